This design comes from an exercise in tuning for small area, a short achievable clock period and few clock cycles per item on the open sky130 flow, not from production work. At most, simulation tests tie the RTL to the original design; equivalence was not proved. Runs are listed by start time; runs that overlapped did not see each other's results, and the first one shown may already differ from the original design. The series may have gaps, and a smaller design here may also do less where the tests do not look. No functional check of the RTL was part of runs 4, 5, 10, 12 and 21.

## run.sh

```bash
#!/bin/bash
# synth_recipe.tcl (not shown) runs the flow's synth.tcl, then flattens the netlist and writes it again
# the make line also repeats each setting of config.mk as NAME=value (left out here)
make -C /OpenROAD-flow-scripts/flow DESIGN_CONFIG=/design/flow/config.mk WORK_HOME=/design/flow/orfs CLKGATE_MAP_FILE= SYNTH_SCRIPT=/design/flow/synth_recipe.tcl finish
```

## config.mk

```make
export PLATFORM = sky130hd
export DESIGN_NAME = fmul_top
export DESIGN_NICKNAME = fmul_top
export VERILOG_FILES = /design/flow/design.v
export SDC_FILE = /design/flow/constraint.sdc
export NUM_CORES = 4
export LEC_CHECK = 0
export CAP_MARGIN = 20
export CORE_MARGIN = 2
export CORE_UTILIZATION = 40
export SLEW_MARGIN = 20
```

## constraint.sdc

```tcl
create_clock -name core_clock -period 8.0 [get_ports {clk}]
set_input_delay 1.6000 -clock core_clock [delete_from_list [all_inputs] [get_ports {clk}]]
set_output_delay 1.6000 -clock core_clock [all_outputs]
set_load 0.01 [all_outputs]
```

## design.v

```verilog
`timescale 1ns/10ps
`default_nettype none
package fmul_pkg;
  localparam int word_w    = 32;
  localparam int exp_w     = 8;
  localparam int frac_w    = 23;
  localparam int sig_w     = 24;
  localparam int prod_w    = 48;
  localparam int exp_ext_w = 10;
  typedef logic [word_w-1:0]           fp_word_t;
  typedef logic [exp_w-1:0]            exp_t;
  typedef logic [frac_w-1:0]           frac_t;
  typedef logic [sig_w-1:0]            sig_t;
  typedef logic [prod_w-1:0]           prod_t;
  typedef logic signed [exp_ext_w-1:0] exp_ext_t;
  localparam int   exp_bias = 127;
  localparam exp_t exp_max  = 8'hFF;
  localparam fp_word_t qnan_pos = 32'h7FC0_0000;
  localparam fp_word_t qnan_neg = 32'hFFC0_0000;
  localparam int flags_w = 4;
  localparam int flag_nx = 0;
  localparam int flag_uf = 1;
  localparam int flag_of = 2;
  localparam int flag_nv = 3;
  typedef logic [flags_w-1:0] flags_t;
  typedef enum logic [1:0] {
    cls_zero,
    cls_normal,
    cls_inf,
    cls_nan
  } op_class_e;
endpackage
`default_nettype wire
`timescale 1ns/10ps
`default_nettype none
import fmul_pkg::*;
module fmul_special (
  input  logic     clk,
  input  logic     rst_n,
  input  logic     valid_in,
  input  logic     ready_in,
  input  fmul_pkg::fp_word_t op_a,
  input  fmul_pkg::fp_word_t op_b,
  output logic     valid_out,
  output logic     ready_out,
  output logic     sign_a,
  output logic     sign_b,
  output fmul_pkg::exp_t     exp_a,
  output fmul_pkg::exp_t     exp_b,
  output fmul_pkg::frac_t    frac_a,
  output fmul_pkg::frac_t    frac_b,
  output logic     spec_override,
  output fmul_pkg::fp_word_t spec_result,
  output fmul_pkg::flags_t   spec_flags
);
  function automatic fmul_pkg::op_class_e classify(input fmul_pkg::fp_word_t op);
    fmul_pkg::exp_t  e;
    fmul_pkg::frac_t f;
    e = op[frac_w +: exp_w];
    f = op[frac_w-1:0];
    if (e == '0) classify = cls_zero;
    else if (e != exp_max) classify = cls_normal;
    else if (f != '0) classify = cls_nan;
    else classify = cls_inf;
  endfunction
  fmul_pkg::op_class_e cls_a;
  fmul_pkg::op_class_e cls_b;
  logic      sign_r;
  logic      take;
  logic      override_d;
  fmul_pkg::fp_word_t  result_d;
  fmul_pkg::flags_t    flags_d;
  assign cls_a     = classify(op_a);
  assign cls_b     = classify(op_b);
  assign sign_r    = op_a[word_w-1] ^ op_b[word_w-1];
  assign ready_out = !valid_out || ready_in;
  assign take      = valid_in && ready_out;
  always_comb begin
    override_d = 1'b1;
    result_d   = '0;
    flags_d    = '0;
    if (cls_a == cls_nan || cls_b == cls_nan) begin
      result_d         = qnan_pos;
      flags_d[flag_nv] = 1'b1;
    end else if ((cls_a == cls_inf && cls_b == cls_zero) ||
                 (cls_a == cls_zero && cls_b == cls_inf)) begin
      result_d         = qnan_neg;
      flags_d[flag_nv] = 1'b1;
    end else if (cls_a == cls_inf || cls_b == cls_inf) begin
      result_d = {sign_r, exp_max, {frac_w{1'b0}}};
    end else if (cls_a == cls_zero || cls_b == cls_zero) begin
      result_d = {sign_r, {(word_w-1){1'b0}}};
    end else begin
      override_d = 1'b0;
    end
  end
  always_ff @(posedge clk or negedge rst_n) begin
    if (!rst_n) begin
      valid_out <= 1'b0;
    end else if (ready_out) begin
      valid_out <= valid_in;
    end
  end
  always_ff @(posedge clk) begin
    if (take) begin
      sign_a        <= op_a[word_w-1];
      sign_b        <= op_b[word_w-1];
      exp_a         <= op_a[frac_w +: exp_w];
      exp_b         <= op_b[frac_w +: exp_w];
      frac_a        <= (cls_a == cls_zero) ? '0 : op_a[frac_w-1:0];
      frac_b        <= (cls_b == cls_zero) ? '0 : op_b[frac_w-1:0];
      spec_override <= override_d;
      spec_result   <= result_d;
      spec_flags    <= flags_d;
    end
  end
endmodule
`default_nettype wire
`timescale 1ns/10ps
`default_nettype none
import fmul_pkg::*;
module fmul_multiply (
  input  logic     clk,
  input  logic     rst_n,
  input  logic     valid_in,
  input  logic     ready_in,
  input  logic     sign_a,
  input  logic     sign_b,
  input  fmul_pkg::exp_t     exp_a,
  input  fmul_pkg::exp_t     exp_b,
  input  fmul_pkg::frac_t    frac_a,
  input  fmul_pkg::frac_t    frac_b,
  input  logic     spec_override,
  input  fmul_pkg::fp_word_t spec_result,
  input  fmul_pkg::flags_t   spec_flags,
  output logic     valid_out,
  output logic     ready_out,
  output logic     sign,
  output fmul_pkg::exp_ext_t exp_sum,
  output fmul_pkg::prod_t    prod,
  output logic     spec_override_q,
  output fmul_pkg::fp_word_t spec_result_q,
  output fmul_pkg::flags_t   spec_flags_q
);
  fmul_pkg::sig_t     sig_a;
  fmul_pkg::sig_t     sig_b;
  fmul_pkg::exp_ext_t exp_sum_d;
  logic     take;
  assign sig_a = {exp_a != '0, frac_a};
  assign sig_b = {exp_b != '0, frac_b};
  assign exp_sum_d = fmul_pkg::exp_ext_t'(exp_a) + fmul_pkg::exp_ext_t'(exp_b) - fmul_pkg::exp_ext_t'(exp_bias);
  assign ready_out = !valid_out || ready_in;
  assign take      = valid_in && ready_out;
  always_ff @(posedge clk or negedge rst_n) begin
    if (!rst_n) begin
      valid_out <= 1'b0;
    end else if (ready_out) begin
      valid_out <= valid_in;
    end
  end
  always_ff @(posedge clk) begin
    if (take) begin
      sign            <= sign_a ^ sign_b;
      exp_sum         <= exp_sum_d;
      prod            <= sig_a * sig_b;
      spec_override_q <= spec_override;
      spec_result_q   <= spec_result;
      spec_flags_q    <= spec_flags;
    end
  end
endmodule
`default_nettype wire
`timescale 1ns/10ps
`default_nettype none
import fmul_pkg::*;
module fmul_round (
  input  logic     clk,
  input  logic     rst_n,
  input  logic     valid_in,
  input  logic     ready_in,
  input  logic     sign,
  input  fmul_pkg::exp_ext_t exp_sum,
  input  fmul_pkg::prod_t    prod,
  input  logic     spec_override,
  input  fmul_pkg::fp_word_t spec_result,
  input  fmul_pkg::flags_t   spec_flags,
  output logic     valid_out,
  output logic     ready_out,
  output logic     sign_q,
  output fmul_pkg::exp_t     exp_final,
  output fmul_pkg::frac_t    frac_final,
  output fmul_pkg::flags_t   flags,
  output logic     spec_override_q,
  output fmul_pkg::fp_word_t spec_result_q
);
  fmul_pkg::prod_t          prod_n;
  fmul_pkg::exp_ext_t       exp_norm;
  fmul_pkg::sig_t           kept;
  logic           guard;
  logic           rnd;
  logic           sticky;
  logic           round_up;
  logic [sig_w:0] sig_rnd;
  fmul_pkg::frac_t          frac_post;
  fmul_pkg::exp_ext_t       exp_post;
  logic           overflow;
  logic           underflow;
  fmul_pkg::exp_t           exp_res;
  fmul_pkg::frac_t          frac_res;
  fmul_pkg::flags_t         calc_flags;
  logic           take;
  assign prod_n   = prod[prod_w-1] ? prod : prod << 1;
  assign exp_norm = exp_sum + fmul_pkg::exp_ext_t'(prod[prod_w-1]);
  assign kept   = prod_n[prod_w-1 -: sig_w];
  assign guard  = prod_n[prod_w-sig_w-1];
  assign rnd    = prod_n[prod_w-sig_w-2];
  assign sticky = |prod_n[prod_w-sig_w-3:0];
  assign round_up  = guard && (rnd || sticky || kept[0]);
  assign sig_rnd   = {1'b0, kept} + {{sig_w{1'b0}}, round_up};
  assign frac_post = sig_rnd[sig_w] ? sig_rnd[frac_w:1] : sig_rnd[frac_w-1:0];
  assign exp_post  = exp_norm + fmul_pkg::exp_ext_t'(sig_rnd[sig_w]);
  assign overflow  = !exp_post[exp_ext_w-1] && (exp_post[exp_ext_w-2:0] >= 9'(exp_max));
  assign underflow = exp_post[exp_ext_w-1] || (exp_post == '0);
  always_comb begin
    calc_flags = '0;
    exp_res    = exp_post[exp_w-1:0];
    frac_res   = frac_post;
    if (overflow) begin
      exp_res             = exp_max;
      frac_res            = '0;
      calc_flags[flag_of] = 1'b1;
      calc_flags[flag_nx] = 1'b1;
    end else if (underflow) begin
      exp_res             = '0;
      frac_res            = '0;
      calc_flags[flag_uf] = 1'b1;
      calc_flags[flag_nx] = 1'b1;
    end else begin
      calc_flags[flag_nx] = guard || rnd || sticky;
    end
    if (spec_override) calc_flags = '0;
  end
  assign ready_out = !valid_out || ready_in;
  assign take      = valid_in && ready_out;
  always_ff @(posedge clk or negedge rst_n) begin
    if (!rst_n) begin
      valid_out <= 1'b0;
    end else if (ready_out) begin
      valid_out <= valid_in;
    end
  end
  always_ff @(posedge clk) begin
    if (take) begin
      sign_q          <= sign;
      exp_final       <= exp_res;
      frac_final      <= frac_res;
      flags           <= spec_flags | calc_flags;
      spec_override_q <= spec_override;
      spec_result_q   <= spec_result;
    end
  end
endmodule
`default_nettype wire
`timescale 1ns/10ps
`default_nettype none
import fmul_pkg::*;
module fmul_pack (
  input  logic     clk,
  input  logic     rst_n,
  input  logic     valid_in,
  input  logic     ready_in,
  input  logic     sign,
  input  fmul_pkg::exp_t     exp_final,
  input  fmul_pkg::frac_t    frac_final,
  input  fmul_pkg::flags_t   flags,
  input  logic     spec_override,
  input  fmul_pkg::fp_word_t spec_result,
  output logic     valid_out,
  output logic     ready_out,
  output fmul_pkg::fp_word_t result,
  output fmul_pkg::flags_t   flags_out
);
  fmul_pkg::fp_word_t result_d;
  logic     take;
  assign result_d  = spec_override ? spec_result : {sign, exp_final, frac_final};
  assign ready_out = !valid_out || ready_in;
  assign take      = valid_in && ready_out;
  always_ff @(posedge clk or negedge rst_n) begin
    if (!rst_n) begin
      valid_out <= 1'b0;
      result    <= '0;
      flags_out <= '0;
    end else begin
      if (ready_out) begin
        valid_out <= valid_in;
      end
      if (take) begin
        result    <= result_d;
        flags_out <= flags;
      end
    end
  end
endmodule
`default_nettype wire
`timescale 1ns/10ps
`default_nettype none
import fmul_pkg::*;
module fmul_top (
  input  logic     clk,
  input  logic     rst_n,
  input  fmul_pkg::fp_word_t op_a,
  input  fmul_pkg::fp_word_t op_b,
  input  logic     start,
  input  logic     ready_in,
  output logic     valid_out,
  output logic     ready_out,
  output fmul_pkg::fp_word_t result,
  output fmul_pkg::flags_t   flags
);
  logic     s1_valid;
  logic     s1_sign_a;
  logic     s1_sign_b;
  fmul_pkg::exp_t     s1_exp_a;
  fmul_pkg::exp_t     s1_exp_b;
  fmul_pkg::frac_t    s1_frac_a;
  fmul_pkg::frac_t    s1_frac_b;
  logic     s1_override;
  fmul_pkg::fp_word_t s1_result;
  fmul_pkg::flags_t   s1_flags;
  logic     s2_valid;
  logic     s2_ready;
  logic     s2_sign;
  fmul_pkg::exp_ext_t s2_exp_sum;
  fmul_pkg::prod_t    s2_prod;
  logic     s2_override;
  fmul_pkg::fp_word_t s2_result;
  fmul_pkg::flags_t   s2_flags;
  logic     s3_valid;
  logic     s3_ready;
  logic     s3_sign;
  fmul_pkg::exp_t     s3_exp;
  fmul_pkg::frac_t    s3_frac;
  fmul_pkg::flags_t   s3_flags;
  logic     s3_override;
  fmul_pkg::fp_word_t s3_result;
  logic     s4_ready;
  fmul_special u_special (
    .clk(clk), .rst_n(rst_n),
    .valid_in(start), .ready_in(s2_ready), .op_a(op_a), .op_b(op_b),
    .valid_out(s1_valid), .ready_out(ready_out),
    .sign_a(s1_sign_a), .sign_b(s1_sign_b), .exp_a(s1_exp_a), .exp_b(s1_exp_b),
    .frac_a(s1_frac_a), .frac_b(s1_frac_b),
    .spec_override(s1_override), .spec_result(s1_result), .spec_flags(s1_flags)
  );
  fmul_multiply u_multiply (
    .clk(clk), .rst_n(rst_n),
    .valid_in(s1_valid), .ready_in(s3_ready),
    .sign_a(s1_sign_a), .sign_b(s1_sign_b), .exp_a(s1_exp_a), .exp_b(s1_exp_b),
    .frac_a(s1_frac_a), .frac_b(s1_frac_b),
    .spec_override(s1_override), .spec_result(s1_result), .spec_flags(s1_flags),
    .valid_out(s2_valid), .ready_out(s2_ready),
    .sign(s2_sign), .exp_sum(s2_exp_sum), .prod(s2_prod),
    .spec_override_q(s2_override), .spec_result_q(s2_result), .spec_flags_q(s2_flags)
  );
  fmul_round u_round (
    .clk(clk), .rst_n(rst_n),
    .valid_in(s2_valid), .ready_in(s4_ready),
    .sign(s2_sign), .exp_sum(s2_exp_sum), .prod(s2_prod),
    .spec_override(s2_override), .spec_result(s2_result), .spec_flags(s2_flags),
    .valid_out(s3_valid), .ready_out(s3_ready),
    .sign_q(s3_sign), .exp_final(s3_exp), .frac_final(s3_frac), .flags(s3_flags),
    .spec_override_q(s3_override), .spec_result_q(s3_result)
  );
  fmul_pack u_pack (
    .clk(clk), .rst_n(rst_n),
    .valid_in(s3_valid), .ready_in(ready_in),
    .sign(s3_sign), .exp_final(s3_exp), .frac_final(s3_frac), .flags(s3_flags),
    .spec_override(s3_override), .spec_result(s3_result),
    .valid_out(valid_out), .ready_out(s4_ready),
    .result(result), .flags_out(flags)
  );
endmodule
`default_nettype wire
```

==> impl_metrics.ini, run 1 <==
[logic_synthesis]
yosysSeqAreaShare_pct = 22.1
yosys.cell_types.count = 68
netlist_area_before_placement_mm2 = 0.0280
synth_async_sr_flop_share_pct = 18.8
syn_inst = 2880
yosys_register_bits = 213
synth_compound_gate_area_share_pct = 5.65
synth_simple_gate_area_share_pct = 16.7
edff_count_synth = 173
synth_fa_ha_area_share_pct = 42.9
main_combinational_cell_family_by_area_after_synthesis = adder cells
synth.area.mux_share_pct = 0.853
synthXorXnorAreaFrac_pct = 2.81
ys.flop_type = edfxtp_1
syn-mean-instance-area_um2 = 9.73
synth-warning-count = 4

[layout]
final_nets = 3691
top_library_cells_by_usage_in_the_layout_fill_and_taps_aside = inv_1 (526), fa_1 (484), nand2_1 (480)
final_layout_size_suffix_gt1_share_pct = 5.08
n_antenna_cell = 0
area_growth_syn_to_layout_pct = 11.4
n_fill_cell = 6620
layout.cells.most_common = inv_1

[route]
vias_per_cell = 5.14
wl_um = 75100
ant_nets = 0
detailedRoute.firstIterationViolations = 1493
detail_route.first_pass.iterations = 5
post-route-drc-count = 0
drt-wirelength-per-cell_um = 19.2
detailroute.via_count = 20100

[worst_setup_path]
path_max_fanout = 14
critical_path.endpoint_type = flip-flop
arrival_time_worst_endpoint_ps = 7940
cp_num_buf_inv = 6
worstPathCellList = buf_4 -> nand2_1 -> fa_1 -> inv_1 -> fa_1 -> inv_1 -> fa_1 -> inv_1 -> fa_1 -> inv_1 -> fa_1 -> fa_1 -> inv_1 -> fa_1 -> ha_1 -> a21oi_1 -> o21ai_1 -> nor2_1 -> a21o_1 -> o41ai_2 -> a41oi_1 -> o311ai_0 -> o211ai_1
worst_path_dominant_cell_family = adder cells
crit_path_required_time_ps = 8250
critical_path.slowest_cell = edfxtp_1
timing.critical_path.mode_cell = fa_1
delay_of_the_slowest_critical_path_stage_ps = 690
timing.critical_path.from_type = flip-flop
crit_type = reg2reg

[sta]
finalHoldViolations = 0
rsz0062_at_grt = false
slew_violations = 0
min_period_ps = 7690
period_share_pct = 96.1
fin_tns_setup_ps = 0
maxClockFrequency_ghz = 0.130
tightestPinTransition_ps = 1160
timing.clock.skew_ps = 36.7
setup_failing_eps_final = 0
relSlewSlack_pct = 22.5

[run]
max-cap-violations = 0

[floorplanning]
floorplan.core_area_mm2 = 0.0697
width_of_the_die_um = 269
num_io_pins = 106
floorplan.die_area_mm2 = 0.0722
die_h_um = 269
row_count = 97
floorplan.initialDensity_pct = 40.2

[clocking]
cts_max_path_buffers = 3
clock_tree_from_tritoncts = done
cts_root_buffer = clkbuf_16
clk_pin_slew_ps = 60
clk_latency_ps = 580
cts_hold_repair.buffers = 0
tritoncts.num_buffers = 26
clock_sinks = 213
cts_max_level = 1

[grt]
largest_net_degree_at_the_start_of_global_routing = 69
initial_antenna_violation_count = 4
grt_overflow_total = 0
wire_length_of_the_first_global_routing_pass_um = 119000
grt.total_usage_pct = 21.5
via_count_of_the_first_global_routing_pass = 21700

[placement]
post-dp-hpwl_um = 59300
routabilityCongestion = 0.916
io_buffer_count = 105

[worst_hold_path]
hold_path_class = reg2reg

[run_status]
run_status = complete, no violations
Yosys cell counts (3+ instances only):
cell type  count  area (µm²)
buf_1          5        18.8
buf_2          3        15.0
a22oi_1        3        22.5
and3_1         9        56.3
o21bai_1       7        52.6
edfxtp_1     173        5190
a21o_1        32         240
dfrtp_1       40        1000
nor2_1        57         214
a41oi_1        4        35.0
a21boi_0       3        22.5
nor3_1        18        90.1
xor2_1        41         359
clkbuf_1     130         488
nor4_1        26         163
nand2_1      481        1810
mux2i_1       16         160
fa_1         484        9690
and2_1       270        1690
inv_1        526        1970
o211a_1        3        30.0
a221oi_1       3        26.3
nand3_1       27         135
o21ai_0       75         375
nor2b_1       11        68.8
o211ai_1       4        30.0
a31oi_1        7        43.8
ha_1         186        2330
or2_2          6        37.5
nand4_1       25         156
xnor2_1       49         429
o31ai_1        3        22.5
nor3b_1        3        22.5
a211oi_1       8        60.1
a21oi_1       83         415
and4_1         3        26.3
nand2b_1      14        87.6
mux2_2         7        78.8
flip-flops by register name, indices dropped and copies added, names as in the netlist, 8 cells and up:
register,count
u_multiply.prod,48
u_pack.result,32
u_round.frac_final,23
u_special.frac_a,23
u_special.frac_b,23
u_multiply.exp_sum,10
u_round.exp_final,8
u_special.exp_a,8
u_special.exp_b,8
routing by layer:
metal | share of wire, % | vias up | global-route usage [%]
met2 | 48 | 648 | 36.0
met1 | 40 | 10200 | 27.5
met3 | 7.7 | 154 | 3.98
li1 | - | 9072 | -
met5 | 0.017 | - | 0
met4 | 4.2 | 2 | 8.33
cell type report:
cell class,count,area (µm²),share of cell area (%)
timing repair buffer,186,1690,5.42
clock buffer,32,683,2.19
multi-input combinational,2000,19300,61.9
inverter,526,1970,6.32
sequential,213,6200,19.8
tap,940,1180,3.77
clock inverter,14,168,0.537
worst paths after layout:
check,to,start,cells after the start,slack (ps)
max in group asynchronous,u_pack.result[3]$_DFFE_PN0P_,rst_n,1,6310
min in group asynchronous,u_pack.flags_out[2]$_DFFE_PN0P_,rst_n,1,1140
min,u_round.sign_q$_DFFE_PP_,u_multiply.sign$_DFFE_PP_,0,400
max,u_multiply.prod[47]$_DFFE_PP_,u_special.frac_a[12]$_SDFFCE_PP0P_,23,310
min reg2reg,u_round.sign_q$_DFFE_PP_,u_multiply.sign$_DFFE_PP_,0,400
max reg2reg,u_multiply.prod[47]$_DFFE_PP_,u_special.frac_a[12]$_SDFFCE_PP0P_,23,310
cell families (layout without fill, tap and decap cells):
family / after synthesis / in the layout
xor+xnor: 90 / 90
fa+ha+maj: 670 / 670
mux: 23 / 23
buf+inv: 667 / 758
simple gates: 961 / 961
flops: 213 / 213
compound gates: 256 / 256
stage by stage:
stage               utilization, %  setup WS (ps)  std cells  hold WS, ps  instance area, µm²
finish                        44.8            310       3911          401               31200
global route                  44.8           11.1       3911          428               31200
CTS                           44.7            231       3903          401               31100
detailed placement            43.5            314       3857          406               30300
global placement              43.5            466       3857          407               30300
floorplan                        -           1120       2880          400               28000
what timing repair did:
item,CTS,global route
setup buffers,0,8
resized for setup,0,3
endpoints found under the setup margin,0,5
Testbench counts, summed over its fixed seeds: cycles 8,032, items 8,000.
Power of run 1 is left out: the tool's default activity adds up to more than one toggle a clock period on the data nets, which glitch-free logic cannot reach.
==> run 2: changes to the inputs <==
==> design.v (replaced) <==
`timescale 1ns/10ps
`default_nettype none
module fmul_fa (
  input  logic a,
  input  logic b,
  input  logic c,
  output logic s,
  output logic co
);
  assign s  = a ^ b ^ c;
  assign co = (a & b) | (a & c) | (b & c);
endmodule
module fmul_ha (
  input  logic a,
  input  logic b,
  output logic s,
  output logic co
);
  assign s  = a ^ b;
  assign co = a & b;
endmodule
module fmul_bsel (
  input  logic x1,
  input  logic x0,
  input  logic one,
  input  logic two,
  input  logic neg,
  output logic p
);
  assign p = ((one & x1) | (two & x0)) ^ neg;
endmodule
`timescale 1ns/10ps
`default_nettype none
module fmul_top (
  input  logic        clk,
  input  logic        rst_n,
  input  logic [31:0] op_a,
  input  logic [31:0] op_b,
  input  logic        start,
  input  logic        ready_in,
  output logic        valid_out,
  output logic        ready_out,
  output logic [31:0] result,
  output logic [3:0]  flags
);
  logic [7:0] ea, eb;
  logic       a_zero, b_zero, a_max, b_max, a_fz, b_fz;
  logic       a_nan, b_nan, a_inf, b_inf;
  logic       s0_nan, s0_inf, s0_spec, s0_sign;
  logic [9:0] s0_esum;
  assign ea     = op_a[30:23];
  assign eb     = op_b[30:23];
  assign a_zero = (ea == 8'h00);
  assign b_zero = (eb == 8'h00);
  assign a_max  = (ea == 8'hFF);
  assign b_max  = (eb == 8'hFF);
  assign a_fz   = (op_a[22:0] == 23'd0);
  assign b_fz   = (op_b[22:0] == 23'd0);
  assign a_nan  = a_max & ~a_fz;
  assign b_nan  = b_max & ~b_fz;
  assign a_inf  = a_max & a_fz;
  assign b_inf  = b_max & b_fz;
  assign s0_nan  = a_nan | b_nan | (a_inf & b_zero) | (a_zero & b_inf);
  assign s0_inf  = a_max | b_max;
  assign s0_spec = s0_inf | a_zero | b_zero;
  assign s0_sign = (a_nan | b_nan) ? 1'b0 :
                   ((a_inf & b_zero) | (a_zero & b_inf)) ? 1'b1 :
                   (op_a[31] ^ op_b[31]);
  assign s0_esum = {2'b00, ea} + {2'b00, eb} - 10'd127;
  logic adv;
  logic v1, v2, vh;
  assign adv       = ~vh | ready_in;
  assign ready_out = adv;
  logic [22:0] b1_fa, b1_fb;
  logic [9:0]  b1_esum;
  logic        b1_sign, b1_spec, b1_inf, b1_nan;
  always_ff @(posedge clk or negedge rst_n) begin
    if (!rst_n) v1 <= 1'b0;
    else if (adv) v1 <= start;
  end
  always_ff @(posedge clk) begin
    if (adv) begin
      b1_fa   <= op_a[22:0];
      b1_fb   <= op_b[22:0];
      b1_esum <= s0_esum;
      b1_sign <= s0_sign;
      b1_spec <= s0_spec;
      b1_inf  <= s0_inf;
      b1_nan  <= s0_nan;
    end
  end
  logic [25:0] by;
  assign by = {1'b0, 1'b1, b1_fb, 1'b0};
  logic [24:0] bx1, bx2;
  assign bx1 = {1'b0, 1'b1, b1_fa};
  assign bx2 = {1'b1, b1_fa, 1'b0};
  logic bo0, bt0, bn0;
  assign bo0 = by[1] ^ by[0];
  assign bt0 = (by[2] & ~by[1] & ~by[0]) | (~by[2] & by[1] & by[0]);
  assign bn0 = by[2];
  logic [24:0] pp0;
  assign pp0[0] = ((bo0 & bx1[0]) | (bt0 & bx2[0])) ^ bn0;
  fmul_bsel u_pp0_1 (.x1(bx1[1]), .x0(bx2[1]), .one(bo0), .two(bt0), .neg(bn0), .p(pp0[1]));
  fmul_bsel u_pp0_2 (.x1(bx1[2]), .x0(bx2[2]), .one(bo0), .two(bt0), .neg(bn0), .p(pp0[2]));
  fmul_bsel u_pp0_3 (.x1(bx1[3]), .x0(bx2[3]), .one(bo0), .two(bt0), .neg(bn0), .p(pp0[3]));
  fmul_bsel u_pp0_4 (.x1(bx1[4]), .x0(bx2[4]), .one(bo0), .two(bt0), .neg(bn0), .p(pp0[4]));
  fmul_bsel u_pp0_5 (.x1(bx1[5]), .x0(bx2[5]), .one(bo0), .two(bt0), .neg(bn0), .p(pp0[5]));
  fmul_bsel u_pp0_6 (.x1(bx1[6]), .x0(bx2[6]), .one(bo0), .two(bt0), .neg(bn0), .p(pp0[6]));
  fmul_bsel u_pp0_7 (.x1(bx1[7]), .x0(bx2[7]), .one(bo0), .two(bt0), .neg(bn0), .p(pp0[7]));
  fmul_bsel u_pp0_8 (.x1(bx1[8]), .x0(bx2[8]), .one(bo0), .two(bt0), .neg(bn0), .p(pp0[8]));
  fmul_bsel u_pp0_9 (.x1(bx1[9]), .x0(bx2[9]), .one(bo0), .two(bt0), .neg(bn0), .p(pp0[9]));
  fmul_bsel u_pp0_10 (.x1(bx1[10]), .x0(bx2[10]), .one(bo0), .two(bt0), .neg(bn0), .p(pp0[10]));
  fmul_bsel u_pp0_11 (.x1(bx1[11]), .x0(bx2[11]), .one(bo0), .two(bt0), .neg(bn0), .p(pp0[11]));
  fmul_bsel u_pp0_12 (.x1(bx1[12]), .x0(bx2[12]), .one(bo0), .two(bt0), .neg(bn0), .p(pp0[12]));
  fmul_bsel u_pp0_13 (.x1(bx1[13]), .x0(bx2[13]), .one(bo0), .two(bt0), .neg(bn0), .p(pp0[13]));
  fmul_bsel u_pp0_14 (.x1(bx1[14]), .x0(bx2[14]), .one(bo0), .two(bt0), .neg(bn0), .p(pp0[14]));
  fmul_bsel u_pp0_15 (.x1(bx1[15]), .x0(bx2[15]), .one(bo0), .two(bt0), .neg(bn0), .p(pp0[15]));
  fmul_bsel u_pp0_16 (.x1(bx1[16]), .x0(bx2[16]), .one(bo0), .two(bt0), .neg(bn0), .p(pp0[16]));
  fmul_bsel u_pp0_17 (.x1(bx1[17]), .x0(bx2[17]), .one(bo0), .two(bt0), .neg(bn0), .p(pp0[17]));
  fmul_bsel u_pp0_18 (.x1(bx1[18]), .x0(bx2[18]), .one(bo0), .two(bt0), .neg(bn0), .p(pp0[18]));
  fmul_bsel u_pp0_19 (.x1(bx1[19]), .x0(bx2[19]), .one(bo0), .two(bt0), .neg(bn0), .p(pp0[19]));
  fmul_bsel u_pp0_20 (.x1(bx1[20]), .x0(bx2[20]), .one(bo0), .two(bt0), .neg(bn0), .p(pp0[20]));
  fmul_bsel u_pp0_21 (.x1(bx1[21]), .x0(bx2[21]), .one(bo0), .two(bt0), .neg(bn0), .p(pp0[21]));
  fmul_bsel u_pp0_22 (.x1(bx1[22]), .x0(bx2[22]), .one(bo0), .two(bt0), .neg(bn0), .p(pp0[22]));
  assign pp0[23] = ((bo0 & bx1[23]) | (bt0 & bx2[23])) ^ bn0;
  assign pp0[24] = ((bo0 & bx1[24]) | (bt0 & bx2[24])) ^ bn0;
  logic bo1, bt1, bn1;
  assign bo1 = by[3] ^ by[2];
  assign bt1 = (by[4] & ~by[3] & ~by[2]) | (~by[4] & by[3] & by[2]);
  assign bn1 = by[4];
  logic [24:0] pp1;
  assign pp1[0] = ((bo1 & bx1[0]) | (bt1 & bx2[0])) ^ bn1;
  fmul_bsel u_pp1_1 (.x1(bx1[1]), .x0(bx2[1]), .one(bo1), .two(bt1), .neg(bn1), .p(pp1[1]));
  fmul_bsel u_pp1_2 (.x1(bx1[2]), .x0(bx2[2]), .one(bo1), .two(bt1), .neg(bn1), .p(pp1[2]));
  fmul_bsel u_pp1_3 (.x1(bx1[3]), .x0(bx2[3]), .one(bo1), .two(bt1), .neg(bn1), .p(pp1[3]));
  fmul_bsel u_pp1_4 (.x1(bx1[4]), .x0(bx2[4]), .one(bo1), .two(bt1), .neg(bn1), .p(pp1[4]));
  fmul_bsel u_pp1_5 (.x1(bx1[5]), .x0(bx2[5]), .one(bo1), .two(bt1), .neg(bn1), .p(pp1[5]));
  fmul_bsel u_pp1_6 (.x1(bx1[6]), .x0(bx2[6]), .one(bo1), .two(bt1), .neg(bn1), .p(pp1[6]));
  fmul_bsel u_pp1_7 (.x1(bx1[7]), .x0(bx2[7]), .one(bo1), .two(bt1), .neg(bn1), .p(pp1[7]));
  fmul_bsel u_pp1_8 (.x1(bx1[8]), .x0(bx2[8]), .one(bo1), .two(bt1), .neg(bn1), .p(pp1[8]));
  fmul_bsel u_pp1_9 (.x1(bx1[9]), .x0(bx2[9]), .one(bo1), .two(bt1), .neg(bn1), .p(pp1[9]));
  fmul_bsel u_pp1_10 (.x1(bx1[10]), .x0(bx2[10]), .one(bo1), .two(bt1), .neg(bn1), .p(pp1[10]));
  fmul_bsel u_pp1_11 (.x1(bx1[11]), .x0(bx2[11]), .one(bo1), .two(bt1), .neg(bn1), .p(pp1[11]));
  fmul_bsel u_pp1_12 (.x1(bx1[12]), .x0(bx2[12]), .one(bo1), .two(bt1), .neg(bn1), .p(pp1[12]));
  fmul_bsel u_pp1_13 (.x1(bx1[13]), .x0(bx2[13]), .one(bo1), .two(bt1), .neg(bn1), .p(pp1[13]));
  fmul_bsel u_pp1_14 (.x1(bx1[14]), .x0(bx2[14]), .one(bo1), .two(bt1), .neg(bn1), .p(pp1[14]));
  fmul_bsel u_pp1_15 (.x1(bx1[15]), .x0(bx2[15]), .one(bo1), .two(bt1), .neg(bn1), .p(pp1[15]));
  fmul_bsel u_pp1_16 (.x1(bx1[16]), .x0(bx2[16]), .one(bo1), .two(bt1), .neg(bn1), .p(pp1[16]));
  fmul_bsel u_pp1_17 (.x1(bx1[17]), .x0(bx2[17]), .one(bo1), .two(bt1), .neg(bn1), .p(pp1[17]));
  fmul_bsel u_pp1_18 (.x1(bx1[18]), .x0(bx2[18]), .one(bo1), .two(bt1), .neg(bn1), .p(pp1[18]));
  fmul_bsel u_pp1_19 (.x1(bx1[19]), .x0(bx2[19]), .one(bo1), .two(bt1), .neg(bn1), .p(pp1[19]));
  fmul_bsel u_pp1_20 (.x1(bx1[20]), .x0(bx2[20]), .one(bo1), .two(bt1), .neg(bn1), .p(pp1[20]));
  fmul_bsel u_pp1_21 (.x1(bx1[21]), .x0(bx2[21]), .one(bo1), .two(bt1), .neg(bn1), .p(pp1[21]));
  fmul_bsel u_pp1_22 (.x1(bx1[22]), .x0(bx2[22]), .one(bo1), .two(bt1), .neg(bn1), .p(pp1[22]));
  assign pp1[23] = ((bo1 & bx1[23]) | (bt1 & bx2[23])) ^ bn1;
  assign pp1[24] = ((bo1 & bx1[24]) | (bt1 & bx2[24])) ^ bn1;
  logic bo2, bt2, bn2;
  assign bo2 = by[5] ^ by[4];
  assign bt2 = (by[6] & ~by[5] & ~by[4]) | (~by[6] & by[5] & by[4]);
  assign bn2 = by[6];
  logic [24:0] pp2;
  assign pp2[0] = ((bo2 & bx1[0]) | (bt2 & bx2[0])) ^ bn2;
  fmul_bsel u_pp2_1 (.x1(bx1[1]), .x0(bx2[1]), .one(bo2), .two(bt2), .neg(bn2), .p(pp2[1]));
  fmul_bsel u_pp2_2 (.x1(bx1[2]), .x0(bx2[2]), .one(bo2), .two(bt2), .neg(bn2), .p(pp2[2]));
  fmul_bsel u_pp2_3 (.x1(bx1[3]), .x0(bx2[3]), .one(bo2), .two(bt2), .neg(bn2), .p(pp2[3]));
  fmul_bsel u_pp2_4 (.x1(bx1[4]), .x0(bx2[4]), .one(bo2), .two(bt2), .neg(bn2), .p(pp2[4]));
  fmul_bsel u_pp2_5 (.x1(bx1[5]), .x0(bx2[5]), .one(bo2), .two(bt2), .neg(bn2), .p(pp2[5]));
  fmul_bsel u_pp2_6 (.x1(bx1[6]), .x0(bx2[6]), .one(bo2), .two(bt2), .neg(bn2), .p(pp2[6]));
  fmul_bsel u_pp2_7 (.x1(bx1[7]), .x0(bx2[7]), .one(bo2), .two(bt2), .neg(bn2), .p(pp2[7]));
  fmul_bsel u_pp2_8 (.x1(bx1[8]), .x0(bx2[8]), .one(bo2), .two(bt2), .neg(bn2), .p(pp2[8]));
  fmul_bsel u_pp2_9 (.x1(bx1[9]), .x0(bx2[9]), .one(bo2), .two(bt2), .neg(bn2), .p(pp2[9]));
  fmul_bsel u_pp2_10 (.x1(bx1[10]), .x0(bx2[10]), .one(bo2), .two(bt2), .neg(bn2), .p(pp2[10]));
  fmul_bsel u_pp2_11 (.x1(bx1[11]), .x0(bx2[11]), .one(bo2), .two(bt2), .neg(bn2), .p(pp2[11]));
  fmul_bsel u_pp2_12 (.x1(bx1[12]), .x0(bx2[12]), .one(bo2), .two(bt2), .neg(bn2), .p(pp2[12]));
  fmul_bsel u_pp2_13 (.x1(bx1[13]), .x0(bx2[13]), .one(bo2), .two(bt2), .neg(bn2), .p(pp2[13]));
  fmul_bsel u_pp2_14 (.x1(bx1[14]), .x0(bx2[14]), .one(bo2), .two(bt2), .neg(bn2), .p(pp2[14]));
  fmul_bsel u_pp2_15 (.x1(bx1[15]), .x0(bx2[15]), .one(bo2), .two(bt2), .neg(bn2), .p(pp2[15]));
  fmul_bsel u_pp2_16 (.x1(bx1[16]), .x0(bx2[16]), .one(bo2), .two(bt2), .neg(bn2), .p(pp2[16]));
  fmul_bsel u_pp2_17 (.x1(bx1[17]), .x0(bx2[17]), .one(bo2), .two(bt2), .neg(bn2), .p(pp2[17]));
  fmul_bsel u_pp2_18 (.x1(bx1[18]), .x0(bx2[18]), .one(bo2), .two(bt2), .neg(bn2), .p(pp2[18]));
  fmul_bsel u_pp2_19 (.x1(bx1[19]), .x0(bx2[19]), .one(bo2), .two(bt2), .neg(bn2), .p(pp2[19]));
  fmul_bsel u_pp2_20 (.x1(bx1[20]), .x0(bx2[20]), .one(bo2), .two(bt2), .neg(bn2), .p(pp2[20]));
  fmul_bsel u_pp2_21 (.x1(bx1[21]), .x0(bx2[21]), .one(bo2), .two(bt2), .neg(bn2), .p(pp2[21]));
  fmul_bsel u_pp2_22 (.x1(bx1[22]), .x0(bx2[22]), .one(bo2), .two(bt2), .neg(bn2), .p(pp2[22]));
  assign pp2[23] = ((bo2 & bx1[23]) | (bt2 & bx2[23])) ^ bn2;
  assign pp2[24] = ((bo2 & bx1[24]) | (bt2 & bx2[24])) ^ bn2;
  logic bo3, bt3, bn3;
  assign bo3 = by[7] ^ by[6];
  assign bt3 = (by[8] & ~by[7] & ~by[6]) | (~by[8] & by[7] & by[6]);
  assign bn3 = by[8];
  logic [24:0] pp3;
  assign pp3[0] = ((bo3 & bx1[0]) | (bt3 & bx2[0])) ^ bn3;
  fmul_bsel u_pp3_1 (.x1(bx1[1]), .x0(bx2[1]), .one(bo3), .two(bt3), .neg(bn3), .p(pp3[1]));
  fmul_bsel u_pp3_2 (.x1(bx1[2]), .x0(bx2[2]), .one(bo3), .two(bt3), .neg(bn3), .p(pp3[2]));
  fmul_bsel u_pp3_3 (.x1(bx1[3]), .x0(bx2[3]), .one(bo3), .two(bt3), .neg(bn3), .p(pp3[3]));
  fmul_bsel u_pp3_4 (.x1(bx1[4]), .x0(bx2[4]), .one(bo3), .two(bt3), .neg(bn3), .p(pp3[4]));
  fmul_bsel u_pp3_5 (.x1(bx1[5]), .x0(bx2[5]), .one(bo3), .two(bt3), .neg(bn3), .p(pp3[5]));
  fmul_bsel u_pp3_6 (.x1(bx1[6]), .x0(bx2[6]), .one(bo3), .two(bt3), .neg(bn3), .p(pp3[6]));
  fmul_bsel u_pp3_7 (.x1(bx1[7]), .x0(bx2[7]), .one(bo3), .two(bt3), .neg(bn3), .p(pp3[7]));
  fmul_bsel u_pp3_8 (.x1(bx1[8]), .x0(bx2[8]), .one(bo3), .two(bt3), .neg(bn3), .p(pp3[8]));
  fmul_bsel u_pp3_9 (.x1(bx1[9]), .x0(bx2[9]), .one(bo3), .two(bt3), .neg(bn3), .p(pp3[9]));
  fmul_bsel u_pp3_10 (.x1(bx1[10]), .x0(bx2[10]), .one(bo3), .two(bt3), .neg(bn3), .p(pp3[10]));
  fmul_bsel u_pp3_11 (.x1(bx1[11]), .x0(bx2[11]), .one(bo3), .two(bt3), .neg(bn3), .p(pp3[11]));
  fmul_bsel u_pp3_12 (.x1(bx1[12]), .x0(bx2[12]), .one(bo3), .two(bt3), .neg(bn3), .p(pp3[12]));
  fmul_bsel u_pp3_13 (.x1(bx1[13]), .x0(bx2[13]), .one(bo3), .two(bt3), .neg(bn3), .p(pp3[13]));
  fmul_bsel u_pp3_14 (.x1(bx1[14]), .x0(bx2[14]), .one(bo3), .two(bt3), .neg(bn3), .p(pp3[14]));
  fmul_bsel u_pp3_15 (.x1(bx1[15]), .x0(bx2[15]), .one(bo3), .two(bt3), .neg(bn3), .p(pp3[15]));
  fmul_bsel u_pp3_16 (.x1(bx1[16]), .x0(bx2[16]), .one(bo3), .two(bt3), .neg(bn3), .p(pp3[16]));
  fmul_bsel u_pp3_17 (.x1(bx1[17]), .x0(bx2[17]), .one(bo3), .two(bt3), .neg(bn3), .p(pp3[17]));
  fmul_bsel u_pp3_18 (.x1(bx1[18]), .x0(bx2[18]), .one(bo3), .two(bt3), .neg(bn3), .p(pp3[18]));
  fmul_bsel u_pp3_19 (.x1(bx1[19]), .x0(bx2[19]), .one(bo3), .two(bt3), .neg(bn3), .p(pp3[19]));
  fmul_bsel u_pp3_20 (.x1(bx1[20]), .x0(bx2[20]), .one(bo3), .two(bt3), .neg(bn3), .p(pp3[20]));
  fmul_bsel u_pp3_21 (.x1(bx1[21]), .x0(bx2[21]), .one(bo3), .two(bt3), .neg(bn3), .p(pp3[21]));
  fmul_bsel u_pp3_22 (.x1(bx1[22]), .x0(bx2[22]), .one(bo3), .two(bt3), .neg(bn3), .p(pp3[22]));
  assign pp3[23] = ((bo3 & bx1[23]) | (bt3 & bx2[23])) ^ bn3;
  assign pp3[24] = ((bo3 & bx1[24]) | (bt3 & bx2[24])) ^ bn3;
  logic bo4, bt4, bn4;
  assign bo4 = by[9] ^ by[8];
  assign bt4 = (by[10] & ~by[9] & ~by[8]) | (~by[10] & by[9] & by[8]);
  assign bn4 = by[10];
  logic [24:0] pp4;
  assign pp4[0] = ((bo4 & bx1[0]) | (bt4 & bx2[0])) ^ bn4;
  fmul_bsel u_pp4_1 (.x1(bx1[1]), .x0(bx2[1]), .one(bo4), .two(bt4), .neg(bn4), .p(pp4[1]));
  fmul_bsel u_pp4_2 (.x1(bx1[2]), .x0(bx2[2]), .one(bo4), .two(bt4), .neg(bn4), .p(pp4[2]));
  fmul_bsel u_pp4_3 (.x1(bx1[3]), .x0(bx2[3]), .one(bo4), .two(bt4), .neg(bn4), .p(pp4[3]));
  fmul_bsel u_pp4_4 (.x1(bx1[4]), .x0(bx2[4]), .one(bo4), .two(bt4), .neg(bn4), .p(pp4[4]));
  fmul_bsel u_pp4_5 (.x1(bx1[5]), .x0(bx2[5]), .one(bo4), .two(bt4), .neg(bn4), .p(pp4[5]));
  fmul_bsel u_pp4_6 (.x1(bx1[6]), .x0(bx2[6]), .one(bo4), .two(bt4), .neg(bn4), .p(pp4[6]));
  fmul_bsel u_pp4_7 (.x1(bx1[7]), .x0(bx2[7]), .one(bo4), .two(bt4), .neg(bn4), .p(pp4[7]));
  fmul_bsel u_pp4_8 (.x1(bx1[8]), .x0(bx2[8]), .one(bo4), .two(bt4), .neg(bn4), .p(pp4[8]));
  fmul_bsel u_pp4_9 (.x1(bx1[9]), .x0(bx2[9]), .one(bo4), .two(bt4), .neg(bn4), .p(pp4[9]));
  fmul_bsel u_pp4_10 (.x1(bx1[10]), .x0(bx2[10]), .one(bo4), .two(bt4), .neg(bn4), .p(pp4[10]));
  fmul_bsel u_pp4_11 (.x1(bx1[11]), .x0(bx2[11]), .one(bo4), .two(bt4), .neg(bn4), .p(pp4[11]));
  fmul_bsel u_pp4_12 (.x1(bx1[12]), .x0(bx2[12]), .one(bo4), .two(bt4), .neg(bn4), .p(pp4[12]));
  fmul_bsel u_pp4_13 (.x1(bx1[13]), .x0(bx2[13]), .one(bo4), .two(bt4), .neg(bn4), .p(pp4[13]));
  fmul_bsel u_pp4_14 (.x1(bx1[14]), .x0(bx2[14]), .one(bo4), .two(bt4), .neg(bn4), .p(pp4[14]));
  fmul_bsel u_pp4_15 (.x1(bx1[15]), .x0(bx2[15]), .one(bo4), .two(bt4), .neg(bn4), .p(pp4[15]));
  fmul_bsel u_pp4_16 (.x1(bx1[16]), .x0(bx2[16]), .one(bo4), .two(bt4), .neg(bn4), .p(pp4[16]));
  fmul_bsel u_pp4_17 (.x1(bx1[17]), .x0(bx2[17]), .one(bo4), .two(bt4), .neg(bn4), .p(pp4[17]));
  fmul_bsel u_pp4_18 (.x1(bx1[18]), .x0(bx2[18]), .one(bo4), .two(bt4), .neg(bn4), .p(pp4[18]));
  fmul_bsel u_pp4_19 (.x1(bx1[19]), .x0(bx2[19]), .one(bo4), .two(bt4), .neg(bn4), .p(pp4[19]));
  fmul_bsel u_pp4_20 (.x1(bx1[20]), .x0(bx2[20]), .one(bo4), .two(bt4), .neg(bn4), .p(pp4[20]));
  fmul_bsel u_pp4_21 (.x1(bx1[21]), .x0(bx2[21]), .one(bo4), .two(bt4), .neg(bn4), .p(pp4[21]));
  fmul_bsel u_pp4_22 (.x1(bx1[22]), .x0(bx2[22]), .one(bo4), .two(bt4), .neg(bn4), .p(pp4[22]));
  assign pp4[23] = ((bo4 & bx1[23]) | (bt4 & bx2[23])) ^ bn4;
  assign pp4[24] = ((bo4 & bx1[24]) | (bt4 & bx2[24])) ^ bn4;
  logic bo5, bt5, bn5;
  assign bo5 = by[11] ^ by[10];
  assign bt5 = (by[12] & ~by[11] & ~by[10]) | (~by[12] & by[11] & by[10]);
  assign bn5 = by[12];
  logic [24:0] pp5;
  assign pp5[0] = ((bo5 & bx1[0]) | (bt5 & bx2[0])) ^ bn5;
  fmul_bsel u_pp5_1 (.x1(bx1[1]), .x0(bx2[1]), .one(bo5), .two(bt5), .neg(bn5), .p(pp5[1]));
  fmul_bsel u_pp5_2 (.x1(bx1[2]), .x0(bx2[2]), .one(bo5), .two(bt5), .neg(bn5), .p(pp5[2]));
  fmul_bsel u_pp5_3 (.x1(bx1[3]), .x0(bx2[3]), .one(bo5), .two(bt5), .neg(bn5), .p(pp5[3]));
  fmul_bsel u_pp5_4 (.x1(bx1[4]), .x0(bx2[4]), .one(bo5), .two(bt5), .neg(bn5), .p(pp5[4]));
  fmul_bsel u_pp5_5 (.x1(bx1[5]), .x0(bx2[5]), .one(bo5), .two(bt5), .neg(bn5), .p(pp5[5]));
  fmul_bsel u_pp5_6 (.x1(bx1[6]), .x0(bx2[6]), .one(bo5), .two(bt5), .neg(bn5), .p(pp5[6]));
  fmul_bsel u_pp5_7 (.x1(bx1[7]), .x0(bx2[7]), .one(bo5), .two(bt5), .neg(bn5), .p(pp5[7]));
  fmul_bsel u_pp5_8 (.x1(bx1[8]), .x0(bx2[8]), .one(bo5), .two(bt5), .neg(bn5), .p(pp5[8]));
  fmul_bsel u_pp5_9 (.x1(bx1[9]), .x0(bx2[9]), .one(bo5), .two(bt5), .neg(bn5), .p(pp5[9]));
  fmul_bsel u_pp5_10 (.x1(bx1[10]), .x0(bx2[10]), .one(bo5), .two(bt5), .neg(bn5), .p(pp5[10]));
  fmul_bsel u_pp5_11 (.x1(bx1[11]), .x0(bx2[11]), .one(bo5), .two(bt5), .neg(bn5), .p(pp5[11]));
  fmul_bsel u_pp5_12 (.x1(bx1[12]), .x0(bx2[12]), .one(bo5), .two(bt5), .neg(bn5), .p(pp5[12]));
  fmul_bsel u_pp5_13 (.x1(bx1[13]), .x0(bx2[13]), .one(bo5), .two(bt5), .neg(bn5), .p(pp5[13]));
  fmul_bsel u_pp5_14 (.x1(bx1[14]), .x0(bx2[14]), .one(bo5), .two(bt5), .neg(bn5), .p(pp5[14]));
  fmul_bsel u_pp5_15 (.x1(bx1[15]), .x0(bx2[15]), .one(bo5), .two(bt5), .neg(bn5), .p(pp5[15]));
  fmul_bsel u_pp5_16 (.x1(bx1[16]), .x0(bx2[16]), .one(bo5), .two(bt5), .neg(bn5), .p(pp5[16]));
  fmul_bsel u_pp5_17 (.x1(bx1[17]), .x0(bx2[17]), .one(bo5), .two(bt5), .neg(bn5), .p(pp5[17]));
  fmul_bsel u_pp5_18 (.x1(bx1[18]), .x0(bx2[18]), .one(bo5), .two(bt5), .neg(bn5), .p(pp5[18]));
  fmul_bsel u_pp5_19 (.x1(bx1[19]), .x0(bx2[19]), .one(bo5), .two(bt5), .neg(bn5), .p(pp5[19]));
  fmul_bsel u_pp5_20 (.x1(bx1[20]), .x0(bx2[20]), .one(bo5), .two(bt5), .neg(bn5), .p(pp5[20]));
  fmul_bsel u_pp5_21 (.x1(bx1[21]), .x0(bx2[21]), .one(bo5), .two(bt5), .neg(bn5), .p(pp5[21]));
  fmul_bsel u_pp5_22 (.x1(bx1[22]), .x0(bx2[22]), .one(bo5), .two(bt5), .neg(bn5), .p(pp5[22]));
  assign pp5[23] = ((bo5 & bx1[23]) | (bt5 & bx2[23])) ^ bn5;
  assign pp5[24] = ((bo5 & bx1[24]) | (bt5 & bx2[24])) ^ bn5;
  logic bo6, bt6, bn6;
  assign bo6 = by[13] ^ by[12];
  assign bt6 = (by[14] & ~by[13] & ~by[12]) | (~by[14] & by[13] & by[12]);
  assign bn6 = by[14];
  logic [24:0] pp6;
  assign pp6[0] = ((bo6 & bx1[0]) | (bt6 & bx2[0])) ^ bn6;
  fmul_bsel u_pp6_1 (.x1(bx1[1]), .x0(bx2[1]), .one(bo6), .two(bt6), .neg(bn6), .p(pp6[1]));
  fmul_bsel u_pp6_2 (.x1(bx1[2]), .x0(bx2[2]), .one(bo6), .two(bt6), .neg(bn6), .p(pp6[2]));
  fmul_bsel u_pp6_3 (.x1(bx1[3]), .x0(bx2[3]), .one(bo6), .two(bt6), .neg(bn6), .p(pp6[3]));
  fmul_bsel u_pp6_4 (.x1(bx1[4]), .x0(bx2[4]), .one(bo6), .two(bt6), .neg(bn6), .p(pp6[4]));
  fmul_bsel u_pp6_5 (.x1(bx1[5]), .x0(bx2[5]), .one(bo6), .two(bt6), .neg(bn6), .p(pp6[5]));
  fmul_bsel u_pp6_6 (.x1(bx1[6]), .x0(bx2[6]), .one(bo6), .two(bt6), .neg(bn6), .p(pp6[6]));
  fmul_bsel u_pp6_7 (.x1(bx1[7]), .x0(bx2[7]), .one(bo6), .two(bt6), .neg(bn6), .p(pp6[7]));
  fmul_bsel u_pp6_8 (.x1(bx1[8]), .x0(bx2[8]), .one(bo6), .two(bt6), .neg(bn6), .p(pp6[8]));
  fmul_bsel u_pp6_9 (.x1(bx1[9]), .x0(bx2[9]), .one(bo6), .two(bt6), .neg(bn6), .p(pp6[9]));
  fmul_bsel u_pp6_10 (.x1(bx1[10]), .x0(bx2[10]), .one(bo6), .two(bt6), .neg(bn6), .p(pp6[10]));
  fmul_bsel u_pp6_11 (.x1(bx1[11]), .x0(bx2[11]), .one(bo6), .two(bt6), .neg(bn6), .p(pp6[11]));
  fmul_bsel u_pp6_12 (.x1(bx1[12]), .x0(bx2[12]), .one(bo6), .two(bt6), .neg(bn6), .p(pp6[12]));
  fmul_bsel u_pp6_13 (.x1(bx1[13]), .x0(bx2[13]), .one(bo6), .two(bt6), .neg(bn6), .p(pp6[13]));
  fmul_bsel u_pp6_14 (.x1(bx1[14]), .x0(bx2[14]), .one(bo6), .two(bt6), .neg(bn6), .p(pp6[14]));
  fmul_bsel u_pp6_15 (.x1(bx1[15]), .x0(bx2[15]), .one(bo6), .two(bt6), .neg(bn6), .p(pp6[15]));
  fmul_bsel u_pp6_16 (.x1(bx1[16]), .x0(bx2[16]), .one(bo6), .two(bt6), .neg(bn6), .p(pp6[16]));
  fmul_bsel u_pp6_17 (.x1(bx1[17]), .x0(bx2[17]), .one(bo6), .two(bt6), .neg(bn6), .p(pp6[17]));
  fmul_bsel u_pp6_18 (.x1(bx1[18]), .x0(bx2[18]), .one(bo6), .two(bt6), .neg(bn6), .p(pp6[18]));
  fmul_bsel u_pp6_19 (.x1(bx1[19]), .x0(bx2[19]), .one(bo6), .two(bt6), .neg(bn6), .p(pp6[19]));
  fmul_bsel u_pp6_20 (.x1(bx1[20]), .x0(bx2[20]), .one(bo6), .two(bt6), .neg(bn6), .p(pp6[20]));
  fmul_bsel u_pp6_21 (.x1(bx1[21]), .x0(bx2[21]), .one(bo6), .two(bt6), .neg(bn6), .p(pp6[21]));
  fmul_bsel u_pp6_22 (.x1(bx1[22]), .x0(bx2[22]), .one(bo6), .two(bt6), .neg(bn6), .p(pp6[22]));
  assign pp6[23] = ((bo6 & bx1[23]) | (bt6 & bx2[23])) ^ bn6;
  assign pp6[24] = ((bo6 & bx1[24]) | (bt6 & bx2[24])) ^ bn6;
  logic bo7, bt7, bn7;
  assign bo7 = by[15] ^ by[14];
  assign bt7 = (by[16] & ~by[15] & ~by[14]) | (~by[16] & by[15] & by[14]);
  assign bn7 = by[16];
  logic [24:0] pp7;
  assign pp7[0] = ((bo7 & bx1[0]) | (bt7 & bx2[0])) ^ bn7;
  fmul_bsel u_pp7_1 (.x1(bx1[1]), .x0(bx2[1]), .one(bo7), .two(bt7), .neg(bn7), .p(pp7[1]));
  fmul_bsel u_pp7_2 (.x1(bx1[2]), .x0(bx2[2]), .one(bo7), .two(bt7), .neg(bn7), .p(pp7[2]));
  fmul_bsel u_pp7_3 (.x1(bx1[3]), .x0(bx2[3]), .one(bo7), .two(bt7), .neg(bn7), .p(pp7[3]));
  fmul_bsel u_pp7_4 (.x1(bx1[4]), .x0(bx2[4]), .one(bo7), .two(bt7), .neg(bn7), .p(pp7[4]));
  fmul_bsel u_pp7_5 (.x1(bx1[5]), .x0(bx2[5]), .one(bo7), .two(bt7), .neg(bn7), .p(pp7[5]));
  fmul_bsel u_pp7_6 (.x1(bx1[6]), .x0(bx2[6]), .one(bo7), .two(bt7), .neg(bn7), .p(pp7[6]));
  fmul_bsel u_pp7_7 (.x1(bx1[7]), .x0(bx2[7]), .one(bo7), .two(bt7), .neg(bn7), .p(pp7[7]));
  fmul_bsel u_pp7_8 (.x1(bx1[8]), .x0(bx2[8]), .one(bo7), .two(bt7), .neg(bn7), .p(pp7[8]));
  fmul_bsel u_pp7_9 (.x1(bx1[9]), .x0(bx2[9]), .one(bo7), .two(bt7), .neg(bn7), .p(pp7[9]));
  fmul_bsel u_pp7_10 (.x1(bx1[10]), .x0(bx2[10]), .one(bo7), .two(bt7), .neg(bn7), .p(pp7[10]));
  fmul_bsel u_pp7_11 (.x1(bx1[11]), .x0(bx2[11]), .one(bo7), .two(bt7), .neg(bn7), .p(pp7[11]));
  fmul_bsel u_pp7_12 (.x1(bx1[12]), .x0(bx2[12]), .one(bo7), .two(bt7), .neg(bn7), .p(pp7[12]));
  fmul_bsel u_pp7_13 (.x1(bx1[13]), .x0(bx2[13]), .one(bo7), .two(bt7), .neg(bn7), .p(pp7[13]));
  fmul_bsel u_pp7_14 (.x1(bx1[14]), .x0(bx2[14]), .one(bo7), .two(bt7), .neg(bn7), .p(pp7[14]));
  fmul_bsel u_pp7_15 (.x1(bx1[15]), .x0(bx2[15]), .one(bo7), .two(bt7), .neg(bn7), .p(pp7[15]));
  fmul_bsel u_pp7_16 (.x1(bx1[16]), .x0(bx2[16]), .one(bo7), .two(bt7), .neg(bn7), .p(pp7[16]));
  fmul_bsel u_pp7_17 (.x1(bx1[17]), .x0(bx2[17]), .one(bo7), .two(bt7), .neg(bn7), .p(pp7[17]));
  fmul_bsel u_pp7_18 (.x1(bx1[18]), .x0(bx2[18]), .one(bo7), .two(bt7), .neg(bn7), .p(pp7[18]));
  fmul_bsel u_pp7_19 (.x1(bx1[19]), .x0(bx2[19]), .one(bo7), .two(bt7), .neg(bn7), .p(pp7[19]));
  fmul_bsel u_pp7_20 (.x1(bx1[20]), .x0(bx2[20]), .one(bo7), .two(bt7), .neg(bn7), .p(pp7[20]));
  fmul_bsel u_pp7_21 (.x1(bx1[21]), .x0(bx2[21]), .one(bo7), .two(bt7), .neg(bn7), .p(pp7[21]));
  fmul_bsel u_pp7_22 (.x1(bx1[22]), .x0(bx2[22]), .one(bo7), .two(bt7), .neg(bn7), .p(pp7[22]));
  assign pp7[23] = ((bo7 & bx1[23]) | (bt7 & bx2[23])) ^ bn7;
  assign pp7[24] = ((bo7 & bx1[24]) | (bt7 & bx2[24])) ^ bn7;
  logic bo8, bt8, bn8;
  assign bo8 = by[17] ^ by[16];
  assign bt8 = (by[18] & ~by[17] & ~by[16]) | (~by[18] & by[17] & by[16]);
  assign bn8 = by[18];
  logic [24:0] pp8;
  assign pp8[0] = ((bo8 & bx1[0]) | (bt8 & bx2[0])) ^ bn8;
  fmul_bsel u_pp8_1 (.x1(bx1[1]), .x0(bx2[1]), .one(bo8), .two(bt8), .neg(bn8), .p(pp8[1]));
  fmul_bsel u_pp8_2 (.x1(bx1[2]), .x0(bx2[2]), .one(bo8), .two(bt8), .neg(bn8), .p(pp8[2]));
  fmul_bsel u_pp8_3 (.x1(bx1[3]), .x0(bx2[3]), .one(bo8), .two(bt8), .neg(bn8), .p(pp8[3]));
  fmul_bsel u_pp8_4 (.x1(bx1[4]), .x0(bx2[4]), .one(bo8), .two(bt8), .neg(bn8), .p(pp8[4]));
  fmul_bsel u_pp8_5 (.x1(bx1[5]), .x0(bx2[5]), .one(bo8), .two(bt8), .neg(bn8), .p(pp8[5]));
  fmul_bsel u_pp8_6 (.x1(bx1[6]), .x0(bx2[6]), .one(bo8), .two(bt8), .neg(bn8), .p(pp8[6]));
  fmul_bsel u_pp8_7 (.x1(bx1[7]), .x0(bx2[7]), .one(bo8), .two(bt8), .neg(bn8), .p(pp8[7]));
  fmul_bsel u_pp8_8 (.x1(bx1[8]), .x0(bx2[8]), .one(bo8), .two(bt8), .neg(bn8), .p(pp8[8]));
  fmul_bsel u_pp8_9 (.x1(bx1[9]), .x0(bx2[9]), .one(bo8), .two(bt8), .neg(bn8), .p(pp8[9]));
  fmul_bsel u_pp8_10 (.x1(bx1[10]), .x0(bx2[10]), .one(bo8), .two(bt8), .neg(bn8), .p(pp8[10]));
  fmul_bsel u_pp8_11 (.x1(bx1[11]), .x0(bx2[11]), .one(bo8), .two(bt8), .neg(bn8), .p(pp8[11]));
  fmul_bsel u_pp8_12 (.x1(bx1[12]), .x0(bx2[12]), .one(bo8), .two(bt8), .neg(bn8), .p(pp8[12]));
  fmul_bsel u_pp8_13 (.x1(bx1[13]), .x0(bx2[13]), .one(bo8), .two(bt8), .neg(bn8), .p(pp8[13]));
  fmul_bsel u_pp8_14 (.x1(bx1[14]), .x0(bx2[14]), .one(bo8), .two(bt8), .neg(bn8), .p(pp8[14]));
  fmul_bsel u_pp8_15 (.x1(bx1[15]), .x0(bx2[15]), .one(bo8), .two(bt8), .neg(bn8), .p(pp8[15]));
  fmul_bsel u_pp8_16 (.x1(bx1[16]), .x0(bx2[16]), .one(bo8), .two(bt8), .neg(bn8), .p(pp8[16]));
  fmul_bsel u_pp8_17 (.x1(bx1[17]), .x0(bx2[17]), .one(bo8), .two(bt8), .neg(bn8), .p(pp8[17]));
  fmul_bsel u_pp8_18 (.x1(bx1[18]), .x0(bx2[18]), .one(bo8), .two(bt8), .neg(bn8), .p(pp8[18]));
  fmul_bsel u_pp8_19 (.x1(bx1[19]), .x0(bx2[19]), .one(bo8), .two(bt8), .neg(bn8), .p(pp8[19]));
  fmul_bsel u_pp8_20 (.x1(bx1[20]), .x0(bx2[20]), .one(bo8), .two(bt8), .neg(bn8), .p(pp8[20]));
  fmul_bsel u_pp8_21 (.x1(bx1[21]), .x0(bx2[21]), .one(bo8), .two(bt8), .neg(bn8), .p(pp8[21]));
  fmul_bsel u_pp8_22 (.x1(bx1[22]), .x0(bx2[22]), .one(bo8), .two(bt8), .neg(bn8), .p(pp8[22]));
  assign pp8[23] = ((bo8 & bx1[23]) | (bt8 & bx2[23])) ^ bn8;
  assign pp8[24] = ((bo8 & bx1[24]) | (bt8 & bx2[24])) ^ bn8;
  logic bo9, bt9, bn9;
  assign bo9 = by[19] ^ by[18];
  assign bt9 = (by[20] & ~by[19] & ~by[18]) | (~by[20] & by[19] & by[18]);
  assign bn9 = by[20];
  logic [24:0] pp9;
  assign pp9[0] = ((bo9 & bx1[0]) | (bt9 & bx2[0])) ^ bn9;
  fmul_bsel u_pp9_1 (.x1(bx1[1]), .x0(bx2[1]), .one(bo9), .two(bt9), .neg(bn9), .p(pp9[1]));
  fmul_bsel u_pp9_2 (.x1(bx1[2]), .x0(bx2[2]), .one(bo9), .two(bt9), .neg(bn9), .p(pp9[2]));
  fmul_bsel u_pp9_3 (.x1(bx1[3]), .x0(bx2[3]), .one(bo9), .two(bt9), .neg(bn9), .p(pp9[3]));
  fmul_bsel u_pp9_4 (.x1(bx1[4]), .x0(bx2[4]), .one(bo9), .two(bt9), .neg(bn9), .p(pp9[4]));
  fmul_bsel u_pp9_5 (.x1(bx1[5]), .x0(bx2[5]), .one(bo9), .two(bt9), .neg(bn9), .p(pp9[5]));
  fmul_bsel u_pp9_6 (.x1(bx1[6]), .x0(bx2[6]), .one(bo9), .two(bt9), .neg(bn9), .p(pp9[6]));
  fmul_bsel u_pp9_7 (.x1(bx1[7]), .x0(bx2[7]), .one(bo9), .two(bt9), .neg(bn9), .p(pp9[7]));
  fmul_bsel u_pp9_8 (.x1(bx1[8]), .x0(bx2[8]), .one(bo9), .two(bt9), .neg(bn9), .p(pp9[8]));
  fmul_bsel u_pp9_9 (.x1(bx1[9]), .x0(bx2[9]), .one(bo9), .two(bt9), .neg(bn9), .p(pp9[9]));
  fmul_bsel u_pp9_10 (.x1(bx1[10]), .x0(bx2[10]), .one(bo9), .two(bt9), .neg(bn9), .p(pp9[10]));
  fmul_bsel u_pp9_11 (.x1(bx1[11]), .x0(bx2[11]), .one(bo9), .two(bt9), .neg(bn9), .p(pp9[11]));
  fmul_bsel u_pp9_12 (.x1(bx1[12]), .x0(bx2[12]), .one(bo9), .two(bt9), .neg(bn9), .p(pp9[12]));
  fmul_bsel u_pp9_13 (.x1(bx1[13]), .x0(bx2[13]), .one(bo9), .two(bt9), .neg(bn9), .p(pp9[13]));
  fmul_bsel u_pp9_14 (.x1(bx1[14]), .x0(bx2[14]), .one(bo9), .two(bt9), .neg(bn9), .p(pp9[14]));
  fmul_bsel u_pp9_15 (.x1(bx1[15]), .x0(bx2[15]), .one(bo9), .two(bt9), .neg(bn9), .p(pp9[15]));
  fmul_bsel u_pp9_16 (.x1(bx1[16]), .x0(bx2[16]), .one(bo9), .two(bt9), .neg(bn9), .p(pp9[16]));
  fmul_bsel u_pp9_17 (.x1(bx1[17]), .x0(bx2[17]), .one(bo9), .two(bt9), .neg(bn9), .p(pp9[17]));
  fmul_bsel u_pp9_18 (.x1(bx1[18]), .x0(bx2[18]), .one(bo9), .two(bt9), .neg(bn9), .p(pp9[18]));
  fmul_bsel u_pp9_19 (.x1(bx1[19]), .x0(bx2[19]), .one(bo9), .two(bt9), .neg(bn9), .p(pp9[19]));
  fmul_bsel u_pp9_20 (.x1(bx1[20]), .x0(bx2[20]), .one(bo9), .two(bt9), .neg(bn9), .p(pp9[20]));
  fmul_bsel u_pp9_21 (.x1(bx1[21]), .x0(bx2[21]), .one(bo9), .two(bt9), .neg(bn9), .p(pp9[21]));
  fmul_bsel u_pp9_22 (.x1(bx1[22]), .x0(bx2[22]), .one(bo9), .two(bt9), .neg(bn9), .p(pp9[22]));
  assign pp9[23] = ((bo9 & bx1[23]) | (bt9 & bx2[23])) ^ bn9;
  assign pp9[24] = ((bo9 & bx1[24]) | (bt9 & bx2[24])) ^ bn9;
  logic bo10, bt10, bn10;
  assign bo10 = by[21] ^ by[20];
  assign bt10 = (by[22] & ~by[21] & ~by[20]) | (~by[22] & by[21] & by[20]);
  assign bn10 = by[22];
  logic [24:0] pp10;
  assign pp10[0] = ((bo10 & bx1[0]) | (bt10 & bx2[0])) ^ bn10;
  fmul_bsel u_pp10_1 (.x1(bx1[1]), .x0(bx2[1]), .one(bo10), .two(bt10), .neg(bn10), .p(pp10[1]));
  fmul_bsel u_pp10_2 (.x1(bx1[2]), .x0(bx2[2]), .one(bo10), .two(bt10), .neg(bn10), .p(pp10[2]));
  fmul_bsel u_pp10_3 (.x1(bx1[3]), .x0(bx2[3]), .one(bo10), .two(bt10), .neg(bn10), .p(pp10[3]));
  fmul_bsel u_pp10_4 (.x1(bx1[4]), .x0(bx2[4]), .one(bo10), .two(bt10), .neg(bn10), .p(pp10[4]));
  fmul_bsel u_pp10_5 (.x1(bx1[5]), .x0(bx2[5]), .one(bo10), .two(bt10), .neg(bn10), .p(pp10[5]));
  fmul_bsel u_pp10_6 (.x1(bx1[6]), .x0(bx2[6]), .one(bo10), .two(bt10), .neg(bn10), .p(pp10[6]));
  fmul_bsel u_pp10_7 (.x1(bx1[7]), .x0(bx2[7]), .one(bo10), .two(bt10), .neg(bn10), .p(pp10[7]));
  fmul_bsel u_pp10_8 (.x1(bx1[8]), .x0(bx2[8]), .one(bo10), .two(bt10), .neg(bn10), .p(pp10[8]));
  fmul_bsel u_pp10_9 (.x1(bx1[9]), .x0(bx2[9]), .one(bo10), .two(bt10), .neg(bn10), .p(pp10[9]));
  fmul_bsel u_pp10_10 (.x1(bx1[10]), .x0(bx2[10]), .one(bo10), .two(bt10), .neg(bn10), .p(pp10[10]));
  fmul_bsel u_pp10_11 (.x1(bx1[11]), .x0(bx2[11]), .one(bo10), .two(bt10), .neg(bn10), .p(pp10[11]));
  fmul_bsel u_pp10_12 (.x1(bx1[12]), .x0(bx2[12]), .one(bo10), .two(bt10), .neg(bn10), .p(pp10[12]));
  fmul_bsel u_pp10_13 (.x1(bx1[13]), .x0(bx2[13]), .one(bo10), .two(bt10), .neg(bn10), .p(pp10[13]));
  fmul_bsel u_pp10_14 (.x1(bx1[14]), .x0(bx2[14]), .one(bo10), .two(bt10), .neg(bn10), .p(pp10[14]));
  fmul_bsel u_pp10_15 (.x1(bx1[15]), .x0(bx2[15]), .one(bo10), .two(bt10), .neg(bn10), .p(pp10[15]));
  fmul_bsel u_pp10_16 (.x1(bx1[16]), .x0(bx2[16]), .one(bo10), .two(bt10), .neg(bn10), .p(pp10[16]));
  fmul_bsel u_pp10_17 (.x1(bx1[17]), .x0(bx2[17]), .one(bo10), .two(bt10), .neg(bn10), .p(pp10[17]));
  fmul_bsel u_pp10_18 (.x1(bx1[18]), .x0(bx2[18]), .one(bo10), .two(bt10), .neg(bn10), .p(pp10[18]));
  fmul_bsel u_pp10_19 (.x1(bx1[19]), .x0(bx2[19]), .one(bo10), .two(bt10), .neg(bn10), .p(pp10[19]));
  fmul_bsel u_pp10_20 (.x1(bx1[20]), .x0(bx2[20]), .one(bo10), .two(bt10), .neg(bn10), .p(pp10[20]));
  fmul_bsel u_pp10_21 (.x1(bx1[21]), .x0(bx2[21]), .one(bo10), .two(bt10), .neg(bn10), .p(pp10[21]));
  fmul_bsel u_pp10_22 (.x1(bx1[22]), .x0(bx2[22]), .one(bo10), .two(bt10), .neg(bn10), .p(pp10[22]));
  assign pp10[23] = ((bo10 & bx1[23]) | (bt10 & bx2[23])) ^ bn10;
  assign pp10[24] = ((bo10 & bx1[24]) | (bt10 & bx2[24])) ^ bn10;
  logic bo11, bt11, bn11;
  assign bo11 = by[23] ^ by[22];
  assign bt11 = (by[24] & ~by[23] & ~by[22]) | (~by[24] & by[23] & by[22]);
  assign bn11 = by[24];
  logic [24:0] pp11;
  assign pp11[0] = ((bo11 & bx1[0]) | (bt11 & bx2[0])) ^ bn11;
  fmul_bsel u_pp11_1 (.x1(bx1[1]), .x0(bx2[1]), .one(bo11), .two(bt11), .neg(bn11), .p(pp11[1]));
  fmul_bsel u_pp11_2 (.x1(bx1[2]), .x0(bx2[2]), .one(bo11), .two(bt11), .neg(bn11), .p(pp11[2]));
  fmul_bsel u_pp11_3 (.x1(bx1[3]), .x0(bx2[3]), .one(bo11), .two(bt11), .neg(bn11), .p(pp11[3]));
  fmul_bsel u_pp11_4 (.x1(bx1[4]), .x0(bx2[4]), .one(bo11), .two(bt11), .neg(bn11), .p(pp11[4]));
  fmul_bsel u_pp11_5 (.x1(bx1[5]), .x0(bx2[5]), .one(bo11), .two(bt11), .neg(bn11), .p(pp11[5]));
  fmul_bsel u_pp11_6 (.x1(bx1[6]), .x0(bx2[6]), .one(bo11), .two(bt11), .neg(bn11), .p(pp11[6]));
  fmul_bsel u_pp11_7 (.x1(bx1[7]), .x0(bx2[7]), .one(bo11), .two(bt11), .neg(bn11), .p(pp11[7]));
  fmul_bsel u_pp11_8 (.x1(bx1[8]), .x0(bx2[8]), .one(bo11), .two(bt11), .neg(bn11), .p(pp11[8]));
  fmul_bsel u_pp11_9 (.x1(bx1[9]), .x0(bx2[9]), .one(bo11), .two(bt11), .neg(bn11), .p(pp11[9]));
  fmul_bsel u_pp11_10 (.x1(bx1[10]), .x0(bx2[10]), .one(bo11), .two(bt11), .neg(bn11), .p(pp11[10]));
  fmul_bsel u_pp11_11 (.x1(bx1[11]), .x0(bx2[11]), .one(bo11), .two(bt11), .neg(bn11), .p(pp11[11]));
  fmul_bsel u_pp11_12 (.x1(bx1[12]), .x0(bx2[12]), .one(bo11), .two(bt11), .neg(bn11), .p(pp11[12]));
  fmul_bsel u_pp11_13 (.x1(bx1[13]), .x0(bx2[13]), .one(bo11), .two(bt11), .neg(bn11), .p(pp11[13]));
  fmul_bsel u_pp11_14 (.x1(bx1[14]), .x0(bx2[14]), .one(bo11), .two(bt11), .neg(bn11), .p(pp11[14]));
  fmul_bsel u_pp11_15 (.x1(bx1[15]), .x0(bx2[15]), .one(bo11), .two(bt11), .neg(bn11), .p(pp11[15]));
  fmul_bsel u_pp11_16 (.x1(bx1[16]), .x0(bx2[16]), .one(bo11), .two(bt11), .neg(bn11), .p(pp11[16]));
  fmul_bsel u_pp11_17 (.x1(bx1[17]), .x0(bx2[17]), .one(bo11), .two(bt11), .neg(bn11), .p(pp11[17]));
  fmul_bsel u_pp11_18 (.x1(bx1[18]), .x0(bx2[18]), .one(bo11), .two(bt11), .neg(bn11), .p(pp11[18]));
  fmul_bsel u_pp11_19 (.x1(bx1[19]), .x0(bx2[19]), .one(bo11), .two(bt11), .neg(bn11), .p(pp11[19]));
  fmul_bsel u_pp11_20 (.x1(bx1[20]), .x0(bx2[20]), .one(bo11), .two(bt11), .neg(bn11), .p(pp11[20]));
  fmul_bsel u_pp11_21 (.x1(bx1[21]), .x0(bx2[21]), .one(bo11), .two(bt11), .neg(bn11), .p(pp11[21]));
  fmul_bsel u_pp11_22 (.x1(bx1[22]), .x0(bx2[22]), .one(bo11), .two(bt11), .neg(bn11), .p(pp11[22]));
  assign pp11[23] = ((bo11 & bx1[23]) | (bt11 & bx2[23])) ^ bn11;
  assign pp11[24] = ((bo11 & bx1[24]) | (bt11 & bx2[24])) ^ bn11;
  logic hs1, hc2;
  fmul_ha u_hs1 (.a(pp0[16]), .b(pp1[14]), .s(hs1), .co(hc2));
  logic hs3, hc4;
  fmul_ha u_hs3 (.a(pp0[17]), .b(pp1[15]), .s(hs3), .co(hc4));
  logic fs5, fc6;
  fmul_fa u_fs5 (.a(pp0[18]), .b(pp1[16]), .c(pp2[14]), .s(fs5), .co(fc6));
  logic hs7, hc8;
  fmul_ha u_hs7 (.a(pp3[12]), .b(pp4[10]), .s(hs7), .co(hc8));
  logic fs9, fc10;
  fmul_fa u_fs9 (.a(pp0[19]), .b(pp1[17]), .c(pp2[15]), .s(fs9), .co(fc10));
  logic hs11, hc12;
  fmul_ha u_hs11 (.a(pp3[13]), .b(pp4[11]), .s(hs11), .co(hc12));
  logic fs13, fc14;
  fmul_fa u_fs13 (.a(pp0[20]), .b(pp1[18]), .c(pp2[16]), .s(fs13), .co(fc14));
  logic fs15, fc16;
  fmul_fa u_fs15 (.a(pp3[14]), .b(pp4[12]), .c(pp5[10]), .s(fs15), .co(fc16));
  logic hs17, hc18;
  fmul_ha u_hs17 (.a(pp6[8]), .b(pp7[6]), .s(hs17), .co(hc18));
  logic fs19, fc20;
  fmul_fa u_fs19 (.a(pp0[21]), .b(pp1[19]), .c(pp2[17]), .s(fs19), .co(fc20));
  logic fs21, fc22;
  fmul_fa u_fs21 (.a(pp3[15]), .b(pp4[13]), .c(pp5[11]), .s(fs21), .co(fc22));
  logic hs23, hc24;
  fmul_ha u_hs23 (.a(pp6[9]), .b(pp7[7]), .s(hs23), .co(hc24));
  logic fs25, fc26;
  fmul_fa u_fs25 (.a(pp0[22]), .b(pp1[20]), .c(pp2[18]), .s(fs25), .co(fc26));
  logic fs27, fc28;
  fmul_fa u_fs27 (.a(pp3[16]), .b(pp4[14]), .c(pp5[12]), .s(fs27), .co(fc28));
  logic fs29, fc30;
  fmul_fa u_fs29 (.a(pp6[10]), .b(pp7[8]), .c(pp8[6]), .s(fs29), .co(fc30));
  logic hs31, hc32;
  fmul_ha u_hs31 (.a(pp9[4]), .b(pp10[2]), .s(hs31), .co(hc32));
  logic fs33, fc34;
  fmul_fa u_fs33 (.a(pp0[23]), .b(pp1[21]), .c(pp2[19]), .s(fs33), .co(fc34));
  logic fs35, fc36;
  fmul_fa u_fs35 (.a(pp3[17]), .b(pp4[15]), .c(pp5[13]), .s(fs35), .co(fc36));
  logic fs37, fc38;
  fmul_fa u_fs37 (.a(pp6[11]), .b(pp7[9]), .c(pp8[7]), .s(fs37), .co(fc38));
  logic hs39, hc40;
  fmul_ha u_hs39 (.a(pp9[5]), .b(pp10[3]), .s(hs39), .co(hc40));
  logic fs41, fc42;
  fmul_fa u_fs41 (.a(pp0[24]), .b(pp1[22]), .c(pp2[20]), .s(fs41), .co(fc42));
  logic fs43, fc44;
  fmul_fa u_fs43 (.a(pp3[18]), .b(pp4[16]), .c(pp5[14]), .s(fs43), .co(fc44));
  logic fs45, fc46;
  fmul_fa u_fs45 (.a(pp6[12]), .b(pp7[10]), .c(pp8[8]), .s(fs45), .co(fc46));
  logic fs47, fc48;
  fmul_fa u_fs47 (.a(pp9[6]), .b(pp10[4]), .c(pp11[2]), .s(fs47), .co(fc48));
  logic fs49, fc50;
  fmul_fa u_fs49 (.a(bn0), .b(pp1[23]), .c(pp2[21]), .s(fs49), .co(fc50));
  logic fs51, fc52;
  fmul_fa u_fs51 (.a(pp3[19]), .b(pp4[17]), .c(pp5[15]), .s(fs51), .co(fc52));
  logic fs53, fc54;
  fmul_fa u_fs53 (.a(pp6[13]), .b(pp7[11]), .c(pp8[9]), .s(fs53), .co(fc54));
  logic fs55, fc56;
  fmul_fa u_fs55 (.a(pp9[7]), .b(pp10[5]), .c(pp11[3]), .s(fs55), .co(fc56));
  logic fs57, fc58;
  fmul_fa u_fs57 (.a(bn0), .b(pp1[24]), .c(pp2[22]), .s(fs57), .co(fc58));
  logic fs59, fc60;
  fmul_fa u_fs59 (.a(pp3[20]), .b(pp4[18]), .c(pp5[16]), .s(fs59), .co(fc60));
  logic fs61, fc62;
  fmul_fa u_fs61 (.a(pp6[14]), .b(pp7[12]), .c(pp8[10]), .s(fs61), .co(fc62));
  logic fs63, fc64;
  fmul_fa u_fs63 (.a(pp9[8]), .b(pp10[6]), .c(pp11[4]), .s(fs63), .co(fc64));
  logic fs65, fc66;
  fmul_fa u_fs65 (.a(~bn0), .b(~bn1), .c(pp2[23]), .s(fs65), .co(fc66));
  logic fs67, fc68;
  fmul_fa u_fs67 (.a(pp3[21]), .b(pp4[19]), .c(pp5[17]), .s(fs67), .co(fc68));
  logic fs69, fc70;
  fmul_fa u_fs69 (.a(pp6[15]), .b(pp7[13]), .c(pp8[11]), .s(fs69), .co(fc70));
  logic fs71, fc72;
  fmul_fa u_fs71 (.a(pp9[9]), .b(pp10[7]), .c(pp11[5]), .s(fs71), .co(fc72));
  logic fs73, fc74;
  fmul_fa u_fs73 (.a(pp2[24]), .b(pp3[22]), .c(pp4[20]), .s(fs73), .co(fc74));
  logic fs75, fc76;
  fmul_fa u_fs75 (.a(pp5[18]), .b(pp6[16]), .c(pp7[14]), .s(fs75), .co(fc76));
  logic fs77, fc78;
  fmul_fa u_fs77 (.a(pp8[12]), .b(pp9[10]), .c(pp10[8]), .s(fs77), .co(fc78));
  logic hs79, hc80;
  fmul_ha u_hs79 (.a(pp11[6]), .b(bx1[4]), .s(hs79), .co(hc80));
  logic fs81, fc82;
  fmul_fa u_fs81 (.a(~bn2), .b(pp3[23]), .c(pp4[21]), .s(fs81), .co(fc82));
  logic fs83, fc84;
  fmul_fa u_fs83 (.a(pp5[19]), .b(pp6[17]), .c(pp7[15]), .s(fs83), .co(fc84));
  logic fs85, fc86;
  fmul_fa u_fs85 (.a(pp8[13]), .b(pp9[11]), .c(pp10[9]), .s(fs85), .co(fc86));
  logic fs87, fc88;
  fmul_fa u_fs87 (.a(pp3[24]), .b(pp4[22]), .c(pp5[20]), .s(fs87), .co(fc88));
  logic fs89, fc90;
  fmul_fa u_fs89 (.a(pp6[18]), .b(pp7[16]), .c(pp8[14]), .s(fs89), .co(fc90));
  logic hs91, hc92;
  fmul_ha u_hs91 (.a(pp9[12]), .b(pp10[10]), .s(hs91), .co(hc92));
  logic fs93, fc94;
  fmul_fa u_fs93 (.a(~bn3), .b(pp4[23]), .c(pp5[21]), .s(fs93), .co(fc94));
  logic fs95, fc96;
  fmul_fa u_fs95 (.a(pp6[19]), .b(pp7[17]), .c(pp8[15]), .s(fs95), .co(fc96));
  logic fs97, fc98;
  fmul_fa u_fs97 (.a(pp4[24]), .b(pp5[22]), .c(pp6[20]), .s(fs97), .co(fc98));
  logic hs99, hc100;
  fmul_ha u_hs99 (.a(pp7[18]), .b(pp8[16]), .s(hs99), .co(hc100));
  logic fs101, fc102;
  fmul_fa u_fs101 (.a(~bn4), .b(pp5[23]), .c(pp6[21]), .s(fs101), .co(fc102));
  logic hs103, hc104;
  fmul_ha u_hs103 (.a(pp5[24]), .b(pp6[22]), .s(hs103), .co(hc104));
  logic hs105, hc106;
  fmul_ha u_hs105 (.a(pp0[10]), .b(pp1[8]), .s(hs105), .co(hc106));
  logic hs107, hc108;
  fmul_ha u_hs107 (.a(pp0[11]), .b(pp1[9]), .s(hs107), .co(hc108));
  logic fs109, fc110;
  fmul_fa u_fs109 (.a(pp0[12]), .b(pp1[10]), .c(pp2[8]), .s(fs109), .co(fc110));
  logic hs111, hc112;
  fmul_ha u_hs111 (.a(pp3[6]), .b(pp4[4]), .s(hs111), .co(hc112));
  logic fs113, fc114;
  fmul_fa u_fs113 (.a(pp0[13]), .b(pp1[11]), .c(pp2[9]), .s(fs113), .co(fc114));
  logic hs115, hc116;
  fmul_ha u_hs115 (.a(pp3[7]), .b(pp4[5]), .s(hs115), .co(hc116));
  logic fs117, fc118;
  fmul_fa u_fs117 (.a(pp0[14]), .b(pp1[12]), .c(pp2[10]), .s(fs117), .co(fc118));
  logic fs119, fc120;
  fmul_fa u_fs119 (.a(pp3[8]), .b(pp4[6]), .c(pp5[4]), .s(fs119), .co(fc120));
  logic hs121, hc122;
  fmul_ha u_hs121 (.a(pp6[2]), .b(pp7[0]), .s(hs121), .co(hc122));
  logic fs123, fc124;
  fmul_fa u_fs123 (.a(pp0[15]), .b(pp1[13]), .c(pp2[11]), .s(fs123), .co(fc124));
  logic fs125, fc126;
  fmul_fa u_fs125 (.a(pp3[9]), .b(pp4[7]), .c(pp5[5]), .s(fs125), .co(fc126));
  logic hs127, hc128;
  fmul_ha u_hs127 (.a(pp6[3]), .b(pp7[1]), .s(hs127), .co(hc128));
  logic fs129, fc130;
  fmul_fa u_fs129 (.a(hs1), .b(pp2[12]), .c(pp3[10]), .s(fs129), .co(fc130));
  logic fs131, fc132;
  fmul_fa u_fs131 (.a(pp4[8]), .b(pp5[6]), .c(pp6[4]), .s(fs131), .co(fc132));
  logic fs133, fc134;
  fmul_fa u_fs133 (.a(pp7[2]), .b(pp8[0]), .c(bn8), .s(fs133), .co(fc134));
  logic fs135, fc136;
  fmul_fa u_fs135 (.a(hc2), .b(hs3), .c(pp2[13]), .s(fs135), .co(fc136));
  logic fs137, fc138;
  fmul_fa u_fs137 (.a(pp3[11]), .b(pp4[9]), .c(pp5[7]), .s(fs137), .co(fc138));
  logic fs139, fc140;
  fmul_fa u_fs139 (.a(pp6[5]), .b(pp7[3]), .c(pp8[1]), .s(fs139), .co(fc140));
  logic fs141, fc142;
  fmul_fa u_fs141 (.a(hc4), .b(fs5), .c(hs7), .s(fs141), .co(fc142));
  logic fs143, fc144;
  fmul_fa u_fs143 (.a(pp5[8]), .b(pp6[6]), .c(pp7[4]), .s(fs143), .co(fc144));
  logic fs145, fc146;
  fmul_fa u_fs145 (.a(pp8[2]), .b(pp9[0]), .c(bn9), .s(fs145), .co(fc146));
  logic fs147, fc148;
  fmul_fa u_fs147 (.a(fc6), .b(hc8), .c(fs9), .s(fs147), .co(fc148));
  logic fs149, fc150;
  fmul_fa u_fs149 (.a(hs11), .b(pp5[9]), .c(pp6[7]), .s(fs149), .co(fc150));
  logic fs151, fc152;
  fmul_fa u_fs151 (.a(pp7[5]), .b(pp8[3]), .c(pp9[1]), .s(fs151), .co(fc152));
  logic fs153, fc154;
  fmul_fa u_fs153 (.a(fc10), .b(hc12), .c(fs13), .s(fs153), .co(fc154));
  logic fs155, fc156;
  fmul_fa u_fs155 (.a(fs15), .b(hs17), .c(pp8[4]), .s(fs155), .co(fc156));
  logic fs157, fc158;
  fmul_fa u_fs157 (.a(pp9[2]), .b(pp10[0]), .c(bn10), .s(fs157), .co(fc158));
  logic fs159, fc160;
  fmul_fa u_fs159 (.a(fc14), .b(fc16), .c(hc18), .s(fs159), .co(fc160));
  logic fs161, fc162;
  fmul_fa u_fs161 (.a(fs19), .b(fs21), .c(hs23), .s(fs161), .co(fc162));
  logic fs163, fc164;
  fmul_fa u_fs163 (.a(pp8[5]), .b(pp9[3]), .c(pp10[1]), .s(fs163), .co(fc164));
  logic fs165, fc166;
  fmul_fa u_fs165 (.a(fc20), .b(fc22), .c(hc24), .s(fs165), .co(fc166));
  logic fs167, fc168;
  fmul_fa u_fs167 (.a(fs25), .b(fs27), .c(fs29), .s(fs167), .co(fc168));
  logic fs169, fc170;
  assign fs169 = ~(hs31 ^ pp11[0]);
  assign fc170 = hs31 | pp11[0];
  logic fs171, fc172;
  fmul_fa u_fs171 (.a(fc26), .b(fc28), .c(fc30), .s(fs171), .co(fc172));
  logic fs173, fc174;
  fmul_fa u_fs173 (.a(hc32), .b(fs33), .c(fs35), .s(fs173), .co(fc174));
  logic fs175, fc176;
  fmul_fa u_fs175 (.a(fs37), .b(hs39), .c(pp11[1]), .s(fs175), .co(fc176));
  logic fs177, fc178;
  fmul_fa u_fs177 (.a(fc34), .b(fc36), .c(fc38), .s(fs177), .co(fc178));
  logic fs179, fc180;
  fmul_fa u_fs179 (.a(hc40), .b(fs41), .c(fs43), .s(fs179), .co(fc180));
  logic fs181, fc182;
  fmul_fa u_fs181 (.a(fs45), .b(fs47), .c(bx1[0]), .s(fs181), .co(fc182));
  logic fs183, fc184;
  fmul_fa u_fs183 (.a(fc42), .b(fc44), .c(fc46), .s(fs183), .co(fc184));
  logic fs185, fc186;
  fmul_fa u_fs185 (.a(fc48), .b(fs49), .c(fs51), .s(fs185), .co(fc186));
  logic fs187, fc188;
  fmul_fa u_fs187 (.a(fs53), .b(fs55), .c(bx1[1]), .s(fs187), .co(fc188));
  logic fs189, fc190;
  fmul_fa u_fs189 (.a(fc50), .b(fc52), .c(fc54), .s(fs189), .co(fc190));
  logic fs191, fc192;
  fmul_fa u_fs191 (.a(fc56), .b(fs57), .c(fs59), .s(fs191), .co(fc192));
  logic fs193, fc194;
  fmul_fa u_fs193 (.a(fs61), .b(fs63), .c(bx1[2]), .s(fs193), .co(fc194));
  logic fs195, fc196;
  fmul_fa u_fs195 (.a(fc58), .b(fc60), .c(fc62), .s(fs195), .co(fc196));
  logic fs197, fc198;
  fmul_fa u_fs197 (.a(fc64), .b(fs65), .c(fs67), .s(fs197), .co(fc198));
  logic fs199, fc200;
  fmul_fa u_fs199 (.a(fs69), .b(fs71), .c(bx1[3]), .s(fs199), .co(fc200));
  logic fs201, fc202;
  fmul_fa u_fs201 (.a(fc66), .b(fc68), .c(fc70), .s(fs201), .co(fc202));
  logic fs203, fc204;
  fmul_fa u_fs203 (.a(fc72), .b(fs73), .c(fs75), .s(fs203), .co(fc204));
  logic fs205, fc206;
  assign fs205 = ~(fs77 ^ hs79);
  assign fc206 = fs77 | hs79;
  logic fs207, fc208;
  fmul_fa u_fs207 (.a(fc74), .b(fc76), .c(fc78), .s(fs207), .co(fc208));
  logic fs209, fc210;
  fmul_fa u_fs209 (.a(hc80), .b(fs81), .c(fs83), .s(fs209), .co(fc210));
  logic fs211, fc212;
  fmul_fa u_fs211 (.a(fs85), .b(pp11[7]), .c(bx1[5]), .s(fs211), .co(fc212));
  logic fs213, fc214;
  fmul_fa u_fs213 (.a(fc82), .b(fc84), .c(fc86), .s(fs213), .co(fc214));
  logic fs215, fc216;
  fmul_fa u_fs215 (.a(fs87), .b(fs89), .c(hs91), .s(fs215), .co(fc216));
  logic fs217, fc218;
  assign fs217 = ~(pp11[8] ^ bx1[6]);
  assign fc218 = pp11[8] | bx1[6];
  logic fs219, fc220;
  fmul_fa u_fs219 (.a(fc88), .b(fc90), .c(hc92), .s(fs219), .co(fc220));
  logic fs221, fc222;
  fmul_fa u_fs221 (.a(fs93), .b(fs95), .c(pp9[13]), .s(fs221), .co(fc222));
  logic fs223, fc224;
  fmul_fa u_fs223 (.a(pp10[11]), .b(pp11[9]), .c(bx1[7]), .s(fs223), .co(fc224));
  logic fs225, fc226;
  fmul_fa u_fs225 (.a(fc94), .b(fc96), .c(fs97), .s(fs225), .co(fc226));
  logic fs227, fc228;
  fmul_fa u_fs227 (.a(hs99), .b(pp9[14]), .c(pp10[12]), .s(fs227), .co(fc228));
  logic fs229, fc230;
  assign fs229 = ~(pp11[10] ^ bx1[8]);
  assign fc230 = pp11[10] | bx1[8];
  logic fs231, fc232;
  fmul_fa u_fs231 (.a(fc98), .b(hc100), .c(fs101), .s(fs231), .co(fc232));
  logic fs233, fc234;
  fmul_fa u_fs233 (.a(pp7[19]), .b(pp8[17]), .c(pp9[15]), .s(fs233), .co(fc234));
  logic fs235, fc236;
  fmul_fa u_fs235 (.a(pp10[13]), .b(pp11[11]), .c(bx1[9]), .s(fs235), .co(fc236));
  logic fs237, fc238;
  fmul_fa u_fs237 (.a(fc102), .b(hs103), .c(pp7[20]), .s(fs237), .co(fc238));
  logic fs239, fc240;
  fmul_fa u_fs239 (.a(pp8[18]), .b(pp9[16]), .c(pp10[14]), .s(fs239), .co(fc240));
  logic fs241, fc242;
  assign fs241 = ~(pp11[12] ^ bx1[10]);
  assign fc242 = pp11[12] | bx1[10];
  logic fs243, fc244;
  fmul_fa u_fs243 (.a(hc104), .b(~bn5), .c(pp6[23]), .s(fs243), .co(fc244));
  logic fs245, fc246;
  fmul_fa u_fs245 (.a(pp7[21]), .b(pp8[19]), .c(pp9[17]), .s(fs245), .co(fc246));
  logic fs247, fc248;
  fmul_fa u_fs247 (.a(pp10[15]), .b(pp11[13]), .c(bx1[11]), .s(fs247), .co(fc248));
  logic fs249, fc250;
  fmul_fa u_fs249 (.a(pp6[24]), .b(pp7[22]), .c(pp8[20]), .s(fs249), .co(fc250));
  logic fs251, fc252;
  fmul_fa u_fs251 (.a(pp9[18]), .b(pp10[16]), .c(pp11[14]), .s(fs251), .co(fc252));
  logic hs253, hc254;
  assign hs253 = ~bx1[12];
  assign hc254 = bx1[12];
  logic fs255, fc256;
  fmul_fa u_fs255 (.a(~bn6), .b(pp7[23]), .c(pp8[21]), .s(fs255), .co(fc256));
  logic fs257, fc258;
  fmul_fa u_fs257 (.a(pp9[19]), .b(pp10[17]), .c(pp11[15]), .s(fs257), .co(fc258));
  logic fs259, fc260;
  fmul_fa u_fs259 (.a(pp7[24]), .b(pp8[22]), .c(pp9[20]), .s(fs259), .co(fc260));
  logic hs261, hc262;
  fmul_ha u_hs261 (.a(pp10[18]), .b(pp11[16]), .s(hs261), .co(hc262));
  logic fs263, fc264;
  fmul_fa u_fs263 (.a(~bn7), .b(pp8[23]), .c(pp9[21]), .s(fs263), .co(fc264));
  logic hs265, hc266;
  fmul_ha u_hs265 (.a(pp8[24]), .b(pp9[22]), .s(hs265), .co(hc266));
  logic hs267, hc268;
  fmul_ha u_hs267 (.a(pp0[6]), .b(pp1[4]), .s(hs267), .co(hc268));
  logic hs269, hc270;
  fmul_ha u_hs269 (.a(pp0[7]), .b(pp1[5]), .s(hs269), .co(hc270));
  logic fs271, fc272;
  fmul_fa u_fs271 (.a(pp0[8]), .b(pp1[6]), .c(pp2[4]), .s(fs271), .co(fc272));
  logic hs273, hc274;
  fmul_ha u_hs273 (.a(pp3[2]), .b(pp4[0]), .s(hs273), .co(hc274));
  logic fs275, fc276;
  fmul_fa u_fs275 (.a(pp0[9]), .b(pp1[7]), .c(pp2[5]), .s(fs275), .co(fc276));
  logic hs277, hc278;
  fmul_ha u_hs277 (.a(pp3[3]), .b(pp4[1]), .s(hs277), .co(hc278));
  logic fs279, fc280;
  fmul_fa u_fs279 (.a(hs105), .b(pp2[6]), .c(pp3[4]), .s(fs279), .co(fc280));
  logic fs281, fc282;
  fmul_fa u_fs281 (.a(pp4[2]), .b(pp5[0]), .c(bn5), .s(fs281), .co(fc282));
  logic fs283, fc284;
  fmul_fa u_fs283 (.a(hc106), .b(hs107), .c(pp2[7]), .s(fs283), .co(fc284));
  logic fs285, fc286;
  fmul_fa u_fs285 (.a(pp3[5]), .b(pp4[3]), .c(pp5[1]), .s(fs285), .co(fc286));
  logic fs287, fc288;
  fmul_fa u_fs287 (.a(hc108), .b(fs109), .c(hs111), .s(fs287), .co(fc288));
  logic fs289, fc290;
  fmul_fa u_fs289 (.a(pp5[2]), .b(pp6[0]), .c(bn6), .s(fs289), .co(fc290));
  logic fs291, fc292;
  fmul_fa u_fs291 (.a(fc110), .b(hc112), .c(fs113), .s(fs291), .co(fc292));
  logic fs293, fc294;
  fmul_fa u_fs293 (.a(hs115), .b(pp5[3]), .c(pp6[1]), .s(fs293), .co(fc294));
  logic fs295, fc296;
  fmul_fa u_fs295 (.a(fc114), .b(hc116), .c(fs117), .s(fs295), .co(fc296));
  logic fs297, fc298;
  fmul_fa u_fs297 (.a(fs119), .b(hs121), .c(bn7), .s(fs297), .co(fc298));
  logic fs299, fc300;
  fmul_fa u_fs299 (.a(fc118), .b(fc120), .c(hc122), .s(fs299), .co(fc300));
  logic fs301, fc302;
  fmul_fa u_fs301 (.a(fs123), .b(fs125), .c(hs127), .s(fs301), .co(fc302));
  logic fs303, fc304;
  fmul_fa u_fs303 (.a(fc124), .b(fc126), .c(hc128), .s(fs303), .co(fc304));
  logic fs305, fc306;
  fmul_fa u_fs305 (.a(fs129), .b(fs131), .c(fs133), .s(fs305), .co(fc306));
  logic fs307, fc308;
  fmul_fa u_fs307 (.a(fc130), .b(fc132), .c(fc134), .s(fs307), .co(fc308));
  logic fs309, fc310;
  fmul_fa u_fs309 (.a(fs135), .b(fs137), .c(fs139), .s(fs309), .co(fc310));
  logic fs311, fc312;
  fmul_fa u_fs311 (.a(fc136), .b(fc138), .c(fc140), .s(fs311), .co(fc312));
  logic fs313, fc314;
  fmul_fa u_fs313 (.a(fs141), .b(fs143), .c(fs145), .s(fs313), .co(fc314));
  logic fs315, fc316;
  fmul_fa u_fs315 (.a(fc142), .b(fc144), .c(fc146), .s(fs315), .co(fc316));
  logic fs317, fc318;
  fmul_fa u_fs317 (.a(fs147), .b(fs149), .c(fs151), .s(fs317), .co(fc318));
  logic fs319, fc320;
  fmul_fa u_fs319 (.a(fc148), .b(fc150), .c(fc152), .s(fs319), .co(fc320));
  logic fs321, fc322;
  fmul_fa u_fs321 (.a(fs153), .b(fs155), .c(fs157), .s(fs321), .co(fc322));
  logic fs323, fc324;
  fmul_fa u_fs323 (.a(fc154), .b(fc156), .c(fc158), .s(fs323), .co(fc324));
  logic fs325, fc326;
  fmul_fa u_fs325 (.a(fs159), .b(fs161), .c(fs163), .s(fs325), .co(fc326));
  logic fs327, fc328;
  fmul_fa u_fs327 (.a(fc160), .b(fc162), .c(fc164), .s(fs327), .co(fc328));
  logic fs329, fc330;
  fmul_fa u_fs329 (.a(fs165), .b(fs167), .c(fs169), .s(fs329), .co(fc330));
  logic fs331, fc332;
  fmul_fa u_fs331 (.a(fc166), .b(fc168), .c(fc170), .s(fs331), .co(fc332));
  logic fs333, fc334;
  fmul_fa u_fs333 (.a(fs171), .b(fs173), .c(fs175), .s(fs333), .co(fc334));
  logic fs335, fc336;
  fmul_fa u_fs335 (.a(fc172), .b(fc174), .c(fc176), .s(fs335), .co(fc336));
  logic fs337, fc338;
  fmul_fa u_fs337 (.a(fs177), .b(fs179), .c(fs181), .s(fs337), .co(fc338));
  logic fs339, fc340;
  fmul_fa u_fs339 (.a(fc178), .b(fc180), .c(fc182), .s(fs339), .co(fc340));
  logic fs341, fc342;
  fmul_fa u_fs341 (.a(fs183), .b(fs185), .c(fs187), .s(fs341), .co(fc342));
  logic fs343, fc344;
  fmul_fa u_fs343 (.a(fc184), .b(fc186), .c(fc188), .s(fs343), .co(fc344));
  logic fs345, fc346;
  fmul_fa u_fs345 (.a(fs189), .b(fs191), .c(fs193), .s(fs345), .co(fc346));
  logic fs347, fc348;
  fmul_fa u_fs347 (.a(fc190), .b(fc192), .c(fc194), .s(fs347), .co(fc348));
  logic fs349, fc350;
  fmul_fa u_fs349 (.a(fs195), .b(fs197), .c(fs199), .s(fs349), .co(fc350));
  logic fs351, fc352;
  fmul_fa u_fs351 (.a(fc196), .b(fc198), .c(fc200), .s(fs351), .co(fc352));
  logic fs353, fc354;
  fmul_fa u_fs353 (.a(fs201), .b(fs203), .c(fs205), .s(fs353), .co(fc354));
  logic fs355, fc356;
  fmul_fa u_fs355 (.a(fc202), .b(fc204), .c(fc206), .s(fs355), .co(fc356));
  logic fs357, fc358;
  fmul_fa u_fs357 (.a(fs207), .b(fs209), .c(fs211), .s(fs357), .co(fc358));
  logic fs359, fc360;
  fmul_fa u_fs359 (.a(fc208), .b(fc210), .c(fc212), .s(fs359), .co(fc360));
  logic fs361, fc362;
  fmul_fa u_fs361 (.a(fs213), .b(fs215), .c(fs217), .s(fs361), .co(fc362));
  logic fs363, fc364;
  fmul_fa u_fs363 (.a(fc214), .b(fc216), .c(fc218), .s(fs363), .co(fc364));
  logic fs365, fc366;
  fmul_fa u_fs365 (.a(fs219), .b(fs221), .c(fs223), .s(fs365), .co(fc366));
  logic fs367, fc368;
  fmul_fa u_fs367 (.a(fc220), .b(fc222), .c(fc224), .s(fs367), .co(fc368));
  logic fs369, fc370;
  fmul_fa u_fs369 (.a(fs225), .b(fs227), .c(fs229), .s(fs369), .co(fc370));
  logic fs371, fc372;
  fmul_fa u_fs371 (.a(fc226), .b(fc228), .c(fc230), .s(fs371), .co(fc372));
  logic fs373, fc374;
  fmul_fa u_fs373 (.a(fs231), .b(fs233), .c(fs235), .s(fs373), .co(fc374));
  logic fs375, fc376;
  fmul_fa u_fs375 (.a(fc232), .b(fc234), .c(fc236), .s(fs375), .co(fc376));
  logic fs377, fc378;
  fmul_fa u_fs377 (.a(fs237), .b(fs239), .c(fs241), .s(fs377), .co(fc378));
  logic fs379, fc380;
  fmul_fa u_fs379 (.a(fc238), .b(fc240), .c(fc242), .s(fs379), .co(fc380));
  logic fs381, fc382;
  fmul_fa u_fs381 (.a(fs243), .b(fs245), .c(fs247), .s(fs381), .co(fc382));
  logic fs383, fc384;
  fmul_fa u_fs383 (.a(fc244), .b(fc246), .c(fc248), .s(fs383), .co(fc384));
  logic fs385, fc386;
  fmul_fa u_fs385 (.a(fs249), .b(fs251), .c(hs253), .s(fs385), .co(fc386));
  logic fs387, fc388;
  fmul_fa u_fs387 (.a(fc250), .b(fc252), .c(hc254), .s(fs387), .co(fc388));
  logic fs389, fc390;
  fmul_fa u_fs389 (.a(fs255), .b(fs257), .c(bx1[13]), .s(fs389), .co(fc390));
  logic fs391, fc392;
  fmul_fa u_fs391 (.a(fc256), .b(fc258), .c(fs259), .s(fs391), .co(fc392));
  logic fs393, fc394;
  assign fs393 = ~(hs261 ^ bx1[14]);
  assign fc394 = hs261 | bx1[14];
  logic fs395, fc396;
  fmul_fa u_fs395 (.a(fc260), .b(hc262), .c(fs263), .s(fs395), .co(fc396));
  logic fs397, fc398;
  fmul_fa u_fs397 (.a(pp10[19]), .b(pp11[17]), .c(bx1[15]), .s(fs397), .co(fc398));
  logic fs399, fc400;
  fmul_fa u_fs399 (.a(fc264), .b(hs265), .c(pp10[20]), .s(fs399), .co(fc400));
  logic fs401, fc402;
  assign fs401 = ~(pp11[18] ^ bx1[16]);
  assign fc402 = pp11[18] | bx1[16];
  logic fs403, fc404;
  fmul_fa u_fs403 (.a(hc266), .b(~bn8), .c(pp9[23]), .s(fs403), .co(fc404));
  logic fs405, fc406;
  fmul_fa u_fs405 (.a(pp10[21]), .b(pp11[19]), .c(bx1[17]), .s(fs405), .co(fc406));
  logic fs407, fc408;
  fmul_fa u_fs407 (.a(pp9[24]), .b(pp10[22]), .c(pp11[20]), .s(fs407), .co(fc408));
  logic hs409, hc410;
  assign hs409 = ~bx1[18];
  assign hc410 = bx1[18];
  logic fs411, fc412;
  fmul_fa u_fs411 (.a(~bn9), .b(pp10[23]), .c(pp11[21]), .s(fs411), .co(fc412));
  logic hs413, hc414;
  fmul_ha u_hs413 (.a(pp10[24]), .b(pp11[22]), .s(hs413), .co(hc414));
  logic hs415, hc416;
  fmul_ha u_hs415 (.a(pp0[4]), .b(pp1[2]), .s(hs415), .co(hc416));
  logic hs417, hc418;
  fmul_ha u_hs417 (.a(pp0[5]), .b(pp1[3]), .s(hs417), .co(hc418));
  logic fs419, fc420;
  fmul_fa u_fs419 (.a(hs267), .b(pp2[2]), .c(pp3[0]), .s(fs419), .co(fc420));
  logic fs421, fc422;
  fmul_fa u_fs421 (.a(hc268), .b(hs269), .c(pp2[3]), .s(fs421), .co(fc422));
  logic fs423, fc424;
  fmul_fa u_fs423 (.a(hc270), .b(fs271), .c(hs273), .s(fs423), .co(fc424));
  logic fs425, fc426;
  fmul_fa u_fs425 (.a(fc272), .b(hc274), .c(fs275), .s(fs425), .co(fc426));
  logic fs427, fc428;
  fmul_fa u_fs427 (.a(fc276), .b(hc278), .c(fs279), .s(fs427), .co(fc428));
  logic fs429, fc430;
  fmul_fa u_fs429 (.a(fc280), .b(fc282), .c(fs283), .s(fs429), .co(fc430));
  logic fs431, fc432;
  fmul_fa u_fs431 (.a(fc284), .b(fc286), .c(fs287), .s(fs431), .co(fc432));
  logic fs433, fc434;
  fmul_fa u_fs433 (.a(fc288), .b(fc290), .c(fs291), .s(fs433), .co(fc434));
  logic fs435, fc436;
  fmul_fa u_fs435 (.a(fc292), .b(fc294), .c(fs295), .s(fs435), .co(fc436));
  logic fs437, fc438;
  fmul_fa u_fs437 (.a(fc296), .b(fc298), .c(fs299), .s(fs437), .co(fc438));
  logic fs439, fc440;
  fmul_fa u_fs439 (.a(fc300), .b(fc302), .c(fs303), .s(fs439), .co(fc440));
  logic fs441, fc442;
  fmul_fa u_fs441 (.a(fc304), .b(fc306), .c(fs307), .s(fs441), .co(fc442));
  logic fs443, fc444;
  fmul_fa u_fs443 (.a(fc308), .b(fc310), .c(fs311), .s(fs443), .co(fc444));
  logic fs445, fc446;
  fmul_fa u_fs445 (.a(fc312), .b(fc314), .c(fs315), .s(fs445), .co(fc446));
  logic fs447, fc448;
  fmul_fa u_fs447 (.a(fc316), .b(fc318), .c(fs319), .s(fs447), .co(fc448));
  logic fs449, fc450;
  fmul_fa u_fs449 (.a(fc320), .b(fc322), .c(fs323), .s(fs449), .co(fc450));
  logic fs451, fc452;
  fmul_fa u_fs451 (.a(fc324), .b(fc326), .c(fs327), .s(fs451), .co(fc452));
  logic fs453, fc454;
  fmul_fa u_fs453 (.a(fc328), .b(fc330), .c(fs331), .s(fs453), .co(fc454));
  logic fs455, fc456;
  fmul_fa u_fs455 (.a(fc332), .b(fc334), .c(fs335), .s(fs455), .co(fc456));
  logic fs457, fc458;
  fmul_fa u_fs457 (.a(fc336), .b(fc338), .c(fs339), .s(fs457), .co(fc458));
  logic fs459, fc460;
  fmul_fa u_fs459 (.a(fc340), .b(fc342), .c(fs343), .s(fs459), .co(fc460));
  logic fs461, fc462;
  fmul_fa u_fs461 (.a(fc344), .b(fc346), .c(fs347), .s(fs461), .co(fc462));
  logic fs463, fc464;
  fmul_fa u_fs463 (.a(fc348), .b(fc350), .c(fs351), .s(fs463), .co(fc464));
  logic fs465, fc466;
  fmul_fa u_fs465 (.a(fc352), .b(fc354), .c(fs355), .s(fs465), .co(fc466));
  logic fs467, fc468;
  fmul_fa u_fs467 (.a(fc356), .b(fc358), .c(fs359), .s(fs467), .co(fc468));
  logic fs469, fc470;
  fmul_fa u_fs469 (.a(fc360), .b(fc362), .c(fs363), .s(fs469), .co(fc470));
  logic fs471, fc472;
  fmul_fa u_fs471 (.a(fc364), .b(fc366), .c(fs367), .s(fs471), .co(fc472));
  logic fs473, fc474;
  fmul_fa u_fs473 (.a(fc368), .b(fc370), .c(fs371), .s(fs473), .co(fc474));
  logic fs475, fc476;
  fmul_fa u_fs475 (.a(fc372), .b(fc374), .c(fs375), .s(fs475), .co(fc476));
  logic fs477, fc478;
  fmul_fa u_fs477 (.a(fc376), .b(fc378), .c(fs379), .s(fs477), .co(fc478));
  logic fs479, fc480;
  fmul_fa u_fs479 (.a(fc380), .b(fc382), .c(fs383), .s(fs479), .co(fc480));
  logic fs481, fc482;
  fmul_fa u_fs481 (.a(fc384), .b(fc386), .c(fs387), .s(fs481), .co(fc482));
  logic fs483, fc484;
  fmul_fa u_fs483 (.a(fc388), .b(fc390), .c(fs391), .s(fs483), .co(fc484));
  logic fs485, fc486;
  fmul_fa u_fs485 (.a(fc392), .b(fc394), .c(fs395), .s(fs485), .co(fc486));
  logic fs487, fc488;
  fmul_fa u_fs487 (.a(fc396), .b(fc398), .c(fs399), .s(fs487), .co(fc488));
  logic fs489, fc490;
  fmul_fa u_fs489 (.a(fc400), .b(fc402), .c(fs403), .s(fs489), .co(fc490));
  logic fs491, fc492;
  fmul_fa u_fs491 (.a(fc404), .b(fc406), .c(fs407), .s(fs491), .co(fc492));
  logic fs493, fc494;
  fmul_fa u_fs493 (.a(fc408), .b(hc410), .c(fs411), .s(fs493), .co(fc494));
  logic fs495, fc496;
  fmul_fa u_fs495 (.a(fc412), .b(hs413), .c(bx1[20]), .s(fs495), .co(fc496));
  logic fs497, fc498;
  fmul_fa u_fs497 (.a(hc414), .b(~bn10), .c(pp11[23]), .s(fs497), .co(fc498));
  logic hs499, hc500;
  fmul_ha u_hs499 (.a(pp11[24]), .b(bx1[22]), .s(hs499), .co(hc500));
  logic hs501, hc502;
  fmul_ha u_hs501 (.a(pp0[2]), .b(pp1[0]), .s(hs501), .co(hc502));
  logic hs503, hc504;
  fmul_ha u_hs503 (.a(pp0[3]), .b(pp1[1]), .s(hs503), .co(hc504));
  logic fs505, fc506;
  fmul_fa u_fs505 (.a(hs415), .b(pp2[0]), .c(bn2), .s(fs505), .co(fc506));
  logic fs507, fc508;
  fmul_fa u_fs507 (.a(hc416), .b(hs417), .c(pp2[1]), .s(fs507), .co(fc508));
  logic fs509, fc510;
  fmul_fa u_fs509 (.a(hc418), .b(fs419), .c(bn3), .s(fs509), .co(fc510));
  logic fs511, fc512;
  fmul_fa u_fs511 (.a(fc420), .b(fs421), .c(pp3[1]), .s(fs511), .co(fc512));
  logic fs513, fc514;
  fmul_fa u_fs513 (.a(fc422), .b(fs423), .c(bn4), .s(fs513), .co(fc514));
  logic fs515, fc516;
  fmul_fa u_fs515 (.a(fc424), .b(fs425), .c(hs277), .s(fs515), .co(fc516));
  logic fs517, fc518;
  fmul_fa u_fs517 (.a(fc426), .b(fs427), .c(fs281), .s(fs517), .co(fc518));
  logic fs519, fc520;
  fmul_fa u_fs519 (.a(fc428), .b(fs429), .c(fs285), .s(fs519), .co(fc520));
  logic fs521, fc522;
  fmul_fa u_fs521 (.a(fc430), .b(fs431), .c(fs289), .s(fs521), .co(fc522));
  logic fs523, fc524;
  fmul_fa u_fs523 (.a(fc432), .b(fs433), .c(fs293), .s(fs523), .co(fc524));
  logic fs525, fc526;
  fmul_fa u_fs525 (.a(fc434), .b(fs435), .c(fs297), .s(fs525), .co(fc526));
  logic fs527, fc528;
  fmul_fa u_fs527 (.a(fc436), .b(fs437), .c(fs301), .s(fs527), .co(fc528));
  logic fs529, fc530;
  fmul_fa u_fs529 (.a(fc438), .b(fs439), .c(fs305), .s(fs529), .co(fc530));
  logic fs531, fc532;
  fmul_fa u_fs531 (.a(fc440), .b(fs441), .c(fs309), .s(fs531), .co(fc532));
  logic fs533, fc534;
  fmul_fa u_fs533 (.a(fc442), .b(fs443), .c(fs313), .s(fs533), .co(fc534));
  logic fs535, fc536;
  fmul_fa u_fs535 (.a(fc444), .b(fs445), .c(fs317), .s(fs535), .co(fc536));
  logic fs537, fc538;
  fmul_fa u_fs537 (.a(fc446), .b(fs447), .c(fs321), .s(fs537), .co(fc538));
  logic fs539, fc540;
  fmul_fa u_fs539 (.a(fc448), .b(fs449), .c(fs325), .s(fs539), .co(fc540));
  logic fs541, fc542;
  fmul_fa u_fs541 (.a(fc450), .b(fs451), .c(fs329), .s(fs541), .co(fc542));
  logic fs543, fc544;
  fmul_fa u_fs543 (.a(fc452), .b(fs453), .c(fs333), .s(fs543), .co(fc544));
  logic fs545, fc546;
  fmul_fa u_fs545 (.a(fc454), .b(fs455), .c(fs337), .s(fs545), .co(fc546));
  logic fs547, fc548;
  fmul_fa u_fs547 (.a(fc456), .b(fs457), .c(fs341), .s(fs547), .co(fc548));
  logic fs549, fc550;
  fmul_fa u_fs549 (.a(fc458), .b(fs459), .c(fs345), .s(fs549), .co(fc550));
  logic fs551, fc552;
  fmul_fa u_fs551 (.a(fc460), .b(fs461), .c(fs349), .s(fs551), .co(fc552));
  logic fs553, fc554;
  fmul_fa u_fs553 (.a(fc462), .b(fs463), .c(fs353), .s(fs553), .co(fc554));
  logic fs555, fc556;
  fmul_fa u_fs555 (.a(fc464), .b(fs465), .c(fs357), .s(fs555), .co(fc556));
  logic fs557, fc558;
  fmul_fa u_fs557 (.a(fc466), .b(fs467), .c(fs361), .s(fs557), .co(fc558));
  logic fs559, fc560;
  fmul_fa u_fs559 (.a(fc468), .b(fs469), .c(fs365), .s(fs559), .co(fc560));
  logic fs561, fc562;
  fmul_fa u_fs561 (.a(fc470), .b(fs471), .c(fs369), .s(fs561), .co(fc562));
  logic fs563, fc564;
  fmul_fa u_fs563 (.a(fc472), .b(fs473), .c(fs373), .s(fs563), .co(fc564));
  logic fs565, fc566;
  fmul_fa u_fs565 (.a(fc474), .b(fs475), .c(fs377), .s(fs565), .co(fc566));
  logic fs567, fc568;
  fmul_fa u_fs567 (.a(fc476), .b(fs477), .c(fs381), .s(fs567), .co(fc568));
  logic fs569, fc570;
  fmul_fa u_fs569 (.a(fc478), .b(fs479), .c(fs385), .s(fs569), .co(fc570));
  logic fs571, fc572;
  fmul_fa u_fs571 (.a(fc480), .b(fs481), .c(fs389), .s(fs571), .co(fc572));
  logic fs573, fc574;
  fmul_fa u_fs573 (.a(fc482), .b(fs483), .c(fs393), .s(fs573), .co(fc574));
  logic fs575, fc576;
  fmul_fa u_fs575 (.a(fc484), .b(fs485), .c(fs397), .s(fs575), .co(fc576));
  logic fs577, fc578;
  fmul_fa u_fs577 (.a(fc486), .b(fs487), .c(fs401), .s(fs577), .co(fc578));
  logic fs579, fc580;
  fmul_fa u_fs579 (.a(fc488), .b(fs489), .c(fs405), .s(fs579), .co(fc580));
  logic fs581, fc582;
  fmul_fa u_fs581 (.a(fc490), .b(fs491), .c(hs409), .s(fs581), .co(fc582));
  logic fs583, fc584;
  fmul_fa u_fs583 (.a(fc492), .b(fs493), .c(bx1[19]), .s(fs583), .co(fc584));
  logic fs585, fc586;
  assign fs585 = ~(fc494 ^ fs495);
  assign fc586 = fc494 | fs495;
  logic fs587, fc588;
  fmul_fa u_fs587 (.a(fc496), .b(fs497), .c(bx1[21]), .s(fs587), .co(fc588));
  logic fs589, fc590;
  assign fs589 = ~(fc498 ^ hs499);
  assign fc590 = fc498 | hs499;
  logic hs591, hc592;
  fmul_ha u_hs591 (.a(hc500), .b(bx1[23]), .s(hs591), .co(hc592));
  logic [47:0] b2_r0;
  logic [47:0] b2_r1;
  logic [9:0]  b2_esum;
  logic        b2_sign, b2_spec, b2_inf, b2_nan;
  always_ff @(posedge clk or negedge rst_n) begin
    if (!rst_n) v2 <= 1'b0;
    else if (adv) v2 <= v1;
  end
  always_ff @(posedge clk) begin
    if (adv) begin
      b2_r0[0] <= pp0[0];
      b2_r1[0] <= bn0;
      b2_r0[1] <= pp0[1];
      b2_r0[2] <= hs501;
      b2_r1[2] <= bn1;
      b2_r0[3] <= hc502;
      b2_r1[3] <= hs503;
      b2_r0[4] <= hc504;
      b2_r1[4] <= fs505;
      b2_r0[5] <= fc506;
      b2_r1[5] <= fs507;
      b2_r0[6] <= fc508;
      b2_r1[6] <= fs509;
      b2_r0[7] <= fc510;
      b2_r1[7] <= fs511;
      b2_r0[8] <= fc512;
      b2_r1[8] <= fs513;
      b2_r0[9] <= fc514;
      b2_r1[9] <= fs515;
      b2_r0[10] <= fc516;
      b2_r1[10] <= fs517;
      b2_r0[11] <= fc518;
      b2_r1[11] <= fs519;
      b2_r0[12] <= fc520;
      b2_r1[12] <= fs521;
      b2_r0[13] <= fc522;
      b2_r1[13] <= fs523;
      b2_r0[14] <= fc524;
      b2_r1[14] <= fs525;
      b2_r0[15] <= fc526;
      b2_r1[15] <= fs527;
      b2_r0[16] <= fc528;
      b2_r1[16] <= fs529;
      b2_r0[17] <= fc530;
      b2_r1[17] <= fs531;
      b2_r0[18] <= fc532;
      b2_r1[18] <= fs533;
      b2_r0[19] <= fc534;
      b2_r1[19] <= fs535;
      b2_r0[20] <= fc536;
      b2_r1[20] <= fs537;
      b2_r0[21] <= fc538;
      b2_r1[21] <= fs539;
      b2_r0[22] <= fc540;
      b2_r1[22] <= fs541;
      b2_r0[23] <= fc542;
      b2_r1[23] <= fs543;
      b2_r0[24] <= fc544;
      b2_r1[24] <= fs545;
      b2_r0[25] <= fc546;
      b2_r1[25] <= fs547;
      b2_r0[26] <= fc548;
      b2_r1[26] <= fs549;
      b2_r0[27] <= fc550;
      b2_r1[27] <= fs551;
      b2_r0[28] <= fc552;
      b2_r1[28] <= fs553;
      b2_r0[29] <= fc554;
      b2_r1[29] <= fs555;
      b2_r0[30] <= fc556;
      b2_r1[30] <= fs557;
      b2_r0[31] <= fc558;
      b2_r1[31] <= fs559;
      b2_r0[32] <= fc560;
      b2_r1[32] <= fs561;
      b2_r0[33] <= fc562;
      b2_r1[33] <= fs563;
      b2_r0[34] <= fc564;
      b2_r1[34] <= fs565;
      b2_r0[35] <= fc566;
      b2_r1[35] <= fs567;
      b2_r0[36] <= fc568;
      b2_r1[36] <= fs569;
      b2_r0[37] <= fc570;
      b2_r1[37] <= fs571;
      b2_r0[38] <= fc572;
      b2_r1[38] <= fs573;
      b2_r0[39] <= fc574;
      b2_r1[39] <= fs575;
      b2_r0[40] <= fc576;
      b2_r1[40] <= fs577;
      b2_r0[41] <= fc578;
      b2_r1[41] <= fs579;
      b2_r0[42] <= fc580;
      b2_r1[42] <= fs581;
      b2_r0[43] <= fc582;
      b2_r1[43] <= fs583;
      b2_r0[44] <= fc584;
      b2_r1[44] <= fs585;
      b2_r0[45] <= fc586;
      b2_r1[45] <= fs587;
      b2_r0[46] <= fc588;
      b2_r1[46] <= fs589;
      b2_r0[47] <= fc590;
      b2_r1[47] <= hs591;
      b2_esum <= b1_esum;
      b2_sign <= b1_sign;
      b2_spec <= b1_spec;
      b2_inf  <= b1_inf;
      b2_nan  <= b1_nan;
    end
  end
  logic [47:0] s2_sa, s2_sb;
  assign s2_sa = {b2_r0[47], b2_r0[46], b2_r0[45], b2_r0[44], b2_r0[43], b2_r0[42], b2_r0[41], b2_r0[40], b2_r0[39], b2_r0[38], b2_r0[37], b2_r0[36], b2_r0[35], b2_r0[34], b2_r0[33], b2_r0[32], b2_r0[31], b2_r0[30], b2_r0[29], b2_r0[28], b2_r0[27], b2_r0[26], b2_r0[25], b2_r0[24], b2_r0[23], b2_r0[22], b2_r0[21], b2_r0[20], b2_r0[19], b2_r0[18], b2_r0[17], b2_r0[16], b2_r0[15], b2_r0[14], b2_r0[13], b2_r0[12], b2_r0[11], b2_r0[10], b2_r0[9], b2_r0[8], b2_r0[7], b2_r0[6], b2_r0[5], b2_r0[4], b2_r0[3], b2_r0[2], b2_r0[1], b2_r0[0]};
  assign s2_sb = {b2_r1[47], b2_r1[46], b2_r1[45], b2_r1[44], b2_r1[43], b2_r1[42], b2_r1[41], b2_r1[40], b2_r1[39], b2_r1[38], b2_r1[37], b2_r1[36], b2_r1[35], b2_r1[34], b2_r1[33], b2_r1[32], b2_r1[31], b2_r1[30], b2_r1[29], b2_r1[28], b2_r1[27], b2_r1[26], b2_r1[25], b2_r1[24], b2_r1[23], b2_r1[22], b2_r1[21], b2_r1[20], b2_r1[19], b2_r1[18], b2_r1[17], b2_r1[16], b2_r1[15], b2_r1[14], b2_r1[13], b2_r1[12], b2_r1[11], b2_r1[10], b2_r1[9], b2_r1[8], b2_r1[7], b2_r1[6], b2_r1[5], b2_r1[4], b2_r1[3], b2_r1[2], 1'b0, b2_r1[0]};
  logic [47:0] prod;
  logic        p47, g, st, rup, rc;
  logic [23:0] kept;
  logic [24:0] sr;
  logic [9:0]  ee;
  logic        of, uf, nx;
  logic [31:0] s2_result;
  logic [3:0]  s2_flags;
  assign prod = s2_sa + s2_sb;
  assign p47  = prod[47];
  assign kept = p47 ? prod[47:24] : prod[46:23];
  assign g    = p47 ? prod[23] : prod[22];
  assign st   = (|prod[21:0]) | (p47 & prod[22]);
  assign rup  = g & (st | kept[0]);
  assign sr   = {1'b0, kept} + {24'd0, rup};
  assign rc   = sr[24];
  assign ee   = b2_esum + {8'd0, p47} + {9'd0, rc};
  assign of   = ~ee[9] & (ee[8] | (ee[7:0] == 8'hFF));
  assign uf   = ee[9] | (ee == 10'd0);
  assign nx   = g | st;
  always_comb begin
    if (b2_spec) begin
      s2_result = {b2_sign, {8{b2_inf}}, b2_nan, 22'd0};
      s2_flags  = {b2_nan, 3'b000};
    end else if (of) begin
      s2_result = {b2_sign, 8'hFF, 23'd0};
      s2_flags  = 4'b0101;
    end else if (uf) begin
      s2_result = {b2_sign, 31'd0};
      s2_flags  = 4'b0011;
    end else begin
      s2_result = {b2_sign, ee[7:0], sr[22:0]};
      s2_flags  = {3'b000, nx};
    end
  end
  logic [31:0] h_result;
  logic [3:0]  h_flags;
  always_ff @(posedge clk or negedge rst_n) begin
    if (!rst_n) vh <= 1'b0;
    else if (adv) vh <= v2;
  end
  always_ff @(posedge clk) begin
    if (adv) begin
      h_result <= s2_result;
      h_flags  <= s2_flags;
    end
  end
  assign valid_out = vh;
  assign result    = h_result;
  assign flags     = h_flags;
endmodule
`default_nettype wire
--- a/config.mk
+++ b/config.mk
@@ -5,7 +5,11 @@
 export SDC_FILE = /design/flow/constraint.sdc
 export NUM_CORES = 4
 export LEC_CHECK = 0
+export ABC_CLOCK_PERIOD_IN_PS = 3500
 export CAP_MARGIN = 20
 export CORE_MARGIN = 2
 export CORE_UTILIZATION = 40
+export SETUP_SLACK_MARGIN = 4.3
 export SLEW_MARGIN = 20
+export SYNTH_HIERARCHICAL = 1
+export SYNTH_MINIMUM_KEEP_SIZE = 0
==> run 2 against run 1 <==
Still clean. Final cell count decreased by 15%. Count of clock-buffer cells in the layout decreased by 4. Utilization increased by 9.8 points. Routed wire length increased by 16%. Setup slack improved by 1400 ps. Via count increased by 0.82%. Critical path type unchanged.
==> impl_metrics.ini, run 2 <==
[run_status]
run_status = complete, no violations

[layout]
reg_top3 = b2_r0 x48, b2_r1 x47, h_result x32
top_register = b2_r0
n_antenna_cell = 0
top_library_cells_by_usage_in_the_layout_fill_and_taps_aside = a22oi_2 (265), xnor2_1 (248), edfxtp_1 (205)
layout.cells.most_common = a22oi_2
n_fill_cell = 4990
largest_register_ff_count = 48
area_growth_syn_to_layout_pct = 35.5
final_nets = 2953
multi_input_comb_area_mm2 = 0.0198
regArea_mm2 = 0.00623
final_layout_size_suffix_gt1_share_pct = 42.5

[worst_setup_path]
timing.rr.end = h_result[21]$_SDFFCE_PP0P_
worstSetupEndpoint = h_result[21]$_SDFFCE_PP0P_
arrival_time_worst_endpoint_ps = 6630
r2r_setup_slack_ps = 1690
timing.critical_path.mode_cell = or2_4
cp-startpoint = b2_r1[4]$_DFFE_PP_
rr_startpoint = b2_r1[4]$_DFFE_PP_
critical_path.slowest_cell = a2111o_1
crit_type = reg2reg
critical_path.endpoint_type = flip-flop
crit_path_required_time_ps = 8320
reg2reg_depth = 26
delay_of_the_slowest_critical_path_stage_ps = 470
timing.critical_path.from_type = flip-flop
path_max_fanout = 5

[logic_synthesis]
synth_async_sr_flop_share_pct = 1.44
synth_area_leaders = edfxtp_1 (25%), fa_1 (21%), a22oi_2 (14%)
ys.flop_type = edfxtp_1
yosysTopAreaCellShare_pct = 25.5
syn_inst = 2106
yosys_register_bits = 208
netlist_area_before_placement_mm2 = 0.0242
yosys.cell_count.top_type = xnor2_1
cell_type_with_the_largest_total_area_after_synthesis = edfxtp_1
syn-mean-instance-area_um2 = 11.5
edff_count_synth = 205
yosysSeqAreaShare_pct = 25.8
synth-warning-count = 7
yosys.cell_types.count = 94
synth.top_cells.by_count = xnor2_1 (308), a22oi_2 (264), fa_1 (256), edfxtp_1 (205), ha_1 (105)

[grt]
grt_overflow_total = 0
wire_length_of_the_first_global_routing_pass_um = 130000
largest_net_degree_at_the_start_of_global_routing = 160
grt.total_usage_pct = 27.2
initial_antenna_violation_count = 1
via_count_of_the_first_global_routing_pass = 21200

[route]
detailedRoute.firstIterationViolations = 1663
wl_um = 86800
drt-wirelength-per-cell_um = 26.1
ant_nets = 0
detail_route.first_pass.iterations = 5
vias_per_cell = 6.09
post-route-drc-count = 0
detailroute.via_count = 20200

[floorplanning]
die_h_um = 250
floorplan.die_area_mm2 = 0.0624
width_of_the_die_um = 250
floorplan.initialDensity_pct = 40.3
row_count = 90
num_io_pins = 106
floorplan.core_area_mm2 = 0.0600

[sta]
rsz0062_at_grt = true
min_period_ps = 6310
finalHoldViolations = 0
setup_failing_eps_final = 0
tightestPinTransition_ps = 821
maxClockFrequency_ghz = 0.159
fin_tns_setup_ps = 0
timing.clock.skew_ps = 23.9
relSlewSlack_pct = 45.3
slew_violations = 0
period_share_pct = 78.8

[clocking]
cts_max_level = 1
clk_pin_slew_ps = 60
clock_tree_from_tritoncts = done
clock_sinks = 208
clk_latency_ps = 570
cts_hold_repair.buffers = 0
cts_max_path_buffers = 3
cts_root_buffer = clkbuf_16
tritoncts.num_buffers = 25

[placement]
routabilityCongestion = 0.906
post-dp-hpwl_um = 52500
io_buffer_count = 105

[worst_hold_path]
hold_path_class = reg2reg
holdPathStages = 0

[run]
max-cap-violations = 0
-- run 2: critical path, delay by kind of cell, from the launching register on --
kind / cells / cell delay [ps]
simple gates: 10 / 2150
xor+xnor: 1 / 260
fa+ha+maj: 3 / 830
flops: 1 / 400
buf+inv: 3 / 440
mux: 1 / 260
compound gates: 8 / 1740
-- run 2: per-module statistics from Yosys (local to each module, per instance) --
module | flops+latches | cells inside
fmul_ha | 0 | 1
fmul_top | 208 | 1293
fmul_bsel | 0 | 2
fmul_fa | 0 | 1
-- run 2: area by class of cell --
cell class	count	area share, %
inverters	82	1.05
clock buffers	28	1.94
flip-flops and latches	208	19.0
repair inverters	1	0.0191
well taps	782	2.99
multi-input cells	1797	60.4
clock inverters	17	0.580
repair buffers	409	14.0
-- run 2: logic make-up after synthesis --
family	synth area share (%)
buf+inv	2.25
simple gates	9.32
mux	0.724
flops	25.8
other cells	0.0155
xor+xnor	12.6
compound gates	22.3
fa+ha+maj	27.0
-- run 2: stage by stage --
step | std cells | cell area, µm² | hold WS (ps) | worst slack [ps] | util (%)
floorplan | 2128 | 25200 | 400 | 1420 | -
global route | 3324 | 32800 | 423 | 1370 | 54.6
global placement | 3012 | 27300 | 401 | 946 | 45.5
finish | 3324 | 32800 | 415 | 1690 | 54.6
CTS | 3271 | 31800 | 420 | 1760 | 52.9
detailed placement | 3014 | 27300 | 405 | 798 | 45.5
-- run 2: routing by layer --
metal | vias to the layer above | share of wire [%] | global-route usage (%)
met5 | - | 0.013 | 0
met4 | 2 | 6.1 | 15.1
met3 | 305 | 8.3 | 6.32
met2 | 1010 | 46 | 44.1
met1 | 10200 | 39 | 33.6
li1 | 8706 | - | -
-- run 2: what timing repair did --
item                                    in CTS  in global routing
pin swaps                                  162                125
gates cloned                                34                  2
setup buffers                              178                 51
endpoints found under the setup margin     109                 99
gates resized for setup                    288                112
-- run 2: how the worst min path moves through the flow --
| stage | end | start |
|---|---|---|
| after global routing | b2_esum[2]$_DFFE_PP_ | b1_esum[2]$_DFFE_PP_ |
| final | b2_esum[6]$_DFFE_PP_ | b1_esum[6]$_DFFE_PP_ |
| after CTS | b2_esum[4]$_DFFE_PP_ | b1_esum[4]$_DFFE_PP_ |
| after detailed placement | b2_esum[9]$_DFFE_PP_ | b1_esum[9]$_DFFE_PP_ |
| after floorplan | b2_esum[0]$_DFFE_PP_ | b1_esum[0]$_DFFE_PP_ |
| after global placement | b2_esum[4]$_DFFE_PP_ | b1_esum[4]$_DFFE_PP_ |
Testbench counts for the RTL of run 2, summed over its fixed seeds: cycles 8,024, items 8,000.
Power of run 2 is left out for the same reason.
==> run 3: changes to the inputs <==
--- a/design.v
+++ b/design.v
@@ -963,215 +963,258 @@
   fmul_fa u_fs497 (.a(hc414), .b(~bn10), .c(pp11[23]), .s(fs497), .co(fc498));
   logic hs499, hc500;
   fmul_ha u_hs499 (.a(pp11[24]), .b(bx1[22]), .s(hs499), .co(hc500));
+  logic [47:0] b2_r0;
+  logic [47:0] b2_r1;
+  logic [45:0] b2_r2;
+  logic [9:0]  b2_esum;
+  logic        b2_sign, b2_spec, b2_inf, b2_nan;
+  always_ff @(posedge clk or negedge rst_n) begin
+    if (!rst_n) v2 <= 1'b0;
+    else if (adv) v2 <= v1;
+  end
+  always_ff @(posedge clk) begin
+    if (adv) begin
+      b2_r0[0] <= pp0[0];
+      b2_r1[0] <= bn0;
+      b2_r0[1] <= pp0[1];
+      b2_r0[2] <= pp0[2];
+      b2_r1[2] <= pp1[0];
+      b2_r2[2] <= bn1;
+      b2_r0[3] <= pp0[3];
+      b2_r1[3] <= pp1[1];
+      b2_r0[4] <= hs415;
+      b2_r1[4] <= pp2[0];
+      b2_r2[4] <= bn2;
+      b2_r0[5] <= hc416;
+      b2_r1[5] <= hs417;
+      b2_r2[5] <= pp2[1];
+      b2_r0[6] <= hc418;
+      b2_r1[6] <= fs419;
+      b2_r2[6] <= bn3;
+      b2_r0[7] <= fc420;
+      b2_r1[7] <= fs421;
+      b2_r2[7] <= pp3[1];
+      b2_r0[8] <= fc422;
+      b2_r1[8] <= fs423;
+      b2_r2[8] <= bn4;
+      b2_r0[9] <= fc424;
+      b2_r1[9] <= fs425;
+      b2_r2[9] <= hs277;
+      b2_r0[10] <= fc426;
+      b2_r1[10] <= fs427;
+      b2_r2[10] <= fs281;
+      b2_r0[11] <= fc428;
+      b2_r1[11] <= fs429;
+      b2_r2[11] <= fs285;
+      b2_r0[12] <= fc430;
+      b2_r1[12] <= fs431;
+      b2_r2[12] <= fs289;
+      b2_r0[13] <= fc432;
+      b2_r1[13] <= fs433;
+      b2_r2[13] <= fs293;
+      b2_r0[14] <= fc434;
+      b2_r1[14] <= fs435;
+      b2_r2[14] <= fs297;
+      b2_r0[15] <= fc436;
+      b2_r1[15] <= fs437;
+      b2_r2[15] <= fs301;
+      b2_r0[16] <= fc438;
+      b2_r1[16] <= fs439;
+      b2_r2[16] <= fs305;
+      b2_r0[17] <= fc440;
+      b2_r1[17] <= fs441;
+      b2_r2[17] <= fs309;
+      b2_r0[18] <= fc442;
+      b2_r1[18] <= fs443;
+      b2_r2[18] <= fs313;
+      b2_r0[19] <= fc444;
+      b2_r1[19] <= fs445;
+      b2_r2[19] <= fs317;
+      b2_r0[20] <= fc446;
+      b2_r1[20] <= fs447;
+      b2_r2[20] <= fs321;
+      b2_r0[21] <= fc448;
+      b2_r1[21] <= fs449;
+      b2_r2[21] <= fs325;
+      b2_r0[22] <= fc450;
+      b2_r1[22] <= fs451;
+      b2_r2[22] <= fs329;
+      b2_r0[23] <= fc452;
+      b2_r1[23] <= fs453;
+      b2_r2[23] <= fs333;
+      b2_r0[24] <= fc454;
+      b2_r1[24] <= fs455;
+      b2_r2[24] <= fs337;
+      b2_r0[25] <= fc456;
+      b2_r1[25] <= fs457;
+      b2_r2[25] <= fs341;
+      b2_r0[26] <= fc458;
+      b2_r1[26] <= fs459;
+      b2_r2[26] <= fs345;
+      b2_r0[27] <= fc460;
+      b2_r1[27] <= fs461;
+      b2_r2[27] <= fs349;
+      b2_r0[28] <= fc462;
+      b2_r1[28] <= fs463;
+      b2_r2[28] <= fs353;
+      b2_r0[29] <= fc464;
+      b2_r1[29] <= fs465;
+      b2_r2[29] <= fs357;
+      b2_r0[30] <= fc466;
+      b2_r1[30] <= fs467;
+      b2_r2[30] <= fs361;
+      b2_r0[31] <= fc468;
+      b2_r1[31] <= fs469;
+      b2_r2[31] <= fs365;
+      b2_r0[32] <= fc470;
+      b2_r1[32] <= fs471;
+      b2_r2[32] <= fs369;
+      b2_r0[33] <= fc472;
+      b2_r1[33] <= fs473;
+      b2_r2[33] <= fs373;
+      b2_r0[34] <= fc474;
+      b2_r1[34] <= fs475;
+      b2_r2[34] <= fs377;
+      b2_r0[35] <= fc476;
+      b2_r1[35] <= fs477;
+      b2_r2[35] <= fs381;
+      b2_r0[36] <= fc478;
+      b2_r1[36] <= fs479;
+      b2_r2[36] <= fs385;
+      b2_r0[37] <= fc480;
+      b2_r1[37] <= fs481;
+      b2_r2[37] <= fs389;
+      b2_r0[38] <= fc482;
+      b2_r1[38] <= fs483;
+      b2_r2[38] <= fs393;
+      b2_r0[39] <= fc484;
+      b2_r1[39] <= fs485;
+      b2_r2[39] <= fs397;
+      b2_r0[40] <= fc486;
+      b2_r1[40] <= fs487;
+      b2_r2[40] <= fs401;
+      b2_r0[41] <= fc488;
+      b2_r1[41] <= fs489;
+      b2_r2[41] <= fs405;
+      b2_r0[42] <= fc490;
+      b2_r1[42] <= fs491;
+      b2_r2[42] <= hs409;
+      b2_r0[43] <= fc492;
+      b2_r1[43] <= fs493;
+      b2_r2[43] <= bx1[19];
+      b2_r0[44] <= fc494;
+      b2_r1[44] <= fs495;
+      b2_r0[45] <= fc496;
+      b2_r1[45] <= fs497;
+      b2_r2[45] <= bx1[21];
+      b2_r0[46] <= fc498;
+      b2_r1[46] <= hs499;
+      b2_r0[47] <= hc500;
+      b2_r1[47] <= bx1[23];
+      b2_esum <= b1_esum;
+      b2_sign <= b1_sign;
+      b2_spec <= b1_spec;
+      b2_inf  <= b1_inf;
+      b2_nan  <= b1_nan;
+    end
+  end
   logic hs501, hc502;
-  fmul_ha u_hs501 (.a(pp0[2]), .b(pp1[0]), .s(hs501), .co(hc502));
+  fmul_ha u_hs501 (.a(b2_r0[2]), .b(b2_r1[2]), .s(hs501), .co(hc502));
   logic hs503, hc504;
-  fmul_ha u_hs503 (.a(pp0[3]), .b(pp1[1]), .s(hs503), .co(hc504));
+  fmul_ha u_hs503 (.a(b2_r0[3]), .b(b2_r1[3]), .s(hs503), .co(hc504));
   logic fs505, fc506;
-  fmul_fa u_fs505 (.a(hs415), .b(pp2[0]), .c(bn2), .s(fs505), .co(fc506));
+  fmul_fa u_fs505 (.a(b2_r0[4]), .b(b2_r1[4]), .c(b2_r2[4]), .s(fs505), .co(fc506));
   logic fs507, fc508;
-  fmul_fa u_fs507 (.a(hc416), .b(hs417), .c(pp2[1]), .s(fs507), .co(fc508));
+  fmul_fa u_fs507 (.a(b2_r0[5]), .b(b2_r1[5]), .c(b2_r2[5]), .s(fs507), .co(fc508));
   logic fs509, fc510;
-  fmul_fa u_fs509 (.a(hc418), .b(fs419), .c(bn3), .s(fs509), .co(fc510));
+  fmul_fa u_fs509 (.a(b2_r0[6]), .b(b2_r1[6]), .c(b2_r2[6]), .s(fs509), .co(fc510));
   logic fs511, fc512;
-  fmul_fa u_fs511 (.a(fc420), .b(fs421), .c(pp3[1]), .s(fs511), .co(fc512));
+  fmul_fa u_fs511 (.a(b2_r0[7]), .b(b2_r1[7]), .c(b2_r2[7]), .s(fs511), .co(fc512));
   logic fs513, fc514;
-  fmul_fa u_fs513 (.a(fc422), .b(fs423), .c(bn4), .s(fs513), .co(fc514));
+  fmul_fa u_fs513 (.a(b2_r0[8]), .b(b2_r1[8]), .c(b2_r2[8]), .s(fs513), .co(fc514));
   logic fs515, fc516;
-  fmul_fa u_fs515 (.a(fc424), .b(fs425), .c(hs277), .s(fs515), .co(fc516));
+  fmul_fa u_fs515 (.a(b2_r0[9]), .b(b2_r1[9]), .c(b2_r2[9]), .s(fs515), .co(fc516));
   logic fs517, fc518;
-  fmul_fa u_fs517 (.a(fc426), .b(fs427), .c(fs281), .s(fs517), .co(fc518));
+  fmul_fa u_fs517 (.a(b2_r0[10]), .b(b2_r1[10]), .c(b2_r2[10]), .s(fs517), .co(fc518));
   logic fs519, fc520;
-  fmul_fa u_fs519 (.a(fc428), .b(fs429), .c(fs285), .s(fs519), .co(fc520));
+  fmul_fa u_fs519 (.a(b2_r0[11]), .b(b2_r1[11]), .c(b2_r2[11]), .s(fs519), .co(fc520));
   logic fs521, fc522;
-  fmul_fa u_fs521 (.a(fc430), .b(fs431), .c(fs289), .s(fs521), .co(fc522));
+  fmul_fa u_fs521 (.a(b2_r0[12]), .b(b2_r1[12]), .c(b2_r2[12]), .s(fs521), .co(fc522));
   logic fs523, fc524;
-  fmul_fa u_fs523 (.a(fc432), .b(fs433), .c(fs293), .s(fs523), .co(fc524));
+  fmul_fa u_fs523 (.a(b2_r0[13]), .b(b2_r1[13]), .c(b2_r2[13]), .s(fs523), .co(fc524));
   logic fs525, fc526;
-  fmul_fa u_fs525 (.a(fc434), .b(fs435), .c(fs297), .s(fs525), .co(fc526));
+  fmul_fa u_fs525 (.a(b2_r0[14]), .b(b2_r1[14]), .c(b2_r2[14]), .s(fs525), .co(fc526));
   logic fs527, fc528;
-  fmul_fa u_fs527 (.a(fc436), .b(fs437), .c(fs301), .s(fs527), .co(fc528));
+  fmul_fa u_fs527 (.a(b2_r0[15]), .b(b2_r1[15]), .c(b2_r2[15]), .s(fs527), .co(fc528));
   logic fs529, fc530;
-  fmul_fa u_fs529 (.a(fc438), .b(fs439), .c(fs305), .s(fs529), .co(fc530));
+  fmul_fa u_fs529 (.a(b2_r0[16]), .b(b2_r1[16]), .c(b2_r2[16]), .s(fs529), .co(fc530));
   logic fs531, fc532;
-  fmul_fa u_fs531 (.a(fc440), .b(fs441), .c(fs309), .s(fs531), .co(fc532));
+  fmul_fa u_fs531 (.a(b2_r0[17]), .b(b2_r1[17]), .c(b2_r2[17]), .s(fs531), .co(fc532));
   logic fs533, fc534;
-  fmul_fa u_fs533 (.a(fc442), .b(fs443), .c(fs313), .s(fs533), .co(fc534));
+  fmul_fa u_fs533 (.a(b2_r0[18]), .b(b2_r1[18]), .c(b2_r2[18]), .s(fs533), .co(fc534));
   logic fs535, fc536;
-  fmul_fa u_fs535 (.a(fc444), .b(fs445), .c(fs317), .s(fs535), .co(fc536));
+  fmul_fa u_fs535 (.a(b2_r0[19]), .b(b2_r1[19]), .c(b2_r2[19]), .s(fs535), .co(fc536));
   logic fs537, fc538;
-  fmul_fa u_fs537 (.a(fc446), .b(fs447), .c(fs321), .s(fs537), .co(fc538));
+  fmul_fa u_fs537 (.a(b2_r0[20]), .b(b2_r1[20]), .c(b2_r2[20]), .s(fs537), .co(fc538));
   logic fs539, fc540;
-  fmul_fa u_fs539 (.a(fc448), .b(fs449), .c(fs325), .s(fs539), .co(fc540));
+  fmul_fa u_fs539 (.a(b2_r0[21]), .b(b2_r1[21]), .c(b2_r2[21]), .s(fs539), .co(fc540));
   logic fs541, fc542;
-  fmul_fa u_fs541 (.a(fc450), .b(fs451), .c(fs329), .s(fs541), .co(fc542));
+  fmul_fa u_fs541 (.a(b2_r0[22]), .b(b2_r1[22]), .c(b2_r2[22]), .s(fs541), .co(fc542));
   logic fs543, fc544;
-  fmul_fa u_fs543 (.a(fc452), .b(fs453), .c(fs333), .s(fs543), .co(fc544));
+  fmul_fa u_fs543 (.a(b2_r0[23]), .b(b2_r1[23]), .c(b2_r2[23]), .s(fs543), .co(fc544));
   logic fs545, fc546;
-  fmul_fa u_fs545 (.a(fc454), .b(fs455), .c(fs337), .s(fs545), .co(fc546));
+  fmul_fa u_fs545 (.a(b2_r0[24]), .b(b2_r1[24]), .c(b2_r2[24]), .s(fs545), .co(fc546));
   logic fs547, fc548;
-  fmul_fa u_fs547 (.a(fc456), .b(fs457), .c(fs341), .s(fs547), .co(fc548));
+  fmul_fa u_fs547 (.a(b2_r0[25]), .b(b2_r1[25]), .c(b2_r2[25]), .s(fs547), .co(fc548));
   logic fs549, fc550;
-  fmul_fa u_fs549 (.a(fc458), .b(fs459), .c(fs345), .s(fs549), .co(fc550));
+  fmul_fa u_fs549 (.a(b2_r0[26]), .b(b2_r1[26]), .c(b2_r2[26]), .s(fs549), .co(fc550));
   logic fs551, fc552;
-  fmul_fa u_fs551 (.a(fc460), .b(fs461), .c(fs349), .s(fs551), .co(fc552));
+  fmul_fa u_fs551 (.a(b2_r0[27]), .b(b2_r1[27]), .c(b2_r2[27]), .s(fs551), .co(fc552));
   logic fs553, fc554;
-  fmul_fa u_fs553 (.a(fc462), .b(fs463), .c(fs353), .s(fs553), .co(fc554));
+  fmul_fa u_fs553 (.a(b2_r0[28]), .b(b2_r1[28]), .c(b2_r2[28]), .s(fs553), .co(fc554));
   logic fs555, fc556;
-  fmul_fa u_fs555 (.a(fc464), .b(fs465), .c(fs357), .s(fs555), .co(fc556));
+  fmul_fa u_fs555 (.a(b2_r0[29]), .b(b2_r1[29]), .c(b2_r2[29]), .s(fs555), .co(fc556));
   logic fs557, fc558;
-  fmul_fa u_fs557 (.a(fc466), .b(fs467), .c(fs361), .s(fs557), .co(fc558));
+  fmul_fa u_fs557 (.a(b2_r0[30]), .b(b2_r1[30]), .c(b2_r2[30]), .s(fs557), .co(fc558));
   logic fs559, fc560;
-  fmul_fa u_fs559 (.a(fc468), .b(fs469), .c(fs365), .s(fs559), .co(fc560));
+  fmul_fa u_fs559 (.a(b2_r0[31]), .b(b2_r1[31]), .c(b2_r2[31]), .s(fs559), .co(fc560));
   logic fs561, fc562;
-  fmul_fa u_fs561 (.a(fc470), .b(fs471), .c(fs369), .s(fs561), .co(fc562));
+  fmul_fa u_fs561 (.a(b2_r0[32]), .b(b2_r1[32]), .c(b2_r2[32]), .s(fs561), .co(fc562));
   logic fs563, fc564;
-  fmul_fa u_fs563 (.a(fc472), .b(fs473), .c(fs373), .s(fs563), .co(fc564));
+  fmul_fa u_fs563 (.a(b2_r0[33]), .b(b2_r1[33]), .c(b2_r2[33]), .s(fs563), .co(fc564));
   logic fs565, fc566;
-  fmul_fa u_fs565 (.a(fc474), .b(fs475), .c(fs377), .s(fs565), .co(fc566));
+  fmul_fa u_fs565 (.a(b2_r0[34]), .b(b2_r1[34]), .c(b2_r2[34]), .s(fs565), .co(fc566));
   logic fs567, fc568;
-  fmul_fa u_fs567 (.a(fc476), .b(fs477), .c(fs381), .s(fs567), .co(fc568));
+  fmul_fa u_fs567 (.a(b2_r0[35]), .b(b2_r1[35]), .c(b2_r2[35]), .s(fs567), .co(fc568));
   logic fs569, fc570;
-  fmul_fa u_fs569 (.a(fc478), .b(fs479), .c(fs385), .s(fs569), .co(fc570));
+  fmul_fa u_fs569 (.a(b2_r0[36]), .b(b2_r1[36]), .c(b2_r2[36]), .s(fs569), .co(fc570));
   logic fs571, fc572;
-  fmul_fa u_fs571 (.a(fc480), .b(fs481), .c(fs389), .s(fs571), .co(fc572));
+  fmul_fa u_fs571 (.a(b2_r0[37]), .b(b2_r1[37]), .c(b2_r2[37]), .s(fs571), .co(fc572));
   logic fs573, fc574;
-  fmul_fa u_fs573 (.a(fc482), .b(fs483), .c(fs393), .s(fs573), .co(fc574));
+  fmul_fa u_fs573 (.a(b2_r0[38]), .b(b2_r1[38]), .c(b2_r2[38]), .s(fs573), .co(fc574));
   logic fs575, fc576;
-  fmul_fa u_fs575 (.a(fc484), .b(fs485), .c(fs397), .s(fs575), .co(fc576));
+  fmul_fa u_fs575 (.a(b2_r0[39]), .b(b2_r1[39]), .c(b2_r2[39]), .s(fs575), .co(fc576));
   logic fs577, fc578;
-  fmul_fa u_fs577 (.a(fc486), .b(fs487), .c(fs401), .s(fs577), .co(fc578));
+  fmul_fa u_fs577 (.a(b2_r0[40]), .b(b2_r1[40]), .c(b2_r2[40]), .s(fs577), .co(fc578));
   logic fs579, fc580;
-  fmul_fa u_fs579 (.a(fc488), .b(fs489), .c(fs405), .s(fs579), .co(fc580));
+  fmul_fa u_fs579 (.a(b2_r0[41]), .b(b2_r1[41]), .c(b2_r2[41]), .s(fs579), .co(fc580));
   logic fs581, fc582;
-  fmul_fa u_fs581 (.a(fc490), .b(fs491), .c(hs409), .s(fs581), .co(fc582));
+  fmul_fa u_fs581 (.a(b2_r0[42]), .b(b2_r1[42]), .c(b2_r2[42]), .s(fs581), .co(fc582));
   logic fs583, fc584;
-  fmul_fa u_fs583 (.a(fc492), .b(fs493), .c(bx1[19]), .s(fs583), .co(fc584));
+  fmul_fa u_fs583 (.a(b2_r0[43]), .b(b2_r1[43]), .c(b2_r2[43]), .s(fs583), .co(fc584));
   logic fs585, fc586;
-  assign fs585 = ~(fc494 ^ fs495);
-  assign fc586 = fc494 | fs495;
+  assign fs585 = ~(b2_r0[44] ^ b2_r1[44]);
+  assign fc586 = b2_r0[44] | b2_r1[44];
   logic fs587, fc588;
-  fmul_fa u_fs587 (.a(fc496), .b(fs497), .c(bx1[21]), .s(fs587), .co(fc588));
+  fmul_fa u_fs587 (.a(b2_r0[45]), .b(b2_r1[45]), .c(b2_r2[45]), .s(fs587), .co(fc588));
   logic fs589, fc590;
-  assign fs589 = ~(fc498 ^ hs499);
-  assign fc590 = fc498 | hs499;
+  assign fs589 = ~(b2_r0[46] ^ b2_r1[46]);
+  assign fc590 = b2_r0[46] | b2_r1[46];
   logic hs591, hc592;
-  fmul_ha u_hs591 (.a(hc500), .b(bx1[23]), .s(hs591), .co(hc592));
-  logic [47:0] b2_r0;
-  logic [47:0] b2_r1;
-  logic [9:0]  b2_esum;
-  logic        b2_sign, b2_spec, b2_inf, b2_nan;
-  always_ff @(posedge clk or negedge rst_n) begin
-    if (!rst_n) v2 <= 1'b0;
-    else if (adv) v2 <= v1;
-  end
-  always_ff @(posedge clk) begin
-    if (adv) begin
-      b2_r0[0] <= pp0[0];
-      b2_r1[0] <= bn0;
-      b2_r0[1] <= pp0[1];
-      b2_r0[2] <= hs501;
-      b2_r1[2] <= bn1;
-      b2_r0[3] <= hc502;
-      b2_r1[3] <= hs503;
-      b2_r0[4] <= hc504;
-      b2_r1[4] <= fs505;
-      b2_r0[5] <= fc506;
-      b2_r1[5] <= fs507;
-      b2_r0[6] <= fc508;
-      b2_r1[6] <= fs509;
-      b2_r0[7] <= fc510;
-      b2_r1[7] <= fs511;
-      b2_r0[8] <= fc512;
-      b2_r1[8] <= fs513;
-      b2_r0[9] <= fc514;
-      b2_r1[9] <= fs515;
-      b2_r0[10] <= fc516;
-      b2_r1[10] <= fs517;
-      b2_r0[11] <= fc518;
-      b2_r1[11] <= fs519;
-      b2_r0[12] <= fc520;
-      b2_r1[12] <= fs521;
-      b2_r0[13] <= fc522;
-      b2_r1[13] <= fs523;
-      b2_r0[14] <= fc524;
-      b2_r1[14] <= fs525;
-      b2_r0[15] <= fc526;
-      b2_r1[15] <= fs527;
-      b2_r0[16] <= fc528;
-      b2_r1[16] <= fs529;
-      b2_r0[17] <= fc530;
-      b2_r1[17] <= fs531;
-      b2_r0[18] <= fc532;
-      b2_r1[18] <= fs533;
-      b2_r0[19] <= fc534;
-      b2_r1[19] <= fs535;
-      b2_r0[20] <= fc536;
-      b2_r1[20] <= fs537;
-      b2_r0[21] <= fc538;
-      b2_r1[21] <= fs539;
-      b2_r0[22] <= fc540;
-      b2_r1[22] <= fs541;
-      b2_r0[23] <= fc542;
-      b2_r1[23] <= fs543;
-      b2_r0[24] <= fc544;
-      b2_r1[24] <= fs545;
-      b2_r0[25] <= fc546;
-      b2_r1[25] <= fs547;
-      b2_r0[26] <= fc548;
-      b2_r1[26] <= fs549;
-      b2_r0[27] <= fc550;
-      b2_r1[27] <= fs551;
-      b2_r0[28] <= fc552;
-      b2_r1[28] <= fs553;
-      b2_r0[29] <= fc554;
-      b2_r1[29] <= fs555;
-      b2_r0[30] <= fc556;
-      b2_r1[30] <= fs557;
-      b2_r0[31] <= fc558;
-      b2_r1[31] <= fs559;
-      b2_r0[32] <= fc560;
-      b2_r1[32] <= fs561;
-      b2_r0[33] <= fc562;
-      b2_r1[33] <= fs563;
-      b2_r0[34] <= fc564;
-      b2_r1[34] <= fs565;
-      b2_r0[35] <= fc566;
-      b2_r1[35] <= fs567;
-      b2_r0[36] <= fc568;
-      b2_r1[36] <= fs569;
-      b2_r0[37] <= fc570;
-      b2_r1[37] <= fs571;
-      b2_r0[38] <= fc572;
-      b2_r1[38] <= fs573;
-      b2_r0[39] <= fc574;
-      b2_r1[39] <= fs575;
-      b2_r0[40] <= fc576;
-      b2_r1[40] <= fs577;
-      b2_r0[41] <= fc578;
-      b2_r1[41] <= fs579;
-      b2_r0[42] <= fc580;
-      b2_r1[42] <= fs581;
-      b2_r0[43] <= fc582;
-      b2_r1[43] <= fs583;
-      b2_r0[44] <= fc584;
-      b2_r1[44] <= fs585;
-      b2_r0[45] <= fc586;
-      b2_r1[45] <= fs587;
-      b2_r0[46] <= fc588;
-      b2_r1[46] <= fs589;
-      b2_r0[47] <= fc590;
-      b2_r1[47] <= hs591;
-      b2_esum <= b1_esum;
-      b2_sign <= b1_sign;
-      b2_spec <= b1_spec;
-      b2_inf  <= b1_inf;
-      b2_nan  <= b1_nan;
-    end
-  end
+  fmul_ha u_hs591 (.a(b2_r0[47]), .b(b2_r1[47]), .s(hs591), .co(hc592));
   logic [47:0] s2_sa, s2_sb;
-  assign s2_sa = {b2_r0[47], b2_r0[46], b2_r0[45], b2_r0[44], b2_r0[43], b2_r0[42], b2_r0[41], b2_r0[40], b2_r0[39], b2_r0[38], b2_r0[37], b2_r0[36], b2_r0[35], b2_r0[34], b2_r0[33], b2_r0[32], b2_r0[31], b2_r0[30], b2_r0[29], b2_r0[28], b2_r0[27], b2_r0[26], b2_r0[25], b2_r0[24], b2_r0[23], b2_r0[22], b2_r0[21], b2_r0[20], b2_r0[19], b2_r0[18], b2_r0[17], b2_r0[16], b2_r0[15], b2_r0[14], b2_r0[13], b2_r0[12], b2_r0[11], b2_r0[10], b2_r0[9], b2_r0[8], b2_r0[7], b2_r0[6], b2_r0[5], b2_r0[4], b2_r0[3], b2_r0[2], b2_r0[1], b2_r0[0]};
-  assign s2_sb = {b2_r1[47], b2_r1[46], b2_r1[45], b2_r1[44], b2_r1[43], b2_r1[42], b2_r1[41], b2_r1[40], b2_r1[39], b2_r1[38], b2_r1[37], b2_r1[36], b2_r1[35], b2_r1[34], b2_r1[33], b2_r1[32], b2_r1[31], b2_r1[30], b2_r1[29], b2_r1[28], b2_r1[27], b2_r1[26], b2_r1[25], b2_r1[24], b2_r1[23], b2_r1[22], b2_r1[21], b2_r1[20], b2_r1[19], b2_r1[18], b2_r1[17], b2_r1[16], b2_r1[15], b2_r1[14], b2_r1[13], b2_r1[12], b2_r1[11], b2_r1[10], b2_r1[9], b2_r1[8], b2_r1[7], b2_r1[6], b2_r1[5], b2_r1[4], b2_r1[3], b2_r1[2], 1'b0, b2_r1[0]};
+  assign s2_sa = {fc590, fc588, fc586, fc584, fc582, fc580, fc578, fc576, fc574, fc572, fc570, fc568, fc566, fc564, fc562, fc560, fc558, fc556, fc554, fc552, fc550, fc548, fc546, fc544, fc542, fc540, fc538, fc536, fc534, fc532, fc530, fc528, fc526, fc524, fc522, fc520, fc518, fc516, fc514, fc512, fc510, fc508, fc506, hc504, hc502, hs501, b2_r0[1], b2_r0[0]};
+  assign s2_sb = {hs591, fs589, fs587, fs585, fs583, fs581, fs579, fs577, fs575, fs573, fs571, fs569, fs567, fs565, fs563, fs561, fs559, fs557, fs555, fs553, fs551, fs549, fs547, fs545, fs543, fs541, fs539, fs537, fs535, fs533, fs531, fs529, fs527, fs525, fs523, fs521, fs519, fs517, fs515, fs513, fs511, fs509, fs507, fs505, hs503, b2_r2[2], 1'b0, b2_r1[0]};
   logic [47:0] prod;
   logic        p47, g, st, rup, rc;
   logic [23:0] kept;
==> run 3 against run 2 <==
Global-route usage shrank 2.6 points. Hold slack gained 0.93 ps. Cell area shrank 1.3%. Non-clock buffer count shrank 67. Routed wire length shrank 6.2%.
==> impl_metrics.ini, run 3 <==
[run_status]
run_status = complete, no violations

[grt]
use_met3_pct = 5.23
wire_length_of_the_first_global_routing_pass_um = 120000
grt_overflow_total = 0
layer_carrying_the_most_global_route_usage = met2
largest_net_degree_at_the_start_of_global_routing = 79
via_count_of_the_first_global_routing_pass = 19400
gr-usage-met2_pct = 39.2
grt.total_usage_pct = 24.7
met1_capacity_usage_during_global_routing_pct = 32.9
initial_antenna_violation_count = 1

[floorplanning]
num_io_pins = 106
floorplan.core_area_mm2 = 0.0617
die_h_um = 254
row_count = 91
width_of_the_die_um = 254
floorplan.die_area_mm2 = 0.0645
floorplan.initialDensity_pct = 40.5

[layout]
top_register = b2_r0
n_antenna_cell = 0
final_nets = 2838
largest_register_ff_count = 48
top_library_cells_by_usage_in_the_layout_fill_and_taps_aside = xnor2_1 (272), a22oi_2 (264), edfxtp_1 (246)
area_growth_syn_to_layout_pct = 29.4
layout.cells.most_common = xnor2_1
reg_top3 = b2_r0 x48, b2_r1 x46, b2_r2 x42
final-instance-count-excl-fill = 3264
finalCoreUtilization_pct = 52.4
final_layout_size_suffix_gt1_share_pct = 37.6

[worst_setup_path]
critical_path.slowest_cell = fa_1
rr_startpoint = b2_r0[10]$_DFFE_PP_
crit_path_required_time_ps = 8440
delay_of_the_slowest_critical_path_stage_ps = 520
arrival_time_worst_endpoint_ps = 7030
path_max_fanout = 6
timing.rr.end = h_result[12]$_SDFFCE_PP0P_
r2r_setup_slack_ps = 1410
reg2reg_depth = 33
crit_type = reg2reg
timing.critical_path.from_type = flip-flop
critical_path.endpoint_type = flip-flop

[sta]
maxClockFrequency_ghz = 0.152
rsz0062_at_grt = true
min_period_ps = 6590
fin_tns_setup_ps = 0
final.setup.worst_slack_ps = 1410
relSlewSlack_pct = 41.0
period_share_pct = 82.4
timing.clock.skew_ps = 16.4
slew_violations = 0
finalHoldViolations = 0
tightestPinTransition_ps = 884
setup_failing_eps_final = 0

[placement]
routabilityCongestion = 0.903
post-dp-hpwl_um = 50900
dp.cells = 3030
dp_worst_setup_slack_ps = 411
io_buffer_count = 105

[logic_synthesis]
synth.top_cells.by_count = xnor2_1 (325), a22oi_2 (264), fa_1 (256), edfxtp_1 (246), ha_1 (105)
synth-warning-count = 7
yosys.cell_types.count = 93
edff_count_synth = 246
yosysTopAreaCellShare_pct = 29.6
netlist_area_before_placement_mm2 = 0.0250
syn-mean-instance-area_um2 = 12.2
synth_area_leaders = edfxtp_1 (30%), fa_1 (21%), a22oi_2 (13%)
synth_async_sr_flop_share_pct = 1.20
yosysSeqAreaShare_pct = 29.9
yosys.cell_count.top_type = xnor2_1
syn_inst = 2049
cell_type_with_the_largest_total_area_after_synthesis = edfxtp_1
ys.flop_type = edfxtp_1
yosys_register_bits = 249

[route]
wl_um = 81400
drt-wirelength-per-cell_um = 24.9
post-route-drc-count = 0
detail_route.first_pass.iterations = 5
vias_per_cell = 5.79
detailroute.via_count = 18900
detailedRoute.firstIterationViolations = 1513
ant_nets = 0

[clocking]
clk_pin_slew_ps = 60
cts_root_buffer = clkbuf_16
cts_max_level = 1
cts_hold_repair.buffers = 0
clk_latency_ps = 600
clock_sinks = 249
tritoncts.num_buffers = 28
cts_max_path_buffers = 3
clock_tree_from_tritoncts = done

[worst_hold_path]
holdPathStages = 0
whs_endpoint = b2_esum[2]$_DFFE_PP_
hold_path_class = reg2reg
hold_path.startpoint = b1_esum[2]$_DFFE_PP_

[run]
max-cap-violations = 0
-- run 3: cell types whose count changed in the layout (fill, tap and decap cells not counted), sizes merged, moves of 6 or more --
cell	previous run	this run
nand4	37	26
buf	295	221
o211ai	12	4
clkbuf	30	39
a21oi	87	76
nor2	92	80
or4	10	3
o21ai	106	94
xnor2	309	325
or2	15	5
edfxtp	205	246
nor4	30	24
nor3	30	21
-- run 3: area by class of cell --
class / instances / area [µm²]
tap: 837 / 1050
sequential: 249 / 7460
clock inverter: 16 / 140
inverter: 83 / 332
timing repair buffer: 342 / 3770
multi-input combinational: 1705 / 18900
clock buffer: 32 / 716
fill: 5297 / 29400
-- run 3: critical path: cells and delay by family (launching register included) --
kind	cells	cell delay (ps)
AOI/OAI and AO/OA	10	1360
adders and majority gates	5	1620
buffers and inverters	3	300
DFF	1	400
and+or+nand+nor	15	2770
-- run 3: what timing repair did --
action,in CTS,in global routing
pin swaps,79,86
gates cloned,23,6
setup buffers,101,56
setup endpoints to repair,262,69
gates resized for setup,154,122
-- run 3: cells by family after synthesis --
family / synth area share [%]
buffers and inverters: 2.03
other: 0.0150
DFF: 29.9
muxes: 0.761
and+or+nand+nor: 7.87
AOI/OAI and AO/OA: 20.3
adders and majority gates: 26.1
xor gates and xnor gates: 13.0
-- run 3: per-module statistics from Yosys (local to each module, per instance) --
module | cells | times used
fmul_ha | 1 | 31
fmul_bsel | 2 | 264
fmul_fa | 1 | 254
fmul_top | 1236 | 1
-- run 3: how the worst max path moves through the flow --
stage | cells after the start | end | startpoint
CTS | 34 | h_result[11]$_SDFFCE_PP0P_ | b2_r2[9]$_DFFE_PP_
floorplan | 37 | h_result[12]$_SDFFCE_PP0P_ | b2_r2[8]$_DFFE_PP_
global placement | 29 | h_result[8]$_SDFFCE_PP0P_ | b2_r0[7]$_DFFE_PP_
global route | 33 | h_result[12]$_SDFFCE_PP0P_ | b2_r0[9]$_DFFE_PP_
detailed placement | 29 | h_result[11]$_SDFFCE_PP0P_ | b2_r0[7]$_DFFE_PP_
finish | 33 | h_result[12]$_SDFFCE_PP0P_ | b2_r0[10]$_DFFE_PP_
-- run 3: metrics by stage --
step / cell area (µm²) / hold WS [ps]
2_1_floorplan: 25900 / 400
3_3_place_gp: 28200 / 403
3_5_place_dp: 28200 / 405
4_1_cts: 31200 / 418
5_1_grt: 32300 / 424
6_report: 32300 / 416
-- run 3: metal layers --
layer / up-vias / part of all wire [%]
li1: 8330 / -
met1: 9599 / 42
met2: 796 / 46
met3: 185 / 7.9
met4: 2 / 4.4
met5: - / 0.015
Testbench counts for the RTL of run 3, summed over its fixed seeds: cycles 8,024, items 8,000.
Power of run 3 is left out for the same reason.
==> run 4: changes to the inputs <==
--- a/design.v
+++ b/design.v
@@ -67,11 +67,25 @@
                    ((a_inf & b_zero) | (a_zero & b_inf)) ? 1'b1 :
                    (op_a[31] ^ op_b[31]);
   assign s0_esum = {2'b00, ea} + {2'b00, eb} - 10'd127;
+  logic [25:0] s0_by;
+  logic [11:0] s0_bo, s0_bt;
+  logic [10:0] s0_bn;
+  assign s0_by = {1'b0, 1'b1, op_b[22:0], 1'b0};
+  always_comb begin
+    for (int j = 0; j < 12; j++) begin
+      s0_bo[j] = s0_by[2*j+1] ^ s0_by[2*j];
+      s0_bt[j] = (s0_by[2*j+2] & ~s0_by[2*j+1] & ~s0_by[2*j]) |
+                 (~s0_by[2*j+2] & s0_by[2*j+1] & s0_by[2*j]);
+    end
+    for (int j = 0; j < 11; j++) s0_bn[j] = s0_by[2*j+2];
+  end
   logic adv;
   logic v1, v2, vh;
   assign adv       = ~vh | ready_in;
   assign ready_out = adv;
-  logic [22:0] b1_fa, b1_fb;
+  logic [22:0] b1_fa;
+  logic [11:0] b1_bo, b1_bt;
+  logic [10:0] b1_bn;
   logic [9:0]  b1_esum;
   logic        b1_sign, b1_spec, b1_inf, b1_nan;
   always_ff @(posedge clk or negedge rst_n) begin
@@ -81,7 +95,9 @@
   always_ff @(posedge clk) begin
     if (adv) begin
       b1_fa   <= op_a[22:0];
-      b1_fb   <= op_b[22:0];
+      b1_bo   <= s0_bo;
+      b1_bt   <= s0_bt;
+      b1_bn   <= s0_bn;
       b1_esum <= s0_esum;
       b1_sign <= s0_sign;
       b1_spec <= s0_spec;
@@ -89,15 +105,57 @@
       b1_nan  <= s0_nan;
     end
   end
-  logic [25:0] by;
-  assign by = {1'b0, 1'b1, b1_fb, 1'b0};
   logic [24:0] bx1, bx2;
   assign bx1 = {1'b0, 1'b1, b1_fa};
   assign bx2 = {1'b1, b1_fa, 1'b0};
   logic bo0, bt0, bn0;
-  assign bo0 = by[1] ^ by[0];
-  assign bt0 = (by[2] & ~by[1] & ~by[0]) | (~by[2] & by[1] & by[0]);
-  assign bn0 = by[2];
+  assign bo0 = b1_bo[0];
+  assign bt0 = b1_bt[0];
+  assign bn0 = b1_bn[0];
+  logic bo1, bt1, bn1;
+  assign bo1 = b1_bo[1];
+  assign bt1 = b1_bt[1];
+  assign bn1 = b1_bn[1];
+  logic bo2, bt2, bn2;
+  assign bo2 = b1_bo[2];
+  assign bt2 = b1_bt[2];
+  assign bn2 = b1_bn[2];
+  logic bo3, bt3, bn3;
+  assign bo3 = b1_bo[3];
+  assign bt3 = b1_bt[3];
+  assign bn3 = b1_bn[3];
+  logic bo4, bt4, bn4;
+  assign bo4 = b1_bo[4];
+  assign bt4 = b1_bt[4];
+  assign bn4 = b1_bn[4];
+  logic bo5, bt5, bn5;
+  assign bo5 = b1_bo[5];
+  assign bt5 = b1_bt[5];
+  assign bn5 = b1_bn[5];
+  logic bo6, bt6, bn6;
+  assign bo6 = b1_bo[6];
+  assign bt6 = b1_bt[6];
+  assign bn6 = b1_bn[6];
+  logic bo7, bt7, bn7;
+  assign bo7 = b1_bo[7];
+  assign bt7 = b1_bt[7];
+  assign bn7 = b1_bn[7];
+  logic bo8, bt8, bn8;
+  assign bo8 = b1_bo[8];
+  assign bt8 = b1_bt[8];
+  assign bn8 = b1_bn[8];
+  logic bo9, bt9, bn9;
+  assign bo9 = b1_bo[9];
+  assign bt9 = b1_bt[9];
+  assign bn9 = b1_bn[9];
+  logic bo10, bt10, bn10;
+  assign bo10 = b1_bo[10];
+  assign bt10 = b1_bt[10];
+  assign bn10 = b1_bn[10];
+  logic bo11, bt11, bn11;
+  assign bo11 = b1_bo[11];
+  assign bt11 = b1_bt[11];
+  assign bn11 = 1'b1;
   logic [24:0] pp0;
   assign pp0[0] = ((bo0 & bx1[0]) | (bt0 & bx2[0])) ^ bn0;
   fmul_bsel u_pp0_1 (.x1(bx1[1]), .x0(bx2[1]), .one(bo0), .two(bt0), .neg(bn0), .p(pp0[1]));
@@ -124,10 +182,6 @@
   fmul_bsel u_pp0_22 (.x1(bx1[22]), .x0(bx2[22]), .one(bo0), .two(bt0), .neg(bn0), .p(pp0[22]));
   assign pp0[23] = ((bo0 & bx1[23]) | (bt0 & bx2[23])) ^ bn0;
   assign pp0[24] = ((bo0 & bx1[24]) | (bt0 & bx2[24])) ^ bn0;
-  logic bo1, bt1, bn1;
-  assign bo1 = by[3] ^ by[2];
-  assign bt1 = (by[4] & ~by[3] & ~by[2]) | (~by[4] & by[3] & by[2]);
-  assign bn1 = by[4];
   logic [24:0] pp1;
   assign pp1[0] = ((bo1 & bx1[0]) | (bt1 & bx2[0])) ^ bn1;
   fmul_bsel u_pp1_1 (.x1(bx1[1]), .x0(bx2[1]), .one(bo1), .two(bt1), .neg(bn1), .p(pp1[1]));
@@ -154,10 +208,6 @@
   fmul_bsel u_pp1_22 (.x1(bx1[22]), .x0(bx2[22]), .one(bo1), .two(bt1), .neg(bn1), .p(pp1[22]));
   assign pp1[23] = ((bo1 & bx1[23]) | (bt1 & bx2[23])) ^ bn1;
   assign pp1[24] = ((bo1 & bx1[24]) | (bt1 & bx2[24])) ^ bn1;
-  logic bo2, bt2, bn2;
-  assign bo2 = by[5] ^ by[4];
-  assign bt2 = (by[6] & ~by[5] & ~by[4]) | (~by[6] & by[5] & by[4]);
-  assign bn2 = by[6];
   logic [24:0] pp2;
   assign pp2[0] = ((bo2 & bx1[0]) | (bt2 & bx2[0])) ^ bn2;
   fmul_bsel u_pp2_1 (.x1(bx1[1]), .x0(bx2[1]), .one(bo2), .two(bt2), .neg(bn2), .p(pp2[1]));
@@ -184,10 +234,6 @@
   fmul_bsel u_pp2_22 (.x1(bx1[22]), .x0(bx2[22]), .one(bo2), .two(bt2), .neg(bn2), .p(pp2[22]));
   assign pp2[23] = ((bo2 & bx1[23]) | (bt2 & bx2[23])) ^ bn2;
   assign pp2[24] = ((bo2 & bx1[24]) | (bt2 & bx2[24])) ^ bn2;
-  logic bo3, bt3, bn3;
-  assign bo3 = by[7] ^ by[6];
-  assign bt3 = (by[8] & ~by[7] & ~by[6]) | (~by[8] & by[7] & by[6]);
-  assign bn3 = by[8];
   logic [24:0] pp3;
   assign pp3[0] = ((bo3 & bx1[0]) | (bt3 & bx2[0])) ^ bn3;
   fmul_bsel u_pp3_1 (.x1(bx1[1]), .x0(bx2[1]), .one(bo3), .two(bt3), .neg(bn3), .p(pp3[1]));
@@ -214,10 +260,6 @@
   fmul_bsel u_pp3_22 (.x1(bx1[22]), .x0(bx2[22]), .one(bo3), .two(bt3), .neg(bn3), .p(pp3[22]));
   assign pp3[23] = ((bo3 & bx1[23]) | (bt3 & bx2[23])) ^ bn3;
   assign pp3[24] = ((bo3 & bx1[24]) | (bt3 & bx2[24])) ^ bn3;
-  logic bo4, bt4, bn4;
-  assign bo4 = by[9] ^ by[8];
-  assign bt4 = (by[10] & ~by[9] & ~by[8]) | (~by[10] & by[9] & by[8]);
-  assign bn4 = by[10];
   logic [24:0] pp4;
   assign pp4[0] = ((bo4 & bx1[0]) | (bt4 & bx2[0])) ^ bn4;
   fmul_bsel u_pp4_1 (.x1(bx1[1]), .x0(bx2[1]), .one(bo4), .two(bt4), .neg(bn4), .p(pp4[1]));
@@ -244,10 +286,6 @@
   fmul_bsel u_pp4_22 (.x1(bx1[22]), .x0(bx2[22]), .one(bo4), .two(bt4), .neg(bn4), .p(pp4[22]));
   assign pp4[23] = ((bo4 & bx1[23]) | (bt4 & bx2[23])) ^ bn4;
   assign pp4[24] = ((bo4 & bx1[24]) | (bt4 & bx2[24])) ^ bn4;
-  logic bo5, bt5, bn5;
-  assign bo5 = by[11] ^ by[10];
-  assign bt5 = (by[12] & ~by[11] & ~by[10]) | (~by[12] & by[11] & by[10]);
-  assign bn5 = by[12];
   logic [24:0] pp5;
   assign pp5[0] = ((bo5 & bx1[0]) | (bt5 & bx2[0])) ^ bn5;
   fmul_bsel u_pp5_1 (.x1(bx1[1]), .x0(bx2[1]), .one(bo5), .two(bt5), .neg(bn5), .p(pp5[1]));
@@ -274,10 +312,6 @@
   fmul_bsel u_pp5_22 (.x1(bx1[22]), .x0(bx2[22]), .one(bo5), .two(bt5), .neg(bn5), .p(pp5[22]));
   assign pp5[23] = ((bo5 & bx1[23]) | (bt5 & bx2[23])) ^ bn5;
   assign pp5[24] = ((bo5 & bx1[24]) | (bt5 & bx2[24])) ^ bn5;
-  logic bo6, bt6, bn6;
-  assign bo6 = by[13] ^ by[12];
-  assign bt6 = (by[14] & ~by[13] & ~by[12]) | (~by[14] & by[13] & by[12]);
-  assign bn6 = by[14];
   logic [24:0] pp6;
   assign pp6[0] = ((bo6 & bx1[0]) | (bt6 & bx2[0])) ^ bn6;
   fmul_bsel u_pp6_1 (.x1(bx1[1]), .x0(bx2[1]), .one(bo6), .two(bt6), .neg(bn6), .p(pp6[1]));
@@ -304,10 +338,6 @@
   fmul_bsel u_pp6_22 (.x1(bx1[22]), .x0(bx2[22]), .one(bo6), .two(bt6), .neg(bn6), .p(pp6[22]));
   assign pp6[23] = ((bo6 & bx1[23]) | (bt6 & bx2[23])) ^ bn6;
   assign pp6[24] = ((bo6 & bx1[24]) | (bt6 & bx2[24])) ^ bn6;
-  logic bo7, bt7, bn7;
-  assign bo7 = by[15] ^ by[14];
-  assign bt7 = (by[16] & ~by[15] & ~by[14]) | (~by[16] & by[15] & by[14]);
-  assign bn7 = by[16];
   logic [24:0] pp7;
   assign pp7[0] = ((bo7 & bx1[0]) | (bt7 & bx2[0])) ^ bn7;
   fmul_bsel u_pp7_1 (.x1(bx1[1]), .x0(bx2[1]), .one(bo7), .two(bt7), .neg(bn7), .p(pp7[1]));
@@ -334,10 +364,6 @@
   fmul_bsel u_pp7_22 (.x1(bx1[22]), .x0(bx2[22]), .one(bo7), .two(bt7), .neg(bn7), .p(pp7[22]));
   assign pp7[23] = ((bo7 & bx1[23]) | (bt7 & bx2[23])) ^ bn7;
   assign pp7[24] = ((bo7 & bx1[24]) | (bt7 & bx2[24])) ^ bn7;
-  logic bo8, bt8, bn8;
-  assign bo8 = by[17] ^ by[16];
-  assign bt8 = (by[18] & ~by[17] & ~by[16]) | (~by[18] & by[17] & by[16]);
-  assign bn8 = by[18];
   logic [24:0] pp8;
   assign pp8[0] = ((bo8 & bx1[0]) | (bt8 & bx2[0])) ^ bn8;
   fmul_bsel u_pp8_1 (.x1(bx1[1]), .x0(bx2[1]), .one(bo8), .two(bt8), .neg(bn8), .p(pp8[1]));
@@ -364,10 +390,6 @@
   fmul_bsel u_pp8_22 (.x1(bx1[22]), .x0(bx2[22]), .one(bo8), .two(bt8), .neg(bn8), .p(pp8[22]));
   assign pp8[23] = ((bo8 & bx1[23]) | (bt8 & bx2[23])) ^ bn8;
   assign pp8[24] = ((bo8 & bx1[24]) | (bt8 & bx2[24])) ^ bn8;
-  logic bo9, bt9, bn9;
-  assign bo9 = by[19] ^ by[18];
-  assign bt9 = (by[20] & ~by[19] & ~by[18]) | (~by[20] & by[19] & by[18]);
-  assign bn9 = by[20];
   logic [24:0] pp9;
   assign pp9[0] = ((bo9 & bx1[0]) | (bt9 & bx2[0])) ^ bn9;
   fmul_bsel u_pp9_1 (.x1(bx1[1]), .x0(bx2[1]), .one(bo9), .two(bt9), .neg(bn9), .p(pp9[1]));
@@ -394,10 +416,6 @@
   fmul_bsel u_pp9_22 (.x1(bx1[22]), .x0(bx2[22]), .one(bo9), .two(bt9), .neg(bn9), .p(pp9[22]));
   assign pp9[23] = ((bo9 & bx1[23]) | (bt9 & bx2[23])) ^ bn9;
   assign pp9[24] = ((bo9 & bx1[24]) | (bt9 & bx2[24])) ^ bn9;
-  logic bo10, bt10, bn10;
-  assign bo10 = by[21] ^ by[20];
-  assign bt10 = (by[22] & ~by[21] & ~by[20]) | (~by[22] & by[21] & by[20]);
-  assign bn10 = by[22];
   logic [24:0] pp10;
   assign pp10[0] = ((bo10 & bx1[0]) | (bt10 & bx2[0])) ^ bn10;
   fmul_bsel u_pp10_1 (.x1(bx1[1]), .x0(bx2[1]), .one(bo10), .two(bt10), .neg(bn10), .p(pp10[1]));
@@ -424,10 +442,6 @@
   fmul_bsel u_pp10_22 (.x1(bx1[22]), .x0(bx2[22]), .one(bo10), .two(bt10), .neg(bn10), .p(pp10[22]));
   assign pp10[23] = ((bo10 & bx1[23]) | (bt10 & bx2[23])) ^ bn10;
   assign pp10[24] = ((bo10 & bx1[24]) | (bt10 & bx2[24])) ^ bn10;
-  logic bo11, bt11, bn11;
-  assign bo11 = by[23] ^ by[22];
-  assign bt11 = (by[24] & ~by[23] & ~by[22]) | (~by[24] & by[23] & by[22]);
-  assign bn11 = by[24];
   logic [24:0] pp11;
   assign pp11[0] = ((bo11 & bx1[0]) | (bt11 & bx2[0])) ^ bn11;
   fmul_bsel u_pp11_1 (.x1(bx1[1]), .x0(bx2[1]), .one(bo11), .two(bt11), .neg(bn11), .p(pp11[1]));
@@ -963,278 +977,256 @@
   fmul_fa u_fs497 (.a(hc414), .b(~bn10), .c(pp11[23]), .s(fs497), .co(fc498));
   logic hs499, hc500;
   fmul_ha u_hs499 (.a(pp11[24]), .b(bx1[22]), .s(hs499), .co(hc500));
-  logic [47:0] b2_r0;
-  logic [47:0] b2_r1;
-  logic [45:0] b2_r2;
-  logic [9:0]  b2_esum;
-  logic        b2_sign, b2_spec, b2_inf, b2_nan;
-  always_ff @(posedge clk or negedge rst_n) begin
-    if (!rst_n) v2 <= 1'b0;
-    else if (adv) v2 <= v1;
-  end
-  always_ff @(posedge clk) begin
-    if (adv) begin
-      b2_r0[0] <= pp0[0];
-      b2_r1[0] <= bn0;
-      b2_r0[1] <= pp0[1];
-      b2_r0[2] <= pp0[2];
-      b2_r1[2] <= pp1[0];
-      b2_r2[2] <= bn1;
-      b2_r0[3] <= pp0[3];
-      b2_r1[3] <= pp1[1];
-      b2_r0[4] <= hs415;
-      b2_r1[4] <= pp2[0];
-      b2_r2[4] <= bn2;
-      b2_r0[5] <= hc416;
-      b2_r1[5] <= hs417;
-      b2_r2[5] <= pp2[1];
-      b2_r0[6] <= hc418;
-      b2_r1[6] <= fs419;
-      b2_r2[6] <= bn3;
-      b2_r0[7] <= fc420;
-      b2_r1[7] <= fs421;
-      b2_r2[7] <= pp3[1];
-      b2_r0[8] <= fc422;
-      b2_r1[8] <= fs423;
-      b2_r2[8] <= bn4;
-      b2_r0[9] <= fc424;
-      b2_r1[9] <= fs425;
-      b2_r2[9] <= hs277;
-      b2_r0[10] <= fc426;
-      b2_r1[10] <= fs427;
-      b2_r2[10] <= fs281;
-      b2_r0[11] <= fc428;
-      b2_r1[11] <= fs429;
-      b2_r2[11] <= fs285;
-      b2_r0[12] <= fc430;
-      b2_r1[12] <= fs431;
-      b2_r2[12] <= fs289;
-      b2_r0[13] <= fc432;
-      b2_r1[13] <= fs433;
-      b2_r2[13] <= fs293;
-      b2_r0[14] <= fc434;
-      b2_r1[14] <= fs435;
-      b2_r2[14] <= fs297;
-      b2_r0[15] <= fc436;
-      b2_r1[15] <= fs437;
-      b2_r2[15] <= fs301;
-      b2_r0[16] <= fc438;
-      b2_r1[16] <= fs439;
-      b2_r2[16] <= fs305;
-      b2_r0[17] <= fc440;
-      b2_r1[17] <= fs441;
-      b2_r2[17] <= fs309;
-      b2_r0[18] <= fc442;
-      b2_r1[18] <= fs443;
-      b2_r2[18] <= fs313;
-      b2_r0[19] <= fc444;
-      b2_r1[19] <= fs445;
-      b2_r2[19] <= fs317;
-      b2_r0[20] <= fc446;
-      b2_r1[20] <= fs447;
-      b2_r2[20] <= fs321;
-      b2_r0[21] <= fc448;
-      b2_r1[21] <= fs449;
-      b2_r2[21] <= fs325;
-      b2_r0[22] <= fc450;
-      b2_r1[22] <= fs451;
-      b2_r2[22] <= fs329;
-      b2_r0[23] <= fc452;
-      b2_r1[23] <= fs453;
-      b2_r2[23] <= fs333;
-      b2_r0[24] <= fc454;
-      b2_r1[24] <= fs455;
-      b2_r2[24] <= fs337;
-      b2_r0[25] <= fc456;
-      b2_r1[25] <= fs457;
-      b2_r2[25] <= fs341;
-      b2_r0[26] <= fc458;
-      b2_r1[26] <= fs459;
-      b2_r2[26] <= fs345;
-      b2_r0[27] <= fc460;
-      b2_r1[27] <= fs461;
-      b2_r2[27] <= fs349;
-      b2_r0[28] <= fc462;
-      b2_r1[28] <= fs463;
-      b2_r2[28] <= fs353;
-      b2_r0[29] <= fc464;
-      b2_r1[29] <= fs465;
-      b2_r2[29] <= fs357;
-      b2_r0[30] <= fc466;
-      b2_r1[30] <= fs467;
-      b2_r2[30] <= fs361;
-      b2_r0[31] <= fc468;
-      b2_r1[31] <= fs469;
-      b2_r2[31] <= fs365;
-      b2_r0[32] <= fc470;
-      b2_r1[32] <= fs471;
-      b2_r2[32] <= fs369;
-      b2_r0[33] <= fc472;
-      b2_r1[33] <= fs473;
-      b2_r2[33] <= fs373;
-      b2_r0[34] <= fc474;
-      b2_r1[34] <= fs475;
-      b2_r2[34] <= fs377;
-      b2_r0[35] <= fc476;
-      b2_r1[35] <= fs477;
-      b2_r2[35] <= fs381;
-      b2_r0[36] <= fc478;
-      b2_r1[36] <= fs479;
-      b2_r2[36] <= fs385;
-      b2_r0[37] <= fc480;
-      b2_r1[37] <= fs481;
-      b2_r2[37] <= fs389;
-      b2_r0[38] <= fc482;
-      b2_r1[38] <= fs483;
-      b2_r2[38] <= fs393;
-      b2_r0[39] <= fc484;
-      b2_r1[39] <= fs485;
-      b2_r2[39] <= fs397;
-      b2_r0[40] <= fc486;
-      b2_r1[40] <= fs487;
-      b2_r2[40] <= fs401;
-      b2_r0[41] <= fc488;
-      b2_r1[41] <= fs489;
-      b2_r2[41] <= fs405;
-      b2_r0[42] <= fc490;
-      b2_r1[42] <= fs491;
-      b2_r2[42] <= hs409;
-      b2_r0[43] <= fc492;
-      b2_r1[43] <= fs493;
-      b2_r2[43] <= bx1[19];
-      b2_r0[44] <= fc494;
-      b2_r1[44] <= fs495;
-      b2_r0[45] <= fc496;
-      b2_r1[45] <= fs497;
-      b2_r2[45] <= bx1[21];
-      b2_r0[46] <= fc498;
-      b2_r1[46] <= hs499;
-      b2_r0[47] <= hc500;
-      b2_r1[47] <= bx1[23];
-      b2_esum <= b1_esum;
-      b2_sign <= b1_sign;
-      b2_spec <= b1_spec;
-      b2_inf  <= b1_inf;
-      b2_nan  <= b1_nan;
-    end
-  end
   logic hs501, hc502;
-  fmul_ha u_hs501 (.a(b2_r0[2]), .b(b2_r1[2]), .s(hs501), .co(hc502));
+  fmul_ha u_hs501 (.a(pp0[2]), .b(pp1[0]), .s(hs501), .co(hc502));
   logic hs503, hc504;
-  fmul_ha u_hs503 (.a(b2_r0[3]), .b(b2_r1[3]), .s(hs503), .co(hc504));
+  fmul_ha u_hs503 (.a(pp0[3]), .b(pp1[1]), .s(hs503), .co(hc504));
   logic fs505, fc506;
-  fmul_fa u_fs505 (.a(b2_r0[4]), .b(b2_r1[4]), .c(b2_r2[4]), .s(fs505), .co(fc506));
+  fmul_fa u_fs505 (.a(hs415), .b(pp2[0]), .c(bn2), .s(fs505), .co(fc506));
   logic fs507, fc508;
-  fmul_fa u_fs507 (.a(b2_r0[5]), .b(b2_r1[5]), .c(b2_r2[5]), .s(fs507), .co(fc508));
+  fmul_fa u_fs507 (.a(hc416), .b(hs417), .c(pp2[1]), .s(fs507), .co(fc508));
   logic fs509, fc510;
-  fmul_fa u_fs509 (.a(b2_r0[6]), .b(b2_r1[6]), .c(b2_r2[6]), .s(fs509), .co(fc510));
+  fmul_fa u_fs509 (.a(hc418), .b(fs419), .c(bn3), .s(fs509), .co(fc510));
   logic fs511, fc512;
-  fmul_fa u_fs511 (.a(b2_r0[7]), .b(b2_r1[7]), .c(b2_r2[7]), .s(fs511), .co(fc512));
+  fmul_fa u_fs511 (.a(fc420), .b(fs421), .c(pp3[1]), .s(fs511), .co(fc512));
   logic fs513, fc514;
-  fmul_fa u_fs513 (.a(b2_r0[8]), .b(b2_r1[8]), .c(b2_r2[8]), .s(fs513), .co(fc514));
+  fmul_fa u_fs513 (.a(fc422), .b(fs423), .c(bn4), .s(fs513), .co(fc514));
   logic fs515, fc516;
-  fmul_fa u_fs515 (.a(b2_r0[9]), .b(b2_r1[9]), .c(b2_r2[9]), .s(fs515), .co(fc516));
+  fmul_fa u_fs515 (.a(fc424), .b(fs425), .c(hs277), .s(fs515), .co(fc516));
   logic fs517, fc518;
-  fmul_fa u_fs517 (.a(b2_r0[10]), .b(b2_r1[10]), .c(b2_r2[10]), .s(fs517), .co(fc518));
+  fmul_fa u_fs517 (.a(fc426), .b(fs427), .c(fs281), .s(fs517), .co(fc518));
   logic fs519, fc520;
-  fmul_fa u_fs519 (.a(b2_r0[11]), .b(b2_r1[11]), .c(b2_r2[11]), .s(fs519), .co(fc520));
+  fmul_fa u_fs519 (.a(fc428), .b(fs429), .c(fs285), .s(fs519), .co(fc520));
   logic fs521, fc522;
-  fmul_fa u_fs521 (.a(b2_r0[12]), .b(b2_r1[12]), .c(b2_r2[12]), .s(fs521), .co(fc522));
+  fmul_fa u_fs521 (.a(fc430), .b(fs431), .c(fs289), .s(fs521), .co(fc522));
   logic fs523, fc524;
-  fmul_fa u_fs523 (.a(b2_r0[13]), .b(b2_r1[13]), .c(b2_r2[13]), .s(fs523), .co(fc524));
+  fmul_fa u_fs523 (.a(fc432), .b(fs433), .c(fs293), .s(fs523), .co(fc524));
   logic fs525, fc526;
-  fmul_fa u_fs525 (.a(b2_r0[14]), .b(b2_r1[14]), .c(b2_r2[14]), .s(fs525), .co(fc526));
+  fmul_fa u_fs525 (.a(fc434), .b(fs435), .c(fs297), .s(fs525), .co(fc526));
   logic fs527, fc528;
-  fmul_fa u_fs527 (.a(b2_r0[15]), .b(b2_r1[15]), .c(b2_r2[15]), .s(fs527), .co(fc528));
+  fmul_fa u_fs527 (.a(fc436), .b(fs437), .c(fs301), .s(fs527), .co(fc528));
   logic fs529, fc530;
-  fmul_fa u_fs529 (.a(b2_r0[16]), .b(b2_r1[16]), .c(b2_r2[16]), .s(fs529), .co(fc530));
+  fmul_fa u_fs529 (.a(fc438), .b(fs439), .c(fs305), .s(fs529), .co(fc530));
   logic fs531, fc532;
-  fmul_fa u_fs531 (.a(b2_r0[17]), .b(b2_r1[17]), .c(b2_r2[17]), .s(fs531), .co(fc532));
+  fmul_fa u_fs531 (.a(fc440), .b(fs441), .c(fs309), .s(fs531), .co(fc532));
   logic fs533, fc534;
-  fmul_fa u_fs533 (.a(b2_r0[18]), .b(b2_r1[18]), .c(b2_r2[18]), .s(fs533), .co(fc534));
+  fmul_fa u_fs533 (.a(fc442), .b(fs443), .c(fs313), .s(fs533), .co(fc534));
   logic fs535, fc536;
-  fmul_fa u_fs535 (.a(b2_r0[19]), .b(b2_r1[19]), .c(b2_r2[19]), .s(fs535), .co(fc536));
+  fmul_fa u_fs535 (.a(fc444), .b(fs445), .c(fs317), .s(fs535), .co(fc536));
   logic fs537, fc538;
-  fmul_fa u_fs537 (.a(b2_r0[20]), .b(b2_r1[20]), .c(b2_r2[20]), .s(fs537), .co(fc538));
+  fmul_fa u_fs537 (.a(fc446), .b(fs447), .c(fs321), .s(fs537), .co(fc538));
   logic fs539, fc540;
-  fmul_fa u_fs539 (.a(b2_r0[21]), .b(b2_r1[21]), .c(b2_r2[21]), .s(fs539), .co(fc540));
+  fmul_fa u_fs539 (.a(fc448), .b(fs449), .c(fs325), .s(fs539), .co(fc540));
   logic fs541, fc542;
-  fmul_fa u_fs541 (.a(b2_r0[22]), .b(b2_r1[22]), .c(b2_r2[22]), .s(fs541), .co(fc542));
+  fmul_fa u_fs541 (.a(fc450), .b(fs451), .c(fs329), .s(fs541), .co(fc542));
   logic fs543, fc544;
-  fmul_fa u_fs543 (.a(b2_r0[23]), .b(b2_r1[23]), .c(b2_r2[23]), .s(fs543), .co(fc544));
+  fmul_fa u_fs543 (.a(fc452), .b(fs453), .c(fs333), .s(fs543), .co(fc544));
   logic fs545, fc546;
-  fmul_fa u_fs545 (.a(b2_r0[24]), .b(b2_r1[24]), .c(b2_r2[24]), .s(fs545), .co(fc546));
+  fmul_fa u_fs545 (.a(fc454), .b(fs455), .c(fs337), .s(fs545), .co(fc546));
   logic fs547, fc548;
-  fmul_fa u_fs547 (.a(b2_r0[25]), .b(b2_r1[25]), .c(b2_r2[25]), .s(fs547), .co(fc548));
+  fmul_fa u_fs547 (.a(fc456), .b(fs457), .c(fs341), .s(fs547), .co(fc548));
   logic fs549, fc550;
-  fmul_fa u_fs549 (.a(b2_r0[26]), .b(b2_r1[26]), .c(b2_r2[26]), .s(fs549), .co(fc550));
+  fmul_fa u_fs549 (.a(fc458), .b(fs459), .c(fs345), .s(fs549), .co(fc550));
   logic fs551, fc552;
-  fmul_fa u_fs551 (.a(b2_r0[27]), .b(b2_r1[27]), .c(b2_r2[27]), .s(fs551), .co(fc552));
+  fmul_fa u_fs551 (.a(fc460), .b(fs461), .c(fs349), .s(fs551), .co(fc552));
   logic fs553, fc554;
-  fmul_fa u_fs553 (.a(b2_r0[28]), .b(b2_r1[28]), .c(b2_r2[28]), .s(fs553), .co(fc554));
+  fmul_fa u_fs553 (.a(fc462), .b(fs463), .c(fs353), .s(fs553), .co(fc554));
   logic fs555, fc556;
-  fmul_fa u_fs555 (.a(b2_r0[29]), .b(b2_r1[29]), .c(b2_r2[29]), .s(fs555), .co(fc556));
+  fmul_fa u_fs555 (.a(fc464), .b(fs465), .c(fs357), .s(fs555), .co(fc556));
   logic fs557, fc558;
-  fmul_fa u_fs557 (.a(b2_r0[30]), .b(b2_r1[30]), .c(b2_r2[30]), .s(fs557), .co(fc558));
+  fmul_fa u_fs557 (.a(fc466), .b(fs467), .c(fs361), .s(fs557), .co(fc558));
   logic fs559, fc560;
-  fmul_fa u_fs559 (.a(b2_r0[31]), .b(b2_r1[31]), .c(b2_r2[31]), .s(fs559), .co(fc560));
+  fmul_fa u_fs559 (.a(fc468), .b(fs469), .c(fs365), .s(fs559), .co(fc560));
   logic fs561, fc562;
-  fmul_fa u_fs561 (.a(b2_r0[32]), .b(b2_r1[32]), .c(b2_r2[32]), .s(fs561), .co(fc562));
+  fmul_fa u_fs561 (.a(fc470), .b(fs471), .c(fs369), .s(fs561), .co(fc562));
   logic fs563, fc564;
-  fmul_fa u_fs563 (.a(b2_r0[33]), .b(b2_r1[33]), .c(b2_r2[33]), .s(fs563), .co(fc564));
+  fmul_fa u_fs563 (.a(fc472), .b(fs473), .c(fs373), .s(fs563), .co(fc564));
   logic fs565, fc566;
-  fmul_fa u_fs565 (.a(b2_r0[34]), .b(b2_r1[34]), .c(b2_r2[34]), .s(fs565), .co(fc566));
+  fmul_fa u_fs565 (.a(fc474), .b(fs475), .c(fs377), .s(fs565), .co(fc566));
   logic fs567, fc568;
-  fmul_fa u_fs567 (.a(b2_r0[35]), .b(b2_r1[35]), .c(b2_r2[35]), .s(fs567), .co(fc568));
+  fmul_fa u_fs567 (.a(fc476), .b(fs477), .c(fs381), .s(fs567), .co(fc568));
   logic fs569, fc570;
-  fmul_fa u_fs569 (.a(b2_r0[36]), .b(b2_r1[36]), .c(b2_r2[36]), .s(fs569), .co(fc570));
+  fmul_fa u_fs569 (.a(fc478), .b(fs479), .c(fs385), .s(fs569), .co(fc570));
   logic fs571, fc572;
-  fmul_fa u_fs571 (.a(b2_r0[37]), .b(b2_r1[37]), .c(b2_r2[37]), .s(fs571), .co(fc572));
+  fmul_fa u_fs571 (.a(fc480), .b(fs481), .c(fs389), .s(fs571), .co(fc572));
   logic fs573, fc574;
-  fmul_fa u_fs573 (.a(b2_r0[38]), .b(b2_r1[38]), .c(b2_r2[38]), .s(fs573), .co(fc574));
+  fmul_fa u_fs573 (.a(fc482), .b(fs483), .c(fs393), .s(fs573), .co(fc574));
   logic fs575, fc576;
-  fmul_fa u_fs575 (.a(b2_r0[39]), .b(b2_r1[39]), .c(b2_r2[39]), .s(fs575), .co(fc576));
+  fmul_fa u_fs575 (.a(fc484), .b(fs485), .c(fs397), .s(fs575), .co(fc576));
   logic fs577, fc578;
-  fmul_fa u_fs577 (.a(b2_r0[40]), .b(b2_r1[40]), .c(b2_r2[40]), .s(fs577), .co(fc578));
+  fmul_fa u_fs577 (.a(fc486), .b(fs487), .c(fs401), .s(fs577), .co(fc578));
   logic fs579, fc580;
-  fmul_fa u_fs579 (.a(b2_r0[41]), .b(b2_r1[41]), .c(b2_r2[41]), .s(fs579), .co(fc580));
+  fmul_fa u_fs579 (.a(fc488), .b(fs489), .c(fs405), .s(fs579), .co(fc580));
   logic fs581, fc582;
-  fmul_fa u_fs581 (.a(b2_r0[42]), .b(b2_r1[42]), .c(b2_r2[42]), .s(fs581), .co(fc582));
+  fmul_fa u_fs581 (.a(fc490), .b(fs491), .c(hs409), .s(fs581), .co(fc582));
   logic fs583, fc584;
-  fmul_fa u_fs583 (.a(b2_r0[43]), .b(b2_r1[43]), .c(b2_r2[43]), .s(fs583), .co(fc584));
+  fmul_fa u_fs583 (.a(fc492), .b(fs493), .c(bx1[19]), .s(fs583), .co(fc584));
   logic fs585, fc586;
-  assign fs585 = ~(b2_r0[44] ^ b2_r1[44]);
-  assign fc586 = b2_r0[44] | b2_r1[44];
+  assign fs585 = ~(fc494 ^ fs495);
+  assign fc586 = fc494 | fs495;
   logic fs587, fc588;
-  fmul_fa u_fs587 (.a(b2_r0[45]), .b(b2_r1[45]), .c(b2_r2[45]), .s(fs587), .co(fc588));
+  fmul_fa u_fs587 (.a(fc496), .b(fs497), .c(bx1[21]), .s(fs587), .co(fc588));
   logic fs589, fc590;
-  assign fs589 = ~(b2_r0[46] ^ b2_r1[46]);
-  assign fc590 = b2_r0[46] | b2_r1[46];
+  assign fs589 = ~(fc498 ^ hs499);
+  assign fc590 = fc498 | hs499;
   logic hs591, hc592;
-  fmul_ha u_hs591 (.a(b2_r0[47]), .b(b2_r1[47]), .s(hs591), .co(hc592));
+  fmul_ha u_hs591 (.a(hc500), .b(bx1[23]), .s(hs591), .co(hc592));
+  logic [47:0] b2_r0;
+  logic [47:0] b2_r1;
+  logic [9:0]  b2_esum;
+  logic        b2_sign, b2_spec, b2_inf, b2_nan;
+  always_ff @(posedge clk or negedge rst_n) begin
+    if (!rst_n) v2 <= 1'b0;
+    else if (adv) v2 <= v1;
+  end
+  always_ff @(posedge clk) begin
+    if (adv) begin
+      b2_r0[0] <= pp0[0];
+      b2_r1[0] <= bn0;
+      b2_r0[1] <= pp0[1];
+      b2_r0[2] <= hs501;
+      b2_r1[2] <= bn1;
+      b2_r0[3] <= hc502;
+      b2_r1[3] <= hs503;
+      b2_r0[4] <= hc504;
+      b2_r1[4] <= fs505;
+      b2_r0[5] <= fc506;
+      b2_r1[5] <= fs507;
+      b2_r0[6] <= fc508;
+      b2_r1[6] <= fs509;
+      b2_r0[7] <= fc510;
+      b2_r1[7] <= fs511;
+      b2_r0[8] <= fc512;
+      b2_r1[8] <= fs513;
+      b2_r0[9] <= fc514;
+      b2_r1[9] <= fs515;
+      b2_r0[10] <= fc516;
+      b2_r1[10] <= fs517;
+      b2_r0[11] <= fc518;
+      b2_r1[11] <= fs519;
+      b2_r0[12] <= fc520;
+      b2_r1[12] <= fs521;
+      b2_r0[13] <= fc522;
+      b2_r1[13] <= fs523;
+      b2_r0[14] <= fc524;
+      b2_r1[14] <= fs525;
+      b2_r0[15] <= fc526;
+      b2_r1[15] <= fs527;
+      b2_r0[16] <= fc528;
+      b2_r1[16] <= fs529;
+      b2_r0[17] <= fc530;
+      b2_r1[17] <= fs531;
+      b2_r0[18] <= fc532;
+      b2_r1[18] <= fs533;
+      b2_r0[19] <= fc534;
+      b2_r1[19] <= fs535;
+      b2_r0[20] <= fc536;
+      b2_r1[20] <= fs537;
+      b2_r0[21] <= fc538;
+      b2_r1[21] <= fs539;
+      b2_r0[22] <= fc540;
+      b2_r1[22] <= fs541;
+      b2_r0[23] <= fc542;
+      b2_r1[23] <= fs543;
+      b2_r0[24] <= fc544;
+      b2_r1[24] <= fs545;
+      b2_r0[25] <= fc546;
+      b2_r1[25] <= fs547;
+      b2_r0[26] <= fc548;
+      b2_r1[26] <= fs549;
+      b2_r0[27] <= fc550;
+      b2_r1[27] <= fs551;
+      b2_r0[28] <= fc552;
+      b2_r1[28] <= fs553;
+      b2_r0[29] <= fc554;
+      b2_r1[29] <= fs555;
+      b2_r0[30] <= fc556;
+      b2_r1[30] <= fs557;
+      b2_r0[31] <= fc558;
+      b2_r1[31] <= fs559;
+      b2_r0[32] <= fc560;
+      b2_r1[32] <= fs561;
+      b2_r0[33] <= fc562;
+      b2_r1[33] <= fs563;
+      b2_r0[34] <= fc564;
+      b2_r1[34] <= fs565;
+      b2_r0[35] <= fc566;
+      b2_r1[35] <= fs567;
+      b2_r0[36] <= fc568;
+      b2_r1[36] <= fs569;
+      b2_r0[37] <= fc570;
+      b2_r1[37] <= fs571;
+      b2_r0[38] <= fc572;
+      b2_r1[38] <= fs573;
+      b2_r0[39] <= fc574;
+      b2_r1[39] <= fs575;
+      b2_r0[40] <= fc576;
+      b2_r1[40] <= fs577;
+      b2_r0[41] <= fc578;
+      b2_r1[41] <= fs579;
+      b2_r0[42] <= fc580;
+      b2_r1[42] <= fs581;
+      b2_r0[43] <= fc582;
+      b2_r1[43] <= fs583;
+      b2_r0[44] <= fc584;
+      b2_r1[44] <= fs585;
+      b2_r0[45] <= fc586;
+      b2_r1[45] <= fs587;
+      b2_r0[46] <= fc588;
+      b2_r1[46] <= fs589;
+      b2_r0[47] <= fc590;
+      b2_r1[47] <= hs591;
+      b2_esum <= b1_esum;
+      b2_sign <= b1_sign;
+      b2_spec <= b1_spec;
+      b2_inf  <= b1_inf;
+      b2_nan  <= b1_nan;
+    end
+  end
   logic [47:0] s2_sa, s2_sb;
-  assign s2_sa = {fc590, fc588, fc586, fc584, fc582, fc580, fc578, fc576, fc574, fc572, fc570, fc568, fc566, fc564, fc562, fc560, fc558, fc556, fc554, fc552, fc550, fc548, fc546, fc544, fc542, fc540, fc538, fc536, fc534, fc532, fc530, fc528, fc526, fc524, fc522, fc520, fc518, fc516, fc514, fc512, fc510, fc508, fc506, hc504, hc502, hs501, b2_r0[1], b2_r0[0]};
-  assign s2_sb = {hs591, fs589, fs587, fs585, fs583, fs581, fs579, fs577, fs575, fs573, fs571, fs569, fs567, fs565, fs563, fs561, fs559, fs557, fs555, fs553, fs551, fs549, fs547, fs545, fs543, fs541, fs539, fs537, fs535, fs533, fs531, fs529, fs527, fs525, fs523, fs521, fs519, fs517, fs515, fs513, fs511, fs509, fs507, fs505, hs503, b2_r2[2], 1'b0, b2_r1[0]};
+  assign s2_sa = {b2_r0[47], b2_r0[46], b2_r0[45], b2_r0[44], b2_r0[43], b2_r0[42], b2_r0[41], b2_r0[40], b2_r0[39], b2_r0[38], b2_r0[37], b2_r0[36], b2_r0[35], b2_r0[34], b2_r0[33], b2_r0[32], b2_r0[31], b2_r0[30], b2_r0[29], b2_r0[28], b2_r0[27], b2_r0[26], b2_r0[25], b2_r0[24], b2_r0[23], b2_r0[22], b2_r0[21], b2_r0[20], b2_r0[19], b2_r0[18], b2_r0[17], b2_r0[16], b2_r0[15], b2_r0[14], b2_r0[13], b2_r0[12], b2_r0[11], b2_r0[10], b2_r0[9], b2_r0[8], b2_r0[7], b2_r0[6], b2_r0[5], b2_r0[4], b2_r0[3], b2_r0[2], b2_r0[1], b2_r0[0]};
+  assign s2_sb = {b2_r1[47], b2_r1[46], b2_r1[45], b2_r1[44], b2_r1[43], b2_r1[42], b2_r1[41], b2_r1[40], b2_r1[39], b2_r1[38], b2_r1[37], b2_r1[36], b2_r1[35], b2_r1[34], b2_r1[33], b2_r1[32], b2_r1[31], b2_r1[30], b2_r1[29], b2_r1[28], b2_r1[27], b2_r1[26], b2_r1[25], b2_r1[24], b2_r1[23], b2_r1[22], b2_r1[21], b2_r1[20], b2_r1[19], b2_r1[18], b2_r1[17], b2_r1[16], b2_r1[15], b2_r1[14], b2_r1[13], b2_r1[12], b2_r1[11], b2_r1[10], b2_r1[9], b2_r1[8], b2_r1[7], b2_r1[6], b2_r1[5], b2_r1[4], b2_r1[3], b2_r1[2], 1'b0, b2_r1[0]};
   logic [47:0] prod;
-  logic        p47, g, st, rup, rc;
-  logic [23:0] kept;
-  logic [24:0] sr;
-  logic [9:0]  ee;
-  logic        of, uf, nx;
+  logic        p47;
+  logic [23:0] k1, k0, i1, i0;
+  logic        g1, g0, t1, t0, r1, r0, c1, c0;
+  logic [22:0] mant;
+  logic [9:0]  e0, e1, e2;
+  logic        of0, of1, of2, uf0, uf1, uf2;
+  logic        inc2, inc1, of, uf, nx;
+  logic [7:0]  ee;
   logic [31:0] s2_result;
   logic [3:0]  s2_flags;
   assign prod = s2_sa + s2_sb;
   assign p47  = prod[47];
-  assign kept = p47 ? prod[47:24] : prod[46:23];
-  assign g    = p47 ? prod[23] : prod[22];
-  assign st   = (|prod[21:0]) | (p47 & prod[22]);
-  assign rup  = g & (st | kept[0]);
-  assign sr   = {1'b0, kept} + {24'd0, rup};
-  assign rc   = sr[24];
-  assign ee   = b2_esum + {8'd0, p47} + {9'd0, rc};
-  assign of   = ~ee[9] & (ee[8] | (ee[7:0] == 8'hFF));
-  assign uf   = ee[9] | (ee == 10'd0);
-  assign nx   = g | st;
+  assign k1   = prod[47:24];
+  assign g1   = prod[23];
+  assign t1   = |prod[22:0];
+  assign k0   = prod[46:23];
+  assign g0   = prod[22];
+  assign t0   = |prod[21:0];
+  assign r1   = g1 & (t1 | k1[0]);
+  assign r0   = g0 & (t0 | k0[0]);
+  assign i1   = k1 + 24'd1;
+  assign i0   = k0 + 24'd1;
+  assign c1   = r1 & (&k1);
+  assign c0   = r0 & (&k0);
+  assign mant = p47 ? (r1 ? i1[22:0] : k1[22:0]) : (r0 ? i0[22:0] : k0[22:0]);
+  assign nx   = p47 ? (g1 | t1) : (g0 | t0);
+  assign e0   = b2_esum;
+  assign e1   = b2_esum + 10'd1;
+  assign e2   = b2_esum + 10'd2;
+  assign of0  = ~e0[9] & (e0[8] | (&e0[7:0]));
+  assign of1  = ~e1[9] & (e1[8] | (&e1[7:0]));
+  assign of2  = ~e2[9] & (e2[8] | (&e2[7:0]));
+  assign uf0  = e0[9] | (e0 == 10'd0);
+  assign uf1  = e1[9] | (e1 == 10'd0);
+  assign uf2  = e2[9] | (e2 == 10'd0);
+  assign inc2 = p47 & c1;
+  assign inc1 = p47 ? ~c1 : c0;
+  assign of   = inc2 ? of2 : inc1 ? of1 : of0;
+  assign uf   = inc2 ? uf2 : inc1 ? uf1 : uf0;
+  assign ee   = inc2 ? e2[7:0] : inc1 ? e1[7:0] : e0[7:0];
   always_comb begin
     if (b2_spec) begin
       s2_result = {b2_sign, {8{b2_inf}}, b2_nan, 22'd0};
@@ -1246,7 +1238,7 @@
       s2_result = {b2_sign, 31'd0};
       s2_flags  = 4'b0011;
     end else begin
-      s2_result = {b2_sign, ee[7:0], sr[22:0]};
+      s2_result = {b2_sign, ee, mant};
       s2_flags  = {3'b000, nx};
     end
   end
--- a/config.mk
+++ b/config.mk
@@ -9,7 +9,7 @@
 export CAP_MARGIN = 20
 export CORE_MARGIN = 2
 export CORE_UTILIZATION = 40
-export SETUP_SLACK_MARGIN = 4.3
+export SETUP_SLACK_MARGIN = 4.4
 export SLEW_MARGIN = 20
 export SYNTH_HIERARCHICAL = 1
 export SYNTH_MINIMUM_KEEP_SIZE = 0
==> run 4 against run 3 <==
Global-route usage up 0.67 points. Hold slack gained 2.8 ps. Routed wire length increased by 2.2%. Clock skew fell by 2.5 ps. Critical endpoint is now h_result[22]$_DFFE_PP_. Highest routed layer is now met4.
==> impl_metrics.ini, run 4 <==
[clocking]
tritoncts.num_buffers = 27
clock_tree_from_tritoncts = done
clock_sinks = 220
clk_pin_slew_ps = 70
clk_latency_ps = 590
cts_max_path_buffers = 3
cts_max_level = 1
cts_root_buffer = clkbuf_16
cts_hold_repair.buffers = 0

[route]
post-route-drc-count = 0
vias_per_cell = 5.96
detailedRoute.firstIterationViolations = 1298
ant_nets = 0
detail_route.first_pass.iterations = 9
detailroute.via_count = 19900
drt-wirelength-per-cell_um = 24.9
wl_um = 83200

[grt]
grt_overflow_total = 0
initial_antenna_violation_count = 0
via_count_of_the_first_global_routing_pass = 20800
grt.total_usage_pct = 25.3
largest_net_degree_at_the_start_of_global_routing = 160
wire_length_of_the_first_global_routing_pass_um = 125000

[worst_setup_path]
cp-startpoint = b2_r0[12]$_DFFE_PP_
critical_path.slowest_cell = edfxtp_1
timing.critical_path.depth = 17
cp_num_buf_inv = 3
reg2reg_depth = 17
critical_path.endpoint_type = flip-flop
crit_path_required_time_ps = 8340
r2r_setup_slack_ps = 3720
worstSetupEndpoint = h_result[22]$_DFFE_PP_
arrival_time_worst_endpoint_ps = 4620
timing.critical_path.from_type = flip-flop
timing.rr.end = h_result[22]$_DFFE_PP_
rr_startpoint = b2_r0[12]$_DFFE_PP_
path_max_fanout = 10
delay_of_the_slowest_critical_path_stage_ps = 420
worstPathCellList = ha_4 -> a21oi_1 -> o21a_1 -> o21a_1 -> o211ai_4 -> buf_4 -> a31oi_2 -> nor3b_1 -> a311oi_2 -> and4_4 -> a41o_4 -> mux2i_4 -> mux2i_4 -> buf_12 -> buf_4 -> nand2b_4 -> o21bai_1
crit_type = reg2reg
worst_path_dominant_cell_family = compound AO/OA/AOI/OAI gates

[floorplanning]
floorplan.core_area_mm2 = 0.0627
row_count = 92
floorplan.initialDensity_pct = 40.2
num_io_pins = 106
width_of_the_die_um = 255
floorplan.die_area_mm2 = 0.0651
die_h_um = 255

[placement]
post-dp-hpwl_um = 52000
postPlaceCellArea_mm2 = 0.0280
routabilityCongestion = 0.891
io_buffer_count = 105
dp_worst_setup_slack_ps = 2370

[sta]
final.setup.worst_slack_ps = 3720
setup_failing_eps_final = 0
finalHoldViolations = 0
fin_tns_setup_ps = 0
tightestPinTransition_ps = 863
slew_violations = 0
period_share_pct = 53.6
min_period_ps = 4280
timing.clock.skew_ps = 13.9
maxClockFrequency_ghz = 0.233
rsz0062_at_grt = true
relSlewSlack_pct = 42.5

[logic_synthesis]
synth-warning-count = 7
synth_area_leaders = edfxtp_1 (26%), fa_1 (20%), a22oi_2 (13%)
yosys_register_bits = 220
cell_type_with_the_largest_total_area_after_synthesis = edfxtp_1
synth.top_cells.by_count = xnor2_1 (328), a22oi_2 (265), fa_1 (255), edfxtp_1 (217), nand2_1 (123)
yosys.cell_count.top_type = xnor2_1
edff_count_synth = 217
yosys.cell_types.count = 100
yosysTopAreaCellShare_pct = 25.8
syn_inst = 2177
syn-mean-instance-area_um2 = 11.6
ys.flop_type = edfxtp_1
synth_async_sr_flop_share_pct = 1.36
yosysSeqAreaShare_pct = 26.1
netlist_area_before_placement_mm2 = 0.0252

[layout]
area_growth_syn_to_layout_pct = 27.4
reg_top3 = b2_r0 x48, b2_r1 x47, h_result x32
final_layout_size_suffix_gt1_share_pct = 34.7
top_library_cells_by_usage_in_the_layout_fill_and_taps_aside = xnor2_1 (295), a22oi_2 (266), edfxtp_1 (217)
top_register = b2_r0
n_antenna_cell = 0
layout.cells.most_common = xnor2_1
fin_area_mm2 = 0.0321
largest_register_ff_count = 48
final_nets = 2909

[run_status]
run_status = complete, no violations

[run]
max-cap-violations = 0

[worst_hold_path]
hold_path_class = reg2reg
==> run 4: cell count changes after synthesis, moves of 9 or more <==
cell / before / now
a211oi_2: 1 / 20
a21oi_1: 76 / 90
a31oi_1: 6 / 21
buf_2: 12 / 21
edfxtp_1: 246 / 217
maj3_1: 9 / 0
mux2i_1: 12 / 3
nand2_1: 89 / 123
nand3_1: 55 / 36
nor2_1: 78 / 97
nor3_1: 15 / 26
o21ai_0: 83 / 59
o21ai_1: 8 / 17
xor2_1: 42 / 52
==> run 4: per-module statistics from Yosys, one instance, submodules excluded <==
module     cells  times used  area, µm²
fmul_top    1364           1      14100
fmul_bsel      2         264       21.3
fmul_fa        1         254       20.0
fmul_ha        1          31       12.5
==> run 4: timing repair <==
| item | in CTS | in global routing |
|---|---|---|
| cloned | 16 | 7 |
| setup endpoints to repair | 72 | 75 |
| resized for setup | 319 | 116 |
| setup buffers | 61 | 45 |
| pin swaps | 105 | 71 |
==> run 4: worst min-delay path by stage <==
stage / start / endpoint / slack (ps) / cells after the start
after global placement: b1_esum[3]$_DFFE_PP_ / b2_esum[3]$_DFFE_PP_ / 400 / 0
after global routing: b1_esum[9]$_DFFE_PP_ / b2_esum[9]$_DFFE_PP_ / 430 / 0
after detailed placement: b1_esum[3]$_DFFE_PP_ / b2_esum[3]$_DFFE_PP_ / 410 / 0
after CTS: b1_esum[3]$_DFFE_PP_ / b2_esum[3]$_DFFE_PP_ / 420 / 0
after floorplan: b1_esum[0]$_DFFE_PP_ / b2_esum[0]$_DFFE_PP_ / 400 / 0
final: b1_esum[3]$_DFFE_PP_ / b2_esum[3]$_DFFE_PP_ / 420 / 0
==> run 4: metrics by stage <==
stage	cells	hold slack [ps]	utilization (%)
2_1_floorplan	2199	400	-
3_3_place_gp	3163	402	44.7
4_1_cts	3288	421	49.6
5_1_grt	3340	426	51.2
6_report	3340	418	51.2
3_5_place_dp	3163	407	44.7
==> run 4: layout make-up <==
class	instances	area (µm²)
Inverter	82	313
Tap cell	846	1060
Sequential cell	220	6590
Clock inverter	18	189
Timing Repair Buffer	289	3420
Fill cell	5466	30600
Multi-Input combinational cell	1855	19900
Clock buffer	30	687
==> run 4: cells by family after synthesis <==
| kind of cell | synth area share, % |
|---|---|
| compound gates | 23.2 |
| mux | 0.441 |
| buf+inv | 2.21 |
| simple gates | 9.04 |
| fa+ha+maj | 25.7 |
| flops | 26.1 |
| xor+xnor | 13.3 |
| other cells | 0.0149 |
==> run 4: metal layers <==
layer | GRT usage [%] | up-vias | share of wire [%]
met5 | 0 | - | 0
met1 | 32.8 | 10000 | 41
met2 | 42.2 | 871 | 47
met3 | 4.43 | 248 | 6.9
met4 | 9.96 | 0 | 5.0
li1 | - | 8753 | -
Power of run 4 is left out for the same reason.
==> run 5: changes to the inputs <==
--- a/config.mk
+++ b/config.mk
@@ -9,7 +9,7 @@
 export CAP_MARGIN = 20
 export CORE_MARGIN = 2
 export CORE_UTILIZATION = 40
-export SETUP_SLACK_MARGIN = 4.4
+export SETUP_SLACK_MARGIN = 0
 export SLEW_MARGIN = 20
 export SYNTH_HIERARCHICAL = 1
 export SYNTH_MINIMUM_KEEP_SIZE = 0
==> run 5 against run 4 <==
Largest cell class unchanged. Critical endpoint is now h_result[0]$_SDFFCE_PP0P_. Non-clock buffer count shrank 122. Count of clock-buffer cells in the layout grew 1. Final cell count shrank 3.8%. Register-to-register slack lost 1400 ps. Setup slack lost 1400 ps. Routed wire length shrank 9.6%.
==> impl_metrics.ini, run 5 <==
[logic_synthesis]
synth_area_leaders = edfxtp_1 (26%), fa_1 (20%), a22oi_2 (13%)
yosys.cell_types.count = 100
ys.flop_type = edfxtp_1
synth-warning-count = 7
syn_inst = 2177
yosys_register_bits = 220
syn-mean-instance-area_um2 = 11.6
synth.top_cells.by_count = xnor2_1 (328), a22oi_2 (265), fa_1 (255), edfxtp_1 (217), nand2_1 (123)
cell_type_with_the_largest_total_area_after_synthesis = edfxtp_1
netlist_area_before_placement_mm2 = 0.0252
yosysTopAreaCellShare_pct = 25.8
yosys.cell_count.top_type = xnor2_1
synth_async_sr_flop_share_pct = 1.36
yosysSeqAreaShare_pct = 26.1
edff_count_synth = 217

[clocking]
cts_repair_resize_count = 0
cts_root_buffer = clkbuf_16
clock_tree_from_tritoncts = done
cts_max_level = 1
tritoncts.num_buffers = 27
cts_max_path_buffers = 3
postCtsSetupRepairBufs = 0
clock_sinks = 220
clk_pin_slew_ps = 60
cts_hold_repair.buffers = 0
clk_latency_ps = 600

[sta]
slew_violations = 0
maxClockFrequency_ghz = 0.176
finalHoldViolations = 0
relSlewSlack_pct = 41.3
timing.clock.skew_ps = 35.0
setup_failing_eps_final = 0
fin_tns_setup_ps = 0
rsz0062_at_grt = false
period_share_pct = 71.2
finalHoldWorstSlack_ps = 417
tightestPinTransition_ps = 880
min_period_ps = 5700

[run]
max-cap-violations = 0

[route]
wl_um = 75200
detail_route.first_pass.iterations = 5
vias_per_cell = 5.91
ant_nets = 0
detailedRoute.firstIterationViolations = 1412
detailroute.via_count = 19000
drt-wirelength-per-cell_um = 23.4
post-route-drc-count = 0

[layout]
top_register = b2_r0
fin_area_mm2 = 0.0286
final_layout_size_suffix_gt1_share_pct = 18.4
layout.cells.most_common = xnor2_1
top_library_cells_by_usage_in_the_layout_fill_and_taps_aside = xnor2_1 (327), a22oi_2 (265), fa_1 (255)
reg_top3 = b2_r0 x48, b2_r1 x47, h_result x32
n_antenna_cell = 0
largest_register_ff_count = 48
finalCoreUtilization_pct = 45.5
area_growth_syn_to_layout_pct = 13.2
final_nets = 2781

[grt]
initial_antenna_violation_count = 0
via_count_of_the_first_global_routing_pass = 19900
grt_overflow_total = 0
wire_length_of_the_first_global_routing_pass_um = 117000
largest_net_degree_at_the_start_of_global_routing = 160
grt.total_usage_pct = 23.3

[floorplanning]
num_io_pins = 106
floorplan.core_area_mm2 = 0.0627
row_count = 92
floorplan.die_area_mm2 = 0.0651
die_h_um = 255
width_of_the_die_um = 255
floorplan.initialDensity_pct = 40.2

[worst_setup_path]
critical_path.endpoint_type = flip-flop
worstPathCellList = ha_1 -> a21oi_1 -> o22ai_2 -> a2111oi_4 -> nor3_2 -> or3b_2 -> xor2_2 -> nand3_1 -> nor3_2 -> nand4_1 -> o211ai_4 -> nand2b_4 -> nor2_1
arrival_time_worst_endpoint_ps = 6000
timing.critical_path.from_type = flip-flop
crit_path_required_time_ps = 8300
crit_type = reg2reg
path_max_fanout = 23
critical_path.slowest_cell = nor3_2
timing.critical_path.mode_cell = nor3_2
delay_of_the_slowest_critical_path_stage_ps = 630

[run_status]
run_status = complete, no violations

[placement]
postPlaceCellArea_mm2 = 0.0277
io_buffer_count = 105
post-dp-hpwl_um = 51500
routabilityCongestion = 0.915

[worst_hold_path]
hold_path_class = reg2reg
[run 5: cell counts after synthesis]
No cell type changed its count.
[run 5: critical path: cells and delay by family, from the launching register on]
| family | cells | cell delay (ps) |
|---|---|---|
| AND/OR/NAND/NOR | 7 | 2710 |
| AO/OA/AOI/OAI | 4 | 1480 |
| adder cells (fa/ha/maj) | 1 | 450 |
| XOR/XNOR | 1 | 390 |
| flip-flops | 1 | 380 |
[run 5: Yosys stat by module, one instance, submodules excluded]
module,flops+latches,cells inside,times used
fmul_top,220,1364,1
fmul_bsel,0,2,264
fmul_fa,0,1,254
fmul_ha,0,1,31
[run 5: through the flow]
stage / std cells / setup WS [ps]
finish: 3213 / 2300
global route: 3213 / 1810
CTS: 3212 / 2360
detailed placement: 3163 / 2370
global placement: 3163 / 2520
floorplan: 2199 / 1990
[run 5: area by class of cell]
cell class,count,area (µm²)
flip-flops and latches,220,6590
clock inverters,18,189
repair buffers,167,1540
clock buffers,31,691
multi-input cells,1849,18200
inverters,82,313
well taps,846,1060
fillers,5777,34200
[run 5: layer usage]
layer  routed length, µm  part of all wire, %  vias to the layer above  GRT usage (%)
li1                    -                    -                     8459              -
met1               32000                   43                     9603           31.0
met2               35500                   47                      742           38.5
met3                5280                  7.0                      176           3.96
met4                2420                  3.2                        0           7.72
met5                   0                    0                        -              0
[run 5: cell families (layout without fill, tap and decap cells)]
family,after synthesis,after routing,synth area share [%]
AO/OA/AOI/OAI,623,623,23.2
XOR/XNOR,381,381,13.3
adder cells (fa/ha/maj),366,366,25.7
buffers and inverters,130,298,2.21
flip-flops,220,220,26.1
multiplexers,9,9,0.441
other,1,23,0.0149
AND/OR/NAND/NOR,447,447,9.04
[run 5: path summary, 6_finish.rpt]
check	startpoint	depth (start not counted)	slack, ps	to
hold reg to reg	b1_esum[3]$_DFFE_PP_	0	420	b2_esum[3]$_DFFE_PP_
hold / removal	b1_esum[3]$_DFFE_PP_	0	420	b2_esum[3]$_DFFE_PP_
max in group asynchronous	rst_n	1	6670	v1$_DFFE_PN0P_
min in group asynchronous	rst_n	1	1190	v2$_DFFE_PN0P_
setup reg to reg	b2_r1[8]$_DFFE_PP_	13	2300	h_result[0]$_SDFFCE_PP0P_
setup / recovery	b2_r1[8]$_DFFE_PP_	13	2300	h_result[0]$_SDFFCE_PP0P_
Power of run 5 is left out for the same reason.
==> run 6: changes to the inputs <==
--- a/design.v
+++ b/design.v
@@ -1195,8 +1195,6 @@
   logic        of0, of1, of2, uf0, uf1, uf2;
   logic        inc2, inc1, of, uf, nx;
   logic [7:0]  ee;
-  logic [31:0] s2_result;
-  logic [3:0]  s2_flags;
   assign prod = s2_sa + s2_sb;
   assign p47  = prod[47];
   assign k1   = prod[47:24];
@@ -1227,35 +1225,41 @@
   assign of   = inc2 ? of2 : inc1 ? of1 : of0;
   assign uf   = inc2 ? uf2 : inc1 ? uf1 : uf0;
   assign ee   = inc2 ? e2[7:0] : inc1 ? e1[7:0] : e0[7:0];
-  always_comb begin
-    if (b2_spec) begin
-      s2_result = {b2_sign, {8{b2_inf}}, b2_nan, 22'd0};
-      s2_flags  = {b2_nan, 3'b000};
-    end else if (of) begin
-      s2_result = {b2_sign, 8'hFF, 23'd0};
-      s2_flags  = 4'b0101;
-    end else if (uf) begin
-      s2_result = {b2_sign, 31'd0};
-      s2_flags  = 4'b0011;
-    end else begin
-      s2_result = {b2_sign, ee, mant};
-      s2_flags  = {3'b000, nx};
-    end
-  end
-  logic [31:0] h_result;
-  logic [3:0]  h_flags;
+  logic        h_sign, h_spec, h_inf, h_nan, h_of, h_uf, h_nx;
+  logic [7:0]  h_ee;
+  logic [22:0] h_mant;
   always_ff @(posedge clk or negedge rst_n) begin
     if (!rst_n) vh <= 1'b0;
     else if (adv) vh <= v2;
   end
   always_ff @(posedge clk) begin
     if (adv) begin
-      h_result <= s2_result;
-      h_flags  <= s2_flags;
+      h_sign <= b2_sign;
+      h_spec <= b2_spec;
+      h_inf  <= b2_inf;
+      h_nan  <= b2_nan;
+      h_of   <= of;
+      h_uf   <= uf;
+      h_nx   <= nx;
+      h_ee   <= ee;
+      h_mant <= mant;
+    end
+  end
+  always_comb begin
+    if (h_spec) begin
+      result = {h_sign, {8{h_inf}}, h_nan, 22'd0};
+      flags  = {h_nan, 3'b000};
+    end else if (h_of) begin
+      result = {h_sign, 8'hFF, 23'd0};
+      flags  = 4'b0101;
+    end else if (h_uf) begin
+      result = {h_sign, 31'd0};
+      flags  = 4'b0011;
+    end else begin
+      result = {h_sign, h_ee, h_mant};
+      flags  = {3'b000, h_nx};
     end
   end
   assign valid_out = vh;
-  assign result    = h_result;
-  assign flags     = h_flags;
 endmodule
 `default_nettype wire
--- a/config.mk
+++ b/config.mk
@@ -9,7 +9,8 @@
 export CAP_MARGIN = 20
 export CORE_MARGIN = 2
 export CORE_UTILIZATION = 40
-export SETUP_SLACK_MARGIN = 0
+export SETUP_SLACK_MARGIN = 4.4
 export SLEW_MARGIN = 20
 export SYNTH_HIERARCHICAL = 1
 export SYNTH_MINIMUM_KEEP_SIZE = 0
+export TNS_END_PERCENT = 20
==> run 6 against run 5 <==
Sequential cell count increased by 2. Clock skew decreased by 5.1 ps. Final cell count increased by 6.1%. Die area increased by 0.47%. Hold slack got worse by 6.4 ps. Setup slack improved by 1600 ps. Critical endpoint is now h_uf$_DFFE_PP_. Cell area increased by 15%. Count of clock-buffer cells in the layout decreased by 1. Register-to-register slack improved by 1600 ps.
==> impl_metrics.ini, run 6 <==
[run_status]
run_status = complete, no violations

[clocking]
cts_max_level = 1
clock_sinks = 222
cts_hold_repair.buffers = 0
clock_tree_from_tritoncts = done
tritoncts.num_buffers = 26
clk_latency_ps = 580
clk_pin_slew_ps = 60
cts_root_buffer = clkbuf_16
cts_max_path_buffers = 3

[route]
detailedRoute.firstIterationViolations = 1367
drt-wirelength-per-cell_um = 23.9
post-route-drc-count = 0
detail_route.first_pass.iterations = 5
detailroute.via_count = 19900
vias_per_cell = 5.84
wl_um = 81600
ant_nets = 0

[sta]
period_share_pct = 51.0
slew_violations = 0
min_period_ps = 4080
fin_tns_setup_ps = 0
maxClockFrequency_ghz = 0.245
tightestPinTransition_ps = 938
rsz0062_at_grt = true
timing.clock.skew_ps = 30.0
setup_failing_eps_final = 0
relSlewSlack_pct = 37.4
finalHoldViolations = 0
finalHoldWorstSlack_ps = 411

[run]
max-cap-violations = 0

[logic_synthesis]
yosys.cell_count.top_type = xnor2_1
synth_async_sr_flop_share_pct = 1.35
yosysTopAreaCellShare_pct = 25.9
yosysSeqAreaShare_pct = 26.2
syn-mean-instance-area_um2 = 11.6
netlist_area_before_placement_mm2 = 0.0253
yosys.cell_types.count = 93
cell_type_with_the_largest_total_area_after_synthesis = edfxtp_1
synth.top_cells.by_count = xnor2_1 (327), a22oi_2 (265), fa_1 (255), edfxtp_1 (219)
ys.flop_type = edfxtp_1
synth-warning-count = 7
edff_count_synth = 219
synth_area_leaders = edfxtp_1 (26%), fa_1 (20%), a22oi_2 (13%)
yosys_register_bits = 222
syn_inst = 2177

[worst_setup_path]
timing.critical_path.mode_cell = buf_4
crit_type = reg2reg
critical_path.slowest_cell = edfxtp_1
delay_of_the_slowest_critical_path_stage_ps = 430
worstPathCellList = ha_4 -> nand4_1 -> nor2_2 -> a22oi_2 -> buf_4 -> buf_4 -> nand4_1 -> buf_4 -> and2_4 -> a211oi_4 -> nor4b_4 -> nand4_4 -> o31a_1 -> and3_1 -> nor4_1 -> nor2_1
cp_num_buf_inv = 3
crit_path_required_time_ps = 8310
timing.critical_path.from_type = flip-flop
worst_path_dominant_cell_family = simple AND/OR/NAND/NOR gates
arrival_time_worst_endpoint_ps = 4390
critical_path.endpoint_type = flip-flop
path_max_fanout = 6
r2r_setup_slack_ps = 3920

[layout]
final_layout_size_suffix_gt1_share_pct = 33.4
finalCoreUtilization_pct = 52.2
n_antenna_cell = 0
n_fill_cell = 5427
largest_register_ff_count = 48
multi_input_comb_area_mm2 = 0.0197
top_library_cells_by_usage_in_the_layout_fill_and_taps_aside = xnor2_1 (313), a22oi_2 (267), edfxtp_1 (219)
area_growth_syn_to_layout_pct = 29.4
reg_top3 = b2_r0 x48, b2_r1 x47
final_nets = 2976
top_register = b2_r0
layout.cells.most_common = xnor2_1
regArea_mm2 = 0.00665

[grt]
grt_overflow_total = 0
grt.total_usage_pct = 24.4
largest_net_degree_at_the_start_of_global_routing = 83
initial_antenna_violation_count = 0
via_count_of_the_first_global_routing_pass = 20700
wire_length_of_the_first_global_routing_pass_um = 124000

[floorplanning]
num_io_pins = 106
floorplan.die_area_mm2 = 0.0654
width_of_the_die_um = 256
row_count = 92
die_h_um = 256
floorplan.core_area_mm2 = 0.0629
floorplan.initialDensity_pct = 40.3

[worst_hold_path]
hold_path_class = reg2reg

[placement]
io_buffer_count = 105
routabilityCongestion = 0.888
post-dp-hpwl_um = 50300
-- run 6: changes by cell type after synthesis, sizes merged, moves of 9 or more --
cell,before,now
nand2,124,112
nor2,97,72
nor3,29,41
a211oi,34,12
nand4,32,45
nand2b,16,26
and2,18,42
nand3,36,22
or3,12,21
clkbuf,19,33
-- run 6: worst paths after layout --
kind / from / end / cells past startpoint
max: b2_r0[11]$_DFFE_PP_ / h_uf$_DFFE_PP_ / 16
min: b1_esum[8]$_DFFE_PP_ / b2_esum[8]$_DFFE_PP_ / 0
max reg2reg: b2_r0[11]$_DFFE_PP_ / h_uf$_DFFE_PP_ / 16
min reg2reg: b1_esum[8]$_DFFE_PP_ / b2_esum[8]$_DFFE_PP_ / 0
max in group asynchronous: rst_n / vh$_DFFE_PN0P_ / 1
min in group asynchronous: rst_n / v2$_DFFE_PN0P_ / 1
-- run 6: cell type report --
cell class / count / share of cell area, %
repair buffers: 371 / 13.0
well taps: 846 / 3.23
inverters: 78 / 0.900
clock inverters: 18 / 0.549
multi-input cells: 1843 / 60.0
clock buffers: 30 / 2.03
flip-flops and latches: 222 / 20.3
-- run 6: per-module statistics from Yosys, one instance, submodules excluded --
module,copies in the design,flops+latches
fmul_bsel,264,0
fmul_top,1,222
fmul_fa,254,0
fmul_ha,31,0
-- run 6: cells by family after synthesis --
| kind of cell | Yosys count | share of synthesized area, % |
|---|---|---|
| buffers and inverters | 134 | 2.20 |
| and+or+nand+nor | 480 | 10.6 |
| other | 1 | 0.0148 |
| DFF | 222 | 26.2 |
| AOI/OAI and AO/OA | 576 | 21.5 |
| xor gates and xnor gates | 383 | 13.2 |
| muxes | 15 | 0.617 |
| adders and majority gates | 366 | 25.6 |
-- run 6: layer usage --
layer / global-route usage (%) / part of all wire (%)
met1: 31.0 / 40
met2: 40.0 / 47
met3: 5.47 / 8.1
met4: 10.3 / 5.0
met5: 0 / 0
-- run 6: per-stage QoR --
| stage | worst slack, ps | instances | area [µm²] |
|---|---|---|---|
| after floorplan | 3210 | 2199 | 25400 |
| after global placement | 3140 | 3157 | 27800 |
| after detailed placement | 2960 | 3157 | 27800 |
| after CTS | 3920 | 3359 | 32000 |
| after global routing | 3790 | 3408 | 32800 |
| final | 3920 | 3408 | 32800 |
-- run 6: what timing repair did --
item	in CTS	in global routing
pin swaps	147	64
setup endpoints to repair	203	200
resized for setup	408	104
gates cloned	21	2
setup buffers	133	47
hold endpoints to repair	0	0
Testbench counts for the RTL of run 6, summed over its fixed seeds: cycles 8,024, items 8,000.
Power of run 6 is left out for the same reason.
==> run 7: changes to the inputs <==
--- a/config.mk
+++ b/config.mk
@@ -13,4 +13,4 @@
 export SLEW_MARGIN = 20
 export SYNTH_HIERARCHICAL = 1
 export SYNTH_MINIMUM_KEEP_SIZE = 0
-export TNS_END_PERCENT = 20
+export TNS_END_PERCENT = 0
==> run 7 against run 6 <==
Critical endpoint is now ready_out. Clock skew barely moved. Final cell count down 3.8%. Still clean on timing, DRC and antenna. Utilization decreased by 4.6 points.
==> impl_metrics.ini, run 7 <==
[run_status]
run_status = complete, no violations

[route]
detailroute.via_count = 19000
vias_per_cell = 5.81
wl_met3_um = 5520
dr_wl_met2_um = 34800
ant_nets = 0
met1_wirelength_um = 31900
post-route-drc-count = 0
drt-wirelength-per-cell_um = 22.7
detail_route.first_pass.iterations = 5
route.top_layer_used = met4
detailedRoute.firstIterationViolations = 1237
wl_um = 74400

[sta]
maxClockFrequency_ghz = 0.247
relSlewSlack_pct = 36.7
period_share_pct = 50.6
min_period_ps = 4050
final.setup.worst_slack_ps = 3950
finalHoldViolations = 0
timing.clock.skew_ps = 29.6
setup_failing_eps_final = 0
slew_violations = 0
rsz0062_at_grt = true
tightestPinTransition_ps = 949
fin_tns_setup_ps = 0
finalHoldWorstSlack_ps = 411

[floorplanning]
num_io_pins = 106
width_of_the_die_um = 256
die_h_um = 256
row_count = 92
floorplan.core_area_mm2 = 0.0629
floorplan.die_area_mm2 = 0.0654
floorplan.initialDensity_pct = 40.3

[run]
max-cap-violations = 0

[logic_synthesis]
syn-mean-instance-area_um2 = 11.6
ys.flop_type = edfxtp_1
yosysSeqAreaShare_pct = 26.2
syn_inst = 2177
yosys.cell_types.count = 93
yosys.cell_count.top_type = xnor2_1
synth.top_cells.by_count = xnor2_1 (327), a22oi_2 (265), fa_1 (255), edfxtp_1 (219)
cell_type_with_the_largest_total_area_after_synthesis = edfxtp_1
yosysTopAreaCellShare_pct = 25.9
netlist_area_before_placement_mm2 = 0.0253
synth_async_sr_flop_share_pct = 1.35
synth-warning-count = 7
edff_count_synth = 219
synth_area_leaders = edfxtp_1 (26%), fa_1 (20%), a22oi_2 (13%)
yosys_register_bits = 222

[worst_hold_path]
hold_path_class = reg2reg

[grt]
wire_length_of_the_first_global_routing_pass_um = 116000
grt.total_usage_pct = 22.6
largest_net_degree_at_the_start_of_global_routing = 83
via_count_of_the_first_global_routing_pass = 20000
initial_antenna_violation_count = 0
grt_overflow_total = 0

[clocking]
clock_tree_from_tritoncts = done
clock_sinks = 222
cts_max_level = 1
cts_root_buffer = clkbuf_16
clk_pin_slew_ps = 60
tritoncts.num_buffers = 26
clk_latency_ps = 580
cts_max_path_buffers = 3

[layout]
top_register = b2_r0
top_library_cells_by_usage_in_the_layout_fill_and_taps_aside = xnor2_1 (322), a22oi_2 (267), fa_1 (255)
area_growth_syn_to_layout_pct = 18.0
final_layout_size_suffix_gt1_share_pct = 24.2
layout.cells.most_common = xnor2_1
final_nets = 2847
largest_register_ff_count = 48
reg_top3 = b2_r0 x48, b2_r1 x47
n_antenna_cell = 0

[worst_setup_path]
crit_path_required_time_ps = 6400
path_max_fanout = 2
crit_type = in2out
delay_of_the_slowest_critical_path_stage_ps = 450
critical_path.slowest_cell = clkdlybuf4s50_1
arrival_time_worst_endpoint_ps = 2450
worstPathCellList = clkdlybuf4s50_1 -> nand2b_4 -> dlygate4sd2_1
critical_path.endpoint_type = output port
timing.critical_path.from_type = input port

[placement]
dp_worst_setup_slack_ps = 2960
io_buffer_count = 105
routabilityCongestion = 0.888
post-dp-hpwl_um = 50300
## run 7: cells by family after synthesis
| group | Yosys count | share of synthesized area [%] |
|---|---|---|
| XOR/XNOR | 383 | 13.2 |
| flip-flops | 222 | 26.2 |
| AO/OA/AOI/OAI | 576 | 21.5 |
| multiplexers | 15 | 0.617 |
| other | 1 | 0.0148 |
| adder cells (fa/ha/maj) | 366 | 25.6 |
| buffers and inverters | 134 | 2.20 |
| AND/OR/NAND/NOR | 480 | 10.6 |
## run 7: area by class of cell
type	count	area [µm²]
fillers	5731	32900
multi-input cells	1843	19000
flip-flops and latches	222	6650
repair buffers	242	2100
well taps	846	1060
clock buffers	30	666
inverters	78	295
clock inverters	18	180
## run 7: through the flow
stage,instance area [µm²],utilization [%],std cells
final,29900,47.6,3279
after global routing,29900,47.6,3279
after CTS,29400,46.8,3250
after detailed placement,27800,44.2,3157
after global placement,27800,44.2,3157
after floorplan,25400,-,2199
## run 7: path summary, 6_finish.rpt
| check | from | endpoint | slack, ps | cells after the start |
|---|---|---|---|---|
| max | ready_in | ready_out | 3950 | 3 |
| min | b1_esum[8]$_DFFE_PP_ | b2_esum[8]$_DFFE_PP_ | 410 | 0 |
| max reg2reg | b2_r0[11]$_DFFE_PP_ | h_uf$_DFFE_PP_ | 3960 | 15 |
| min reg2reg | b1_esum[8]$_DFFE_PP_ | b2_esum[8]$_DFFE_PP_ | 410 | 0 |
| max in group asynchronous | rst_n | v1$_DFFE_PN0P_ | 6640 | 1 |
| min in group asynchronous | rst_n | v2$_DFFE_PN0P_ | 1220 | 1 |
## run 7: per-module statistics from Yosys, one instance, submodules excluded
module     cells  flops+latches
fmul_ha        1              0
fmul_bsel      2              0
fmul_top    1364            222
fmul_fa        1              0
## run 7: metal layers
layer | global-route usage [%] | up-vias
met5 | 0 | -
met3 | 4.71 | 155
met2 | 37.0 | 744
met4 | 7.18 | 0
li1 | - | 8535
met1 | 29.9 | 9605
## run 7: timing repair
item | in CTS | in global routing
pin swaps | 45 | 43
setup buffers | 44 | 29
endpoints found under the setup margin | 203 | 197
gates resized for setup | 94 | 63
hold buffers | 0 | 0
gates cloned | 1 | 0
## run 7: critical path, delay by kind of cell
kind | cells | cell delay, ps
and+or+nand+nor | 1 | 130
buffers and inverters | 2 | 720
Power of run 7 is left out for the same reason.
==> run 8: changes to the inputs <==
==> flow/run.sh (new file) <==
#!/bin/bash
# The standard layout (standard.sh: ORFS synthesis to finish), with the
# ports buffered by sky130_fd_sc_hd__buf_2 instead of the flow's default pick.
set -euo pipefail
bash standard.sh 'BUFFER_PORTS_ARGS=-buffer_cell sky130_fd_sc_hd__buf_2'  finish > orfs_make.log 2>&1
==> standard.sh (new file) <==
#!/bin/bash
# synth_recipe.tcl (not shown) runs the flow's synth.tcl, then flattens the netlist and writes it again
# the make line also repeats each setting of config.mk as NAME=value (left out here)
make -C /OpenROAD-flow-scripts/flow DESIGN_CONFIG=/design/flow/config.mk WORK_HOME=/design/flow/orfs CLKGATE_MAP_FILE= SYNTH_SCRIPT=/design/flow/synth_recipe.tcl "${@:-finish}"
removed: run.sh
==> run 8 against run 7 <==
Still clean. Die area did not move. Global-route usage grew 0.12 points. Hold slack better by 7.3 ps. Sequential cell count unchanged. Cell area is 2.0% lower. Clock skew shrank 0.76 ps. Setup slack got worse by 130 ps. Register-to-register slack lost 140 ps. Routed wire length rose by 0.72%. Area after synthesis is the same. Sequential share of layout area grew 0.44 points. Non-clock buffer count down 1. Highest routed layer unchanged.
==> impl_metrics.ini, run 8 <==
[run_status]
run_status = complete, no violations

[sta]
tightestPinTransition_ps = 1030
finalHoldViolations = 0
timing.clock.skew_ps = 28.9
fin_tns_setup_ps = 0
min_period_ps = 4180
period_share_pct = 52.3
relSlewSlack_pct = 31.1
slew_violations = 0
maxClockFrequency_ghz = 0.239
rsz0062_at_grt = true
setup_failing_eps_final = 0

[run]
max-cap-violations = 0

[layout]
top_register = b2_r0
final_layout_size_suffix_gt1_share_pct = 28.3
reg_top3 = b2_r0 x48, b2_r1 x47
area_growth_syn_to_layout_pct = 15.7
largest_register_ff_count = 48
top_library_cells_by_usage_in_the_layout_fill_and_taps_aside = xnor2_1 (322), a22oi_2 (267), fa_1 (255)
finalCoreUtilization_pct = 46.7
layout.cells.most_common = xnor2_1
final_nets = 2846
fin_area_mm2 = 0.0293

[grt]
largest_net_degree_at_the_start_of_global_routing = 83
grt.total_usage_pct = 22.7
grt_overflow_total = 0
via_count_of_the_first_global_routing_pass = 20100
initial_antenna_violation_count = 1
wire_length_of_the_first_global_routing_pass_um = 117000

[floorplanning]
floorplan.die_area_mm2 = 0.0654
floorplan.core_area_mm2 = 0.0629
width_of_the_die_um = 256
row_count = 92
floorplan.initialDensity_pct = 40.3
die_h_um = 256
num_io_pins = 106

[logic_synthesis]
synth.top_cells.by_count = xnor2_1 (327), a22oi_2 (265), fa_1 (255), edfxtp_1 (219)
synth-warning-count = 7
yosysTopAreaCellShare_pct = 25.9
yosys_register_bits = 222
ys.flop_type = edfxtp_1
yosys.cell_count.top_type = xnor2_1
synth_area_leaders = edfxtp_1 (26%), fa_1 (20%), a22oi_2 (13%)
yosys.cell_types.count = 93
syn-mean-instance-area_um2 = 11.6
yosysSeqAreaShare_pct = 26.2
cell_type_with_the_largest_total_area_after_synthesis = edfxtp_1
syn_inst = 2177
edff_count_synth = 219
synth_async_sr_flop_share_pct = 1.35
netlist_area_before_placement_mm2 = 0.0253

[clocking]
clk_latency_ps = 570
clock_tree_from_tritoncts = done
cts_max_level = 1
cts_max_path_buffers = 3
tritoncts.num_buffers = 26
clk_pin_slew_ps = 60
cts_root_buffer = clkbuf_16
clock_sinks = 222

[route]
detailedRoute.firstIterationViolations = 1360
ant_nets = 0
detailroute.via_count = 19100
detail_route.first_pass.iterations = 5
post-route-drc-count = 0
wl_um = 75000
drt-wirelength-per-cell_um = 22.9
vias_per_cell = 5.82

[worst_hold_path]
hold_path_class = reg2reg
holdPathStages = 0

[worst_setup_path]
timing.critical_path.from_type = flip-flop
crit_type = reg2reg
critical_path.slowest_cell = edfxtp_1
crit_path_required_time_ps = 8310
worstPathCellList = ha_4 -> a21oi_4 -> o21ai_4 -> o211ai_1 -> buf_4 -> a21oi_1 -> or3_4 -> inv_4 -> ha_4 -> inv_2 -> or2_4 -> a311oi_4 -> nand3_2 -> o31a_1 -> buf_4 -> or2_4 -> xnor2_2
delay_of_the_slowest_critical_path_stage_ps = 420
reg2reg_depth = 17
path_max_fanout = 7
critical_path.endpoint_type = flip-flop
arrival_time_worst_endpoint_ps = 4490

[placement]
post-dp-hpwl_um = 49900
routabilityCongestion = 0.915
postPlaceCellArea_mm2 = 0.0272
io_buffer_count = 105
[run 8: changes by cell type in the layout (fill, tap and decap cells not counted), sizes merged]
cell           previous run  this run
buf                     137       241
clkdlybuf4s50           104         0
clkinv                   12         5
clkbuf                   30        36
bufinv                    3         1
clkinvlp                  1         3
diode                     0         1
dlygate4sd2               1         0
[run 8: layout make-up]
type                            instances  area (µm²)
Antenna cell                            1        2.50
Tap cell                              846        1060
Clock buffer                           36         688
Fill cell                            5838       33500
Sequential cell                       222        6650
Timing Repair Buffer                  241        1550
Inverter                               78         295
Multi-Input combinational cell       1843       19000
Clock inverter                         11         109
[run 8: path summary, 6_finish.rpt]
check,from,end,slack [ps]
max,b2_r1[8]$_DFFE_PP_,h_ee[0]$_DFFE_PP_,3820
min,b1_esum[2]$_DFFE_PP_,b2_esum[2]$_DFFE_PP_,420
max reg2reg,b2_r1[8]$_DFFE_PP_,h_ee[0]$_DFFE_PP_,3820
min reg2reg,b1_esum[2]$_DFFE_PP_,b2_esum[2]$_DFFE_PP_,420
max in group asynchronous,rst_n,vh$_DFFE_PN0P_,7050
min in group asynchronous,rst_n,v1$_DFFE_PN0P_,840
[run 8: logic make-up after synthesis]
logic type | synth area share, %
simple gates | 10.6
flops | 26.2
other cells | 0.0148
mux | 0.617
compound gates | 21.5
fa+ha+maj | 25.6
buf+inv | 2.20
xor+xnor | 13.2
[run 8: worst max-delay path: cells and delay by family, from the launching register on]
family	cells	cell delay (ps)
AOI/OAI and AO/OA	6	1450
DFF	1	420
buffers and inverters	4	460
xor gates and xnor gates	1	120
adders and majority gates	2	430
and+or+nand+nor	4	1020
[run 8: Yosys stat by module, one instance, submodules excluded]
| module | times used | cells inside | flip-flops and latches | cell area, µm² |
|---|---|---|---|---|
| fmul_bsel | 264 | 2 | 0 | 21.3 |
| fmul_fa | 254 | 1 | 0 | 20.0 |
| fmul_ha | 31 | 1 | 0 | 12.5 |
| fmul_top | 1 | 1364 | 222 | 14300 |
[run 8: what timing repair did]
| item | 4_1_cts | 5_1_grt |
|---|---|---|
| setup endpoints to repair | 77 | 85 |
| hold endpoints to repair | 0 | 0 |
| hold buffers | 0 | 0 |
| pin swaps | 41 | 35 |
| resized for setup | 98 | 48 |
| setup buffers | 39 | 34 |
[run 8: per-layer routing]
metal / up-vias / wire length, µm / global-route usage [%]
met3: 158 / 4920 / 3.88
met2: 751 / 35400 / 37.0
met5: - / 0 / 0
met1: 9633 / 32600 / 30.9
li1: 8531 / - / -
met4: 0 / 2050 / 7.02
[run 8: through the flow]
step | hold WS, ps | worst slack, ps | instances
after global routing | 425 | 3600 | 3277
after global placement | 403 | 3100 | 3157
final | 418 | 3820 | 3278
after CTS | 420 | 3850 | 3243
after detailed placement | 405 | 3020 | 3157
after floorplan | 400 | 3210 | 2199
Power of run 8 is left out for the same reason.
==> run 9: changes to the inputs <==
==> flow/run.sh (replaced) <==
#!/bin/bash
# The standard layout (standard.sh: ORFS synthesis to finish), with the
# ports buffered by sky130_fd_sc_hd__buf_2 instead of the flow's default pick.
set -euo pipefail
bash standard.sh 'BUFFER_PORTS_ARGS=-buffer_cell sky130_fd_sc_hd__buf_2' RECOVER_POWER=100 finish > orfs_make.log 2>&1
==> run 9 against run 8 <==
The layout now fails its checks (max-capacitance violations, max-slew violations). Sequential share of layout area up 0.28 points. Final cell count unchanged. Hold slack about the same. Area after synthesis unchanged. Non-clock buffer count unchanged. Register-to-register slack worse by 1200 ps. Clock skew down 0.72 ps. Cell area down 1.2%. Routed wire length about the same. Critical path depth down 13. Largest cell class unchanged. Highest routed layer unchanged.
==> impl_metrics.ini, run 9 <==
[logic_synthesis]
ys.flop_type = edfxtp_1
edff_count_synth = 219
syn-mean-instance-area_um2 = 11.6
cell_type_with_the_largest_total_area_after_synthesis = edfxtp_1
yosys.cell_types.count = 93
netlist_area_before_placement_mm2 = 0.0253
synth-warning-count = 7
yosys_register_bits = 222
yosys.cell_count.top_type = xnor2_1
yosysSeqAreaShare_pct = 26.2
synth_area_leaders = edfxtp_1 (26%), fa_1 (20%), a22oi_2 (13%)
syn_inst = 2177
synth.top_cells.by_count = xnor2_1 (327), a22oi_2 (265), fa_1 (255), edfxtp_1 (219)
synth_async_sr_flop_share_pct = 1.35
yosysTopAreaCellShare_pct = 25.9

[sta]
period_share_pct = 69.4
relSlewSlack_pct = -160
fin_tns_setup_ps = 0
setup_failing_eps_final = 0
slew_violations = 224
min_period_ps = 5550
tightestPinTransition_ps = 3900
finalHoldViolations = 0
timing.clock.skew_ps = 28.1
rsz0062_at_grt = true
maxClockFrequency_ghz = 0.180

[worst_setup_path]
timing.rr.end = b2_r1[23]$_DFFE_PP_
reg2reg_depth = 7
arrival_time_worst_endpoint_ps = 5620
r2r_setup_slack_ps = 2590
crit_path_required_time_ps = 8060
timing.critical_path.from_type = input port
cp-startpoint = ready_in
crit_type = in2reg
critical_path.endpoint_type = flip-flop
rr_startpoint = b1_bn[0]$_DFFE_PP_
worstSetupEndpoint = b2_r1[16]$_DFFE_PP_
path_max_fanout = 82

[layout]
area_growth_syn_to_layout_pct = 14.3
largest_register_ff_count = 48
final_nets = 2846
n_fill_cell = 5923
layout.cells.most_common = xnor2_1
reg_top3 = b2_r0 x48, b2_r1 x47
top_register = b2_r0
fin_area_mm2 = 0.0290
top_library_cells_by_usage_in_the_layout_fill_and_taps_aside = xnor2_1 (323), a22oi_2 (258), fa_1 (255)
final_layout_size_suffix_gt1_share_pct = 24.1

[clocking]
clock_sinks = 222
cts_root_buffer = clkbuf_16
clock_tree_from_tritoncts = done
cts_max_level = 1
cts_hold_repair.buffers = 0
cts_max_path_buffers = 3
clk_latency_ps = 570
tritoncts.num_buffers = 26
clk_pin_slew_ps = 60

[route]
detail_route.first_pass.iterations = 5
detailroute.via_count = 19000
post-route-drc-count = 0
detailedRoute.firstIterationViolations = 1315
drt-wirelength-per-cell_um = 22.9
ant_nets = 0
vias_per_cell = 5.81
wl_um = 75000

[floorplanning]
floorplan.initialDensity_pct = 40.3
width_of_the_die_um = 256
row_count = 92
die_h_um = 256
floorplan.core_area_mm2 = 0.0629
floorplan.die_area_mm2 = 0.0654
num_io_pins = 106

[placement]
routabilityCongestion = 0.915
io_buffer_count = 105
post-dp-hpwl_um = 49900
postPlaceCellArea_mm2 = 0.0272

[grt]
initial_antenna_violation_count = 1
via_count_of_the_first_global_routing_pass = 20100
largest_net_degree_at_the_start_of_global_routing = 83
wire_length_of_the_first_global_routing_pass_um = 117000
grt_overflow_total = 0
grt.total_usage_pct = 22.7

[run_status]
checkFailReasons = max-capacitance violations, max-slew violations
run_status = failed layout checks

[worst_hold_path]
hold_path_class = reg2reg

[run]
max-cap-violations = 5
## run 9: per-stage QoR
stage | setup slack [ps] | hold slack, ps | std cells | util (%)
after CTS | 3850 | 420 | 3243 | 45.9
after global placement | 3100 | 403 | 3157 | 43.3
final | 2450 | 418 | 3278 | 46.1
after global routing | 1870 | 425 | 3277 | 46.1
after floorplan | 3210 | 400 | 2199 | -
after detailed placement | 3020 | 405 | 3157 | 43.3
## run 9: per-module statistics from Yosys (local to each module, per instance)
module	cells inside	flip-flops and latches	times used
fmul_ha	1	0	31
fmul_top	1364	222	1
fmul_fa	1	0	254
fmul_bsel	2	0	264
## run 9: worst min path at each step
stage / from / end / depth (start not counted) / slack, ps
after floorplan: b1_esum[0]$_DFFE_PP_ / b2_esum[0]$_DFFE_PP_ / 0 / 400
final: b1_nan$_DFFE_PP_ / b2_nan$_DFFE_PP_ / 0 / 420
after CTS: b1_esum[3]$_DFFE_PP_ / b2_esum[3]$_DFFE_PP_ / 0 / 420
after detailed placement: b1_esum[6]$_DFFE_PP_ / b2_esum[6]$_DFFE_PP_ / 0 / 400
after global routing: b1_esum[9]$_DFFE_PP_ / b2_esum[9]$_DFFE_PP_ / 0 / 430
after global placement: b1_esum[3]$_DFFE_PP_ / b2_esum[3]$_DFFE_PP_ / 0 / 400
## run 9: logic make-up (layout without fill, tap and decap cells)
| logic type | count (synthesis) | count (layout) | synth area share [%] |
|---|---|---|---|
| compound gates | 576 | 576 | 21.5 |
| xor+xnor | 383 | 383 | 13.2 |
| fa+ha+maj | 366 | 366 | 25.6 |
| buf+inv | 134 | 366 | 2.20 |
| flops | 222 | 222 | 26.2 |
| mux | 15 | 15 | 0.617 |
| other cells | 1 | 24 | 0.0148 |
| simple gates | 480 | 480 | 10.6 |
## run 9: critical path: stages
cell and delay [ps]:
buf_2 70, nand2b_1 270, buf_4 820, clkbuf_1 2810
## run 9: layer usage
| layer | vias up | wire length, µm | global-route usage [%] |
|---|---|---|---|
| met5 | - | 0 | 0 |
| li1 | 8537 | - | - |
| met4 | 0 | 2170 | 7.02 |
| met2 | 691 | 35400 | 37.0 |
| met3 | 158 | 4760 | 3.88 |
| met1 | 9654 | 32700 | 30.9 |
## run 9: timing repair
action,in CTS,in global routing
setup buffers,39,34
gates resized for setup,98,48
setup endpoints to repair,77,85
pin swaps,41,35
endpoints found under the hold margin,0,0
gates cloned,0,0
## run 9: layout make-up
cell class / instances / area [µm²] / share of cell area (%)
clock inverters: 11 / 109 / 0.376
multi-input cells: 1843 / 18700 / 64.7
flip-flops and latches: 222 / 6650 / 23.0
well taps: 846 / 1060 / 3.65
diodes: 1 / 2.50 / 0.00864
clock buffers: 36 / 688 / 2.37
inverters: 78 / 295 / 1.02
repair buffers: 241 / 1430 / 4.93
Power of run 9 is left out for the same reason.
==> run 10: changes to the inputs <==
--- a/design.v
+++ b/design.v
@@ -1195,14 +1195,265 @@
   logic        of0, of1, of2, uf0, uf1, uf2;
   logic        inc2, inc1, of, uf, nx;
   logic [7:0]  ee;
-  assign prod = s2_sa + s2_sb;
+  logic [47:0] cp, cg, cor, zd;
+  logic        st22, st23;
+  assign cp  = s2_sa ^ s2_sb;
+  assign cg  = s2_sa & s2_sb;
+  assign cor = s2_sa | s2_sb;
+  assign zd  = cp ^ {cor[46:0], 1'b0};
+  assign st22 = |zd[21:0];
+  assign st23 = |zd[22:0];
+  logic pg1, pp_1;
+  assign pg1 = cg[21] | (cp[21] & cg[20]);
+  assign pp_1 = cp[21] & cp[20];
+  logic pg2, pp_2;
+  assign pg2 = pg1 | (pp_1 & cg[19]);
+  assign pp_2 = pp_1 & cp[19];
+  logic pg3, pp_3;
+  assign pg3 = cg[18] | (cp[18] & cg[17]);
+  assign pp_3 = cp[18] & cp[17];
+  logic pg4, pp_4;
+  assign pg4 = pg3 | (pp_3 & cg[16]);
+  assign pp_4 = pp_3 & cp[16];
+  logic pg5, pp_5;
+  assign pg5 = pg2 | (pp_2 & pg4);
+  assign pp_5 = pp_2 & pp_4;
+  logic pg6, pp_6;
+  assign pg6 = cg[15] | (cp[15] & cg[14]);
+  assign pp_6 = cp[15] & cp[14];
+  logic pg7, pp_7;
+  assign pg7 = pg6 | (pp_6 & cg[13]);
+  assign pp_7 = pp_6 & cp[13];
+  logic pg8, pp_8;
+  assign pg8 = cg[12] | (cp[12] & cg[11]);
+  assign pp_8 = cp[12] & cp[11];
+  logic pg9, pp_9;
+  assign pg9 = pg7 | (pp_7 & pg8);
+  assign pp_9 = pp_7 & pp_8;
+  logic pg10, pp_10;
+  assign pg10 = pg5 | (pp_5 & pg9);
+  assign pp_10 = pp_5 & pp_9;
+  logic pg11, pp_11;
+  assign pg11 = cg[10] | (cp[10] & cg[9]);
+  assign pp_11 = cp[10] & cp[9];
+  logic pg12, pp_12;
+  assign pg12 = pg11 | (pp_11 & cg[8]);
+  assign pp_12 = pp_11 & cp[8];
+  logic pg13, pp_13;
+  assign pg13 = cg[7] | (cp[7] & cg[6]);
+  assign pp_13 = cp[7] & cp[6];
+  logic pg14, pp_14;
+  assign pg14 = pg13 | (pp_13 & cg[5]);
+  assign pp_14 = pp_13 & cp[5];
+  logic pg15, pp_15;
+  assign pg15 = pg12 | (pp_12 & pg14);
+  assign pp_15 = pp_12 & pp_14;
+  logic pg16, pp_16;
+  assign pg16 = cg[4] | (cp[4] & cg[3]);
+  assign pp_16 = cp[4] & cp[3];
+  logic pg17, pp_17;
+  assign pg17 = pg16 | (pp_16 & cg[2]);
+  assign pp_17 = pp_16 & cp[2];
+  logic pg18, pp_18;
+  assign pg18 = cg[1] | (cp[1] & cg[0]);
+  assign pp_18 = cp[1] & cp[0];
+  logic pg19, pp_19;
+  assign pg19 = pg17 | (pp_17 & pg18);
+  assign pp_19 = pp_17 & pp_18;
+  logic pg20, pp_20;
+  assign pg20 = pg15 | (pp_15 & pg19);
+  assign pp_20 = pp_15 & pp_19;
+  logic pg21, pp_21;
+  assign pg21 = pg10 | (pp_10 & pg20);
+  assign pp_21 = pp_10 & pp_20;
+  logic pg22;
+  assign pg22 = cg[22] | (cp[22] & pg21);
+  logic pg23, pp_23;
+  assign pg23 = cg[24] | (cp[24] & cg[23]);
+  assign pp_23 = cp[24] & cp[23];
+  logic pg24, pp_24;
+  assign pg24 = cg[26] | (cp[26] & cg[25]);
+  assign pp_24 = cp[26] & cp[25];
+  logic pg25, pp_25;
+  assign pg25 = cg[28] | (cp[28] & cg[27]);
+  assign pp_25 = cp[28] & cp[27];
+  logic pg26, pp_26;
+  assign pg26 = cg[30] | (cp[30] & cg[29]);
+  assign pp_26 = cp[30] & cp[29];
+  logic pg27, pp_27;
+  assign pg27 = cg[32] | (cp[32] & cg[31]);
+  assign pp_27 = cp[32] & cp[31];
+  logic pg28, pp_28;
+  assign pg28 = cg[34] | (cp[34] & cg[33]);
+  assign pp_28 = cp[34] & cp[33];
+  logic pg29, pp_29;
+  assign pg29 = cg[36] | (cp[36] & cg[35]);
+  assign pp_29 = cp[36] & cp[35];
+  logic pg30, pp_30;
+  assign pg30 = cg[38] | (cp[38] & cg[37]);
+  assign pp_30 = cp[38] & cp[37];
+  logic pg31, pp_31;
+  assign pg31 = cg[40] | (cp[40] & cg[39]);
+  assign pp_31 = cp[40] & cp[39];
+  logic pg32, pp_32;
+  assign pg32 = cg[42] | (cp[42] & cg[41]);
+  assign pp_32 = cp[42] & cp[41];
+  logic pg33, pp_33;
+  assign pg33 = cg[44] | (cp[44] & cg[43]);
+  assign pp_33 = cp[44] & cp[43];
+  logic pg34, pp_34;
+  assign pg34 = cg[46] | (cp[46] & cg[45]);
+  assign pp_34 = cp[46] & cp[45];
+  logic pg35;
+  assign pg35 = cg[23] | (cp[23] & pg22);
+  logic pg36;
+  assign pg36 = pg23 | (pp_23 & pg22);
+  logic pg37, pp_37;
+  assign pg37 = cg[27] | (cp[27] & pg24);
+  assign pp_37 = cp[27] & pp_24;
+  logic pg38, pp_38;
+  assign pg38 = pg25 | (pp_25 & pg24);
+  assign pp_38 = pp_25 & pp_24;
+  logic pg39, pp_39;
+  assign pg39 = cg[31] | (cp[31] & pg26);
+  assign pp_39 = cp[31] & pp_26;
+  logic pg40, pp_40;
+  assign pg40 = pg27 | (pp_27 & pg26);
+  assign pp_40 = pp_27 & pp_26;
+  logic pg41, pp_41;
+  assign pg41 = cg[35] | (cp[35] & pg28);
+  assign pp_41 = cp[35] & pp_28;
+  logic pg42, pp_42;
+  assign pg42 = pg29 | (pp_29 & pg28);
+  assign pp_42 = pp_29 & pp_28;
+  logic pg43, pp_43;
+  assign pg43 = cg[39] | (cp[39] & pg30);
+  assign pp_43 = cp[39] & pp_30;
+  logic pg44, pp_44;
+  assign pg44 = pg31 | (pp_31 & pg30);
+  assign pp_44 = pp_31 & pp_30;
+  logic pg45, pp_45;
+  assign pg45 = cg[43] | (cp[43] & pg32);
+  assign pp_45 = cp[43] & pp_32;
+  logic pg46, pp_46;
+  assign pg46 = pg33 | (pp_33 & pg32);
+  assign pp_46 = pp_33 & pp_32;
+  logic pg47, pp_47;
+  assign pg47 = cg[47] | (cp[47] & pg34);
+  assign pp_47 = cp[47] & pp_34;
+  logic pg48;
+  assign pg48 = cg[25] | (cp[25] & pg36);
+  logic pg49;
+  assign pg49 = pg24 | (pp_24 & pg36);
+  logic pg50;
+  assign pg50 = pg37 | (pp_37 & pg36);
+  logic pg51;
+  assign pg51 = pg38 | (pp_38 & pg36);
+  logic pg52, pp_52;
+  assign pg52 = cg[33] | (cp[33] & pg40);
+  assign pp_52 = cp[33] & pp_40;
+  logic pg53, pp_53;
+  assign pg53 = pg28 | (pp_28 & pg40);
+  assign pp_53 = pp_28 & pp_40;
+  logic pg54, pp_54;
+  assign pg54 = pg41 | (pp_41 & pg40);
+  assign pp_54 = pp_41 & pp_40;
+  logic pg55, pp_55;
+  assign pg55 = pg42 | (pp_42 & pg40);
+  assign pp_55 = pp_42 & pp_40;
+  logic pg56, pp_56;
+  assign pg56 = cg[41] | (cp[41] & pg44);
+  assign pp_56 = cp[41] & pp_44;
+  logic pg57, pp_57;
+  assign pg57 = pg32 | (pp_32 & pg44);
+  assign pp_57 = pp_32 & pp_44;
+  logic pg58, pp_58;
+  assign pg58 = pg45 | (pp_45 & pg44);
+  assign pp_58 = pp_45 & pp_44;
+  logic pg59, pp_59;
+  assign pg59 = pg46 | (pp_46 & pg44);
+  assign pp_59 = pp_46 & pp_44;
+  logic pg60;
+  assign pg60 = cg[29] | (cp[29] & pg51);
+  logic pg61;
+  assign pg61 = pg26 | (pp_26 & pg51);
+  logic pg62;
+  assign pg62 = pg39 | (pp_39 & pg51);
+  logic pg63;
+  assign pg63 = pg40 | (pp_40 & pg51);
+  logic pg64;
+  assign pg64 = pg52 | (pp_52 & pg51);
+  logic pg65;
+  assign pg65 = pg53 | (pp_53 & pg51);
+  logic pg66;
+  assign pg66 = pg54 | (pp_54 & pg51);
+  logic pg67;
+  assign pg67 = pg55 | (pp_55 & pg51);
+  logic pg68, pp_68;
+  assign pg68 = cg[45] | (cp[45] & pg59);
+  assign pp_68 = cp[45] & pp_59;
+  logic pg69, pp_69;
+  assign pg69 = pg34 | (pp_34 & pg59);
+  assign pp_69 = pp_34 & pp_59;
+  logic pg70, pp_70;
+  assign pg70 = pg47 | (pp_47 & pg59);
+  assign pp_70 = pp_47 & pp_59;
+  logic pg71;
+  assign pg71 = cg[37] | (cp[37] & pg67);
+  logic pg72;
+  assign pg72 = pg30 | (pp_30 & pg67);
+  logic pg73;
+  assign pg73 = pg43 | (pp_43 & pg67);
+  logic pg74;
+  assign pg74 = pg44 | (pp_44 & pg67);
+  logic pg75;
+  assign pg75 = pg56 | (pp_56 & pg67);
+  logic pg76;
+  assign pg76 = pg57 | (pp_57 & pg67);
+  logic pg77;
+  assign pg77 = pg58 | (pp_58 & pg67);
+  logic pg78;
+  assign pg78 = pg59 | (pp_59 & pg67);
+  logic pg79;
+  assign pg79 = pg68 | (pp_68 & pg67);
+  logic pg80;
+  assign pg80 = pg69 | (pp_69 & pg67);
+  logic pg81;
+  assign pg81 = pg70 | (pp_70 & pg67);
+  assign prod[22] = cp[22] ^ pg21;
+  assign prod[23] = cp[23] ^ pg22;
+  assign prod[24] = cp[24] ^ pg35;
+  assign prod[25] = cp[25] ^ pg36;
+  assign prod[26] = cp[26] ^ pg48;
+  assign prod[27] = cp[27] ^ pg49;
+  assign prod[28] = cp[28] ^ pg50;
+  assign prod[29] = cp[29] ^ pg51;
+  assign prod[30] = cp[30] ^ pg60;
+  assign prod[31] = cp[31] ^ pg61;
+  assign prod[32] = cp[32] ^ pg62;
+  assign prod[33] = cp[33] ^ pg63;
+  assign prod[34] = cp[34] ^ pg64;
+  assign prod[35] = cp[35] ^ pg65;
+  assign prod[36] = cp[36] ^ pg66;
+  assign prod[37] = cp[37] ^ pg67;
+  assign prod[38] = cp[38] ^ pg71;
+  assign prod[39] = cp[39] ^ pg72;
+  assign prod[40] = cp[40] ^ pg73;
+  assign prod[41] = cp[41] ^ pg74;
+  assign prod[42] = cp[42] ^ pg75;
+  assign prod[43] = cp[43] ^ pg76;
+  assign prod[44] = cp[44] ^ pg77;
+  assign prod[45] = cp[45] ^ pg78;
+  assign prod[46] = cp[46] ^ pg79;
+  assign prod[47] = cp[47] ^ pg80;
+  assign prod[21:0] = 22'd0;    
   assign p47  = prod[47];
   assign k1   = prod[47:24];
   assign g1   = prod[23];
-  assign t1   = |prod[22:0];
+  assign t1   = st23;
   assign k0   = prod[46:23];
   assign g0   = prod[22];
-  assign t0   = |prod[21:0];
+  assign t0   = st22;
   assign r1   = g1 & (t1 | k1[0]);
   assign r0   = g0 & (t0 | k0[0]);
   assign i1   = k1 + 24'd1;
==> run.sh (new file) <==
#!/bin/bash
# synth_recipe.tcl (not shown) runs the flow's synth.tcl, then flattens the netlist and writes it again
# the make line also repeats each setting of config.mk as NAME=value (left out here)
make -C /OpenROAD-flow-scripts/flow DESIGN_CONFIG=/design/flow/config.mk WORK_HOME=/design/flow/orfs CLKGATE_MAP_FILE= SYNTH_SCRIPT=/design/flow/synth_recipe.tcl finish
removed: flow/run.sh
removed: standard.sh
==> run 10 against run 9 <==
Now clean on timing, DRC and antenna. Critical path type is now reg2reg. Register-to-register slack got worse by 440 ps. Routed wire length decreased by 9.8%. Synthesized cell count decreased by 9.8%. Clock skew decreased by 13 ps. Largest cell class unchanged. Sequential share of layout area increased by 1.0 points.
==> impl_metrics.ini, run 10 <==
[logic_synthesis]
synthXorXnorAreaFrac_pct = 15.1
ys.flop_type = edfxtp_1
synth-warning-count = 7
yosysTopAreaCellShare_pct = 27.3
synth.top_cells.by_count = xnor2_1 (354), a22oi_2 (264), fa_1 (260), edfxtp_1 (219), ha_1 (131)
synth_compound_gate_area_share_pct = 18.7
synth_fa_ha_area_share_pct = 28.4
yosys_register_bits = 222
cell_type_with_the_largest_total_area_after_synthesis = edfxtp_1
yosys.cell_types.count = 75
synth_async_sr_flop_share_pct = 1.35
main_combinational_cell_family_by_area_after_synthesis = adder cells
netlist_area_before_placement_mm2 = 0.0241
syn-mean-instance-area_um2 = 12.3
synth_simple_gate_area_share_pct = 7.38
synth.area.mux_share_pct = 0.560
yosysSeqAreaShare_pct = 27.6
synth_area_leaders = edfxtp_1 (27%), fa_1 (22%), a22oi_2 (14%)
yosys.cell_count.top_type = xnor2_1
syn_inst = 1963
edff_count_synth = 219

[clocking]
clk_latency_ps = 560
cts_root_buffer = clkbuf_16
clock_tree_from_tritoncts = done
clock_sinks = 222
tritoncts.num_buffers = 25
cts_max_level = 1
clk_pin_slew_ps = 60
cts_max_path_buffers = 3

[floorplanning]
floorplan.die_area_mm2 = 0.0623
row_count = 89
floorplan.initialDensity_pct = 40.6
floorplan.core_area_mm2 = 0.0594
width_of_the_die_um = 250
num_io_pins = 106
die_h_um = 250

[layout]
n_antenna_cell = 0
largest_register_ff_count = 48
final_nets = 2635
final_layout_size_suffix_gt1_share_pct = 19.9
layout.cells.most_common = xnor2_1
top_register = b2_r0
fin_area_mm2 = 0.0278
top_library_cells_by_usage_in_the_layout_fill_and_taps_aside = xnor2_1 (354), a22oi_2 (264), fa_1 (257)
area_growth_syn_to_layout_pct = 15.1
reg_top3 = b2_r0 x48, b2_r1 x47

[sta]
min_period_ps = 5850
tightestPinTransition_ps = 894
rsz0062_at_grt = true
final.setup.worst_slack_ps = 2150
slew_violations = 0
setup_failing_eps_final = 0
fin_tns_setup_ps = 0
period_share_pct = 73.1
finalHoldViolations = 0
relSlewSlack_pct = 39.8
timing.clock.skew_ps = 15.5
finalHoldWorstSlack_ps = 411
maxClockFrequency_ghz = 0.171

[worst_setup_path]
r2r_setup_slack_ps = 2150
cp_num_buf_inv = 2
reg2reg_depth = 27
crit_type = reg2reg
rr_startpoint = b2_r1[2]$_DFFE_PP_
worst_path_dominant_cell_family = compound AO/OA/AOI/OAI gates
critical_path.slowest_cell = fa_2
timing.critical_path.mode_cell = a21o_1
path_max_fanout = 5
timing.rr.end = h_uf$_DFFE_PP_
arrival_time_worst_endpoint_ps = 6170
crit_path_required_time_ps = 8320
timing.critical_path.from_type = flip-flop
delay_of_the_slowest_critical_path_stage_ps = 570
critical_path.endpoint_type = flip-flop

[worst_hold_path]
holdPathStages = 0
whs_endpoint = b2_esum[5]$_DFFE_PP_
hold_path_class = reg2reg
hold_path.startpoint = b1_esum[5]$_DFFE_PP_

[grt]
initial_antenna_violation_count = 1
wire_length_of_the_first_global_routing_pass_um = 105000
largest_net_degree_at_the_start_of_global_routing = 70
grt_overflow_total = 0
via_count_of_the_first_global_routing_pass = 17900
grt.total_usage_pct = 21.7

[route]
ant_nets = 0
wl_um = 67700
post-route-drc-count = 0
detailedRoute.firstIterationViolations = 1347
detail_route.first_pass.iterations = 5
drt-wirelength-per-cell_um = 22.8
detailroute.via_count = 16800
vias_per_cell = 5.65

[placement]
dp_worst_setup_slack_ps = 1410
io_buffer_count = 105
routabilityCongestion = 0.888
postPlaceCellArea_mm2 = 0.0266
post-dp-hpwl_um = 44800

[run_status]
run_status = complete, no violations

[run]
max-cap-violations = 0
==> run 10: per-stage QoR <==
stage | instances | utilization (%)
finish | 2968 | 46.8
global route | 2968 | 46.8
floorplan | 1985 | -
CTS | 2961 | 46.6
global placement | 2900 | 44.8
detailed placement | 2900 | 44.8
==> run 10: cell type report <==
| class | instances | area (µm²) |
|---|---|---|
| clock buffer | 29 | 641 |
| clock inverter | 17 | 233 |
| fill | 5361 | 31600 |
| inverter | 121 | 454 |
| multi-input combinational | 1617 | 17100 |
| sequential | 222 | 6650 |
| tap | 773 | 967 |
| timing repair buffer | 189 | 1690 |
==> run 10: timing repair <==
| action | 4_1_cts | 5_1_grt |
|---|---|---|
| gates cloned | 1 | 0 |
| hold buffers | 0 | 0 |
| setup endpoints to repair | 221 | 224 |
| gates resized for setup | 16 | 12 |
| pin swaps | 18 | 19 |
| setup buffers | 14 | 7 |
==> run 10: layer usage <==
| metal | wire length (µm) | global-route usage, % | part of all wire (%) | vias to the layer above |
|---|---|---|---|---|
| met5 | 13 | 0 | 0.019 | - |
| met4 | 1870 | 6.37 | 2.8 | 2 |
| met3 | 5140 | 4.01 | 7.6 | 140 |
| met2 | 30500 | 34.5 | 45 | 665 |
| met1 | 30200 | 30.2 | 45 | 8469 |
| li1 | - | - | - | 7499 |
==> run 10: modules after synthesis (local to each module, per instance) <==
module,times used,flip-flops and latches
fmul_fa,254,0
fmul_bsel,264,0
fmul_top,1,222
fmul_ha,31,0
==> run 10: worst max-delay path by stage <==
stage / from / endpoint / slack, ps / cells past startpoint
finish: b2_r1[2]$_DFFE_PP_ / h_uf$_DFFE_PP_ / 2150 / 27
global placement: b2_r0[12]$_DFFE_PP_ / h_of$_DFFE_PP_ / 1610 / 24
floorplan: b2_r1[2]$_DFFE_PP_ / h_uf$_DFFE_PP_ / 2280 / 27
global route: b2_r1[12]$_DFFE_PP_ / h_of$_DFFE_PP_ / 1830 / 26
CTS: b2_r1[2]$_DFFE_PP_ / h_uf$_DFFE_PP_ / 2060 / 27
detailed placement: b2_r0[2]$_DFFE_PP_ / h_of$_DFFE_PP_ / 1410 / 26
==> run 10: cells by family after synthesis <==
group                      Yosys count
and+or+nand+nor                    333
xor gates and xnor gates           413
buffers and inverters              146
AOI/OAI and AO/OA                  444
muxes                               13
other                                1
DFF                                222
adders and majority gates          391
Power of run 10 is not shown: the default activity estimate is doubtful for this run.
==> run 11: changes to the inputs <==
==> design.v: back to that of run 6 <==
--- a/config.mk
+++ b/config.mk
@@ -5,7 +5,7 @@
 export SDC_FILE = /design/flow/constraint.sdc
 export NUM_CORES = 4
 export LEC_CHECK = 0
-export ABC_CLOCK_PERIOD_IN_PS = 3500
+export ABC_CLOCK_PERIOD_IN_PS = 2500
 export CAP_MARGIN = 20
 export CORE_MARGIN = 2
 export CORE_UTILIZATION = 40
==> run 11 against run 10 <==
Hold slack is essentially flat. Critical endpoint is now ready_out. First-iteration DRC count down 8.2%. Utilization rose by 0.82 points. Sequential cell count unchanged. Global-route usage increased by 0.89 points. Synthesized cell count is 11% higher. Area after synthesis up 5.1%. Fmax increased by 44%. Sequential share of layout area is 1.7 points lower.
==> impl_metrics.ini, run 11 <==
[logic_synthesis]
synth_area_leaders = edfxtp_1 (26%), fa_1 (20%), a22oi_2 (13%)
edff_count_synth = 219
syn-mean-instance-area_um2 = 11.6
syn_inst = 2177
yosys.cell_count.top_type = xnor2_1
synth_async_sr_flop_share_pct = 1.35
ys.flop_type = edfxtp_1
yosys_register_bits = 222
cell_type_with_the_largest_total_area_after_synthesis = edfxtp_1
yosysSeqAreaShare_pct = 26.2
netlist_area_before_placement_mm2 = 0.0253
synth.top_cells.by_count = xnor2_1 (327), a22oi_2 (265), fa_1 (255), edfxtp_1 (219)
yosys.cell_types.count = 93
yosysTopAreaCellShare_pct = 25.9
synth-warning-count = 7

[clocking]
cts_root_buffer = clkbuf_16
clk_latency_ps = 580
clock_tree_from_tritoncts = done
cts_max_path_buffers = 3
tritoncts.num_buffers = 26
clk_pin_slew_ps = 60
cts_max_level = 1
clock_sinks = 222

[route]
drt-wirelength-per-cell_um = 22.7
detailroute.via_count = 19000
wl_um = 74400
vias_per_cell = 5.81
post-route-drc-count = 0
detail_route.first_pass.iterations = 5
ant_nets = 0
detailedRoute.firstIterationViolations = 1237

[worst_setup_path]
path_max_fanout = 2
critical_path.endpoint_type = output port
arrival_time_worst_endpoint_ps = 2450
crit_type = in2out
timing.critical_path.from_type = input port
crit_path_required_time_ps = 6400

[sta]
rsz0062_at_grt = true
min_period_ps = 4050
timing.clock.skew_ps = 29.6
finalHoldViolations = 0
setup_failing_eps_final = 0
slew_violations = 0
relSlewSlack_pct = 36.7
period_share_pct = 50.6
fin_tns_setup_ps = 0
tightestPinTransition_ps = 949
maxClockFrequency_ghz = 0.247

[floorplanning]
floorplan.die_area_mm2 = 0.0654
row_count = 92
width_of_the_die_um = 256
num_io_pins = 106
floorplan.initialDensity_pct = 40.3
floorplan.core_area_mm2 = 0.0629
die_h_um = 256

[layout]
layout.cells.most_common = xnor2_1
largest_register_ff_count = 48
final_nets = 2847
multi_input_comb_area_mm2 = 0.0190
n_fill_cell = 5731
regArea_mm2 = 0.00665
reg_top3 = b2_r0 x48, b2_r1 x47
finalCoreUtilization_pct = 47.6
top_library_cells_by_usage_in_the_layout_fill_and_taps_aside = xnor2_1 (322), a22oi_2 (267), fa_1 (255)
area_growth_syn_to_layout_pct = 18.0
n_antenna_cell = 0
top_register = b2_r0
final_layout_size_suffix_gt1_share_pct = 24.2

[run_status]
run_status = complete, no violations

[placement]
routabilityCongestion = 0.888
post-dp-hpwl_um = 50300
io_buffer_count = 105

[grt]
wire_length_of_the_first_global_routing_pass_um = 116000
largest_net_degree_at_the_start_of_global_routing = 83
via_count_of_the_first_global_routing_pass = 20000
grt_overflow_total = 0
initial_antenna_violation_count = 0
grt.total_usage_pct = 22.6

[worst_hold_path]
hold_path_class = reg2reg

[run]
max-cap-violations = 0
## run 11: path summary, 6_finish.rpt
kind / startpoint / to / slack, ps / cells after the start
setup / recovery: ready_in / ready_out / 3950 / 3
hold / removal: b1_esum[8]$_DFFE_PP_ / b2_esum[8]$_DFFE_PP_ / 410 / 0
setup reg to reg: b2_r0[11]$_DFFE_PP_ / h_uf$_DFFE_PP_ / 3960 / 15
hold reg to reg: b1_esum[8]$_DFFE_PP_ / b2_esum[8]$_DFFE_PP_ / 410 / 0
max in group asynchronous: rst_n / v1$_DFFE_PN0P_ / 6640 / 1
min in group asynchronous: rst_n / v2$_DFFE_PN0P_ / 1220 / 1
## run 11: critical path, cell delays in order
cell and delay (ps):
clkdlybuf4s50_1 450, nand2b_4 130, dlygate4sd2_1 270
## run 11: area by class of cell
cell class | count | area share [%]
multi-input combinational | 1843 | 63.4
tap | 846 | 3.54
timing repair buffer | 242 | 7.01
clock inverter | 18 | 0.602
sequential | 222 | 22.2
clock buffer | 30 | 2.23
inverter | 78 | 0.987
## run 11: timing repair
action,4_1_cts,5_1_grt
pin swaps,45,43
hold buffers,0,0
cloned,1,0
gates resized for setup,94,63
endpoints found under the setup margin,203,197
setup buffers,44,29
## run 11: kinds of logic after synthesis
| kind of cell | Yosys count | synth area share (%) |
|---|---|---|
| XOR/XNOR | 383 | 13.2 |
| adder cells (fa/ha/maj) | 366 | 25.6 |
| buffers and inverters | 134 | 2.20 |
| multiplexers | 15 | 0.617 |
| AND/OR/NAND/NOR | 480 | 10.6 |
| other | 1 | 0.0148 |
| AO/OA/AOI/OAI | 576 | 21.5 |
| flip-flops | 222 | 26.2 |
## run 11: routing by layer
layer / up-vias / share of wire (%) / wire (µm) / track usage [%]
li1: 8535 / - / - / -
met1: 9605 / 43 / 31900 / 29.9
met2: 744 / 47 / 34800 / 37.0
met3: 155 / 7.4 / 5520 / 4.71
met4: 0 / 3.0 / 2240 / 7.18
met5: - / 0 / 0 / 0
## run 11: modules after synthesis (local to each module, per instance)
module | cells inside | area [µm²] | times used | flip-flops and latches
fmul_fa | 1 | 20.0 | 254 | 0
fmul_top | 1364 | 14300 | 1 | 222
fmul_ha | 1 | 12.5 | 31 | 0
fmul_bsel | 2 | 21.3 | 264 | 0
## run 11: through the flow
step           cells  cell area [µm²]  hold slack [ps]  worst slack [ps]
2_1_floorplan   2199            25400              400              3210
3_3_place_gp    3157            27800              401              3140
3_5_place_dp    3157            27800              405              2960
4_1_cts         3250            29400              412              3910
5_1_grt         3279            29900              422              3830
6_report        3279            29900              411              3950
Testbench counts for the RTL of run 11, summed over its fixed seeds: cycles 8,024, items 8,000.
Power of run 11 is not shown: default switching activity piles up to over one toggle a cycle in this logic, so the estimate is an artifact.
==> run 12: changes to the inputs <==
--- a/design.v
+++ b/design.v
@@ -10,6 +10,39 @@
   assign s  = a ^ b ^ c;
   assign co = (a & b) | (a & c) | (b & c);
 endmodule
+module fmul_bsel8 (
+  input  logic m1,
+  input  logic m2,
+  input  logic m3,
+  input  logic m4,
+  input  logic s1,
+  input  logic s2,
+  input  logic s3,
+  input  logic s4,
+  input  logic neg,
+  output logic p
+);
+  assign p = ((s1 & m1) | (s2 & m2) | (s3 & m3) | (s4 & m4)) ^ neg;
+endmodule
+module fmul_pg (
+  input  logic gh,
+  input  logic ph,
+  input  logic gl,
+  input  logic pl,
+  output logic g,
+  output logic p
+);
+  assign g = gh | (ph & gl);
+  assign p = ph & pl;
+endmodule
+module fmul_g (
+  input  logic gh,
+  input  logic ph,
+  input  logic gl,
+  output logic g
+);
+  assign g = gh | (ph & gl);
+endmodule
 module fmul_ha (
   input  logic a,
   input  logic b,
@@ -1195,14 +1228,254 @@
   logic        of0, of1, of2, uf0, uf1, uf2;
   logic        inc2, inc1, of, uf, nx;
   logic [7:0]  ee;
-  assign prod = s2_sa + s2_sb;
+  logic [47:0] cp, cg, cor, zd;
+  logic        st22, st23;
+  assign cp  = s2_sa ^ s2_sb;
+  assign cg  = s2_sa & s2_sb;
+  assign cor = s2_sa | s2_sb;
+  assign zd  = cp ^ {cor[46:0], 1'b0};
+  assign st22 = |zd[21:0];
+  assign st23 = |zd[22:0];
+  logic pg1, pp_1;
+  fmul_pg u_pg1 (.gh(cg[21]), .ph(cp[21]), .gl(cg[20]), .pl(cp[20]), .g(pg1), .p(pp_1));
+  logic pg2, pp_2;
+  fmul_pg u_pg2 (.gh(pg1), .ph(pp_1), .gl(cg[19]), .pl(cp[19]), .g(pg2), .p(pp_2));
+  logic pg3, pp_3;
+  fmul_pg u_pg3 (.gh(cg[18]), .ph(cp[18]), .gl(cg[17]), .pl(cp[17]), .g(pg3), .p(pp_3));
+  logic pg4, pp_4;
+  fmul_pg u_pg4 (.gh(pg3), .ph(pp_3), .gl(cg[16]), .pl(cp[16]), .g(pg4), .p(pp_4));
+  logic pg5, pp_5;
+  fmul_pg u_pg5 (.gh(pg2), .ph(pp_2), .gl(pg4), .pl(pp_4), .g(pg5), .p(pp_5));
+  logic pg6, pp_6;
+  fmul_pg u_pg6 (.gh(cg[15]), .ph(cp[15]), .gl(cg[14]), .pl(cp[14]), .g(pg6), .p(pp_6));
+  logic pg7, pp_7;
+  fmul_pg u_pg7 (.gh(pg6), .ph(pp_6), .gl(cg[13]), .pl(cp[13]), .g(pg7), .p(pp_7));
+  logic pg8, pp_8;
+  fmul_pg u_pg8 (.gh(cg[12]), .ph(cp[12]), .gl(cg[11]), .pl(cp[11]), .g(pg8), .p(pp_8));
+  logic pg9, pp_9;
+  fmul_pg u_pg9 (.gh(pg7), .ph(pp_7), .gl(pg8), .pl(pp_8), .g(pg9), .p(pp_9));
+  logic pg10, pp_10;
+  fmul_pg u_pg10 (.gh(pg5), .ph(pp_5), .gl(pg9), .pl(pp_9), .g(pg10), .p(pp_10));
+  logic pg11, pp_11;
+  fmul_pg u_pg11 (.gh(cg[10]), .ph(cp[10]), .gl(cg[9]), .pl(cp[9]), .g(pg11), .p(pp_11));
+  logic pg12, pp_12;
+  fmul_pg u_pg12 (.gh(pg11), .ph(pp_11), .gl(cg[8]), .pl(cp[8]), .g(pg12), .p(pp_12));
+  logic pg13, pp_13;
+  fmul_pg u_pg13 (.gh(cg[7]), .ph(cp[7]), .gl(cg[6]), .pl(cp[6]), .g(pg13), .p(pp_13));
+  logic pg14, pp_14;
+  fmul_pg u_pg14 (.gh(pg13), .ph(pp_13), .gl(cg[5]), .pl(cp[5]), .g(pg14), .p(pp_14));
+  logic pg15, pp_15;
+  fmul_pg u_pg15 (.gh(pg12), .ph(pp_12), .gl(pg14), .pl(pp_14), .g(pg15), .p(pp_15));
+  logic pg16, pp_16;
+  fmul_pg u_pg16 (.gh(cg[4]), .ph(cp[4]), .gl(cg[3]), .pl(cp[3]), .g(pg16), .p(pp_16));
+  logic pg17, pp_17;
+  fmul_pg u_pg17 (.gh(pg16), .ph(pp_16), .gl(cg[2]), .pl(cp[2]), .g(pg17), .p(pp_17));
+  logic pg18, pp_18;
+  fmul_pg u_pg18 (.gh(cg[1]), .ph(cp[1]), .gl(cg[0]), .pl(cp[0]), .g(pg18), .p(pp_18));
+  logic pg19, pp_19;
+  fmul_pg u_pg19 (.gh(pg17), .ph(pp_17), .gl(pg18), .pl(pp_18), .g(pg19), .p(pp_19));
+  logic pg20, pp_20;
+  fmul_pg u_pg20 (.gh(pg15), .ph(pp_15), .gl(pg19), .pl(pp_19), .g(pg20), .p(pp_20));
+  logic pg21, pp_21;
+  fmul_pg u_pg21 (.gh(pg10), .ph(pp_10), .gl(pg20), .pl(pp_20), .g(pg21), .p(pp_21));
+  logic pg22, pp_22;
+  fmul_pg u_pg22 (.gh(cg[23]), .ph(cp[23]), .gl(cg[22]), .pl(cp[22]), .g(pg22), .p(pp_22));
+  logic pg23, pp_23;
+  fmul_pg u_pg23 (.gh(cg[25]), .ph(cp[25]), .gl(cg[24]), .pl(cp[24]), .g(pg23), .p(pp_23));
+  logic pg24, pp_24;
+  fmul_pg u_pg24 (.gh(cg[27]), .ph(cp[27]), .gl(cg[26]), .pl(cp[26]), .g(pg24), .p(pp_24));
+  logic pg25, pp_25;
+  fmul_pg u_pg25 (.gh(cg[29]), .ph(cp[29]), .gl(cg[28]), .pl(cp[28]), .g(pg25), .p(pp_25));
+  logic pg26, pp_26;
+  fmul_pg u_pg26 (.gh(cg[31]), .ph(cp[31]), .gl(cg[30]), .pl(cp[30]), .g(pg26), .p(pp_26));
+  logic pg27, pp_27;
+  fmul_pg u_pg27 (.gh(cg[33]), .ph(cp[33]), .gl(cg[32]), .pl(cp[32]), .g(pg27), .p(pp_27));
+  logic pg28, pp_28;
+  fmul_pg u_pg28 (.gh(cg[35]), .ph(cp[35]), .gl(cg[34]), .pl(cp[34]), .g(pg28), .p(pp_28));
+  logic pg29, pp_29;
+  fmul_pg u_pg29 (.gh(cg[37]), .ph(cp[37]), .gl(cg[36]), .pl(cp[36]), .g(pg29), .p(pp_29));
+  logic pg30, pp_30;
+  fmul_pg u_pg30 (.gh(cg[39]), .ph(cp[39]), .gl(cg[38]), .pl(cp[38]), .g(pg30), .p(pp_30));
+  logic pg31, pp_31;
+  fmul_pg u_pg31 (.gh(cg[41]), .ph(cp[41]), .gl(cg[40]), .pl(cp[40]), .g(pg31), .p(pp_31));
+  logic pg32, pp_32;
+  fmul_pg u_pg32 (.gh(cg[43]), .ph(cp[43]), .gl(cg[42]), .pl(cp[42]), .g(pg32), .p(pp_32));
+  logic pg33, pp_33;
+  fmul_pg u_pg33 (.gh(cg[45]), .ph(cp[45]), .gl(cg[44]), .pl(cp[44]), .g(pg33), .p(pp_33));
+  logic pg34, pp_34;
+  fmul_pg u_pg34 (.gh(cg[47]), .ph(cp[47]), .gl(cg[46]), .pl(cp[46]), .g(pg34), .p(pp_34));
+  logic pg35, pp_35;
+  fmul_pg u_pg35 (.gh(cg[24]), .ph(cp[24]), .gl(pg22), .pl(pp_22), .g(pg35), .p(pp_35));
+  logic pg36, pp_36;
+  fmul_pg u_pg36 (.gh(pg23), .ph(pp_23), .gl(pg22), .pl(pp_22), .g(pg36), .p(pp_36));
+  logic pg37, pp_37;
+  fmul_pg u_pg37 (.gh(cg[28]), .ph(cp[28]), .gl(pg24), .pl(pp_24), .g(pg37), .p(pp_37));
+  logic pg38, pp_38;
+  fmul_pg u_pg38 (.gh(pg25), .ph(pp_25), .gl(pg24), .pl(pp_24), .g(pg38), .p(pp_38));
+  logic pg39, pp_39;
+  fmul_pg u_pg39 (.gh(cg[32]), .ph(cp[32]), .gl(pg26), .pl(pp_26), .g(pg39), .p(pp_39));
+  logic pg40, pp_40;
+  fmul_pg u_pg40 (.gh(pg27), .ph(pp_27), .gl(pg26), .pl(pp_26), .g(pg40), .p(pp_40));
+  logic pg41, pp_41;
+  fmul_pg u_pg41 (.gh(cg[36]), .ph(cp[36]), .gl(pg28), .pl(pp_28), .g(pg41), .p(pp_41));
+  logic pg42, pp_42;
+  fmul_pg u_pg42 (.gh(pg29), .ph(pp_29), .gl(pg28), .pl(pp_28), .g(pg42), .p(pp_42));
+  logic pg43, pp_43;
+  fmul_pg u_pg43 (.gh(cg[40]), .ph(cp[40]), .gl(pg30), .pl(pp_30), .g(pg43), .p(pp_43));
+  logic pg44, pp_44;
+  fmul_pg u_pg44 (.gh(pg31), .ph(pp_31), .gl(pg30), .pl(pp_30), .g(pg44), .p(pp_44));
+  logic pg45, pp_45;
+  fmul_pg u_pg45 (.gh(cg[44]), .ph(cp[44]), .gl(pg32), .pl(pp_32), .g(pg45), .p(pp_45));
+  logic pg46, pp_46;
+  fmul_pg u_pg46 (.gh(pg33), .ph(pp_33), .gl(pg32), .pl(pp_32), .g(pg46), .p(pp_46));
+  logic pg47, pp_47;
+  fmul_pg u_pg47 (.gh(cg[26]), .ph(cp[26]), .gl(pg36), .pl(pp_36), .g(pg47), .p(pp_47));
+  logic pg48, pp_48;
+  fmul_pg u_pg48 (.gh(pg24), .ph(pp_24), .gl(pg36), .pl(pp_36), .g(pg48), .p(pp_48));
+  logic pg49, pp_49;
+  fmul_pg u_pg49 (.gh(pg37), .ph(pp_37), .gl(pg36), .pl(pp_36), .g(pg49), .p(pp_49));
+  logic pg50, pp_50;
+  fmul_pg u_pg50 (.gh(pg38), .ph(pp_38), .gl(pg36), .pl(pp_36), .g(pg50), .p(pp_50));
+  logic pg51, pp_51;
+  fmul_pg u_pg51 (.gh(cg[34]), .ph(cp[34]), .gl(pg40), .pl(pp_40), .g(pg51), .p(pp_51));
+  logic pg52, pp_52;
+  fmul_pg u_pg52 (.gh(pg28), .ph(pp_28), .gl(pg40), .pl(pp_40), .g(pg52), .p(pp_52));
+  logic pg53, pp_53;
+  fmul_pg u_pg53 (.gh(pg41), .ph(pp_41), .gl(pg40), .pl(pp_40), .g(pg53), .p(pp_53));
+  logic pg54, pp_54;
+  fmul_pg u_pg54 (.gh(pg42), .ph(pp_42), .gl(pg40), .pl(pp_40), .g(pg54), .p(pp_54));
+  logic pg55, pp_55;
+  fmul_pg u_pg55 (.gh(cg[42]), .ph(cp[42]), .gl(pg44), .pl(pp_44), .g(pg55), .p(pp_55));
+  logic pg56, pp_56;
+  fmul_pg u_pg56 (.gh(pg32), .ph(pp_32), .gl(pg44), .pl(pp_44), .g(pg56), .p(pp_56));
+  logic pg57, pp_57;
+  fmul_pg u_pg57 (.gh(pg45), .ph(pp_45), .gl(pg44), .pl(pp_44), .g(pg57), .p(pp_57));
+  logic pg58, pp_58;
+  fmul_pg u_pg58 (.gh(pg46), .ph(pp_46), .gl(pg44), .pl(pp_44), .g(pg58), .p(pp_58));
+  logic pg59, pp_59;
+  fmul_pg u_pg59 (.gh(cg[30]), .ph(cp[30]), .gl(pg50), .pl(pp_50), .g(pg59), .p(pp_59));
+  logic pg60, pp_60;
+  fmul_pg u_pg60 (.gh(pg26), .ph(pp_26), .gl(pg50), .pl(pp_50), .g(pg60), .p(pp_60));
+  logic pg61, pp_61;
+  fmul_pg u_pg61 (.gh(pg39), .ph(pp_39), .gl(pg50), .pl(pp_50), .g(pg61), .p(pp_61));
+  logic pg62, pp_62;
+  fmul_pg u_pg62 (.gh(pg40), .ph(pp_40), .gl(pg50), .pl(pp_50), .g(pg62), .p(pp_62));
+  logic pg63, pp_63;
+  fmul_pg u_pg63 (.gh(pg51), .ph(pp_51), .gl(pg50), .pl(pp_50), .g(pg63), .p(pp_63));
+  logic pg64, pp_64;
+  fmul_pg u_pg64 (.gh(pg52), .ph(pp_52), .gl(pg50), .pl(pp_50), .g(pg64), .p(pp_64));
+  logic pg65, pp_65;
+  fmul_pg u_pg65 (.gh(pg53), .ph(pp_53), .gl(pg50), .pl(pp_50), .g(pg65), .p(pp_65));
+  logic pg66, pp_66;
+  fmul_pg u_pg66 (.gh(pg54), .ph(pp_54), .gl(pg50), .pl(pp_50), .g(pg66), .p(pp_66));
+  logic pg67, pp_67;
+  fmul_pg u_pg67 (.gh(cg[46]), .ph(cp[46]), .gl(pg58), .pl(pp_58), .g(pg67), .p(pp_67));
+  logic pg68, pp_68;
+  fmul_pg u_pg68 (.gh(pg34), .ph(pp_34), .gl(pg58), .pl(pp_58), .g(pg68), .p(pp_68));
+  logic pg69, pp_69;
+  fmul_pg u_pg69 (.gh(cg[38]), .ph(cp[38]), .gl(pg66), .pl(pp_66), .g(pg69), .p(pp_69));
+  logic pg70, pp_70;
+  fmul_pg u_pg70 (.gh(pg30), .ph(pp_30), .gl(pg66), .pl(pp_66), .g(pg70), .p(pp_70));
+  logic pg71, pp_71;
+  fmul_pg u_pg71 (.gh(pg43), .ph(pp_43), .gl(pg66), .pl(pp_66), .g(pg71), .p(pp_71));
+  logic pg72, pp_72;
+  fmul_pg u_pg72 (.gh(pg44), .ph(pp_44), .gl(pg66), .pl(pp_66), .g(pg72), .p(pp_72));
+  logic pg73, pp_73;
+  fmul_pg u_pg73 (.gh(pg55), .ph(pp_55), .gl(pg66), .pl(pp_66), .g(pg73), .p(pp_73));
+  logic pg74, pp_74;
+  fmul_pg u_pg74 (.gh(pg56), .ph(pp_56), .gl(pg66), .pl(pp_66), .g(pg74), .p(pp_74));
+  logic pg75, pp_75;
+  fmul_pg u_pg75 (.gh(pg57), .ph(pp_57), .gl(pg66), .pl(pp_66), .g(pg75), .p(pp_75));
+  logic pg76, pp_76;
+  fmul_pg u_pg76 (.gh(pg58), .ph(pp_58), .gl(pg66), .pl(pp_66), .g(pg76), .p(pp_76));
+  logic pg77, pp_77;
+  fmul_pg u_pg77 (.gh(pg67), .ph(pp_67), .gl(pg66), .pl(pp_66), .g(pg77), .p(pp_77));
+  logic pg78, pp_78;
+  fmul_pg u_pg78 (.gh(pg68), .ph(pp_68), .gl(pg66), .pl(pp_66), .g(pg78), .p(pp_78));
+  logic pg79;
+  fmul_g u_pg79 (.gh(cg[22]), .ph(cp[22]), .gl(pg21), .g(pg79));
+  logic pg80;
+  fmul_g u_pg80 (.gh(pg22), .ph(pp_22), .gl(pg21), .g(pg80));
+  logic pg81;
+  fmul_g u_pg81 (.gh(pg35), .ph(pp_35), .gl(pg21), .g(pg81));
+  logic pg82;
+  fmul_g u_pg82 (.gh(pg36), .ph(pp_36), .gl(pg21), .g(pg82));
+  logic pg83;
+  fmul_g u_pg83 (.gh(pg47), .ph(pp_47), .gl(pg21), .g(pg83));
+  logic pg84;
+  fmul_g u_pg84 (.gh(pg48), .ph(pp_48), .gl(pg21), .g(pg84));
+  logic pg85;
+  fmul_g u_pg85 (.gh(pg49), .ph(pp_49), .gl(pg21), .g(pg85));
+  logic pg86;
+  fmul_g u_pg86 (.gh(pg50), .ph(pp_50), .gl(pg21), .g(pg86));
+  logic pg87;
+  fmul_g u_pg87 (.gh(pg59), .ph(pp_59), .gl(pg21), .g(pg87));
+  logic pg88;
+  fmul_g u_pg88 (.gh(pg60), .ph(pp_60), .gl(pg21), .g(pg88));
+  logic pg89;
+  fmul_g u_pg89 (.gh(pg61), .ph(pp_61), .gl(pg21), .g(pg89));
+  logic pg90;
+  fmul_g u_pg90 (.gh(pg62), .ph(pp_62), .gl(pg21), .g(pg90));
+  logic pg91;
+  fmul_g u_pg91 (.gh(pg63), .ph(pp_63), .gl(pg21), .g(pg91));
+  logic pg92;
+  fmul_g u_pg92 (.gh(pg64), .ph(pp_64), .gl(pg21), .g(pg92));
+  logic pg93;
+  fmul_g u_pg93 (.gh(pg65), .ph(pp_65), .gl(pg21), .g(pg93));
+  logic pg94;
+  fmul_g u_pg94 (.gh(pg66), .ph(pp_66), .gl(pg21), .g(pg94));
+  logic pg95;
+  fmul_g u_pg95 (.gh(pg69), .ph(pp_69), .gl(pg21), .g(pg95));
+  logic pg96;
+  fmul_g u_pg96 (.gh(pg70), .ph(pp_70), .gl(pg21), .g(pg96));
+  logic pg97;
+  fmul_g u_pg97 (.gh(pg71), .ph(pp_71), .gl(pg21), .g(pg97));
+  logic pg98;
+  fmul_g u_pg98 (.gh(pg72), .ph(pp_72), .gl(pg21), .g(pg98));
+  logic pg99;
+  fmul_g u_pg99 (.gh(pg73), .ph(pp_73), .gl(pg21), .g(pg99));
+  logic pg100;
+  fmul_g u_pg100 (.gh(pg74), .ph(pp_74), .gl(pg21), .g(pg100));
+  logic pg101;
+  fmul_g u_pg101 (.gh(pg75), .ph(pp_75), .gl(pg21), .g(pg101));
+  logic pg102;
+  fmul_g u_pg102 (.gh(pg76), .ph(pp_76), .gl(pg21), .g(pg102));
+  logic pg103;
+  fmul_g u_pg103 (.gh(pg77), .ph(pp_77), .gl(pg21), .g(pg103));
+  assign prod[22] = cp[22] ^ pg21;
+  assign prod[23] = cp[23] ^ pg79;
+  assign prod[24] = cp[24] ^ pg80;
+  assign prod[25] = cp[25] ^ pg81;
+  assign prod[26] = cp[26] ^ pg82;
+  assign prod[27] = cp[27] ^ pg83;
+  assign prod[28] = cp[28] ^ pg84;
+  assign prod[29] = cp[29] ^ pg85;
+  assign prod[30] = cp[30] ^ pg86;
+  assign prod[31] = cp[31] ^ pg87;
+  assign prod[32] = cp[32] ^ pg88;
+  assign prod[33] = cp[33] ^ pg89;
+  assign prod[34] = cp[34] ^ pg90;
+  assign prod[35] = cp[35] ^ pg91;
+  assign prod[36] = cp[36] ^ pg92;
+  assign prod[37] = cp[37] ^ pg93;
+  assign prod[38] = cp[38] ^ pg94;
+  assign prod[39] = cp[39] ^ pg95;
+  assign prod[40] = cp[40] ^ pg96;
+  assign prod[41] = cp[41] ^ pg97;
+  assign prod[42] = cp[42] ^ pg98;
+  assign prod[43] = cp[43] ^ pg99;
+  assign prod[44] = cp[44] ^ pg100;
+  assign prod[45] = cp[45] ^ pg101;
+  assign prod[46] = cp[46] ^ pg102;
+  assign prod[47] = cp[47] ^ pg103;
+  assign prod[21:0] = 22'd0;    
   assign p47  = prod[47];
   assign k1   = prod[47:24];
   assign g1   = prod[23];
-  assign t1   = |prod[22:0];
+  assign t1   = st23;
   assign k0   = prod[46:23];
   assign g0   = prod[22];
-  assign t0   = |prod[21:0];
+  assign t0   = st22;
   assign r1   = g1 & (t1 | k1[0]);
   assign r0   = g0 & (t0 | k0[0]);
   assign i1   = k1 + 24'd1;
@@ -1225,7 +1498,10 @@
   assign of   = inc2 ? of2 : inc1 ? of1 : of0;
   assign uf   = inc2 ? uf2 : inc1 ? uf1 : uf0;
   assign ee   = inc2 ? e2[7:0] : inc1 ? e1[7:0] : e0[7:0];
-  logic        h_sign, h_spec, h_inf, h_nan, h_of, h_uf, h_nx;
+  logic        h_sign, h_spec, h_inf, h_nan, h_nx;
+  logic        h_inc1, h_inc2, h_of0, h_of1, h_of2, h_uf0, h_uf1, h_uf2;
+  logic [7:0]  h_e0;
+  logic        h_of, h_uf;
   logic [7:0]  h_ee;
   logic [22:0] h_mant;
   always_ff @(posedge clk or negedge rst_n) begin
@@ -1238,13 +1514,22 @@
       h_spec <= b2_spec;
       h_inf  <= b2_inf;
       h_nan  <= b2_nan;
-      h_of   <= of;
-      h_uf   <= uf;
+      h_inc1 <= inc1;
+      h_inc2 <= inc2;
+      h_of0  <= of0;
+      h_of1  <= of1;
+      h_of2  <= of2;
+      h_uf0  <= uf0;
+      h_uf1  <= uf1;
+      h_uf2  <= uf2;
       h_nx   <= nx;
-      h_ee   <= ee;
+      h_e0   <= e0[7:0];
       h_mant <= mant;
     end
   end
+  assign h_of = h_inc2 ? h_of2 : h_inc1 ? h_of1 : h_of0;
+  assign h_uf = h_inc2 ? h_uf2 : h_inc1 ? h_uf1 : h_uf0;
+  assign h_ee = h_e0 + {6'd0, h_inc2, h_inc1};
   always_comb begin
     if (h_spec) begin
       result = {h_sign, {8{h_inf}}, h_nan, 22'd0};
--- a/config.mk
+++ b/config.mk
@@ -5,7 +5,7 @@
 export SDC_FILE = /design/flow/constraint.sdc
 export NUM_CORES = 4
 export LEC_CHECK = 0
-export ABC_CLOCK_PERIOD_IN_PS = 2500
+export ABC_CLOCK_PERIOD_IN_PS = 3500
 export CAP_MARGIN = 20
 export CORE_MARGIN = 2
 export CORE_UTILIZATION = 40
==> run 12 against run 11 <==
Global-route usage down 0.86 points. Final cell count down 8.2%. First-iteration DRC count is 1.1% lower. Still clean. Largest cell class unchanged. Die area fell by 4.1%. Area after synthesis is 4.2% lower. Utilization down 0.42 points. Synthesized cell count down 9.7%. Non-clock buffer count down 36. Via count decreased by 11%. Sequential cell count up 6.
==> impl_metrics.ini, run 12 <==
[sta]
rsz0062_at_grt = true
timing.clock.skew_ps = 29.4
min_period_ps = 4140
period_share_pct = 51.8
fin_tns_setup_ps = 0
relSlewSlack_pct = 36.4
finalHoldViolations = 0
maxClockFrequency_ghz = 0.241
tightestPinTransition_ps = 955
slew_violations = 0
setup_failing_eps_final = 0

[logic_synthesis]
syn_inst = 1965
netlist_area_before_placement_mm2 = 0.0243
synth-warning-count = 7
syn-mean-instance-area_um2 = 12.4

[worst_setup_path]
delay_of_the_slowest_critical_path_stage_ps = 570
critical_path.slowest_cell = or4_4
path_max_fanout = 7
cp_num_buf_inv = 1
timing.critical_path.from_type = flip-flop
worstPathCellList = inv_2 -> ha_4 -> and2_1 -> a21o_1 -> a21o_1 -> a21o_4 -> a21o_4 -> a21o_1 -> xnor2_4 -> or3_4 -> or4_4 -> or2_4 -> or2_4 -> o31a_1 -> o21a_1
critical_path.endpoint_type = flip-flop
arrival_time_worst_endpoint_ps = 4480
crit_type = reg2reg
crit_path_required_time_ps = 8330
worst_path_dominant_cell_family = simple AND/OR/NAND/NOR gates
timing.critical_path.mode_cell = a21o_1

[clocking]
tritoncts.num_buffers = 27
cts_hold_repair.buffers = 0
cts_max_level = 1
clock_tree_from_tritoncts = done
cts_max_path_buffers = 3
clock_sinks = 228
cts_root_buffer = clkbuf_16
clk_latency_ps = 580
clk_pin_slew_ps = 60

[layout]
top_register = b2_r0
final-instance-count-excl-fill = 3011
final_layout_size_suffix_gt1_share_pct = 21.7
reg_top3 = b2_r0 x48, b2_r1 x47
largest_register_ff_count = 48
final_nets = 2663
top_library_cells_by_usage_in_the_layout_fill_and_taps_aside = xnor2_1 (334), a22oi_2 (264), fa_1 (255)
layout.cells.most_common = xnor2_1
area_growth_syn_to_layout_pct = 17.0

[placement]
routabilityCongestion = 0.851
io_buffer_count = 105
dp.cells = 2925
post-dp-hpwl_um = 43600

[route]
detail_route.first_pass.iterations = 7
post-route-drc-count = 0
detailroute.via_count = 16900
vias_per_cell = 5.62
ant_nets = 0
wl_um = 68000
detailedRoute.firstIterationViolations = 1224
drt-wirelength-per-cell_um = 22.6

[grt]
grt_overflow_total = 0
largest_net_degree_at_the_start_of_global_routing = 79
grt.total_usage_pct = 21.7
wire_length_of_the_first_global_routing_pass_um = 105000
via_count_of_the_first_global_routing_pass = 18000
initial_antenna_violation_count = 1

[floorplanning]
num_io_pins = 106
floorplan.die_area_mm2 = 0.0627
die_h_um = 250
width_of_the_die_um = 250
floorplan.initialDensity_pct = 40.3
row_count = 90
floorplan.core_area_mm2 = 0.0602

[worst_hold_path]
hold_path_class = reg2reg

[run]
max-cap-violations = 0

[run_status]
run_status = complete, no violations
==> run 12: repair_timing <==
| item | CTS | global route |
|---|---|---|
| setup buffers | 30 | 4 |
| setup endpoints to repair | 181 | 182 |
| cloned | 4 | 0 |
| pin swaps | 20 | 2 |
| resized for setup | 122 | 12 |
==> run 12: stage by stage <==
| stage | setup slack [ps] | cell area, µm² | hold WS (ps) | util (%) |
|---|---|---|---|---|
| 2_1_floorplan | 3170 | 24400 | 400 | - |
| 3_3_place_gp | 3180 | 26900 | 401 | 44.6 |
| 3_5_place_dp | 3150 | 26900 | 405 | 44.6 |
| 4_1_cts | 3870 | 28300 | 420 | 47.0 |
| 5_1_grt | 3720 | 28400 | 425 | 47.2 |
| 6_report | 3860 | 28400 | 418 | 47.2 |
==> run 12: final timing paths <==
kind                                       from                   end  slack, ps  cells after the start
max                          b2_r0[4]$_DFFE_PP_  h_mant[16]$_DFFE_PP_       3860                     15
min reg2reg                b1_esum[3]$_DFFE_PP_  b2_esum[3]$_DFFE_PP_        420                      0
max in group asynchronous                 rst_n        v1$_DFFE_PN0P_       6650                      1
min                        b1_esum[3]$_DFFE_PP_  b2_esum[3]$_DFFE_PP_        420                      0
min in group asynchronous                 rst_n        v2$_DFFE_PN0P_       1210                      1
max reg2reg                  b2_r0[4]$_DFFE_PP_  h_mant[16]$_DFFE_PP_       3860                     15
==> run 12: layer usage <==
layer,track usage [%],share of wire [%],up-vias
met1,29.4,44,8550
met3,4.16,7.4,144
met2,35.4,46,641
met4,6.52,2.8,0
met5,0,0,-
li1,-,-,7584
==> run 12: cell type report <==
class | count | area [µm²]
fill | 5414 | 31800
multi-input combinational | 1632 | 17500
sequential | 228 | 6830
timing repair buffer | 206 | 1840
tap | 782 | 978
clock buffer | 29 | 683
inverter | 115 | 432
clock inverter | 18 | 186
antenna | 1 | 2.50
Power of run 12 is left out for the same reason.
==> run 13: changes to the inputs <==
--- a/design.v
+++ b/design.v
@@ -43,6 +43,13 @@
 );
   assign g = gh | (ph & gl);
 endmodule
+module fmul_and (
+  input  logic a,
+  input  logic b,
+  output logic y
+);
+  assign y = a & b;
+endmodule
 module fmul_ha (
   input  logic a,
   input  logic b,
@@ -1478,11 +1485,142 @@
   assign t0   = st22;
   assign r1   = g1 & (t1 | k1[0]);
   assign r0   = g0 & (t0 | k0[0]);
-  assign i1   = k1 + 24'd1;
-  assign i0   = k0 + 24'd1;
-  assign c1   = r1 & (&k1);
-  assign c0   = r0 & (&k0);
-  assign mant = p47 ? (r1 ? i1[22:0] : k1[22:0]) : (r0 ? i0[22:0] : k0[22:0]);
+  logic [24:0] a1, a0;
+  logic ra1;
+  fmul_and u_ra1 (.a(k1[1]), .b(k1[0]), .y(ra1));
+  logic ra2;
+  fmul_and u_ra2 (.a(k1[3]), .b(k1[2]), .y(ra2));
+  logic ra3;
+  fmul_and u_ra3 (.a(k1[5]), .b(k1[4]), .y(ra3));
+  logic ra4;
+  fmul_and u_ra4 (.a(k1[7]), .b(k1[6]), .y(ra4));
+  logic ra5;
+  fmul_and u_ra5 (.a(k1[9]), .b(k1[8]), .y(ra5));
+  logic ra6;
+  fmul_and u_ra6 (.a(k1[11]), .b(k1[10]), .y(ra6));
+  logic ra7;
+  fmul_and u_ra7 (.a(k1[13]), .b(k1[12]), .y(ra7));
+  logic ra8;
+  fmul_and u_ra8 (.a(k1[15]), .b(k1[14]), .y(ra8));
+  logic ra9;
+  fmul_and u_ra9 (.a(k1[17]), .b(k1[16]), .y(ra9));
+  logic ra10;
+  fmul_and u_ra10 (.a(k1[19]), .b(k1[18]), .y(ra10));
+  logic ra11;
+  fmul_and u_ra11 (.a(k1[21]), .b(k1[20]), .y(ra11));
+  logic ra12;
+  fmul_and u_ra12 (.a(k1[23]), .b(k1[22]), .y(ra12));
+  logic ra13;
+  fmul_and u_ra13 (.a(k1[2]), .b(ra1), .y(ra13));
+  logic ra14;
+  fmul_and u_ra14 (.a(ra2), .b(ra1), .y(ra14));
+  logic ra15;
+  fmul_and u_ra15 (.a(k1[6]), .b(ra3), .y(ra15));
+  logic ra16;
+  fmul_and u_ra16 (.a(ra4), .b(ra3), .y(ra16));
+  logic ra17;
+  fmul_and u_ra17 (.a(k1[10]), .b(ra5), .y(ra17));
+  logic ra18;
+  fmul_and u_ra18 (.a(ra6), .b(ra5), .y(ra18));
+  logic ra19;
+  fmul_and u_ra19 (.a(k1[14]), .b(ra7), .y(ra19));
+  logic ra20;
+  fmul_and u_ra20 (.a(ra8), .b(ra7), .y(ra20));
+  logic ra21;
+  fmul_and u_ra21 (.a(k1[18]), .b(ra9), .y(ra21));
+  logic ra22;
+  fmul_and u_ra22 (.a(ra10), .b(ra9), .y(ra22));
+  logic ra23;
+  fmul_and u_ra23 (.a(k1[22]), .b(ra11), .y(ra23));
+  logic ra24;
+  fmul_and u_ra24 (.a(ra12), .b(ra11), .y(ra24));
+  logic ra25;
+  fmul_and u_ra25 (.a(k1[4]), .b(ra14), .y(ra25));
+  logic ra26;
+  fmul_and u_ra26 (.a(ra3), .b(ra14), .y(ra26));
+  logic ra27;
+  fmul_and u_ra27 (.a(ra15), .b(ra14), .y(ra27));
+  logic ra28;
+  fmul_and u_ra28 (.a(ra16), .b(ra14), .y(ra28));
+  logic ra29;
+  fmul_and u_ra29 (.a(k1[12]), .b(ra18), .y(ra29));
+  logic ra30;
+  fmul_and u_ra30 (.a(ra7), .b(ra18), .y(ra30));
+  logic ra31;
+  fmul_and u_ra31 (.a(ra19), .b(ra18), .y(ra31));
+  logic ra32;
+  fmul_and u_ra32 (.a(ra20), .b(ra18), .y(ra32));
+  logic ra33;
+  fmul_and u_ra33 (.a(k1[20]), .b(ra22), .y(ra33));
+  logic ra34;
+  fmul_and u_ra34 (.a(ra11), .b(ra22), .y(ra34));
+  logic ra35;
+  fmul_and u_ra35 (.a(ra23), .b(ra22), .y(ra35));
+  logic ra36;
+  fmul_and u_ra36 (.a(ra24), .b(ra22), .y(ra36));
+  logic ra37;
+  fmul_and u_ra37 (.a(k1[8]), .b(ra28), .y(ra37));
+  logic ra38;
+  fmul_and u_ra38 (.a(ra5), .b(ra28), .y(ra38));
+  logic ra39;
+  fmul_and u_ra39 (.a(ra17), .b(ra28), .y(ra39));
+  logic ra40;
+  fmul_and u_ra40 (.a(ra18), .b(ra28), .y(ra40));
+  logic ra41;
+  fmul_and u_ra41 (.a(ra29), .b(ra28), .y(ra41));
+  logic ra42;
+  fmul_and u_ra42 (.a(ra30), .b(ra28), .y(ra42));
+  logic ra43;
+  fmul_and u_ra43 (.a(ra31), .b(ra28), .y(ra43));
+  logic ra44;
+  fmul_and u_ra44 (.a(ra32), .b(ra28), .y(ra44));
+  logic ra45;
+  fmul_and u_ra45 (.a(k1[16]), .b(ra44), .y(ra45));
+  logic ra46;
+  fmul_and u_ra46 (.a(ra9), .b(ra44), .y(ra46));
+  logic ra47;
+  fmul_and u_ra47 (.a(ra21), .b(ra44), .y(ra47));
+  logic ra48;
+  fmul_and u_ra48 (.a(ra22), .b(ra44), .y(ra48));
+  logic ra49;
+  fmul_and u_ra49 (.a(ra33), .b(ra44), .y(ra49));
+  logic ra50;
+  fmul_and u_ra50 (.a(ra34), .b(ra44), .y(ra50));
+  logic ra51;
+  fmul_and u_ra51 (.a(ra35), .b(ra44), .y(ra51));
+  logic ra52;
+  fmul_and u_ra52 (.a(ra36), .b(ra44), .y(ra52));
+  assign a1[0] = 1'b1;
+  assign a1[1] = k1[0];
+  assign a1[2] = ra1;
+  assign a1[3] = ra13;
+  assign a1[4] = ra14;
+  assign a1[5] = ra25;
+  assign a1[6] = ra26;
+  assign a1[7] = ra27;
+  assign a1[8] = ra28;
+  assign a1[9] = ra37;
+  assign a1[10] = ra38;
+  assign a1[11] = ra39;
+  assign a1[12] = ra40;
+  assign a1[13] = ra41;
+  assign a1[14] = ra42;
+  assign a1[15] = ra43;
+  assign a1[16] = ra44;
+  assign a1[17] = ra45;
+  assign a1[18] = ra46;
+  assign a1[19] = ra47;
+  assign a1[20] = ra48;
+  assign a1[21] = ra49;
+  assign a1[22] = ra50;
+  assign a1[23] = ra51;
+  assign a1[24] = ra52;
+  assign a0 = {a1[23:0] & {24{prod[23]}}, 1'b1};
+  assign i1   = k1 ^ (a1[23:0] & {24{r1}});    
+  assign i0   = k0 ^ (a0[23:0] & {24{r0}});    
+  assign c1   = r1 & a1[24];
+  assign c0   = r0 & a0[24];
+  assign mant = p47 ? i1[22:0] : i0[22:0];
   assign nx   = p47 ? (g1 | t1) : (g0 | t0);
   assign e0   = b2_esum;
   assign e1   = b2_esum + 10'd1;
==> run 13 against run 12 <==
Still clean on timing, DRC and antenna. Setup slack gained 150 ps. Final cell count increased by 3.3%. Via count increased by 3.3%. Count of clock-buffer cells in the layout up 7. Fmax rose by 3.7%. Critical path type unchanged. Critical endpoint is now b2_r1[35]$_DFFE_PP_.
==> impl_metrics.ini, run 13 <==
[layout]
top_library_cells_by_usage_in_the_layout_fill_and_taps_aside = xnor2_1 (328), a22oi_2 (264), fa_1 (255)
layout.cells.most_common = xnor2_1
reg_top3 = b2_r0 x48, b2_r1 x47
final-instance-count-excl-fill = 3111
top_register = b2_r0
largest_register_ff_count = 48
final_nets = 2707
multi_input_comb_area_mm2 = 0.0178
regArea_mm2 = 0.00683
n_antenna_cell = 0
finalCoreUtilization_pct = 46.9
area_growth_syn_to_layout_pct = 16.3
n_fill_cell = 5677
final_layout_size_suffix_gt1_share_pct = 22.6

[worst_setup_path]
crit_type = reg2reg
delay_of_the_slowest_critical_path_stage_ps = 550
worstPathCellList = buf_4 -> a21oi_1 -> xnor2_1 -> fa_1 -> fa_1 -> fa_1 -> fa_1 -> fa_1
r2r_setup_slack_ps = 4000
worstSetupEndpoint = b2_r1[35]$_DFFE_PP_
critical_path.slowest_cell = fa_1
crit_path_required_time_ps = 8260
timing.critical_path.depth = 8
arrival_time_worst_endpoint_ps = 4250
path_max_fanout = 24
timing.critical_path.from_type = flip-flop
rr_startpoint = b1_bt[5]$_DFFE_PP_
cp-startpoint = b1_bt[5]$_DFFE_PP_
critical_path.endpoint_type = flip-flop
worst_path_dominant_cell_family = adder cells
cp_num_buf_inv = 1
timing.rr.end = b2_r1[35]$_DFFE_PP_
reg2reg_depth = 8
timing.critical_path.mode_cell = fa_1

[placement]
dp_worst_setup_slack_ps = 3080
routabilityCongestion = 0.854
post-dp-hpwl_um = 44500
io_buffer_count = 105
dp.cells = 3035

[grt]
initial_antenna_violation_count = 0
largest_net_degree_at_the_start_of_global_routing = 68
via_count_of_the_first_global_routing_pass = 18300
grt_overflow_total = 0
grt.total_usage_pct = 22.0
wire_length_of_the_first_global_routing_pass_um = 108000

[sta]
final.setup.worst_slack_ps = 4000
finalHoldViolations = 0
maxClockFrequency_ghz = 0.250
min_period_ps = 4000
fin_tns_setup_ps = 0
slew_violations = 0
tightestPinTransition_ps = 837
period_share_pct = 49.9
setup_failing_eps_final = 0
timing.clock.skew_ps = 36.6
rsz0062_at_grt = true
relSlewSlack_pct = 44.2

[logic_synthesis]
syn_inst = 2039
synth-warning-count = 7
netlist_area_before_placement_mm2 = 0.0249
syn-mean-instance-area_um2 = 12.2

[clocking]
cts_max_path_buffers = 3
clock_sinks = 228
clock_tree_from_tritoncts = done
cts_max_level = 1
cts_hold_repair.buffers = 0
clk_pin_slew_ps = 60
clk_latency_ps = 570
cts_root_buffer = clkbuf_16
tritoncts.num_buffers = 27

[worst_hold_path]
hold_path_class = reg2reg

[floorplanning]
floorplan.core_area_mm2 = 0.0616
floorplan.initialDensity_pct = 40.4
row_count = 91
die_h_um = 253
num_io_pins = 106
width_of_the_die_um = 253
floorplan.die_area_mm2 = 0.0642

[route]
ant_nets = 0
detail_route.first_pass.iterations = 5
detailedRoute.firstIterationViolations = 1258
post-route-drc-count = 0
drt-wirelength-per-cell_um = 22.3
wl_um = 69300
detailroute.via_count = 17500
vias_per_cell = 5.62

[run_status]
run_status = complete, no violations

[run]
max-cap-violations = 0
run 13: how the worst min path moves through the flow:
stage,endpoint,from,cells after the start
CTS,b2_esum[9]$_DFFE_PP_,b1_esum[9]$_DFFE_PP_,0
floorplan,b2_esum[0]$_DFFE_PP_,b1_esum[0]$_DFFE_PP_,0
global route,b2_esum[9]$_DFFE_PP_,b1_esum[9]$_DFFE_PP_,0
finish,b2_esum[9]$_DFFE_PP_,b1_esum[9]$_DFFE_PP_,0
global placement,b2_esum[2]$_DFFE_PP_,b1_esum[2]$_DFFE_PP_,0
detailed placement,b2_esum[5]$_DFFE_PP_,b1_esum[5]$_DFFE_PP_,0
run 13: per-stage QoR:
stage / hold WS, ps / instance area [µm²]
CTS: 412 / 28800
floorplan: 400 / 24900
finish: 412 / 28900
global route: 421 / 28900
global placement: 400 / 27400
detailed placement: 405 / 27400
run 13: repair_timing:
item	4_1_cts	5_1_grt
gates cloned	7	0
gates resized for setup	176	33
pin swaps	15	5
setup buffers	18	3
endpoints found under the setup margin	180	171
run 13: layer usage:
layer  vias up  share of wire (%)  GRT usage, %
met2       685                 46          35.0
met1      8842                 45          30.6
li1       7820                  -             -
met4         0                2.6          5.51
met3       128                7.3          4.55
met5         -                  0             0
run 13: area by class of cell:
cell class,count,share of cell area (%)
well taps,837,3.62
repair buffers,197,6.03
inverters,131,1.71
multi-input cells,1670,61.7
flip-flops and latches,228,23.6
clock inverters,12,0.705
clock buffers,36,2.59
run 13: worst register-to-register path, stage by stage (launching register included):
cell,delay (ps)
edfxtp_1,320
buf_4,460
a21oi_1,200
xnor2_1,170
fa_1,480
fa_1,530
fa_1,470
fa_1,510
fa_1,550
Testbench counts for the RTL of run 13, summed over its fixed seeds: cycles 8,024, items 8,000.
Power of run 13 is not shown: the default activity estimate is doubtful for this run.
==> run 14: changes to the inputs <==
==> flow/run.sh (new file) <==
#!/bin/bash
# The standard layout (standard.sh: ORFS synthesis to finish), with the
# ports buffered by sky130_fd_sc_hd__buf_2 instead of the flow's default pick.
set -euo pipefail
bash standard.sh 'BUFFER_PORTS_ARGS=-buffer_cell sky130_fd_sc_hd__buf_2'  finish > orfs_make.log 2>&1
==> standard.sh (new file) <==
#!/bin/bash
# synth_recipe.tcl (not shown) runs the flow's synth.tcl, then flattens the netlist and writes it again
# the make line also repeats each setting of config.mk as NAME=value (left out here)
make -C /OpenROAD-flow-scripts/flow DESIGN_CONFIG=/design/flow/config.mk WORK_HOME=/design/flow/orfs CLKGATE_MAP_FILE= SYNTH_SCRIPT=/design/flow/synth_recipe.tcl "${@:-finish}"
removed: run.sh
==> run 14 against run 13 <==
Still clean on timing, DRC and antenna. Cell area fell by 1.3%. Global-route usage shrank 0.22 points. Area after synthesis unchanged. Die area unchanged. Sequential cell count unchanged. Critical path depth stayed put. Non-clock buffer count down 5. Clock skew down 18 ps. Setup slack improved by 3.3 ps. Critical endpoint is now b2_r1[22]$_DFFE_PP_. Largest cell class unchanged.
==> impl_metrics.ini, run 14 <==
[grt]
largest_net_degree_at_the_start_of_global_routing = 77
grt_overflow_total = 0
wire_length_of_the_first_global_routing_pass_um = 108000
grt.total_usage_pct = 21.8
initial_antenna_violation_count = 2
via_count_of_the_first_global_routing_pass = 18300

[sta]
timing.clock.skew_ps = 19.0
relSlewSlack_pct = 25.8
period_share_pct = 49.9
rsz0062_at_grt = true
fin_tns_setup_ps = 0
maxClockFrequency_ghz = 0.250
min_period_ps = 3990
tightestPinTransition_ps = 1100
setup_failing_eps_final = 0
finalHoldViolations = 0
slew_violations = 0

[worst_setup_path]
arrival_time_worst_endpoint_ps = 4300
timing.critical_path.from_type = flip-flop
cp_num_buf_inv = 1
crit_type = reg2reg
critical_path.slowest_cell = fa_1
path_max_fanout = 24
worstPathCellList = buf_4 -> a22oi_2 -> xnor2_1 -> fa_1 -> fa_1 -> fa_1 -> fa_1 -> fa_1
worst_path_dominant_cell_family = adder cells
timing.critical_path.mode_cell = fa_1
delay_of_the_slowest_critical_path_stage_ps = 580
crit_path_required_time_ps = 8310
critical_path.endpoint_type = flip-flop

[clocking]
cts_max_path_buffers = 3
clk_pin_slew_ps = 60
cts_max_level = 1
clk_latency_ps = 580
clock_sinks = 228
tritoncts.num_buffers = 27
clock_tree_from_tritoncts = done
cts_root_buffer = clkbuf_16

[floorplanning]
floorplan.die_area_mm2 = 0.0642
floorplan.initialDensity_pct = 40.4
num_io_pins = 106
floorplan.core_area_mm2 = 0.0616
die_h_um = 253
width_of_the_die_um = 253
row_count = 91

[route]
detailroute.via_count = 17500
post-route-drc-count = 0
wl_um = 69700
vias_per_cell = 5.63
drt-wirelength-per-cell_um = 22.4
ant_nets = 0
detailedRoute.firstIterationViolations = 1469
detail_route.first_pass.iterations = 5

[layout]
n_antenna_cell = 0
reg_top3 = b2_r0 x48, b2_r1 x47
top_register = b2_r0
top_library_cells_by_usage_in_the_layout_fill_and_taps_aside = xnor2_1 (328), a22oi_2 (264), fa_1 (255)
multi_input_comb_area_mm2 = 0.0179
area_growth_syn_to_layout_pct = 14.8
final_layout_size_suffix_gt1_share_pct = 26.3
final_nets = 2701
layout.cells.most_common = xnor2_1
largest_register_ff_count = 48
regArea_mm2 = 0.00683
n_fill_cell = 5518

[placement]
post-dp-hpwl_um = 44500
routabilityCongestion = 0.840
io_buffer_count = 105

[logic_synthesis]
syn-mean-instance-area_um2 = 12.2
syn_inst = 2039
netlist_area_before_placement_mm2 = 0.0249
synth-warning-count = 7

[run_status]
run_status = complete, no violations

[worst_hold_path]
hold_path_class = reg2reg

[run]
max-cap-violations = 0
## run 14: cell type report
| cell class | count | share of cell area [%] |
|---|---|---|
| Clock buffer | 28 | 2.38 |
| Clock inverter | 22 | 1.06 |
| Inverter | 131 | 1.73 |
| Multi-Input combinational cell | 1669 | 62.6 |
| Sequential cell | 228 | 23.9 |
| Tap cell | 837 | 3.67 |
| Timing Repair Buffer | 192 | 4.61 |
## run 14: path summary, 6_finish.rpt
| check | cells past startpoint | startpoint | slack (ps) | endpoint |
|---|---|---|---|---|
| max in group asynchronous | 1 | rst_n | 7070 | vh$_DFFE_PN0P_ |
| min reg2reg | 0 | b1_spec$_DFFE_PP_ | 420 | b2_spec$_DFFE_PP_ |
| max reg2reg | 8 | b1_bo[2]$_DFFE_PP_ | 4010 | b2_r1[22]$_DFFE_PP_ |
| min | 0 | b1_spec$_DFFE_PP_ | 420 | b2_spec$_DFFE_PP_ |
| min in group asynchronous | 1 | rst_n | 820 | v2$_DFFE_PN0P_ |
| max | 8 | b1_bo[2]$_DFFE_PP_ | 4010 | b2_r1[22]$_DFFE_PP_ |
## run 14: layer usage
| metal | global-route usage, % | part of all wire [%] |
|---|---|---|
| met1 | 30.9 | 45 |
| met2 | 34.4 | 46 |
| met3 | 3.67 | 6.5 |
| met4 | 5.85 | 2.4 |
| met5 | 0 | 0.013 |
## run 14: through the flow
step	instance area (µm²)	util (%)	std cells	hold WS (ps)	setup WS [ps]
6_report	28500	46.3	3107	418	4010
5_1_grt	28500	46.3	3107	424	3890
4_1_cts	28200	45.8	3094	419	4010
3_3_place_gp	26900	43.7	3032	401	3270
3_5_place_dp	26900	43.7	3032	405	3270
2_1_floorplan	24900	-	2061	400	3170
## run 14: timing repair
item | in CTS | in global routing
setup buffers | 8 | 11
endpoints found under the setup margin | 102 | 173
cloned | 4 | 2
hold buffers | 0 | 0
resized for setup | 44 | 41
pin swaps | 10 | 19
Power of run 14 is not shown: default switching activity piles up to over one toggle a cycle in this logic, so the estimate is an artifact.
--- run 15: outline of the changes from run 14 ---
design.v: 1688 -> 1566 lines; modules unchanged: 7
  fmul_bsel2: new, 10 lines
  fmul_top: edited, 1614 -> 1482 lines, shown in part
==> module fmul_bsel2 as of run 15 <==
module fmul_bsel2 (
  input  logic [1:0] x1,
  input  logic [1:0] x0,
  input  logic       one,
  input  logic       two,
  input  logic       neg,
  output logic [1:0] p
);
  assign p = (({2{one}} & x1) | ({2{two}} & x0)) ^ {2{neg}};
endmodule
==> module fmul_top, changes in run 15, first 21 of 447 lines <==
@@ -125,314 +125,182 @@
   assign bn11 = 1'b1;
   logic [24:0] pp0;
   assign pp0[0] = ((bo0 & bx1[0]) | (bt0 & bx2[0])) ^ bn0;
-  fmul_bsel u_pp0_1 (.x1(bx1[1]), .x0(bx2[1]), .one(bo0), .two(bt0), .neg(bn0), .p(pp0[1]));
-  fmul_bsel u_pp0_2 (.x1(bx1[2]), .x0(bx2[2]), .one(bo0), .two(bt0), .neg(bn0), .p(pp0[2]));
-  fmul_bsel u_pp0_3 (.x1(bx1[3]), .x0(bx2[3]), .one(bo0), .two(bt0), .neg(bn0), .p(pp0[3]));
-  fmul_bsel u_pp0_4 (.x1(bx1[4]), .x0(bx2[4]), .one(bo0), .two(bt0), .neg(bn0), .p(pp0[4]));
-  fmul_bsel u_pp0_5 (.x1(bx1[5]), .x0(bx2[5]), .one(bo0), .two(bt0), .neg(bn0), .p(pp0[5]));
-  fmul_bsel u_pp0_6 (.x1(bx1[6]), .x0(bx2[6]), .one(bo0), .two(bt0), .neg(bn0), .p(pp0[6]));
-  fmul_bsel u_pp0_7 (.x1(bx1[7]), .x0(bx2[7]), .one(bo0), .two(bt0), .neg(bn0), .p(pp0[7]));
-  fmul_bsel u_pp0_8 (.x1(bx1[8]), .x0(bx2[8]), .one(bo0), .two(bt0), .neg(bn0), .p(pp0[8]));
-  fmul_bsel u_pp0_9 (.x1(bx1[9]), .x0(bx2[9]), .one(bo0), .two(bt0), .neg(bn0), .p(pp0[9]));
-  fmul_bsel u_pp0_10 (.x1(bx1[10]), .x0(bx2[10]), .one(bo0), .two(bt0), .neg(bn0), .p(pp0[10]));
-  fmul_bsel u_pp0_11 (.x1(bx1[11]), .x0(bx2[11]), .one(bo0), .two(bt0), .neg(bn0), .p(pp0[11]));
-  fmul_bsel u_pp0_12 (.x1(bx1[12]), .x0(bx2[12]), .one(bo0), .two(bt0), .neg(bn0), .p(pp0[12]));
-  fmul_bsel u_pp0_13 (.x1(bx1[13]), .x0(bx2[13]), .one(bo0), .two(bt0), .neg(bn0), .p(pp0[13]));
-  fmul_bsel u_pp0_14 (.x1(bx1[14]), .x0(bx2[14]), .one(bo0), .two(bt0), .neg(bn0), .p(pp0[14]));
-  fmul_bsel u_pp0_15 (.x1(bx1[15]), .x0(bx2[15]), .one(bo0), .two(bt0), .neg(bn0), .p(pp0[15]));
-  fmul_bsel u_pp0_16 (.x1(bx1[16]), .x0(bx2[16]), .one(bo0), .two(bt0), .neg(bn0), .p(pp0[16]));
-  fmul_bsel u_pp0_17 (.x1(bx1[17]), .x0(bx2[17]), .one(bo0), .two(bt0), .neg(bn0), .p(pp0[17]));
removed: flow/run.sh
removed: standard.sh
==> run.sh (new file) <==
#!/bin/bash
# synth_recipe.tcl (not shown) runs the flow's synth.tcl, then flattens the netlist and writes it again
# the make line also repeats each setting of config.mk as NAME=value (left out here)
make -C /OpenROAD-flow-scripts/flow DESIGN_CONFIG=/design/flow/config.mk WORK_HOME=/design/flow/orfs CLKGATE_MAP_FILE= SYNTH_SCRIPT=/design/flow/synth_recipe.tcl finish
==> run 15 against run 14 <==
Utilization increased by 1.9 points. Critical path type unchanged. Routed wire length decreased by 0.82%. Still clean. Area after synthesis decreased by 5.3%. Global-route usage increased by 0.62 points. Register-to-register slack improved by 40 ps.
==> impl_metrics.ini, run 15 <==
[logic_synthesis]
syn_inst = 2039
netlist_area_before_placement_mm2 = 0.0235
synth-warning-count = 7
syn-mean-instance-area_um2 = 11.5

[route]
drt-wirelength-per-cell_um = 22.5
detailedRoute.firstIterationViolations = 1580
vias_per_cell = 5.79
detailroute.via_count = 17800
detail_route.first_pass.iterations = 5
wl_um = 69200
ant_nets = 0
post-route-drc-count = 0

[sta]
fin_tns_setup_ps = 0
slew_violations = 0
maxClockFrequency_ghz = 0.253
setup_failing_eps_final = 0
finalHoldViolations = 0
period_share_pct = 49.4
tightestPinTransition_ps = 1190
relSlewSlack_pct = 21.0
min_period_ps = 3950
timing.clock.skew_ps = 47.1
rsz0062_at_grt = true
final.setup.worst_slack_ps = 4050

[worst_hold_path]
hold_path_class = reg2reg
holdPathStages = 0

[layout]
n_fill_cell = 5264
top_library_cells_by_usage_in_the_layout_fill_and_taps_aside = xnor2_1 (328), a22oi_1 (265), fa_1 (255)
multi_input_comb_area_mm2 = 0.0167
reg_top3 = b2_r0 x48, b2_r1 x47
regArea_mm2 = 0.00683
final_nets = 2734
layout.cells.most_common = xnor2_1
fin_area_mm2 = 0.0280
finalCoreUtilization_pct = 48.3
final_layout_size_suffix_gt1_share_pct = 13.6
area_growth_syn_to_layout_pct = 18.8
top_register = b2_r0
largest_register_ff_count = 48

[clocking]
cts_max_path_buffers = 3
tritoncts.num_buffers = 27
cts_hold_repair.buffers = 0
clk_latency_ps = 580
clock_sinks = 228
cts_root_buffer = clkbuf_16
clk_pin_slew_ps = 60
clock_tree_from_tritoncts = done
cts_max_level = 1

[grt]
largest_net_degree_at_the_start_of_global_routing = 87
initial_antenna_violation_count = 0
wire_length_of_the_first_global_routing_pass_um = 105000
grt.total_usage_pct = 22.4
via_count_of_the_first_global_routing_pass = 18300
grt_overflow_total = 0

[worst_setup_path]
cp_num_buf_inv = 1
delay_of_the_slowest_critical_path_stage_ps = 590
worstPathCellList = buf_4 -> xor2_1 -> fa_1 -> fa_1 -> fa_1 -> fa_1 -> fa_1
timing.critical_path.from_type = flip-flop
timing.critical_path.depth = 7
crit_path_required_time_ps = 8250
crit_type = reg2reg
worst_path_dominant_cell_family = adder cells
critical_path.slowest_cell = fa_1
timing.critical_path.mode_cell = fa_1
critical_path.endpoint_type = flip-flop
path_max_fanout = 27
reg2reg_depth = 7
arrival_time_worst_endpoint_ps = 4210

[floorplanning]
floorplan.initialDensity_pct = 40.6
floorplan.core_area_mm2 = 0.0579
row_count = 88
floorplan.die_area_mm2 = 0.0608
die_h_um = 247
width_of_the_die_um = 247
num_io_pins = 106

[placement]
routabilityCongestion = 0.849
io_buffer_count = 105
dp_worst_setup_slack_ps = 3260
post-dp-hpwl_um = 42700
postPlaceCellArea_mm2 = 0.0260

[run]
max-cap-violations = 0

[run_status]
run_status = complete, no violations
==> run 15: cell type report <==
class / instances / share of cell area, %
Clock inverter: 17 / 0.586
Tap cell: 765 / 3.42
Antenna cell: 1 / 0.00895
Timing Repair Buffer: 225 / 7.54
Multi-Input combinational cell: 1669 / 59.7
Inverter: 131 / 1.78
Sequential cell: 228 / 24.4
Clock buffer: 33 / 2.50
==> run 15: final timing paths <==
kind	slack [ps]	to	from
min in group asynchronous	1200	v2$_DFFE_PN0P_	rst_n
max reg2reg	4050	b2_r1[33]$_DFFE_PP_	b1_bn[4]$_DFFE_PP_
max in group asynchronous	6650	vh$_DFFE_PN0P_	rst_n
min	410	b2_esum[0]$_DFFE_PP_	b1_esum[0]$_DFFE_PP_
max	4050	b2_r1[33]$_DFFE_PP_	b1_bn[4]$_DFFE_PP_
min reg2reg	410	b2_esum[0]$_DFFE_PP_	b1_esum[0]$_DFFE_PP_
==> run 15: repair_timing <==
| action | CTS | global route |
|---|---|---|
| pin swaps | 11 | 44 |
| gates cloned | 7 | 3 |
| setup buffers | 19 | 27 |
| setup endpoints to repair | 198 | 106 |
| resized for setup | 186 | 76 |
==> run 15: metrics by stage <==
| stage | hold slack, ps | cells |
|---|---|---|
| final | 413 | 3069 |
| after detailed placement | 406 | 2962 |
| after CTS | 414 | 3038 |
| after floorplan | 400 | 2061 |
| after global placement | 401 | 2959 |
| after global routing | 420 | 3068 |
==> run 15: layer usage <==
layer | wire (µm) | GRT usage (%) | vias up
met2 | 32500 | 36.1 | 964
met1 | 28000 | 29.8 | 8760
li1 | - | - | 7871
met4 | 2070 | 7.18 | 0
met5 | 0 | 0.408 | -
met3 | 6690 | 5.05 | 163
Testbench counts for the RTL of run 15, summed over its fixed seeds: cycles 8,024, items 8,000.
Power of run 15 is left out for the same reason.
==> run 16: changes to the inputs <==
==> flow/run.sh (new file) <==
#!/bin/bash
# The standard layout (standard.sh: ORFS synthesis to finish), with the
# ports buffered by sky130_fd_sc_hd__buf_2 instead of the flow's default pick.
set -euo pipefail
bash standard.sh 'BUFFER_PORTS_ARGS=-buffer_cell sky130_fd_sc_hd__buf_2'  finish > orfs_make.log 2>&1
==> standard.sh (new file) <==
#!/bin/bash
# synth_recipe.tcl (not shown) runs the flow's synth.tcl, then flattens the netlist and writes it again
# the make line also repeats each setting of config.mk as NAME=value (left out here)
make -C /OpenROAD-flow-scripts/flow DESIGN_CONFIG=/design/flow/config.mk WORK_HOME=/design/flow/orfs CLKGATE_MAP_FILE= SYNTH_SCRIPT=/design/flow/synth_recipe.tcl "${@:-finish}"
removed: run.sh
==> run 16 against run 15 <==
Final cell count decreased by 0.85%. Global-route usage decreased by 0.10 points. Count of clock-buffer cells in the layout unchanged. Non-clock buffer count decreased by 28. First-iteration DRC count decreased by 4.2%. Cell area decreased by 3.5%. Critical path type is now reg2out.
==> impl_metrics.ini, run 16 <==
[route]
post-route-drc-count = 0
detailedRoute.firstIterationViolations = 1513
detail_route.first_pass.iterations = 7
ant_nets = 0
wl_um = 67900
vias_per_cell = 5.79
detailroute.via_count = 17600
drt-wirelength-per-cell_um = 22.3

[run_status]
run_status = complete, no violations

[sta]
period_share_pct = 49.8
timing.clock.skew_ps = 24.1
slew_violations = 0
final.setup.worst_slack_ps = 4020
fin_tns_setup_ps = 0
finalHoldViolations = 0
maxClockFrequency_ghz = 0.251
tightestPinTransition_ps = 1040
rsz0062_at_grt = true
relSlewSlack_pct = 29.8
min_period_ps = 3980
setup_failing_eps_final = 0

[worst_setup_path]
timing.critical_path.from_type = flip-flop
timing.rr.end = b2_r1[22]$_DFFE_PP_
path_max_fanout = 6
worst_path_dominant_cell_family = flip-flops
delay_of_the_slowest_critical_path_stage_ps = 540
crit_path_required_time_ps = 6400
crit_type = reg2out
reg2reg_depth = 8
critical_path.slowest_cell = edfxtp_1
critical_path.endpoint_type = output port
cp_num_buf_inv = 3
arrival_time_worst_endpoint_ps = 2380
worstPathCellList = buf_4 -> inv_2 -> fa_2 -> nand3b_1 -> xor2_1 -> o21ai_0 -> buf_2
timing.critical_path.depth = 7
worstSetupEndpoint = result[27]
r2r_setup_slack_ps = 4030
cp-startpoint = h_inc2$_DFFE_PP_
rr_startpoint = b1_fa[18]$_DFFE_PP_

[clocking]
cts_hold_repair.buffers = 0
tritoncts.num_buffers = 28
cts_max_path_buffers = 3
clock_sinks = 228
clock_tree_from_tritoncts = done
cts_max_level = 1
clk_latency_ps = 580
clk_pin_slew_ps = 60
cts_root_buffer = clkbuf_16

[floorplanning]
floorplan.core_area_mm2 = 0.0579
num_io_pins = 106
floorplan.initialDensity_pct = 40.6
row_count = 88
width_of_the_die_um = 247
floorplan.die_area_mm2 = 0.0608
die_h_um = 247

[layout]
largest_register_ff_count = 48
top_register = b2_r0
final_nets = 2708
n_antenna_cell = 0
area_growth_syn_to_layout_pct = 14.7
final_layout_size_suffix_gt1_share_pct = 14.3
top_library_cells_by_usage_in_the_layout_fill_and_taps_aside = xnor2_1 (328), a22oi_1 (265), fa_1 (255)
reg_top3 = b2_r0 x48, b2_r1 x47
layout.cells.most_common = xnor2_1

[worst_hold_path]
hold_path_class = reg2reg
hold_path.startpoint = b2_inf$_DFFE_PP_

[grt]
initial_antenna_violation_count = 2
wire_length_of_the_first_global_routing_pass_um = 105000
grt.total_usage_pct = 22.3
grt_overflow_total = 0
via_count_of_the_first_global_routing_pass = 18500
largest_net_degree_at_the_start_of_global_routing = 77

[placement]
routabilityCongestion = 0.847
dp_worst_setup_slack_ps = 3280
post-dp-hpwl_um = 42900
io_buffer_count = 105

[logic_synthesis]
syn-mean-instance-area_um2 = 11.5
synth-warning-count = 7
syn_inst = 2039
netlist_area_before_placement_mm2 = 0.0235

[run]
max-cap-violations = 0
-- run 16: changes by cell type in the layout (fill, tap and decap cells not counted), moves of 5 or more --
cell,before,now
inv_2,13,4
buf_6,17,6
dlygate4sd2_1,5,0
buf_2,22,105
nand3_1,22,27
ha_1,117,126
buf_4,93,75
clkinv_1,8,2
inv_1,117,126
clkdlybuf4s50_1,72,0
nand3_2,6,0
and2_1,122,137
and2_4,24,10
ha_4,11,2
-- run 16: routing by layer --
| metal | track usage (%) | share of wire, % |
|---|---|---|
| met5 | 0 | 0.019 |
| met4 | 7.03 | 2.9 |
| met3 | 5.31 | 9.5 |
| met2 | 35.9 | 46 |
| met1 | 29.6 | 41 |
-- run 16: cell type report --
cell class	count	area (µm²)
Clock buffer	33	719
Clock inverter	19	156
Fill cell	5408	30900
Inverter	131	494
Multi-Input combinational cell	1670	16500
Sequential cell	228	6830
Tap cell	765	957
Timing Repair Buffer	197	1370
-- run 16: worst min path at each step --
stage,endpoint,slack [ps],depth (start not counted)
after global routing,b2_esum[2]$_DFFE_PP_,430,0
after CTS,h_inf$_DFFE_PP_,420,0
after detailed placement,b2_esum[4]$_DFFE_PP_,400,0
after floorplan,b2_esum[0]$_DFFE_PP_,400,0
after global placement,b2_esum[3]$_DFFE_PP_,400,0
final,h_inf$_DFFE_PP_,420,0
-- run 16: repair_timing --
action	4_1_cts	5_1_grt
pin swaps	12	13
setup buffers	17	12
gates cloned	4	2
setup endpoints to repair	116	110
gates resized for setup	45	24
-- run 16: stage by stage --
| stage | hold WS (ps) | utilization [%] | instance area, µm² | std cells |
|---|---|---|---|---|
| after floorplan | 400 | - | 23600 | 2061 |
| after global placement | 400 | 43.9 | 25400 | 2955 |
| after detailed placement | 405 | 43.9 | 25400 | 2955 |
| after CTS | 418 | 46.2 | 26800 | 3028 |
| after global routing | 431 | 46.6 | 27000 | 3043 |
| final | 421 | 46.6 | 27000 | 3043 |
Power of run 16 is left out for the same reason.
==> run 17: changes to the inputs <==
--- a/config.mk
+++ b/config.mk
@@ -8,7 +8,7 @@
 export ABC_CLOCK_PERIOD_IN_PS = 3500
 export CAP_MARGIN = 20
 export CORE_MARGIN = 2
-export CORE_UTILIZATION = 40
+export CORE_UTILIZATION = 55
 export SETUP_SLACK_MARGIN = 4.4
 export SLEW_MARGIN = 20
 export SYNTH_HIERARCHICAL = 1
==> run 17 against run 16 <==
Clock skew grew 3.8 ps. Cell area is 2.0% lower. Routed wire length down 4.4%. Fmax fell by 3.3%. Synthesized cell count unchanged. Sequential cell count is the same. Final cell count decreased by 8.1%. Via count decreased by 0.53%. Die area shrank 27%. Area after synthesis unchanged. Utilization rose by 16 points. Critical path type is now reg2reg.
==> impl_metrics.ini, run 17 <==
[sta]
period_share_pct = 51.4
finalHoldWorstSlack_ps = 413
relSlewSlack_pct = 46.5
maxClockFrequency_ghz = 0.243
setup_failing_eps_final = 0
slew_violations = 0
min_period_ps = 4120
fin_tns_setup_ps = 0
rsz0062_at_grt = true
timing.clock.skew_ps = 27.8
finalHoldViolations = 0
tightestPinTransition_ps = 802

[logic_synthesis]
syn_inst = 2039
synth-warning-count = 7
netlist_area_before_placement_mm2 = 0.0235
syn-mean-instance-area_um2 = 11.5

[layout]
largest_register_ff_count = 48
n_antenna_cell = 0
final_nets = 2689
reg_top3 = b2_r0 x48, b2_r1 x47
regArea_mm2 = 0.00683
n_fill_cell = 3472
area_growth_syn_to_layout_pct = 12.4
multi_input_comb_area_mm2 = 0.0163
layout.cells.most_common = xnor2_1
top_library_cells_by_usage_in_the_layout_fill_and_taps_aside = xnor2_1 (333), a22oi_1 (265), fa_1 (255)
finalCoreUtilization_pct = 62.8
final_layout_size_suffix_gt1_share_pct = 12.7
top_register = b2_r0

[grt]
wire_length_of_the_first_global_routing_pass_um = 103000
initial_antenna_violation_count = 2
largest_net_degree_at_the_start_of_global_routing = 144
grt_overflow_total = 0
via_count_of_the_first_global_routing_pass = 18400
grt.total_usage_pct = 29.9

[floorplanning]
row_count = 75
floorplan.initialDensity_pct = 55.9
floorplan.die_area_mm2 = 0.0445
floorplan.core_area_mm2 = 0.0421
width_of_the_die_um = 211
die_h_um = 211
num_io_pins = 106

[clocking]
tritoncts.num_buffers = 26
clk_latency_ps = 580
cts_max_level = 1
clock_tree_from_tritoncts = done
clk_pin_slew_ps = 60
clock_sinks = 228
cts_max_path_buffers = 3
cts_root_buffer = clkbuf_16

[worst_setup_path]
crit_type = reg2reg
timing.critical_path.from_type = flip-flop
path_max_fanout = 13
crit_path_required_time_ps = 8280
critical_path.endpoint_type = flip-flop
arrival_time_worst_endpoint_ps = 4400

[placement]
post-dp-hpwl_um = 41700
routabilityCongestion = 0.848
io_buffer_count = 105

[run_status]
run_status = complete, no violations

[route]
detailroute.via_count = 17500
detailedRoute.firstIterationViolations = 1859
post-route-drc-count = 0
detail_route.first_pass.iterations = 6
drt-wirelength-per-cell_um = 23.2
ant_nets = 0
vias_per_cell = 6.27
wl_um = 64900

[run]
max-cap-violations = 0

[worst_hold_path]
hold_path_class = reg2reg
## run 17: final cells by class
type                            count  area share, %
Clock buffer                       33           2.67
Sequential cell                   228           25.8
Inverter                          131           1.87
Tap cell                          539           2.55
Multi-Input combinational cell   1666           61.8
Timing Repair Buffer              184           4.67
Clock inverter                     14          0.634
## run 17: final timing paths
kind,slack [ps],endpoint,cells after the start,startpoint
worst max-delay path,3880,b2_r1[32]$_DFFE_PP_,7,b1_bt[4]$_DFFE_PP_
min in group asynchronous,830,v1$_DFFE_PN0P_,1,rst_n
worst min register to register,410,b2_esum[5]$_DFFE_PP_,0,b1_esum[5]$_DFFE_PP_
worst min-delay path,410,b2_esum[5]$_DFFE_PP_,0,b1_esum[5]$_DFFE_PP_
max in group asynchronous,7070,vh$_DFFE_PN0P_,1,rst_n
worst max register to register,3880,b2_r1[32]$_DFFE_PP_,7,b1_bt[4]$_DFFE_PP_
## run 17: per-layer routing
| metal | global-route usage, % | part of all wire (%) | vias to the layer above |
|---|---|---|---|
| met5 | 0 | 0.042 | - |
| met4 | 9.30 | 2.7 | 4 |
| met3 | 6.66 | 9.6 | 149 |
| met2 | 46.9 | 45 | 880 |
| met1 | 41.8 | 42 | 8699 |
| li1 | - | - | 7782 |
## run 17: metrics by stage
stage | cell area, µm² | setup WS, ps | std cells
final | 26500 | 3880 | 2795
after floorplan | 23600 | 3170 | 2061
after global placement | 25200 | 3310 | 2729
after CTS | 26300 | 3930 | 2789
after global routing | 26500 | 3790 | 2795
after detailed placement | 25200 | 3260 | 2730
## run 17: critical path: stages (launching register included)
cell and delay (ps):
edfxtp_1 840, a21oi_1 180, xnor2_1 260, fa_1 490, fa_1 530, fa_1 450
fa_1 520, fa_1 560
## run 17: what timing repair did
item                                    in CTS  in global routing
gates cloned                                 3                  0
setup buffers                                9                  6
hold buffers                                 0                  0
endpoints found under the setup margin     122                120
resized for setup                           32                 13
pin swaps                                    5                  4
Power of run 17 is left out for the same reason.
==> run 18: changes to the inputs <==
--- a/config.mk
+++ b/config.mk
@@ -8,7 +8,8 @@
 export ABC_CLOCK_PERIOD_IN_PS = 3500
 export CAP_MARGIN = 20
 export CORE_MARGIN = 2
-export CORE_UTILIZATION = 55
+export CORE_UTILIZATION = 50
+export PLACE_DENSITY = 0.75
 export SETUP_SLACK_MARGIN = 4.4
 export SLEW_MARGIN = 20
 export SYNTH_HIERARCHICAL = 1
==> run 18 against run 17 <==
Still clean. Die area grew 9.8%. Register-to-register slack better by 30 ps. Critical path depth unchanged. Via count is 3.6% higher. Setup slack improved by 35 ps. Cell area increased by 2.2%. Non-clock buffer count is 20 higher. Routed wire length increased by 3.1%. Sequential cell count unchanged. Sequential share of layout area decreased by 0.55 points. Highest routed layer is now met4.
==> impl_metrics.ini, run 18 <==
[layout]
top_register = b2_r0
largest_register_ff_count = 48
area_growth_syn_to_layout_pct = 14.8
finalCoreUtilization_pct = 58.1
final_nets = 2714
final-instance-count-excl-fill = 2890
final_layout_size_suffix_gt1_share_pct = 14.3
reg_top3 = b2_r0 x48, b2_r1 x47
top_library_cells_by_usage_in_the_layout_fill_and_taps_aside = xnor2_1 (330), a22oi_1 (265), fa_1 (255)
layout.cells.most_common = xnor2_1

[sta]
maxClockFrequency_ghz = 0.245
finalHoldViolations = 0
finalHoldWorstSlack_ps = 412
rsz0062_at_grt = true
slew_violations = 0
timing.clock.skew_ps = 15.1
setup_failing_eps_final = 0
fin_tns_setup_ps = 0
relSlewSlack_pct = 25.1
period_share_pct = 51.0
min_period_ps = 4080
tightestPinTransition_ps = 1120

[grt]
grt.total_usage_pct = 26.8
initial_antenna_violation_count = 1
grt_overflow_total = 0
wire_length_of_the_first_global_routing_pass_um = 104000
largest_net_degree_at_the_start_of_global_routing = 70
via_count_of_the_first_global_routing_pass = 18900

[worst_setup_path]
worstSetupEndpoint = b2_r1[23]$_DFFE_PP_
path_max_fanout = 13
timing.critical_path.from_type = flip-flop
timing.critical_path.mode_cell = fa_1
r2r_setup_slack_ps = 3920
delay_of_the_slowest_critical_path_stage_ps = 850
cp_num_buf_inv = 0
rr_startpoint = b1_bt[2]$_DFFE_PP_
worstPathCellList = a22oi_1 -> xnor2_1 -> fa_1 -> fa_1 -> fa_1 -> fa_1 -> fa_1
timing.critical_path.depth = 7
arrival_time_worst_endpoint_ps = 4370
critical_path.endpoint_type = flip-flop
cp-startpoint = b1_bt[2]$_DFFE_PP_
worst_path_dominant_cell_family = adder cells
critical_path.slowest_cell = edfxtp_1
crit_path_required_time_ps = 8290
crit_type = reg2reg
reg2reg_depth = 7
timing.rr.end = b2_r1[23]$_DFFE_PP_

[clocking]
cts_max_level = 1
cts_max_path_buffers = 3
cts_root_buffer = clkbuf_16
clk_latency_ps = 560
clock_sinks = 228
clock_tree_from_tritoncts = done
clk_pin_slew_ps = 60
tritoncts.num_buffers = 26

[floorplanning]
floorplan.die_area_mm2 = 0.0488
die_h_um = 221
width_of_the_die_um = 221
floorplan.core_area_mm2 = 0.0466
floorplan.initialDensity_pct = 50.6
row_count = 79
num_io_pins = 106

[route]
vias_per_cell = 6.28
wl_um = 66900
post-route-drc-count = 0
detailedRoute.firstIterationViolations = 2536
drt-wirelength-per-cell_um = 23.2
ant_nets = 0
detail_route.first_pass.iterations = 8
detailroute.via_count = 18100

[run_status]
run_status = complete, no violations

[placement]
io_buffer_count = 105
post-dp-hpwl_um = 41700
routabilityCongestion = 0.878
dp.cells = 2788

[worst_hold_path]
hold_path_class = reg2reg
holdPathStages = 0

[logic_synthesis]
netlist_area_before_placement_mm2 = 0.0235
syn-mean-instance-area_um2 = 11.5
synth-warning-count = 7
syn_inst = 2039

[run]
max-cap-violations = 0
[run 18: layer usage]
metal / part of all wire, % / track usage, % / vias up
met5: 0 / 0.293 / -
met4: 4.5 / 10.7 / 0
met3: 11 / 6.52 / 273
met2: 46 / 42.7 / 1186
met1: 38 / 35.3 / 8843
li1: - / - / 7841
[run 18: worst min path at each step]
stage / startpoint / to
detailed placement: b1_esum[6]$_DFFE_PP_ / b2_esum[6]$_DFFE_PP_
floorplan: b1_esum[0]$_DFFE_PP_ / b2_esum[0]$_DFFE_PP_
global route: b1_esum[1]$_DFFE_PP_ / b2_esum[1]$_DFFE_PP_
CTS: b1_inf$_DFFE_PP_ / b2_inf$_DFFE_PP_
global placement: b1_esum[3]$_DFFE_PP_ / b2_esum[3]$_DFFE_PP_
finish: b1_inf$_DFFE_PP_ / b2_inf$_DFFE_PP_
[run 18: area by class of cell]
type	instances	area, µm²
Antenna cell	2	5.00
Clock buffer	29	683
Clock inverter	18	201
Fill cell	3746	19500
Inverter	131	494
Multi-Input combinational cell	1671	16500
Sequential cell	228	6830
Tap cell	607	759
Timing Repair Buffer	204	1580
[run 18: what timing repair did]
item                       CTS  global route
gates cloned                 5             4
setup endpoints to repair  121           149
pin swaps                    9            11
setup buffers               29            15
hold buffers                 0             0
gates resized for setup     41            24
hold endpoints to repair     0             0
[run 18: metrics by stage]
stage	setup slack, ps	instance area (µm²)
floorplan	3170	23600
global route	3880	27000
global placement	3220	25200
detailed placement	3150	25200
finish	3920	27000
CTS	3990	26700
Power of run 18 is left out for the same reason.
==> run 19: changes to the inputs <==
--- a/config.mk
+++ b/config.mk
@@ -8,8 +8,8 @@
 export ABC_CLOCK_PERIOD_IN_PS = 3500
 export CAP_MARGIN = 20
 export CORE_MARGIN = 2
-export CORE_UTILIZATION = 50
-export PLACE_DENSITY = 0.75
+export CORE_UTILIZATION = 40
+export CTS_BUF_LIST = sky130_fd_sc_hd__clkbuf_4 sky130_fd_sc_hd__clkbuf_8
 export SETUP_SLACK_MARGIN = 4.4
 export SLEW_MARGIN = 20
 export SYNTH_HIERARCHICAL = 1
==> run 19 against run 18 <==
Still clean on timing, DRC and antenna. Area after synthesis is the same. Routed wire length grew 1.2%. First-iteration DRC count down 37%. Die area grew 25%. Utilization down 12 points. Via count fell by 2.6%. Synthesized cell count unchanged. Critical path depth stayed put.
==> impl_metrics.ini, run 19 <==
[run_status]
run_status = complete, no violations

[worst_setup_path]
timing.critical_path.from_type = flip-flop
crit_type = reg2reg
r2r_setup_slack_ps = 3880
critical_path.endpoint_type = flip-flop
arrival_time_worst_endpoint_ps = 4450
timing.rr.end = b2_r1[32]$_DFFE_PP_
rr_startpoint = b1_bt[8]$_DFFE_PP_
reg2reg_depth = 7
cp-startpoint = b1_bt[8]$_DFFE_PP_
crit_path_required_time_ps = 8330
path_max_fanout = 13

[layout]
final_nets = 2711
largest_register_ff_count = 48
final_layout_size_suffix_gt1_share_pct = 14.6
n_fill_cell = 5400
top_register = b2_r0
regArea_mm2 = 0.00683
top_library_cells_by_usage_in_the_layout_fill_and_taps_aside = xnor2_1 (328), a22oi_1 (265), fa_1 (255)
area_growth_syn_to_layout_pct = 14.4
multi_input_comb_area_mm2 = 0.0164
fin_area_mm2 = 0.0269
layout.cells.most_common = xnor2_1
reg_top3 = b2_r0 x48, b2_r1 x47

[sta]
period_share_pct = 51.5
relSlewSlack_pct = 33.4
final.setup.worst_slack_ps = 3880
min_period_ps = 4120
fin_tns_setup_ps = 0
slew_violations = 0
setup_failing_eps_final = 0
tightestPinTransition_ps = 1000
rsz0062_at_grt = true
finalHoldViolations = 0
timing.clock.skew_ps = 25.2
maxClockFrequency_ghz = 0.243

[grt]
initial_antenna_violation_count = 3
via_count_of_the_first_global_routing_pass = 18500
use_met3_pct = 5.39
layer_carrying_the_most_global_route_usage = met2
wire_length_of_the_first_global_routing_pass_um = 105000
largest_net_degree_at_the_start_of_global_routing = 77
grt_overflow_total = 0
gr-usage-met2_pct = 35.5
grt.total_usage_pct = 22.4
met1_capacity_usage_during_global_routing_pct = 29.8

[floorplanning]
floorplan.core_area_mm2 = 0.0579
floorplan.initialDensity_pct = 40.6
width_of_the_die_um = 247
floorplan.die_area_mm2 = 0.0608
num_io_pins = 106
row_count = 88
die_h_um = 247

[clocking]
cts_max_path_buffers = 3
tritoncts.num_buffers = 43
cts_max_level = 2
clock_sinks = 228
clk_pin_slew_ps = 60
clk_latency_ps = 620
clock_tree_from_tritoncts = done
cts_root_buffer = clkbuf_8

[worst_hold_path]
holdPathStages = 0
whs_endpoint = h_inf$_DFFE_PP_
hold_path_class = reg2reg
hold_path.startpoint = b2_inf$_DFFE_PP_

[logic_synthesis]
netlist_area_before_placement_mm2 = 0.0235
syn_inst = 2039
syn-mean-instance-area_um2 = 11.5
synth-warning-count = 7

[placement]
dp_worst_setup_slack_ps = 3280
io_buffer_count = 105
post-dp-hpwl_um = 42900
routabilityCongestion = 0.847
postPlaceCellArea_mm2 = 0.0254

[run]
max-cap-violations = 0

[route]
detailedRoute.firstIterationViolations = 1590
ant_nets = 0
detailroute.via_count = 17700
wl_um = 67700
drt-wirelength-per-cell_um = 22.1
vias_per_cell = 5.77
post-route-drc-count = 0
detail_route.first_pass.iterations = 6
run 19: changes by cell type in the layout (fill, tap and decap cells not counted), moves of 5 or more:
| cell | delta |
|---|---|
| clkbuf_8 | +44 |
| clkbuf_16 | -27 |
| buf_12 | -11 |
| clkbuf_4 | +6 |
| a21o_4 | -5 |
| clkinvlp_4 | +5 |
run 19: worst max-delay path by stage:
| stage | endpoint | slack (ps) | depth (start not counted) |
|---|---|---|---|
| floorplan | ready_out | 3170 | 1 |
| global placement | h_mant[21]$_DFFE_PP_ | 3220 | 14 |
| detailed placement | h_inc2$_DFFE_PP_ | 3280 | 16 |
| CTS | result[29] | 3870 | 9 |
| global route | result[29] | 3790 | 9 |
| finish | b2_r1[32]$_DFFE_PP_ | 3880 | 7 |
run 19: layout make-up:
| class | count | share of cell area (%) |
|---|---|---|
| inverters | 131 | 1.84 |
| repair buffers | 188 | 4.69 |
| well taps | 765 | 3.56 |
| clock buffers | 50 | 2.42 |
| flip-flops and latches | 228 | 25.4 |
| multi-input cells | 1667 | 61.0 |
| diodes | 2 | 0.0186 |
| clock inverters | 29 | 1.13 |
run 19: routing by layer:
metal	part of all wire (%)	vias up
met2	46	884
met1	42	8750
met4	3.3	0
met3	9.3	198
li1	-	7832
met5	0	-
run 19: metrics by stage:
stage | utilization, % | hold slack, ps | instances
6_report | 46.5 | 419 | 3060
4_1_cts | 46.0 | 417 | 3045
2_1_floorplan | - | 400 | 2061
3_3_place_gp | 43.9 | 400 | 2955
3_5_place_dp | 43.9 | 405 | 2955
5_1_grt | 46.5 | 436 | 3059
run 19: critical path: stages, from the launching register on:
cell	delay (ps)
edfxtp_1	900
a22oi_1	220
xnor2_1	240
fa_1	460
fa_1	500
fa_1	430
fa_1	490
fa_1	590
run 19: repair_timing:
action                                  in CTS  in global routing
pin swaps                                    7                 10
gates cloned                                 2                  1
hold buffers                                 0                  0
endpoints found under the setup margin     117                116
gates resized for setup                     32                 26
setup buffers                                9                 11
Power of run 19 is left out for the same reason.
==> run 20: changes to the inputs <==
--- a/config.mk
+++ b/config.mk
@@ -9,7 +9,7 @@
 export CAP_MARGIN = 20
 export CORE_MARGIN = 2
 export CORE_UTILIZATION = 40
-export CTS_BUF_LIST = sky130_fd_sc_hd__clkbuf_4 sky130_fd_sc_hd__clkbuf_8
+export CTS_BUF_LIST = sky130_fd_sc_hd__clkbuf_8
 export SETUP_SLACK_MARGIN = 4.4
 export SLEW_MARGIN = 20
 export SYNTH_HIERARCHICAL = 1
==> run 20 against run 19 <==
Still clean on timing, DRC and antenna. Sequential share of layout area barely moved. Critical endpoint unchanged. Via count is 0.42% lower. Critical path depth stayed put. Utilization barely moved. Area after synthesis stayed put. Cell area is essentially flat. Final cell count is the same. Routed wire length shrank 0.10%. Sequential cell count unchanged. Hold slack about the same. Count of clock-buffer cells in the layout fell by 6.
==> impl_metrics.ini, run 20 <==
[worst_setup_path]
path_max_fanout = 13
timing.critical_path.from_type = flip-flop
crit_type = reg2reg
arrival_time_worst_endpoint_ps = 4430
crit_path_required_time_ps = 8320
critical_path.endpoint_type = flip-flop

[route]
post-route-drc-count = 0
detailedRoute.firstIterationViolations = 1644
ant_nets = 0
detail_route.first_pass.iterations = 6
wl_um = 67600
drt-wirelength-per-cell_um = 22.1
vias_per_cell = 5.75
detailroute.via_count = 17600

[floorplanning]
floorplan.initialDensity_pct = 40.6
floorplan.die_area_mm2 = 0.0608
floorplan.core_area_mm2 = 0.0579
row_count = 88
num_io_pins = 106
die_h_um = 247
width_of_the_die_um = 247

[sta]
relSlewSlack_pct = 33.3
finalHoldWorstSlack_ps = 419
maxClockFrequency_ghz = 0.243
finalHoldViolations = 0
min_period_ps = 4110
timing.clock.skew_ps = 25.6
slew_violations = 0
fin_tns_setup_ps = 0
period_share_pct = 51.4
setup_failing_eps_final = 0
rsz0062_at_grt = true
final.setup.worst_slack_ps = 3890
tightestPinTransition_ps = 1000

[layout]
area_growth_syn_to_layout_pct = 14.3
fin_area_mm2 = 0.0269
largest_register_ff_count = 48
top_register = b2_r0
top_library_cells_by_usage_in_the_layout_fill_and_taps_aside = xnor2_1 (328), a22oi_1 (265), fa_1 (255)
n_fill_cell = 5406
layout.cells.most_common = xnor2_1
multi_input_comb_area_mm2 = 0.0164
regArea_mm2 = 0.00683
final_layout_size_suffix_gt1_share_pct = 14.3
final_nets = 2711
reg_top3 = b2_r0 x48, b2_r1 x47

[grt]
wire_length_of_the_first_global_routing_pass_um = 105000
largest_net_degree_at_the_start_of_global_routing = 77
grt_overflow_total = 0
initial_antenna_violation_count = 3
via_count_of_the_first_global_routing_pass = 18500
grt.total_usage_pct = 22.4

[logic_synthesis]
synth-warning-count = 7
syn_inst = 2039
netlist_area_before_placement_mm2 = 0.0235
syn-mean-instance-area_um2 = 11.5

[clocking]
cts_root_buffer = clkbuf_8
clk_latency_ps = 620
cts_max_path_buffers = 3
tritoncts.num_buffers = 43
clock_tree_from_tritoncts = done
clock_sinks = 228
clk_pin_slew_ps = 60
cts_max_level = 2

[placement]
post-dp-hpwl_um = 42900
routabilityCongestion = 0.847
postPlaceCellArea_mm2 = 0.0254
dp_worst_setup_slack_ps = 3280
io_buffer_count = 105

[run_status]
run_status = complete, no violations

[worst_hold_path]
hold_path_class = reg2reg

[run]
max-cap-violations = 0
[run 20: final timing paths]
kind / start / end / slack [ps] / cells past startpoint
setup / recovery: b1_bt[8]$_DFFE_PP_ / b2_r1[32]$_DFFE_PP_ / 3890 / 7
hold / removal: b2_inf$_DFFE_PP_ / h_inf$_DFFE_PP_ / 420 / 0
setup reg to reg: b1_bt[8]$_DFFE_PP_ / b2_r1[32]$_DFFE_PP_ / 3890 / 7
hold reg to reg: b2_inf$_DFFE_PP_ / h_inf$_DFFE_PP_ / 420 / 0
max in group asynchronous: rst_n / vh$_DFFE_PN0P_ / 7120 / 1
min in group asynchronous: rst_n / v1$_DFFE_PN0P_ / 760 / 1
[run 20: layout make-up]
cell class,instances,share of cell area (%)
multi-input cells,1667,61.0
flip-flops and latches,228,25.4
clock inverters,35,1.22
inverters,131,1.84
repair buffers,188,4.69
clock buffers,44,2.25
diodes,2,0.0186
well taps,765,3.56
[run 20: what timing repair did]
item | CTS | global route
gates cloned | 2 | 1
endpoints found under the setup margin | 117 | 116
gates resized for setup | 32 | 26
hold buffers | 0 | 0
setup buffers | 9 | 11
pin swaps | 7 | 10
[run 20: through the flow]
| stage | utilization [%] | cells |
|---|---|---|
| floorplan | - | 2061 |
| global placement | 43.9 | 2955 |
| detailed placement | 43.9 | 2955 |
| CTS | 45.9 | 3045 |
| global route | 46.4 | 3059 |
| finish | 46.4 | 3060 |
[run 20: critical path, stage by stage (launching register included)]
cell and delay, ps:
edfxtp_1 890, a22oi_1 220, xnor2_1 240, fa_1 470, fa_1 500, fa_1 430, fa_1 490, fa_1 590
[run 20: routing by layer]
metal / vias up / track usage [%] / wire (µm)
li1: 7831 / - / -
met5: - / 0 / 0
met3: 175 / 5.39 / 6650
met2: 897 / 35.5 / 31000
met1: 8686 / 29.8 / 27900
met4: 0 / 7.74 / 2090
Power of run 20 is left out for the same reason.
==> run 21: changes to the inputs <==
--- a/design.v
+++ b/design.v
@@ -135,6 +135,7 @@
   assign ready_out = adv;
   logic [22:0] b1_fa;
   logic [11:0] b1_bo, b1_bt;
+  logic [11:0] b1_bon, b1_btn;
   logic [10:0] b1_bn;
   logic [9:0]  b1_esum;
   logic        b1_sign, b1_spec, b1_inf, b1_nan;
@@ -145,6 +146,8 @@
   always_ff @(posedge clk) begin
     if (adv) begin
       b1_fa   <= op_a[22:0];
+      b1_bon  <= ~s0_bo;
+      b1_btn  <= ~s0_bt;
       b1_bo   <= s0_bo;
       b1_bt   <= s0_bt;
       b1_bn   <= s0_bn;
@@ -161,50 +164,86 @@
   logic bo0, bt0, bn0;
   assign bo0 = b1_bo[0];
   assign bt0 = b1_bt[0];
+  logic boh0, bth0;
+  assign boh0 = ~b1_bon[0];
+  assign bth0 = ~b1_btn[0];
   assign bn0 = b1_bn[0];
   logic bo1, bt1, bn1;
   assign bo1 = b1_bo[1];
   assign bt1 = b1_bt[1];
+  logic boh1, bth1;
+  assign boh1 = ~b1_bon[1];
+  assign bth1 = ~b1_btn[1];
   assign bn1 = b1_bn[1];
   logic bo2, bt2, bn2;
   assign bo2 = b1_bo[2];
   assign bt2 = b1_bt[2];
+  logic boh2, bth2;
+  assign boh2 = ~b1_bon[2];
+  assign bth2 = ~b1_btn[2];
   assign bn2 = b1_bn[2];
   logic bo3, bt3, bn3;
   assign bo3 = b1_bo[3];
   assign bt3 = b1_bt[3];
+  logic boh3, bth3;
+  assign boh3 = ~b1_bon[3];
+  assign bth3 = ~b1_btn[3];
   assign bn3 = b1_bn[3];
   logic bo4, bt4, bn4;
   assign bo4 = b1_bo[4];
   assign bt4 = b1_bt[4];
+  logic boh4, bth4;
+  assign boh4 = ~b1_bon[4];
+  assign bth4 = ~b1_btn[4];
   assign bn4 = b1_bn[4];
   logic bo5, bt5, bn5;
   assign bo5 = b1_bo[5];
   assign bt5 = b1_bt[5];
+  logic boh5, bth5;
+  assign boh5 = ~b1_bon[5];
+  assign bth5 = ~b1_btn[5];
   assign bn5 = b1_bn[5];
   logic bo6, bt6, bn6;
   assign bo6 = b1_bo[6];
   assign bt6 = b1_bt[6];
+  logic boh6, bth6;
+  assign boh6 = ~b1_bon[6];
+  assign bth6 = ~b1_btn[6];
   assign bn6 = b1_bn[6];
   logic bo7, bt7, bn7;
   assign bo7 = b1_bo[7];
   assign bt7 = b1_bt[7];
+  logic boh7, bth7;
+  assign boh7 = ~b1_bon[7];
+  assign bth7 = ~b1_btn[7];
   assign bn7 = b1_bn[7];
   logic bo8, bt8, bn8;
   assign bo8 = b1_bo[8];
   assign bt8 = b1_bt[8];
+  logic boh8, bth8;
+  assign boh8 = ~b1_bon[8];
+  assign bth8 = ~b1_btn[8];
   assign bn8 = b1_bn[8];
   logic bo9, bt9, bn9;
   assign bo9 = b1_bo[9];
   assign bt9 = b1_bt[9];
+  logic boh9, bth9;
+  assign boh9 = ~b1_bon[9];
+  assign bth9 = ~b1_btn[9];
   assign bn9 = b1_bn[9];
   logic bo10, bt10, bn10;
   assign bo10 = b1_bo[10];
   assign bt10 = b1_bt[10];
+  logic boh10, bth10;
+  assign boh10 = ~b1_bon[10];
+  assign bth10 = ~b1_btn[10];
   assign bn10 = b1_bn[10];
   logic bo11, bt11, bn11;
   assign bo11 = b1_bo[11];
   assign bt11 = b1_bt[11];
+  logic boh11, bth11;
+  assign boh11 = ~b1_bon[11];
+  assign bth11 = ~b1_btn[11];
   assign bn11 = 1'b1;
   logic [24:0] pp0;
   assign pp0[0] = ((bo0 & bx1[0]) | (bt0 & bx2[0])) ^ bn0;
@@ -214,13 +253,13 @@
   fmul_bsel2 u_pp0_7 (.x1(bx1[8:7]), .x0(bx2[8:7]), .one(bo0), .two(bt0), .neg(bn0), .p(pp0[8:7]));
   fmul_bsel2 u_pp0_9 (.x1(bx1[10:9]), .x0(bx2[10:9]), .one(bo0), .two(bt0), .neg(bn0), .p(pp0[10:9]));
   fmul_bsel2 u_pp0_11 (.x1(bx1[12:11]), .x0(bx2[12:11]), .one(bo0), .two(bt0), .neg(bn0), .p(pp0[12:11]));
-  fmul_bsel2 u_pp0_13 (.x1(bx1[14:13]), .x0(bx2[14:13]), .one(bo0), .two(bt0), .neg(bn0), .p(pp0[14:13]));
-  fmul_bsel2 u_pp0_15 (.x1(bx1[16:15]), .x0(bx2[16:15]), .one(bo0), .two(bt0), .neg(bn0), .p(pp0[16:15]));
-  fmul_bsel2 u_pp0_17 (.x1(bx1[18:17]), .x0(bx2[18:17]), .one(bo0), .two(bt0), .neg(bn0), .p(pp0[18:17]));
-  fmul_bsel2 u_pp0_19 (.x1(bx1[20:19]), .x0(bx2[20:19]), .one(bo0), .two(bt0), .neg(bn0), .p(pp0[20:19]));
-  fmul_bsel2 u_pp0_21 (.x1(bx1[22:21]), .x0(bx2[22:21]), .one(bo0), .two(bt0), .neg(bn0), .p(pp0[22:21]));
-  assign pp0[23] = ((bo0 & bx1[23]) | (bt0 & bx2[23])) ^ bn0;
-  assign pp0[24] = ((bo0 & bx1[24]) | (bt0 & bx2[24])) ^ bn0;
+  fmul_bsel2 u_pp0_13 (.x1(bx1[14:13]), .x0(bx2[14:13]), .one(boh0), .two(bth0), .neg(bn0), .p(pp0[14:13]));
+  fmul_bsel2 u_pp0_15 (.x1(bx1[16:15]), .x0(bx2[16:15]), .one(boh0), .two(bth0), .neg(bn0), .p(pp0[16:15]));
+  fmul_bsel2 u_pp0_17 (.x1(bx1[18:17]), .x0(bx2[18:17]), .one(boh0), .two(bth0), .neg(bn0), .p(pp0[18:17]));
+  fmul_bsel2 u_pp0_19 (.x1(bx1[20:19]), .x0(bx2[20:19]), .one(boh0), .two(bth0), .neg(bn0), .p(pp0[20:19]));
+  fmul_bsel2 u_pp0_21 (.x1(bx1[22:21]), .x0(bx2[22:21]), .one(boh0), .two(bth0), .neg(bn0), .p(pp0[22:21]));
+  assign pp0[23] = ((boh0 & bx1[23]) | (bth0 & bx2[23])) ^ bn0;
+  assign pp0[24] = ((boh0 & bx1[24]) | (bth0 & bx2[24])) ^ bn0;
   logic [24:0] pp1;
   assign pp1[0] = ((bo1 & bx1[0]) | (bt1 & bx2[0])) ^ bn1;
   fmul_bsel2 u_pp1_1 (.x1(bx1[2:1]), .x0(bx2[2:1]), .one(bo1), .two(bt1), .neg(bn1), .p(pp1[2:1]));
@@ -229,13 +268,13 @@
   fmul_bsel2 u_pp1_7 (.x1(bx1[8:7]), .x0(bx2[8:7]), .one(bo1), .two(bt1), .neg(bn1), .p(pp1[8:7]));
   fmul_bsel2 u_pp1_9 (.x1(bx1[10:9]), .x0(bx2[10:9]), .one(bo1), .two(bt1), .neg(bn1), .p(pp1[10:9]));
   fmul_bsel2 u_pp1_11 (.x1(bx1[12:11]), .x0(bx2[12:11]), .one(bo1), .two(bt1), .neg(bn1), .p(pp1[12:11]));
-  fmul_bsel2 u_pp1_13 (.x1(bx1[14:13]), .x0(bx2[14:13]), .one(bo1), .two(bt1), .neg(bn1), .p(pp1[14:13]));
-  fmul_bsel2 u_pp1_15 (.x1(bx1[16:15]), .x0(bx2[16:15]), .one(bo1), .two(bt1), .neg(bn1), .p(pp1[16:15]));
-  fmul_bsel2 u_pp1_17 (.x1(bx1[18:17]), .x0(bx2[18:17]), .one(bo1), .two(bt1), .neg(bn1), .p(pp1[18:17]));
-  fmul_bsel2 u_pp1_19 (.x1(bx1[20:19]), .x0(bx2[20:19]), .one(bo1), .two(bt1), .neg(bn1), .p(pp1[20:19]));
-  fmul_bsel2 u_pp1_21 (.x1(bx1[22:21]), .x0(bx2[22:21]), .one(bo1), .two(bt1), .neg(bn1), .p(pp1[22:21]));
-  assign pp1[23] = ((bo1 & bx1[23]) | (bt1 & bx2[23])) ^ bn1;
-  assign pp1[24] = ((bo1 & bx1[24]) | (bt1 & bx2[24])) ^ bn1;
+  fmul_bsel2 u_pp1_13 (.x1(bx1[14:13]), .x0(bx2[14:13]), .one(boh1), .two(bth1), .neg(bn1), .p(pp1[14:13]));
+  fmul_bsel2 u_pp1_15 (.x1(bx1[16:15]), .x0(bx2[16:15]), .one(boh1), .two(bth1), .neg(bn1), .p(pp1[16:15]));
+  fmul_bsel2 u_pp1_17 (.x1(bx1[18:17]), .x0(bx2[18:17]), .one(boh1), .two(bth1), .neg(bn1), .p(pp1[18:17]));
+  fmul_bsel2 u_pp1_19 (.x1(bx1[20:19]), .x0(bx2[20:19]), .one(boh1), .two(bth1), .neg(bn1), .p(pp1[20:19]));
+  fmul_bsel2 u_pp1_21 (.x1(bx1[22:21]), .x0(bx2[22:21]), .one(boh1), .two(bth1), .neg(bn1), .p(pp1[22:21]));
+  assign pp1[23] = ((boh1 & bx1[23]) | (bth1 & bx2[23])) ^ bn1;
+  assign pp1[24] = ((boh1 & bx1[24]) | (bth1 & bx2[24])) ^ bn1;
   logic [24:0] pp2;
   assign pp2[0] = ((bo2 & bx1[0]) | (bt2 & bx2[0])) ^ bn2;
   fmul_bsel2 u_pp2_1 (.x1(bx1[2:1]), .x0(bx2[2:1]), .one(bo2), .two(bt2), .neg(bn2), .p(pp2[2:1]));
@@ -244,13 +283,13 @@
   fmul_bsel2 u_pp2_7 (.x1(bx1[8:7]), .x0(bx2[8:7]), .one(bo2), .two(bt2), .neg(bn2), .p(pp2[8:7]));
   fmul_bsel2 u_pp2_9 (.x1(bx1[10:9]), .x0(bx2[10:9]), .one(bo2), .two(bt2), .neg(bn2), .p(pp2[10:9]));
   fmul_bsel2 u_pp2_11 (.x1(bx1[12:11]), .x0(bx2[12:11]), .one(bo2), .two(bt2), .neg(bn2), .p(pp2[12:11]));
-  fmul_bsel2 u_pp2_13 (.x1(bx1[14:13]), .x0(bx2[14:13]), .one(bo2), .two(bt2), .neg(bn2), .p(pp2[14:13]));
-  fmul_bsel2 u_pp2_15 (.x1(bx1[16:15]), .x0(bx2[16:15]), .one(bo2), .two(bt2), .neg(bn2), .p(pp2[16:15]));
-  fmul_bsel2 u_pp2_17 (.x1(bx1[18:17]), .x0(bx2[18:17]), .one(bo2), .two(bt2), .neg(bn2), .p(pp2[18:17]));
-  fmul_bsel2 u_pp2_19 (.x1(bx1[20:19]), .x0(bx2[20:19]), .one(bo2), .two(bt2), .neg(bn2), .p(pp2[20:19]));
-  fmul_bsel2 u_pp2_21 (.x1(bx1[22:21]), .x0(bx2[22:21]), .one(bo2), .two(bt2), .neg(bn2), .p(pp2[22:21]));
-  assign pp2[23] = ((bo2 & bx1[23]) | (bt2 & bx2[23])) ^ bn2;
-  assign pp2[24] = ((bo2 & bx1[24]) | (bt2 & bx2[24])) ^ bn2;
+  fmul_bsel2 u_pp2_13 (.x1(bx1[14:13]), .x0(bx2[14:13]), .one(boh2), .two(bth2), .neg(bn2), .p(pp2[14:13]));
+  fmul_bsel2 u_pp2_15 (.x1(bx1[16:15]), .x0(bx2[16:15]), .one(boh2), .two(bth2), .neg(bn2), .p(pp2[16:15]));
+  fmul_bsel2 u_pp2_17 (.x1(bx1[18:17]), .x0(bx2[18:17]), .one(boh2), .two(bth2), .neg(bn2), .p(pp2[18:17]));
+  fmul_bsel2 u_pp2_19 (.x1(bx1[20:19]), .x0(bx2[20:19]), .one(boh2), .two(bth2), .neg(bn2), .p(pp2[20:19]));
+  fmul_bsel2 u_pp2_21 (.x1(bx1[22:21]), .x0(bx2[22:21]), .one(boh2), .two(bth2), .neg(bn2), .p(pp2[22:21]));
+  assign pp2[23] = ((boh2 & bx1[23]) | (bth2 & bx2[23])) ^ bn2;
+  assign pp2[24] = ((boh2 & bx1[24]) | (bth2 & bx2[24])) ^ bn2;
   logic [24:0] pp3;
   assign pp3[0] = ((bo3 & bx1[0]) | (bt3 & bx2[0])) ^ bn3;
   fmul_bsel2 u_pp3_1 (.x1(bx1[2:1]), .x0(bx2[2:1]), .one(bo3), .two(bt3), .neg(bn3), .p(pp3[2:1]));
@@ -259,13 +298,13 @@
   fmul_bsel2 u_pp3_7 (.x1(bx1[8:7]), .x0(bx2[8:7]), .one(bo3), .two(bt3), .neg(bn3), .p(pp3[8:7]));
   fmul_bsel2 u_pp3_9 (.x1(bx1[10:9]), .x0(bx2[10:9]), .one(bo3), .two(bt3), .neg(bn3), .p(pp3[10:9]));
   fmul_bsel2 u_pp3_11 (.x1(bx1[12:11]), .x0(bx2[12:11]), .one(bo3), .two(bt3), .neg(bn3), .p(pp3[12:11]));
-  fmul_bsel2 u_pp3_13 (.x1(bx1[14:13]), .x0(bx2[14:13]), .one(bo3), .two(bt3), .neg(bn3), .p(pp3[14:13]));
-  fmul_bsel2 u_pp3_15 (.x1(bx1[16:15]), .x0(bx2[16:15]), .one(bo3), .two(bt3), .neg(bn3), .p(pp3[16:15]));
-  fmul_bsel2 u_pp3_17 (.x1(bx1[18:17]), .x0(bx2[18:17]), .one(bo3), .two(bt3), .neg(bn3), .p(pp3[18:17]));
-  fmul_bsel2 u_pp3_19 (.x1(bx1[20:19]), .x0(bx2[20:19]), .one(bo3), .two(bt3), .neg(bn3), .p(pp3[20:19]));
-  fmul_bsel2 u_pp3_21 (.x1(bx1[22:21]), .x0(bx2[22:21]), .one(bo3), .two(bt3), .neg(bn3), .p(pp3[22:21]));
-  assign pp3[23] = ((bo3 & bx1[23]) | (bt3 & bx2[23])) ^ bn3;
-  assign pp3[24] = ((bo3 & bx1[24]) | (bt3 & bx2[24])) ^ bn3;
+  fmul_bsel2 u_pp3_13 (.x1(bx1[14:13]), .x0(bx2[14:13]), .one(boh3), .two(bth3), .neg(bn3), .p(pp3[14:13]));
+  fmul_bsel2 u_pp3_15 (.x1(bx1[16:15]), .x0(bx2[16:15]), .one(boh3), .two(bth3), .neg(bn3), .p(pp3[16:15]));
+  fmul_bsel2 u_pp3_17 (.x1(bx1[18:17]), .x0(bx2[18:17]), .one(boh3), .two(bth3), .neg(bn3), .p(pp3[18:17]));
+  fmul_bsel2 u_pp3_19 (.x1(bx1[20:19]), .x0(bx2[20:19]), .one(boh3), .two(bth3), .neg(bn3), .p(pp3[20:19]));
+  fmul_bsel2 u_pp3_21 (.x1(bx1[22:21]), .x0(bx2[22:21]), .one(boh3), .two(bth3), .neg(bn3), .p(pp3[22:21]));
+  assign pp3[23] = ((boh3 & bx1[23]) | (bth3 & bx2[23])) ^ bn3;
+  assign pp3[24] = ((boh3 & bx1[24]) | (bth3 & bx2[24])) ^ bn3;
   logic [24:0] pp4;
   assign pp4[0] = ((bo4 & bx1[0]) | (bt4 & bx2[0])) ^ bn4;
   fmul_bsel2 u_pp4_1 (.x1(bx1[2:1]), .x0(bx2[2:1]), .one(bo4), .two(bt4), .neg(bn4), .p(pp4[2:1]));
@@ -274,13 +313,13 @@
   fmul_bsel2 u_pp4_7 (.x1(bx1[8:7]), .x0(bx2[8:7]), .one(bo4), .two(bt4), .neg(bn4), .p(pp4[8:7]));
   fmul_bsel2 u_pp4_9 (.x1(bx1[10:9]), .x0(bx2[10:9]), .one(bo4), .two(bt4), .neg(bn4), .p(pp4[10:9]));
   fmul_bsel2 u_pp4_11 (.x1(bx1[12:11]), .x0(bx2[12:11]), .one(bo4), .two(bt4), .neg(bn4), .p(pp4[12:11]));
-  fmul_bsel2 u_pp4_13 (.x1(bx1[14:13]), .x0(bx2[14:13]), .one(bo4), .two(bt4), .neg(bn4), .p(pp4[14:13]));
-  fmul_bsel2 u_pp4_15 (.x1(bx1[16:15]), .x0(bx2[16:15]), .one(bo4), .two(bt4), .neg(bn4), .p(pp4[16:15]));
-  fmul_bsel2 u_pp4_17 (.x1(bx1[18:17]), .x0(bx2[18:17]), .one(bo4), .two(bt4), .neg(bn4), .p(pp4[18:17]));
-  fmul_bsel2 u_pp4_19 (.x1(bx1[20:19]), .x0(bx2[20:19]), .one(bo4), .two(bt4), .neg(bn4), .p(pp4[20:19]));
-  fmul_bsel2 u_pp4_21 (.x1(bx1[22:21]), .x0(bx2[22:21]), .one(bo4), .two(bt4), .neg(bn4), .p(pp4[22:21]));
-  assign pp4[23] = ((bo4 & bx1[23]) | (bt4 & bx2[23])) ^ bn4;
-  assign pp4[24] = ((bo4 & bx1[24]) | (bt4 & bx2[24])) ^ bn4;
+  fmul_bsel2 u_pp4_13 (.x1(bx1[14:13]), .x0(bx2[14:13]), .one(boh4), .two(bth4), .neg(bn4), .p(pp4[14:13]));
+  fmul_bsel2 u_pp4_15 (.x1(bx1[16:15]), .x0(bx2[16:15]), .one(boh4), .two(bth4), .neg(bn4), .p(pp4[16:15]));
+  fmul_bsel2 u_pp4_17 (.x1(bx1[18:17]), .x0(bx2[18:17]), .one(boh4), .two(bth4), .neg(bn4), .p(pp4[18:17]));
+  fmul_bsel2 u_pp4_19 (.x1(bx1[20:19]), .x0(bx2[20:19]), .one(boh4), .two(bth4), .neg(bn4), .p(pp4[20:19]));
+  fmul_bsel2 u_pp4_21 (.x1(bx1[22:21]), .x0(bx2[22:21]), .one(boh4), .two(bth4), .neg(bn4), .p(pp4[22:21]));
+  assign pp4[23] = ((boh4 & bx1[23]) | (bth4 & bx2[23])) ^ bn4;
+  assign pp4[24] = ((boh4 & bx1[24]) | (bth4 & bx2[24])) ^ bn4;
   logic [24:0] pp5;
   assign pp5[0] = ((bo5 & bx1[0]) | (bt5 & bx2[0])) ^ bn5;
   fmul_bsel2 u_pp5_1 (.x1(bx1[2:1]), .x0(bx2[2:1]), .one(bo5), .two(bt5), .neg(bn5), .p(pp5[2:1]));
@@ -289,13 +328,13 @@
   fmul_bsel2 u_pp5_7 (.x1(bx1[8:7]), .x0(bx2[8:7]), .one(bo5), .two(bt5), .neg(bn5), .p(pp5[8:7]));
   fmul_bsel2 u_pp5_9 (.x1(bx1[10:9]), .x0(bx2[10:9]), .one(bo5), .two(bt5), .neg(bn5), .p(pp5[10:9]));
   fmul_bsel2 u_pp5_11 (.x1(bx1[12:11]), .x0(bx2[12:11]), .one(bo5), .two(bt5), .neg(bn5), .p(pp5[12:11]));
-  fmul_bsel2 u_pp5_13 (.x1(bx1[14:13]), .x0(bx2[14:13]), .one(bo5), .two(bt5), .neg(bn5), .p(pp5[14:13]));
-  fmul_bsel2 u_pp5_15 (.x1(bx1[16:15]), .x0(bx2[16:15]), .one(bo5), .two(bt5), .neg(bn5), .p(pp5[16:15]));
-  fmul_bsel2 u_pp5_17 (.x1(bx1[18:17]), .x0(bx2[18:17]), .one(bo5), .two(bt5), .neg(bn5), .p(pp5[18:17]));
-  fmul_bsel2 u_pp5_19 (.x1(bx1[20:19]), .x0(bx2[20:19]), .one(bo5), .two(bt5), .neg(bn5), .p(pp5[20:19]));
-  fmul_bsel2 u_pp5_21 (.x1(bx1[22:21]), .x0(bx2[22:21]), .one(bo5), .two(bt5), .neg(bn5), .p(pp5[22:21]));
-  assign pp5[23] = ((bo5 & bx1[23]) | (bt5 & bx2[23])) ^ bn5;
-  assign pp5[24] = ((bo5 & bx1[24]) | (bt5 & bx2[24])) ^ bn5;
+  fmul_bsel2 u_pp5_13 (.x1(bx1[14:13]), .x0(bx2[14:13]), .one(boh5), .two(bth5), .neg(bn5), .p(pp5[14:13]));
+  fmul_bsel2 u_pp5_15 (.x1(bx1[16:15]), .x0(bx2[16:15]), .one(boh5), .two(bth5), .neg(bn5), .p(pp5[16:15]));
+  fmul_bsel2 u_pp5_17 (.x1(bx1[18:17]), .x0(bx2[18:17]), .one(boh5), .two(bth5), .neg(bn5), .p(pp5[18:17]));
+  fmul_bsel2 u_pp5_19 (.x1(bx1[20:19]), .x0(bx2[20:19]), .one(boh5), .two(bth5), .neg(bn5), .p(pp5[20:19]));
+  fmul_bsel2 u_pp5_21 (.x1(bx1[22:21]), .x0(bx2[22:21]), .one(boh5), .two(bth5), .neg(bn5), .p(pp5[22:21]));
+  assign pp5[23] = ((boh5 & bx1[23]) | (bth5 & bx2[23])) ^ bn5;
+  assign pp5[24] = ((boh5 & bx1[24]) | (bth5 & bx2[24])) ^ bn5;
   logic [24:0] pp6;
   assign pp6[0] = ((bo6 & bx1[0]) | (bt6 & bx2[0])) ^ bn6;
   fmul_bsel2 u_pp6_1 (.x1(bx1[2:1]), .x0(bx2[2:1]), .one(bo6), .two(bt6), .neg(bn6), .p(pp6[2:1]));
@@ -304,13 +343,13 @@
   fmul_bsel2 u_pp6_7 (.x1(bx1[8:7]), .x0(bx2[8:7]), .one(bo6), .two(bt6), .neg(bn6), .p(pp6[8:7]));
   fmul_bsel2 u_pp6_9 (.x1(bx1[10:9]), .x0(bx2[10:9]), .one(bo6), .two(bt6), .neg(bn6), .p(pp6[10:9]));
   fmul_bsel2 u_pp6_11 (.x1(bx1[12:11]), .x0(bx2[12:11]), .one(bo6), .two(bt6), .neg(bn6), .p(pp6[12:11]));
-  fmul_bsel2 u_pp6_13 (.x1(bx1[14:13]), .x0(bx2[14:13]), .one(bo6), .two(bt6), .neg(bn6), .p(pp6[14:13]));
-  fmul_bsel2 u_pp6_15 (.x1(bx1[16:15]), .x0(bx2[16:15]), .one(bo6), .two(bt6), .neg(bn6), .p(pp6[16:15]));
-  fmul_bsel2 u_pp6_17 (.x1(bx1[18:17]), .x0(bx2[18:17]), .one(bo6), .two(bt6), .neg(bn6), .p(pp6[18:17]));
-  fmul_bsel2 u_pp6_19 (.x1(bx1[20:19]), .x0(bx2[20:19]), .one(bo6), .two(bt6), .neg(bn6), .p(pp6[20:19]));
-  fmul_bsel2 u_pp6_21 (.x1(bx1[22:21]), .x0(bx2[22:21]), .one(bo6), .two(bt6), .neg(bn6), .p(pp6[22:21]));
-  assign pp6[23] = ((bo6 & bx1[23]) | (bt6 & bx2[23])) ^ bn6;
-  assign pp6[24] = ((bo6 & bx1[24]) | (bt6 & bx2[24])) ^ bn6;
+  fmul_bsel2 u_pp6_13 (.x1(bx1[14:13]), .x0(bx2[14:13]), .one(boh6), .two(bth6), .neg(bn6), .p(pp6[14:13]));
+  fmul_bsel2 u_pp6_15 (.x1(bx1[16:15]), .x0(bx2[16:15]), .one(boh6), .two(bth6), .neg(bn6), .p(pp6[16:15]));
+  fmul_bsel2 u_pp6_17 (.x1(bx1[18:17]), .x0(bx2[18:17]), .one(boh6), .two(bth6), .neg(bn6), .p(pp6[18:17]));
+  fmul_bsel2 u_pp6_19 (.x1(bx1[20:19]), .x0(bx2[20:19]), .one(boh6), .two(bth6), .neg(bn6), .p(pp6[20:19]));
+  fmul_bsel2 u_pp6_21 (.x1(bx1[22:21]), .x0(bx2[22:21]), .one(boh6), .two(bth6), .neg(bn6), .p(pp6[22:21]));
+  assign pp6[23] = ((boh6 & bx1[23]) | (bth6 & bx2[23])) ^ bn6;
+  assign pp6[24] = ((boh6 & bx1[24]) | (bth6 & bx2[24])) ^ bn6;
   logic [24:0] pp7;
   assign pp7[0] = ((bo7 & bx1[0]) | (bt7 & bx2[0])) ^ bn7;
   fmul_bsel2 u_pp7_1 (.x1(bx1[2:1]), .x0(bx2[2:1]), .one(bo7), .two(bt7), .neg(bn7), .p(pp7[2:1]));
@@ -319,13 +358,13 @@
   fmul_bsel2 u_pp7_7 (.x1(bx1[8:7]), .x0(bx2[8:7]), .one(bo7), .two(bt7), .neg(bn7), .p(pp7[8:7]));
   fmul_bsel2 u_pp7_9 (.x1(bx1[10:9]), .x0(bx2[10:9]), .one(bo7), .two(bt7), .neg(bn7), .p(pp7[10:9]));
   fmul_bsel2 u_pp7_11 (.x1(bx1[12:11]), .x0(bx2[12:11]), .one(bo7), .two(bt7), .neg(bn7), .p(pp7[12:11]));
-  fmul_bsel2 u_pp7_13 (.x1(bx1[14:13]), .x0(bx2[14:13]), .one(bo7), .two(bt7), .neg(bn7), .p(pp7[14:13]));
-  fmul_bsel2 u_pp7_15 (.x1(bx1[16:15]), .x0(bx2[16:15]), .one(bo7), .two(bt7), .neg(bn7), .p(pp7[16:15]));
-  fmul_bsel2 u_pp7_17 (.x1(bx1[18:17]), .x0(bx2[18:17]), .one(bo7), .two(bt7), .neg(bn7), .p(pp7[18:17]));
-  fmul_bsel2 u_pp7_19 (.x1(bx1[20:19]), .x0(bx2[20:19]), .one(bo7), .two(bt7), .neg(bn7), .p(pp7[20:19]));
-  fmul_bsel2 u_pp7_21 (.x1(bx1[22:21]), .x0(bx2[22:21]), .one(bo7), .two(bt7), .neg(bn7), .p(pp7[22:21]));
-  assign pp7[23] = ((bo7 & bx1[23]) | (bt7 & bx2[23])) ^ bn7;
-  assign pp7[24] = ((bo7 & bx1[24]) | (bt7 & bx2[24])) ^ bn7;
+  fmul_bsel2 u_pp7_13 (.x1(bx1[14:13]), .x0(bx2[14:13]), .one(boh7), .two(bth7), .neg(bn7), .p(pp7[14:13]));
+  fmul_bsel2 u_pp7_15 (.x1(bx1[16:15]), .x0(bx2[16:15]), .one(boh7), .two(bth7), .neg(bn7), .p(pp7[16:15]));
+  fmul_bsel2 u_pp7_17 (.x1(bx1[18:17]), .x0(bx2[18:17]), .one(boh7), .two(bth7), .neg(bn7), .p(pp7[18:17]));
+  fmul_bsel2 u_pp7_19 (.x1(bx1[20:19]), .x0(bx2[20:19]), .one(boh7), .two(bth7), .neg(bn7), .p(pp7[20:19]));
+  fmul_bsel2 u_pp7_21 (.x1(bx1[22:21]), .x0(bx2[22:21]), .one(boh7), .two(bth7), .neg(bn7), .p(pp7[22:21]));
+  assign pp7[23] = ((boh7 & bx1[23]) | (bth7 & bx2[23])) ^ bn7;
+  assign pp7[24] = ((boh7 & bx1[24]) | (bth7 & bx2[24])) ^ bn7;
   logic [24:0] pp8;
   assign pp8[0] = ((bo8 & bx1[0]) | (bt8 & bx2[0])) ^ bn8;
   fmul_bsel2 u_pp8_1 (.x1(bx1[2:1]), .x0(bx2[2:1]), .one(bo8), .two(bt8), .neg(bn8), .p(pp8[2:1]));
@@ -334,13 +373,13 @@
   fmul_bsel2 u_pp8_7 (.x1(bx1[8:7]), .x0(bx2[8:7]), .one(bo8), .two(bt8), .neg(bn8), .p(pp8[8:7]));
   fmul_bsel2 u_pp8_9 (.x1(bx1[10:9]), .x0(bx2[10:9]), .one(bo8), .two(bt8), .neg(bn8), .p(pp8[10:9]));
   fmul_bsel2 u_pp8_11 (.x1(bx1[12:11]), .x0(bx2[12:11]), .one(bo8), .two(bt8), .neg(bn8), .p(pp8[12:11]));
-  fmul_bsel2 u_pp8_13 (.x1(bx1[14:13]), .x0(bx2[14:13]), .one(bo8), .two(bt8), .neg(bn8), .p(pp8[14:13]));
-  fmul_bsel2 u_pp8_15 (.x1(bx1[16:15]), .x0(bx2[16:15]), .one(bo8), .two(bt8), .neg(bn8), .p(pp8[16:15]));
-  fmul_bsel2 u_pp8_17 (.x1(bx1[18:17]), .x0(bx2[18:17]), .one(bo8), .two(bt8), .neg(bn8), .p(pp8[18:17]));
-  fmul_bsel2 u_pp8_19 (.x1(bx1[20:19]), .x0(bx2[20:19]), .one(bo8), .two(bt8), .neg(bn8), .p(pp8[20:19]));
-  fmul_bsel2 u_pp8_21 (.x1(bx1[22:21]), .x0(bx2[22:21]), .one(bo8), .two(bt8), .neg(bn8), .p(pp8[22:21]));
-  assign pp8[23] = ((bo8 & bx1[23]) | (bt8 & bx2[23])) ^ bn8;
-  assign pp8[24] = ((bo8 & bx1[24]) | (bt8 & bx2[24])) ^ bn8;
+  fmul_bsel2 u_pp8_13 (.x1(bx1[14:13]), .x0(bx2[14:13]), .one(boh8), .two(bth8), .neg(bn8), .p(pp8[14:13]));
+  fmul_bsel2 u_pp8_15 (.x1(bx1[16:15]), .x0(bx2[16:15]), .one(boh8), .two(bth8), .neg(bn8), .p(pp8[16:15]));
+  fmul_bsel2 u_pp8_17 (.x1(bx1[18:17]), .x0(bx2[18:17]), .one(boh8), .two(bth8), .neg(bn8), .p(pp8[18:17]));
+  fmul_bsel2 u_pp8_19 (.x1(bx1[20:19]), .x0(bx2[20:19]), .one(boh8), .two(bth8), .neg(bn8), .p(pp8[20:19]));
+  fmul_bsel2 u_pp8_21 (.x1(bx1[22:21]), .x0(bx2[22:21]), .one(boh8), .two(bth8), .neg(bn8), .p(pp8[22:21]));
+  assign pp8[23] = ((boh8 & bx1[23]) | (bth8 & bx2[23])) ^ bn8;
+  assign pp8[24] = ((boh8 & bx1[24]) | (bth8 & bx2[24])) ^ bn8;
   logic [24:0] pp9;
   assign pp9[0] = ((bo9 & bx1[0]) | (bt9 & bx2[0])) ^ bn9;
   fmul_bsel2 u_pp9_1 (.x1(bx1[2:1]), .x0(bx2[2:1]), .one(bo9), .two(bt9), .neg(bn9), .p(pp9[2:1]));
@@ -349,13 +388,13 @@
   fmul_bsel2 u_pp9_7 (.x1(bx1[8:7]), .x0(bx2[8:7]), .one(bo9), .two(bt9), .neg(bn9), .p(pp9[8:7]));
   fmul_bsel2 u_pp9_9 (.x1(bx1[10:9]), .x0(bx2[10:9]), .one(bo9), .two(bt9), .neg(bn9), .p(pp9[10:9]));
   fmul_bsel2 u_pp9_11 (.x1(bx1[12:11]), .x0(bx2[12:11]), .one(bo9), .two(bt9), .neg(bn9), .p(pp9[12:11]));
-  fmul_bsel2 u_pp9_13 (.x1(bx1[14:13]), .x0(bx2[14:13]), .one(bo9), .two(bt9), .neg(bn9), .p(pp9[14:13]));
-  fmul_bsel2 u_pp9_15 (.x1(bx1[16:15]), .x0(bx2[16:15]), .one(bo9), .two(bt9), .neg(bn9), .p(pp9[16:15]));
-  fmul_bsel2 u_pp9_17 (.x1(bx1[18:17]), .x0(bx2[18:17]), .one(bo9), .two(bt9), .neg(bn9), .p(pp9[18:17]));
-  fmul_bsel2 u_pp9_19 (.x1(bx1[20:19]), .x0(bx2[20:19]), .one(bo9), .two(bt9), .neg(bn9), .p(pp9[20:19]));
-  fmul_bsel2 u_pp9_21 (.x1(bx1[22:21]), .x0(bx2[22:21]), .one(bo9), .two(bt9), .neg(bn9), .p(pp9[22:21]));
-  assign pp9[23] = ((bo9 & bx1[23]) | (bt9 & bx2[23])) ^ bn9;
-  assign pp9[24] = ((bo9 & bx1[24]) | (bt9 & bx2[24])) ^ bn9;
+  fmul_bsel2 u_pp9_13 (.x1(bx1[14:13]), .x0(bx2[14:13]), .one(boh9), .two(bth9), .neg(bn9), .p(pp9[14:13]));
+  fmul_bsel2 u_pp9_15 (.x1(bx1[16:15]), .x0(bx2[16:15]), .one(boh9), .two(bth9), .neg(bn9), .p(pp9[16:15]));
+  fmul_bsel2 u_pp9_17 (.x1(bx1[18:17]), .x0(bx2[18:17]), .one(boh9), .two(bth9), .neg(bn9), .p(pp9[18:17]));
+  fmul_bsel2 u_pp9_19 (.x1(bx1[20:19]), .x0(bx2[20:19]), .one(boh9), .two(bth9), .neg(bn9), .p(pp9[20:19]));
+  fmul_bsel2 u_pp9_21 (.x1(bx1[22:21]), .x0(bx2[22:21]), .one(boh9), .two(bth9), .neg(bn9), .p(pp9[22:21]));
+  assign pp9[23] = ((boh9 & bx1[23]) | (bth9 & bx2[23])) ^ bn9;
+  assign pp9[24] = ((boh9 & bx1[24]) | (bth9 & bx2[24])) ^ bn9;
   logic [24:0] pp10;
   assign pp10[0] = ((bo10 & bx1[0]) | (bt10 & bx2[0])) ^ bn10;
   fmul_bsel2 u_pp10_1 (.x1(bx1[2:1]), .x0(bx2[2:1]), .one(bo10), .two(bt10), .neg(bn10), .p(pp10[2:1]));
@@ -364,13 +403,13 @@
   fmul_bsel2 u_pp10_7 (.x1(bx1[8:7]), .x0(bx2[8:7]), .one(bo10), .two(bt10), .neg(bn10), .p(pp10[8:7]));
   fmul_bsel2 u_pp10_9 (.x1(bx1[10:9]), .x0(bx2[10:9]), .one(bo10), .two(bt10), .neg(bn10), .p(pp10[10:9]));
   fmul_bsel2 u_pp10_11 (.x1(bx1[12:11]), .x0(bx2[12:11]), .one(bo10), .two(bt10), .neg(bn10), .p(pp10[12:11]));
-  fmul_bsel2 u_pp10_13 (.x1(bx1[14:13]), .x0(bx2[14:13]), .one(bo10), .two(bt10), .neg(bn10), .p(pp10[14:13]));
-  fmul_bsel2 u_pp10_15 (.x1(bx1[16:15]), .x0(bx2[16:15]), .one(bo10), .two(bt10), .neg(bn10), .p(pp10[16:15]));
-  fmul_bsel2 u_pp10_17 (.x1(bx1[18:17]), .x0(bx2[18:17]), .one(bo10), .two(bt10), .neg(bn10), .p(pp10[18:17]));
-  fmul_bsel2 u_pp10_19 (.x1(bx1[20:19]), .x0(bx2[20:19]), .one(bo10), .two(bt10), .neg(bn10), .p(pp10[20:19]));
-  fmul_bsel2 u_pp10_21 (.x1(bx1[22:21]), .x0(bx2[22:21]), .one(bo10), .two(bt10), .neg(bn10), .p(pp10[22:21]));
-  assign pp10[23] = ((bo10 & bx1[23]) | (bt10 & bx2[23])) ^ bn10;
-  assign pp10[24] = ((bo10 & bx1[24]) | (bt10 & bx2[24])) ^ bn10;
+  fmul_bsel2 u_pp10_13 (.x1(bx1[14:13]), .x0(bx2[14:13]), .one(boh10), .two(bth10), .neg(bn10), .p(pp10[14:13]));
+  fmul_bsel2 u_pp10_15 (.x1(bx1[16:15]), .x0(bx2[16:15]), .one(boh10), .two(bth10), .neg(bn10), .p(pp10[16:15]));
+  fmul_bsel2 u_pp10_17 (.x1(bx1[18:17]), .x0(bx2[18:17]), .one(boh10), .two(bth10), .neg(bn10), .p(pp10[18:17]));
+  fmul_bsel2 u_pp10_19 (.x1(bx1[20:19]), .x0(bx2[20:19]), .one(boh10), .two(bth10), .neg(bn10), .p(pp10[20:19]));
+  fmul_bsel2 u_pp10_21 (.x1(bx1[22:21]), .x0(bx2[22:21]), .one(boh10), .two(bth10), .neg(bn10), .p(pp10[22:21]));
+  assign pp10[23] = ((boh10 & bx1[23]) | (bth10 & bx2[23])) ^ bn10;
+  assign pp10[24] = ((boh10 & bx1[24]) | (bth10 & bx2[24])) ^ bn10;
   logic [24:0] pp11;
   assign pp11[0] = ((bo11 & bx1[0]) | (bt11 & bx2[0])) ^ bn11;
   fmul_bsel2 u_pp11_1 (.x1(bx1[2:1]), .x0(bx2[2:1]), .one(bo11), .two(bt11), .neg(bn11), .p(pp11[2:1]));
@@ -379,13 +418,13 @@
   fmul_bsel2 u_pp11_7 (.x1(bx1[8:7]), .x0(bx2[8:7]), .one(bo11), .two(bt11), .neg(bn11), .p(pp11[8:7]));
   fmul_bsel2 u_pp11_9 (.x1(bx1[10:9]), .x0(bx2[10:9]), .one(bo11), .two(bt11), .neg(bn11), .p(pp11[10:9]));
   fmul_bsel2 u_pp11_11 (.x1(bx1[12:11]), .x0(bx2[12:11]), .one(bo11), .two(bt11), .neg(bn11), .p(pp11[12:11]));
-  fmul_bsel2 u_pp11_13 (.x1(bx1[14:13]), .x0(bx2[14:13]), .one(bo11), .two(bt11), .neg(bn11), .p(pp11[14:13]));
-  fmul_bsel2 u_pp11_15 (.x1(bx1[16:15]), .x0(bx2[16:15]), .one(bo11), .two(bt11), .neg(bn11), .p(pp11[16:15]));
-  fmul_bsel2 u_pp11_17 (.x1(bx1[18:17]), .x0(bx2[18:17]), .one(bo11), .two(bt11), .neg(bn11), .p(pp11[18:17]));
-  fmul_bsel2 u_pp11_19 (.x1(bx1[20:19]), .x0(bx2[20:19]), .one(bo11), .two(bt11), .neg(bn11), .p(pp11[20:19]));
-  fmul_bsel2 u_pp11_21 (.x1(bx1[22:21]), .x0(bx2[22:21]), .one(bo11), .two(bt11), .neg(bn11), .p(pp11[22:21]));
-  assign pp11[23] = ((bo11 & bx1[23]) | (bt11 & bx2[23])) ^ bn11;
-  assign pp11[24] = ((bo11 & bx1[24]) | (bt11 & bx2[24])) ^ bn11;
+  fmul_bsel2 u_pp11_13 (.x1(bx1[14:13]), .x0(bx2[14:13]), .one(boh11), .two(bth11), .neg(bn11), .p(pp11[14:13]));
+  fmul_bsel2 u_pp11_15 (.x1(bx1[16:15]), .x0(bx2[16:15]), .one(boh11), .two(bth11), .neg(bn11), .p(pp11[16:15]));
+  fmul_bsel2 u_pp11_17 (.x1(bx1[18:17]), .x0(bx2[18:17]), .one(boh11), .two(bth11), .neg(bn11), .p(pp11[18:17]));
+  fmul_bsel2 u_pp11_19 (.x1(bx1[20:19]), .x0(bx2[20:19]), .one(boh11), .two(bth11), .neg(bn11), .p(pp11[20:19]));
+  fmul_bsel2 u_pp11_21 (.x1(bx1[22:21]), .x0(bx2[22:21]), .one(boh11), .two(bth11), .neg(bn11), .p(pp11[22:21]));
+  assign pp11[23] = ((boh11 & bx1[23]) | (bth11 & bx2[23])) ^ bn11;
+  assign pp11[24] = ((boh11 & bx1[24]) | (bth11 & bx2[24])) ^ bn11;
   logic hs1, hc2;
   fmul_ha u_hs1 (.a(pp0[16]), .b(pp1[14]), .s(hs1), .co(hc2));
   logic hs3, hc4;
--- a/config.mk
+++ b/config.mk
@@ -9,7 +9,6 @@
 export CAP_MARGIN = 20
 export CORE_MARGIN = 2
 export CORE_UTILIZATION = 40
-export CTS_BUF_LIST = sky130_fd_sc_hd__clkbuf_8
 export SETUP_SLACK_MARGIN = 4.4
 export SLEW_MARGIN = 20
 export SYNTH_HIERARCHICAL = 1
==> run 21 against run 20 <==
Count of clock-buffer cells in the layout fell by 11. Synthesized cell count rose by 3.6%. Utilization fell by 1.0 points. Via count fell by 0.29%. Hold slack barely moved. Die area rose by 3.3%. Highest routed layer unchanged.
==> impl_metrics.ini, run 21 <==
[run_status]
run_status = complete, no violations

[logic_synthesis]
netlist_area_before_placement_mm2 = 0.0243
syn-mean-instance-area_um2 = 11.5
synth-warning-count = 7
syn_inst = 2112

[sta]
relSlewSlack_pct = 28.5
timing.clock.skew_ps = 36.9
rsz0062_at_grt = true
fin_tns_setup_ps = 0
setup_failing_eps_final = 0
tightestPinTransition_ps = 1070
finalHoldViolations = 0
period_share_pct = 50.1
maxClockFrequency_ghz = 0.250
slew_violations = 0
min_period_ps = 4000

[layout]
area_growth_syn_to_layout_pct = 12.5
top_library_cells_by_usage_in_the_layout_fill_and_taps_aside = xnor2_1 (352), a22oi_1 (264), fa_1 (255)
final-instance-count-excl-fill = 3093
top_register = b2_r0
final_layout_size_suffix_gt1_share_pct = 10.9
layout.cells.most_common = xnor2_1
final_nets = 2742
n_antenna_cell = 0
largest_register_ff_count = 48
fin_area_mm2 = 0.0274
reg_top3 = b2_r0 x48, b2_r1 x47

[run]
max-cap-violations = 0

[worst_setup_path]
path_max_fanout = 13
crit_path_required_time_ps = 8310
timing.critical_path.from_type = flip-flop
crit_type = reg2reg
arrival_time_worst_endpoint_ps = 4310
critical_path.endpoint_type = flip-flop

[route]
post-route-drc-count = 0
drt-wirelength-per-cell_um = 21.7
dr_wl_met2_um = 29700
detail_route.first_pass.iterations = 6
vias_per_cell = 5.67
wl_um = 67000
met1_wirelength_um = 30200
detailedRoute.firstIterationViolations = 1677
detailroute.via_count = 17500
wl_met3_um = 5430
route.top_layer_used = met4
ant_nets = 0

[clocking]
cts_max_path_buffers = 3
tritoncts.num_buffers = 29
cts_max_level = 1
clk_pin_slew_ps = 60
clock_tree_from_tritoncts = done
clk_latency_ps = 590
cts_root_buffer = clkbuf_16
clock_sinks = 252

[grt]
initial_antenna_violation_count = 0
wire_length_of_the_first_global_routing_pass_um = 105000
largest_net_degree_at_the_start_of_global_routing = 76
grt.total_usage_pct = 21.1
grt_overflow_total = 0
via_count_of_the_first_global_routing_pass = 18300

[floorplanning]
row_count = 90
floorplan.die_area_mm2 = 0.0628
num_io_pins = 106
die_h_um = 251
floorplan.core_area_mm2 = 0.0602
floorplan.initialDensity_pct = 40.4
width_of_the_die_um = 251

[worst_hold_path]
hold_path_class = reg2reg

[placement]
io_buffer_count = 105
routabilityCongestion = 0.891
post-dp-hpwl_um = 47000
dp.cells = 3024
postPlaceCellArea_mm2 = 0.0261
## run 21: layer usage
metal,up-vias,global-route usage (%)
li1,7904,-
met1,8714,30.4
met2,813,32.5
met3,107,3.66
met4,0,6.24
met5,-,0
## run 21: worst paths after layout
check                                        start             endpoint  slack (ps)  depth (start not counted)
worst max-delay path            b1_bo[7]$_DFFE_PP_  b2_r1[23]$_DFFE_PP_        4000                          7
worst min-delay path              b2_inf$_DFFE_PP_      h_inf$_DFFE_PP_         420                          0
worst max register to register  b1_bo[7]$_DFFE_PP_  b2_r1[23]$_DFFE_PP_        4000                          7
worst min register to register    b2_inf$_DFFE_PP_      h_inf$_DFFE_PP_         420                          0
max in group asynchronous                    rst_n       vh$_DFFE_PN0P_        7100                          1
min in group asynchronous                    rst_n       v1$_DFFE_PN0P_         790                          1
## run 21: timing repair
item,4_1_cts,5_1_grt
pin swaps,6,8
endpoints found under the setup margin,118,171
gates cloned,2,2
hold endpoints to repair,0,0
resized for setup,25,26
hold buffers,0,0
setup buffers,8,5
## run 21: final cells by class
type                            instances  area, µm²
Fill cell                            5546      32900
Multi-Input combinational cell       1670      16200
Sequential cell                       252       7550
Timing Repair Buffer                  159       1050
Tap cell                              782        978
Clock buffer                           33        741
Inverter                              178        668
Clock inverter                         19        150
## run 21: stage by stage
| step | setup WS, ps | utilization (%) | hold WS, ps |
|---|---|---|---|
| after detailed placement | 3220 | 43.3 | 409 |
| final | 4000 | 45.4 | 419 |
| after floorplan | 3010 | - | 400 |
| after global placement | 3350 | 43.2 | 403 |
| after global routing | 3850 | 45.4 | 432 |
| after CTS | 3950 | 45.1 | 422 |
## run 21: critical path, cell delays in order (launching register included)
cell      delay [ps]
edfxtp_1         860
a22oi_1          240
xnor2_1          250
fa_1             470
fa_1             500
fa_1             440
fa_1             540
fa_1             410
Power of run 21 is left out for the same reason.
==> run 22: changes to the inputs <==
==> design.v: back to that of run 15 <==
--- a/config.mk
+++ b/config.mk
@@ -9,7 +9,7 @@
 export CAP_MARGIN = 20
 export CORE_MARGIN = 2
 export CORE_UTILIZATION = 40
-export SETUP_SLACK_MARGIN = 4.4
+export SETUP_SLACK_MARGIN = 4.7
 export SLEW_MARGIN = 20
 export SYNTH_HIERARCHICAL = 1
 export SYNTH_MINIMUM_KEEP_SIZE = 0
==> run 22 against run 21 <==
Sequential cell count is 24 lower. Clock skew is 13 ps lower. Still clean on timing, DRC and antenna. Fmax is 0.61% higher. First-iteration DRC count is 9.8% lower. Critical endpoint is now result[27].
==> impl_metrics.ini, run 22 <==
[floorplanning]
floorplan.initialDensity_pct = 40.6
die_h_um = 247
floorplan.die_area_mm2 = 0.0608
row_count = 88
floorplan.core_area_mm2 = 0.0579
width_of_the_die_um = 247
num_io_pins = 106

[grt]
largest_net_degree_at_the_start_of_global_routing = 77
grt.total_usage_pct = 22.3
wire_length_of_the_first_global_routing_pass_um = 105000
grt_overflow_total = 0
initial_antenna_violation_count = 2
via_count_of_the_first_global_routing_pass = 18500

[worst_setup_path]
cp-startpoint = h_inc2$_DFFE_PP_
critical_path.endpoint_type = output port
reg2reg_depth = 8
path_max_fanout = 6
timing.rr.end = b2_r1[22]$_DFFE_PP_
timing.critical_path.from_type = flip-flop
r2r_setup_slack_ps = 4030
arrival_time_worst_endpoint_ps = 2380
crit_type = reg2out
worstSetupEndpoint = result[27]
rr_startpoint = b1_fa[18]$_DFFE_PP_
crit_path_required_time_ps = 6400

[logic_synthesis]
syn-mean-instance-area_um2 = 11.5
syn_inst = 2039
synth-warning-count = 7
netlist_area_before_placement_mm2 = 0.0235

[route]
detailedRoute.firstIterationViolations = 1513
detail_route.first_pass.iterations = 7
post-route-drc-count = 0
detailroute.via_count = 17600
wl_um = 67900
ant_nets = 0
vias_per_cell = 5.79
drt-wirelength-per-cell_um = 22.3

[placement]
post-dp-hpwl_um = 42900
io_buffer_count = 105
dp_worst_setup_slack_ps = 3280
routabilityCongestion = 0.847

[clocking]
clock_tree_from_tritoncts = done
cts_root_buffer = clkbuf_16
clock_sinks = 228
tritoncts.num_buffers = 28
cts_max_path_buffers = 3
clk_latency_ps = 580
cts_max_level = 1
cts_hold_repair.buffers = 0
clk_pin_slew_ps = 60

[sta]
fin_tns_setup_ps = 0
finalHoldViolations = 0
min_period_ps = 3980
setup_failing_eps_final = 0
finalHoldWorstSlack_ps = 421
rsz0062_at_grt = true
period_share_pct = 49.8
slew_violations = 0
timing.clock.skew_ps = 24.1
relSlewSlack_pct = 29.8
final.setup.worst_slack_ps = 4020
tightestPinTransition_ps = 1040
maxClockFrequency_ghz = 0.251

[worst_hold_path]
hold_path.startpoint = b2_inf$_DFFE_PP_
hold_path_class = reg2reg

[layout]
largest_register_ff_count = 48
layout.cells.most_common = xnor2_1
final_nets = 2708
n_antenna_cell = 0
reg_top3 = b2_r0 x48, b2_r1 x47
n_fill_cell = 5408
final_layout_size_suffix_gt1_share_pct = 14.3
finalCoreUtilization_pct = 46.6
top_register = b2_r0
area_growth_syn_to_layout_pct = 14.7
top_library_cells_by_usage_in_the_layout_fill_and_taps_aside = xnor2_1 (328), a22oi_1 (265), fa_1 (255)

[run]
max-cap-violations = 0

[run_status]
run_status = complete, no violations
-- run 22: how the worst min path moves through the flow --
stage,depth (start not counted),to
after CTS,0,h_inf$_DFFE_PP_
after global placement,0,b2_esum[3]$_DFFE_PP_
after global routing,0,b2_esum[2]$_DFFE_PP_
after detailed placement,0,b2_esum[4]$_DFFE_PP_
after floorplan,0,b2_esum[0]$_DFFE_PP_
final,0,h_inf$_DFFE_PP_
-- run 22: final cells by class --
type	count	area (µm²)	area share [%]
clock buffer	33	719	2.66
clock inverter	19	156	0.579
inverter	131	494	1.83
multi-input combinational	1670	16500	61.0
sequential	228	6830	25.3
tap	765	957	3.55
timing repair buffer	197	1370	5.07
-- run 22: per-stage QoR --
stage,cell area [µm²],std cells
2_1_floorplan,23600,2061
3_3_place_gp,25400,2955
3_5_place_dp,25400,2955
4_1_cts,26800,3028
5_1_grt,27000,3043
6_report,27000,3043
-- run 22: layer usage --
layer	vias to the layer above	wire [µm]	track usage, %
li1	7820	-	-
met2	887	31500	35.9
met1	8729	27900	29.6
met5	-	13	0
met4	2	1990	7.03
met3	170	6460	5.31
-- run 22: worst max-delay path: stages, from the launching register on --
cell and delay [ps]:
edfxtp_1 540, buf_4 180, inv_2 30, fa_2 330, nand3b_1 200, xor2_1 160, o21ai_0 200, buf_2 170
-- run 22: repair_timing --
item,CTS,global route
setup buffers,17,12
pin swaps,12,13
resized for setup,45,24
endpoints found under the setup margin,273,274
hold endpoints to repair,0,0
gates cloned,4,2
Testbench counts for the RTL of run 22, summed over its fixed seeds: cycles 8,024, items 8,000.
Power of run 22 is left out for the same reason.

static timing again, ports no longer ideal:
No port has a modelled driver above. Below, the same layouts with a new extraction and two added sets of constraints. Step 1 (the two cells are an assumption about what drives the block):
set clk [get_ports {clk}]
set_driving_cell -lib_cell sky130_fd_sc_hd__clkbuf_16 $clk
set_driving_cell -lib_cell sky130_fd_sc_hd__buf_2 [delete_from_list [all_inputs] $clk]
Step 2, shift: input delay + t, output delay - t, t = (earliest + latest rising clock arrival at the registers) / 2. This alone moves slack from input paths to output paths. a / b / c = ideal / step 1 / step 2; a / b = the first two.
run | shift t [ns] | setup WS [ns] | hold WS [ns] | worst setup path at the end | pins driven straight from the clock port
run 1 | 0.607 | 0.310 / 0.310 / 0.310 | 0.401 / 0.401 / 0.401 | register to register | 1
run 2 | 0.619 | 1.693 / 1.693 / 1.693 | 0.415 / 0.415 / 0.415 | register to register | 1
run 3 | 0.650 | 1.409 / 1.409 / 1.409 | 0.416 / 0.416 / 0.416 | register to register | 1
run 4 | 0.653 | 3.715 / 3.715 / 3.715 | 0.418 / 0.418 / 0.418 | register to register | 1
run 5 | 0.642 | 2.303 / 2.303 / 2.303 | 0.417 / 0.417 / 0.417 | register to register | 1
run 6 | 0.621 | 3.923 / 3.923 / 3.798 | 0.411 / 0.411 / 0.411 | input to register | 1
run 7 | 0.623 | 3.949 / 3.925 / 3.574 | 0.411 / 0.411 / 0.411 | input to register | 1
run 8 | 0.613 | 3.816 / 3.816 / 3.816 | 0.418 / 0.418 / 0.418 | register to register | 1
run 9 | 0.615 | 2.448 / 2.480 / 1.865 | 0.418 / 0.418 / 0.418 | input to register | 1
run 10 | 0.611 | 2.151 / 2.151 / 2.151 | 0.411 / 0.411 / 0.411 | register to register | 1
run 11 | 0.623 | 3.949 / 3.925 / 3.574 | 0.411 / 0.411 / 0.411 | input to register | 1
run 12 | 0.623 | 3.855 / 3.811 / 3.436 | 0.418 / 0.418 / 0.418 | input to register | 1
run 13 | 0.613 | 4.004 / 3.963 / 3.848 | 0.412 / 0.412 / 0.412 | input to register | 1
run 14 | 0.629 | 4.008 / 4.008 / 3.821 | 0.418 / 0.418 / 0.418 | input to register | 1
run 15 | 0.613 | 4.046 / 4.020 / 3.873 | 0.413 / 0.413 / 0.413 | input to register | 1
run 16 | 0.626 | 4.020 / 3.960 / 3.997 | 0.421 / 0.421 / 0.421 | input to register | 1
run 17 | 0.622 | 3.884 / 3.884 / 3.884 | 0.413 / 0.413 / 0.413 | register to register | 1
run 18 | 0.611 | 3.919 / 3.919 / 3.919 | 0.412 / 0.412 / 0.412 | register to register | 1
run 19 | 0.661 | 3.877 / 3.877 / 3.877 | 0.419 / 0.419 / 0.419 | register to register | 1
run 20 | 0.660 | 3.891 / 3.881 / 3.891 | 0.419 / 0.419 / 0.419 | register to register | 1
run 21 | 0.631 | 3.995 / 3.958 / 3.931 | 0.419 / 0.419 / 0.419 | input to register | 1
run 22 | 0.626 | 4.020 / 3.960 / 3.997 | 0.421 / 0.421 / 0.421 | input to register | 1
The setup slack of run 9, which loses most, moves by +0.032 ns with the drivers and by -0.583 ns with both steps.
